What follows belongs to an exercise in optimizing a design on an open flow for small area and a short achievable clock period; a production flow would make more cautious choices. At most, simulation tests tie the RTL to the original design; equivalence was not proved. Runs are listed by start time; runs that overlapped did not see each other's results, and the first one shown may already differ from the original design. Not every run is shown, and edits may drop behaviour that the tests do not exercise. No functional check of the RTL was part of runs 2 and 3.

File: design.v
module mul_ci_pipe #(
    parameter int WIDTH = 32,
    parameter int PIPE  = 3
) (
    input  logic             clock,
    input  logic             aclr,
    input  logic             clken,
    input  logic             start,
    input  logic [2:0]       n,
    input  logic [WIDTH-1:0] dataa,
    input  logic [WIDTH-1:0] datab,
    output logic [WIDTH-1:0] result,
    output logic             done,
    output logic             busy
);
    localparam int PW = 2 * WIDTH;
    localparam int XW = WIDTH + 1;
    typedef enum logic [2:0] {
        OP_MUL    = 3'd0,
        OP_MULXUU = 3'd1,
        OP_MULXSS = 3'd2,
        OP_MULXSU = 3'd3,
        OP_MAC    = 3'd4,
        OP_MACCLR = 3'd5,
        OP_ACCHI  = 3'd6,
        OP_RSVD   = 3'd7
    } op_e;
    logic                 cap_vld_d, cap_vld_q;
    op_e                  cap_op_d, cap_op_q;
    logic signed [XW-1:0] cap_a_d, cap_a_q;
    logic signed [XW-1:0] cap_b_d, cap_b_q;
    logic signed [PW-1:0] prod_c;
    logic                 ret_vld;
    op_e                  ret_op;
    logic        [PW-1:0] ret_prod;
    logic                 done_d, done_q;
    logic [WIDTH-1:0]     result_d, result_q;
    logic [PW-1:0]        acc_d, acc_q;
    always_comb begin
        logic sign_a;
        logic sign_b;
        sign_a    = (n == OP_MULXSS) || (n == OP_MULXSU) || (n == OP_MAC) || (n == OP_MACCLR);
        sign_b    = (n == OP_MULXSS) || (n == OP_MAC) || (n == OP_MACCLR);
        cap_vld_d = start;
        cap_op_d  = op_e'(n);
        cap_a_d   = {sign_a & dataa[WIDTH-1], dataa};
        cap_b_d   = {sign_b & datab[WIDTH-1], datab};
    end
    always_ff @(posedge clock) begin
        if (aclr) begin
            cap_vld_q <= 1'b0;
            cap_op_q  <= OP_MUL;
            cap_a_q   <= '0;
            cap_b_q   <= '0;
        end else if (clken) begin
            cap_vld_q <= cap_vld_d;
            cap_op_q  <= cap_op_d;
            cap_a_q   <= cap_a_d;
            cap_b_q   <= cap_b_d;
        end
    end
    assign prod_c = PW'(cap_a_q) * PW'(cap_b_q);
    generate
        if (PIPE == 1) begin : g_no_stage
            assign ret_vld  = cap_vld_q;
            assign ret_op   = cap_op_q;
            assign ret_prod = prod_c;
            assign busy     = cap_vld_q;
        end else begin : g_stage
            logic          stg_vld_d  [PIPE-1];
            logic          stg_vld_q  [PIPE-1];
            op_e           stg_op_d   [PIPE-1];
            op_e           stg_op_q   [PIPE-1];
            logic [PW-1:0] stg_prod_d [PIPE-1];
            logic [PW-1:0] stg_prod_q [PIPE-1];
            logic          any_vld;
            always_comb begin
                stg_vld_d[0]  = cap_vld_q;
                stg_op_d[0]   = cap_op_q;
                stg_prod_d[0] = prod_c;
                for (int i = 1; i < PIPE - 1; i++) begin
                    stg_vld_d[i]  = stg_vld_q[i-1];
                    stg_op_d[i]   = stg_op_q[i-1];
                    stg_prod_d[i] = stg_prod_q[i-1];
                end
            end
            always_ff @(posedge clock) begin
                if (aclr) begin
                    for (int i = 0; i < PIPE - 1; i++) begin
                        stg_vld_q[i]  <= 1'b0;
                        stg_op_q[i]   <= OP_MUL;
                        stg_prod_q[i] <= '0;
                    end
                end else if (clken) begin
                    for (int i = 0; i < PIPE - 1; i++) begin
                        stg_vld_q[i]  <= stg_vld_d[i];
                        stg_op_q[i]   <= stg_op_d[i];
                        stg_prod_q[i] <= stg_prod_d[i];
                    end
                end
            end
            always_comb begin
                any_vld = cap_vld_q;
                for (int i = 0; i < PIPE - 1; i++) begin
                    any_vld = any_vld | stg_vld_q[i];
                end
            end
            assign ret_vld  = stg_vld_q[PIPE-2];
            assign ret_op   = stg_op_q[PIPE-2];
            assign ret_prod = stg_prod_q[PIPE-2];
            assign busy     = any_vld;
        end
    endgenerate
    always_comb begin
        done_d   = ret_vld;
        result_d = result_q;
        acc_d    = acc_q;
        if (ret_vld) begin
            case (ret_op)
                OP_MUL:    result_d = ret_prod[WIDTH-1:0];
                OP_MULXUU,
                OP_MULXSS,
                OP_MULXSU: result_d = ret_prod[PW-1:WIDTH];
                OP_MAC: begin
                    acc_d    = acc_q + ret_prod;
                    result_d = acc_d[WIDTH-1:0];
                end
                OP_MACCLR: begin
                    acc_d    = ret_prod;
                    result_d = acc_d[WIDTH-1:0];
                end
                OP_ACCHI:  result_d = acc_q[PW-1:WIDTH];
                default:   result_d = '0;
            endcase
        end
    end
    always_ff @(posedge clock) begin
        if (aclr) begin
            done_q   <= 1'b0;
            result_q <= '0;
            acc_q    <= '0;
        end else if (clken) begin
            done_q   <= done_d;
            result_q <= result_d;
            acc_q    <= acc_d;
        end
    end
    assign done   = done_q;
    assign result = result_q;
endmodule
File: run.sh
#!/bin/bash
# synth_recipe.tcl (not shown) runs the flow's synth.tcl, then flattens the netlist and writes it again
# the make line also repeats each setting of config.mk as NAME=value (left out here)
make -C /OpenROAD-flow-scripts/flow DESIGN_CONFIG=/design/flow/config.mk WORK_HOME=/design/flow/orfs CLKGATE_MAP_FILE= SYNTH_SCRIPT=/design/flow/synth_recipe.tcl finish
File: config.mk
export PLATFORM = sky130hd
export DESIGN_NAME = mul_ci_pipe
export DESIGN_NICKNAME = mul_ci_pipe
export VERILOG_FILES = /design/flow/design.v
export SDC_FILE = /design/flow/constraint.sdc
export NUM_CORES = 4
export LEC_CHECK = 0
export CAP_MARGIN = 20
export CORE_MARGIN = 2
export CORE_UTILIZATION = 40
export PLACE_DENSITY = 0.6
export SLEW_MARGIN = 20
File: constraint.sdc
create_clock -name core_clock -period 10.0 [get_ports {clock}]
set_input_delay 2.0000 -clock core_clock [delete_from_list [all_inputs] [get_ports {clock}]]
set_output_delay 2.0000 -clock core_clock [all_outputs]
set_load 0.01 [all_outputs]
==> results_dict.tcl, run 1 <==
set metrics [dict create \
    run_status "no timing/DRC/antenna violations" \
    setup-tns-final_ns 0 \
    grt_usage 0.232 \
    finalClockSkew_ns 0.0508 \
    synth_edf_count 0 \
    core-area_sq_um 134000 \
    route.detailed.wl_per_inst_um 20.3 \
    grt_antenna_before_repair 0 \
    category_of_the_critical_setup_timing_path "reg2reg" \
    timing.max_slew.rel_slack 0.259 \
    synth_top_cell_area_share 0.417 \
    ys_seq_area_frac 0.112 \
    layout_common_cells "sky130_fd_sc_hd__fa_1, sky130_fd_sc_hd__inv_1, sky130_fd_sc_hd__nand2_1" \
    cap_violations 0 \
    die_width_um 372 \
    grt_start_max_net_pins 106 \
    synth.cell_area_sq_um 54100 \
    crit_path_start_kind "flip-flop" \
    fmax_mhz 115 \
    first_global_vias 43300 \
    synth_area_per_cell_sq_um 8.99 \
    synth_async_sr_flop_share 0 \
    place.port_buffers 104 \
    path_clk_slew_ns 0.06 \
    dp_hpwl_um 126000 \
    slew_viol_final 0 \
    cts_sinks 303 \
    pin_count 105 \
    avgViaCountPerCell 5.27 \
    ant_nets 0 \
    globalRoute.totalOverflow 0 \
    drt_first_iter_violations 2903 \
    cts_hold_buffers_added 0 \
    yosysUniqueCellTypes 77 \
    crit_path_end_kind "flip-flop" \
    detail_route.drc_violations 0 \
    clock_tree.htree_level_count 2 \
    cp_data_required_time_ns 10.47 \
    postCtsResizedCells 0 \
    postCtsSetupRepairBufs 0 \
    ant_diodes 0 \
    insertion_delay_ns 0.65 \
    mostFrequentLayoutCell "sky130_fd_sc_hd__fa_1" \
    cp_data_arrival_time_ns 9.19 \
    min-delay-path-class "reg2reg" \
    postSynthCellCount 6018 \
    final.fill_count 13100 \
    yosysTopAreaCell "sky130_fd_sc_hd__fa_1" \
    die_height_um 372 \
    placementRows 134 \
    cts_tree "done" \
    synth_ff_type "sky130_fd_sc_hd__dfxtp_1" \
    drive_above_1_share 0.0382 \
    multiInputGateArea_sq_um 42500 \
    final_nets 7379 \
    report.final.hold_viol_count 0 \
    synth.area.top_cells "sky130_fd_sc_hd__fa_1, sky130_fd_sc_hd__dfxtp_1, sky130_fd_sc_hd__inv_1" \
    areaGrowthSynthToFinish_pct 7.60 \
    route.vias.total 40600 \
    routed_wl_um 157000 \
    clock_tree.root_cell "sky130_fd_sc_hd__clkbuf_16" \
    fp.dieArea_sq_um 138000 \
    ys_ff_latch 303 \
    setup_repair_after_global_routing_missed_its_margin "no" \
    numCtsBuffers 40 \
    final_critical_path_share_of_the_clock_period 0.873 \
    worst_pin_slew_ns 1.11 \
    floorplan.initialDensity 0.404 \
    cts_buffer_depth 3 \
    globalplace.congestion 0.923 \
    synth_warnings 7 \
    cp_max_fo 23 \
    timing.final.crit_period_ns 8.73 \
    register_area_sq_um 6080 \
    final_core_utilization 0.435 \
    drt_pre_antenna_iters 5 \
    fin_worst_hold_slack_ns 0.454 \
    grt_first_pass_wirelength_um 250000 \
    timing.final.setup_violations 0 \
]
worst paths after layout:
check	startpoint	end	slack, ns	cells past startpoint
max	cap_b_q[5]$_SDFFE_PP0P_	g_stage.stg_prod_q[0][53]$_SDFFE_PP0P_	1.27	25
min	result_q[22]$_SDFFE_PP0P_	result_q[22]$_SDFFE_PP0P_	0.45	2
max reg2reg	cap_b_q[5]$_SDFFE_PP0P_	g_stage.stg_prod_q[0][53]$_SDFFE_PP0P_	1.27	25
min reg2reg	result_q[22]$_SDFFE_PP0P_	result_q[22]$_SDFFE_PP0P_	0.45	2
layer usage:
layer | track usage | up-vias | share of wire
met3 | 0.0270 | 190 | 0.051
met2 | 0.381 | 1111 | 0.47
li1 | - | 18300 | -
met1 | 0.328 | 21100 | 0.46
met4 | 0.0561 | 0 | 0.022
met5 | 0 | - | 0
critical path, stage by stage, from the launching register on:
cell	delay, ns
sky130_fd_sc_hd__dfxtp_1	1.01
sky130_fd_sc_hd__buf_4	0.34
sky130_fd_sc_hd__nand2_1	0.09
sky130_fd_sc_hd__fa_1	0.48
sky130_fd_sc_hd__fa_1	0.50
sky130_fd_sc_hd__inv_1	0.05
sky130_fd_sc_hd__fa_1	0.48
sky130_fd_sc_hd__inv_1	0.07
sky130_fd_sc_hd__fa_1	0.54
sky130_fd_sc_hd__inv_1	0.06
sky130_fd_sc_hd__fa_1	0.49
sky130_fd_sc_hd__fa_1	0.51
sky130_fd_sc_hd__fa_1	0.49
sky130_fd_sc_hd__inv_1	0.05
sky130_fd_sc_hd__fa_1	0.53
sky130_fd_sc_hd__inv_1	0.06
sky130_fd_sc_hd__ha_1	0.37
sky130_fd_sc_hd__nand2_1	0.16
sky130_fd_sc_hd__or3_1	0.42
sky130_fd_sc_hd__a211oi_1	0.44
sky130_fd_sc_hd__o2111ai_1	0.25
sky130_fd_sc_hd__a21oi_1	0.35
sky130_fd_sc_hd__nor2_1	0.13
sky130_fd_sc_hd__o41ai_1	0.40
sky130_fd_sc_hd__xnor2_1	0.17
sky130_fd_sc_hd__o22ai_1	0.10
cells in the mapped netlist (all sizes together) (4+ instances only):
cell	number
a22o	5
o22ai	8
or3	11
a211o	7
o221ai	56
o21a	16
a31o	4
o31ai	12
clkbuf	327
buf	30
and3	12
o2111ai	6
a31oi	24
dfxtp	303
a21boi	13
mux2i	209
o21ai	111
xor2	31
nor2b	42
fa	1126
nor3	26
nor2	297
nor3b	6
inv	1122
ha	275
o21bai	21
o32ai	4
o31a	5
a22oi	19
a21o	58
a32o	5
nand3	37
xnor2	93
a211oi	30
a21oi	234
nand4	26
o211ai	40
nand2	742
nor4	8
or2	5
nand2b	17
and2	546
mux2	11
stage by stage:
step | std cells | worst slack [ns] | cell area, sq um
final | 7704 | 1.27 | 58200
after CTS | 7704 | 1.29 | 58200
after global placement | 7633 | 1.34 | 56800
after detailed placement | 7633 | 1.31 | 56800
after floorplan | 6018 | 2.02 | 54100
after global routing | 7704 | 0.701 | 58200
sequential cells by signal, indices dropped and copies added (netlist names):
name / count
acc_q: 64
cap_a_q: 33
cap_b_q: 33
cap_op_q: 3
cap_vld_q: 1
done_q: 1
g_stage.stg_op_q: 6
g_stage.stg_prod_q: 128
g_stage.stg_vld_q: 2
result_q: 32
final cells by class:
type / instances / share of cell area
clock buffer: 49 / 0.0188
clock inverter: 22 / 0.00501
inverter: 1123 / 0.0724
multi-input combinational: 4235 / 0.730
sequential: 303 / 0.104
tap: 1768 / 0.0380
timing repair buffer: 204 / 0.0312
cell families (layout without fill, tap and decap cells):
group,Yosys count,count (layout),share of synthesized area
AOI/OAI and AO/OA,704,704,0.0858
xor gates and xnor gates,124,124,0.0201
adders and majority gates,1401,1401,0.480
buffers and inverters,1480,1398,0.103
DFF,303,303,0.112
muxes,220,220,0.0410
and+or+nand+nor,1786,1786,0.158
Power of run 1 is not shown: the default activity estimate is doubtful for this run.
## Run 2: large edit since run 1, in outline
design.v: 150 -> 3430 lines; modules unchanged: 0
  mul_ci_pipe: edited, 150 -> 3411 lines, shown in part
  csa_fa: new, 10 lines
  csa_ha: new, 9 lines
==> module mul_ci_pipe, changes in run 2, first 47 of 3497 lines <==
@@ -15,34 +15,29 @@
 );
-    localparam int PW = 2 * WIDTH;
-    localparam int XW = WIDTH + 1;
-    typedef enum logic [2:0] {
-        OP_MUL    = 3'd0,
-        OP_MULXUU = 3'd1,
-        OP_MULXSS = 3'd2,
-        OP_MULXSU = 3'd3,
-        OP_MAC    = 3'd4,
-        OP_MACCLR = 3'd5,
-        OP_ACCHI  = 3'd6,
-        OP_RSVD   = 3'd7
-    } op_e;
-    logic                 cap_vld_d, cap_vld_q;
-    op_e                  cap_op_d, cap_op_q;
-    logic signed [XW-1:0] cap_a_d, cap_a_q;
-    logic signed [XW-1:0] cap_b_d, cap_b_q;
-    logic signed [PW-1:0] prod_c;
-    logic                 ret_vld;
-    op_e                  ret_op;
-    logic        [PW-1:0] ret_prod;
-    logic                 done_d, done_q;
-    logic [WIDTH-1:0]     result_d, result_q;
-    logic [PW-1:0]        acc_d, acc_q;
+    logic sign_a, sign_b;
+    logic [33:0] bx;    
+    assign sign_a = (n == 3'd2) || (n == 3'd3) || (n == 3'd4) || (n == 3'd5);
+    assign sign_b = (n == 3'd2) || (n == 3'd4) || (n == 3'd5);
+    logic [31:0] a_q;
+    logic        a_x_q;
+    logic [2:0]  op_q, op2_q, op3_q;
+    logic        v1_q, v2_q, v3_q;
+    logic [34:0] bxe;
+    logic [16:0] bo, bt, bn, bo_q, bt_q, bn_q;
+    assign bxe = {sign_b & datab[31], sign_b & datab[31], datab, 1'b0};
     always_comb begin
-        logic sign_a;
-        logic sign_b;
-        sign_a    = (n == OP_MULXSS) || (n == OP_MULXSU) || (n == OP_MAC) || (n == OP_MACCLR);
-        sign_b    = (n == OP_MULXSS) || (n == OP_MAC) || (n == OP_MACCLR);
-        cap_vld_d = start;
-        cap_op_d  = op_e'(n);
-        cap_a_d   = {sign_a & dataa[WIDTH-1], dataa};
-        cap_b_d   = {sign_b & datab[WIDTH-1], datab};
+        for (int j = 0; j < 17; j++) begin
+            bo[j] = bxe[2*j+1] ^ bxe[2*j];
==> module csa_fa as of run 2 <==
module csa_fa (
    input  logic a,
    input  logic b,
    input  logic c,
    output logic s,
    output logic co
);
    assign s  = a ^ b ^ c;
    assign co = (a & b) | (a & c) | (b & c);
endmodule
==> module csa_ha as of run 2 <==
module csa_ha (
    input  logic a,
    input  logic b,
    output logic s,
    output logic co
);
    assign s  = a ^ b;
    assign co = a & b;
endmodule
--- a/config.mk
+++ b/config.mk
@@ -12 +12,3 @@
 export SLEW_MARGIN = 20
+export SYNTH_HIERARCHICAL = 1
+export SYNTH_MINIMUM_KEEP_SIZE = 0
==> results_dict.tcl, run 2 <==
set metrics [dict create \
    fp.dieArea_sq_um 110000 \
    insertion_delay_ns 0.67 \
    cts_sinks 480 \
    core-area_sq_um 107000 \
    dp_slack_ns 5.11 \
    pin_count 105 \
    layout_common_cells "sky130_fd_sc_hd__xnor2_1, sky130_fd_sc_hd__fa_1, sky130_fd_sc_hd__a22oi_1" \
    finalClockSkew_ns 0.0267 \
    critPathBufInv 4 \
    worstPathCellList "buf_4, inv_1, nor3_4, buf_4, nand2_1, fa_1, inv_1, ha_1, a21oi_1, o21ai_0, a221oi_1, o32ai_1, nor2_2, o211ai_4, xnor2_1, o21ai_0" \
    grt_start_max_net_pins 164 \
    place.port_buffers 104 \
    first_global_vias 32600 \
    crit_path_start_kind "flip-flop" \
    globalplace.congestion 0.927 \
    synth_edf_count 380 \
    routed_wl_um 143000 \
    ant_nets 0 \
    synth.top_cells.by_count "sky130_fd_sc_hd__xnor2_1, sky130_fd_sc_hd__fa_1, sky130_fd_sc_hd__a22oi_1, sky130_fd_sc_hd__edfxtp_1, sky130_fd_sc_hd__clkbuf_1" \
    yosysUniqueCellTypes 80 \
    min-delay-path-class "reg2reg" \
    fmax_mhz 204 \
    final_critical_path_share_of_the_clock_period 0.490 \
    setup_repair_after_global_routing_missed_its_margin "no" \
    drive_above_1_share 0.0580 \
    worst_pin_slew_ns 1.14 \
    dpl-instance-area_sq_um 45000 \
    die_width_um 332 \
    final.fill_count 9930 \
    cap_violations 0 \
    design_area_sq_um 46900 \
    grt_first_pass_wirelength_um 213000 \
    grt_usage 0.256 \
    synth.cell_area_sq_um 42900 \
    numCtsBuffers 57 \
    placementRows 120 \
    floorplan.initialDensity 0.402 \
    ys_ff_latch 480 \
    cts_hold_buffers_added 0 \
    ys_seq_area_frac 0.312 \
    cts_buffer_depth 3 \
    detail_route.drc_violations 0 \
    cp_data_arrival_time_ns 5.43 \
    route.detailed.wl_per_inst_um 27.6 \
    cts_tree "done" \
    drt_first_iter_violations 3837 \
    cp_data_required_time_ns 10.53 \
    path_clk_slew_ns 0.06 \
    setup-tns-final_ns 0 \
    synth_area_per_cell_sq_um 11.1 \
    avgViaCountPerCell 6.12 \
    dp_hpwl_um 89600 \
    cp_slowest_stage_delay_ns 0.52 \
    yosysTopAreaCell "sky130_fd_sc_hd__edfxtp_1" \
    crit_path_end_kind "flip-flop" \
    timing.final.crit_period_ns 4.90 \
    globalRoute.totalOverflow 0 \
    category_of_the_critical_setup_timing_path "reg2reg" \
    largest_registers "acc_q: 64 flops, a_q: 32 flops, result_q: 32 flops" \
    synth_async_sr_flop_share 0 \
    route.vias.total 31700 \
    postCtsResizedCells 0 \
    clock_tree.htree_level_count 2 \
    synth_ff_type "sky130_fd_sc_hd__edfxtp_1" \
    die_height_um 332 \
    max_flop_register "acc_q" \
    synth_warnings 7 \
    mostFrequentLayoutCell "sky130_fd_sc_hd__xnor2_1" \
    crit_family "compound AO/OA/AOI/OAI gates" \
    drt_pre_antenna_iters 8 \
    report.final.hold_viol_count 0 \
    crit_path_top_delay_cell "sky130_fd_sc_hd__a221oi_1" \
    synth_top_cell_area_share 0.266 \
    run_status "no timing/DRC/antenna violations" \
    clock_tree.root_cell "sky130_fd_sc_hd__clkbuf_16" \
    grt_antenna_before_repair 4 \
    timing.final.setup_violations 0 \
    synth.area.top_cells "sky130_fd_sc_hd__edfxtp_1, sky130_fd_sc_hd__fa_1, sky130_fd_sc_hd__xnor2_1" \
    cp_max_fo 45 \
    slew_viol_final 0 \
    synthMostInstantiatedCell "sky130_fd_sc_hd__xnor2_1" \
    areaGrowthSynthToFinish_pct 9.20 \
    timing.max_slew.rel_slack 0.235 \
    final_nets 4469 \
    final_critical_path_setup_slack_ns 5.10 \
    postCtsSetupRepairBufs 0 \
    postSynthCellCount 3862 \
    largest_register_ff_count 64 \
]
-- run 2: cell count changes after synthesis, sizes merged, moves of 380 or more --
cell	previous run	this run
and2	546	4
edfxtp	0	380
nand2	742	278
xnor2	93	589
inv	1122	196
fa	1126	544
a22oi	19	513
-- run 2: cell families after synthesis --
group	count (synthesis)	share of synthesized area
DFF	480	0.312
other	2	0.000175
and+or+nand+nor	549	0.0607
muxes	8	0.00189
xor gates and xnor gates	633	0.129
AOI/OAI and AO/OA	919	0.153
adders and majority gates	668	0.290
buffers and inverters	603	0.0532
-- run 2: per-module statistics from Yosys, one instance, submodules excluded --
| module | cell area, sq um | cells inside | copies in the design | flip-flops and latches |
|---|---|---|---|---|
| mul_ci_pipe | 32600 | 3335 | 1 | 480 |
| csa_ha | 12.5 | 1 | 34 | 0 |
| csa_fa | 20.0 | 1 | 493 | 0 |
-- run 2: final cells by class --
| cell class | count | area [sq um] | share of cell area |
|---|---|---|---|
| multi-input cells | 2794 | 27300 | 0.582 |
| repair buffers | 201 | 1780 | 0.0381 |
| flip-flops and latches | 480 | 13400 | 0.286 |
| clock inverters | 31 | 339 | 0.00723 |
| well taps | 1403 | 1760 | 0.0374 |
| inverters | 196 | 736 | 0.0157 |
| clock buffers | 75 | 1550 | 0.0330 |
| diodes | 1 | 2.50 | 0.0000534 |
-- run 2: path summary, 6_finish.rpt --
path,slack [ns],start,cells past startpoint,endpoint
worst max-delay path,5.10,op3_q[2]$_DFFE_PP_,16,acc_q[47]$_SDFFE_PP0P_
worst min-delay path,0.42,s1_4_0$_DFFE_PP_,0,ps0_4$_DFFE_PP_
worst max register to register,5.10,op3_q[2]$_DFFE_PP_,16,acc_q[47]$_SDFFE_PP0P_
worst min register to register,0.42,s1_4_0$_DFFE_PP_,0,ps0_4$_DFFE_PP_
-- run 2: per-stage QoR --
| stage | std cells | hold slack, ns | util |
|---|---|---|---|
| floorplan | 3877 | 0.400 | - |
| global placement | 5074 | 0.402 | 0.421 |
| detailed placement | 5074 | 0.405 | 0.421 |
| CTS | 5180 | 0.418 | 0.439 |
| global route | 5180 | 0.425 | 0.439 |
| finish | 5181 | 0.415 | 0.439 |
-- run 2: layer usage --
layer	wire (um)	share of wire	vias up	track usage
met5	15	0.00011	-	0
met4	5590	0.039	2	0.0917
met3	17300	0.12	454	0.0786
met2	61300	0.43	2161	0.380
met1	58600	0.41	15900	0.352
li1	-	-	13100	-
Power of run 2 is not shown: the default activity estimate is doubtful for this run.
==> run 3: too many edits to list; what changed since run 2 <==
design.v: 3430 -> 3358 lines; modules unchanged: 2
  mul_ci_pipe: edited, 3411 -> 3339 lines, shown in part
==> module mul_ci_pipe, changes in run 3, first 53 of 1634 lines <==
@@ -15,13 +15,12 @@
 );
-    logic sign_a, sign_b;
-    logic [33:0] bx;    
-    assign sign_a = (n == 3'd2) || (n == 3'd3) || (n == 3'd4) || (n == 3'd5);
-    assign sign_b = (n == 3'd2) || (n == 3'd4) || (n == 3'd5);
+    logic        sign_a, sign_b;
+    logic [34:0] bxe;
+    logic [16:0] bo, bt, bn, bo_q, bt_q, bn_q;
     logic [31:0] a_q;
     logic        a_x_q;
-    logic [2:0]  op_q, op2_q, op3_q;
+    logic [2:0]  op1_q, op2_q;
     logic        v1_q, v2_q, v3_q;
-    logic [34:0] bxe;
-    logic [16:0] bo, bt, bn, bo_q, bt_q, bn_q;
-    assign bxe = {sign_b & datab[31], sign_b & datab[31], datab, 1'b0};
+    assign sign_a = (n == 3'd2) || (n == 3'd3) || (n == 3'd4) || (n == 3'd5);
+    assign sign_b = (n == 3'd2) || (n == 3'd4) || (n == 3'd5);
+    assign bxe    = {sign_b & datab[31], sign_b & datab[31], datab, 1'b0};
     always_comb begin
@@ -40,3 +39,4 @@
             bn_q  <= bn;
-            op_q  <= n;
+            op1_q <= n;
+            op2_q <= op1_q;
         end
@@ -54,9 +54,13 @@
     end
+    assign busy = v1_q | v2_q | v3_q;
+    logic sel_lo_q, sel_hi_q, sel_ah_q, is_mac_q, is_clr_q;
     always_ff @(posedge clock) begin
         if (clken) begin
-            op2_q <= op_q;
-            op3_q <= op2_q;
+            sel_lo_q <= (op2_q == 3'd0) || (op2_q == 3'd4) || (op2_q == 3'd5);
+            sel_hi_q <= (op2_q == 3'd1) || (op2_q == 3'd2) || (op2_q == 3'd3);
+            sel_ah_q <= (op2_q == 3'd6);
+            is_mac_q <= (op2_q == 3'd4);
+            is_clr_q <= (op2_q == 3'd5);
         end
     end
-    assign busy = v1_q | v2_q | v3_q;
     logic w1;
@@ -1691,2 +1695,3 @@
     logic w1630;
+    logic [32:0] plo_s2;
     logic s1_0_0;
@@ -1864,693 +1869,638 @@
     logic s1_63_1;
-    logic ps0_0;
-    logic ps1_0;
-    logic ps0_1;
==> results_dict.tcl, run 3 <==
set metrics [dict create \
    synth_area_per_cell_sq_um 11.0 \
    routed_wl_um 138000 \
    reg2regPathDepth 12 \
    synth.top_cells.by_count "sky130_fd_sc_hd__xnor2_1, sky130_fd_sc_hd__a22oi_1, sky130_fd_sc_hd__fa_1, sky130_fd_sc_hd__edfxtp_1, sky130_fd_sc_hd__clkbuf_1" \
    wl_met1_um 58000 \
    cts_tree "done" \
    mostFrequentLayoutCell "sky130_fd_sc_hd__xnor2_1" \
    r2r_slack_ns 6.17 \
    crit_path_end_kind "output pin" \
    timing.max_slew.rel_slack 0.258 \
    category_of_the_critical_setup_timing_path "reg2out" \
    timing.final.setup_violations 0 \
    routed-wl-met3_um 15200 \
    synth_warnings 7 \
    synth_top_cell_area_share 0.248 \
    ys_seq_area_frac 0.310 \
    ant_diodes 0 \
    final_nets 4521 \
    route.vias.total 32100 \
    timing.hold.worst_path_depth 0 \
    synth.cell_area_sq_um 43300 \
    grt_start_max_net_pins 166 \
    timing.final.crit_period_ns 3.94 \
    postSynthCellCount 3922 \
    setup-tns-final_ns 0 \
    final.fill_count 10100 \
    die_height_um 333 \
    synth_ff_type "sky130_fd_sc_hd__edfxtp_1" \
    pin_count 105 \
    cp_data_required_time_ns 8.00 \
    globalRoute.totalOverflow 0 \
    cts_buffer_depth 3 \
    grt_first_pass_wirelength_um 207000 \
    drt_first_iter_violations 3949 \
    finalClockSkew_ns 0.0360 \
    insertion_delay_ns 0.68 \
    cap_violations 0 \
    yosysTopAreaCell "sky130_fd_sc_hd__edfxtp_1" \
    final_critical_path_share_of_the_clock_period 0.394 \
    worstPathCellList "or3_1, clkdlybuf4s50_1" \
    fmax_mhz 254 \
    ant_nets 0 \
    cts_hold_buffers_added 0 \
    first_global_vias 32800 \
    worst_pin_slew_ns 1.11 \
    place.port_buffers 104 \
    cp_data_arrival_time_ns 1.94 \
    grt_antenna_before_repair 2 \
    die_width_um 333 \
    cts_sinks 491 \
    slew_viol_final 0 \
    run_status "no timing/DRC/antenna violations" \
    drt_pre_antenna_iters 6 \
    crit_path_start_kind "flip-flop" \
    floorplan.initialDensity 0.404 \
    setup_repair_after_global_routing_missed_its_margin "no" \
    yosysUniqueCellTypes 82 \
    core-area_sq_um 107000 \
    wl_met2_um 59400 \
    path_clk_slew_ns 0.06 \
    cp_max_fo 5 \
    avgViaCountPerCell 6.12 \
    startpoint_of_the_tightest_hold_check_path "op1_q[2]$_DFFE_PP_" \
    report.final.hold_viol_count 0 \
    route.detailed.wl_per_inst_um 26.4 \
    postCtsSetupRepairBufs 0 \
    synth.area.top_cells "sky130_fd_sc_hd__edfxtp_1, sky130_fd_sc_hd__fa_1, sky130_fd_sc_hd__xnor2_1" \
    clock_tree.root_cell "sky130_fd_sc_hd__clkbuf_16" \
    dr.max_layer_used "met5" \
    synth_edf_count 358 \
    clock_tree.htree_level_count 2 \
    numCtsBuffers 57 \
    synthMostInstantiatedCell "sky130_fd_sc_hd__xnor2_1" \
    placementRows 120 \
    cp_slowest_stage_delay_ns 0.52 \
    areaGrowthSynthToFinish_pct 9.10 \
    layout_common_cells "sky130_fd_sc_hd__xnor2_1, sky130_fd_sc_hd__a22oi_1, sky130_fd_sc_hd__fa_1" \
    synth_async_sr_flop_share 0 \
    drive_above_1_share 0.0607 \
    cp-startpoint "v3_q$_SDFFE_PP0P_" \
    fp.dieArea_sq_um 111000 \
    globalplace.congestion 0.883 \
    grt_usage 0.245 \
    dp_hpwl_um 85300 \
    ys_ff_latch 491 \
    detail_route.drc_violations 0 \
    crit_path_top_delay_cell "sky130_fd_sc_hd__clkdlybuf4s50_1" \
    postCtsResizedCells 0 \
    reg2reg_from "s1_6_0$_DFFE_PP_" \
    min-delay-path-class "reg2reg" \
]
[run 3: cell count changes in the layout (fill, tap and decap cells not counted), sizes merged, moves of 27 or more]
cell | previous run | this run
inv | 200 | 24
nor2 | 79 | 144
fa | 544 | 498
xnor2 | 589 | 633
and2 | 4 | 43
ha | 124 | 161
a21oi | 138 | 171
a22oi | 513 | 546
dfxtp | 100 | 133
a21o | 22 | 53
nand2 | 278 | 251
[run 3: area by class of cell]
cell class	count	area (sq um)	area share
multi-input combinational	3021	28400	0.600
clock inverter	31	260	0.00551
inverter	18	67.6	0.00143
clock buffer	76	1590	0.0337
timing repair buffer	202	1790	0.0379
tap	1403	1760	0.0372
sequential	491	13400	0.284
[run 3: final timing paths]
path	end
max	busy
min	op2_q[2]$_DFFE_PP_
max reg2reg	plo_q[28]$_DFFE_PP_
min reg2reg	op2_q[2]$_DFFE_PP_
[run 3: logic make-up after synthesis]
group                    Yosys count  share of synthesized area
AO/OA/AOI/OAI                   1044                      0.171
XOR/XNOR                         690                      0.140
adder cells (fa/ha/maj)          659                      0.277
buffers and inverters            425                     0.0370
flip-flops                       491                      0.310
multiplexers                       6                    0.00139
other                              2                   0.000173
AND/OR/NAND/NOR                  605                     0.0640
[run 3: per-layer routing]
metal,vias to the layer above,track usage
li1,13700,-
met1,15900,0.337
met2,2063,0.366
met3,427,0.0656
met4,2,0.0992
met5,-,0.00130
[run 3: stage by stage]
step	cell area (sq um)	setup WS [ns]	cells	utilization	hold WS, ns
final	47200	6.06	5242	0.441	0.418
after detailed placement	45400	5.51	5135	0.423	0.405
after global placement	45400	5.55	5135	0.423	0.404
after CTS	47200	6.02	5242	0.441	0.420
after global routing	47200	5.98	5242	0.441	0.425
after floorplan	43400	6.50	3937	-	0.400
[run 3: per-module statistics from Yosys, one instance, submodules excluded]
module | cells inside | copies in the design | area (sq um)
mul_ci_pipe | 3395 | 1 | 33000
csa_fa | 1 | 493 | 20.0
csa_ha | 1 | 34 | 12.5
[run 3: critical path: cells and delay by family (launching register included)]
kind	cells	cell delay (ns)
flip-flops	1	0.33
buffers and inverters	1	0.52
AND/OR/NAND/NOR	1	0.45
Power of run 3 is not shown: the default activity estimate is doubtful for this run.
==> run 4: too many edits to list; what changed since run 3 <==
design.v: 3358 -> 3354 lines; modules unchanged: 2
  mul_ci_pipe: edited, 3339 -> 3335 lines, shown in part
==> module mul_ci_pipe, changes in run 4, first 38 of 2711 lines <==
@@ -17,3 +17,4 @@
     logic [34:0] bxe;
-    logic [16:0] bo, bt, bn, bo_q, bt_q, bn_q;
+    logic [15:0] bo, bt, bn, bo_q, bt_q, bn_q;
+    logic        bu_q;
     logic [31:0] a_q;
@@ -26,3 +27,3 @@
     always_comb begin
-        for (int j = 0; j < 17; j++) begin
+        for (int j = 0; j < 16; j++) begin
             bo[j] = bxe[2*j+1] ^ bxe[2*j];
@@ -39,2 +40,3 @@
             bn_q  <= bn;
+            bu_q  <= ~sign_b & datab[31];
             op1_q <= n;
@@ -1693,4 +1695,2 @@
     logic w1628;
-    logic w1629;
-    logic w1630;
     logic [32:0] plo_s2;
@@ -1929,1071 +1929,1071 @@
     logic [31:0] plo_q;
-    assign w1 = (bo_q[0] & a_q[0]) ^ bn_q[0];
-    assign w2 = ((bo_q[0] & a_q[1]) | (bt_q[0] & a_q[0])) ^ bn_q[0];
-    assign w3 = ((bo_q[0] & a_q[2]) | (bt_q[0] & a_q[1])) ^ bn_q[0];
-    assign w4 = ((bo_q[0] & a_q[3]) | (bt_q[0] & a_q[2])) ^ bn_q[0];
-    assign w5 = ((bo_q[0] & a_q[4]) | (bt_q[0] & a_q[3])) ^ bn_q[0];
-    assign w6 = ((bo_q[0] & a_q[5]) | (bt_q[0] & a_q[4])) ^ bn_q[0];
-    assign w7 = ((bo_q[0] & a_q[6]) | (bt_q[0] & a_q[5])) ^ bn_q[0];
-    assign w8 = ((bo_q[0] & a_q[7]) | (bt_q[0] & a_q[6])) ^ bn_q[0];
-    assign w9 = ((bo_q[0] & a_q[8]) | (bt_q[0] & a_q[7])) ^ bn_q[0];
-    assign w10 = ((bo_q[0] & a_q[9]) | (bt_q[0] & a_q[8])) ^ bn_q[0];
-    assign w11 = ((bo_q[0] & a_q[10]) | (bt_q[0] & a_q[9])) ^ bn_q[0];
-    assign w12 = ((bo_q[0] & a_q[11]) | (bt_q[0] & a_q[10])) ^ bn_q[0];
-    assign w13 = ((bo_q[0] & a_q[12]) | (bt_q[0] & a_q[11])) ^ bn_q[0];
-    assign w14 = ((bo_q[0] & a_q[13]) | (bt_q[0] & a_q[12])) ^ bn_q[0];
-    assign w15 = ((bo_q[0] & a_q[14]) | (bt_q[0] & a_q[13])) ^ bn_q[0];
-    assign w16 = ((bo_q[0] & a_q[15]) | (bt_q[0] & a_q[14])) ^ bn_q[0];
--- a/config.mk
+++ b/config.mk
@@ -9,4 +9,5 @@
 export CORE_MARGIN = 2
-export CORE_UTILIZATION = 40
-export PLACE_DENSITY = 0.6
+export CORE_UTILIZATION = 55
+export CTS_CLUSTER_SIZE = 30
+export PLACE_DENSITY = 0.7
 export SLEW_MARGIN = 20
==> results_dict.tcl, run 4 <==
set metrics [dict create \
    synth_async_sr_flop_share 0 \
    synth_edf_count 486 \
    setup-tns-final_ns 0 \
    final_nets 4237 \
    drive_above_1_share 0.0602 \
    synthMostInstantiatedCell "sky130_fd_sc_hd__xnor2_1" \
    first_global_vias 33000 \
    dp_hpwl_um 80300 \
    reg2reg_from "is_mac_q$_DFFE_PP_" \
    fmax_mhz 224 \
    die_width_um 283 \
    synth_ff_type "sky130_fd_sc_hd__edfxtp_1" \
    floorplan.initialDensity 0.555 \
    synth_top_cell_area_share 0.340 \
    clock_tree.htree_level_count 2 \
    placementRows 102 \
    mostFrequentLayoutCell "sky130_fd_sc_hd__xnor2_1" \
    cap_violations 0 \
    grt_usage 0.321 \
    synth.cell_area_sq_um 42900 \
    path_clk_slew_ns 0.06 \
    cp_max_fo 83 \
    timing.final.crit_period_ns 4.46 \
    cp-startpoint "aclr" \
    core-area_sq_um 77300 \
    worstPathCellList "buf_2, buf_4, inv_1, o21ai_4, buf_4" \
    critPathBufInv 4 \
    areaGrowthSynthToFinish_pct 8.29 \
    final_critical_path_setup_slack_ns 5.54 \
    grt_start_max_net_pins 134 \
    layout_common_cells "sky130_fd_sc_hd__xnor2_1, sky130_fd_sc_hd__a22oi_1, sky130_fd_sc_hd__fa_1" \
    crit_path_top_delay_cell "sky130_fd_sc_hd__buf_4" \
    avgViaCountPerCell 6.81 \
    yosysUniqueCellTypes 84 \
    cp_data_required_time_ns 10.27 \
    route.detailed.wl_per_inst_um 28.4 \
    critical-path-top-cell-by-count "sky130_fd_sc_hd__buf_4" \
    grt_antenna_before_repair 2 \
    startpoint_of_the_tightest_hold_check_path "s1_57_0$_DFFE_PP_" \
    fin_worst_hold_slack_ns 0.416 \
    drt_pre_antenna_iters 6 \
    crit_family "buffers and inverters" \
    design_area_sq_um 46500 \
    postCtsResizedCells 0 \
    place.port_buffers 104 \
    dp_slack_ns 4.91 \
    ant_nets 0 \
    cts_sinks 490 \
    clock_tree.root_cell "sky130_fd_sc_hd__clkbuf_16" \
    final_critical_path_share_of_the_clock_period 0.446 \
    report.final.hold_viol_count 0 \
    slew_viol_final 0 \
    cp_data_arrival_time_ns 4.73 \
    die_height_um 283 \
    synth_warnings 7 \
    globalRoute.totalOverflow 0 \
    yosysTopAreaCell "sky130_fd_sc_hd__edfxtp_1" \
    drt_first_iter_violations 4542 \
    pin_count 105 \
    synth_area_per_cell_sq_um 11.9 \
    synth.top_cells.by_count "sky130_fd_sc_hd__xnor2_1, sky130_fd_sc_hd__a22oi_1, sky130_fd_sc_hd__fa_1, sky130_fd_sc_hd__edfxtp_1, sky130_fd_sc_hd__clkbuf_1" \
    cts_buffer_depth 3 \
    postSynthCellCount 3601 \
    crit_path_start_kind "input port" \
    detail_route.drc_violations 0 \
    postCtsSetupRepairBufs 0 \
    category_of_the_critical_setup_timing_path "in2reg" \
    numCtsBuffers 55 \
    grt_first_pass_wirelength_um 197000 \
    cp_slowest_stage_delay_ns 0.86 \
    synth.area.top_cells "sky130_fd_sc_hd__edfxtp_1, sky130_fd_sc_hd__fa_1, sky130_fd_sc_hd__xnor2_1" \
    finalClockSkew_ns 0.0461 \
    routed_wl_um 130000 \
    run_status "no timing/DRC/antenna violations" \
    cts_tree "done" \
    cts_hold_buffers_added 0 \
    timing.final.setup_violations 0 \
    dpl-instance-area_sq_um 44700 \
    insertion_delay_ns 0.65 \
    globalplace.congestion 0.901 \
    min-delay-path-class "reg2reg" \
    timing.max_slew.rel_slack 0.275 \
    ys_ff_latch 490 \
    route.vias.total 31300 \
    worst_pin_slew_ns 1.09 \
    setup_repair_after_global_routing_missed_its_margin "no" \
    crit_path_end_kind "flip-flop" \
    fp.dieArea_sq_um 80300 \
    ys_seq_area_frac 0.342 \
]
[run 4: cell families after synthesis]
logic type      synth area share
compound gates             0.154
xor+xnor                   0.135
fa+ha+maj                  0.279
buf+inv                   0.0349
flops                      0.342
mux                      0.00143
other cells            0.0000874
simple gates              0.0541
[run 4: metal layers]
layer	global-route usage	part of all wire
met4	0.151	0.056
met1	0.415	0.36
met3	0.106	0.14
met2	0.491	0.44
met5	0.00238	0.00012
[run 4: worst paths after layout]
| path | depth (start not counted) | end | slack [ns] |
|---|---|---|---|
| worst max-delay path | 5 | pend_q[30]$_DFFE_PP_ | 5.54 |
| worst min-delay path | 0 | ph1_57$_DFFE_PP_ | 0.42 |
| worst max register to register | 14 | result_q[30]$_DFFE_PP_ | 6.18 |
| worst min register to register | 0 | ph1_57$_DFFE_PP_ | 0.42 |
[run 4: through the flow]
step / utilization / instances
after global placement: 0.577 / 4491
after CTS: 0.601 / 4592
final: 0.601 / 4593
after floorplan: - / 3616
after global routing: 0.601 / 4592
after detailed placement: 0.577 / 4491
[run 4: area by class of cell]
type                            instances  area [sq um]
Fill cell                            6110         30900
Multi-Input combinational cell       2730         26800
Sequential cell                       490         14700
Timing Repair Buffer                  193          1730
Clock buffer                           64          1410
Tap cell                             1040          1300
Clock inverter                         37           405
Inverter                               38           143
Antenna cell                            1          2.50
[run 4: Yosys stat by module, one instance, submodules excluded]
module	cells inside	copies in the design	flops+latches
csa_ha	1	34	0
csa_fa	1	492	0
mul_ci_pipe	3075	1	490
Power of run 4 is not shown: the default activity estimate is doubtful for this run.
==> run 5, diff against run 4 <==
--- a/config.mk
+++ b/config.mk
@@ -9,5 +9,4 @@
 export CORE_MARGIN = 2
-export CORE_UTILIZATION = 55
-export CTS_CLUSTER_SIZE = 30
-export PLACE_DENSITY = 0.7
+export CORE_UTILIZATION = 40
+export PLACE_DENSITY = 0.6
 export SLEW_MARGIN = 20
==> results_dict.tcl, run 5 <==
set metrics [dict create \
    timing.final.crit_period_ns 3.88 \
    clock_tree.root_cell "sky130_fd_sc_hd__clkbuf_16" \
    crit_family "buffers and inverters" \
    synth_area_per_cell_sq_um 11.9 \
    postCtsResizedCells 0 \
    crit_path_end_kind "output pin" \
    crit_path_start_kind "flip-flop" \
    first_global_vias 31300 \
    dpl-instance-area_sq_um 45100 \
    yosysUniqueCellTypes 84 \
    numCtsBuffers 57 \
    synth_compound_area_frac 0.154 \
    synth_ff_type "sky130_fd_sc_hd__edfxtp_1" \
    grt_usage 0.239 \
    report.final.hold_viol_count 0 \
    grt_first_pass_wirelength_um 200000 \
    ys_ff_latch 490 \
    routed_wl_um 133000 \
    cp_data_required_time_ns 8.00 \
    route.vias.total 30000 \
    route.detailed.wl_per_inst_um 26.8 \
    synth_top_cell_area_share 0.340 \
    cts_hold_buffers_added 0 \
    worst_pin_slew_ns 0.939 \
    category_of_the_critical_setup_timing_path "reg2out" \
    slew_viol_final 0 \
    synth.cell_area_sq_um 42900 \
    layout_common_cells "sky130_fd_sc_hd__xnor2_1, sky130_fd_sc_hd__a22oi_1, sky130_fd_sc_hd__fa_1" \
    timing.final.setup_violations 0 \
    setup_repair_after_global_routing_missed_its_margin "no" \
    synthMuxAreaShare 0.00143 \
    path_clk_slew_ns 0.06 \
    ant_diodes 0 \
    fp.dieArea_sq_um 110000 \
    place.port_buffers 104 \
    fmax_mhz 258 \
    final_critical_path_share_of_the_clock_period 0.388 \
    core-area_sq_um 107000 \
    dominant_combinational_cell_family_by_area_after_synthesis "adder cells" \
    die_height_um 332 \
    cp_data_arrival_time_ns 1.88 \
    drive_above_1_share 0.0629 \
    dp_hpwl_um 82300 \
    floorplan.initialDensity 0.402 \
    insertion_delay_ns 0.67 \
    placementRows 120 \
    postCtsSetupRepairBufs 0 \
    yosys.area_share.simple 0.0541 \
    pin_count 105 \
    min-delay-path-class "reg2reg" \
    setup-tns-final_ns 0 \
    drt_pre_antenna_iters 7 \
    fin_worst_hold_slack_ns 0.412 \
    globalRoute.totalOverflow 0 \
    synth_async_sr_flop_share 0 \
    ant_nets 0 \
    grt_start_max_net_pins 172 \
    synth_edf_count 486 \
    clock_tree.htree_level_count 2 \
    synth.area.top_cells "sky130_fd_sc_hd__edfxtp_1, sky130_fd_sc_hd__fa_1, sky130_fd_sc_hd__xnor2_1" \
    mostFrequentLayoutCell "sky130_fd_sc_hd__xnor2_1" \
    cts_sinks 490 \
    die_width_um 332 \
    cp_max_fo 3 \
    ys_seq_area_frac 0.342 \
    synthMostInstantiatedCell "sky130_fd_sc_hd__xnor2_1" \
    timing.max_slew.rel_slack 0.374 \
    cp_slowest_stage_delay_ns 0.51 \
    drt_first_iter_violations 3608 \
    final_nets 4243 \
    xor_xnor_share_of_the_synthesized_area 0.135 \
    cts_tree "done" \
    globalplace.congestion 0.878 \
    yosysTopAreaCell "sky130_fd_sc_hd__edfxtp_1" \
    postSynthCellCount 3601 \
    synth_warnings 7 \
    design_area_sq_um 47100 \
    areaGrowthSynthToFinish_pct 9.87 \
    run_status "no timing/DRC/antenna violations" \
    crit_path_top_delay_cell "sky130_fd_sc_hd__clkdlybuf4s50_1" \
    cap_violations 0 \
    synthAdderAreaFrac 0.279 \
    synth.top_cells.by_count "sky130_fd_sc_hd__xnor2_1, sky130_fd_sc_hd__a22oi_1, sky130_fd_sc_hd__fa_1, sky130_fd_sc_hd__edfxtp_1, sky130_fd_sc_hd__clkbuf_1" \
    cts_buffer_depth 3 \
    grt_antenna_before_repair 0 \
    worstPathCellList "or3_1, clkdlybuf4s50_1" \
    detail_route.drc_violations 0 \
    avgViaCountPerCell 6.05 \
    finalClockSkew_ns 0.0245 \
    critPathBufInv 1 \
]
==> run 5: final cells by class <==
cell class                 count  area (sq um)
fill                        9775         59600
clock inverter                38           520
timing repair buffer         197          1760
clock buffer                  67          1490
sequential                   490         14700
inverter                      38           143
multi-input combinational   2730         26800
tap                         1403          1760
==> run 5: cell families after synthesis <==
kind of cell             Yosys count
XOR/XNOR                         661
flip-flops                       490
other                              1
multiplexers                       6
adder cells (fa/ha/maj)          658
buffers and inverters            396
AO/OA/AOI/OAI                    928
AND/OR/NAND/NOR                  461
==> run 5: final timing paths <==
kind	startpoint	endpoint	slack, ns	cells after the start
setup / recovery	v3_q$_SDFFE_PP0P_	busy	6.12	2
hold / removal	s1_63_1$_DFFE_PP_	ph1_63$_DFFE_PP_	0.41	0
setup reg to reg	pcy_q$_DFFE_PP_	result_q[24]$_DFFE_PP_	6.31	11
hold reg to reg	s1_63_1$_DFFE_PP_	ph1_63$_DFFE_PP_	0.41	0
==> run 5: through the flow <==
step	instances	utilization	setup slack, ns
2_1_floorplan	3616	-	0.181
3_3_place_gp	4857	0.423	5.58
3_5_place_dp	4857	0.423	5.53
4_1_cts	4962	0.441	5.77
5_1_grt	4963	0.442	6.06
6_report	4963	0.442	6.12
==> run 5: per-module statistics from Yosys (local to each module, per instance) <==
module | flip-flops and latches | cell area (sq um)
mul_ci_pipe | 490 | 32600
csa_fa | 0 | 20.0
csa_ha | 0 | 12.5
==> run 5: routing by layer <==
layer	up-vias	part of all wire	GRT usage	wire length (um)
met2	1921	0.45	0.365	59500
met1	15000	0.41	0.323	54000
li1	12700	-	-	-
met5	-	0	0	0
met3	412	0.11	0.0645	14800
met4	0	0.036	0.0916	4810
Power of run 5 is not shown: the default activity estimate is doubtful for this run.
==> run 6, diff against run 5 <==
--- a/design.v
+++ b/design.v
@@ -56,3 +56,8 @@
     end
-    assign busy = v1_q | v2_q | v3_q;
+    logic busy_q;
+    always_ff @(posedge clock) begin
+        if (aclr) busy_q <= 1'b0;
+        else if (clken) busy_q <= start | v1_q | v2_q;
+    end
+    assign busy = busy_q;
     logic sel_lo_q, sel_hi_q, sel_ah_q, is_mac_q, is_clr_q;
==> flow/run.sh (new file) <==
#!/bin/bash
# The standard layout, with repair_timing aiming for more setup slack than the clock needs,
# so that the resizer works on the paths that set the achieved period. Everything else
# (synthesis, constraints, clock period, floorplan, power grid) is the standard flow.
set -euo pipefail
bash standard.sh SETUP_SLACK_MARGIN=6.5 finish > make_finish.log 2>&1
==> standard.sh (new file) <==
#!/bin/bash
# synth_recipe.tcl (not shown) runs the flow's synth.tcl, then flattens the netlist and writes it again
# the make line also repeats each setting of config.mk as NAME=value (left out here)
make -C /OpenROAD-flow-scripts/flow DESIGN_CONFIG=/design/flow/config.mk WORK_HOME=/design/flow/orfs CLKGATE_MAP_FILE= SYNTH_SCRIPT=/design/flow/synth_recipe.tcl "${@:-finish}"
removed: run.sh
==> results_dict.tcl, run 6 <==
set metrics [dict create \
    grt_antenna_before_repair 1 \
    slew_viol_final 0 \
    synth_warnings 7 \
    timing.final.crit_period_ns 3.51 \
    worst_pin_slew_ns 1.04 \
    synth_edf_count 486 \
    clock_tree.root_cell "sky130_fd_sc_hd__clkbuf_16" \
    cp_data_arrival_time_ns 4.01 \
    drive_above_1_share 0.0878 \
    synth.top_cells.by_count "sky130_fd_sc_hd__xnor2_1, sky130_fd_sc_hd__a22oi_1, sky130_fd_sc_hd__fa_1, sky130_fd_sc_hd__edfxtp_1, sky130_fd_sc_hd__clkbuf_1" \
    category_of_the_critical_setup_timing_path "reg2reg" \
    grt_usage 0.241 \
    ys_seq_area_frac 0.340 \
    cts_buffer_depth 3 \
    final_critical_path_share_of_the_clock_period 0.351 \
    layout_common_cells "sky130_fd_sc_hd__xnor2_1, sky130_fd_sc_hd__a22oi_1, sky130_fd_sc_hd__fa_1" \
    mostFrequentLayoutCell "sky130_fd_sc_hd__xnor2_1" \
    timing.max_slew.rel_slack 0.307 \
    drt_pre_antenna_iters 7 \
    setup_repair_after_global_routing_missed_its_margin "yes" \
    first_global_vias 31600 \
    crit_path_start_kind "flip-flop" \
    final.fill_count 9813 \
    grt_start_max_net_pins 177 \
    cp_max_fo 5 \
    yosysTopAreaCell "sky130_fd_sc_hd__edfxtp_1" \
    synth.area.top_cells "sky130_fd_sc_hd__edfxtp_1, sky130_fd_sc_hd__fa_1, sky130_fd_sc_hd__xnor2_1" \
    route.detailed.wl_per_inst_um 27.0 \
    route.vias.total 30800 \
    numCtsBuffers 58 \
    synthMostInstantiatedCell "sky130_fd_sc_hd__xnor2_1" \
    final_nets 4303 \
    dp_hpwl_um 83500 \
    globalplace.congestion 0.884 \
    insertion_delay_ns 0.69 \
    ant_nets 0 \
    timing.hold.worst_path_depth 0 \
    placementRows 120 \
    finalClockSkew_ns 0.0599 \
    floorplan.initialDensity 0.403 \
    synth_async_sr_flop_share 0 \
    yosysUniqueCellTypes 79 \
    fp.dieArea_sq_um 111000 \
    reg2regPathDepth 14 \
    synth_top_cell_area_share 0.338 \
    cts_sinks 491 \
    die_width_um 333 \
    cp_data_required_time_ns 10.50 \
    crit_path_end_kind "flip-flop" \
    clock_tree.htree_level_count 2 \
    areaGrowthSynthToFinish_pct 11.8 \
    path_clk_slew_ns 0.07 \
    cap_violations 0 \
    fmax_mhz 285 \
    postSynthCellCount 3648 \
    run_status "no timing/DRC/antenna violations" \
    timing.final.setup_violations 0 \
    core-area_sq_um 107000 \
    min-delay-path-class "reg2reg" \
    drt_first_iter_violations 3691 \
    place.port_buffers 104 \
    synth.cell_area_sq_um 43200 \
    routed_wl_um 136000 \
    die_height_um 333 \
    cts_tree "done" \
    fin_worst_hold_slack_ns 0.409 \
    synth_area_per_cell_sq_um 11.8 \
    synth_ff_type "sky130_fd_sc_hd__edfxtp_1" \
    detail_route.drc_violations 0 \
    report.final.hold_viol_count 0 \
    grt_first_pass_wirelength_um 202000 \
    setup-tns-final_ns 0 \
    pin_count 105 \
    avgViaCountPerCell 6.12 \
    ys_ff_latch 491 \
    globalRoute.totalOverflow 0 \
]
[run 6: cell types whose count changed in the layout (fill, tap and decap cells not counted), sizes merged, moves of 8 or more]
cell	change
buf	+17
o21bai	-14
nand3	+9
clkdlybuf4s50	-34
nor2b	+8
clkdlybuf4s15	+8
nor2	+13
o21ai	-13
a21o	+14
a21oi	-13
a31oi	+11
clkinvlp	+11
dlygate4sd2	+26
nand2	+10
[run 6: through the flow]
step	util	instance area, sq um	setup slack [ns]	instances
final	0.451	48300	6.49	5026
after global routing	0.451	48300	6.41	5024
after CTS	0.444	47600	6.45	5006
after detailed placement	0.424	45300	5.57	4889
after global placement	0.424	45300	5.62	4889
after floorplan	-	43300	5.81	3663
[run 6: cell type report]
cell class | count | area (sq um) | area share
clock inverters | 45 | 457 | 0.00946
inverters | 33 | 124 | 0.00257
clock buffers | 62 | 1470 | 0.0304
well taps | 1403 | 1760 | 0.0364
flip-flops and latches | 491 | 14700 | 0.304
multi-input cells | 2768 | 27500 | 0.569
repair buffers | 222 | 2290 | 0.0474
diodes | 2 | 5.00 | 0.000104
[run 6: path summary, 6_finish.rpt]
| kind | start | end | slack [ns] |
|---|---|---|---|
| setup / recovery | is_mac_q$_DFFE_PP_ | result_q[31]$_DFFE_PP_ | 6.49 |
| hold / removal | op1_q[0]$_DFFE_PP_ | op2_q[0]$_DFFE_PP_ | 0.41 |
| setup reg to reg | is_mac_q$_DFFE_PP_ | result_q[31]$_DFFE_PP_ | 6.49 |
| hold reg to reg | op1_q[0]$_DFFE_PP_ | op2_q[0]$_DFFE_PP_ | 0.41 |
[run 6: Yosys stat by module, one instance, submodules excluded]
| module | cell area, sq um | cells inside |
|---|---|---|
| csa_ha | 12.5 | 1 |
| mul_ci_pipe | 32900 | 3122 |
| csa_fa | 20.0 | 1 |
[run 6: worst max-delay path, cell delays in order, from the launching register on]
cell and delay (ns):
sky130_fd_sc_hd__edfxtp_1 0.41, sky130_fd_sc_hd__buf_6 0.17, sky130_fd_sc_hd__buf_12 0.13, sky130_fd_sc_hd__nand2_2 0.07
sky130_fd_sc_hd__inv_1 0.07, sky130_fd_sc_hd__ha_4 0.22, sky130_fd_sc_hd__a211oi_2 0.31, sky130_fd_sc_hd__o21ai_2 0.11
sky130_fd_sc_hd__a221oi_4 0.31, sky130_fd_sc_hd__o21a_2 0.19, sky130_fd_sc_hd__a41o_1 0.26, sky130_fd_sc_hd__o21ai_2 0.09
sky130_fd_sc_hd__a221o_2 0.42, sky130_fd_sc_hd__mux2_4 0.32, sky130_fd_sc_hd__a41oi_4 0.25
[run 6: logic make-up after synthesis]
kind of cell    count (synthesis)  share of synthesized area
flops                         491                      0.340
simple gates                  493                     0.0568
mux                             5                    0.00128
xor+xnor                      658                      0.133
other cells                     1                  0.0000869
compound gates                938                      0.156
fa+ha+maj                     658                      0.277
buf+inv                       404                     0.0352
[run 6: repair_timing]
action / in CTS / in global routing
cloned: 0 / 4
resized for setup: 90 / 130
pin swaps: 8 / 31
setup endpoints to repair: 171 / 81
hold buffers: 0 / 0
endpoints found under the hold margin: 0 / 0
setup buffers: 10 / 14
[run 6: layer usage]
metal	wire [um]	GRT usage	up-vias
met2	60100	0.368	1988
met1	56300	0.332	15500
met4	5230	0.0886	0
li1	-	-	12900
met3	14300	0.0610	381
met5	0	0	-
Power of run 6 is not shown: the default activity estimate is doubtful for this run.
==> run 7, diff against run 6 <==
--- a/config.mk
+++ b/config.mk
@@ -10,2 +10,4 @@
 export CORE_UTILIZATION = 40
+export CTS_CLUSTER_DIAMETER = 150
+export CTS_CLUSTER_SIZE = 20
 export PLACE_DENSITY = 0.6
==> results_dict.tcl, run 7 <==
set metrics [dict create \
    cap_violations 0 \
    timing.final.crit_period_ns 3.47 \
    floorplan.initialDensity 0.403 \
    route.vias.total 30500 \
    fmax_mhz 288 \
    min-delay-path-class "reg2reg" \
    cts_buffer_depth 3 \
    dp_hpwl_um 83500 \
    clock_tree.root_cell "sky130_fd_sc_hd__clkbuf_16" \
    grt_first_pass_wirelength_um 201000 \
    synth_ff_type "sky130_fd_sc_hd__edfxtp_1" \
    place.port_buffers 104 \
    synth_area_per_cell_sq_um 11.8 \
    slew_viol_final 0 \
    avgViaCountPerCell 6.15 \
    layout_common_cells "sky130_fd_sc_hd__xnor2_1, sky130_fd_sc_hd__a22oi_1, sky130_fd_sc_hd__fa_1" \
    crit_path_start_kind "flip-flop" \
    mostFrequentLayoutCell "sky130_fd_sc_hd__xnor2_1" \
    crit_path_top_delay_cell "sky130_fd_sc_hd__edfxtp_1" \
    cts_tree "done" \
    postSynthCellCount 3648 \
    synth.top_cells.by_count "sky130_fd_sc_hd__xnor2_1, sky130_fd_sc_hd__a22oi_1, sky130_fd_sc_hd__fa_1, sky130_fd_sc_hd__edfxtp_1, sky130_fd_sc_hd__clkbuf_1" \
    globalplace.congestion 0.884 \
    category_of_the_critical_setup_timing_path "reg2reg" \
    route.detailed.wl_per_inst_um 27.1 \
    globalRoute.totalOverflow 0 \
    final_critical_path_share_of_the_clock_period 0.347 \
    setup-tns-final_ns 0 \
    first_global_vias 31200 \
    cts_sinks 491 \
    path_clk_slew_ns 0.09 \
    cts_hold_buffers_added 0 \
    cp_data_required_time_ns 10.47 \
    fp.dieArea_sq_um 111000 \
    clock_tree.htree_level_count 1 \
    ys_seq_area_frac 0.340 \
    die_width_um 333 \
    reg2reg_from "is_mac_q$_DFFE_PP_" \
    synthMostInstantiatedCell "sky130_fd_sc_hd__xnor2_1" \
    placementRows 120 \
    ys_ff_latch 491 \
    finalClockSkew_ns 0.0283 \
    drive_above_1_share 0.0717 \
    synth_edf_count 486 \
    areaGrowthSynthToFinish_pct 9.26 \
    final_critical_path_setup_slack_ns 6.53 \
    final_core_utilization 0.441 \
    startpoint_of_the_tightest_hold_check_path "op1_q[2]$_DFFE_PP_" \
    worstPathCellList "buf_12, buf_4, and2_4, ha_4, o211a_4, a221oi_4, o21a_2, a41o_1, o21ai_2, a221o_2, mux2_4, a41oi_4" \
    pin_count 105 \
    insertion_delay_ns 0.66 \
    detail_route.drc_violations 0 \
    crit_path_end_kind "flip-flop" \
    ant_nets 0 \
    die_height_um 333 \
    cp_data_arrival_time_ns 3.94 \
    grt_start_max_net_pins 177 \
    synth_top_cell_area_share 0.338 \
    grt_usage 0.239 \
    synth.area.top_cells "sky130_fd_sc_hd__edfxtp_1, sky130_fd_sc_hd__fa_1, sky130_fd_sc_hd__xnor2_1" \
    yosysUniqueCellTypes 79 \
    run_status "no timing/DRC/antenna violations" \
    numCtsBuffers 28 \
    drt_first_iter_violations 3601 \
    routed_wl_um 135000 \
    timing.final.setup_violations 0 \
    worst_pin_slew_ns 0.989 \
    dr.max_layer_used "met4" \
    report.final.hold_viol_count 0 \
    setup_repair_after_global_routing_missed_its_margin "yes" \
    synth_warnings 7 \
    wl_met2_um 60500 \
    drt_pre_antenna_iters 6 \
    synth_async_sr_flop_share 0 \
    timing.max_slew.rel_slack 0.341 \
    cp-startpoint "is_mac_q$_DFFE_PP_" \
    yosysTopAreaCell "sky130_fd_sc_hd__edfxtp_1" \
    cp_max_fo 8 \
    synth.cell_area_sq_um 43200 \
    cp_slowest_stage_delay_ns 0.46 \
    dp_slack_ns 5.57 \
    core-area_sq_um 107000 \
    grt_antenna_before_repair 1 \
    final_nets 4272 \
    routed-wl-met3_um 14500 \
    wl_met1_um 55400 \
]
==> run 7: cell counts after synthesis <==
No cell type changed its count.
==> run 7: cells by family after synthesis <==
logic type | after synthesis | share of synthesized area
compound gates | 938 | 0.156
xor+xnor | 658 | 0.133
fa+ha+maj | 658 | 0.277
buf+inv | 404 | 0.0352
flops | 491 | 0.340
mux | 5 | 0.00128
other cells | 1 | 0.0000869
simple gates | 493 | 0.0568
==> run 7: per-layer routing <==
metal,GRT usage,vias up
met3,0.0595,339
met2,0.368,1997
met4,0.0745,0
met1,0.332,15400
met5,0,-
li1,-,12800
==> run 7: layout make-up <==
class / count / area [sq um]
sequential: 491 / 14700
fill: 9917 / 59900
multi-input combinational: 2768 / 27500
antenna: 1 / 2.50
inverter: 33 / 124
clock inverter: 3 / 67.6
tap: 1403 / 1760
timing repair buffer: 221 / 2250
clock buffer: 41 / 749
==> run 7: Yosys stat by module, one instance, submodules excluded <==
module / cells / cell area [sq um]
mul_ci_pipe: 3122 / 32900
csa_fa: 1 / 20.0
csa_ha: 1 / 12.5
==> run 7: worst paths after layout <==
check	to	slack, ns	depth (start not counted)
min	op2_q[2]$_DFFE_PP_	0.42	0
min reg2reg	op2_q[2]$_DFFE_PP_	0.42	0
max	result_q[31]$_DFFE_PP_	6.53	12
max reg2reg	result_q[31]$_DFFE_PP_	6.53	12
==> run 7: repair_timing <==
item,CTS,global route
setup endpoints to repair,162,86
gates resized for setup,82,148
cloned,0,1
pin swaps,9,33
setup buffers,9,17
==> run 7: worst max-delay path, delay by kind of cell, from the launching register on <==
kind / cells / cell delay [ns]
compound gates: 7 / 1.79
flops: 1 / 0.46
mux: 1 / 0.32
fa+ha+maj: 1 / 0.23
simple gates: 1 / 0.15
buf+inv: 2 / 0.33
==> run 7: metrics by stage <==
stage               hold slack [ns]  cells  instance area, sq um
floorplan                     0.400   3663                 43300
global placement              0.402   4889                 45300
detailed placement            0.405   4889                 45300
CTS                           0.410   4942                 46400
global route                  0.441   4960                 47200
finish                        0.425   4961                 47200
Power of run 7 is not shown: the default activity estimate is doubtful for this run.
==> run 8, diff against run 7 <==
--- a/design.v
+++ b/design.v
@@ -62,3 +62,3 @@
     assign busy = busy_q;
-    logic sel_lo_q, sel_hi_q, sel_ah_q, is_mac_q, is_clr_q;
+    logic sel_lo_q, sel_hi_q, sel_ah_q, is_mac_q, is_clr_q, sel_pl_q;
     always_ff @(posedge clock) begin
@@ -70,2 +70,3 @@
             is_clr_q <= (op2_q == 3'd5);
+            sel_pl_q <= (op2_q == 3'd0) || (op2_q == 3'd5);
         end
@@ -3307,4 +3308,3 @@
     logic [32:0] lsum;
-    logic [31:0] acc_lo_q;
-    logic [31:0] acc_hi_q, pend_q;
+    logic [31:0] acc_lo_q, acc_hi_q, pend_q;
     logic        pend_c_q;
@@ -3315,6 +3315,11 @@
     assign phi  = ph0 + ph1 + {31'd0, pcy_q};
-    assign lsum = {1'b0, acc_lo_q & {32{is_mac_q}}} + {1'b0, plo_q};
+    assign lsum = {1'b0, acc_lo_q} + {1'b0, plo_q};
     assign hsum = acc_hi_q + pend_q + {31'd0, pend_c_q};
-    assign result_d = ({32{sel_lo_q}} & lsum[31:0]) | ({32{sel_hi_q}} & phi) |
-                      ({32{sel_ah_q}} & hsum);
+    logic s_mac, s_pl, s_hi, s_ah;
+    assign s_mac = is_mac_q & ~aclr;
+    assign s_pl  = sel_pl_q & ~aclr;
+    assign s_hi  = sel_hi_q & ~aclr;
+    assign s_ah  = sel_ah_q & ~aclr;
+    assign result_d = ({32{s_mac}} & lsum[31:0]) | ({32{s_pl}} & plo_q) |
+                      ({32{s_hi}} & phi) | ({32{s_ah}} & hsum);
     logic upd_res, upd_acc;
@@ -3327,3 +3332,3 @@
     always_ff @(posedge clock) begin
-        if (upd_res) result_q <= result_d & {32{~aclr}};
+        if (upd_res) result_q <= result_d;
     end
@@ -3331,6 +3336,6 @@
         if (upd_acc) begin
-            acc_lo_q <= lsum[31:0] & {32{~aclr}};
-            acc_hi_q <= hsum & {32{is_mac_q & ~aclr}};
+            acc_lo_q <= (is_mac_q ? lsum[31:0] : plo_q) & {32{~aclr}};
+            acc_hi_q <= hsum & {32{s_mac}};
             pend_q   <= phi & {32{~aclr}};
-            pend_c_q <= lsum[32] & ~aclr;
+            pend_c_q <= lsum[32] & s_mac;
         end
==> results_dict.tcl, run 8 <==
set metrics [dict create \
    yosysUniqueCellTypes 69 \
    worst_pin_slew_ns 0.806 \
    dp_slack_ns 5.13 \
    cts_tree "done" \
    grt_antenna_before_repair 2 \
    cp_data_arrival_time_ns 1.47 \
    yosysTopAreaCell "sky130_fd_sc_hd__edfxtp_1" \
    synth_compound_area_frac 0.155 \
    timing.max_slew.rel_slack 0.463 \
    ant_nets 0 \
    timing.critical_path.to "result[26]" \
    worstPathCellList "dlygate4sd2_1" \
    final_nets 4273 \
    ys_seq_area_frac 0.342 \
    floorplan.initialDensity 0.402 \
    synthMuxAreaShare 0.00209 \
    mostFrequentLayoutCell "sky130_fd_sc_hd__xnor2_1" \
    fp.dieArea_sq_um 110000 \
    crit_path_start_kind "flip-flop" \
    r2r_end "s1_35_3$_DFFE_PP_" \
    path_clk_slew_ns 0.09 \
    report.final.hold_viol_count 0 \
    cp_data_required_time_ns 8.00 \
    cp_max_fo 1 \
    yosys.area_share.simple 0.0544 \
    placementRows 120 \
    synth_warnings 7 \
    globalRoute.totalOverflow 0 \
    synth_area_per_cell_sq_um 11.8 \
    category_of_the_critical_setup_timing_path "reg2out" \
    grt_start_max_net_pins 88 \
    synth.cell_area_sq_um 43000 \
    timing.final.setup_violations 0 \
    synthAdderAreaFrac 0.278 \
    min-delay-path-class "reg2reg" \
    cp_slowest_stage_delay_ns 0.50 \
    timing.final.crit_period_ns 3.47 \
    drive_above_1_share 0.0562 \
    route.detailed.wl_per_inst_um 26.8 \
    layout_common_cells "sky130_fd_sc_hd__xnor2_1, sky130_fd_sc_hd__a22oi_1, sky130_fd_sc_hd__fa_1" \
    avgViaCountPerCell 6.09 \
    first_global_vias 30600 \
    cts_hold_buffers_added 0 \
    crit_path_end_kind "output pin" \
    synth_async_sr_flop_share 0 \
    dp_hpwl_um 84700 \
    synth_top_cell_area_share 0.339 \
    insertion_delay_ns 0.67 \
    synth_ff_type "sky130_fd_sc_hd__edfxtp_1" \
    setup_repair_after_global_routing_missed_its_margin "yes" \
    cp-startpoint "result_q[26]$_DFFE_PP_" \
    globalplace.congestion 0.884 \
    detail_route.drc_violations 0 \
    drt_pre_antenna_iters 6 \
    synthMostInstantiatedCell "sky130_fd_sc_hd__xnor2_1" \
    route.vias.total 30200 \
    r2r_slack_ns 6.53 \
    final_critical_path_setup_slack_ns 6.53 \
    areaGrowthSynthToFinish_pct 8.71 \
    cap_violations 0 \
    numCtsBuffers 28 \
    xor_xnor_share_of_the_synthesized_area 0.134 \
    setup-tns-final_ns 0 \
    drt_first_iter_violations 3623 \
    synth.area.top_cells "sky130_fd_sc_hd__edfxtp_1, sky130_fd_sc_hd__fa_1, sky130_fd_sc_hd__xnor2_1" \
    pin_count 105 \
    dominant_combinational_cell_family_by_area_after_synthesis "adder cells" \
    synth.top_cells.by_count "sky130_fd_sc_hd__xnor2_1, sky130_fd_sc_hd__a22oi_1, sky130_fd_sc_hd__fa_1, sky130_fd_sc_hd__edfxtp_1, sky130_fd_sc_hd__clkbuf_1" \
    run_status "no timing/DRC/antenna violations" \
    final_critical_path_share_of_the_clock_period 0.347 \
    place.port_buffers 104 \
    die_width_um 332 \
    fmax_mhz 288 \
    postSynthCellCount 3647 \
    timing.critical_path.depth 1 \
    grt_first_pass_wirelength_um 198000 \
    crit_family "flip-flops" \
    routed_wl_um 133000 \
    grt_usage 0.236 \
    core-area_sq_um 107000 \
    cts_buffer_depth 3 \
    reg2reg_from "bo_q[6]$_DFFE_PP_" \
    critPathBufInv 1 \
    ys_ff_latch 491 \
    cts_sinks 491 \
    crit_path_top_delay_cell "sky130_fd_sc_hd__edfxtp_1" \
    ant_diodes 0 \
    die_height_um 332 \
    synth_edf_count 486 \
    clock_tree.htree_level_count 1 \
    reg2regPathDepth 7 \
    finalClockSkew_ns 0.0441 \
    slew_viol_final 0 \
    clock_tree.root_cell "sky130_fd_sc_hd__clkbuf_16" \
]
-- run 8: cell count changes after synthesis, sizes merged, moves of 14 or more --
cell | before | now
nor2 | 158 | 144
o21ai | 90 | 111
clkbuf | 344 | 320
nand2 | 91 | 148
buf | 27 | 41
and2 | 72 | 45
-- run 8: repair_timing --
item,CTS,global route
cloned,3,1
gates resized for setup,77,104
setup buffers,6,8
pin swaps,9,20
endpoints found under the setup margin,343,172
-- run 8: per-layer routing --
layer,GRT usage,routed length [um],vias to the layer above
li1,-,-,12800
met1,0.325,54800,15200
met2,0.364,59700,1801
met3,0.0598,13700,370
met4,0.0800,4780,4
met5,0.00391,74,-
-- run 8: cells by family after synthesis --
group | count (synthesis)
compound gates | 951
xor+xnor | 659
fa+ha+maj | 658
buf+inv | 390
flops | 491
mux | 9
other cells | 1
simple gates | 488
-- run 8: per-module statistics from Yosys (local to each module, per instance) --
module	cells	copies in the design
csa_fa	1	492
csa_ha	1	34
mul_ci_pipe	3121	1
-- run 8: metrics by stage --
| step | hold slack, ns | area, sq um | util | cells |
|---|---|---|---|---|
| CTS | 0.430 | 46300 | 0.433 | 4952 |
| global route | 0.444 | 46800 | 0.437 | 4961 |
| detailed placement | 0.406 | 45200 | 0.423 | 4899 |
| finish | 0.426 | 46800 | 0.437 | 4961 |
| floorplan | 0.400 | 43100 | - | 3662 |
| global placement | 0.403 | 45200 | 0.423 | 4899 |
-- run 8: cell type report --
cell class	count	area (sq um)
fill	9897	60100
multi-input combinational	2783	27200
sequential	491	14700
timing repair buffer	211	2190
tap	1403	1760
clock buffer	41	749
inverter	29	109
clock inverter	3	67.6
-- run 8: worst min-delay path by stage --
| stage | start | end | cells past startpoint |
|---|---|---|---|
| after CTS | s1_59_0$_DFFE_PP_ | ph0_59$_DFFE_PP_ | 0 |
| after floorplan | op1_q[0]$_DFFE_PP_ | op2_q[0]$_DFFE_PP_ | 0 |
| final | s1_59_0$_DFFE_PP_ | ph0_59$_DFFE_PP_ | 0 |
| after global routing | s1_61_0$_DFFE_PP_ | ph0_61$_DFFE_PP_ | 0 |
| after detailed placement | s1_61_0$_DFFE_PP_ | ph0_61$_DFFE_PP_ | 0 |
| after global placement | op1_q[1]$_DFFE_PP_ | op2_q[1]$_DFFE_PP_ | 0 |
Power of run 8 is not shown: the default activity estimate is doubtful for this run.
==> run 9, diff against run 8 <==
==> flow/run.sh (replaced) <==
#!/bin/bash
# The standard layout, with repair_timing aiming for more setup slack than the clock needs,
# so that the resizer works on the paths that set the achieved period, and clock tree
# synthesis without dummy balancing loads. Everything else (synthesis, constraints, clock
# period, floorplan, power grid) is the standard flow.
set -euo pipefail
bash standard.sh SETUP_SLACK_MARGIN=6.5 \
  "CTS_ARGS=-sink_clustering_enable -repair_clock_nets -sink_clustering_size 20 -sink_clustering_max_diameter 150 -dont_use_dummy_load" \
  finish > make_finish.log 2>&1
==> results_dict.tcl, run 9 <==
set metrics [dict create \
    cp_slowest_stage_delay_ns 0.41 \
    synth.cell_area_sq_um 43000 \
    cp_data_arrival_time_ns 3.91 \
    avgViaCountPerCell 6.10 \
    globalplace.congestion 0.884 \
    cts_hold_buffers_added 0 \
    route.detailed.wl_per_inst_um 26.9 \
    multiInputGateArea_sq_um 27200 \
    postSynthCellCount 3647 \
    dp_hpwl_um 84700 \
    pin_count 105 \
    r2r_slack_ns 6.52 \
    place.port_buffers 104 \
    slew_viol_final 0 \
    worst_pin_slew_ns 0.812 \
    globalRoute.totalOverflow 0 \
    setup_repair_after_global_routing_missed_its_margin "yes" \
    crit_path_end_kind "flip-flop" \
    cts_tree "done" \
    insertion_delay_ns 0.65 \
    report.final.hold_viol_count 0 \
    setup-tns-final_ns 0 \
    startpoint_of_the_tightest_hold_check_path "s1_59_0$_DFFE_PP_" \
    synth_ff_type "sky130_fd_sc_hd__edfxtp_1" \
    layout_common_cells "sky130_fd_sc_hd__xnor2_1, sky130_fd_sc_hd__a22oi_1, sky130_fd_sc_hd__fa_1" \
    core-area_sq_um 107000 \
    yosysUniqueCellTypes 69 \
    cts_sinks 491 \
    category_of_the_critical_setup_timing_path "reg2reg" \
    drt_first_iter_violations 3603 \
    timing.final.crit_period_ns 3.48 \
    ant_nets 0 \
    first_global_vias 30700 \
    cp-startpoint "s1_6_2$_DFFE_PP_" \
    crit_family "compound AO/OA/AOI/OAI gates" \
    register_area_sq_um 14700 \
    cp_max_fo 4 \
    synth_area_per_cell_sq_um 11.8 \
    synth_edf_count 486 \
    crit_path_top_delay_cell "sky130_fd_sc_hd__edfxtp_1" \
    timing.final.setup_violations 0 \
    cts_buffer_depth 3 \
    synthMostInstantiatedCell "sky130_fd_sc_hd__xnor2_1" \
    route.vias.total 30100 \
    yosysTopAreaCell "sky130_fd_sc_hd__edfxtp_1" \
    areaGrowthSynthToFinish_pct 8.26 \
    grt_first_pass_wirelength_um 198000 \
    reg2reg_from "s1_6_2$_DFFE_PP_" \
    placementRows 120 \
    final_critical_path_share_of_the_clock_period 0.348 \
    grt_usage 0.236 \
    final.fill_count 9912 \
    min-delay-path-class "reg2reg" \
    drt_pre_antenna_iters 6 \
    fmax_mhz 287 \
    numCtsBuffers 28 \
    synth_async_sr_flop_share 0 \
    clock_tree.htree_level_count 1 \
    cp_data_required_time_ns 10.43 \
    synth_top_cell_area_share 0.339 \
    grt_antenna_before_repair 2 \
    grt_start_max_net_pins 88 \
    die_height_um 332 \
    synth.top_cells.by_count "sky130_fd_sc_hd__xnor2_1, sky130_fd_sc_hd__a22oi_1, sky130_fd_sc_hd__fa_1, sky130_fd_sc_hd__edfxtp_1, sky130_fd_sc_hd__clkbuf_1" \
    die_width_um 332 \
    routed_wl_um 133000 \
    critPathBufInv 0 \
    place.detailed.instances 4899 \
    clock_tree.root_cell "sky130_fd_sc_hd__clkbuf_16" \
    fp.dieArea_sq_um 110000 \
    path_clk_slew_ns 0.09 \
    finalClockSkew_ns 0.0469 \
    critical-path-top-cell-by-count "sky130_fd_sc_hd__fa_2" \
    ys_seq_area_frac 0.342 \
    mostFrequentLayoutCell "sky130_fd_sc_hd__xnor2_1" \
    worstPathCellList "fa_2, fa_2, ha_4, a21oi_4, o311ai_4, a221o_1, and2_4, a221o_2, a31oi_4, o21ai_0, xnor2_1" \
    dpl-instance-area_sq_um 45200 \
    synth_warnings 7 \
    run_status "no timing/DRC/antenna violations" \
    ant_diodes 0 \
    design_area_sq_um 46600 \
    fin_cells 4943 \
    crit_path_start_kind "flip-flop" \
    ys_ff_latch 491 \
    detail_route.drc_violations 0 \
    floorplan.initialDensity 0.402 \
    drive_above_1_share 0.0551 \
    timing.max_slew.rel_slack 0.458 \
    cap_violations 0 \
    synth.area.top_cells "sky130_fd_sc_hd__edfxtp_1, sky130_fd_sc_hd__fa_1, sky130_fd_sc_hd__xnor2_1" \
    final_nets 4271 \
]
## run 9: final timing paths
| kind | end | depth (start not counted) |
|---|---|---|
| max reg2reg | plo_q[30]$_DFFE_PP_ | 11 |
| min reg2reg | ph0_59$_DFFE_PP_ | 0 |
| max | plo_q[30]$_DFFE_PP_ | 11 |
| min | ph0_59$_DFFE_PP_ | 0 |
## run 9: metrics by stage
step / hold WS, ns / setup slack [ns] / utilization
floorplan: 0.400 / 6.34 / -
global placement: 0.403 / 5.19 / 0.423
detailed placement: 0.406 / 5.13 / 0.423
CTS: 0.430 / 6.50 / 0.432
global route: 0.443 / 6.43 / 0.436
finish: 0.426 / 6.52 / 0.436
## run 9: cell families (layout without fill, tap and decap cells)
family	Yosys count	in the layout	synth area share
adders and majority gates	658	658	0.278
xor gates and xnor gates	659	659	0.134
AOI/OAI and AO/OA	951	953	0.155
other	1	16	0.0000872
and+or+nand+nor	488	488	0.0544
muxes	9	9	0.00209
DFF	491	491	0.342
buffers and inverters	390	266	0.0341
## run 9: layer usage
layer  track usage  vias to the layer above  wire length, um
met5             0                        -               13
met4        0.0833                        2             5180
met3        0.0626                      390            13600
met2         0.363                     1800            59300
met1         0.322                    15200            55100
li1              -                    12800                -
## run 9: layout make-up
class	instances	area share
Tap cell	1403	0.0377
Timing Repair Buffer	209	0.0460
Inverter	29	0.00234
Sequential cell	491	0.316
Clock buffer	28	0.0150
Multi-Input combinational cell	2783	0.583
## run 9: timing repair
item / in CTS / in global routing
setup buffers: 6 / 7
pin swaps: 8 / 16
endpoints found under the setup margin: 336 / 166
gates resized for setup: 76 / 96
gates cloned: 3 / 0
## run 9: per-module statistics from Yosys (local to each module, per instance)
module       cells  flip-flops and latches  times used  cell area, sq um
mul_ci_pipe   3121                     491           1             32700
csa_fa           1                       0         492              20.0
csa_ha           1                       0          34              12.5
Power of run 9 is not shown: the default activity estimate is doubtful for this run.
==> run 10, diff against run 9 <==
--- a/config.mk
+++ b/config.mk
@@ -9,6 +9,6 @@
 export CORE_MARGIN = 2
-export CORE_UTILIZATION = 40
+export CORE_UTILIZATION = 55
 export CTS_CLUSTER_DIAMETER = 150
 export CTS_CLUSTER_SIZE = 20
-export PLACE_DENSITY = 0.6
+export PLACE_DENSITY = 0.7
 export SLEW_MARGIN = 20
==> results_dict.tcl, run 10 <==
set metrics [dict create \
    cts_buffer_depth 3 \
    pin_count 105 \
    timing.final.crit_period_ns 3.49 \
    cap_violations 0 \
    crit_path_end_kind "flip-flop" \
    final_critical_path_setup_slack_ns 6.51 \
    globalplace.congestion 0.910 \
    place.port_buffers 104 \
    fmax_mhz 286 \
    drive_above_1_share 0.0539 \
    slew_viol_final 0 \
    drt_pre_antenna_iters 9 \
    floorplan.initialDensity 0.555 \
    grt_usage 0.313 \
    worst_pin_slew_ns 0.989 \
    detail_route.drc_violations 0 \
    grt_antenna_before_repair 3 \
    synth_ff_type "sky130_fd_sc_hd__edfxtp_1" \
    fp.dieArea_sq_um 80500 \
    ant_nets 0 \
    placementRows 102 \
    place.detailed.instances 4540 \
    final_critical_path_share_of_the_clock_period 0.349 \
    drt_first_iter_violations 3691 \
    fin_worst_hold_slack_ns 0.413 \
    clock_tree.root_cell "sky130_fd_sc_hd__clkbuf_16" \
    reg2regPathDepth 7 \
    dp_slack_ns 5.06 \
    areaGrowthSynthToFinish_pct 7.19 \
    cts_tree "done" \
    min-delay-path-class "reg2reg" \
    insertion_delay_ns 0.64 \
    final_nets 4273 \
    synth_top_cell_area_share 0.339 \
    timing.hold.worst_path_depth 0 \
    ys_ff_latch 491 \
    avgViaCountPerCell 6.70 \
    layout_common_cells "sky130_fd_sc_hd__xnor2_1, sky130_fd_sc_hd__a22oi_1, sky130_fd_sc_hd__fa_1" \
    fin_cells 4584 \
    ys_seq_area_frac 0.342 \
    synth.top_cells.by_count "sky130_fd_sc_hd__xnor2_1, sky130_fd_sc_hd__a22oi_1, sky130_fd_sc_hd__fa_1, sky130_fd_sc_hd__edfxtp_1, sky130_fd_sc_hd__clkbuf_1" \
    route.vias.total 30700 \
    mostFrequentLayoutCell "sky130_fd_sc_hd__xnor2_1" \
    cp_data_required_time_ns 10.34 \
    timing.final.setup_violations 0 \
    first_global_vias 31600 \
    synth_warnings 7 \
    setup_repair_after_global_routing_missed_its_margin "yes" \
    path_clk_slew_ns 0.09 \
    route.detailed.wl_per_inst_um 27.7 \
    yosysUniqueCellTypes 69 \
    globalRoute.totalOverflow 0 \
    report.final.hold_viol_count 0 \
    numCtsBuffers 28 \
    synth.cell_area_sq_um 43000 \
    synth.area.top_cells "sky130_fd_sc_hd__edfxtp_1, sky130_fd_sc_hd__fa_1, sky130_fd_sc_hd__xnor2_1" \
    cp_data_arrival_time_ns 3.83 \
    grt_start_max_net_pins 104 \
    routed_wl_um 127000 \
    setup-tns-final_ns 0 \
    synth_area_per_cell_sq_um 11.8 \
    postSynthCellCount 3647 \
    timing.max_slew.rel_slack 0.340 \
    core-area_sq_um 77500 \
    multiInputGateArea_sq_um 27200 \
    die_width_um 284 \
    synth_async_sr_flop_share 0 \
    synth_edf_count 486 \
    register_area_sq_um 14700 \
    category_of_the_critical_setup_timing_path "reg2reg" \
    finalClockSkew_ns 0.0666 \
    synthMostInstantiatedCell "sky130_fd_sc_hd__xnor2_1" \
    final.fill_count 6324 \
    yosysTopAreaCell "sky130_fd_sc_hd__edfxtp_1" \
    crit_path_start_kind "flip-flop" \
    dp_hpwl_um 80500 \
    run_status "no timing/DRC/antenna violations" \
    cts_sinks 491 \
    clock_tree.htree_level_count 1 \
    cp_max_fo 33 \
    die_height_um 284 \
    grt_first_pass_wirelength_um 192000 \
]
## run 10: cell counts after synthesis
Identical to the previous run, type by type.
## run 10: path summary, 6_finish.rpt
check	to	slack, ns	start
hold / removal	op2_q[0]$_DFFE_PP_	0.41	op1_q[0]$_DFFE_PP_
setup / recovery	s1_35_3$_DFFE_PP_	6.51	a_q[18]$_DFFE_PP_
setup reg to reg	s1_35_3$_DFFE_PP_	6.51	a_q[18]$_DFFE_PP_
hold reg to reg	op2_q[0]$_DFFE_PP_	0.41	op1_q[0]$_DFFE_PP_
## run 10: through the flow
| stage | util | cell area, sq um |
|---|---|---|
| floorplan | - | 43100 |
| global placement | 0.578 | 44800 |
| detailed placement | 0.578 | 44800 |
| CTS | 0.589 | 45600 |
| global route | 0.595 | 46100 |
| finish | 0.595 | 46100 |
## run 10: timing repair
item | CTS | global route
pin swaps | 4 | 17
hold buffers | 0 | 0
setup buffers | 3 | 8
setup endpoints to repair | 278 | 191
gates cloned | 2 | 1
gates resized for setup | 57 | 116
## run 10: layout make-up
| cell class | instances | share of cell area |
|---|---|---|
| antenna | 2 | 0.000109 |
| clock buffer | 28 | 0.0152 |
| inverter | 29 | 0.00236 |
| multi-input combinational | 2784 | 0.589 |
| sequential | 491 | 0.319 |
| tap | 1040 | 0.0282 |
| timing repair buffer | 210 | 0.0461 |
## run 10: cell families after synthesis
family,after synthesis,synth area share
DFF,491,0.342
xor gates and xnor gates,659,0.134
buffers and inverters,390,0.0341
and+or+nand+nor,488,0.0544
AOI/OAI and AO/OA,951,0.155
other,1,0.0000872
adders and majority gates,658,0.278
muxes,9,0.00209
## run 10: worst max-delay path: stages, from the launching register on
cell and delay, ns:
sky130_fd_sc_hd__edfxtp_1 0.32, sky130_fd_sc_hd__buf_4 0.46, sky130_fd_sc_hd__a22oi_1 0.20, sky130_fd_sc_hd__xnor2_1 0.18, sky130_fd_sc_hd__fa_1 0.56, sky130_fd_sc_hd__fa_1 0.57
sky130_fd_sc_hd__fa_1 0.55, sky130_fd_sc_hd__fa_1 0.40
## run 10: layer usage
| layer | vias up | track usage | part of all wire |
|---|---|---|---|
| li1 | 12800 | - | - |
| met1 | 15100 | 0.416 | 0.38 |
| met2 | 2265 | 0.473 | 0.44 |
| met3 | 520 | 0.100 | 0.13 |
| met4 | 8 | 0.132 | 0.049 |
| met5 | - | 0.00893 | 0.00090 |
## run 10: per-module statistics from Yosys, one instance, submodules excluded
module | cells inside | area [sq um] | flops+latches | copies in the design
csa_fa | 1 | 20.0 | 0 | 492
csa_ha | 1 | 12.5 | 0 | 34
mul_ci_pipe | 3121 | 32700 | 491 | 1
Power of run 10 is not shown: the default activity estimate is doubtful for this run.
==> run 11, diff against run 10 <==
--- a/flow/run.sh
+++ b/flow/run.sh
@@ -6,3 +6,3 @@
 set -euo pipefail
-bash standard.sh SETUP_SLACK_MARGIN=6.5 \
+bash standard.sh SETUP_SLACK_MARGIN=6.6 \
   "CTS_ARGS=-sink_clustering_enable -repair_clock_nets -sink_clustering_size 20 -sink_clustering_max_diameter 150 -dont_use_dummy_load" \
--- a/config.mk
+++ b/config.mk
@@ -9,6 +9,6 @@
 export CORE_MARGIN = 2
-export CORE_UTILIZATION = 55
+export CORE_UTILIZATION = 40
 export CTS_CLUSTER_DIAMETER = 150
 export CTS_CLUSTER_SIZE = 20
-export PLACE_DENSITY = 0.7
+export PLACE_DENSITY = 0.6
 export SLEW_MARGIN = 20
==> results_dict.tcl, run 11 <==
set metrics [dict create \
    run_status "no timing/DRC/antenna violations" \
    timing.final.crit_period_ns 3.40 \
    synthMostInstantiatedCell "sky130_fd_sc_hd__xnor2_1" \
    grt_start_max_net_pins 84 \
    numCtsBuffers 28 \
    category_of_the_critical_setup_timing_path "reg2reg" \
    wl_met1_um 56500 \
    crit_path_end_kind "flip-flop" \
    timing.max_slew.rel_slack 0.328 \
    cts_hold_buffers_added 0 \
    pin_count 105 \
    first_global_vias 31200 \
    drive_above_1_share 0.0686 \
    synth_async_sr_flop_share 0 \
    synth.top_cells.by_count "sky130_fd_sc_hd__xnor2_1, sky130_fd_sc_hd__a22oi_1, sky130_fd_sc_hd__fa_1, sky130_fd_sc_hd__edfxtp_1, sky130_fd_sc_hd__clkbuf_1" \
    worstPathCellList "buf_6, a22oi_1, xnor2_1, fa_1, fa_1, fa_1, fa_1" \
    die_width_um 332 \
    routed_wl_um 137000 \
    setup-tns-final_ns 0 \
    drt_pre_antenna_iters 7 \
    clock_tree.htree_level_count 1 \
    yosysUniqueCellTypes 69 \
    route.detailed.wl_per_inst_um 27.6 \
    synth_ff_type "sky130_fd_sc_hd__edfxtp_1" \
    fin_worst_hold_slack_ns 0.414 \
    fp.dieArea_sq_um 110000 \
    final.fill_count 9894 \
    grt_usage 0.243 \
    cp_slowest_stage_delay_ns 0.61 \
    final_nets 4288 \
    placementRows 120 \
    insertion_delay_ns 0.64 \
    cp_data_required_time_ns 10.37 \
    min-delay-path-class "reg2reg" \
    cts_sinks 491 \
    avgViaCountPerCell 6.18 \
    timing.final.setup_violations 0 \
    layout_common_cells "sky130_fd_sc_hd__xnor2_1, sky130_fd_sc_hd__a22oi_1, sky130_fd_sc_hd__fa_1" \
    cap_violations 0 \
    dp_hpwl_um 84500 \
    globalRoute.totalOverflow 0 \
    floorplan.initialDensity 0.402 \
    final_critical_path_share_of_the_clock_period 0.340 \
    slew_viol_final 0 \
    setup_repair_after_global_routing_missed_its_margin "yes" \
    drt_first_iter_violations 3836 \
    die_height_um 332 \
    ys_seq_area_frac 0.342 \
    finalClockSkew_ns 0.0316 \
    cp_data_arrival_time_ns 3.78 \
    worst_pin_slew_ns 1.01 \
    cp_max_fo 33 \
    crit_path_start_kind "flip-flop" \
    synth_area_per_cell_sq_um 11.8 \
    fmax_mhz 294 \
    critPathBufInv 1 \
    crit_path_top_delay_cell "sky130_fd_sc_hd__fa_1" \
    core-area_sq_um 107000 \
    ys_ff_latch 491 \
    crit_family "adder cells" \
    routed-wl-met3_um 15300 \
    cts_buffer_depth 3 \
    synth_warnings 7 \
    detail_route.drc_violations 0 \
    ant_diodes 0 \
    clock_tree.root_cell "sky130_fd_sc_hd__clkbuf_16" \
    areaGrowthSynthToFinish_pct 9.56 \
    synth_top_cell_area_share 0.339 \
    cts_tree "done" \
    wl_met2_um 60200 \
    grt_first_pass_wirelength_um 203000 \
    synth.area.top_cells "sky130_fd_sc_hd__edfxtp_1, sky130_fd_sc_hd__fa_1, sky130_fd_sc_hd__xnor2_1" \
    path_clk_slew_ns 0.09 \
    route.vias.total 30600 \
    dr.max_layer_used "met4" \
    globalplace.congestion 0.890 \
    critical-path-top-cell-by-count "sky130_fd_sc_hd__fa_1" \
    grt_antenna_before_repair 0 \
    synth.cell_area_sq_um 43000 \
    report.final.hold_viol_count 0 \
    postSynthCellCount 3647 \
    mostFrequentLayoutCell "sky130_fd_sc_hd__xnor2_1" \
    synth_edf_count 486 \
    yosysTopAreaCell "sky130_fd_sc_hd__edfxtp_1" \
    place.port_buffers 104 \
    ant_nets 0 \
]
==> run 11: changes by cell type in the layout (fill, tap and decap cells not counted), moves of 8 or more <==
cell,previous run,this run
sky130_fd_sc_hd__o21ai_0,104,93
sky130_fd_sc_hd__buf_6,67,35
sky130_fd_sc_hd__buf_2,1,13
sky130_fd_sc_hd__dlygate4sd2_1,33,12
sky130_fd_sc_hd__o21ai_1,2,11
sky130_fd_sc_hd__buf_8,9,21
sky130_fd_sc_hd__clkbuf_8,1,9
sky130_fd_sc_hd__buf_12,1,19
==> run 11: final cells by class <==
class                           instances  area, sq um  share of cell area
Timing Repair Buffer                  227         2540              0.0538
Multi-Input combinational cell       2782        27300               0.580
Tap cell                             1403         1760              0.0373
Sequential cell                       491        14700               0.312
Inverter                               29          109             0.00231
Clock buffer                           28          701              0.0149
==> run 11: metal layers <==
| metal | global-route usage | vias up |
|---|---|---|
| li1 | - | 12800 |
| met1 | 0.339 | 15300 |
| met2 | 0.366 | 2088 |
| met3 | 0.0635 | 395 |
| met4 | 0.0849 | 0 |
| met5 | 0.00261 | - |
==> run 11: worst register-to-register path, cell delays in order, from the launching register on <==
cell and delay, ns:
sky130_fd_sc_hd__edfxtp_1 0.34, sky130_fd_sc_hd__buf_6 0.38, sky130_fd_sc_hd__a22oi_1 0.18, sky130_fd_sc_hd__xnor2_1 0.18, sky130_fd_sc_hd__fa_1 0.55, sky130_fd_sc_hd__fa_1 0.45
sky130_fd_sc_hd__fa_1 0.61, sky130_fd_sc_hd__fa_1 0.47
==> run 11: modules after synthesis, one instance, submodules excluded <==
module       cell area (sq um)  flops+latches  times used
mul_ci_pipe              32700            491           1
csa_fa                    20.0              0         492
csa_ha                    12.5              0          34
==> run 11: final timing paths <==
path                     start           endpoint  slack [ns]  depth (start not counted)
min reg2reg  s1_63_0$_DFFE_PP_   ph0_63$_DFFE_PP_        0.41                          0
max reg2reg  a_q[18]$_DFFE_PP_  s1_34_3$_DFFE_PP_        6.60                          7
min          s1_63_0$_DFFE_PP_   ph0_63$_DFFE_PP_        0.41                          0
max          a_q[18]$_DFFE_PP_  s1_34_3$_DFFE_PP_        6.60                          7
==> run 11: repair_timing <==
item,4_1_cts,5_1_grt
cloned,1,2
endpoints found under the setup margin,368,246
gates resized for setup,180,179
setup buffers,9,18
pin swaps,15,32
==> run 11: per-stage QoR <==
step	instances	setup WS [ns]	instance area (sq um)	utilization
after floorplan	3662	6.34	43100	-
after global placement	4902	4.96	45200	0.423
after detailed placement	4902	4.93	45200	0.423
after CTS	4940	6.51	46400	0.434
after global routing	4960	6.52	47100	0.441
final	4960	6.60	47100	0.441
==> run 11: cells by family after synthesis <==
family	synth area share
DFF	0.342
other	0.0000872
adders and majority gates	0.278
muxes	0.00209
xor gates and xnor gates	0.134
and+or+nand+nor	0.0544
buffers and inverters	0.0341
AOI/OAI and AO/OA	0.155
Power of run 11 is not shown: the default activity estimate is doubtful for this run.
==> run 12, diff against run 11 <==
--- a/design.v
+++ b/design.v
@@ -3037,3 +3037,357 @@
     csa_fa u_w1627 (.a(s1_56_0), .b(s1_56_1), .c(w1530), .s(w1627), .co(w1628));
-    assign plo_s2 = {1'b0, {w1582, w1580, w1578, w1576, w1574, w1572, w1570, w1568, w1566, w1564, w1562, w1560, w1558, w1556, w1554, w1552, w1550, w1548, w1546, w1544, w1542, w1540, w1538, w1536, w1535, w1463, s1_5_0, s1_4_0, s1_3_0, s1_2_0, s1_1_0, s1_0_0}} + {1'b0, {w1583, w1581, w1579, w1577, w1575, w1573, w1571, w1569, w1567, w1565, w1563, w1561, w1559, w1557, w1555, w1553, w1551, w1549, w1547, w1545, w1543, w1541, w1539, w1537, 1'b0, 1'b0, 1'b0, 1'b0, 1'b0, 1'b0, 1'b0, s1_0_1}};
+    logic ap_p0, ap_g0;
+    csa_ha u_ap_pg0 (.a(s1_0_0), .b(s1_0_1), .s(ap_p0), .co(ap_g0));
+    logic ap_p8, ap_g8;
+    csa_ha u_ap_pg8 (.a(w1536), .b(w1537), .s(ap_p8), .co(ap_g8));
+    logic ap_p9, ap_g9;
+    csa_ha u_ap_pg9 (.a(w1538), .b(w1539), .s(ap_p9), .co(ap_g9));
+    logic ap_p10, ap_g10;
+    csa_ha u_ap_pg10 (.a(w1540), .b(w1541), .s(ap_p10), .co(ap_g10));
+    logic ap_p11, ap_g11;
+    csa_ha u_ap_pg11 (.a(w1542), .b(w1543), .s(ap_p11), .co(ap_g11));
+    logic ap_p12, ap_g12;
+    csa_ha u_ap_pg12 (.a(w1544), .b(w1545), .s(ap_p12), .co(ap_g12));
+    logic ap_p13, ap_g13;
+    csa_ha u_ap_pg13 (.a(w1546), .b(w1547), .s(ap_p13), .co(ap_g13));
+    logic ap_p14, ap_g14;
+    csa_ha u_ap_pg14 (.a(w1548), .b(w1549), .s(ap_p14), .co(ap_g14));
+    logic ap_p15, ap_g15;
+    csa_ha u_ap_pg15 (.a(w1550), .b(w1551), .s(ap_p15), .co(ap_g15));
+    logic ap_p16, ap_g16;
+    csa_ha u_ap_pg16 (.a(w1552), .b(w1553), .s(ap_p16), .co(ap_g16));
+    logic ap_p17, ap_g17;
+    csa_ha u_ap_pg17 (.a(w1554), .b(w1555), .s(ap_p17), .co(ap_g17));
+    logic ap_p18, ap_g18;
+    csa_ha u_ap_pg18 (.a(w1556), .b(w1557), .s(ap_p18), .co(ap_g18));
+    logic ap_p19, ap_g19;
+    csa_ha u_ap_pg19 (.a(w1558), .b(w1559), .s(ap_p19), .co(ap_g19));
+    logic ap_p20, ap_g20;
+    csa_ha u_ap_pg20 (.a(w1560), .b(w1561), .s(ap_p20), .co(ap_g20));
+    logic ap_p21, ap_g21;
+    csa_ha u_ap_pg21 (.a(w1562), .b(w1563), .s(ap_p21), .co(ap_g21));
+    logic ap_p22, ap_g22;
+    csa_ha u_ap_pg22 (.a(w1564), .b(w1565), .s(ap_p22), .co(ap_g22));
+    logic ap_p23, ap_g23;
+    csa_ha u_ap_pg23 (.a(w1566), .b(w1567), .s(ap_p23), .co(ap_g23));
+    logic ap_p24, ap_g24;
+    csa_ha u_ap_pg24 (.a(w1568), .b(w1569), .s(ap_p24), .co(ap_g24));
+    logic ap_p25, ap_g25;
+    csa_ha u_ap_pg25 (.a(w1570), .b(w1571), .s(ap_p25), .co(ap_g25));
+    logic ap_p26, ap_g26;
+    csa_ha u_ap_pg26 (.a(w1572), .b(w1573), .s(ap_p26), .co(ap_g26));
+    logic ap_p27, ap_g27;
+    csa_ha u_ap_pg27 (.a(w1574), .b(w1575), .s(ap_p27), .co(ap_g27));
+    logic ap_p28, ap_g28;
+    csa_ha u_ap_pg28 (.a(w1576), .b(w1577), .s(ap_p28), .co(ap_g28));
+    logic ap_p29, ap_g29;
+    csa_ha u_ap_pg29 (.a(w1578), .b(w1579), .s(ap_p29), .co(ap_g29));
+    logic ap_p30, ap_g30;
+    csa_ha u_ap_pg30 (.a(w1580), .b(w1581), .s(ap_p30), .co(ap_g30));
+    logic ap_p31, ap_g31;
+    csa_ha u_ap_pg31 (.a(w1582), .b(w1583), .s(ap_p31), .co(ap_g31));
+    logic ap_G1, ap_P1;
+    assign ap_G1 = 1'b0 | (s1_1_0 & ap_g0);
+    assign ap_P1 = s1_1_0 & ap_p0;
+    logic ap_G2, ap_P2;
+    assign ap_G2 = 1'b0 | (s1_3_0 & 1'b0);
+    assign ap_P2 = s1_3_0 & s1_2_0;
+    logic ap_G3, ap_P3;
+    assign ap_G3 = 1'b0 | (s1_5_0 & 1'b0);
+    assign ap_P3 = s1_5_0 & s1_4_0;
+    logic ap_G4, ap_P4;
+    assign ap_G4 = 1'b0 | (w1535 & 1'b0);
+    assign ap_P4 = w1535 & w1463;
+    logic ap_G5, ap_P5;
+    assign ap_G5 = ap_g9 | (ap_p9 & ap_g8);
+    assign ap_P5 = ap_p9 & ap_p8;
+    logic ap_G6, ap_P6;
+    assign ap_G6 = ap_g11 | (ap_p11 & ap_g10);
+    assign ap_P6 = ap_p11 & ap_p10;
+    logic ap_G7, ap_P7;
+    assign ap_G7 = ap_g13 | (ap_p13 & ap_g12);
+    assign ap_P7 = ap_p13 & ap_p12;
+    logic ap_G8, ap_P8;
+    assign ap_G8 = ap_g15 | (ap_p15 & ap_g14);
+    assign ap_P8 = ap_p15 & ap_p14;
+    logic ap_G9, ap_P9;
+    assign ap_G9 = ap_g17 | (ap_p17 & ap_g16);
+    assign ap_P9 = ap_p17 & ap_p16;
+    logic ap_G10, ap_P10;
+    assign ap_G10 = ap_g19 | (ap_p19 & ap_g18);
+    assign ap_P10 = ap_p19 & ap_p18;
+    logic ap_G11, ap_P11;
+    assign ap_G11 = ap_g21 | (ap_p21 & ap_g20);
+    assign ap_P11 = ap_p21 & ap_p20;
+    logic ap_G12, ap_P12;
+    assign ap_G12 = ap_g23 | (ap_p23 & ap_g22);
+    assign ap_P12 = ap_p23 & ap_p22;
+    logic ap_G13, ap_P13;
+    assign ap_G13 = ap_g25 | (ap_p25 & ap_g24);
+    assign ap_P13 = ap_p25 & ap_p24;
+    logic ap_G14, ap_P14;
+    assign ap_G14 = ap_g27 | (ap_p27 & ap_g26);
+    assign ap_P14 = ap_p27 & ap_p26;
+    logic ap_G15, ap_P15;
+    assign ap_G15 = ap_g29 | (ap_p29 & ap_g28);
+    assign ap_P15 = ap_p29 & ap_p28;
+    logic ap_G16, ap_P16;
+    assign ap_G16 = ap_g31 | (ap_p31 & ap_g30);
+    assign ap_P16 = ap_p31 & ap_p30;
+    logic ap_G17, ap_P17;
+    assign ap_G17 = 1'b0 | (s1_2_0 & ap_G1);
+    assign ap_P17 = s1_2_0 & ap_P1;
+    logic ap_G18, ap_P18;
+    assign ap_G18 = ap_G2 | (ap_P2 & ap_G1);
+    assign ap_P18 = ap_P2 & ap_P1;
+    logic ap_G19, ap_P19;
+    assign ap_G19 = 1'b0 | (w1463 & ap_G3);
+    assign ap_P19 = w1463 & ap_P3;
+    logic ap_G20, ap_P20;
+    assign ap_G20 = ap_G4 | (ap_P4 & ap_G3);
+    assign ap_P20 = ap_P4 & ap_P3;
+    logic ap_G21, ap_P21;
+    assign ap_G21 = ap_g10 | (ap_p10 & ap_G5);
+    assign ap_P21 = ap_p10 & ap_P5;
+    logic ap_G22, ap_P22;
+    assign ap_G22 = ap_G6 | (ap_P6 & ap_G5);
+    assign ap_P22 = ap_P6 & ap_P5;
+    logic ap_G23, ap_P23;
+    assign ap_G23 = ap_g14 | (ap_p14 & ap_G7);
+    assign ap_P23 = ap_p14 & ap_P7;
+    logic ap_G24, ap_P24;
+    assign ap_G24 = ap_G8 | (ap_P8 & ap_G7);
+    assign ap_P24 = ap_P8 & ap_P7;
+    logic ap_G25, ap_P25;
+    assign ap_G25 = ap_g18 | (ap_p18 & ap_G9);
+    assign ap_P25 = ap_p18 & ap_P9;
+    logic ap_G26, ap_P26;
+    assign ap_G26 = ap_G10 | (ap_P10 & ap_G9);
+    assign ap_P26 = ap_P10 & ap_P9;
+    logic ap_G27, ap_P27;
+    assign ap_G27 = ap_g22 | (ap_p22 & ap_G11);
+    assign ap_P27 = ap_p22 & ap_P11;
+    logic ap_G28, ap_P28;
+    assign ap_G28 = ap_G12 | (ap_P12 & ap_G11);
+    assign ap_P28 = ap_P12 & ap_P11;
+    logic ap_G29, ap_P29;
+    assign ap_G29 = ap_g26 | (ap_p26 & ap_G13);
+    assign ap_P29 = ap_p26 & ap_P13;
+    logic ap_G30, ap_P30;
+    assign ap_G30 = ap_G14 | (ap_P14 & ap_G13);
+    assign ap_P30 = ap_P14 & ap_P13;
+    logic ap_G31, ap_P31;
+    assign ap_G31 = ap_g30 | (ap_p30 & ap_G15);
+    assign ap_P31 = ap_p30 & ap_P15;
+    logic ap_G32, ap_P32;
+    assign ap_G32 = ap_G16 | (ap_P16 & ap_G15);
+    assign ap_P32 = ap_P16 & ap_P15;
+    logic ap_G33, ap_P33;
+    assign ap_G33 = 1'b0 | (s1_4_0 & ap_G18);
+    assign ap_P33 = s1_4_0 & ap_P18;
+    logic ap_G34, ap_P34;
+    assign ap_G34 = ap_G3 | (ap_P3 & ap_G18);
+    assign ap_P34 = ap_P3 & ap_P18;
+    logic ap_G35, ap_P35;
+    assign ap_G35 = ap_G19 | (ap_P19 & ap_G18);
+    assign ap_P35 = ap_P19 & ap_P18;
+    logic ap_G36, ap_P36;
+    assign ap_G36 = ap_G20 | (ap_P20 & ap_G18);
+    assign ap_P36 = ap_P20 & ap_P18;
+    logic ap_G37, ap_P37;
+    assign ap_G37 = ap_g12 | (ap_p12 & ap_G22);
+    assign ap_P37 = ap_p12 & ap_P22;
+    logic ap_G38, ap_P38;
+    assign ap_G38 = ap_G7 | (ap_P7 & ap_G22);
+    assign ap_P38 = ap_P7 & ap_P22;
+    logic ap_G39, ap_P39;
+    assign ap_G39 = ap_G23 | (ap_P23 & ap_G22);
+    assign ap_P39 = ap_P23 & ap_P22;
+    logic ap_G40, ap_P40;
+    assign ap_G40 = ap_G24 | (ap_P24 & ap_G22);
+    assign ap_P40 = ap_P24 & ap_P22;
+    logic ap_G41, ap_P41;
+    assign ap_G41 = ap_g20 | (ap_p20 & ap_G26);
+    assign ap_P41 = ap_p20 & ap_P26;
+    logic ap_G42, ap_P42;
+    assign ap_G42 = ap_G11 | (ap_P11 & ap_G26);
+    assign ap_P42 = ap_P11 & ap_P26;
+    logic ap_G43, ap_P43;
+    assign ap_G43 = ap_G27 | (ap_P27 & ap_G26);
+    assign ap_P43 = ap_P27 & ap_P26;
+    logic ap_G44, ap_P44;
+    assign ap_G44 = ap_G28 | (ap_P28 & ap_G26);
+    assign ap_P44 = ap_P28 & ap_P26;
+    logic ap_G45, ap_P45;
+    assign ap_G45 = ap_g28 | (ap_p28 & ap_G30);
+    assign ap_P45 = ap_p28 & ap_P30;
+    logic ap_G46, ap_P46;
+    assign ap_G46 = ap_G15 | (ap_P15 & ap_G30);
+    assign ap_P46 = ap_P15 & ap_P30;
+    logic ap_G47, ap_P47;
+    assign ap_G47 = ap_G31 | (ap_P31 & ap_G30);
+    assign ap_P47 = ap_P31 & ap_P30;
+    logic ap_G48, ap_P48;
+    assign ap_G48 = ap_G32 | (ap_P32 & ap_G30);
+    assign ap_P48 = ap_P32 & ap_P30;
+    logic ap_G49, ap_P49;
+    assign ap_G49 = ap_g8 | (ap_p8 & ap_G36);
+    assign ap_P49 = ap_p8 & ap_P36;
+    logic ap_G50, ap_P50;
+    assign ap_G50 = ap_G5 | (ap_P5 & ap_G36);
+    assign ap_P50 = ap_P5 & ap_P36;
+    logic ap_G51, ap_P51;
+    assign ap_G51 = ap_G21 | (ap_P21 & ap_G36);
+    assign ap_P51 = ap_P21 & ap_P36;
+    logic ap_G52, ap_P52;
+    assign ap_G52 = ap_G22 | (ap_P22 & ap_G36);
+    assign ap_P52 = ap_P22 & ap_P36;
+    logic ap_G53, ap_P53;
+    assign ap_G53 = ap_G37 | (ap_P37 & ap_G36);
+    assign ap_P53 = ap_P37 & ap_P36;
+    logic ap_G54, ap_P54;
+    assign ap_G54 = ap_G38 | (ap_P38 & ap_G36);
+    assign ap_P54 = ap_P38 & ap_P36;
+    logic ap_G55, ap_P55;
+    assign ap_G55 = ap_G39 | (ap_P39 & ap_G36);
+    assign ap_P55 = ap_P39 & ap_P36;
+    logic ap_G56, ap_P56;
+    assign ap_G56 = ap_G40 | (ap_P40 & ap_G36);
+    assign ap_P56 = ap_P40 & ap_P36;
+    logic ap_G57, ap_P57;
+    assign ap_G57 = ap_g24 | (ap_p24 & ap_G44);
+    assign ap_P57 = ap_p24 & ap_P44;
+    logic ap_G58, ap_P58;
+    assign ap_G58 = ap_G13 | (ap_P13 & ap_G44);
+    assign ap_P58 = ap_P13 & ap_P44;
+    logic ap_G59, ap_P59;
+    assign ap_G59 = ap_G29 | (ap_P29 & ap_G44);
+    assign ap_P59 = ap_P29 & ap_P44;
+    logic ap_G60, ap_P60;
+    assign ap_G60 = ap_G30 | (ap_P30 & ap_G44);
+    assign ap_P60 = ap_P30 & ap_P44;
+    logic ap_G61, ap_P61;
+    assign ap_G61 = ap_G45 | (ap_P45 & ap_G44);
+    assign ap_P61 = ap_P45 & ap_P44;
+    logic ap_G62, ap_P62;
+    assign ap_G62 = ap_G46 | (ap_P46 & ap_G44);
+    assign ap_P62 = ap_P46 & ap_P44;
+    logic ap_G63, ap_P63;
+    assign ap_G63 = ap_G47 | (ap_P47 & ap_G44);
+    assign ap_P63 = ap_P47 & ap_P44;
+    logic ap_G64, ap_P64;
+    assign ap_G64 = ap_G48 | (ap_P48 & ap_G44);
+    assign ap_P64 = ap_P48 & ap_P44;
+    logic ap_G65, ap_P65;
+    assign ap_G65 = ap_g16 | (ap_p16 & ap_G56);
+    assign ap_P65 = ap_p16 & ap_P56;
+    logic ap_G66, ap_P66;
+    assign ap_G66 = ap_G9 | (ap_P9 & ap_G56);
+    assign ap_P66 = ap_P9 & ap_P56;
+    logic ap_G67, ap_P67;
+    assign ap_G67 = ap_G25 | (ap_P25 & ap_G56);
+    assign ap_P67 = ap_P25 & ap_P56;
+    logic ap_G68, ap_P68;
+    assign ap_G68 = ap_G26 | (ap_P26 & ap_G56);
+    assign ap_P68 = ap_P26 & ap_P56;
+    logic ap_G69, ap_P69;
+    assign ap_G69 = ap_G41 | (ap_P41 & ap_G56);
+    assign ap_P69 = ap_P41 & ap_P56;
+    logic ap_G70, ap_P70;
+    assign ap_G70 = ap_G42 | (ap_P42 & ap_G56);
+    assign ap_P70 = ap_P42 & ap_P56;
+    logic ap_G71, ap_P71;
+    assign ap_G71 = ap_G43 | (ap_P43 & ap_G56);
+    assign ap_P71 = ap_P43 & ap_P56;
+    logic ap_G72, ap_P72;
+    assign ap_G72 = ap_G44 | (ap_P44 & ap_G56);
+    assign ap_P72 = ap_P44 & ap_P56;
+    logic ap_G73, ap_P73;
+    assign ap_G73 = ap_G57 | (ap_P57 & ap_G56);
+    assign ap_P73 = ap_P57 & ap_P56;
+    logic ap_G74, ap_P74;
+    assign ap_G74 = ap_G58 | (ap_P58 & ap_G56);
+    assign ap_P74 = ap_P58 & ap_P56;
+    logic ap_G75, ap_P75;
+    assign ap_G75 = ap_G59 | (ap_P59 & ap_G56);
+    assign ap_P75 = ap_P59 & ap_P56;
+    logic ap_G76, ap_P76;
+    assign ap_G76 = ap_G60 | (ap_P60 & ap_G56);
+    assign ap_P76 = ap_P60 & ap_P56;
+    logic ap_G77, ap_P77;
+    assign ap_G77 = ap_G61 | (ap_P61 & ap_G56);
+    assign ap_P77 = ap_P61 & ap_P56;
+    logic ap_G78, ap_P78;
+    assign ap_G78 = ap_G62 | (ap_P62 & ap_G56);
+    assign ap_P78 = ap_P62 & ap_P56;
+    logic ap_G79, ap_P79;
+    assign ap_G79 = ap_G63 | (ap_P63 & ap_G56);
+    assign ap_P79 = ap_P63 & ap_P56;
+    logic ap_G80, ap_P80;
+    assign ap_G80 = ap_G64 | (ap_P64 & ap_G56);
+    assign ap_P80 = ap_P64 & ap_P56;
+    logic ap_s0;
+    assign ap_s0 = ap_p0;
+    logic ap_s1;
+    assign ap_s1 = s1_1_0 ^ ap_g0;
+    logic ap_s2;
+    assign ap_s2 = s1_2_0 ^ ap_G1;
+    logic ap_s3;
+    assign ap_s3 = s1_3_0 ^ ap_G17;
+    logic ap_s4;
+    assign ap_s4 = s1_4_0 ^ ap_G18;
+    logic ap_s5;
+    assign ap_s5 = s1_5_0 ^ ap_G33;
+    logic ap_s6;
+    assign ap_s6 = w1463 ^ ap_G34;
+    logic ap_s7;
+    assign ap_s7 = w1535 ^ ap_G35;
+    logic ap_s8;
+    assign ap_s8 = ap_p8 ^ ap_G36;
+    logic ap_s9;
+    assign ap_s9 = ap_p9 ^ ap_G49;
+    logic ap_s10;
+    assign ap_s10 = ap_p10 ^ ap_G50;
+    logic ap_s11;
+    assign ap_s11 = ap_p11 ^ ap_G51;
+    logic ap_s12;
+    assign ap_s12 = ap_p12 ^ ap_G52;
+    logic ap_s13;
+    assign ap_s13 = ap_p13 ^ ap_G53;
+    logic ap_s14;
+    assign ap_s14 = ap_p14 ^ ap_G54;
+    logic ap_s15;
+    assign ap_s15 = ap_p15 ^ ap_G55;
+    logic ap_s16;
+    assign ap_s16 = ap_p16 ^ ap_G56;
+    logic ap_s17;
+    assign ap_s17 = ap_p17 ^ ap_G65;
+    logic ap_s18;
+    assign ap_s18 = ap_p18 ^ ap_G66;
+    logic ap_s19;
+    assign ap_s19 = ap_p19 ^ ap_G67;
+    logic ap_s20;
+    assign ap_s20 = ap_p20 ^ ap_G68;
+    logic ap_s21;
+    assign ap_s21 = ap_p21 ^ ap_G69;
+    logic ap_s22;
+    assign ap_s22 = ap_p22 ^ ap_G70;
+    logic ap_s23;
+    assign ap_s23 = ap_p23 ^ ap_G71;
+    logic ap_s24;
+    assign ap_s24 = ap_p24 ^ ap_G72;
+    logic ap_s25;
+    assign ap_s25 = ap_p25 ^ ap_G73;
+    logic ap_s26;
+    assign ap_s26 = ap_p26 ^ ap_G74;
+    logic ap_s27;
+    assign ap_s27 = ap_p27 ^ ap_G75;
+    logic ap_s28;
+    assign ap_s28 = ap_p28 ^ ap_G76;
+    logic ap_s29;
+    assign ap_s29 = ap_p29 ^ ap_G77;
+    logic ap_s30;
+    assign ap_s30 = ap_p30 ^ ap_G78;
+    logic ap_s31;
+    assign ap_s31 = ap_p31 ^ ap_G79;
+    assign plo_s2 = {ap_G80, {ap_s31, ap_s30, ap_s29, ap_s28, ap_s27, ap_s26, ap_s25, ap_s24, ap_s23, ap_s22, ap_s21, ap_s20, ap_s19, ap_s18, ap_s17, ap_s16, ap_s15, ap_s14, ap_s13, ap_s12, ap_s11, ap_s10, ap_s9, ap_s8, ap_s7, ap_s6, ap_s5, ap_s4, ap_s3, ap_s2, ap_s1, ap_s0}};
     always_ff @(posedge clock) begin
@@ -3314,5 +3668,1113 @@
     assign ph1  = {ph1_63, 1'b0, ph1_61, 1'b0, ph1_59, 1'b0, ph1_57, 1'b0, ph1_55, 1'b0, ph1_53, 1'b0, ph1_51, ph1_50, ph1_49, ph1_48, ph1_47, ph1_46, ph1_45, ph1_44, ph1_43, ph1_42, ph1_41, ph1_40, ph1_39, ph1_38, ph1_37, ph1_36, ph1_35, ph1_34, ph1_33, ph1_32};
-    assign phi  = ph0 + ph1 + {31'd0, pcy_q};
-    assign lsum = {1'b0, acc_lo_q} + {1'b0, plo_q};
-    assign hsum = acc_hi_q + pend_q + {31'd0, pend_c_q};
+    logic aph_p0, aph_g0;
+    csa_ha u_aph_pg0 (.a(ph0[0]), .b(ph1[0]), .s(aph_p0), .co(aph_g0));
+    logic aph_p1, aph_g1;
+    csa_ha u_aph_pg1 (.a(ph0[1]), .b(ph1[1]), .s(aph_p1), .co(aph_g1));
+    logic aph_p2, aph_g2;
+    csa_ha u_aph_pg2 (.a(ph0[2]), .b(ph1[2]), .s(aph_p2), .co(aph_g2));
+    logic aph_p3, aph_g3;
+    csa_ha u_aph_pg3 (.a(ph0[3]), .b(ph1[3]), .s(aph_p3), .co(aph_g3));
+    logic aph_p4, aph_g4;
+    csa_ha u_aph_pg4 (.a(ph0[4]), .b(ph1[4]), .s(aph_p4), .co(aph_g4));
+    logic aph_p5, aph_g5;
+    csa_ha u_aph_pg5 (.a(ph0[5]), .b(ph1[5]), .s(aph_p5), .co(aph_g5));
+    logic aph_p6, aph_g6;
+    csa_ha u_aph_pg6 (.a(ph0[6]), .b(ph1[6]), .s(aph_p6), .co(aph_g6));
+    logic aph_p7, aph_g7;
+    csa_ha u_aph_pg7 (.a(ph0[7]), .b(ph1[7]), .s(aph_p7), .co(aph_g7));
+    logic aph_p8, aph_g8;
+    csa_ha u_aph_pg8 (.a(ph0[8]), .b(ph1[8]), .s(aph_p8), .co(aph_g8));
+    logic aph_p9, aph_g9;
+    csa_ha u_aph_pg9 (.a(ph0[9]), .b(ph1[9]), .s(aph_p9), .co(aph_g9));
+    logic aph_p10, aph_g10;
+    csa_ha u_aph_pg10 (.a(ph0[10]), .b(ph1[10]), .s(aph_p10), .co(aph_g10));
+    logic aph_p11, aph_g11;
+    csa_ha u_aph_pg11 (.a(ph0[11]), .b(ph1[11]), .s(aph_p11), .co(aph_g11));
+    logic aph_p12, aph_g12;
+    csa_ha u_aph_pg12 (.a(ph0[12]), .b(ph1[12]), .s(aph_p12), .co(aph_g12));
+    logic aph_p13, aph_g13;
+    csa_ha u_aph_pg13 (.a(ph0[13]), .b(ph1[13]), .s(aph_p13), .co(aph_g13));
+    logic aph_p14, aph_g14;
+    csa_ha u_aph_pg14 (.a(ph0[14]), .b(ph1[14]), .s(aph_p14), .co(aph_g14));
+    logic aph_p15, aph_g15;
+    csa_ha u_aph_pg15 (.a(ph0[15]), .b(ph1[15]), .s(aph_p15), .co(aph_g15));
+    logic aph_p16, aph_g16;
+    csa_ha u_aph_pg16 (.a(ph0[16]), .b(ph1[16]), .s(aph_p16), .co(aph_g16));
+    logic aph_p17, aph_g17;
+    csa_ha u_aph_pg17 (.a(ph0[17]), .b(ph1[17]), .s(aph_p17), .co(aph_g17));
+    logic aph_p18, aph_g18;
+    csa_ha u_aph_pg18 (.a(ph0[18]), .b(ph1[18]), .s(aph_p18), .co(aph_g18));
+    logic aph_p19, aph_g19;
+    csa_ha u_aph_pg19 (.a(ph0[19]), .b(ph1[19]), .s(aph_p19), .co(aph_g19));
+    logic aph_p20, aph_g20;
+    csa_ha u_aph_pg20 (.a(ph0[20]), .b(ph1[20]), .s(aph_p20), .co(aph_g20));
+    logic aph_p21, aph_g21;
+    csa_ha u_aph_pg21 (.a(ph0[21]), .b(ph1[21]), .s(aph_p21), .co(aph_g21));
+    logic aph_p22, aph_g22;
+    csa_ha u_aph_pg22 (.a(ph0[22]), .b(ph1[22]), .s(aph_p22), .co(aph_g22));
+    logic aph_p23, aph_g23;
+    csa_ha u_aph_pg23 (.a(ph0[23]), .b(ph1[23]), .s(aph_p23), .co(aph_g23));
+    logic aph_p24, aph_g24;
+    csa_ha u_aph_pg24 (.a(ph0[24]), .b(ph1[24]), .s(aph_p24), .co(aph_g24));
+    logic aph_p25, aph_g25;
+    csa_ha u_aph_pg25 (.a(ph0[25]), .b(ph1[25]), .s(aph_p25), .co(aph_g25));
+    logic aph_p26, aph_g26;
+    csa_ha u_aph_pg26 (.a(ph0[26]), .b(ph1[26]), .s(aph_p26), .co(aph_g26));
+    logic aph_p27, aph_g27;
+    csa_ha u_aph_pg27 (.a(ph0[27]), .b(ph1[27]), .s(aph_p27), .co(aph_g27));
+    logic aph_p28, aph_g28;
+    csa_ha u_aph_pg28 (.a(ph0[28]), .b(ph1[28]), .s(aph_p28), .co(aph_g28));
+    logic aph_p29, aph_g29;
+    csa_ha u_aph_pg29 (.a(ph0[29]), .b(ph1[29]), .s(aph_p29), .co(aph_g29));
+    logic aph_p30, aph_g30;
+    csa_ha u_aph_pg30 (.a(ph0[30]), .b(ph1[30]), .s(aph_p30), .co(aph_g30));
+    logic aph_p31, aph_g31;
+    csa_ha u_aph_pg31 (.a(ph0[31]), .b(ph1[31]), .s(aph_p31), .co(aph_g31));
+    logic aph_gc;
+    assign aph_gc = aph_g0 | (aph_p0 & pcy_q);
+    logic aph_G1, aph_P1;
+    assign aph_G1 = aph_g1 | (aph_p1 & aph_gc);
+    assign aph_P1 = aph_p1 & aph_p0;
+    logic aph_G2, aph_P2;
+    assign aph_G2 = aph_g3 | (aph_p3 & aph_g2);
+    assign aph_P2 = aph_p3 & aph_p2;
+    logic aph_G3, aph_P3;
+    assign aph_G3 = aph_g5 | (aph_p5 & aph_g4);
+    assign aph_P3 = aph_p5 & aph_p4;
+    logic aph_G4, aph_P4;
+    assign aph_G4 = aph_g7 | (aph_p7 & aph_g6);
+    assign aph_P4 = aph_p7 & aph_p6;
+    logic aph_G5, aph_P5;
+    assign aph_G5 = aph_g9 | (aph_p9 & aph_g8);
+    assign aph_P5 = aph_p9 & aph_p8;
+    logic aph_G6, aph_P6;
+    assign aph_G6 = aph_g11 | (aph_p11 & aph_g10);
+    assign aph_P6 = aph_p11 & aph_p10;
+    logic aph_G7, aph_P7;
+    assign aph_G7 = aph_g13 | (aph_p13 & aph_g12);
+    assign aph_P7 = aph_p13 & aph_p12;
+    logic aph_G8, aph_P8;
+    assign aph_G8 = aph_g15 | (aph_p15 & aph_g14);
+    assign aph_P8 = aph_p15 & aph_p14;
+    logic aph_G9, aph_P9;
+    assign aph_G9 = aph_g17 | (aph_p17 & aph_g16);
+    assign aph_P9 = aph_p17 & aph_p16;
+    logic aph_G10, aph_P10;
+    assign aph_G10 = aph_g19 | (aph_p19 & aph_g18);
+    assign aph_P10 = aph_p19 & aph_p18;
+    logic aph_G11, aph_P11;
+    assign aph_G11 = aph_g21 | (aph_p21 & aph_g20);
+    assign aph_P11 = aph_p21 & aph_p20;
+    logic aph_G12, aph_P12;
+    assign aph_G12 = aph_g23 | (aph_p23 & aph_g22);
+    assign aph_P12 = aph_p23 & aph_p22;
+    logic aph_G13, aph_P13;
+    assign aph_G13 = aph_g25 | (aph_p25 & aph_g24);
+    assign aph_P13 = aph_p25 & aph_p24;
+    logic aph_G14, aph_P14;
+    assign aph_G14 = aph_g27 | (aph_p27 & aph_g26);
+    assign aph_P14 = aph_p27 & aph_p26;
+    logic aph_G15, aph_P15;
+    assign aph_G15 = aph_g29 | (aph_p29 & aph_g28);
+    assign aph_P15 = aph_p29 & aph_p28;
+    logic aph_G16, aph_P16;
+    assign aph_G16 = aph_g31 | (aph_p31 & aph_g30);
+    assign aph_P16 = aph_p31 & aph_p30;
+    logic aph_G17, aph_P17;
+    assign aph_G17 = aph_g2 | (aph_p2 & aph_G1);
+    assign aph_P17 = aph_p2 & aph_P1;
+    logic aph_G18, aph_P18;
+    assign aph_G18 = aph_G2 | (aph_P2 & aph_G1);
+    assign aph_P18 = aph_P2 & aph_P1;
+    logic aph_G19, aph_P19;
+    assign aph_G19 = aph_g6 | (aph_p6 & aph_G3);
+    assign aph_P19 = aph_p6 & aph_P3;
+    logic aph_G20, aph_P20;
+    assign aph_G20 = aph_G4 | (aph_P4 & aph_G3);
+    assign aph_P20 = aph_P4 & aph_P3;
+    logic aph_G21, aph_P21;
+    assign aph_G21 = aph_g10 | (aph_p10 & aph_G5);
+    assign aph_P21 = aph_p10 & aph_P5;
+    logic aph_G22, aph_P22;
+    assign aph_G22 = aph_G6 | (aph_P6 & aph_G5);
+    assign aph_P22 = aph_P6 & aph_P5;
+    logic aph_G23, aph_P23;
+    assign aph_G23 = aph_g14 | (aph_p14 & aph_G7);
+    assign aph_P23 = aph_p14 & aph_P7;
+    logic aph_G24, aph_P24;
+    assign aph_G24 = aph_G8 | (aph_P8 & aph_G7);
+    assign aph_P24 = aph_P8 & aph_P7;
+    logic aph_G25, aph_P25;
+    assign aph_G25 = aph_g18 | (aph_p18 & aph_G9);
+    assign aph_P25 = aph_p18 & aph_P9;
+    logic aph_G26, aph_P26;
+    assign aph_G26 = aph_G10 | (aph_P10 & aph_G9);
+    assign aph_P26 = aph_P10 & aph_P9;
+    logic aph_G27, aph_P27;
+    assign aph_G27 = aph_g22 | (aph_p22 & aph_G11);
+    assign aph_P27 = aph_p22 & aph_P11;
+    logic aph_G28, aph_P28;
+    assign aph_G28 = aph_G12 | (aph_P12 & aph_G11);
+    assign aph_P28 = aph_P12 & aph_P11;
+    logic aph_G29, aph_P29;
+    assign aph_G29 = aph_g26 | (aph_p26 & aph_G13);
+    assign aph_P29 = aph_p26 & aph_P13;
+    logic aph_G30, aph_P30;
+    assign aph_G30 = aph_G14 | (aph_P14 & aph_G13);
+    assign aph_P30 = aph_P14 & aph_P13;
+    logic aph_G31, aph_P31;
+    assign aph_G31 = aph_g30 | (aph_p30 & aph_G15);
+    assign aph_P31 = aph_p30 & aph_P15;
+    logic aph_G32, aph_P32;
+    assign aph_G32 = aph_G16 | (aph_P16 & aph_G15);
+    assign aph_P32 = aph_P16 & aph_P15;
+    logic aph_G33, aph_P33;
+    assign aph_G33 = aph_g4 | (aph_p4 & aph_G18);
+    assign aph_P33 = aph_p4 & aph_P18;
+    logic aph_G34, aph_P34;
+    assign aph_G34 = aph_G3 | (aph_P3 & aph_G18);
+    assign aph_P34 = aph_P3 & aph_P18;
+    logic aph_G35, aph_P35;
+    assign aph_G35 = aph_G19 | (aph_P19 & aph_G18);
+    assign aph_P35 = aph_P19 & aph_P18;
+    logic aph_G36, aph_P36;
+    assign aph_G36 = aph_G20 | (aph_P20 & aph_G18);
+    assign aph_P36 = aph_P20 & aph_P18;
+    logic aph_G37, aph_P37;
+    assign aph_G37 = aph_g12 | (aph_p12 & aph_G22);
+    assign aph_P37 = aph_p12 & aph_P22;
+    logic aph_G38, aph_P38;
+    assign aph_G38 = aph_G7 | (aph_P7 & aph_G22);
+    assign aph_P38 = aph_P7 & aph_P22;
+    logic aph_G39, aph_P39;
+    assign aph_G39 = aph_G23 | (aph_P23 & aph_G22);
+    assign aph_P39 = aph_P23 & aph_P22;
+    logic aph_G40, aph_P40;
+    assign aph_G40 = aph_G24 | (aph_P24 & aph_G22);
+    assign aph_P40 = aph_P24 & aph_P22;
+    logic aph_G41, aph_P41;
+    assign aph_G41 = aph_g20 | (aph_p20 & aph_G26);
+    assign aph_P41 = aph_p20 & aph_P26;
+    logic aph_G42, aph_P42;
+    assign aph_G42 = aph_G11 | (aph_P11 & aph_G26);
+    assign aph_P42 = aph_P11 & aph_P26;
+    logic aph_G43, aph_P43;
+    assign aph_G43 = aph_G27 | (aph_P27 & aph_G26);
+    assign aph_P43 = aph_P27 & aph_P26;
+    logic aph_G44, aph_P44;
+    assign aph_G44 = aph_G28 | (aph_P28 & aph_G26);
+    assign aph_P44 = aph_P28 & aph_P26;
+    logic aph_G45, aph_P45;
+    assign aph_G45 = aph_g28 | (aph_p28 & aph_G30);
+    assign aph_P45 = aph_p28 & aph_P30;
+    logic aph_G46, aph_P46;
+    assign aph_G46 = aph_G15 | (aph_P15 & aph_G30);
+    assign aph_P46 = aph_P15 & aph_P30;
+    logic aph_G47, aph_P47;
+    assign aph_G47 = aph_G31 | (aph_P31 & aph_G30);
+    assign aph_P47 = aph_P31 & aph_P30;
+    logic aph_G48, aph_P48;
+    assign aph_G48 = aph_G32 | (aph_P32 & aph_G30);
+    assign aph_P48 = aph_P32 & aph_P30;
+    logic aph_G49, aph_P49;
+    assign aph_G49 = aph_g8 | (aph_p8 & aph_G36);
+    assign aph_P49 = aph_p8 & aph_P36;
+    logic aph_G50, aph_P50;
+    assign aph_G50 = aph_G5 | (aph_P5 & aph_G36);
+    assign aph_P50 = aph_P5 & aph_P36;
+    logic aph_G51, aph_P51;
+    assign aph_G51 = aph_G21 | (aph_P21 & aph_G36);
+    assign aph_P51 = aph_P21 & aph_P36;
+    logic aph_G52, aph_P52;
+    assign aph_G52 = aph_G22 | (aph_P22 & aph_G36);
+    assign aph_P52 = aph_P22 & aph_P36;
+    logic aph_G53, aph_P53;
+    assign aph_G53 = aph_G37 | (aph_P37 & aph_G36);
+    assign aph_P53 = aph_P37 & aph_P36;
+    logic aph_G54, aph_P54;
+    assign aph_G54 = aph_G38 | (aph_P38 & aph_G36);
+    assign aph_P54 = aph_P38 & aph_P36;
+    logic aph_G55, aph_P55;
+    assign aph_G55 = aph_G39 | (aph_P39 & aph_G36);
+    assign aph_P55 = aph_P39 & aph_P36;
+    logic aph_G56, aph_P56;
+    assign aph_G56 = aph_G40 | (aph_P40 & aph_G36);
+    assign aph_P56 = aph_P40 & aph_P36;
+    logic aph_G57, aph_P57;
+    assign aph_G57 = aph_g24 | (aph_p24 & aph_G44);
+    assign aph_P57 = aph_p24 & aph_P44;
+    logic aph_G58, aph_P58;
+    assign aph_G58 = aph_G13 | (aph_P13 & aph_G44);
+    assign aph_P58 = aph_P13 & aph_P44;
+    logic aph_G59, aph_P59;
+    assign aph_G59 = aph_G29 | (aph_P29 & aph_G44);
+    assign aph_P59 = aph_P29 & aph_P44;
+    logic aph_G60, aph_P60;
+    assign aph_G60 = aph_G30 | (aph_P30 & aph_G44);
+    assign aph_P60 = aph_P30 & aph_P44;
+    logic aph_G61, aph_P61;
+    assign aph_G61 = aph_G45 | (aph_P45 & aph_G44);
+    assign aph_P61 = aph_P45 & aph_P44;
+    logic aph_G62, aph_P62;
+    assign aph_G62 = aph_G46 | (aph_P46 & aph_G44);
+    assign aph_P62 = aph_P46 & aph_P44;
+    logic aph_G63, aph_P63;
+    assign aph_G63 = aph_G47 | (aph_P47 & aph_G44);
+    assign aph_P63 = aph_P47 & aph_P44;
+    logic aph_G64, aph_P64;
+    assign aph_G64 = aph_G48 | (aph_P48 & aph_G44);
+    assign aph_P64 = aph_P48 & aph_P44;
+    logic aph_G65, aph_P65;
+    assign aph_G65 = aph_g16 | (aph_p16 & aph_G56);
+    assign aph_P65 = aph_p16 & aph_P56;
+    logic aph_G66, aph_P66;
+    assign aph_G66 = aph_G9 | (aph_P9 & aph_G56);
+    assign aph_P66 = aph_P9 & aph_P56;
+    logic aph_G67, aph_P67;
+    assign aph_G67 = aph_G25 | (aph_P25 & aph_G56);
+    assign aph_P67 = aph_P25 & aph_P56;
+    logic aph_G68, aph_P68;
+    assign aph_G68 = aph_G26 | (aph_P26 & aph_G56);
+    assign aph_P68 = aph_P26 & aph_P56;
+    logic aph_G69, aph_P69;
+    assign aph_G69 = aph_G41 | (aph_P41 & aph_G56);
+    assign aph_P69 = aph_P41 & aph_P56;
+    logic aph_G70, aph_P70;
+    assign aph_G70 = aph_G42 | (aph_P42 & aph_G56);
+    assign aph_P70 = aph_P42 & aph_P56;
+    logic aph_G71, aph_P71;
+    assign aph_G71 = aph_G43 | (aph_P43 & aph_G56);
+    assign aph_P71 = aph_P43 & aph_P56;
+    logic aph_G72, aph_P72;
+    assign aph_G72 = aph_G44 | (aph_P44 & aph_G56);
+    assign aph_P72 = aph_P44 & aph_P56;
+    logic aph_G73, aph_P73;
+    assign aph_G73 = aph_G57 | (aph_P57 & aph_G56);
+    assign aph_P73 = aph_P57 & aph_P56;
+    logic aph_G74, aph_P74;
+    assign aph_G74 = aph_G58 | (aph_P58 & aph_G56);
+    assign aph_P74 = aph_P58 & aph_P56;
+    logic aph_G75, aph_P75;
+    assign aph_G75 = aph_G59 | (aph_P59 & aph_G56);
+    assign aph_P75 = aph_P59 & aph_P56;
+    logic aph_G76, aph_P76;
+    assign aph_G76 = aph_G60 | (aph_P60 & aph_G56);
+    assign aph_P76 = aph_P60 & aph_P56;
+    logic aph_G77, aph_P77;
+    assign aph_G77 = aph_G61 | (aph_P61 & aph_G56);
+    assign aph_P77 = aph_P61 & aph_P56;
+    logic aph_G78, aph_P78;
+    assign aph_G78 = aph_G62 | (aph_P62 & aph_G56);
+    assign aph_P78 = aph_P62 & aph_P56;
+    logic aph_G79, aph_P79;
+    assign aph_G79 = aph_G63 | (aph_P63 & aph_G56);
+    assign aph_P79 = aph_P63 & aph_P56;
+    logic aph_G80, aph_P80;
+    assign aph_G80 = aph_G64 | (aph_P64 & aph_G56);
+    assign aph_P80 = aph_P64 & aph_P56;
+    logic aph_s0;
+    assign aph_s0 = aph_p0 ^ pcy_q;
+    logic aph_s1;
+    assign aph_s1 = aph_p1 ^ aph_gc;
+    logic aph_s2;
+    assign aph_s2 = aph_p2 ^ aph_G1;
+    logic aph_s3;
+    assign aph_s3 = aph_p3 ^ aph_G17;
+    logic aph_s4;
+    assign aph_s4 = aph_p4 ^ aph_G18;
+    logic aph_s5;
+    assign aph_s5 = aph_p5 ^ aph_G33;
+    logic aph_s6;
+    assign aph_s6 = aph_p6 ^ aph_G34;
+    logic aph_s7;
+    assign aph_s7 = aph_p7 ^ aph_G35;
+    logic aph_s8;
+    assign aph_s8 = aph_p8 ^ aph_G36;
+    logic aph_s9;
+    assign aph_s9 = aph_p9 ^ aph_G49;
+    logic aph_s10;
+    assign aph_s10 = aph_p10 ^ aph_G50;
+    logic aph_s11;
+    assign aph_s11 = aph_p11 ^ aph_G51;
+    logic aph_s12;
+    assign aph_s12 = aph_p12 ^ aph_G52;
+    logic aph_s13;
+    assign aph_s13 = aph_p13 ^ aph_G53;
+    logic aph_s14;
+    assign aph_s14 = aph_p14 ^ aph_G54;
+    logic aph_s15;
+    assign aph_s15 = aph_p15 ^ aph_G55;
+    logic aph_s16;
+    assign aph_s16 = aph_p16 ^ aph_G56;
+    logic aph_s17;
+    assign aph_s17 = aph_p17 ^ aph_G65;
+    logic aph_s18;
+    assign aph_s18 = aph_p18 ^ aph_G66;
+    logic aph_s19;
+    assign aph_s19 = aph_p19 ^ aph_G67;
+    logic aph_s20;
+    assign aph_s20 = aph_p20 ^ aph_G68;
+    logic aph_s21;
+    assign aph_s21 = aph_p21 ^ aph_G69;
+    logic aph_s22;
+    assign aph_s22 = aph_p22 ^ aph_G70;
+    logic aph_s23;
+    assign aph_s23 = aph_p23 ^ aph_G71;
+    logic aph_s24;
+    assign aph_s24 = aph_p24 ^ aph_G72;
+    logic aph_s25;
+    assign aph_s25 = aph_p25 ^ aph_G73;
+    logic aph_s26;
+    assign aph_s26 = aph_p26 ^ aph_G74;
+    logic aph_s27;
+    assign aph_s27 = aph_p27 ^ aph_G75;
+    logic aph_s28;
+    assign aph_s28 = aph_p28 ^ aph_G76;
+    logic aph_s29;
+    assign aph_s29 = aph_p29 ^ aph_G77;
+    logic aph_s30;
+    assign aph_s30 = aph_p30 ^ aph_G78;
+    logic aph_s31;
+    assign aph_s31 = aph_p31 ^ aph_G79;
+    assign phi = {aph_s31, aph_s30, aph_s29, aph_s28, aph_s27, aph_s26, aph_s25, aph_s24, aph_s23, aph_s22, aph_s21, aph_s20, aph_s19, aph_s18, aph_s17, aph_s16, aph_s15, aph_s14, aph_s13, aph_s12, aph_s11, aph_s10, aph_s9, aph_s8, aph_s7, aph_s6, aph_s5, aph_s4, aph_s3, aph_s2, aph_s1, aph_s0};
+    logic alo_p0, alo_g0;
+    csa_ha u_alo_pg0 (.a(acc_lo_q[0]), .b(plo_q[0]), .s(alo_p0), .co(alo_g0));
+    logic alo_p1, alo_g1;
+    csa_ha u_alo_pg1 (.a(acc_lo_q[1]), .b(plo_q[1]), .s(alo_p1), .co(alo_g1));
+    logic alo_p2, alo_g2;
+    csa_ha u_alo_pg2 (.a(acc_lo_q[2]), .b(plo_q[2]), .s(alo_p2), .co(alo_g2));
+    logic alo_p3, alo_g3;
+    csa_ha u_alo_pg3 (.a(acc_lo_q[3]), .b(plo_q[3]), .s(alo_p3), .co(alo_g3));
+    logic alo_p4, alo_g4;
+    csa_ha u_alo_pg4 (.a(acc_lo_q[4]), .b(plo_q[4]), .s(alo_p4), .co(alo_g4));
+    logic alo_p5, alo_g5;
+    csa_ha u_alo_pg5 (.a(acc_lo_q[5]), .b(plo_q[5]), .s(alo_p5), .co(alo_g5));
+    logic alo_p6, alo_g6;
+    csa_ha u_alo_pg6 (.a(acc_lo_q[6]), .b(plo_q[6]), .s(alo_p6), .co(alo_g6));
+    logic alo_p7, alo_g7;
+    csa_ha u_alo_pg7 (.a(acc_lo_q[7]), .b(plo_q[7]), .s(alo_p7), .co(alo_g7));
+    logic alo_p8, alo_g8;
+    csa_ha u_alo_pg8 (.a(acc_lo_q[8]), .b(plo_q[8]), .s(alo_p8), .co(alo_g8));
+    logic alo_p9, alo_g9;
+    csa_ha u_alo_pg9 (.a(acc_lo_q[9]), .b(plo_q[9]), .s(alo_p9), .co(alo_g9));
+    logic alo_p10, alo_g10;
+    csa_ha u_alo_pg10 (.a(acc_lo_q[10]), .b(plo_q[10]), .s(alo_p10), .co(alo_g10));
+    logic alo_p11, alo_g11;
+    csa_ha u_alo_pg11 (.a(acc_lo_q[11]), .b(plo_q[11]), .s(alo_p11), .co(alo_g11));
+    logic alo_p12, alo_g12;
+    csa_ha u_alo_pg12 (.a(acc_lo_q[12]), .b(plo_q[12]), .s(alo_p12), .co(alo_g12));
+    logic alo_p13, alo_g13;
+    csa_ha u_alo_pg13 (.a(acc_lo_q[13]), .b(plo_q[13]), .s(alo_p13), .co(alo_g13));
+    logic alo_p14, alo_g14;
+    csa_ha u_alo_pg14 (.a(acc_lo_q[14]), .b(plo_q[14]), .s(alo_p14), .co(alo_g14));
+    logic alo_p15, alo_g15;
+    csa_ha u_alo_pg15 (.a(acc_lo_q[15]), .b(plo_q[15]), .s(alo_p15), .co(alo_g15));
+    logic alo_p16, alo_g16;
+    csa_ha u_alo_pg16 (.a(acc_lo_q[16]), .b(plo_q[16]), .s(alo_p16), .co(alo_g16));
+    logic alo_p17, alo_g17;
+    csa_ha u_alo_pg17 (.a(acc_lo_q[17]), .b(plo_q[17]), .s(alo_p17), .co(alo_g17));
+    logic alo_p18, alo_g18;
+    csa_ha u_alo_pg18 (.a(acc_lo_q[18]), .b(plo_q[18]), .s(alo_p18), .co(alo_g18));
+    logic alo_p19, alo_g19;
+    csa_ha u_alo_pg19 (.a(acc_lo_q[19]), .b(plo_q[19]), .s(alo_p19), .co(alo_g19));
+    logic alo_p20, alo_g20;
+    csa_ha u_alo_pg20 (.a(acc_lo_q[20]), .b(plo_q[20]), .s(alo_p20), .co(alo_g20));
+    logic alo_p21, alo_g21;
+    csa_ha u_alo_pg21 (.a(acc_lo_q[21]), .b(plo_q[21]), .s(alo_p21), .co(alo_g21));
+    logic alo_p22, alo_g22;
+    csa_ha u_alo_pg22 (.a(acc_lo_q[22]), .b(plo_q[22]), .s(alo_p22), .co(alo_g22));
+    logic alo_p23, alo_g23;
+    csa_ha u_alo_pg23 (.a(acc_lo_q[23]), .b(plo_q[23]), .s(alo_p23), .co(alo_g23));
+    logic alo_p24, alo_g24;
+    csa_ha u_alo_pg24 (.a(acc_lo_q[24]), .b(plo_q[24]), .s(alo_p24), .co(alo_g24));
+    logic alo_p25, alo_g25;
+    csa_ha u_alo_pg25 (.a(acc_lo_q[25]), .b(plo_q[25]), .s(alo_p25), .co(alo_g25));
+    logic alo_p26, alo_g26;
+    csa_ha u_alo_pg26 (.a(acc_lo_q[26]), .b(plo_q[26]), .s(alo_p26), .co(alo_g26));
+    logic alo_p27, alo_g27;
+    csa_ha u_alo_pg27 (.a(acc_lo_q[27]), .b(plo_q[27]), .s(alo_p27), .co(alo_g27));
+    logic alo_p28, alo_g28;
+    csa_ha u_alo_pg28 (.a(acc_lo_q[28]), .b(plo_q[28]), .s(alo_p28), .co(alo_g28));
+    logic alo_p29, alo_g29;
+    csa_ha u_alo_pg29 (.a(acc_lo_q[29]), .b(plo_q[29]), .s(alo_p29), .co(alo_g29));
+    logic alo_p30, alo_g30;
+    csa_ha u_alo_pg30 (.a(acc_lo_q[30]), .b(plo_q[30]), .s(alo_p30), .co(alo_g30));
+    logic alo_p31, alo_g31;
+    csa_ha u_alo_pg31 (.a(acc_lo_q[31]), .b(plo_q[31]), .s(alo_p31), .co(alo_g31));
+    logic alo_G1, alo_P1;
+    assign alo_G1 = alo_g1 | (alo_p1 & alo_g0);
+    assign alo_P1 = alo_p1 & alo_p0;
+    logic alo_G2, alo_P2;
+    assign alo_G2 = alo_g3 | (alo_p3 & alo_g2);
+    assign alo_P2 = alo_p3 & alo_p2;
+    logic alo_G3, alo_P3;
+    assign alo_G3 = alo_g5 | (alo_p5 & alo_g4);
+    assign alo_P3 = alo_p5 & alo_p4;
+    logic alo_G4, alo_P4;
+    assign alo_G4 = alo_g7 | (alo_p7 & alo_g6);
+    assign alo_P4 = alo_p7 & alo_p6;
+    logic alo_G5, alo_P5;
+    assign alo_G5 = alo_g9 | (alo_p9 & alo_g8);
+    assign alo_P5 = alo_p9 & alo_p8;
+    logic alo_G6, alo_P6;
+    assign alo_G6 = alo_g11 | (alo_p11 & alo_g10);
+    assign alo_P6 = alo_p11 & alo_p10;
+    logic alo_G7, alo_P7;
+    assign alo_G7 = alo_g13 | (alo_p13 & alo_g12);
+    assign alo_P7 = alo_p13 & alo_p12;
+    logic alo_G8, alo_P8;
+    assign alo_G8 = alo_g15 | (alo_p15 & alo_g14);
+    assign alo_P8 = alo_p15 & alo_p14;
+    logic alo_G9, alo_P9;
+    assign alo_G9 = alo_g17 | (alo_p17 & alo_g16);
+    assign alo_P9 = alo_p17 & alo_p16;
+    logic alo_G10, alo_P10;
+    assign alo_G10 = alo_g19 | (alo_p19 & alo_g18);
+    assign alo_P10 = alo_p19 & alo_p18;
+    logic alo_G11, alo_P11;
+    assign alo_G11 = alo_g21 | (alo_p21 & alo_g20);
+    assign alo_P11 = alo_p21 & alo_p20;
+    logic alo_G12, alo_P12;
+    assign alo_G12 = alo_g23 | (alo_p23 & alo_g22);
+    assign alo_P12 = alo_p23 & alo_p22;
+    logic alo_G13, alo_P13;
+    assign alo_G13 = alo_g25 | (alo_p25 & alo_g24);
+    assign alo_P13 = alo_p25 & alo_p24;
+    logic alo_G14, alo_P14;
+    assign alo_G14 = alo_g27 | (alo_p27 & alo_g26);
+    assign alo_P14 = alo_p27 & alo_p26;
+    logic alo_G15, alo_P15;
+    assign alo_G15 = alo_g29 | (alo_p29 & alo_g28);
+    assign alo_P15 = alo_p29 & alo_p28;
+    logic alo_G16, alo_P16;
+    assign alo_G16 = alo_g31 | (alo_p31 & alo_g30);
+    assign alo_P16 = alo_p31 & alo_p30;
+    logic alo_G17, alo_P17;
+    assign alo_G17 = alo_g2 | (alo_p2 & alo_G1);
+    assign alo_P17 = alo_p2 & alo_P1;
+    logic alo_G18, alo_P18;
+    assign alo_G18 = alo_G2 | (alo_P2 & alo_G1);
+    assign alo_P18 = alo_P2 & alo_P1;
+    logic alo_G19, alo_P19;
+    assign alo_G19 = alo_g6 | (alo_p6 & alo_G3);
+    assign alo_P19 = alo_p6 & alo_P3;
+    logic alo_G20, alo_P20;
+    assign alo_G20 = alo_G4 | (alo_P4 & alo_G3);
+    assign alo_P20 = alo_P4 & alo_P3;
+    logic alo_G21, alo_P21;
+    assign alo_G21 = alo_g10 | (alo_p10 & alo_G5);
+    assign alo_P21 = alo_p10 & alo_P5;
+    logic alo_G22, alo_P22;
+    assign alo_G22 = alo_G6 | (alo_P6 & alo_G5);
+    assign alo_P22 = alo_P6 & alo_P5;
+    logic alo_G23, alo_P23;
+    assign alo_G23 = alo_g14 | (alo_p14 & alo_G7);
+    assign alo_P23 = alo_p14 & alo_P7;
+    logic alo_G24, alo_P24;
+    assign alo_G24 = alo_G8 | (alo_P8 & alo_G7);
+    assign alo_P24 = alo_P8 & alo_P7;
+    logic alo_G25, alo_P25;
+    assign alo_G25 = alo_g18 | (alo_p18 & alo_G9);
+    assign alo_P25 = alo_p18 & alo_P9;
+    logic alo_G26, alo_P26;
+    assign alo_G26 = alo_G10 | (alo_P10 & alo_G9);
+    assign alo_P26 = alo_P10 & alo_P9;
+    logic alo_G27, alo_P27;
+    assign alo_G27 = alo_g22 | (alo_p22 & alo_G11);
+    assign alo_P27 = alo_p22 & alo_P11;
+    logic alo_G28, alo_P28;
+    assign alo_G28 = alo_G12 | (alo_P12 & alo_G11);
+    assign alo_P28 = alo_P12 & alo_P11;
+    logic alo_G29, alo_P29;
+    assign alo_G29 = alo_g26 | (alo_p26 & alo_G13);
+    assign alo_P29 = alo_p26 & alo_P13;
+    logic alo_G30, alo_P30;
+    assign alo_G30 = alo_G14 | (alo_P14 & alo_G13);
+    assign alo_P30 = alo_P14 & alo_P13;
+    logic alo_G31, alo_P31;
+    assign alo_G31 = alo_g30 | (alo_p30 & alo_G15);
+    assign alo_P31 = alo_p30 & alo_P15;
+    logic alo_G32, alo_P32;
+    assign alo_G32 = alo_G16 | (alo_P16 & alo_G15);
+    assign alo_P32 = alo_P16 & alo_P15;
+    logic alo_G33, alo_P33;
+    assign alo_G33 = alo_g4 | (alo_p4 & alo_G18);
+    assign alo_P33 = alo_p4 & alo_P18;
+    logic alo_G34, alo_P34;
+    assign alo_G34 = alo_G3 | (alo_P3 & alo_G18);
+    assign alo_P34 = alo_P3 & alo_P18;
+    logic alo_G35, alo_P35;
+    assign alo_G35 = alo_G19 | (alo_P19 & alo_G18);
+    assign alo_P35 = alo_P19 & alo_P18;
+    logic alo_G36, alo_P36;
+    assign alo_G36 = alo_G20 | (alo_P20 & alo_G18);
+    assign alo_P36 = alo_P20 & alo_P18;
+    logic alo_G37, alo_P37;
+    assign alo_G37 = alo_g12 | (alo_p12 & alo_G22);
+    assign alo_P37 = alo_p12 & alo_P22;
+    logic alo_G38, alo_P38;
+    assign alo_G38 = alo_G7 | (alo_P7 & alo_G22);
+    assign alo_P38 = alo_P7 & alo_P22;
+    logic alo_G39, alo_P39;
+    assign alo_G39 = alo_G23 | (alo_P23 & alo_G22);
+    assign alo_P39 = alo_P23 & alo_P22;
+    logic alo_G40, alo_P40;
+    assign alo_G40 = alo_G24 | (alo_P24 & alo_G22);
+    assign alo_P40 = alo_P24 & alo_P22;
+    logic alo_G41, alo_P41;
+    assign alo_G41 = alo_g20 | (alo_p20 & alo_G26);
+    assign alo_P41 = alo_p20 & alo_P26;
+    logic alo_G42, alo_P42;
+    assign alo_G42 = alo_G11 | (alo_P11 & alo_G26);
+    assign alo_P42 = alo_P11 & alo_P26;
+    logic alo_G43, alo_P43;
+    assign alo_G43 = alo_G27 | (alo_P27 & alo_G26);
+    assign alo_P43 = alo_P27 & alo_P26;
+    logic alo_G44, alo_P44;
+    assign alo_G44 = alo_G28 | (alo_P28 & alo_G26);
+    assign alo_P44 = alo_P28 & alo_P26;
+    logic alo_G45, alo_P45;
+    assign alo_G45 = alo_g28 | (alo_p28 & alo_G30);
+    assign alo_P45 = alo_p28 & alo_P30;
+    logic alo_G46, alo_P46;
+    assign alo_G46 = alo_G15 | (alo_P15 & alo_G30);
+    assign alo_P46 = alo_P15 & alo_P30;
+    logic alo_G47, alo_P47;
+    assign alo_G47 = alo_G31 | (alo_P31 & alo_G30);
+    assign alo_P47 = alo_P31 & alo_P30;
+    logic alo_G48, alo_P48;
+    assign alo_G48 = alo_G32 | (alo_P32 & alo_G30);
+    assign alo_P48 = alo_P32 & alo_P30;
+    logic alo_G49, alo_P49;
+    assign alo_G49 = alo_g8 | (alo_p8 & alo_G36);
+    assign alo_P49 = alo_p8 & alo_P36;
+    logic alo_G50, alo_P50;
+    assign alo_G50 = alo_G5 | (alo_P5 & alo_G36);
+    assign alo_P50 = alo_P5 & alo_P36;
+    logic alo_G51, alo_P51;
+    assign alo_G51 = alo_G21 | (alo_P21 & alo_G36);
+    assign alo_P51 = alo_P21 & alo_P36;
+    logic alo_G52, alo_P52;
+    assign alo_G52 = alo_G22 | (alo_P22 & alo_G36);
+    assign alo_P52 = alo_P22 & alo_P36;
+    logic alo_G53, alo_P53;
+    assign alo_G53 = alo_G37 | (alo_P37 & alo_G36);
+    assign alo_P53 = alo_P37 & alo_P36;
+    logic alo_G54, alo_P54;
+    assign alo_G54 = alo_G38 | (alo_P38 & alo_G36);
+    assign alo_P54 = alo_P38 & alo_P36;
+    logic alo_G55, alo_P55;
+    assign alo_G55 = alo_G39 | (alo_P39 & alo_G36);
+    assign alo_P55 = alo_P39 & alo_P36;
+    logic alo_G56, alo_P56;
+    assign alo_G56 = alo_G40 | (alo_P40 & alo_G36);
+    assign alo_P56 = alo_P40 & alo_P36;
+    logic alo_G57, alo_P57;
+    assign alo_G57 = alo_g24 | (alo_p24 & alo_G44);
+    assign alo_P57 = alo_p24 & alo_P44;
+    logic alo_G58, alo_P58;
+    assign alo_G58 = alo_G13 | (alo_P13 & alo_G44);
+    assign alo_P58 = alo_P13 & alo_P44;
+    logic alo_G59, alo_P59;
+    assign alo_G59 = alo_G29 | (alo_P29 & alo_G44);
+    assign alo_P59 = alo_P29 & alo_P44;
+    logic alo_G60, alo_P60;
+    assign alo_G60 = alo_G30 | (alo_P30 & alo_G44);
+    assign alo_P60 = alo_P30 & alo_P44;
+    logic alo_G61, alo_P61;
+    assign alo_G61 = alo_G45 | (alo_P45 & alo_G44);
+    assign alo_P61 = alo_P45 & alo_P44;
+    logic alo_G62, alo_P62;
+    assign alo_G62 = alo_G46 | (alo_P46 & alo_G44);
+    assign alo_P62 = alo_P46 & alo_P44;
+    logic alo_G63, alo_P63;
+    assign alo_G63 = alo_G47 | (alo_P47 & alo_G44);
+    assign alo_P63 = alo_P47 & alo_P44;
+    logic alo_G64, alo_P64;
+    assign alo_G64 = alo_G48 | (alo_P48 & alo_G44);
+    assign alo_P64 = alo_P48 & alo_P44;
+    logic alo_G65, alo_P65;
+    assign alo_G65 = alo_g16 | (alo_p16 & alo_G56);
+    assign alo_P65 = alo_p16 & alo_P56;
+    logic alo_G66, alo_P66;
+    assign alo_G66 = alo_G9 | (alo_P9 & alo_G56);
+    assign alo_P66 = alo_P9 & alo_P56;
+    logic alo_G67, alo_P67;
+    assign alo_G67 = alo_G25 | (alo_P25 & alo_G56);
+    assign alo_P67 = alo_P25 & alo_P56;
+    logic alo_G68, alo_P68;
+    assign alo_G68 = alo_G26 | (alo_P26 & alo_G56);
+    assign alo_P68 = alo_P26 & alo_P56;
+    logic alo_G69, alo_P69;
+    assign alo_G69 = alo_G41 | (alo_P41 & alo_G56);
+    assign alo_P69 = alo_P41 & alo_P56;
+    logic alo_G70, alo_P70;
+    assign alo_G70 = alo_G42 | (alo_P42 & alo_G56);
+    assign alo_P70 = alo_P42 & alo_P56;
+    logic alo_G71, alo_P71;
+    assign alo_G71 = alo_G43 | (alo_P43 & alo_G56);
+    assign alo_P71 = alo_P43 & alo_P56;
+    logic alo_G72, alo_P72;
+    assign alo_G72 = alo_G44 | (alo_P44 & alo_G56);
+    assign alo_P72 = alo_P44 & alo_P56;
+    logic alo_G73, alo_P73;
+    assign alo_G73 = alo_G57 | (alo_P57 & alo_G56);
+    assign alo_P73 = alo_P57 & alo_P56;
+    logic alo_G74, alo_P74;
+    assign alo_G74 = alo_G58 | (alo_P58 & alo_G56);
+    assign alo_P74 = alo_P58 & alo_P56;
+    logic alo_G75, alo_P75;
+    assign alo_G75 = alo_G59 | (alo_P59 & alo_G56);
+    assign alo_P75 = alo_P59 & alo_P56;
+    logic alo_G76, alo_P76;
+    assign alo_G76 = alo_G60 | (alo_P60 & alo_G56);
+    assign alo_P76 = alo_P60 & alo_P56;
+    logic alo_G77, alo_P77;
+    assign alo_G77 = alo_G61 | (alo_P61 & alo_G56);
+    assign alo_P77 = alo_P61 & alo_P56;
+    logic alo_G78, alo_P78;
+    assign alo_G78 = alo_G62 | (alo_P62 & alo_G56);
+    assign alo_P78 = alo_P62 & alo_P56;
+    logic alo_G79, alo_P79;
+    assign alo_G79 = alo_G63 | (alo_P63 & alo_G56);
+    assign alo_P79 = alo_P63 & alo_P56;
+    logic alo_G80, alo_P80;
+    assign alo_G80 = alo_G64 | (alo_P64 & alo_G56);
+    assign alo_P80 = alo_P64 & alo_P56;
+    logic alo_s0;
+    assign alo_s0 = alo_p0;
+    logic alo_s1;
+    assign alo_s1 = alo_p1 ^ alo_g0;
+    logic alo_s2;
+    assign alo_s2 = alo_p2 ^ alo_G1;
+    logic alo_s3;
+    assign alo_s3 = alo_p3 ^ alo_G17;
+    logic alo_s4;
+    assign alo_s4 = alo_p4 ^ alo_G18;
+    logic alo_s5;
+    assign alo_s5 = alo_p5 ^ alo_G33;
+    logic alo_s6;
+    assign alo_s6 = alo_p6 ^ alo_G34;
+    logic alo_s7;
+    assign alo_s7 = alo_p7 ^ alo_G35;
+    logic alo_s8;
+    assign alo_s8 = alo_p8 ^ alo_G36;
+    logic alo_s9;
+    assign alo_s9 = alo_p9 ^ alo_G49;
+    logic alo_s10;
+    assign alo_s10 = alo_p10 ^ alo_G50;
+    logic alo_s11;
+    assign alo_s11 = alo_p11 ^ alo_G51;
+    logic alo_s12;
+    assign alo_s12 = alo_p12 ^ alo_G52;
+    logic alo_s13;
+    assign alo_s13 = alo_p13 ^ alo_G53;
+    logic alo_s14;
+    assign alo_s14 = alo_p14 ^ alo_G54;
+    logic alo_s15;
+    assign alo_s15 = alo_p15 ^ alo_G55;
+    logic alo_s16;
+    assign alo_s16 = alo_p16 ^ alo_G56;
+    logic alo_s17;
+    assign alo_s17 = alo_p17 ^ alo_G65;
+    logic alo_s18;
+    assign alo_s18 = alo_p18 ^ alo_G66;
+    logic alo_s19;
+    assign alo_s19 = alo_p19 ^ alo_G67;
+    logic alo_s20;
+    assign alo_s20 = alo_p20 ^ alo_G68;
+    logic alo_s21;
+    assign alo_s21 = alo_p21 ^ alo_G69;
+    logic alo_s22;
+    assign alo_s22 = alo_p22 ^ alo_G70;
+    logic alo_s23;
+    assign alo_s23 = alo_p23 ^ alo_G71;
+    logic alo_s24;
+    assign alo_s24 = alo_p24 ^ alo_G72;
+    logic alo_s25;
+    assign alo_s25 = alo_p25 ^ alo_G73;
+    logic alo_s26;
+    assign alo_s26 = alo_p26 ^ alo_G74;
+    logic alo_s27;
+    assign alo_s27 = alo_p27 ^ alo_G75;
+    logic alo_s28;
+    assign alo_s28 = alo_p28 ^ alo_G76;
+    logic alo_s29;
+    assign alo_s29 = alo_p29 ^ alo_G77;
+    logic alo_s30;
+    assign alo_s30 = alo_p30 ^ alo_G78;
+    logic alo_s31;
+    assign alo_s31 = alo_p31 ^ alo_G79;
+    assign lsum = {alo_G80, {alo_s31, alo_s30, alo_s29, alo_s28, alo_s27, alo_s26, alo_s25, alo_s24, alo_s23, alo_s22, alo_s21, alo_s20, alo_s19, alo_s18, alo_s17, alo_s16, alo_s15, alo_s14, alo_s13, alo_s12, alo_s11, alo_s10, alo_s9, alo_s8, alo_s7, alo_s6, alo_s5, alo_s4, alo_s3, alo_s2, alo_s1, alo_s0}};
+    logic ahi_p0, ahi_g0;
+    csa_ha u_ahi_pg0 (.a(acc_hi_q[0]), .b(pend_q[0]), .s(ahi_p0), .co(ahi_g0));
+    logic ahi_p1, ahi_g1;
+    csa_ha u_ahi_pg1 (.a(acc_hi_q[1]), .b(pend_q[1]), .s(ahi_p1), .co(ahi_g1));
+    logic ahi_p2, ahi_g2;
+    csa_ha u_ahi_pg2 (.a(acc_hi_q[2]), .b(pend_q[2]), .s(ahi_p2), .co(ahi_g2));
+    logic ahi_p3, ahi_g3;
+    csa_ha u_ahi_pg3 (.a(acc_hi_q[3]), .b(pend_q[3]), .s(ahi_p3), .co(ahi_g3));
+    logic ahi_p4, ahi_g4;
+    csa_ha u_ahi_pg4 (.a(acc_hi_q[4]), .b(pend_q[4]), .s(ahi_p4), .co(ahi_g4));
+    logic ahi_p5, ahi_g5;
+    csa_ha u_ahi_pg5 (.a(acc_hi_q[5]), .b(pend_q[5]), .s(ahi_p5), .co(ahi_g5));
+    logic ahi_p6, ahi_g6;
+    csa_ha u_ahi_pg6 (.a(acc_hi_q[6]), .b(pend_q[6]), .s(ahi_p6), .co(ahi_g6));
+    logic ahi_p7, ahi_g7;
+    csa_ha u_ahi_pg7 (.a(acc_hi_q[7]), .b(pend_q[7]), .s(ahi_p7), .co(ahi_g7));
+    logic ahi_p8, ahi_g8;
+    csa_ha u_ahi_pg8 (.a(acc_hi_q[8]), .b(pend_q[8]), .s(ahi_p8), .co(ahi_g8));
+    logic ahi_p9, ahi_g9;
+    csa_ha u_ahi_pg9 (.a(acc_hi_q[9]), .b(pend_q[9]), .s(ahi_p9), .co(ahi_g9));
+    logic ahi_p10, ahi_g10;
+    csa_ha u_ahi_pg10 (.a(acc_hi_q[10]), .b(pend_q[10]), .s(ahi_p10), .co(ahi_g10));
+    logic ahi_p11, ahi_g11;
+    csa_ha u_ahi_pg11 (.a(acc_hi_q[11]), .b(pend_q[11]), .s(ahi_p11), .co(ahi_g11));
+    logic ahi_p12, ahi_g12;
+    csa_ha u_ahi_pg12 (.a(acc_hi_q[12]), .b(pend_q[12]), .s(ahi_p12), .co(ahi_g12));
+    logic ahi_p13, ahi_g13;
+    csa_ha u_ahi_pg13 (.a(acc_hi_q[13]), .b(pend_q[13]), .s(ahi_p13), .co(ahi_g13));
+    logic ahi_p14, ahi_g14;
+    csa_ha u_ahi_pg14 (.a(acc_hi_q[14]), .b(pend_q[14]), .s(ahi_p14), .co(ahi_g14));
+    logic ahi_p15, ahi_g15;
+    csa_ha u_ahi_pg15 (.a(acc_hi_q[15]), .b(pend_q[15]), .s(ahi_p15), .co(ahi_g15));
+    logic ahi_p16, ahi_g16;
+    csa_ha u_ahi_pg16 (.a(acc_hi_q[16]), .b(pend_q[16]), .s(ahi_p16), .co(ahi_g16));
+    logic ahi_p17, ahi_g17;
+    csa_ha u_ahi_pg17 (.a(acc_hi_q[17]), .b(pend_q[17]), .s(ahi_p17), .co(ahi_g17));
+    logic ahi_p18, ahi_g18;
+    csa_ha u_ahi_pg18 (.a(acc_hi_q[18]), .b(pend_q[18]), .s(ahi_p18), .co(ahi_g18));
+    logic ahi_p19, ahi_g19;
+    csa_ha u_ahi_pg19 (.a(acc_hi_q[19]), .b(pend_q[19]), .s(ahi_p19), .co(ahi_g19));
+    logic ahi_p20, ahi_g20;
+    csa_ha u_ahi_pg20 (.a(acc_hi_q[20]), .b(pend_q[20]), .s(ahi_p20), .co(ahi_g20));
+    logic ahi_p21, ahi_g21;
+    csa_ha u_ahi_pg21 (.a(acc_hi_q[21]), .b(pend_q[21]), .s(ahi_p21), .co(ahi_g21));
+    logic ahi_p22, ahi_g22;
+    csa_ha u_ahi_pg22 (.a(acc_hi_q[22]), .b(pend_q[22]), .s(ahi_p22), .co(ahi_g22));
+    logic ahi_p23, ahi_g23;
+    csa_ha u_ahi_pg23 (.a(acc_hi_q[23]), .b(pend_q[23]), .s(ahi_p23), .co(ahi_g23));
+    logic ahi_p24, ahi_g24;
+    csa_ha u_ahi_pg24 (.a(acc_hi_q[24]), .b(pend_q[24]), .s(ahi_p24), .co(ahi_g24));
+    logic ahi_p25, ahi_g25;
+    csa_ha u_ahi_pg25 (.a(acc_hi_q[25]), .b(pend_q[25]), .s(ahi_p25), .co(ahi_g25));
+    logic ahi_p26, ahi_g26;
+    csa_ha u_ahi_pg26 (.a(acc_hi_q[26]), .b(pend_q[26]), .s(ahi_p26), .co(ahi_g26));
+    logic ahi_p27, ahi_g27;
+    csa_ha u_ahi_pg27 (.a(acc_hi_q[27]), .b(pend_q[27]), .s(ahi_p27), .co(ahi_g27));
+    logic ahi_p28, ahi_g28;
+    csa_ha u_ahi_pg28 (.a(acc_hi_q[28]), .b(pend_q[28]), .s(ahi_p28), .co(ahi_g28));
+    logic ahi_p29, ahi_g29;
+    csa_ha u_ahi_pg29 (.a(acc_hi_q[29]), .b(pend_q[29]), .s(ahi_p29), .co(ahi_g29));
+    logic ahi_p30, ahi_g30;
+    csa_ha u_ahi_pg30 (.a(acc_hi_q[30]), .b(pend_q[30]), .s(ahi_p30), .co(ahi_g30));
+    logic ahi_p31, ahi_g31;
+    csa_ha u_ahi_pg31 (.a(acc_hi_q[31]), .b(pend_q[31]), .s(ahi_p31), .co(ahi_g31));
+    logic ahi_gc;
+    assign ahi_gc = ahi_g0 | (ahi_p0 & pend_c_q);
+    logic ahi_G1, ahi_P1;
+    assign ahi_G1 = ahi_g1 | (ahi_p1 & ahi_gc);
+    assign ahi_P1 = ahi_p1 & ahi_p0;
+    logic ahi_G2, ahi_P2;
+    assign ahi_G2 = ahi_g3 | (ahi_p3 & ahi_g2);
+    assign ahi_P2 = ahi_p3 & ahi_p2;
+    logic ahi_G3, ahi_P3;
+    assign ahi_G3 = ahi_g5 | (ahi_p5 & ahi_g4);
+    assign ahi_P3 = ahi_p5 & ahi_p4;
+    logic ahi_G4, ahi_P4;
+    assign ahi_G4 = ahi_g7 | (ahi_p7 & ahi_g6);
+    assign ahi_P4 = ahi_p7 & ahi_p6;
+    logic ahi_G5, ahi_P5;
+    assign ahi_G5 = ahi_g9 | (ahi_p9 & ahi_g8);
+    assign ahi_P5 = ahi_p9 & ahi_p8;
+    logic ahi_G6, ahi_P6;
+    assign ahi_G6 = ahi_g11 | (ahi_p11 & ahi_g10);
+    assign ahi_P6 = ahi_p11 & ahi_p10;
+    logic ahi_G7, ahi_P7;
+    assign ahi_G7 = ahi_g13 | (ahi_p13 & ahi_g12);
+    assign ahi_P7 = ahi_p13 & ahi_p12;
+    logic ahi_G8, ahi_P8;
+    assign ahi_G8 = ahi_g15 | (ahi_p15 & ahi_g14);
+    assign ahi_P8 = ahi_p15 & ahi_p14;
+    logic ahi_G9, ahi_P9;
+    assign ahi_G9 = ahi_g17 | (ahi_p17 & ahi_g16);
+    assign ahi_P9 = ahi_p17 & ahi_p16;
+    logic ahi_G10, ahi_P10;
+    assign ahi_G10 = ahi_g19 | (ahi_p19 & ahi_g18);
+    assign ahi_P10 = ahi_p19 & ahi_p18;
+    logic ahi_G11, ahi_P11;
+    assign ahi_G11 = ahi_g21 | (ahi_p21 & ahi_g20);
+    assign ahi_P11 = ahi_p21 & ahi_p20;
+    logic ahi_G12, ahi_P12;
+    assign ahi_G12 = ahi_g23 | (ahi_p23 & ahi_g22);
+    assign ahi_P12 = ahi_p23 & ahi_p22;
+    logic ahi_G13, ahi_P13;
+    assign ahi_G13 = ahi_g25 | (ahi_p25 & ahi_g24);
+    assign ahi_P13 = ahi_p25 & ahi_p24;
+    logic ahi_G14, ahi_P14;
+    assign ahi_G14 = ahi_g27 | (ahi_p27 & ahi_g26);
+    assign ahi_P14 = ahi_p27 & ahi_p26;
+    logic ahi_G15, ahi_P15;
+    assign ahi_G15 = ahi_g29 | (ahi_p29 & ahi_g28);
+    assign ahi_P15 = ahi_p29 & ahi_p28;
+    logic ahi_G16, ahi_P16;
+    assign ahi_G16 = ahi_g31 | (ahi_p31 & ahi_g30);
+    assign ahi_P16 = ahi_p31 & ahi_p30;
+    logic ahi_G17, ahi_P17;
+    assign ahi_G17 = ahi_g2 | (ahi_p2 & ahi_G1);
+    assign ahi_P17 = ahi_p2 & ahi_P1;
+    logic ahi_G18, ahi_P18;
+    assign ahi_G18 = ahi_G2 | (ahi_P2 & ahi_G1);
+    assign ahi_P18 = ahi_P2 & ahi_P1;
+    logic ahi_G19, ahi_P19;
+    assign ahi_G19 = ahi_g6 | (ahi_p6 & ahi_G3);
+    assign ahi_P19 = ahi_p6 & ahi_P3;
+    logic ahi_G20, ahi_P20;
+    assign ahi_G20 = ahi_G4 | (ahi_P4 & ahi_G3);
+    assign ahi_P20 = ahi_P4 & ahi_P3;
+    logic ahi_G21, ahi_P21;
+    assign ahi_G21 = ahi_g10 | (ahi_p10 & ahi_G5);
+    assign ahi_P21 = ahi_p10 & ahi_P5;
+    logic ahi_G22, ahi_P22;
+    assign ahi_G22 = ahi_G6 | (ahi_P6 & ahi_G5);
+    assign ahi_P22 = ahi_P6 & ahi_P5;
+    logic ahi_G23, ahi_P23;
+    assign ahi_G23 = ahi_g14 | (ahi_p14 & ahi_G7);
+    assign ahi_P23 = ahi_p14 & ahi_P7;
+    logic ahi_G24, ahi_P24;
+    assign ahi_G24 = ahi_G8 | (ahi_P8 & ahi_G7);
+    assign ahi_P24 = ahi_P8 & ahi_P7;
+    logic ahi_G25, ahi_P25;
+    assign ahi_G25 = ahi_g18 | (ahi_p18 & ahi_G9);
+    assign ahi_P25 = ahi_p18 & ahi_P9;
+    logic ahi_G26, ahi_P26;
+    assign ahi_G26 = ahi_G10 | (ahi_P10 & ahi_G9);
+    assign ahi_P26 = ahi_P10 & ahi_P9;
+    logic ahi_G27, ahi_P27;
+    assign ahi_G27 = ahi_g22 | (ahi_p22 & ahi_G11);
+    assign ahi_P27 = ahi_p22 & ahi_P11;
+    logic ahi_G28, ahi_P28;
+    assign ahi_G28 = ahi_G12 | (ahi_P12 & ahi_G11);
+    assign ahi_P28 = ahi_P12 & ahi_P11;
+    logic ahi_G29, ahi_P29;
+    assign ahi_G29 = ahi_g26 | (ahi_p26 & ahi_G13);
+    assign ahi_P29 = ahi_p26 & ahi_P13;
+    logic ahi_G30, ahi_P30;
+    assign ahi_G30 = ahi_G14 | (ahi_P14 & ahi_G13);
+    assign ahi_P30 = ahi_P14 & ahi_P13;
+    logic ahi_G31, ahi_P31;
+    assign ahi_G31 = ahi_g30 | (ahi_p30 & ahi_G15);
+    assign ahi_P31 = ahi_p30 & ahi_P15;
+    logic ahi_G32, ahi_P32;
+    assign ahi_G32 = ahi_G16 | (ahi_P16 & ahi_G15);
+    assign ahi_P32 = ahi_P16 & ahi_P15;
+    logic ahi_G33, ahi_P33;
+    assign ahi_G33 = ahi_g4 | (ahi_p4 & ahi_G18);
+    assign ahi_P33 = ahi_p4 & ahi_P18;
+    logic ahi_G34, ahi_P34;
+    assign ahi_G34 = ahi_G3 | (ahi_P3 & ahi_G18);
+    assign ahi_P34 = ahi_P3 & ahi_P18;
+    logic ahi_G35, ahi_P35;
+    assign ahi_G35 = ahi_G19 | (ahi_P19 & ahi_G18);
+    assign ahi_P35 = ahi_P19 & ahi_P18;
+    logic ahi_G36, ahi_P36;
+    assign ahi_G36 = ahi_G20 | (ahi_P20 & ahi_G18);
+    assign ahi_P36 = ahi_P20 & ahi_P18;
+    logic ahi_G37, ahi_P37;
+    assign ahi_G37 = ahi_g12 | (ahi_p12 & ahi_G22);
+    assign ahi_P37 = ahi_p12 & ahi_P22;
+    logic ahi_G38, ahi_P38;
+    assign ahi_G38 = ahi_G7 | (ahi_P7 & ahi_G22);
+    assign ahi_P38 = ahi_P7 & ahi_P22;
+    logic ahi_G39, ahi_P39;
+    assign ahi_G39 = ahi_G23 | (ahi_P23 & ahi_G22);
+    assign ahi_P39 = ahi_P23 & ahi_P22;
+    logic ahi_G40, ahi_P40;
+    assign ahi_G40 = ahi_G24 | (ahi_P24 & ahi_G22);
+    assign ahi_P40 = ahi_P24 & ahi_P22;
+    logic ahi_G41, ahi_P41;
+    assign ahi_G41 = ahi_g20 | (ahi_p20 & ahi_G26);
+    assign ahi_P41 = ahi_p20 & ahi_P26;
+    logic ahi_G42, ahi_P42;
+    assign ahi_G42 = ahi_G11 | (ahi_P11 & ahi_G26);
+    assign ahi_P42 = ahi_P11 & ahi_P26;
+    logic ahi_G43, ahi_P43;
+    assign ahi_G43 = ahi_G27 | (ahi_P27 & ahi_G26);
+    assign ahi_P43 = ahi_P27 & ahi_P26;
+    logic ahi_G44, ahi_P44;
+    assign ahi_G44 = ahi_G28 | (ahi_P28 & ahi_G26);
+    assign ahi_P44 = ahi_P28 & ahi_P26;
+    logic ahi_G45, ahi_P45;
+    assign ahi_G45 = ahi_g28 | (ahi_p28 & ahi_G30);
+    assign ahi_P45 = ahi_p28 & ahi_P30;
+    logic ahi_G46, ahi_P46;
+    assign ahi_G46 = ahi_G15 | (ahi_P15 & ahi_G30);
+    assign ahi_P46 = ahi_P15 & ahi_P30;
+    logic ahi_G47, ahi_P47;
+    assign ahi_G47 = ahi_G31 | (ahi_P31 & ahi_G30);
+    assign ahi_P47 = ahi_P31 & ahi_P30;
+    logic ahi_G48, ahi_P48;
+    assign ahi_G48 = ahi_G32 | (ahi_P32 & ahi_G30);
+    assign ahi_P48 = ahi_P32 & ahi_P30;
+    logic ahi_G49, ahi_P49;
+    assign ahi_G49 = ahi_g8 | (ahi_p8 & ahi_G36);
+    assign ahi_P49 = ahi_p8 & ahi_P36;
+    logic ahi_G50, ahi_P50;
+    assign ahi_G50 = ahi_G5 | (ahi_P5 & ahi_G36);
+    assign ahi_P50 = ahi_P5 & ahi_P36;
+    logic ahi_G51, ahi_P51;
+    assign ahi_G51 = ahi_G21 | (ahi_P21 & ahi_G36);
+    assign ahi_P51 = ahi_P21 & ahi_P36;
+    logic ahi_G52, ahi_P52;
+    assign ahi_G52 = ahi_G22 | (ahi_P22 & ahi_G36);
+    assign ahi_P52 = ahi_P22 & ahi_P36;
+    logic ahi_G53, ahi_P53;
+    assign ahi_G53 = ahi_G37 | (ahi_P37 & ahi_G36);
+    assign ahi_P53 = ahi_P37 & ahi_P36;
+    logic ahi_G54, ahi_P54;
+    assign ahi_G54 = ahi_G38 | (ahi_P38 & ahi_G36);
+    assign ahi_P54 = ahi_P38 & ahi_P36;
+    logic ahi_G55, ahi_P55;
+    assign ahi_G55 = ahi_G39 | (ahi_P39 & ahi_G36);
+    assign ahi_P55 = ahi_P39 & ahi_P36;
+    logic ahi_G56, ahi_P56;
+    assign ahi_G56 = ahi_G40 | (ahi_P40 & ahi_G36);
+    assign ahi_P56 = ahi_P40 & ahi_P36;
+    logic ahi_G57, ahi_P57;
+    assign ahi_G57 = ahi_g24 | (ahi_p24 & ahi_G44);
+    assign ahi_P57 = ahi_p24 & ahi_P44;
+    logic ahi_G58, ahi_P58;
+    assign ahi_G58 = ahi_G13 | (ahi_P13 & ahi_G44);
+    assign ahi_P58 = ahi_P13 & ahi_P44;
+    logic ahi_G59, ahi_P59;
+    assign ahi_G59 = ahi_G29 | (ahi_P29 & ahi_G44);
+    assign ahi_P59 = ahi_P29 & ahi_P44;
+    logic ahi_G60, ahi_P60;
+    assign ahi_G60 = ahi_G30 | (ahi_P30 & ahi_G44);
+    assign ahi_P60 = ahi_P30 & ahi_P44;
+    logic ahi_G61, ahi_P61;
+    assign ahi_G61 = ahi_G45 | (ahi_P45 & ahi_G44);
+    assign ahi_P61 = ahi_P45 & ahi_P44;
+    logic ahi_G62, ahi_P62;
+    assign ahi_G62 = ahi_G46 | (ahi_P46 & ahi_G44);
+    assign ahi_P62 = ahi_P46 & ahi_P44;
+    logic ahi_G63, ahi_P63;
+    assign ahi_G63 = ahi_G47 | (ahi_P47 & ahi_G44);
+    assign ahi_P63 = ahi_P47 & ahi_P44;
+    logic ahi_G64, ahi_P64;
+    assign ahi_G64 = ahi_G48 | (ahi_P48 & ahi_G44);
+    assign ahi_P64 = ahi_P48 & ahi_P44;
+    logic ahi_G65, ahi_P65;
+    assign ahi_G65 = ahi_g16 | (ahi_p16 & ahi_G56);
+    assign ahi_P65 = ahi_p16 & ahi_P56;
+    logic ahi_G66, ahi_P66;
+    assign ahi_G66 = ahi_G9 | (ahi_P9 & ahi_G56);
+    assign ahi_P66 = ahi_P9 & ahi_P56;
+    logic ahi_G67, ahi_P67;
+    assign ahi_G67 = ahi_G25 | (ahi_P25 & ahi_G56);
+    assign ahi_P67 = ahi_P25 & ahi_P56;
+    logic ahi_G68, ahi_P68;
+    assign ahi_G68 = ahi_G26 | (ahi_P26 & ahi_G56);
+    assign ahi_P68 = ahi_P26 & ahi_P56;
+    logic ahi_G69, ahi_P69;
+    assign ahi_G69 = ahi_G41 | (ahi_P41 & ahi_G56);
+    assign ahi_P69 = ahi_P41 & ahi_P56;
+    logic ahi_G70, ahi_P70;
+    assign ahi_G70 = ahi_G42 | (ahi_P42 & ahi_G56);
+    assign ahi_P70 = ahi_P42 & ahi_P56;
+    logic ahi_G71, ahi_P71;
+    assign ahi_G71 = ahi_G43 | (ahi_P43 & ahi_G56);
+    assign ahi_P71 = ahi_P43 & ahi_P56;
+    logic ahi_G72, ahi_P72;
+    assign ahi_G72 = ahi_G44 | (ahi_P44 & ahi_G56);
+    assign ahi_P72 = ahi_P44 & ahi_P56;
+    logic ahi_G73, ahi_P73;
+    assign ahi_G73 = ahi_G57 | (ahi_P57 & ahi_G56);
+    assign ahi_P73 = ahi_P57 & ahi_P56;
+    logic ahi_G74, ahi_P74;
+    assign ahi_G74 = ahi_G58 | (ahi_P58 & ahi_G56);
+    assign ahi_P74 = ahi_P58 & ahi_P56;
+    logic ahi_G75, ahi_P75;
+    assign ahi_G75 = ahi_G59 | (ahi_P59 & ahi_G56);
+    assign ahi_P75 = ahi_P59 & ahi_P56;
+    logic ahi_G76, ahi_P76;
+    assign ahi_G76 = ahi_G60 | (ahi_P60 & ahi_G56);
+    assign ahi_P76 = ahi_P60 & ahi_P56;
+    logic ahi_G77, ahi_P77;
+    assign ahi_G77 = ahi_G61 | (ahi_P61 & ahi_G56);
+    assign ahi_P77 = ahi_P61 & ahi_P56;
+    logic ahi_G78, ahi_P78;
+    assign ahi_G78 = ahi_G62 | (ahi_P62 & ahi_G56);
+    assign ahi_P78 = ahi_P62 & ahi_P56;
+    logic ahi_G79, ahi_P79;
+    assign ahi_G79 = ahi_G63 | (ahi_P63 & ahi_G56);
+    assign ahi_P79 = ahi_P63 & ahi_P56;
+    logic ahi_G80, ahi_P80;
+    assign ahi_G80 = ahi_G64 | (ahi_P64 & ahi_G56);
+    assign ahi_P80 = ahi_P64 & ahi_P56;
+    logic ahi_s0;
+    assign ahi_s0 = ahi_p0 ^ pend_c_q;
+    logic ahi_s1;
+    assign ahi_s1 = ahi_p1 ^ ahi_gc;
+    logic ahi_s2;
+    assign ahi_s2 = ahi_p2 ^ ahi_G1;
+    logic ahi_s3;
+    assign ahi_s3 = ahi_p3 ^ ahi_G17;
+    logic ahi_s4;
+    assign ahi_s4 = ahi_p4 ^ ahi_G18;
+    logic ahi_s5;
+    assign ahi_s5 = ahi_p5 ^ ahi_G33;
+    logic ahi_s6;
+    assign ahi_s6 = ahi_p6 ^ ahi_G34;
+    logic ahi_s7;
+    assign ahi_s7 = ahi_p7 ^ ahi_G35;
+    logic ahi_s8;
+    assign ahi_s8 = ahi_p8 ^ ahi_G36;
+    logic ahi_s9;
+    assign ahi_s9 = ahi_p9 ^ ahi_G49;
+    logic ahi_s10;
+    assign ahi_s10 = ahi_p10 ^ ahi_G50;
+    logic ahi_s11;
+    assign ahi_s11 = ahi_p11 ^ ahi_G51;
+    logic ahi_s12;
+    assign ahi_s12 = ahi_p12 ^ ahi_G52;
+    logic ahi_s13;
+    assign ahi_s13 = ahi_p13 ^ ahi_G53;
+    logic ahi_s14;
+    assign ahi_s14 = ahi_p14 ^ ahi_G54;
+    logic ahi_s15;
+    assign ahi_s15 = ahi_p15 ^ ahi_G55;
+    logic ahi_s16;
+    assign ahi_s16 = ahi_p16 ^ ahi_G56;
+    logic ahi_s17;
+    assign ahi_s17 = ahi_p17 ^ ahi_G65;
+    logic ahi_s18;
+    assign ahi_s18 = ahi_p18 ^ ahi_G66;
+    logic ahi_s19;
+    assign ahi_s19 = ahi_p19 ^ ahi_G67;
+    logic ahi_s20;
+    assign ahi_s20 = ahi_p20 ^ ahi_G68;
+    logic ahi_s21;
+    assign ahi_s21 = ahi_p21 ^ ahi_G69;
+    logic ahi_s22;
+    assign ahi_s22 = ahi_p22 ^ ahi_G70;
+    logic ahi_s23;
+    assign ahi_s23 = ahi_p23 ^ ahi_G71;
+    logic ahi_s24;
+    assign ahi_s24 = ahi_p24 ^ ahi_G72;
+    logic ahi_s25;
+    assign ahi_s25 = ahi_p25 ^ ahi_G73;
+    logic ahi_s26;
+    assign ahi_s26 = ahi_p26 ^ ahi_G74;
+    logic ahi_s27;
+    assign ahi_s27 = ahi_p27 ^ ahi_G75;
+    logic ahi_s28;
+    assign ahi_s28 = ahi_p28 ^ ahi_G76;
+    logic ahi_s29;
+    assign ahi_s29 = ahi_p29 ^ ahi_G77;
+    logic ahi_s30;
+    assign ahi_s30 = ahi_p30 ^ ahi_G78;
+    logic ahi_s31;
+    assign ahi_s31 = ahi_p31 ^ ahi_G79;
+    assign hsum = {ahi_s31, ahi_s30, ahi_s29, ahi_s28, ahi_s27, ahi_s26, ahi_s25, ahi_s24, ahi_s23, ahi_s22, ahi_s21, ahi_s20, ahi_s19, ahi_s18, ahi_s17, ahi_s16, ahi_s15, ahi_s14, ahi_s13, ahi_s12, ahi_s11, ahi_s10, ahi_s9, ahi_s8, ahi_s7, ahi_s6, ahi_s5, ahi_s4, ahi_s3, ahi_s2, ahi_s1, ahi_s0};
     logic s_mac, s_pl, s_hi, s_ah;
==> results_dict.tcl, run 12 <==
set metrics [dict create \
    synthMostInstantiatedCell "sky130_fd_sc_hd__xnor2_1" \
    cp-startpoint "aclr" \
    cts_tree "done" \
    timing.max_slew.rel_slack 0.390 \
    cp_data_arrival_time_ns 3.78 \
    r2r_slack_ns 6.60 \
    synth_area_per_cell_sq_um 12.1 \
    insertion_delay_ns 0.62 \
    synth.area.top_cells "sky130_fd_sc_hd__edfxtp_1, sky130_fd_sc_hd__fa_1, sky130_fd_sc_hd__xnor2_1" \
    routed_wl_um 131000 \
    globalplace.congestion 0.866 \
    synth_ff_type "sky130_fd_sc_hd__edfxtp_1" \
    r2r_end "result_q[28]$_DFFE_PP_" \
    reg2reg_from "acc_hi_q[0]$_DFFE_PP_" \
    wl_met2_um 58000 \
    die_height_um 329 \
    die_width_um 329 \
    fp.dieArea_sq_um 108000 \
    category_of_the_critical_setup_timing_path "in2reg" \
    timing.critical_path.to "result_q[31]$_DFFE_PP_" \
    mostFrequentLayoutCell "sky130_fd_sc_hd__xnor2_1" \
    min-delay-path-class "reg2reg" \
    pin_count 105 \
    cp_data_required_time_ns 10.36 \
    crit_path_end_kind "flip-flop" \
    worst_pin_slew_ns 0.915 \
    final_critical_path_share_of_the_clock_period 0.342 \
    grt_antenna_before_repair 1 \
    clock_tree.root_cell "sky130_fd_sc_hd__clkbuf_16" \
    path_clk_slew_ns 0.09 \
    crit_path_start_kind "input port" \
    layout_common_cells "sky130_fd_sc_hd__xnor2_1, sky130_fd_sc_hd__a22oi_1, sky130_fd_sc_hd__fa_1" \
    ant_nets 0 \
    core-area_sq_um 105000 \
    timing.final.setup_violations 0 \
    wl_met1_um 53700 \
    cp_max_fo 34 \
    drive_above_1_share 0.0737 \
    setup_repair_after_global_routing_missed_its_margin "yes" \
    dr.max_layer_used "met4" \
    synth_async_sr_flop_share 0 \
    routed-wl-met3_um 13600 \
    run_status "no timing/DRC/antenna violations" \
    floorplan.initialDensity 0.402 \
    detail_route.drc_violations 0 \
    drt_first_iter_violations 3198 \
    clock_tree.htree_level_count 1 \
    cts_hold_buffers_added 0 \
    ys_ff_latch 491 \
    route.detailed.wl_per_inst_um 27.4 \
    setup-tns-final_ns 0 \
    grt_first_pass_wirelength_um 194000 \
    cts_sinks 491 \
    dp_hpwl_um 80200 \
    avgViaCountPerCell 6.11 \
    cap_violations 0 \
    postSynthCellCount 3473 \
    synth_top_cell_area_share 0.346 \
    yosysTopAreaCell "sky130_fd_sc_hd__edfxtp_1" \
    grt_usage 0.240 \
    fmax_mhz 292 \
    reg2regPathDepth 14 \
    placementRows 119 \
    place.port_buffers 104 \
    grt_start_max_net_pins 73 \
    numCtsBuffers 28 \
    synth_edf_count 486 \
    synth.top_cells.by_count "sky130_fd_sc_hd__xnor2_1, sky130_fd_sc_hd__a22oi_1, sky130_fd_sc_hd__fa_1, sky130_fd_sc_hd__edfxtp_1, sky130_fd_sc_hd__clkbuf_1" \
    synth.cell_area_sq_um 42200 \
    finalClockSkew_ns 0.0485 \
    final_nets 4147 \
    ys_seq_area_frac 0.348 \
    synth_warnings 7 \
    areaGrowthSynthToFinish_pct 9.93 \
    timing.final.crit_period_ns 3.42 \
    route.vias.total 29200 \
    cts_buffer_depth 3 \
    yosysUniqueCellTypes 68 \
    report.final.hold_viol_count 0 \
    drt_pre_antenna_iters 8 \
    first_global_vias 29800 \
    slew_viol_final 0 \
    globalRoute.totalOverflow 0 \
]
run 12: worst max-delay path, stage by stage:
cell and delay, ns:
sky130_fd_sc_hd__buf_6 0.30, sky130_fd_sc_hd__buf_6 0.31, sky130_fd_sc_hd__nand2b_4 0.33, sky130_fd_sc_hd__buf_4 0.34, sky130_fd_sc_hd__nor2_1 0.09, sky130_fd_sc_hd__a211oi_1 0.25, sky130_fd_sc_hd__o211ai_1 0.13
run 12: what timing repair did:
action	in CTS	in global routing
setup buffers	14	8
resized for setup	178	157
pin swaps	32	45
cloned	3	0
setup endpoints to repair	466	245
run 12: kinds of logic (layout without fill, tap and decap cells):
family,Yosys count,in the layout,synth area share
AND/OR/NAND/NOR,458,458,0.0545
multiplexers,17,17,0.00406
XOR/XNOR,622,622,0.129
buffers and inverters,385,279,0.0343
other,2,25,0.000178
flip-flops,491,491,0.348
AO/OA/AOI/OAI,814,817,0.139
adder cells (fa/ha/maj),684,684,0.291
run 12: worst min-delay path by stage:
stage | from | end | slack [ns] | cells after the start
floorplan | op1_q[0]$_DFFE_PP_ | op2_q[0]$_DFFE_PP_ | 0.40 | 0
global placement | s1_61_0$_DFFE_PP_ | ph0_61$_DFFE_PP_ | 0.40 | 0
detailed placement | op1_q[2]$_DFFE_PP_ | op2_q[2]$_DFFE_PP_ | 0.40 | 0
CTS | s1_63_0$_DFFE_PP_ | ph0_63$_DFFE_PP_ | 0.39 | 0
global route | s1_63_0$_DFFE_PP_ | ph0_63$_DFFE_PP_ | 0.39 | 0
finish | s1_63_0$_DFFE_PP_ | ph0_63$_DFFE_PP_ | 0.40 | 0
run 12: per-module statistics from Yosys (local to each module, per instance):
| module | cells | flops+latches | area, sq um | times used |
|---|---|---|---|---|
| csa_fa | 1 | 0 | 20.0 | 492 |
| csa_ha | 1 | 0 | 12.5 | 155 |
| mul_ci_pipe | 2826 | 491 | 30400 | 1 |
run 12: layout make-up:
type / instances / area [sq um]
well taps: 1391 / 1740
diodes: 3 / 7.51
multi-input cells: 2620 / 26600
inverters: 28 / 105
clock buffers: 28 / 701
fillers: 9637 / 58600
repair buffers: 223 / 2470
flip-flops and latches: 491 / 14700
run 12: metal layers:
layer / vias to the layer above / GRT usage
li1: 12200 / -
met1: 14700 / 0.331
met2: 1871 / 0.367
met3: 414 / 0.0522
met4: 0 / 0.0957
met5: - / 0
run 12: per-stage QoR:
stage          hold WS [ns]  std cells  utilization  cell area [sq um]  setup WS [ns]
6_report              0.402       4784        0.442              46400           6.58
5_1_grt               0.390       4781        0.442              46400           6.44
3_3_place_gp          0.402       4728        0.423              44400           4.68
2_1_floorplan         0.400       3493            -              42300           6.26
3_5_place_dp          0.405       4728        0.423              44400           4.64
4_1_cts               0.391       4773        0.436              45700           6.52
Power of run 12 is not shown: the default activity estimate is doubtful for this run.
==> run 13, diff against run 12 <==
--- a/design.v
+++ b/design.v
@@ -3136,193 +3136,124 @@
     logic ap_G17, ap_P17;
-    assign ap_G17 = 1'b0 | (s1_2_0 & ap_G1);
-    assign ap_P17 = s1_2_0 & ap_P1;
+    assign ap_G17 = ap_G2 | (ap_P2 & ap_G1);
+    assign ap_P17 = ap_P2 & ap_P1;
     logic ap_G18, ap_P18;
-    assign ap_G18 = ap_G2 | (ap_P2 & ap_G1);
-    assign ap_P18 = ap_P2 & ap_P1;
+    assign ap_G18 = ap_G4 | (ap_P4 & ap_G3);
+    assign ap_P18 = ap_P4 & ap_P3;
     logic ap_G19, ap_P19;
-    assign ap_G19 = 1'b0 | (w1463 & ap_G3);
-    assign ap_P19 = w1463 & ap_P3;
+    assign ap_G19 = ap_G6 | (ap_P6 & ap_G5);
+    assign ap_P19 = ap_P6 & ap_P5;
     logic ap_G20, ap_P20;
-    assign ap_G20 = ap_G4 | (ap_P4 & ap_G3);
-    assign ap_P20 = ap_P4 & ap_P3;
+    assign ap_G20 = ap_G8 | (ap_P8 & ap_G7);
+    assign ap_P20 = ap_P8 & ap_P7;
     logic ap_G21, ap_P21;
-    assign ap_G21 = ap_g10 | (ap_p10 & ap_G5);
-    assign ap_P21 = ap_p10 & ap_P5;
+    assign ap_G21 = ap_G10 | (ap_P10 & ap_G9);
+    assign ap_P21 = ap_P10 & ap_P9;
     logic ap_G22, ap_P22;
-    assign ap_G22 = ap_G6 | (ap_P6 & ap_G5);
-    assign ap_P22 = ap_P6 & ap_P5;
+    assign ap_G22 = ap_G12 | (ap_P12 & ap_G11);
+    assign ap_P22 = ap_P12 & ap_P11;
     logic ap_G23, ap_P23;
-    assign ap_G23 = ap_g14 | (ap_p14 & ap_G7);
-    assign ap_P23 = ap_p14 & ap_P7;
+    assign ap_G23 = ap_G14 | (ap_P14 & ap_G13);
+    assign ap_P23 = ap_P14 & ap_P13;
     logic ap_G24, ap_P24;
-    assign ap_G24 = ap_G8 | (ap_P8 & ap_G7);
-    assign ap_P24 = ap_P8 & ap_P7;
+    assign ap_G24 = ap_G16 | (ap_P16 & ap_G15);
+    assign ap_P24 = ap_P16 & ap_P15;
     logic ap_G25, ap_P25;
-    assign ap_G25 = ap_g18 | (ap_p18 & ap_G9);
-    assign ap_P25 = ap_p18 & ap_P9;
+    assign ap_G25 = ap_G18 | (ap_P18 & ap_G17);
+    assign ap_P25 = ap_P18 & ap_P17;
     logic ap_G26, ap_P26;
-    assign ap_G26 = ap_G10 | (ap_P10 & ap_G9);
-    assign ap_P26 = ap_P10 & ap_P9;
+    assign ap_G26 = ap_G20 | (ap_P20 & ap_G19);
+    assign ap_P26 = ap_P20 & ap_P19;
     logic ap_G27, ap_P27;
-    assign ap_G27 = ap_g22 | (ap_p22 & ap_G11);
-    assign ap_P27 = ap_p22 & ap_P11;
+    assign ap_G27 = ap_G22 | (ap_P22 & ap_G21);
+    assign ap_P27 = ap_P22 & ap_P21;
     logic ap_G28, ap_P28;
-    assign ap_G28 = ap_G12 | (ap_P12 & ap_G11);
-    assign ap_P28 = ap_P12 & ap_P11;
+    assign ap_G28 = ap_G24 | (ap_P24 & ap_G23);
+    assign ap_P28 = ap_P24 & ap_P23;
     logic ap_G29, ap_P29;
-    assign ap_G29 = ap_g26 | (ap_p26 & ap_G13);
-    assign ap_P29 = ap_p26 & ap_P13;
+    assign ap_G29 = ap_G26 | (ap_P26 & ap_G25);
+    assign ap_P29 = ap_P26 & ap_P25;
     logic ap_G30, ap_P30;
-    assign ap_G30 = ap_G14 | (ap_P14 & ap_G13);
-    assign ap_P30 = ap_P14 & ap_P13;
+    assign ap_G30 = ap_G28 | (ap_P28 & ap_G27);
+    assign ap_P30 = ap_P28 & ap_P27;
     logic ap_G31, ap_P31;
-    assign ap_G31 = ap_g30 | (ap_p30 & ap_G15);
-    assign ap_P31 = ap_p30 & ap_P15;
+    assign ap_G31 = ap_G30 | (ap_P30 & ap_G29);
+    assign ap_P31 = ap_P30 & ap_P29;
     logic ap_G32, ap_P32;
-    assign ap_G32 = ap_G16 | (ap_P16 & ap_G15);
-    assign ap_P32 = ap_P16 & ap_P15;
+    assign ap_G32 = ap_G27 | (ap_P27 & ap_G29);
+    assign ap_P32 = ap_P27 & ap_P29;
     logic ap_G33, ap_P33;
-    assign ap_G33 = 1'b0 | (s1_4_0 & ap_G18);
-    assign ap_P33 = s1_4_0 & ap_P18;
+    assign ap_G33 = ap_G19 | (ap_P19 & ap_G25);
+    assign ap_P33 = ap_P19 & ap_P25;
     logic ap_G34, ap_P34;
-    assign ap_G34 = ap_G3 | (ap_P3 & ap_G18);
-    assign ap_P34 = ap_P3 & ap_P18;
+    assign ap_G34 = ap_G21 | (ap_P21 & ap_G29);
+    assign ap_P34 = ap_P21 & ap_P29;
     logic ap_G35, ap_P35;
-    assign ap_G35 = ap_G19 | (ap_P19 & ap_G18);
-    assign ap_P35 = ap_P19 & ap_P18;
+    assign ap_G35 = ap_G23 | (ap_P23 & ap_G32);
+    assign ap_P35 = ap_P23 & ap_P32;
     logic ap_G36, ap_P36;
-    assign ap_G36 = ap_G20 | (ap_P20 & ap_G18);
-    assign ap_P36 = ap_P20 & ap_P18;
+    assign ap_G36 = ap_G3 | (ap_P3 & ap_G17);
+    assign ap_P36 = ap_P3 & ap_P17;
     logic ap_G37, ap_P37;
-    assign ap_G37 = ap_g12 | (ap_p12 & ap_G22);
-    assign ap_P37 = ap_p12 & ap_P22;
+    assign ap_G37 = ap_G5 | (ap_P5 & ap_G25);
+    assign ap_P37 = ap_P5 & ap_P25;
     logic ap_G38, ap_P38;
-    assign ap_G38 = ap_G7 | (ap_P7 & ap_G22);
-    assign ap_P38 = ap_P7 & ap_P22;
+    assign ap_G38 = ap_G7 | (ap_P7 & ap_G33);
+    assign ap_P38 = ap_P7 & ap_P33;
     logic ap_G39, ap_P39;
-    assign ap_G39 = ap_G23 | (ap_P23 & ap_G22);
-    assign ap_P39 = ap_P23 & ap_P22;
+    assign ap_G39 = ap_G9 | (ap_P9 & ap_G29);
+    assign ap_P39 = ap_P9 & ap_P29;
     logic ap_G40, ap_P40;
-    assign ap_G40 = ap_G24 | (ap_P24 & ap_G22);
-    assign ap_P40 = ap_P24 & ap_P22;
+    assign ap_G40 = ap_G11 | (ap_P11 & ap_G34);
+    assign ap_P40 = ap_P11 & ap_P34;
     logic ap_G41, ap_P41;
-    assign ap_G41 = ap_g20 | (ap_p20 & ap_G26);
-    assign ap_P41 = ap_p20 & ap_P26;
+    assign ap_G41 = ap_G13 | (ap_P13 & ap_G32);
+    assign ap_P41 = ap_P13 & ap_P32;
     logic ap_G42, ap_P42;
-    assign ap_G42 = ap_G11 | (ap_P11 & ap_G26);
-    assign ap_P42 = ap_P11 & ap_P26;
+    assign ap_G42 = ap_G15 | (ap_P15 & ap_G35);
+    assign ap_P42 = ap_P15 & ap_P35;
     logic ap_G43, ap_P43;
-    assign ap_G43 = ap_G27 | (ap_P27 & ap_G26);
-    assign ap_P43 = ap_P27 & ap_P26;
+    assign ap_G43 = 1'b0 | (s1_2_0 & ap_G1);
+    assign ap_P43 = s1_2_0 & ap_P1;
     logic ap_G44, ap_P44;
-    assign ap_G44 = ap_G28 | (ap_P28 & ap_G26);
-    assign ap_P44 = ap_P28 & ap_P26;
+    assign ap_G44 = 1'b0 | (s1_4_0 & ap_G17);
+    assign ap_P44 = s1_4_0 & ap_P17;
     logic ap_G45, ap_P45;
-    assign ap_G45 = ap_g28 | (ap_p28 & ap_G30);
-    assign ap_P45 = ap_p28 & ap_P30;
+    assign ap_G45 = 1'b0 | (w1463 & ap_G36);
+    assign ap_P45 = w1463 & ap_P36;
     logic ap_G46, ap_P46;
-    assign ap_G46 = ap_G15 | (ap_P15 & ap_G30);
-    assign ap_P46 = ap_P15 & ap_P30;
+    assign ap_G46 = ap_g8 | (ap_p8 & ap_G25);
+    assign ap_P46 = ap_p8 & ap_P25;
     logic ap_G47, ap_P47;
-    assign ap_G47 = ap_G31 | (ap_P31 & ap_G30);
-    assign ap_P47 = ap_P31 & ap_P30;
+    assign ap_G47 = ap_g10 | (ap_p10 & ap_G37);
+    assign ap_P47 = ap_p10 & ap_P37;
     logic ap_G48, ap_P48;
-    assign ap_G48 = ap_G32 | (ap_P32 & ap_G30);
-    assign ap_P48 = ap_P32 & ap_P30;
+    assign ap_G48 = ap_g12 | (ap_p12 & ap_G33);
+    assign ap_P48 = ap_p12 & ap_P33;
     logic ap_G49, ap_P49;
-    assign ap_G49 = ap_g8 | (ap_p8 & ap_G36);
-    assign ap_P49 = ap_p8 & ap_P36;
+    assign ap_G49 = ap_g14 | (ap_p14 & ap_G38);
+    assign ap_P49 = ap_p14 & ap_P38;
     logic ap_G50, ap_P50;
-    assign ap_G50 = ap_G5 | (ap_P5 & ap_G36);
-    assign ap_P50 = ap_P5 & ap_P36;
+    assign ap_G50 = ap_g16 | (ap_p16 & ap_G29);
+    assign ap_P50 = ap_p16 & ap_P29;
     logic ap_G51, ap_P51;
-    assign ap_G51 = ap_G21 | (ap_P21 & ap_G36);
-    assign ap_P51 = ap_P21 & ap_P36;
+    assign ap_G51 = ap_g18 | (ap_p18 & ap_G39);
+    assign ap_P51 = ap_p18 & ap_P39;
     logic ap_G52, ap_P52;
-    assign ap_G52 = ap_G22 | (ap_P22 & ap_G36);
-    assign ap_P52 = ap_P22 & ap_P36;
+    assign ap_G52 = ap_g20 | (ap_p20 & ap_G34);
+    assign ap_P52 = ap_p20 & ap_P34;
     logic ap_G53, ap_P53;
-    assign ap_G53 = ap_G37 | (ap_P37 & ap_G36);
-    assign ap_P53 = ap_P37 & ap_P36;
+    assign ap_G53 = ap_g22 | (ap_p22 & ap_G40);
+    assign ap_P53 = ap_p22 & ap_P40;
     logic ap_G54, ap_P54;
-    assign ap_G54 = ap_G38 | (ap_P38 & ap_G36);
-    assign ap_P54 = ap_P38 & ap_P36;
+    assign ap_G54 = ap_g24 | (ap_p24 & ap_G32);
+    assign ap_P54 = ap_p24 & ap_P32;
     logic ap_G55, ap_P55;
-    assign ap_G55 = ap_G39 | (ap_P39 & ap_G36);
-    assign ap_P55 = ap_P39 & ap_P36;
+    assign ap_G55 = ap_g26 | (ap_p26 & ap_G41);
+    assign ap_P55 = ap_p26 & ap_P41;
     logic ap_G56, ap_P56;
-    assign ap_G56 = ap_G40 | (ap_P40 & ap_G36);
-    assign ap_P56 = ap_P40 & ap_P36;
+    assign ap_G56 = ap_g28 | (ap_p28 & ap_G35);
+    assign ap_P56 = ap_p28 & ap_P35;
     logic ap_G57, ap_P57;
-    assign ap_G57 = ap_g24 | (ap_p24 & ap_G44);
-    assign ap_P57 = ap_p24 & ap_P44;
-    logic ap_G58, ap_P58;
-    assign ap_G58 = ap_G13 | (ap_P13 & ap_G44);
-    assign ap_P58 = ap_P13 & ap_P44;
-    logic ap_G59, ap_P59;
-    assign ap_G59 = ap_G29 | (ap_P29 & ap_G44);
-    assign ap_P59 = ap_P29 & ap_P44;
-    logic ap_G60, ap_P60;
-    assign ap_G60 = ap_G30 | (ap_P30 & ap_G44);
-    assign ap_P60 = ap_P30 & ap_P44;
-    logic ap_G61, ap_P61;
-    assign ap_G61 = ap_G45 | (ap_P45 & ap_G44);
-    assign ap_P61 = ap_P45 & ap_P44;
-    logic ap_G62, ap_P62;
-    assign ap_G62 = ap_G46 | (ap_P46 & ap_G44);
-    assign ap_P62 = ap_P46 & ap_P44;
-    logic ap_G63, ap_P63;
-    assign ap_G63 = ap_G47 | (ap_P47 & ap_G44);
-    assign ap_P63 = ap_P47 & ap_P44;
-    logic ap_G64, ap_P64;
-    assign ap_G64 = ap_G48 | (ap_P48 & ap_G44);
-    assign ap_P64 = ap_P48 & ap_P44;
-    logic ap_G65, ap_P65;
-    assign ap_G65 = ap_g16 | (ap_p16 & ap_G56);
-    assign ap_P65 = ap_p16 & ap_P56;
-    logic ap_G66, ap_P66;
-    assign ap_G66 = ap_G9 | (ap_P9 & ap_G56);
-    assign ap_P66 = ap_P9 & ap_P56;
-    logic ap_G67, ap_P67;
-    assign ap_G67 = ap_G25 | (ap_P25 & ap_G56);
-    assign ap_P67 = ap_P25 & ap_P56;
-    logic ap_G68, ap_P68;
-    assign ap_G68 = ap_G26 | (ap_P26 & ap_G56);
-    assign ap_P68 = ap_P26 & ap_P56;
-    logic ap_G69, ap_P69;
-    assign ap_G69 = ap_G41 | (ap_P41 & ap_G56);
-    assign ap_P69 = ap_P41 & ap_P56;
-    logic ap_G70, ap_P70;
-    assign ap_G70 = ap_G42 | (ap_P42 & ap_G56);
-    assign ap_P70 = ap_P42 & ap_P56;
-    logic ap_G71, ap_P71;
-    assign ap_G71 = ap_G43 | (ap_P43 & ap_G56);
-    assign ap_P71 = ap_P43 & ap_P56;
-    logic ap_G72, ap_P72;
-    assign ap_G72 = ap_G44 | (ap_P44 & ap_G56);
-    assign ap_P72 = ap_P44 & ap_P56;
-    logic ap_G73, ap_P73;
-    assign ap_G73 = ap_G57 | (ap_P57 & ap_G56);
-    assign ap_P73 = ap_P57 & ap_P56;
-    logic ap_G74, ap_P74;
-    assign ap_G74 = ap_G58 | (ap_P58 & ap_G56);
-    assign ap_P74 = ap_P58 & ap_P56;
-    logic ap_G75, ap_P75;
-    assign ap_G75 = ap_G59 | (ap_P59 & ap_G56);
-    assign ap_P75 = ap_P59 & ap_P56;
-    logic ap_G76, ap_P76;
-    assign ap_G76 = ap_G60 | (ap_P60 & ap_G56);
-    assign ap_P76 = ap_P60 & ap_P56;
-    logic ap_G77, ap_P77;
-    assign ap_G77 = ap_G61 | (ap_P61 & ap_G56);
-    assign ap_P77 = ap_P61 & ap_P56;
-    logic ap_G78, ap_P78;
-    assign ap_G78 = ap_G62 | (ap_P62 & ap_G56);
-    assign ap_P78 = ap_P62 & ap_P56;
-    logic ap_G79, ap_P79;
-    assign ap_G79 = ap_G63 | (ap_P63 & ap_G56);
-    assign ap_P79 = ap_P63 & ap_P56;
-    logic ap_G80, ap_P80;
-    assign ap_G80 = ap_G64 | (ap_P64 & ap_G56);
-    assign ap_P80 = ap_P64 & ap_P56;
+    assign ap_G57 = ap_g30 | (ap_p30 & ap_G42);
+    assign ap_P57 = ap_p30 & ap_P42;
     logic ap_s0;
@@ -3334,60 +3265,60 @@
     logic ap_s3;
-    assign ap_s3 = s1_3_0 ^ ap_G17;
+    assign ap_s3 = s1_3_0 ^ ap_G43;
     logic ap_s4;
-    assign ap_s4 = s1_4_0 ^ ap_G18;
+    assign ap_s4 = s1_4_0 ^ ap_G17;
     logic ap_s5;
-    assign ap_s5 = s1_5_0 ^ ap_G33;
+    assign ap_s5 = s1_5_0 ^ ap_G44;
     logic ap_s6;
-    assign ap_s6 = w1463 ^ ap_G34;
+    assign ap_s6 = w1463 ^ ap_G36;
     logic ap_s7;
-    assign ap_s7 = w1535 ^ ap_G35;
+    assign ap_s7 = w1535 ^ ap_G45;
     logic ap_s8;
-    assign ap_s8 = ap_p8 ^ ap_G36;
+    assign ap_s8 = ap_p8 ^ ap_G25;
     logic ap_s9;
-    assign ap_s9 = ap_p9 ^ ap_G49;
+    assign ap_s9 = ap_p9 ^ ap_G46;
     logic ap_s10;
-    assign ap_s10 = ap_p10 ^ ap_G50;
+    assign ap_s10 = ap_p10 ^ ap_G37;
     logic ap_s11;
-    assign ap_s11 = ap_p11 ^ ap_G51;
+    assign ap_s11 = ap_p11 ^ ap_G47;
     logic ap_s12;
-    assign ap_s12 = ap_p12 ^ ap_G52;
+    assign ap_s12 = ap_p12 ^ ap_G33;
     logic ap_s13;
-    assign ap_s13 = ap_p13 ^ ap_G53;
+    assign ap_s13 = ap_p13 ^ ap_G48;
     logic ap_s14;
-    assign ap_s14 = ap_p14 ^ ap_G54;
+    assign ap_s14 = ap_p14 ^ ap_G38;
     logic ap_s15;
-    assign ap_s15 = ap_p15 ^ ap_G55;
+    assign ap_s15 = ap_p15 ^ ap_G49;
     logic ap_s16;
-    assign ap_s16 = ap_p16 ^ ap_G56;
+    assign ap_s16 = ap_p16 ^ ap_G29;
     logic ap_s17;
-    assign ap_s17 = ap_p17 ^ ap_G65;
+    assign ap_s17 = ap_p17 ^ ap_G50;
     logic ap_s18;
-    assign ap_s18 = ap_p18 ^ ap_G66;
+    assign ap_s18 = ap_p18 ^ ap_G39;
     logic ap_s19;
-    assign ap_s19 = ap_p19 ^ ap_G67;
+    assign ap_s19 = ap_p19 ^ ap_G51;
     logic ap_s20;
-    assign ap_s20 = ap_p20 ^ ap_G68;
+    assign ap_s20 = ap_p20 ^ ap_G34;
     logic ap_s21;
-    assign ap_s21 = ap_p21 ^ ap_G69;
+    assign ap_s21 = ap_p21 ^ ap_G52;
     logic ap_s22;
-    assign ap_s22 = ap_p22 ^ ap_G70;
+    assign ap_s22 = ap_p22 ^ ap_G40;
     logic ap_s23;
-    assign ap_s23 = ap_p23 ^ ap_G71;
+    assign ap_s23 = ap_p23 ^ ap_G53;
     logic ap_s24;
-    assign ap_s24 = ap_p24 ^ ap_G72;
+    assign ap_s24 = ap_p24 ^ ap_G32;
     logic ap_s25;
-    assign ap_s25 = ap_p25 ^ ap_G73;
+    assign ap_s25 = ap_p25 ^ ap_G54;
     logic ap_s26;
-    assign ap_s26 = ap_p26 ^ ap_G74;
+    assign ap_s26 = ap_p26 ^ ap_G41;
     logic ap_s27;
-    assign ap_s27 = ap_p27 ^ ap_G75;
+    assign ap_s27 = ap_p27 ^ ap_G55;
     logic ap_s28;
-    assign ap_s28 = ap_p28 ^ ap_G76;
+    assign ap_s28 = ap_p28 ^ ap_G35;
     logic ap_s29;
-    assign ap_s29 = ap_p29 ^ ap_G77;
+    assign ap_s29 = ap_p29 ^ ap_G56;
     logic ap_s30;
-    assign ap_s30 = ap_p30 ^ ap_G78;
+    assign ap_s30 = ap_p30 ^ ap_G42;
     logic ap_s31;
-    assign ap_s31 = ap_p31 ^ ap_G79;
-    assign plo_s2 = {ap_G80, {ap_s31, ap_s30, ap_s29, ap_s28, ap_s27, ap_s26, ap_s25, ap_s24, ap_s23, ap_s22, ap_s21, ap_s20, ap_s19, ap_s18, ap_s17, ap_s16, ap_s15, ap_s14, ap_s13, ap_s12, ap_s11, ap_s10, ap_s9, ap_s8, ap_s7, ap_s6, ap_s5, ap_s4, ap_s3, ap_s2, ap_s1, ap_s0}};
+    assign ap_s31 = ap_p31 ^ ap_G57;
+    assign plo_s2 = {ap_G31, {ap_s31, ap_s30, ap_s29, ap_s28, ap_s27, ap_s26, ap_s25, ap_s24, ap_s23, ap_s22, ap_s21, ap_s20, ap_s19, ap_s18, ap_s17, ap_s16, ap_s15, ap_s14, ap_s13, ap_s12, ap_s11, ap_s10, ap_s9, ap_s8, ap_s7, ap_s6, ap_s5, ap_s4, ap_s3, ap_s2, ap_s1, ap_s0}};
     always_ff @(posedge clock) begin
@@ -3783,193 +3714,124 @@
     logic aph_G17, aph_P17;
-    assign aph_G17 = aph_g2 | (aph_p2 & aph_G1);
-    assign aph_P17 = aph_p2 & aph_P1;
+    assign aph_G17 = aph_G2 | (aph_P2 & aph_G1);
+    assign aph_P17 = aph_P2 & aph_P1;
     logic aph_G18, aph_P18;
-    assign aph_G18 = aph_G2 | (aph_P2 & aph_G1);
-    assign aph_P18 = aph_P2 & aph_P1;
+    assign aph_G18 = aph_G4 | (aph_P4 & aph_G3);
+    assign aph_P18 = aph_P4 & aph_P3;
     logic aph_G19, aph_P19;
-    assign aph_G19 = aph_g6 | (aph_p6 & aph_G3);
-    assign aph_P19 = aph_p6 & aph_P3;
+    assign aph_G19 = aph_G6 | (aph_P6 & aph_G5);
+    assign aph_P19 = aph_P6 & aph_P5;
     logic aph_G20, aph_P20;
-    assign aph_G20 = aph_G4 | (aph_P4 & aph_G3);
-    assign aph_P20 = aph_P4 & aph_P3;
+    assign aph_G20 = aph_G8 | (aph_P8 & aph_G7);
+    assign aph_P20 = aph_P8 & aph_P7;
     logic aph_G21, aph_P21;
-    assign aph_G21 = aph_g10 | (aph_p10 & aph_G5);
-    assign aph_P21 = aph_p10 & aph_P5;
+    assign aph_G21 = aph_G10 | (aph_P10 & aph_G9);
+    assign aph_P21 = aph_P10 & aph_P9;
     logic aph_G22, aph_P22;
-    assign aph_G22 = aph_G6 | (aph_P6 & aph_G5);
-    assign aph_P22 = aph_P6 & aph_P5;
+    assign aph_G22 = aph_G12 | (aph_P12 & aph_G11);
+    assign aph_P22 = aph_P12 & aph_P11;
     logic aph_G23, aph_P23;
-    assign aph_G23 = aph_g14 | (aph_p14 & aph_G7);
-    assign aph_P23 = aph_p14 & aph_P7;
+    assign aph_G23 = aph_G14 | (aph_P14 & aph_G13);
+    assign aph_P23 = aph_P14 & aph_P13;
     logic aph_G24, aph_P24;
-    assign aph_G24 = aph_G8 | (aph_P8 & aph_G7);
-    assign aph_P24 = aph_P8 & aph_P7;
+    assign aph_G24 = aph_G16 | (aph_P16 & aph_G15);
+    assign aph_P24 = aph_P16 & aph_P15;
     logic aph_G25, aph_P25;
-    assign aph_G25 = aph_g18 | (aph_p18 & aph_G9);
-    assign aph_P25 = aph_p18 & aph_P9;
+    assign aph_G25 = aph_G18 | (aph_P18 & aph_G17);
+    assign aph_P25 = aph_P18 & aph_P17;
     logic aph_G26, aph_P26;
-    assign aph_G26 = aph_G10 | (aph_P10 & aph_G9);
-    assign aph_P26 = aph_P10 & aph_P9;
+    assign aph_G26 = aph_G20 | (aph_P20 & aph_G19);
+    assign aph_P26 = aph_P20 & aph_P19;
     logic aph_G27, aph_P27;
-    assign aph_G27 = aph_g22 | (aph_p22 & aph_G11);
-    assign aph_P27 = aph_p22 & aph_P11;
+    assign aph_G27 = aph_G22 | (aph_P22 & aph_G21);
+    assign aph_P27 = aph_P22 & aph_P21;
     logic aph_G28, aph_P28;
-    assign aph_G28 = aph_G12 | (aph_P12 & aph_G11);
-    assign aph_P28 = aph_P12 & aph_P11;
+    assign aph_G28 = aph_G24 | (aph_P24 & aph_G23);
+    assign aph_P28 = aph_P24 & aph_P23;
     logic aph_G29, aph_P29;
-    assign aph_G29 = aph_g26 | (aph_p26 & aph_G13);
-    assign aph_P29 = aph_p26 & aph_P13;
+    assign aph_G29 = aph_G26 | (aph_P26 & aph_G25);
+    assign aph_P29 = aph_P26 & aph_P25;
     logic aph_G30, aph_P30;
-    assign aph_G30 = aph_G14 | (aph_P14 & aph_G13);
-    assign aph_P30 = aph_P14 & aph_P13;
+    assign aph_G30 = aph_G28 | (aph_P28 & aph_G27);
+    assign aph_P30 = aph_P28 & aph_P27;
     logic aph_G31, aph_P31;
-    assign aph_G31 = aph_g30 | (aph_p30 & aph_G15);
-    assign aph_P31 = aph_p30 & aph_P15;
+    assign aph_G31 = aph_G30 | (aph_P30 & aph_G29);
+    assign aph_P31 = aph_P30 & aph_P29;
     logic aph_G32, aph_P32;
-    assign aph_G32 = aph_G16 | (aph_P16 & aph_G15);
-    assign aph_P32 = aph_P16 & aph_P15;
+    assign aph_G32 = aph_G27 | (aph_P27 & aph_G29);
+    assign aph_P32 = aph_P27 & aph_P29;
     logic aph_G33, aph_P33;
-    assign aph_G33 = aph_g4 | (aph_p4 & aph_G18);
-    assign aph_P33 = aph_p4 & aph_P18;
+    assign aph_G33 = aph_G19 | (aph_P19 & aph_G25);
+    assign aph_P33 = aph_P19 & aph_P25;
     logic aph_G34, aph_P34;
-    assign aph_G34 = aph_G3 | (aph_P3 & aph_G18);
-    assign aph_P34 = aph_P3 & aph_P18;
+    assign aph_G34 = aph_G21 | (aph_P21 & aph_G29);
+    assign aph_P34 = aph_P21 & aph_P29;
     logic aph_G35, aph_P35;
-    assign aph_G35 = aph_G19 | (aph_P19 & aph_G18);
-    assign aph_P35 = aph_P19 & aph_P18;
+    assign aph_G35 = aph_G23 | (aph_P23 & aph_G32);
+    assign aph_P35 = aph_P23 & aph_P32;
     logic aph_G36, aph_P36;
-    assign aph_G36 = aph_G20 | (aph_P20 & aph_G18);
-    assign aph_P36 = aph_P20 & aph_P18;
+    assign aph_G36 = aph_G3 | (aph_P3 & aph_G17);
+    assign aph_P36 = aph_P3 & aph_P17;
     logic aph_G37, aph_P37;
-    assign aph_G37 = aph_g12 | (aph_p12 & aph_G22);
-    assign aph_P37 = aph_p12 & aph_P22;
+    assign aph_G37 = aph_G5 | (aph_P5 & aph_G25);
+    assign aph_P37 = aph_P5 & aph_P25;
     logic aph_G38, aph_P38;
-    assign aph_G38 = aph_G7 | (aph_P7 & aph_G22);
-    assign aph_P38 = aph_P7 & aph_P22;
+    assign aph_G38 = aph_G7 | (aph_P7 & aph_G33);
+    assign aph_P38 = aph_P7 & aph_P33;
     logic aph_G39, aph_P39;
-    assign aph_G39 = aph_G23 | (aph_P23 & aph_G22);
-    assign aph_P39 = aph_P23 & aph_P22;
+    assign aph_G39 = aph_G9 | (aph_P9 & aph_G29);
+    assign aph_P39 = aph_P9 & aph_P29;
     logic aph_G40, aph_P40;
-    assign aph_G40 = aph_G24 | (aph_P24 & aph_G22);
-    assign aph_P40 = aph_P24 & aph_P22;
+    assign aph_G40 = aph_G11 | (aph_P11 & aph_G34);
+    assign aph_P40 = aph_P11 & aph_P34;
     logic aph_G41, aph_P41;
-    assign aph_G41 = aph_g20 | (aph_p20 & aph_G26);
-    assign aph_P41 = aph_p20 & aph_P26;
+    assign aph_G41 = aph_G13 | (aph_P13 & aph_G32);
+    assign aph_P41 = aph_P13 & aph_P32;
     logic aph_G42, aph_P42;
-    assign aph_G42 = aph_G11 | (aph_P11 & aph_G26);
-    assign aph_P42 = aph_P11 & aph_P26;
+    assign aph_G42 = aph_G15 | (aph_P15 & aph_G35);
+    assign aph_P42 = aph_P15 & aph_P35;
     logic aph_G43, aph_P43;
-    assign aph_G43 = aph_G27 | (aph_P27 & aph_G26);
-    assign aph_P43 = aph_P27 & aph_P26;
+    assign aph_G43 = aph_g2 | (aph_p2 & aph_G1);
+    assign aph_P43 = aph_p2 & aph_P1;
     logic aph_G44, aph_P44;
-    assign aph_G44 = aph_G28 | (aph_P28 & aph_G26);
-    assign aph_P44 = aph_P28 & aph_P26;
+    assign aph_G44 = aph_g4 | (aph_p4 & aph_G17);
+    assign aph_P44 = aph_p4 & aph_P17;
     logic aph_G45, aph_P45;
-    assign aph_G45 = aph_g28 | (aph_p28 & aph_G30);
-    assign aph_P45 = aph_p28 & aph_P30;
+    assign aph_G45 = aph_g6 | (aph_p6 & aph_G36);
+    assign aph_P45 = aph_p6 & aph_P36;
     logic aph_G46, aph_P46;
-    assign aph_G46 = aph_G15 | (aph_P15 & aph_G30);
-    assign aph_P46 = aph_P15 & aph_P30;
+    assign aph_G46 = aph_g8 | (aph_p8 & aph_G25);
+    assign aph_P46 = aph_p8 & aph_P25;
     logic aph_G47, aph_P47;
-    assign aph_G47 = aph_G31 | (aph_P31 & aph_G30);
-    assign aph_P47 = aph_P31 & aph_P30;
+    assign aph_G47 = aph_g10 | (aph_p10 & aph_G37);
+    assign aph_P47 = aph_p10 & aph_P37;
     logic aph_G48, aph_P48;
-    assign aph_G48 = aph_G32 | (aph_P32 & aph_G30);
-    assign aph_P48 = aph_P32 & aph_P30;
+    assign aph_G48 = aph_g12 | (aph_p12 & aph_G33);
+    assign aph_P48 = aph_p12 & aph_P33;
     logic aph_G49, aph_P49;
-    assign aph_G49 = aph_g8 | (aph_p8 & aph_G36);
-    assign aph_P49 = aph_p8 & aph_P36;
+    assign aph_G49 = aph_g14 | (aph_p14 & aph_G38);
+    assign aph_P49 = aph_p14 & aph_P38;
     logic aph_G50, aph_P50;
-    assign aph_G50 = aph_G5 | (aph_P5 & aph_G36);
-    assign aph_P50 = aph_P5 & aph_P36;
+    assign aph_G50 = aph_g16 | (aph_p16 & aph_G29);
+    assign aph_P50 = aph_p16 & aph_P29;
     logic aph_G51, aph_P51;
-    assign aph_G51 = aph_G21 | (aph_P21 & aph_G36);
-    assign aph_P51 = aph_P21 & aph_P36;
+    assign aph_G51 = aph_g18 | (aph_p18 & aph_G39);
+    assign aph_P51 = aph_p18 & aph_P39;
     logic aph_G52, aph_P52;
-    assign aph_G52 = aph_G22 | (aph_P22 & aph_G36);
-    assign aph_P52 = aph_P22 & aph_P36;
+    assign aph_G52 = aph_g20 | (aph_p20 & aph_G34);
+    assign aph_P52 = aph_p20 & aph_P34;
     logic aph_G53, aph_P53;
-    assign aph_G53 = aph_G37 | (aph_P37 & aph_G36);
-    assign aph_P53 = aph_P37 & aph_P36;
+    assign aph_G53 = aph_g22 | (aph_p22 & aph_G40);
+    assign aph_P53 = aph_p22 & aph_P40;
     logic aph_G54, aph_P54;
-    assign aph_G54 = aph_G38 | (aph_P38 & aph_G36);
-    assign aph_P54 = aph_P38 & aph_P36;
+    assign aph_G54 = aph_g24 | (aph_p24 & aph_G32);
+    assign aph_P54 = aph_p24 & aph_P32;
     logic aph_G55, aph_P55;
-    assign aph_G55 = aph_G39 | (aph_P39 & aph_G36);
-    assign aph_P55 = aph_P39 & aph_P36;
+    assign aph_G55 = aph_g26 | (aph_p26 & aph_G41);
+    assign aph_P55 = aph_p26 & aph_P41;
     logic aph_G56, aph_P56;
-    assign aph_G56 = aph_G40 | (aph_P40 & aph_G36);
-    assign aph_P56 = aph_P40 & aph_P36;
+    assign aph_G56 = aph_g28 | (aph_p28 & aph_G35);
+    assign aph_P56 = aph_p28 & aph_P35;
     logic aph_G57, aph_P57;
-    assign aph_G57 = aph_g24 | (aph_p24 & aph_G44);
-    assign aph_P57 = aph_p24 & aph_P44;
-    logic aph_G58, aph_P58;
-    assign aph_G58 = aph_G13 | (aph_P13 & aph_G44);
-    assign aph_P58 = aph_P13 & aph_P44;
-    logic aph_G59, aph_P59;
-    assign aph_G59 = aph_G29 | (aph_P29 & aph_G44);
-    assign aph_P59 = aph_P29 & aph_P44;
-    logic aph_G60, aph_P60;
-    assign aph_G60 = aph_G30 | (aph_P30 & aph_G44);
-    assign aph_P60 = aph_P30 & aph_P44;
-    logic aph_G61, aph_P61;
-    assign aph_G61 = aph_G45 | (aph_P45 & aph_G44);
-    assign aph_P61 = aph_P45 & aph_P44;
-    logic aph_G62, aph_P62;
-    assign aph_G62 = aph_G46 | (aph_P46 & aph_G44);
-    assign aph_P62 = aph_P46 & aph_P44;
-    logic aph_G63, aph_P63;
-    assign aph_G63 = aph_G47 | (aph_P47 & aph_G44);
-    assign aph_P63 = aph_P47 & aph_P44;
-    logic aph_G64, aph_P64;
-    assign aph_G64 = aph_G48 | (aph_P48 & aph_G44);
-    assign aph_P64 = aph_P48 & aph_P44;
-    logic aph_G65, aph_P65;
-    assign aph_G65 = aph_g16 | (aph_p16 & aph_G56);
-    assign aph_P65 = aph_p16 & aph_P56;
-    logic aph_G66, aph_P66;
-    assign aph_G66 = aph_G9 | (aph_P9 & aph_G56);
-    assign aph_P66 = aph_P9 & aph_P56;
-    logic aph_G67, aph_P67;
-    assign aph_G67 = aph_G25 | (aph_P25 & aph_G56);
-    assign aph_P67 = aph_P25 & aph_P56;
-    logic aph_G68, aph_P68;
-    assign aph_G68 = aph_G26 | (aph_P26 & aph_G56);
-    assign aph_P68 = aph_P26 & aph_P56;
-    logic aph_G69, aph_P69;
-    assign aph_G69 = aph_G41 | (aph_P41 & aph_G56);
-    assign aph_P69 = aph_P41 & aph_P56;
-    logic aph_G70, aph_P70;
-    assign aph_G70 = aph_G42 | (aph_P42 & aph_G56);
-    assign aph_P70 = aph_P42 & aph_P56;
-    logic aph_G71, aph_P71;
-    assign aph_G71 = aph_G43 | (aph_P43 & aph_G56);
-    assign aph_P71 = aph_P43 & aph_P56;
-    logic aph_G72, aph_P72;
-    assign aph_G72 = aph_G44 | (aph_P44 & aph_G56);
-    assign aph_P72 = aph_P44 & aph_P56;
-    logic aph_G73, aph_P73;
-    assign aph_G73 = aph_G57 | (aph_P57 & aph_G56);
-    assign aph_P73 = aph_P57 & aph_P56;
-    logic aph_G74, aph_P74;
-    assign aph_G74 = aph_G58 | (aph_P58 & aph_G56);
-    assign aph_P74 = aph_P58 & aph_P56;
-    logic aph_G75, aph_P75;
-    assign aph_G75 = aph_G59 | (aph_P59 & aph_G56);
-    assign aph_P75 = aph_P59 & aph_P56;
-    logic aph_G76, aph_P76;
-    assign aph_G76 = aph_G60 | (aph_P60 & aph_G56);
-    assign aph_P76 = aph_P60 & aph_P56;
-    logic aph_G77, aph_P77;
-    assign aph_G77 = aph_G61 | (aph_P61 & aph_G56);
-    assign aph_P77 = aph_P61 & aph_P56;
-    logic aph_G78, aph_P78;
-    assign aph_G78 = aph_G62 | (aph_P62 & aph_G56);
-    assign aph_P78 = aph_P62 & aph_P56;
-    logic aph_G79, aph_P79;
-    assign aph_G79 = aph_G63 | (aph_P63 & aph_G56);
-    assign aph_P79 = aph_P63 & aph_P56;
-    logic aph_G80, aph_P80;
-    assign aph_G80 = aph_G64 | (aph_P64 & aph_G56);
-    assign aph_P80 = aph_P64 & aph_P56;
+    assign aph_G57 = aph_g30 | (aph_p30 & aph_G42);
+    assign aph_P57 = aph_p30 & aph_P42;
     logic aph_s0;
@@ -3981,59 +3843,59 @@
     logic aph_s3;
-    assign aph_s3 = aph_p3 ^ aph_G17;
+    assign aph_s3 = aph_p3 ^ aph_G43;
     logic aph_s4;
-    assign aph_s4 = aph_p4 ^ aph_G18;
+    assign aph_s4 = aph_p4 ^ aph_G17;
     logic aph_s5;
-    assign aph_s5 = aph_p5 ^ aph_G33;
+    assign aph_s5 = aph_p5 ^ aph_G44;
     logic aph_s6;
-    assign aph_s6 = aph_p6 ^ aph_G34;
+    assign aph_s6 = aph_p6 ^ aph_G36;
     logic aph_s7;
-    assign aph_s7 = aph_p7 ^ aph_G35;
+    assign aph_s7 = aph_p7 ^ aph_G45;
     logic aph_s8;
-    assign aph_s8 = aph_p8 ^ aph_G36;
+    assign aph_s8 = aph_p8 ^ aph_G25;
     logic aph_s9;
-    assign aph_s9 = aph_p9 ^ aph_G49;
+    assign aph_s9 = aph_p9 ^ aph_G46;
     logic aph_s10;
-    assign aph_s10 = aph_p10 ^ aph_G50;
+    assign aph_s10 = aph_p10 ^ aph_G37;
     logic aph_s11;
-    assign aph_s11 = aph_p11 ^ aph_G51;
+    assign aph_s11 = aph_p11 ^ aph_G47;
     logic aph_s12;
-    assign aph_s12 = aph_p12 ^ aph_G52;
+    assign aph_s12 = aph_p12 ^ aph_G33;
     logic aph_s13;
-    assign aph_s13 = aph_p13 ^ aph_G53;
+    assign aph_s13 = aph_p13 ^ aph_G48;
     logic aph_s14;
-    assign aph_s14 = aph_p14 ^ aph_G54;
+    assign aph_s14 = aph_p14 ^ aph_G38;
     logic aph_s15;
-    assign aph_s15 = aph_p15 ^ aph_G55;
+    assign aph_s15 = aph_p15 ^ aph_G49;
     logic aph_s16;
-    assign aph_s16 = aph_p16 ^ aph_G56;
+    assign aph_s16 = aph_p16 ^ aph_G29;
     logic aph_s17;
-    assign aph_s17 = aph_p17 ^ aph_G65;
+    assign aph_s17 = aph_p17 ^ aph_G50;
     logic aph_s18;
-    assign aph_s18 = aph_p18 ^ aph_G66;
+    assign aph_s18 = aph_p18 ^ aph_G39;
     logic aph_s19;
-    assign aph_s19 = aph_p19 ^ aph_G67;
+    assign aph_s19 = aph_p19 ^ aph_G51;
     logic aph_s20;
-    assign aph_s20 = aph_p20 ^ aph_G68;
+    assign aph_s20 = aph_p20 ^ aph_G34;
     logic aph_s21;
-    assign aph_s21 = aph_p21 ^ aph_G69;
+    assign aph_s21 = aph_p21 ^ aph_G52;
     logic aph_s22;
-    assign aph_s22 = aph_p22 ^ aph_G70;
+    assign aph_s22 = aph_p22 ^ aph_G40;
     logic aph_s23;
-    assign aph_s23 = aph_p23 ^ aph_G71;
+    assign aph_s23 = aph_p23 ^ aph_G53;
     logic aph_s24;
-    assign aph_s24 = aph_p24 ^ aph_G72;
+    assign aph_s24 = aph_p24 ^ aph_G32;
     logic aph_s25;
-    assign aph_s25 = aph_p25 ^ aph_G73;
+    assign aph_s25 = aph_p25 ^ aph_G54;
     logic aph_s26;
-    assign aph_s26 = aph_p26 ^ aph_G74;
+    assign aph_s26 = aph_p26 ^ aph_G41;
     logic aph_s27;
-    assign aph_s27 = aph_p27 ^ aph_G75;
+    assign aph_s27 = aph_p27 ^ aph_G55;
     logic aph_s28;
-    assign aph_s28 = aph_p28 ^ aph_G76;
+    assign aph_s28 = aph_p28 ^ aph_G35;
     logic aph_s29;
-    assign aph_s29 = aph_p29 ^ aph_G77;
+    assign aph_s29 = aph_p29 ^ aph_G56;
     logic aph_s30;
-    assign aph_s30 = aph_p30 ^ aph_G78;
+    assign aph_s30 = aph_p30 ^ aph_G42;
     logic aph_s31;
-    assign aph_s31 = aph_p31 ^ aph_G79;
+    assign aph_s31 = aph_p31 ^ aph_G57;
     assign phi = {aph_s31, aph_s30, aph_s29, aph_s28, aph_s27, aph_s26, aph_s25, aph_s24, aph_s23, aph_s22, aph_s21, aph_s20, aph_s19, aph_s18, aph_s17, aph_s16, aph_s15, aph_s14, aph_s13, aph_s12, aph_s11, aph_s10, aph_s9, aph_s8, aph_s7, aph_s6, aph_s5, aph_s4, aph_s3, aph_s2, aph_s1, aph_s0};
@@ -4152,193 +4014,124 @@
     logic alo_G17, alo_P17;
-    assign alo_G17 = alo_g2 | (alo_p2 & alo_G1);
-    assign alo_P17 = alo_p2 & alo_P1;
+    assign alo_G17 = alo_G2 | (alo_P2 & alo_G1);
+    assign alo_P17 = alo_P2 & alo_P1;
     logic alo_G18, alo_P18;
-    assign alo_G18 = alo_G2 | (alo_P2 & alo_G1);
-    assign alo_P18 = alo_P2 & alo_P1;
+    assign alo_G18 = alo_G4 | (alo_P4 & alo_G3);
+    assign alo_P18 = alo_P4 & alo_P3;
     logic alo_G19, alo_P19;
-    assign alo_G19 = alo_g6 | (alo_p6 & alo_G3);
-    assign alo_P19 = alo_p6 & alo_P3;
+    assign alo_G19 = alo_G6 | (alo_P6 & alo_G5);
+    assign alo_P19 = alo_P6 & alo_P5;
     logic alo_G20, alo_P20;
-    assign alo_G20 = alo_G4 | (alo_P4 & alo_G3);
-    assign alo_P20 = alo_P4 & alo_P3;
+    assign alo_G20 = alo_G8 | (alo_P8 & alo_G7);
+    assign alo_P20 = alo_P8 & alo_P7;
     logic alo_G21, alo_P21;
-    assign alo_G21 = alo_g10 | (alo_p10 & alo_G5);
-    assign alo_P21 = alo_p10 & alo_P5;
+    assign alo_G21 = alo_G10 | (alo_P10 & alo_G9);
+    assign alo_P21 = alo_P10 & alo_P9;
     logic alo_G22, alo_P22;
-    assign alo_G22 = alo_G6 | (alo_P6 & alo_G5);
-    assign alo_P22 = alo_P6 & alo_P5;
+    assign alo_G22 = alo_G12 | (alo_P12 & alo_G11);
+    assign alo_P22 = alo_P12 & alo_P11;
     logic alo_G23, alo_P23;
-    assign alo_G23 = alo_g14 | (alo_p14 & alo_G7);
-    assign alo_P23 = alo_p14 & alo_P7;
+    assign alo_G23 = alo_G14 | (alo_P14 & alo_G13);
+    assign alo_P23 = alo_P14 & alo_P13;
     logic alo_G24, alo_P24;
-    assign alo_G24 = alo_G8 | (alo_P8 & alo_G7);
-    assign alo_P24 = alo_P8 & alo_P7;
+    assign alo_G24 = alo_G16 | (alo_P16 & alo_G15);
+    assign alo_P24 = alo_P16 & alo_P15;
     logic alo_G25, alo_P25;
-    assign alo_G25 = alo_g18 | (alo_p18 & alo_G9);
-    assign alo_P25 = alo_p18 & alo_P9;
+    assign alo_G25 = alo_G18 | (alo_P18 & alo_G17);
+    assign alo_P25 = alo_P18 & alo_P17;
     logic alo_G26, alo_P26;
-    assign alo_G26 = alo_G10 | (alo_P10 & alo_G9);
-    assign alo_P26 = alo_P10 & alo_P9;
+    assign alo_G26 = alo_G20 | (alo_P20 & alo_G19);
+    assign alo_P26 = alo_P20 & alo_P19;
     logic alo_G27, alo_P27;
-    assign alo_G27 = alo_g22 | (alo_p22 & alo_G11);
-    assign alo_P27 = alo_p22 & alo_P11;
+    assign alo_G27 = alo_G22 | (alo_P22 & alo_G21);
+    assign alo_P27 = alo_P22 & alo_P21;
     logic alo_G28, alo_P28;
-    assign alo_G28 = alo_G12 | (alo_P12 & alo_G11);
-    assign alo_P28 = alo_P12 & alo_P11;
+    assign alo_G28 = alo_G24 | (alo_P24 & alo_G23);
+    assign alo_P28 = alo_P24 & alo_P23;
     logic alo_G29, alo_P29;
-    assign alo_G29 = alo_g26 | (alo_p26 & alo_G13);
-    assign alo_P29 = alo_p26 & alo_P13;
+    assign alo_G29 = alo_G26 | (alo_P26 & alo_G25);
+    assign alo_P29 = alo_P26 & alo_P25;
     logic alo_G30, alo_P30;
-    assign alo_G30 = alo_G14 | (alo_P14 & alo_G13);
-    assign alo_P30 = alo_P14 & alo_P13;
+    assign alo_G30 = alo_G28 | (alo_P28 & alo_G27);
+    assign alo_P30 = alo_P28 & alo_P27;
     logic alo_G31, alo_P31;
-    assign alo_G31 = alo_g30 | (alo_p30 & alo_G15);
-    assign alo_P31 = alo_p30 & alo_P15;
+    assign alo_G31 = alo_G30 | (alo_P30 & alo_G29);
+    assign alo_P31 = alo_P30 & alo_P29;
     logic alo_G32, alo_P32;
-    assign alo_G32 = alo_G16 | (alo_P16 & alo_G15);
-    assign alo_P32 = alo_P16 & alo_P15;
+    assign alo_G32 = alo_G27 | (alo_P27 & alo_G29);
+    assign alo_P32 = alo_P27 & alo_P29;
     logic alo_G33, alo_P33;
-    assign alo_G33 = alo_g4 | (alo_p4 & alo_G18);
-    assign alo_P33 = alo_p4 & alo_P18;
+    assign alo_G33 = alo_G19 | (alo_P19 & alo_G25);
+    assign alo_P33 = alo_P19 & alo_P25;
     logic alo_G34, alo_P34;
-    assign alo_G34 = alo_G3 | (alo_P3 & alo_G18);
-    assign alo_P34 = alo_P3 & alo_P18;
+    assign alo_G34 = alo_G21 | (alo_P21 & alo_G29);
+    assign alo_P34 = alo_P21 & alo_P29;
     logic alo_G35, alo_P35;
-    assign alo_G35 = alo_G19 | (alo_P19 & alo_G18);
-    assign alo_P35 = alo_P19 & alo_P18;
+    assign alo_G35 = alo_G23 | (alo_P23 & alo_G32);
+    assign alo_P35 = alo_P23 & alo_P32;
     logic alo_G36, alo_P36;
-    assign alo_G36 = alo_G20 | (alo_P20 & alo_G18);
-    assign alo_P36 = alo_P20 & alo_P18;
+    assign alo_G36 = alo_G3 | (alo_P3 & alo_G17);
+    assign alo_P36 = alo_P3 & alo_P17;
     logic alo_G37, alo_P37;
-    assign alo_G37 = alo_g12 | (alo_p12 & alo_G22);
-    assign alo_P37 = alo_p12 & alo_P22;
+    assign alo_G37 = alo_G5 | (alo_P5 & alo_G25);
+    assign alo_P37 = alo_P5 & alo_P25;
     logic alo_G38, alo_P38;
-    assign alo_G38 = alo_G7 | (alo_P7 & alo_G22);
-    assign alo_P38 = alo_P7 & alo_P22;
+    assign alo_G38 = alo_G7 | (alo_P7 & alo_G33);
+    assign alo_P38 = alo_P7 & alo_P33;
     logic alo_G39, alo_P39;
-    assign alo_G39 = alo_G23 | (alo_P23 & alo_G22);
-    assign alo_P39 = alo_P23 & alo_P22;
+    assign alo_G39 = alo_G9 | (alo_P9 & alo_G29);
+    assign alo_P39 = alo_P9 & alo_P29;
     logic alo_G40, alo_P40;
-    assign alo_G40 = alo_G24 | (alo_P24 & alo_G22);
-    assign alo_P40 = alo_P24 & alo_P22;
+    assign alo_G40 = alo_G11 | (alo_P11 & alo_G34);
+    assign alo_P40 = alo_P11 & alo_P34;
     logic alo_G41, alo_P41;
-    assign alo_G41 = alo_g20 | (alo_p20 & alo_G26);
-    assign alo_P41 = alo_p20 & alo_P26;
+    assign alo_G41 = alo_G13 | (alo_P13 & alo_G32);
+    assign alo_P41 = alo_P13 & alo_P32;
     logic alo_G42, alo_P42;
-    assign alo_G42 = alo_G11 | (alo_P11 & alo_G26);
-    assign alo_P42 = alo_P11 & alo_P26;
+    assign alo_G42 = alo_G15 | (alo_P15 & alo_G35);
+    assign alo_P42 = alo_P15 & alo_P35;
     logic alo_G43, alo_P43;
-    assign alo_G43 = alo_G27 | (alo_P27 & alo_G26);
-    assign alo_P43 = alo_P27 & alo_P26;
+    assign alo_G43 = alo_g2 | (alo_p2 & alo_G1);
+    assign alo_P43 = alo_p2 & alo_P1;
     logic alo_G44, alo_P44;
-    assign alo_G44 = alo_G28 | (alo_P28 & alo_G26);
-    assign alo_P44 = alo_P28 & alo_P26;
+    assign alo_G44 = alo_g4 | (alo_p4 & alo_G17);
+    assign alo_P44 = alo_p4 & alo_P17;
     logic alo_G45, alo_P45;
-    assign alo_G45 = alo_g28 | (alo_p28 & alo_G30);
-    assign alo_P45 = alo_p28 & alo_P30;
+    assign alo_G45 = alo_g6 | (alo_p6 & alo_G36);
+    assign alo_P45 = alo_p6 & alo_P36;
     logic alo_G46, alo_P46;
-    assign alo_G46 = alo_G15 | (alo_P15 & alo_G30);
-    assign alo_P46 = alo_P15 & alo_P30;
+    assign alo_G46 = alo_g8 | (alo_p8 & alo_G25);
+    assign alo_P46 = alo_p8 & alo_P25;
     logic alo_G47, alo_P47;
-    assign alo_G47 = alo_G31 | (alo_P31 & alo_G30);
-    assign alo_P47 = alo_P31 & alo_P30;
+    assign alo_G47 = alo_g10 | (alo_p10 & alo_G37);
+    assign alo_P47 = alo_p10 & alo_P37;
     logic alo_G48, alo_P48;
-    assign alo_G48 = alo_G32 | (alo_P32 & alo_G30);
-    assign alo_P48 = alo_P32 & alo_P30;
+    assign alo_G48 = alo_g12 | (alo_p12 & alo_G33);
+    assign alo_P48 = alo_p12 & alo_P33;
     logic alo_G49, alo_P49;
-    assign alo_G49 = alo_g8 | (alo_p8 & alo_G36);
-    assign alo_P49 = alo_p8 & alo_P36;
+    assign alo_G49 = alo_g14 | (alo_p14 & alo_G38);
+    assign alo_P49 = alo_p14 & alo_P38;
     logic alo_G50, alo_P50;
-    assign alo_G50 = alo_G5 | (alo_P5 & alo_G36);
-    assign alo_P50 = alo_P5 & alo_P36;
+    assign alo_G50 = alo_g16 | (alo_p16 & alo_G29);
+    assign alo_P50 = alo_p16 & alo_P29;
     logic alo_G51, alo_P51;
-    assign alo_G51 = alo_G21 | (alo_P21 & alo_G36);
-    assign alo_P51 = alo_P21 & alo_P36;
+    assign alo_G51 = alo_g18 | (alo_p18 & alo_G39);
+    assign alo_P51 = alo_p18 & alo_P39;
     logic alo_G52, alo_P52;
-    assign alo_G52 = alo_G22 | (alo_P22 & alo_G36);
-    assign alo_P52 = alo_P22 & alo_P36;
+    assign alo_G52 = alo_g20 | (alo_p20 & alo_G34);
+    assign alo_P52 = alo_p20 & alo_P34;
     logic alo_G53, alo_P53;
-    assign alo_G53 = alo_G37 | (alo_P37 & alo_G36);
-    assign alo_P53 = alo_P37 & alo_P36;
+    assign alo_G53 = alo_g22 | (alo_p22 & alo_G40);
+    assign alo_P53 = alo_p22 & alo_P40;
     logic alo_G54, alo_P54;
-    assign alo_G54 = alo_G38 | (alo_P38 & alo_G36);
-    assign alo_P54 = alo_P38 & alo_P36;
+    assign alo_G54 = alo_g24 | (alo_p24 & alo_G32);
+    assign alo_P54 = alo_p24 & alo_P32;
     logic alo_G55, alo_P55;
-    assign alo_G55 = alo_G39 | (alo_P39 & alo_G36);
-    assign alo_P55 = alo_P39 & alo_P36;
+    assign alo_G55 = alo_g26 | (alo_p26 & alo_G41);
+    assign alo_P55 = alo_p26 & alo_P41;
     logic alo_G56, alo_P56;
-    assign alo_G56 = alo_G40 | (alo_P40 & alo_G36);
-    assign alo_P56 = alo_P40 & alo_P36;
+    assign alo_G56 = alo_g28 | (alo_p28 & alo_G35);
+    assign alo_P56 = alo_p28 & alo_P35;
     logic alo_G57, alo_P57;
-    assign alo_G57 = alo_g24 | (alo_p24 & alo_G44);
-    assign alo_P57 = alo_p24 & alo_P44;
-    logic alo_G58, alo_P58;
-    assign alo_G58 = alo_G13 | (alo_P13 & alo_G44);
-    assign alo_P58 = alo_P13 & alo_P44;
-    logic alo_G59, alo_P59;
-    assign alo_G59 = alo_G29 | (alo_P29 & alo_G44);
-    assign alo_P59 = alo_P29 & alo_P44;
-    logic alo_G60, alo_P60;
-    assign alo_G60 = alo_G30 | (alo_P30 & alo_G44);
-    assign alo_P60 = alo_P30 & alo_P44;
-    logic alo_G61, alo_P61;
-    assign alo_G61 = alo_G45 | (alo_P45 & alo_G44);
-    assign alo_P61 = alo_P45 & alo_P44;
-    logic alo_G62, alo_P62;
-    assign alo_G62 = alo_G46 | (alo_P46 & alo_G44);
-    assign alo_P62 = alo_P46 & alo_P44;
-    logic alo_G63, alo_P63;
-    assign alo_G63 = alo_G47 | (alo_P47 & alo_G44);
-    assign alo_P63 = alo_P47 & alo_P44;
-    logic alo_G64, alo_P64;
-    assign alo_G64 = alo_G48 | (alo_P48 & alo_G44);
-    assign alo_P64 = alo_P48 & alo_P44;
-    logic alo_G65, alo_P65;
-    assign alo_G65 = alo_g16 | (alo_p16 & alo_G56);
-    assign alo_P65 = alo_p16 & alo_P56;
-    logic alo_G66, alo_P66;
-    assign alo_G66 = alo_G9 | (alo_P9 & alo_G56);
-    assign alo_P66 = alo_P9 & alo_P56;
-    logic alo_G67, alo_P67;
-    assign alo_G67 = alo_G25 | (alo_P25 & alo_G56);
-    assign alo_P67 = alo_P25 & alo_P56;
-    logic alo_G68, alo_P68;
-    assign alo_G68 = alo_G26 | (alo_P26 & alo_G56);
-    assign alo_P68 = alo_P26 & alo_P56;
-    logic alo_G69, alo_P69;
-    assign alo_G69 = alo_G41 | (alo_P41 & alo_G56);
-    assign alo_P69 = alo_P41 & alo_P56;
-    logic alo_G70, alo_P70;
-    assign alo_G70 = alo_G42 | (alo_P42 & alo_G56);
-    assign alo_P70 = alo_P42 & alo_P56;
-    logic alo_G71, alo_P71;
-    assign alo_G71 = alo_G43 | (alo_P43 & alo_G56);
-    assign alo_P71 = alo_P43 & alo_P56;
-    logic alo_G72, alo_P72;
-    assign alo_G72 = alo_G44 | (alo_P44 & alo_G56);
-    assign alo_P72 = alo_P44 & alo_P56;
-    logic alo_G73, alo_P73;
-    assign alo_G73 = alo_G57 | (alo_P57 & alo_G56);
-    assign alo_P73 = alo_P57 & alo_P56;
-    logic alo_G74, alo_P74;
-    assign alo_G74 = alo_G58 | (alo_P58 & alo_G56);
-    assign alo_P74 = alo_P58 & alo_P56;
-    logic alo_G75, alo_P75;
-    assign alo_G75 = alo_G59 | (alo_P59 & alo_G56);
-    assign alo_P75 = alo_P59 & alo_P56;
-    logic alo_G76, alo_P76;
-    assign alo_G76 = alo_G60 | (alo_P60 & alo_G56);
-    assign alo_P76 = alo_P60 & alo_P56;
-    logic alo_G77, alo_P77;
-    assign alo_G77 = alo_G61 | (alo_P61 & alo_G56);
-    assign alo_P77 = alo_P61 & alo_P56;
-    logic alo_G78, alo_P78;
-    assign alo_G78 = alo_G62 | (alo_P62 & alo_G56);
-    assign alo_P78 = alo_P62 & alo_P56;
-    logic alo_G79, alo_P79;
-    assign alo_G79 = alo_G63 | (alo_P63 & alo_G56);
-    assign alo_P79 = alo_P63 & alo_P56;
-    logic alo_G80, alo_P80;
-    assign alo_G80 = alo_G64 | (alo_P64 & alo_G56);
-    assign alo_P80 = alo_P64 & alo_P56;
+    assign alo_G57 = alo_g30 | (alo_p30 & alo_G42);
+    assign alo_P57 = alo_p30 & alo_P42;
     logic alo_s0;
@@ -4350,60 +4143,60 @@
     logic alo_s3;
-    assign alo_s3 = alo_p3 ^ alo_G17;
+    assign alo_s3 = alo_p3 ^ alo_G43;
     logic alo_s4;
-    assign alo_s4 = alo_p4 ^ alo_G18;
+    assign alo_s4 = alo_p4 ^ alo_G17;
     logic alo_s5;
-    assign alo_s5 = alo_p5 ^ alo_G33;
+    assign alo_s5 = alo_p5 ^ alo_G44;
     logic alo_s6;
-    assign alo_s6 = alo_p6 ^ alo_G34;
+    assign alo_s6 = alo_p6 ^ alo_G36;
     logic alo_s7;
-    assign alo_s7 = alo_p7 ^ alo_G35;
+    assign alo_s7 = alo_p7 ^ alo_G45;
     logic alo_s8;
-    assign alo_s8 = alo_p8 ^ alo_G36;
+    assign alo_s8 = alo_p8 ^ alo_G25;
     logic alo_s9;
-    assign alo_s9 = alo_p9 ^ alo_G49;
+    assign alo_s9 = alo_p9 ^ alo_G46;
     logic alo_s10;
-    assign alo_s10 = alo_p10 ^ alo_G50;
+    assign alo_s10 = alo_p10 ^ alo_G37;
     logic alo_s11;
-    assign alo_s11 = alo_p11 ^ alo_G51;
+    assign alo_s11 = alo_p11 ^ alo_G47;
     logic alo_s12;
-    assign alo_s12 = alo_p12 ^ alo_G52;
+    assign alo_s12 = alo_p12 ^ alo_G33;
     logic alo_s13;
-    assign alo_s13 = alo_p13 ^ alo_G53;
+    assign alo_s13 = alo_p13 ^ alo_G48;
     logic alo_s14;
-    assign alo_s14 = alo_p14 ^ alo_G54;
+    assign alo_s14 = alo_p14 ^ alo_G38;
     logic alo_s15;
-    assign alo_s15 = alo_p15 ^ alo_G55;
+    assign alo_s15 = alo_p15 ^ alo_G49;
     logic alo_s16;
-    assign alo_s16 = alo_p16 ^ alo_G56;
+    assign alo_s16 = alo_p16 ^ alo_G29;
     logic alo_s17;
-    assign alo_s17 = alo_p17 ^ alo_G65;
+    assign alo_s17 = alo_p17 ^ alo_G50;
     logic alo_s18;
-    assign alo_s18 = alo_p18 ^ alo_G66;
+    assign alo_s18 = alo_p18 ^ alo_G39;
     logic alo_s19;
-    assign alo_s19 = alo_p19 ^ alo_G67;
+    assign alo_s19 = alo_p19 ^ alo_G51;
     logic alo_s20;
-    assign alo_s20 = alo_p20 ^ alo_G68;
+    assign alo_s20 = alo_p20 ^ alo_G34;
     logic alo_s21;
-    assign alo_s21 = alo_p21 ^ alo_G69;
+    assign alo_s21 = alo_p21 ^ alo_G52;
     logic alo_s22;
-    assign alo_s22 = alo_p22 ^ alo_G70;
+    assign alo_s22 = alo_p22 ^ alo_G40;
     logic alo_s23;
-    assign alo_s23 = alo_p23 ^ alo_G71;
+    assign alo_s23 = alo_p23 ^ alo_G53;
     logic alo_s24;
-    assign alo_s24 = alo_p24 ^ alo_G72;
+    assign alo_s24 = alo_p24 ^ alo_G32;
     logic alo_s25;
-    assign alo_s25 = alo_p25 ^ alo_G73;
+    assign alo_s25 = alo_p25 ^ alo_G54;
     logic alo_s26;
-    assign alo_s26 = alo_p26 ^ alo_G74;
+    assign alo_s26 = alo_p26 ^ alo_G41;
     logic alo_s27;
-    assign alo_s27 = alo_p27 ^ alo_G75;
+    assign alo_s27 = alo_p27 ^ alo_G55;
     logic alo_s28;
-    assign alo_s28 = alo_p28 ^ alo_G76;
+    assign alo_s28 = alo_p28 ^ alo_G35;
     logic alo_s29;
-    assign alo_s29 = alo_p29 ^ alo_G77;
+    assign alo_s29 = alo_p29 ^ alo_G56;
     logic alo_s30;
-    assign alo_s30 = alo_p30 ^ alo_G78;
+    assign alo_s30 = alo_p30 ^ alo_G42;
     logic alo_s31;
-    assign alo_s31 = alo_p31 ^ alo_G79;
-    assign lsum = {alo_G80, {alo_s31, alo_s30, alo_s29, alo_s28, alo_s27, alo_s26, alo_s25, alo_s24, alo_s23, alo_s22, alo_s21, alo_s20, alo_s19, alo_s18, alo_s17, alo_s16, alo_s15, alo_s14, alo_s13, alo_s12, alo_s11, alo_s10, alo_s9, alo_s8, alo_s7, alo_s6, alo_s5, alo_s4, alo_s3, alo_s2, alo_s1, alo_s0}};
+    assign alo_s31 = alo_p31 ^ alo_G57;
+    assign lsum = {alo_G31, {alo_s31, alo_s30, alo_s29, alo_s28, alo_s27, alo_s26, alo_s25, alo_s24, alo_s23, alo_s22, alo_s21, alo_s20, alo_s19, alo_s18, alo_s17, alo_s16, alo_s15, alo_s14, alo_s13, alo_s12, alo_s11, alo_s10, alo_s9, alo_s8, alo_s7, alo_s6, alo_s5, alo_s4, alo_s3, alo_s2, alo_s1, alo_s0}};
     logic ahi_p0, ahi_g0;
@@ -4523,193 +4316,124 @@
     logic ahi_G17, ahi_P17;
-    assign ahi_G17 = ahi_g2 | (ahi_p2 & ahi_G1);
-    assign ahi_P17 = ahi_p2 & ahi_P1;
+    assign ahi_G17 = ahi_G2 | (ahi_P2 & ahi_G1);
+    assign ahi_P17 = ahi_P2 & ahi_P1;
     logic ahi_G18, ahi_P18;
-    assign ahi_G18 = ahi_G2 | (ahi_P2 & ahi_G1);
-    assign ahi_P18 = ahi_P2 & ahi_P1;
+    assign ahi_G18 = ahi_G4 | (ahi_P4 & ahi_G3);
+    assign ahi_P18 = ahi_P4 & ahi_P3;
     logic ahi_G19, ahi_P19;
-    assign ahi_G19 = ahi_g6 | (ahi_p6 & ahi_G3);
-    assign ahi_P19 = ahi_p6 & ahi_P3;
+    assign ahi_G19 = ahi_G6 | (ahi_P6 & ahi_G5);
+    assign ahi_P19 = ahi_P6 & ahi_P5;
     logic ahi_G20, ahi_P20;
-    assign ahi_G20 = ahi_G4 | (ahi_P4 & ahi_G3);
-    assign ahi_P20 = ahi_P4 & ahi_P3;
+    assign ahi_G20 = ahi_G8 | (ahi_P8 & ahi_G7);
+    assign ahi_P20 = ahi_P8 & ahi_P7;
     logic ahi_G21, ahi_P21;
-    assign ahi_G21 = ahi_g10 | (ahi_p10 & ahi_G5);
-    assign ahi_P21 = ahi_p10 & ahi_P5;
+    assign ahi_G21 = ahi_G10 | (ahi_P10 & ahi_G9);
+    assign ahi_P21 = ahi_P10 & ahi_P9;
     logic ahi_G22, ahi_P22;
-    assign ahi_G22 = ahi_G6 | (ahi_P6 & ahi_G5);
-    assign ahi_P22 = ahi_P6 & ahi_P5;
+    assign ahi_G22 = ahi_G12 | (ahi_P12 & ahi_G11);
+    assign ahi_P22 = ahi_P12 & ahi_P11;
     logic ahi_G23, ahi_P23;
-    assign ahi_G23 = ahi_g14 | (ahi_p14 & ahi_G7);
-    assign ahi_P23 = ahi_p14 & ahi_P7;
+    assign ahi_G23 = ahi_G14 | (ahi_P14 & ahi_G13);
+    assign ahi_P23 = ahi_P14 & ahi_P13;
     logic ahi_G24, ahi_P24;
-    assign ahi_G24 = ahi_G8 | (ahi_P8 & ahi_G7);
-    assign ahi_P24 = ahi_P8 & ahi_P7;
+    assign ahi_G24 = ahi_G16 | (ahi_P16 & ahi_G15);
+    assign ahi_P24 = ahi_P16 & ahi_P15;
     logic ahi_G25, ahi_P25;
-    assign ahi_G25 = ahi_g18 | (ahi_p18 & ahi_G9);
-    assign ahi_P25 = ahi_p18 & ahi_P9;
+    assign ahi_G25 = ahi_G18 | (ahi_P18 & ahi_G17);
+    assign ahi_P25 = ahi_P18 & ahi_P17;
     logic ahi_G26, ahi_P26;
-    assign ahi_G26 = ahi_G10 | (ahi_P10 & ahi_G9);
-    assign ahi_P26 = ahi_P10 & ahi_P9;
+    assign ahi_G26 = ahi_G20 | (ahi_P20 & ahi_G19);
+    assign ahi_P26 = ahi_P20 & ahi_P19;
     logic ahi_G27, ahi_P27;
-    assign ahi_G27 = ahi_g22 | (ahi_p22 & ahi_G11);
-    assign ahi_P27 = ahi_p22 & ahi_P11;
+    assign ahi_G27 = ahi_G22 | (ahi_P22 & ahi_G21);
+    assign ahi_P27 = ahi_P22 & ahi_P21;
     logic ahi_G28, ahi_P28;
-    assign ahi_G28 = ahi_G12 | (ahi_P12 & ahi_G11);
-    assign ahi_P28 = ahi_P12 & ahi_P11;
+    assign ahi_G28 = ahi_G24 | (ahi_P24 & ahi_G23);
+    assign ahi_P28 = ahi_P24 & ahi_P23;
     logic ahi_G29, ahi_P29;
-    assign ahi_G29 = ahi_g26 | (ahi_p26 & ahi_G13);
-    assign ahi_P29 = ahi_p26 & ahi_P13;
+    assign ahi_G29 = ahi_G26 | (ahi_P26 & ahi_G25);
+    assign ahi_P29 = ahi_P26 & ahi_P25;
     logic ahi_G30, ahi_P30;
-    assign ahi_G30 = ahi_G14 | (ahi_P14 & ahi_G13);
-    assign ahi_P30 = ahi_P14 & ahi_P13;
+    assign ahi_G30 = ahi_G28 | (ahi_P28 & ahi_G27);
+    assign ahi_P30 = ahi_P28 & ahi_P27;
     logic ahi_G31, ahi_P31;
-    assign ahi_G31 = ahi_g30 | (ahi_p30 & ahi_G15);
-    assign ahi_P31 = ahi_p30 & ahi_P15;
+    assign ahi_G31 = ahi_G30 | (ahi_P30 & ahi_G29);
+    assign ahi_P31 = ahi_P30 & ahi_P29;
     logic ahi_G32, ahi_P32;
-    assign ahi_G32 = ahi_G16 | (ahi_P16 & ahi_G15);
-    assign ahi_P32 = ahi_P16 & ahi_P15;
+    assign ahi_G32 = ahi_G27 | (ahi_P27 & ahi_G29);
+    assign ahi_P32 = ahi_P27 & ahi_P29;
     logic ahi_G33, ahi_P33;
-    assign ahi_G33 = ahi_g4 | (ahi_p4 & ahi_G18);
-    assign ahi_P33 = ahi_p4 & ahi_P18;
+    assign ahi_G33 = ahi_G19 | (ahi_P19 & ahi_G25);
+    assign ahi_P33 = ahi_P19 & ahi_P25;
     logic ahi_G34, ahi_P34;
-    assign ahi_G34 = ahi_G3 | (ahi_P3 & ahi_G18);
-    assign ahi_P34 = ahi_P3 & ahi_P18;
+    assign ahi_G34 = ahi_G21 | (ahi_P21 & ahi_G29);
+    assign ahi_P34 = ahi_P21 & ahi_P29;
     logic ahi_G35, ahi_P35;
-    assign ahi_G35 = ahi_G19 | (ahi_P19 & ahi_G18);
-    assign ahi_P35 = ahi_P19 & ahi_P18;
+    assign ahi_G35 = ahi_G23 | (ahi_P23 & ahi_G32);
+    assign ahi_P35 = ahi_P23 & ahi_P32;
     logic ahi_G36, ahi_P36;
-    assign ahi_G36 = ahi_G20 | (ahi_P20 & ahi_G18);
-    assign ahi_P36 = ahi_P20 & ahi_P18;
+    assign ahi_G36 = ahi_G3 | (ahi_P3 & ahi_G17);
+    assign ahi_P36 = ahi_P3 & ahi_P17;
     logic ahi_G37, ahi_P37;
-    assign ahi_G37 = ahi_g12 | (ahi_p12 & ahi_G22);
-    assign ahi_P37 = ahi_p12 & ahi_P22;
+    assign ahi_G37 = ahi_G5 | (ahi_P5 & ahi_G25);
+    assign ahi_P37 = ahi_P5 & ahi_P25;
     logic ahi_G38, ahi_P38;
-    assign ahi_G38 = ahi_G7 | (ahi_P7 & ahi_G22);
-    assign ahi_P38 = ahi_P7 & ahi_P22;
+    assign ahi_G38 = ahi_G7 | (ahi_P7 & ahi_G33);
+    assign ahi_P38 = ahi_P7 & ahi_P33;
     logic ahi_G39, ahi_P39;
-    assign ahi_G39 = ahi_G23 | (ahi_P23 & ahi_G22);
-    assign ahi_P39 = ahi_P23 & ahi_P22;
+    assign ahi_G39 = ahi_G9 | (ahi_P9 & ahi_G29);
+    assign ahi_P39 = ahi_P9 & ahi_P29;
     logic ahi_G40, ahi_P40;
-    assign ahi_G40 = ahi_G24 | (ahi_P24 & ahi_G22);
-    assign ahi_P40 = ahi_P24 & ahi_P22;
+    assign ahi_G40 = ahi_G11 | (ahi_P11 & ahi_G34);
+    assign ahi_P40 = ahi_P11 & ahi_P34;
     logic ahi_G41, ahi_P41;
-    assign ahi_G41 = ahi_g20 | (ahi_p20 & ahi_G26);
-    assign ahi_P41 = ahi_p20 & ahi_P26;
+    assign ahi_G41 = ahi_G13 | (ahi_P13 & ahi_G32);
+    assign ahi_P41 = ahi_P13 & ahi_P32;
     logic ahi_G42, ahi_P42;
-    assign ahi_G42 = ahi_G11 | (ahi_P11 & ahi_G26);
-    assign ahi_P42 = ahi_P11 & ahi_P26;
+    assign ahi_G42 = ahi_G15 | (ahi_P15 & ahi_G35);
+    assign ahi_P42 = ahi_P15 & ahi_P35;
     logic ahi_G43, ahi_P43;
-    assign ahi_G43 = ahi_G27 | (ahi_P27 & ahi_G26);
-    assign ahi_P43 = ahi_P27 & ahi_P26;
+    assign ahi_G43 = ahi_g2 | (ahi_p2 & ahi_G1);
+    assign ahi_P43 = ahi_p2 & ahi_P1;
     logic ahi_G44, ahi_P44;
-    assign ahi_G44 = ahi_G28 | (ahi_P28 & ahi_G26);
-    assign ahi_P44 = ahi_P28 & ahi_P26;
+    assign ahi_G44 = ahi_g4 | (ahi_p4 & ahi_G17);
+    assign ahi_P44 = ahi_p4 & ahi_P17;
     logic ahi_G45, ahi_P45;
-    assign ahi_G45 = ahi_g28 | (ahi_p28 & ahi_G30);
-    assign ahi_P45 = ahi_p28 & ahi_P30;
+    assign ahi_G45 = ahi_g6 | (ahi_p6 & ahi_G36);
+    assign ahi_P45 = ahi_p6 & ahi_P36;
     logic ahi_G46, ahi_P46;
-    assign ahi_G46 = ahi_G15 | (ahi_P15 & ahi_G30);
-    assign ahi_P46 = ahi_P15 & ahi_P30;
+    assign ahi_G46 = ahi_g8 | (ahi_p8 & ahi_G25);
+    assign ahi_P46 = ahi_p8 & ahi_P25;
     logic ahi_G47, ahi_P47;
-    assign ahi_G47 = ahi_G31 | (ahi_P31 & ahi_G30);
-    assign ahi_P47 = ahi_P31 & ahi_P30;
+    assign ahi_G47 = ahi_g10 | (ahi_p10 & ahi_G37);
+    assign ahi_P47 = ahi_p10 & ahi_P37;
     logic ahi_G48, ahi_P48;
-    assign ahi_G48 = ahi_G32 | (ahi_P32 & ahi_G30);
-    assign ahi_P48 = ahi_P32 & ahi_P30;
+    assign ahi_G48 = ahi_g12 | (ahi_p12 & ahi_G33);
+    assign ahi_P48 = ahi_p12 & ahi_P33;
     logic ahi_G49, ahi_P49;
-    assign ahi_G49 = ahi_g8 | (ahi_p8 & ahi_G36);
-    assign ahi_P49 = ahi_p8 & ahi_P36;
+    assign ahi_G49 = ahi_g14 | (ahi_p14 & ahi_G38);
+    assign ahi_P49 = ahi_p14 & ahi_P38;
     logic ahi_G50, ahi_P50;
-    assign ahi_G50 = ahi_G5 | (ahi_P5 & ahi_G36);
-    assign ahi_P50 = ahi_P5 & ahi_P36;
+    assign ahi_G50 = ahi_g16 | (ahi_p16 & ahi_G29);
+    assign ahi_P50 = ahi_p16 & ahi_P29;
     logic ahi_G51, ahi_P51;
-    assign ahi_G51 = ahi_G21 | (ahi_P21 & ahi_G36);
-    assign ahi_P51 = ahi_P21 & ahi_P36;
+    assign ahi_G51 = ahi_g18 | (ahi_p18 & ahi_G39);
+    assign ahi_P51 = ahi_p18 & ahi_P39;
     logic ahi_G52, ahi_P52;
-    assign ahi_G52 = ahi_G22 | (ahi_P22 & ahi_G36);
-    assign ahi_P52 = ahi_P22 & ahi_P36;
+    assign ahi_G52 = ahi_g20 | (ahi_p20 & ahi_G34);
+    assign ahi_P52 = ahi_p20 & ahi_P34;
     logic ahi_G53, ahi_P53;
-    assign ahi_G53 = ahi_G37 | (ahi_P37 & ahi_G36);
-    assign ahi_P53 = ahi_P37 & ahi_P36;
+    assign ahi_G53 = ahi_g22 | (ahi_p22 & ahi_G40);
+    assign ahi_P53 = ahi_p22 & ahi_P40;
     logic ahi_G54, ahi_P54;
-    assign ahi_G54 = ahi_G38 | (ahi_P38 & ahi_G36);
-    assign ahi_P54 = ahi_P38 & ahi_P36;
+    assign ahi_G54 = ahi_g24 | (ahi_p24 & ahi_G32);
+    assign ahi_P54 = ahi_p24 & ahi_P32;
     logic ahi_G55, ahi_P55;
-    assign ahi_G55 = ahi_G39 | (ahi_P39 & ahi_G36);
-    assign ahi_P55 = ahi_P39 & ahi_P36;
+    assign ahi_G55 = ahi_g26 | (ahi_p26 & ahi_G41);
+    assign ahi_P55 = ahi_p26 & ahi_P41;
     logic ahi_G56, ahi_P56;
-    assign ahi_G56 = ahi_G40 | (ahi_P40 & ahi_G36);
-    assign ahi_P56 = ahi_P40 & ahi_P36;
+    assign ahi_G56 = ahi_g28 | (ahi_p28 & ahi_G35);
+    assign ahi_P56 = ahi_p28 & ahi_P35;
     logic ahi_G57, ahi_P57;
-    assign ahi_G57 = ahi_g24 | (ahi_p24 & ahi_G44);
-    assign ahi_P57 = ahi_p24 & ahi_P44;
-    logic ahi_G58, ahi_P58;
-    assign ahi_G58 = ahi_G13 | (ahi_P13 & ahi_G44);
-    assign ahi_P58 = ahi_P13 & ahi_P44;
-    logic ahi_G59, ahi_P59;
-    assign ahi_G59 = ahi_G29 | (ahi_P29 & ahi_G44);
-    assign ahi_P59 = ahi_P29 & ahi_P44;
-    logic ahi_G60, ahi_P60;
-    assign ahi_G60 = ahi_G30 | (ahi_P30 & ahi_G44);
-    assign ahi_P60 = ahi_P30 & ahi_P44;
-    logic ahi_G61, ahi_P61;
-    assign ahi_G61 = ahi_G45 | (ahi_P45 & ahi_G44);
-    assign ahi_P61 = ahi_P45 & ahi_P44;
-    logic ahi_G62, ahi_P62;
-    assign ahi_G62 = ahi_G46 | (ahi_P46 & ahi_G44);
-    assign ahi_P62 = ahi_P46 & ahi_P44;
-    logic ahi_G63, ahi_P63;
-    assign ahi_G63 = ahi_G47 | (ahi_P47 & ahi_G44);
-    assign ahi_P63 = ahi_P47 & ahi_P44;
-    logic ahi_G64, ahi_P64;
-    assign ahi_G64 = ahi_G48 | (ahi_P48 & ahi_G44);
-    assign ahi_P64 = ahi_P48 & ahi_P44;
-    logic ahi_G65, ahi_P65;
-    assign ahi_G65 = ahi_g16 | (ahi_p16 & ahi_G56);
-    assign ahi_P65 = ahi_p16 & ahi_P56;
-    logic ahi_G66, ahi_P66;
-    assign ahi_G66 = ahi_G9 | (ahi_P9 & ahi_G56);
-    assign ahi_P66 = ahi_P9 & ahi_P56;
-    logic ahi_G67, ahi_P67;
-    assign ahi_G67 = ahi_G25 | (ahi_P25 & ahi_G56);
-    assign ahi_P67 = ahi_P25 & ahi_P56;
-    logic ahi_G68, ahi_P68;
-    assign ahi_G68 = ahi_G26 | (ahi_P26 & ahi_G56);
-    assign ahi_P68 = ahi_P26 & ahi_P56;
-    logic ahi_G69, ahi_P69;
-    assign ahi_G69 = ahi_G41 | (ahi_P41 & ahi_G56);
-    assign ahi_P69 = ahi_P41 & ahi_P56;
-    logic ahi_G70, ahi_P70;
-    assign ahi_G70 = ahi_G42 | (ahi_P42 & ahi_G56);
-    assign ahi_P70 = ahi_P42 & ahi_P56;
-    logic ahi_G71, ahi_P71;
-    assign ahi_G71 = ahi_G43 | (ahi_P43 & ahi_G56);
-    assign ahi_P71 = ahi_P43 & ahi_P56;
-    logic ahi_G72, ahi_P72;
-    assign ahi_G72 = ahi_G44 | (ahi_P44 & ahi_G56);
-    assign ahi_P72 = ahi_P44 & ahi_P56;
-    logic ahi_G73, ahi_P73;
-    assign ahi_G73 = ahi_G57 | (ahi_P57 & ahi_G56);
-    assign ahi_P73 = ahi_P57 & ahi_P56;
-    logic ahi_G74, ahi_P74;
-    assign ahi_G74 = ahi_G58 | (ahi_P58 & ahi_G56);
-    assign ahi_P74 = ahi_P58 & ahi_P56;
-    logic ahi_G75, ahi_P75;
-    assign ahi_G75 = ahi_G59 | (ahi_P59 & ahi_G56);
-    assign ahi_P75 = ahi_P59 & ahi_P56;
-    logic ahi_G76, ahi_P76;
-    assign ahi_G76 = ahi_G60 | (ahi_P60 & ahi_G56);
-    assign ahi_P76 = ahi_P60 & ahi_P56;
-    logic ahi_G77, ahi_P77;
-    assign ahi_G77 = ahi_G61 | (ahi_P61 & ahi_G56);
-    assign ahi_P77 = ahi_P61 & ahi_P56;
-    logic ahi_G78, ahi_P78;
-    assign ahi_G78 = ahi_G62 | (ahi_P62 & ahi_G56);
-    assign ahi_P78 = ahi_P62 & ahi_P56;
-    logic ahi_G79, ahi_P79;
-    assign ahi_G79 = ahi_G63 | (ahi_P63 & ahi_G56);
-    assign ahi_P79 = ahi_P63 & ahi_P56;
-    logic ahi_G80, ahi_P80;
-    assign ahi_G80 = ahi_G64 | (ahi_P64 & ahi_G56);
-    assign ahi_P80 = ahi_P64 & ahi_P56;
+    assign ahi_G57 = ahi_g30 | (ahi_p30 & ahi_G42);
+    assign ahi_P57 = ahi_p30 & ahi_P42;
     logic ahi_s0;
@@ -4721,59 +4445,59 @@
     logic ahi_s3;
-    assign ahi_s3 = ahi_p3 ^ ahi_G17;
+    assign ahi_s3 = ahi_p3 ^ ahi_G43;
     logic ahi_s4;
-    assign ahi_s4 = ahi_p4 ^ ahi_G18;
+    assign ahi_s4 = ahi_p4 ^ ahi_G17;
     logic ahi_s5;
-    assign ahi_s5 = ahi_p5 ^ ahi_G33;
+    assign ahi_s5 = ahi_p5 ^ ahi_G44;
     logic ahi_s6;
-    assign ahi_s6 = ahi_p6 ^ ahi_G34;
+    assign ahi_s6 = ahi_p6 ^ ahi_G36;
     logic ahi_s7;
-    assign ahi_s7 = ahi_p7 ^ ahi_G35;
+    assign ahi_s7 = ahi_p7 ^ ahi_G45;
     logic ahi_s8;
-    assign ahi_s8 = ahi_p8 ^ ahi_G36;
+    assign ahi_s8 = ahi_p8 ^ ahi_G25;
     logic ahi_s9;
-    assign ahi_s9 = ahi_p9 ^ ahi_G49;
+    assign ahi_s9 = ahi_p9 ^ ahi_G46;
     logic ahi_s10;
-    assign ahi_s10 = ahi_p10 ^ ahi_G50;
+    assign ahi_s10 = ahi_p10 ^ ahi_G37;
     logic ahi_s11;
-    assign ahi_s11 = ahi_p11 ^ ahi_G51;
+    assign ahi_s11 = ahi_p11 ^ ahi_G47;
     logic ahi_s12;
-    assign ahi_s12 = ahi_p12 ^ ahi_G52;
+    assign ahi_s12 = ahi_p12 ^ ahi_G33;
     logic ahi_s13;
-    assign ahi_s13 = ahi_p13 ^ ahi_G53;
+    assign ahi_s13 = ahi_p13 ^ ahi_G48;
     logic ahi_s14;
-    assign ahi_s14 = ahi_p14 ^ ahi_G54;
+    assign ahi_s14 = ahi_p14 ^ ahi_G38;
     logic ahi_s15;
-    assign ahi_s15 = ahi_p15 ^ ahi_G55;
+    assign ahi_s15 = ahi_p15 ^ ahi_G49;
     logic ahi_s16;
-    assign ahi_s16 = ahi_p16 ^ ahi_G56;
+    assign ahi_s16 = ahi_p16 ^ ahi_G29;
     logic ahi_s17;
-    assign ahi_s17 = ahi_p17 ^ ahi_G65;
+    assign ahi_s17 = ahi_p17 ^ ahi_G50;
     logic ahi_s18;
-    assign ahi_s18 = ahi_p18 ^ ahi_G66;
+    assign ahi_s18 = ahi_p18 ^ ahi_G39;
     logic ahi_s19;
-    assign ahi_s19 = ahi_p19 ^ ahi_G67;
+    assign ahi_s19 = ahi_p19 ^ ahi_G51;
     logic ahi_s20;
-    assign ahi_s20 = ahi_p20 ^ ahi_G68;
+    assign ahi_s20 = ahi_p20 ^ ahi_G34;
     logic ahi_s21;
-    assign ahi_s21 = ahi_p21 ^ ahi_G69;
+    assign ahi_s21 = ahi_p21 ^ ahi_G52;
     logic ahi_s22;
-    assign ahi_s22 = ahi_p22 ^ ahi_G70;
+    assign ahi_s22 = ahi_p22 ^ ahi_G40;
     logic ahi_s23;
-    assign ahi_s23 = ahi_p23 ^ ahi_G71;
+    assign ahi_s23 = ahi_p23 ^ ahi_G53;
     logic ahi_s24;
-    assign ahi_s24 = ahi_p24 ^ ahi_G72;
+    assign ahi_s24 = ahi_p24 ^ ahi_G32;
     logic ahi_s25;
-    assign ahi_s25 = ahi_p25 ^ ahi_G73;
+    assign ahi_s25 = ahi_p25 ^ ahi_G54;
     logic ahi_s26;
-    assign ahi_s26 = ahi_p26 ^ ahi_G74;
+    assign ahi_s26 = ahi_p26 ^ ahi_G41;
     logic ahi_s27;
-    assign ahi_s27 = ahi_p27 ^ ahi_G75;
+    assign ahi_s27 = ahi_p27 ^ ahi_G55;
     logic ahi_s28;
-    assign ahi_s28 = ahi_p28 ^ ahi_G76;
+    assign ahi_s28 = ahi_p28 ^ ahi_G35;
     logic ahi_s29;
-    assign ahi_s29 = ahi_p29 ^ ahi_G77;
+    assign ahi_s29 = ahi_p29 ^ ahi_G56;
     logic ahi_s30;
-    assign ahi_s30 = ahi_p30 ^ ahi_G78;
+    assign ahi_s30 = ahi_p30 ^ ahi_G42;
     logic ahi_s31;
-    assign ahi_s31 = ahi_p31 ^ ahi_G79;
+    assign ahi_s31 = ahi_p31 ^ ahi_G57;
     assign hsum = {ahi_s31, ahi_s30, ahi_s29, ahi_s28, ahi_s27, ahi_s26, ahi_s25, ahi_s24, ahi_s23, ahi_s22, ahi_s21, ahi_s20, ahi_s19, ahi_s18, ahi_s17, ahi_s16, ahi_s15, ahi_s14, ahi_s13, ahi_s12, ahi_s11, ahi_s10, ahi_s9, ahi_s8, ahi_s7, ahi_s6, ahi_s5, ahi_s4, ahi_s3, ahi_s2, ahi_s1, ahi_s0};
==> results_dict.tcl, run 13 <==
set metrics [dict create \
    worstPathCellList "ha_1, ha_2, or2_4, ha_4, o21a_1, o2111a_2, a211oi_4, buf_6, o31ai_4, a21o_1, nor2_4, o31ai_4, a31o_2, ha_4, nor2b_4, a22oi_2, nand2_1" \
    drt_first_iter_violations 3336 \
    die_width_um 328 \
    fp.dieArea_sq_um 108000 \
    cp-startpoint "ph0_32$_DFFE_PP_" \
    route.detailed.wl_per_inst_um 28.2 \
    grt_first_pass_wirelength_um 195000 \
    crit_family "compound AO/OA/AOI/OAI gates" \
    final_critical_path_share_of_the_clock_period 0.367 \
    insertion_delay_ns 0.65 \
    globalplace.congestion 0.844 \
    crit_path_end_kind "flip-flop" \
    crit_path_start_kind "flip-flop" \
    drive_above_1_share 0.111 \
    dp_hpwl_um 78600 \
    synth.cell_area_sq_um 42000 \
    placementRows 118 \
    synth_edf_count 486 \
    routed_wl_um 132000 \
    grt_antenna_before_repair 3 \
    setup-tns-final_ns 0 \
    run_status "no timing/DRC/antenna violations" \
    route.vias.total 28700 \
    clock_tree.htree_level_count 1 \
    synth_ff_type "sky130_fd_sc_hd__edfxtp_1" \
    avgViaCountPerCell 6.11 \
    synth_area_per_cell_sq_um 12.4 \
    timing.final.setup_violations 0 \
    areaGrowthSynthToFinish_pct 12.3 \
    cp_slowest_stage_delay_ns 0.38 \
    cts_buffer_depth 3 \
    critPathBufInv 1 \
    startpoint_of_the_tightest_hold_check_path "s1_62_0$_DFFE_PP_" \
    die_height_um 328 \
    place.detailed.instances 4617 \
    cap_violations 0 \
    setup_repair_after_global_routing_missed_its_margin "yes" \
    yosysUniqueCellTypes 58 \
    grt_start_max_net_pins 80 \
    crit_path_top_delay_cell "sky130_fd_sc_hd__edfxtp_1" \
    globalRoute.totalOverflow 0 \
    ys_seq_area_frac 0.350 \
    synthMostInstantiatedCell "sky130_fd_sc_hd__xnor2_1" \
    cp_data_required_time_ns 10.39 \
    drt_pre_antenna_iters 6 \
    timing.max_slew.rel_slack 0.203 \
    path_clk_slew_ns 0.08 \
    report.final.hold_viol_count 0 \
    synth.top_cells.by_count "sky130_fd_sc_hd__xnor2_1, sky130_fd_sc_hd__a22oi_1, sky130_fd_sc_hd__fa_1, sky130_fd_sc_hd__edfxtp_1, sky130_fd_sc_hd__clkbuf_1" \
    layout_common_cells "sky130_fd_sc_hd__xnor2_1, sky130_fd_sc_hd__a22oi_1, sky130_fd_sc_hd__edfxtp_1" \
    final.fill_count 9327 \
    reg2reg_from "ph0_32$_DFFE_PP_" \
    worst_pin_slew_ns 1.20 \
    synth_warnings 7 \
    final_nets 4122 \
    synth_async_sr_flop_share 0 \
    grt_usage 0.242 \
    cp_data_arrival_time_ns 4.06 \
    numCtsBuffers 28 \
    cts_tree "done" \
    ant_nets 0 \
    pin_count 105 \
    floorplan.initialDensity 0.404 \
    min-delay-path-class "reg2reg" \
    timing.final.crit_period_ns 3.67 \
    place.port_buffers 104 \
    synth_top_cell_area_share 0.348 \
    detail_route.drc_violations 0 \
    postSynthCellCount 3376 \
    first_global_vias 30200 \
    cp_max_fo 3 \
    synth.area.top_cells "sky130_fd_sc_hd__edfxtp_1, sky130_fd_sc_hd__fa_1, sky130_fd_sc_hd__xnor2_1" \
    fmax_mhz 272 \
    core-area_sq_um 104000 \
    mostFrequentLayoutCell "sky130_fd_sc_hd__xnor2_1" \
    cts_sinks 491 \
    fin_cells 4702 \
    category_of_the_critical_setup_timing_path "reg2reg" \
    ys_ff_latch 491 \
    yosysTopAreaCell "sky130_fd_sc_hd__edfxtp_1" \
    finalClockSkew_ns 0.0516 \
    slew_viol_final 0 \
    clock_tree.root_cell "sky130_fd_sc_hd__clkbuf_16" \
]
## run 13: final timing paths
check | slack (ns) | depth (start not counted) | to
worst min-delay path | 0.43 | 0 | ph0_62$_DFFE_PP_
worst max register to register | 6.33 | 17 | result_q[30]$_DFFE_PP_
worst max-delay path | 6.33 | 17 | result_q[30]$_DFFE_PP_
worst min register to register | 0.43 | 0 | ph0_62$_DFFE_PP_
## run 13: routing by layer
metal	vias up	GRT usage	part of all wire
li1	11900	-	-
met1	14600	0.322	0.39
met2	1869	0.378	0.45
met3	380	0.0585	0.11
met4	2	0.0988	0.041
met5	-	0.00266	0.000068
## run 13: repair_timing
action                     CTS  global route
setup buffers               33            17
cloned                       3             3
hold buffers                 0             0
resized for setup          263           235
pin swaps                  101            92
setup endpoints to repair  362           175
## run 13: cell families (layout without fill, tap and decap cells)
kind of cell / Yosys count / after routing / share of synthesized area
muxes: 21 / 21 / 0.00501
xor gates and xnor gates: 604 / 604 / 0.126
other: 2 / 23 / 0.000179
and+or+nand+nor: 401 / 401 / 0.0487
AOI/OAI and AO/OA: 760 / 762 / 0.132
adders and majority gates: 728 / 728 / 0.305
buffers and inverters: 369 / 292 / 0.0330
DFF: 491 / 491 / 0.350
## run 13: Yosys stat by module, one instance, submodules excluded
module,flip-flops and latches,cells inside
mul_ci_pipe,491,2729
csa_fa,0,1
csa_ha,0,1
## run 13: through the flow
step                hold slack (ns)  instance area, sq um  worst slack [ns]  utilization
global placement              0.401                 44300              4.98        0.426
detailed placement            0.406                 44300              4.97        0.426
global route                  0.432                 47200              6.15        0.454
CTS                           0.428                 46100              6.19        0.445
finish                        0.428                 47200              6.33        0.454
floorplan                     0.400                 42200              6.23            -
## run 13: layout make-up
class                           instances  area, sq um  area share
Tap cell                             1380         1730      0.0366
Sequential cell                       491        14700       0.312
Antenna cell                            1         2.50   0.0000531
Inverter                               14         52.6     0.00111
Clock buffer                           28          701      0.0149
Timing Repair Buffer                  250         2860      0.0606
Multi-Input combinational cell       2538        27100       0.575
## run 13: worst reg2reg max path: cells and delay by family (launching register included)
family	cells	cell delay (ns)
AO/OA/AOI/OAI	8	1.48
adder cells (fa/ha/maj)	4	0.81
buffers and inverters	1	0.16
flip-flops	1	0.38
AND/OR/NAND/NOR	4	0.59
Power of run 13 is not shown: the default activity estimate is doubtful for this run.
==> run 14, diff against run 13 <==
==> design.v: back to that of run 12 <==
==> flow/run.sh (replaced) <==
#!/bin/bash
# The standard layout, with repair_timing aiming for more setup slack than the clock needs,
# so that the resizer works on the paths that set the achieved period. Everything else
# (synthesis, constraints, clock period, floorplan, power grid) is the standard flow.
set -euo pipefail
bash standard.sh SETUP_SLACK_MARGIN=6.65 finish > make_finish.log 2>&1
==> results_dict.tcl, run 14 <==
set metrics [dict create \
    run_status "no timing/DRC/antenna violations" \
    globalplace.congestion 0.887 \
    synth_ff_type "sky130_fd_sc_hd__edfxtp_1" \
    category_of_the_critical_setup_timing_path "reg2reg" \
    synth_top_cell_area_share 0.346 \
    timing.max_slew.rel_slack 0.302 \
    cp_slowest_stage_delay_ns 0.59 \
    r2r_slack_ns 6.54 \
    drive_above_1_share 0.146 \
    reg2regPathDepth 8 \
    synth.top_cells.by_count "sky130_fd_sc_hd__xnor2_1, sky130_fd_sc_hd__a22oi_1, sky130_fd_sc_hd__fa_1, sky130_fd_sc_hd__edfxtp_1, sky130_fd_sc_hd__clkbuf_1" \
    grt_start_max_net_pins 181 \
    min-delay-path-class "reg2reg" \
    cts_tree "done" \
    path_clk_slew_ns 0.10 \
    crit_path_end_kind "flip-flop" \
    pin_count 105 \
    synth_async_sr_flop_share 0 \
    first_global_vias 29900 \
    ant_nets 0 \
    report.final.hold_viol_count 0 \
    yosysTopAreaCell "sky130_fd_sc_hd__edfxtp_1" \
    holdPathEnd "ph0_63$_DFFE_PP_" \
    critPathBufInv 2 \
    fp.dieArea_sq_um 108000 \
    synth_edf_count 486 \
    fin_cells 4836 \
    grt_first_pass_wirelength_um 193000 \
    cp_data_required_time_ns 10.36 \
    cts_buffer_depth 3 \
    insertion_delay_ns 0.67 \
    cts_sinks 491 \
    synth_area_per_cell_sq_um 12.1 \
    die_height_um 329 \
    floorplan.initialDensity 0.402 \
    worstPathCellList "buf_6, clkbuf_16, a22oi_2, xnor2_1, fa_1, fa_1, fa_1, fa_2" \
    route.detailed.wl_per_inst_um 28.2 \
    worst_pin_slew_ns 1.05 \
    grt_antenna_before_repair 3 \
    timing.hold.worst_path_depth 0 \
    die_width_um 329 \
    ys_ff_latch 491 \
    r2r_end "s1_18_1$_DFFE_PP_" \
    postSynthCellCount 3473 \
    drt_first_iter_violations 3674 \
    place.detailed.instances 4725 \
    yosysUniqueCellTypes 68 \
    mostFrequentLayoutCell "sky130_fd_sc_hd__xnor2_1" \
    synth.cell_area_sq_um 42200 \
    globalRoute.totalOverflow 0 \
    placementRows 119 \
    setup-tns-final_ns 0 \
    synth_warnings 7 \
    grt_usage 0.239 \
    final_critical_path_share_of_the_clock_period 0.346 \
    register_area_sq_um 14700 \
    cp_data_arrival_time_ns 3.82 \
    setup_repair_after_global_routing_missed_its_margin "yes" \
    areaGrowthSynthToFinish_pct 13.4 \
    layout_common_cells "sky130_fd_sc_hd__xnor2_1, sky130_fd_sc_hd__edfxtp_1, sky130_fd_sc_hd__a22oi_1" \
    timing.final.setup_violations 0 \
    detail_route.drc_violations 0 \
    cp_max_fo 4 \
    final.fill_count 9551 \
    fmax_mhz 289 \
    ys_seq_area_frac 0.348 \
    crit_path_start_kind "flip-flop" \
    routed_wl_um 136000 \
    final_core_utilization 0.456 \
    slew_viol_final 0 \
    drt_pre_antenna_iters 7 \
    synthMostInstantiatedCell "sky130_fd_sc_hd__xnor2_1" \
    clock_tree.htree_level_count 1 \
    crit_family "adder cells" \
    timing.final.crit_period_ns 3.46 \
    finalClockSkew_ns 0.0639 \
    startpoint_of_the_tightest_hold_check_path "s1_63_0$_DFFE_PP_" \
    cap_violations 0 \
    route.vias.total 29500 \
    clock_tree.root_cell "sky130_fd_sc_hd__clkbuf_16" \
    dp_hpwl_um 79400 \
    final_nets 4183 \
    reg2reg_from "a_q[16]$_DFFE_PP_" \
    multiInputGateArea_sq_um 27400 \
    avgViaCountPerCell 6.09 \
    numCtsBuffers 28 \
    crit_path_top_delay_cell "sky130_fd_sc_hd__fa_1" \
    place.port_buffers 104 \
    synth.area.top_cells "sky130_fd_sc_hd__edfxtp_1, sky130_fd_sc_hd__fa_1, sky130_fd_sc_hd__xnor2_1" \
    core-area_sq_um 105000 \
    critical-path-top-cell-by-count "sky130_fd_sc_hd__fa_1" \
]
## run 14: cell count changes after synthesis, sizes merged, moves of 19 or more
cell	delta
nand2	+21
o21ai	+37
buf	+19
a21oi	+29
a22oi	-30
ha	-44
## run 14: area by class of cell
type | instances | area share
inverters | 28 | 0.00220
flip-flops and latches | 491 | 0.307
well taps | 1391 | 0.0364
repair buffers | 259 | 0.0648
clock buffers | 42 | 0.0157
diodes | 2 | 0.000105
clock inverters | 3 | 0.000916
multi-input cells | 2620 | 0.573
## run 14: per-layer routing
metal	routed length, um	GRT usage	up-vias	part of all wire
li1	-	-	12300	-
met1	54000	0.325	14700	0.40
met2	59700	0.365	2038	0.44
met3	16300	0.0627	394	0.12
met4	6260	0.0940	2	0.046
met5	13	0	-	0.000095
## run 14: kinds of logic (layout without fill, tap and decap cells)
logic type	count (synthesis)	count (layout)	share of synthesized area
buffers and inverters	385	332	0.0343
flip-flops	491	491	0.348
AO/OA/AOI/OAI	814	817	0.139
adder cells (fa/ha/maj)	684	684	0.291
other	2	24	0.000178
multiplexers	17	17	0.00406
AND/OR/NAND/NOR	458	458	0.0545
XOR/XNOR	622	622	0.129
## run 14: worst max-delay path by stage
stage,startpoint,depth (start not counted),slack (ns),to
global route,pend_q[0]$_DFFE_PP_,15,6.40,result_q[29]$_DFFE_PP_
floorplan,aclr,4,6.26,acc_hi_q[0]$_DFFE_PP_
CTS,pend_q[0]$_DFFE_PP_,14,6.46,result_q[22]$_DFFE_PP_
global placement,aclr,5,5.06,acc_hi_q[28]$_DFFE_PP_
finish,a_q[16]$_DFFE_PP_,8,6.54,s1_18_1$_DFFE_PP_
detailed placement,aclr,5,5.01,acc_hi_q[21]$_DFFE_PP_
## run 14: worst register-to-register path: stages, from the launching register on
cell and delay [ns]:
sky130_fd_sc_hd__edfxtp_1 0.52, sky130_fd_sc_hd__buf_6 0.19, sky130_fd_sc_hd__clkbuf_16 0.16, sky130_fd_sc_hd__a22oi_2 0.17, sky130_fd_sc_hd__xnor2_1 0.11, sky130_fd_sc_hd__fa_1 0.59
sky130_fd_sc_hd__fa_1 0.45, sky130_fd_sc_hd__fa_1 0.53, sky130_fd_sc_hd__fa_2 0.44
## run 14: repair_timing
item                                    4_1_cts  5_1_grt
cloned                                        2       18
gates resized for setup                     298      334
setup buffers                                11       33
hold buffers                                  0        0
pin swaps                                    39      123
endpoints found under the setup margin      271      156
## run 14: modules after synthesis (local to each module, per instance)
module / cells inside / flops+latches / copies in the design
csa_fa: 1 / 0 / 492
mul_ci_pipe: 2826 / 491 / 1
csa_ha: 1 / 0 / 155
## run 14: metrics by stage
step                worst slack, ns  hold slack [ns]  instance area, sq um
finish                         6.54            0.422                 47800
global route                   6.40            0.429                 47800
CTS                            6.46            0.420                 45900
detailed placement             5.01            0.405                 44400
global placement               5.06            0.402                 44400
floorplan                      6.26            0.400                 42300
Power of run 14 is not shown: the default activity estimate is doubtful for this run.
==> run 15, diff against run 14 <==
==> design.v: back to that of run 8 <==
==> results_dict.tcl, run 15 <==
set metrics [dict create \
    report.final.hold_viol_count 0 \
    timing.hold.worst_path_depth 0 \
    synthAdderAreaFrac 0.278 \
    cp_data_arrival_time_ns 3.81 \
    yosys.area_share.simple 0.0544 \
    grt_start_max_net_pins 187 \
    ys_ff_latch 491 \
    crit_path_top_delay_cell "sky130_fd_sc_hd__fa_1" \
    crit_family "adder cells" \
    synthMuxAreaShare 0.00209 \
    dp_slack_ns 5.10 \
    synthMostInstantiatedCell "sky130_fd_sc_hd__xnor2_1" \
    route.detailed.wl_per_inst_um 27.2 \
    cts_hold_buffers_added 0 \
    final_nets 4307 \
    path_clk_slew_ns 0.09 \
    cts_tree "done" \
    final_critical_path_setup_slack_ns 6.57 \
    drive_above_1_share 0.115 \
    grt_antenna_before_repair 2 \
    ant_diodes 0 \
    first_global_vias 31000 \
    routed_wl_um 136000 \
    route.vias.total 30700 \
    synth.cell_area_sq_um 43000 \
    cp_max_fo 17 \
    ant_nets 0 \
    cp_slowest_stage_delay_ns 0.63 \
    dp_hpwl_um 84500 \
    avgViaCountPerCell 6.14 \
    detail_route.drc_violations 0 \
    ys_seq_area_frac 0.342 \
    synth_top_cell_area_share 0.339 \
    die_height_um 332 \
    cp_data_required_time_ns 10.39 \
    xor_xnor_share_of_the_synthesized_area 0.134 \
    floorplan.initialDensity 0.402 \
    place.port_buffers 104 \
    min-delay-path-class "reg2reg" \
    critPathBufInv 2 \
    worst_pin_slew_ns 1.11 \
    pin_count 105 \
    grt_first_pass_wirelength_um 199000 \
    setup_repair_after_global_routing_missed_its_margin "yes" \
    globalplace.congestion 0.887 \
    die_width_um 332 \
    synth_async_sr_flop_share 0 \
    dominant_combinational_cell_family_by_area_after_synthesis "adder cells" \
    category_of_the_critical_setup_timing_path "reg2reg" \
    drt_pre_antenna_iters 9 \
    timing.final.setup_violations 0 \
    synth_ff_type "sky130_fd_sc_hd__edfxtp_1" \
    slew_viol_final 0 \
    placementRows 120 \
    run_status "no timing/DRC/antenna violations" \
    timing.final.crit_period_ns 3.43 \
    drt_first_iter_violations 3940 \
    globalRoute.totalOverflow 0 \
    crit_path_start_kind "flip-flop" \
    yosysUniqueCellTypes 69 \
    timing.max_slew.rel_slack 0.259 \
    reg2regPathDepth 8 \
    worstPathCellList "buf_4, buf_12, a22oi_2, xnor2_1, fa_1, fa_1, fa_1, fa_1" \
    fp.dieArea_sq_um 110000 \
    core-area_sq_um 107000 \
    setup-tns-final_ns 0 \
    areaGrowthSynthToFinish_pct 12.3 \
    postSynthCellCount 3647 \
    cap_violations 0 \
    final_critical_path_share_of_the_clock_period 0.343 \
    timing.critical_path.depth 8 \
    finalClockSkew_ns 0.0499 \
    cts_buffer_depth 3 \
    synth_compound_area_frac 0.155 \
    insertion_delay_ns 0.67 \
    crit_path_end_kind "flip-flop" \
    clock_tree.root_cell "sky130_fd_sc_hd__clkbuf_16" \
    mostFrequentLayoutCell "sky130_fd_sc_hd__xnor2_1" \
    synth.top_cells.by_count "sky130_fd_sc_hd__xnor2_1, sky130_fd_sc_hd__a22oi_1, sky130_fd_sc_hd__fa_1, sky130_fd_sc_hd__edfxtp_1, sky130_fd_sc_hd__clkbuf_1" \
    critical-path-top-cell-by-count "sky130_fd_sc_hd__fa_1" \
    synth.area.top_cells "sky130_fd_sc_hd__edfxtp_1, sky130_fd_sc_hd__fa_1, sky130_fd_sc_hd__xnor2_1" \
    clock_tree.htree_level_count 1 \
    synth_warnings 7 \
    grt_usage 0.238 \
    synth_area_per_cell_sq_um 11.8 \
    yosysTopAreaCell "sky130_fd_sc_hd__edfxtp_1" \
    synth_edf_count 486 \
    fmax_mhz 292 \
    layout_common_cells "sky130_fd_sc_hd__xnor2_1, sky130_fd_sc_hd__edfxtp_1, sky130_fd_sc_hd__fa_1" \
    numCtsBuffers 29 \
    cts_sinks 491 \
]
run 15: path summary, 6_finish.rpt:
path,slack (ns),startpoint,to
hold reg to reg,0.42,s1_63_1$_DFFE_PP_,ph1_63$_DFFE_PP_
setup reg to reg,6.57,bo_q[3]$_DFFE_PP_,s1_37_3$_DFFE_PP_
setup / recovery,6.57,bo_q[3]$_DFFE_PP_,s1_37_3$_DFFE_PP_
hold / removal,0.42,s1_63_1$_DFFE_PP_,ph1_63$_DFFE_PP_
run 15: logic make-up (layout without fill, tap and decap cells):
logic type / count (synthesis) / after routing
AOI/OAI and AO/OA: 951 / 953
xor gates and xnor gates: 659 / 659
adders and majority gates: 658 / 658
DFF: 491 / 491
and+or+nand+nor: 488 / 488
buffers and inverters: 390 / 321
muxes: 9 / 9
other: 1 / 16
run 15: per-layer routing:
| layer | routed length, um | global-route usage | share of wire |
|---|---|---|---|
| met1 | 55400 | 0.327 | 0.41 |
| met2 | 60300 | 0.363 | 0.44 |
| met3 | 14900 | 0.0616 | 0.11 |
| met4 | 5180 | 0.0840 | 0.038 |
| met5 | 11 | 0.00261 | 0.000081 |
run 15: worst register-to-register path, cell delays in order (launching register included):
cell and delay, ns:
sky130_fd_sc_hd__edfxtp_1 0.40, sky130_fd_sc_hd__buf_4 0.16, sky130_fd_sc_hd__buf_12 0.17, sky130_fd_sc_hd__a22oi_2 0.24, sky130_fd_sc_hd__xnor2_1 0.12, sky130_fd_sc_hd__fa_1 0.63
sky130_fd_sc_hd__fa_1 0.45, sky130_fd_sc_hd__fa_1 0.51, sky130_fd_sc_hd__fa_1 0.47
run 15: timing repair:
item / in CTS / in global routing
setup endpoints to repair: 354 / 176
resized for setup: 275 / 290
setup buffers: 14 / 25
pin swaps: 19 / 62
gates cloned: 2 / 7
run 15: final cells by class:
cell class	instances	area, sq um
Clock inverter	6	105
Fill cell	9760	58600
Tap cell	1403	1760
Sequential cell	491	14700
Timing Repair Buffer	244	2930
Clock buffer	42	774
Multi-Input combinational cell	2783	27900
Inverter	29	109
run 15: per-stage QoR:
| stage | hold slack, ns | std cells | instance area [sq um] | util |
|---|---|---|---|---|
| after floorplan | 0.400 | 3662 | 43200 | - |
| after global placement | 0.403 | 4902 | 45300 | 0.423 |
| after detailed placement | 0.405 | 4902 | 45300 | 0.423 |
| after CTS | 0.426 | 4966 | 46800 | 0.438 |
| after global routing | 0.437 | 4998 | 48300 | 0.452 |
| final | 0.421 | 4998 | 48300 | 0.452 |
run 15: per-module statistics from Yosys (local to each module, per instance):
module       area [sq um]  cells inside
csa_ha               12.5             1
mul_ci_pipe         32700          3121
csa_fa               20.0             1
Power of run 15 is not shown: the default activity estimate is doubtful for this run.
==> run 16, diff against run 15 <==
==> design.v: back to that of run 12 <==
==> flow/run.sh (replaced) <==
#!/bin/bash
# The standard layout, with repair_timing aiming for more setup slack than the clock needs,
# so that the resizer works on the paths that set the achieved period, and clock tree
# synthesis without dummy balancing loads. Everything else (synthesis, constraints, clock
# period, floorplan, power grid) is the standard flow.
set -euo pipefail
bash standard.sh SETUP_SLACK_MARGIN=6.55 \
  "CTS_ARGS=-sink_clustering_enable -repair_clock_nets -sink_clustering_size 20 -sink_clustering_max_diameter 150 -dont_use_dummy_load" \
  finish > make_finish.log 2>&1
==> results_dict.tcl, run 16 <==
set metrics [dict create \
    clock_tree.htree_level_count 1 \
    category_of_the_critical_setup_timing_path "reg2reg" \
    cts_tree "done" \
    cp_max_fo 3 \
    min-delay-path-class "reg2reg" \
    timing.final.setup_violations 0 \
    final_core_utilization 0.440 \
    first_global_vias 30100 \
    cap_violations 0 \
    synth_area_per_cell_sq_um 12.1 \
    mostFrequentLayoutCell "sky130_fd_sc_hd__xnor2_1" \
    pin_count 105 \
    insertion_delay_ns 0.65 \
    synth_top_cell_area_share 0.346 \
    drt_first_iter_violations 3532 \
    drt_pre_antenna_iters 9 \
    synth_async_sr_flop_share 0 \
    wl_met2_um 59400 \
    ys_ff_latch 491 \
    synthMostInstantiatedCell "sky130_fd_sc_hd__xnor2_1" \
    fin_worst_hold_slack_ns 0.425 \
    routed_wl_um 131000 \
    holdPathEnd "ph0_63$_DFFE_PP_" \
    ys_seq_area_frac 0.348 \
    cts_hold_buffers_added 0 \
    setup-tns-final_ns 0 \
    r2r_slack_ns 6.54 \
    report.final.hold_viol_count 0 \
    cts_buffer_depth 3 \
    final.fill_count 9659 \
    startpoint_of_the_tightest_hold_check_path "s1_63_0$_DFFE_PP_" \
    run_status "no timing/DRC/antenna violations" \
    globalplace.congestion 0.880 \
    timing.hold.worst_path_depth 0 \
    areaGrowthSynthToFinish_pct 9.62 \
    grt_start_max_net_pins 85 \
    slew_viol_final 0 \
    dr.max_layer_used "met5" \
    grt_usage 0.239 \
    cts_sinks 491 \
    reg2regPathDepth 16 \
    floorplan.initialDensity 0.402 \
    core-area_sq_um 105000 \
    timing.final.crit_period_ns 3.46 \
    avgViaCountPerCell 6.11 \
    crit_path_end_kind "flip-flop" \
    crit_path_start_kind "flip-flop" \
    r2r_end "result_q[31]$_DFFE_PP_" \
    route.vias.total 29200 \
    multiInputGateArea_sq_um 26600 \
    register_area_sq_um 14700 \
    worst_pin_slew_ns 1.04 \
    place.port_buffers 104 \
    postSynthCellCount 3473 \
    final_nets 4148 \
    cp_data_arrival_time_ns 3.83 \
    ant_nets 0 \
    path_clk_slew_ns 0.09 \
    synth.top_cells.by_count "sky130_fd_sc_hd__xnor2_1, sky130_fd_sc_hd__a22oi_1, sky130_fd_sc_hd__fa_1, sky130_fd_sc_hd__edfxtp_1, sky130_fd_sc_hd__clkbuf_1" \
    clock_tree.root_cell "sky130_fd_sc_hd__clkbuf_16" \
    final_critical_path_share_of_the_clock_period 0.346 \
    drive_above_1_share 0.0717 \
    timing.max_slew.rel_slack 0.306 \
    dp_hpwl_um 79800 \
    yosysUniqueCellTypes 68 \
    die_width_um 329 \
    setup_repair_after_global_routing_missed_its_margin "yes" \
    synth.area.top_cells "sky130_fd_sc_hd__edfxtp_1, sky130_fd_sc_hd__fa_1, sky130_fd_sc_hd__xnor2_1" \
    numCtsBuffers 29 \
    grt_antenna_before_repair 2 \
    die_height_um 329 \
    detail_route.drc_violations 0 \
    finalClockSkew_ns 0.0779 \
    yosysTopAreaCell "sky130_fd_sc_hd__edfxtp_1" \
    wl_met1_um 52500 \
    cp_data_required_time_ns 10.37 \
    grt_first_pass_wirelength_um 193000 \
    placementRows 119 \
    fp.dieArea_sq_um 108000 \
    fmax_mhz 289 \
    synth.cell_area_sq_um 42200 \
    routed-wl-met3_um 14200 \
    globalRoute.totalOverflow 0 \
    layout_common_cells "sky130_fd_sc_hd__xnor2_1, sky130_fd_sc_hd__a22oi_1, sky130_fd_sc_hd__fa_1" \
    synth_warnings 7 \
    route.detailed.wl_per_inst_um 27.4 \
    synth_ff_type "sky130_fd_sc_hd__edfxtp_1" \
    reg2reg_from "acc_hi_q[0]$_DFFE_PP_" \
    synth_edf_count 486 \
]
## run 16: repair_timing
action | in CTS | in global routing
resized for setup | 140 | 142
setup endpoints to repair | 259 | 134
gates cloned | 2 | 0
setup buffers | 14 | 11
pin swaps | 40 | 40
## run 16: modules after synthesis, one instance, submodules excluded
module       flops+latches  area, sq um  cells
csa_fa                   0         20.0      1
csa_ha                   0         12.5      1
mul_ci_pipe            491        30400   2826
## run 16: worst max path at each step
stage,from,end,slack (ns)
final,acc_hi_q[0]$_DFFE_PP_,result_q[31]$_DFFE_PP_,6.54
after global routing,acc_hi_q[0]$_DFFE_PP_,result_q[31]$_DFFE_PP_,6.39
after CTS,acc_hi_q[0]$_DFFE_PP_,result_q[31]$_DFFE_PP_,6.44
after global placement,aclr,acc_hi_q[5]$_DFFE_PP_,5.06
after floorplan,aclr,acc_hi_q[0]$_DFFE_PP_,6.26
after detailed placement,aclr,acc_lo_q[5]$_DFFE_PP_,5.05
## run 16: final cells by class
class | count | area share
clock buffer | 29 | 0.0157
inverter | 28 | 0.00227
timing repair buffer | 224 | 0.0517
multi-input combinational | 2619 | 0.575
tap | 1391 | 0.0376
sequential | 491 | 0.318
antenna | 1 | 0.0000541
## run 16: kinds of logic after synthesis
logic type                 count (synthesis)  synth area share
AOI/OAI and AO/OA                        814             0.139
xor gates and xnor gates                 622             0.129
adders and majority gates                684             0.291
buffers and inverters                    385            0.0343
DFF                                      491             0.348
muxes                                     17           0.00406
other                                      2          0.000178
and+or+nand+nor                          458            0.0545
## run 16: stage by stage
step	area, sq um	worst slack, ns	std cells
2_1_floorplan	42300	6.26	3493
3_3_place_gp	44400	5.06	4726
3_5_place_dp	44400	5.05	4726
4_1_cts	45700	6.44	4771
5_1_grt	46200	6.39	4782
6_report	46200	6.54	4783
## run 16: routing by layer
layer  vias to the layer above  global-route usage
li1                      12200                   -
met1                     14800               0.319
met2                      1876               0.376
met3                       390              0.0601
met4                         4              0.0897
met5                         -                   0
## run 16: critical path, cell delays in order (launching register included)
cell,delay (ns)
sky130_fd_sc_hd__edfxtp_1,0.38
sky130_fd_sc_hd__ha_1,0.29
sky130_fd_sc_hd__ha_2,0.15
sky130_fd_sc_hd__or2_4,0.11
sky130_fd_sc_hd__ha_4,0.11
sky130_fd_sc_hd__o211ai_1,0.09
sky130_fd_sc_hd__buf_4,0.16
sky130_fd_sc_hd__a21oi_4,0.17
sky130_fd_sc_hd__o2111ai_4,0.15
sky130_fd_sc_hd__buf_6,0.16
sky130_fd_sc_hd__buf_6,0.11
sky130_fd_sc_hd__a211oi_4,0.36
sky130_fd_sc_hd__o2111ai_2,0.20
sky130_fd_sc_hd__a21oi_2,0.26
sky130_fd_sc_hd__and2_4,0.20
sky130_fd_sc_hd__mux2i_1,0.18
sky130_fd_sc_hd__o211ai_1,0.10
Power of run 16 is not shown: the default activity estimate is doubtful for this run.
==> run 17, diff against run 16 <==
==> flow/run.sh (replaced) <==
#!/bin/bash
# The standard layout, with repair_timing aiming for more setup slack than the clock needs,
# so that the resizer works on the paths that set the achieved period. Everything else
# (synthesis, constraints, clock period, floorplan, power grid) is the standard flow.
set -euo pipefail
bash standard.sh SETUP_SLACK_MARGIN=6.6 finish > make_finish.log 2>&1
==> results_dict.tcl, run 17 <==
set metrics [dict create \
    globalplace.congestion 0.866 \
    avgViaCountPerCell 6.10 \
    cap_violations 0 \
    synth.cell_area_sq_um 42200 \
    synth_top_cell_area_share 0.346 \
    dominant_combinational_cell_family_by_area_after_synthesis "adder cells" \
    r2r_slack_ns 6.58 \
    report.final.hold_viol_count 0 \
    clock_tree.htree_level_count 1 \
    final_critical_path_share_of_the_clock_period 0.343 \
    ys_ff_latch 491 \
    timing.final.setup_violations 0 \
    synth_async_sr_flop_share 0 \
    register_area_sq_um 14700 \
    min-delay-path-class "reg2reg" \
    setup_repair_after_global_routing_missed_its_margin "yes" \
    synth.top_cells.by_count "sky130_fd_sc_hd__xnor2_1, sky130_fd_sc_hd__a22oi_1, sky130_fd_sc_hd__fa_1, sky130_fd_sc_hd__edfxtp_1, sky130_fd_sc_hd__clkbuf_1" \
    final.fill_count 9657 \
    worst_pin_slew_ns 0.918 \
    place.port_buffers 104 \
    pin_count 105 \
    timing.final.crit_period_ns 3.43 \
    final_core_utilization 0.443 \
    placementRows 119 \
    numCtsBuffers 28 \
    ant_nets 0 \
    dp_hpwl_um 80200 \
    run_status "no timing/DRC/antenna violations" \
    grt_antenna_before_repair 0 \
    synth_warnings 7 \
    fin_worst_hold_slack_ns 0.425 \
    insertion_delay_ns 0.64 \
    synth_ff_type "sky130_fd_sc_hd__edfxtp_1" \
    multiInputGateArea_sq_um 26700 \
    fmax_mhz 292 \
    grt_usage 0.240 \
    drt_first_iter_violations 3242 \
    routed_wl_um 131000 \
    cts_buffer_depth 3 \
    synthAdderAreaFrac 0.291 \
    crit_path_end_kind "flip-flop" \
    slew_viol_final 0 \
    category_of_the_critical_setup_timing_path "in2reg" \
    synth_area_per_cell_sq_um 12.1 \
    first_global_vias 29900 \
    final_nets 4147 \
    synth_compound_area_frac 0.139 \
    synthMuxAreaShare 0.00406 \
    ys_seq_area_frac 0.348 \
    mostFrequentLayoutCell "sky130_fd_sc_hd__xnor2_1" \
    cp_data_required_time_ns 10.38 \
    timing.max_slew.rel_slack 0.388 \
    core-area_sq_um 105000 \
    die_width_um 329 \
    route.detailed.wl_per_inst_um 27.4 \
    xor_xnor_share_of_the_synthesized_area 0.129 \
    grt_first_pass_wirelength_um 194000 \
    areaGrowthSynthToFinish_pct 10.3 \
    grt_start_max_net_pins 73 \
    crit_path_start_kind "input port" \
    die_height_um 329 \
    drive_above_1_share 0.0743 \
    fp.dieArea_sq_um 108000 \
    drt_pre_antenna_iters 6 \
    synth.area.top_cells "sky130_fd_sc_hd__edfxtp_1, sky130_fd_sc_hd__fa_1, sky130_fd_sc_hd__xnor2_1" \
    yosys.area_share.simple 0.0545 \
    finalClockSkew_ns 0.0173 \
    postSynthCellCount 3473 \
    cts_sinks 491 \
    clock_tree.root_cell "sky130_fd_sc_hd__clkbuf_16" \
    setup-tns-final_ns 0 \
    layout_common_cells "sky130_fd_sc_hd__xnor2_1, sky130_fd_sc_hd__a22oi_1, sky130_fd_sc_hd__fa_1" \
    cp_max_fo 34 \
    floorplan.initialDensity 0.402 \
    yosysTopAreaCell "sky130_fd_sc_hd__edfxtp_1" \
    cts_tree "done" \
    route.vias.total 29300 \
    yosysUniqueCellTypes 68 \
    synthMostInstantiatedCell "sky130_fd_sc_hd__xnor2_1" \
    cp_data_arrival_time_ns 3.81 \
    path_clk_slew_ns 0.09 \
    detail_route.drc_violations 0 \
    globalRoute.totalOverflow 0 \
    synth_edf_count 486 \
]
-- run 17: cell types whose count changed in the layout (fill, tap and decap cells not counted), sizes merged --
| cell | delta |
|---|---|
| diode | +1 |
| o31a | +1 |
| clkbuf | +20 |
| dlygate4sd2 | -19 |
| buf | -6 |
| clkdlybuf4s15 | +16 |
| clkinv | +3 |
-- run 17: cells by family after synthesis --
group / after synthesis
AO/OA/AOI/OAI: 814
adder cells (fa/ha/maj): 684
XOR/XNOR: 622
flip-flops: 491
AND/OR/NAND/NOR: 458
buffers and inverters: 385
multiplexers: 17
other: 2
-- run 17: area by class of cell --
cell class	instances	share of cell area
repair buffers	223	0.0543
clock inverters	3	0.000941
inverters	28	0.00226
diodes	2	0.000108
well taps	1391	0.0374
multi-input cells	2620	0.573
clock buffers	41	0.0161
flip-flops and latches	491	0.316
-- run 17: worst max-delay path: stages --
cell	delay, ns
sky130_fd_sc_hd__buf_6	0.30
sky130_fd_sc_hd__buf_6	0.31
sky130_fd_sc_hd__nand2b_4	0.33
sky130_fd_sc_hd__buf_4	0.34
sky130_fd_sc_hd__nor2_1	0.09
sky130_fd_sc_hd__a211oi_1	0.25
sky130_fd_sc_hd__o211ai_1	0.13
-- run 17: repair_timing --
item,in CTS,in global routing
hold buffers,0,0
setup buffers,14,8
cloned,3,0
pin swaps,32,42
setup endpoints to repair,476,202
gates resized for setup,189,184
-- run 17: final timing paths --
| check | from | end | cells past startpoint |
|---|---|---|---|
| worst max-delay path | aclr | result_q[31]$_DFFE_PP_ | 7 |
| worst min-delay path | s1_57_0$_DFFE_PP_ | ph1_57$_DFFE_PP_ | 0 |
| worst max register to register | bn_q[12]$_DFFE_PP_ | s1_44_1$_DFFE_PP_ | 6 |
| worst min register to register | s1_57_0$_DFFE_PP_ | ph1_57$_DFFE_PP_ | 0 |
-- run 17: per-layer routing --
| metal | track usage | up-vias | part of all wire |
|---|---|---|---|
| met5 | 0 | - | 0 |
| met4 | 0.0982 | 0 | 0.043 |
| li1 | - | 12200 | - |
| met2 | 0.366 | 1865 | 0.44 |
| met3 | 0.0533 | 406 | 0.10 |
| met1 | 0.331 | 14800 | 0.41 |
-- run 17: modules after synthesis (local to each module, per instance) --
module       cell area (sq um)  flip-flops and latches  cells  copies in the design
csa_fa                    20.0                       0      1                   492
csa_ha                    12.5                       0      1                   155
mul_ci_pipe              30400                     491   2826                     1
-- run 17: per-stage QoR --
stage	cell area [sq um]	worst slack [ns]	cells
floorplan	42300	6.26	3493
global placement	44400	4.68	4728
detailed placement	44400	4.64	4728
CTS	45800	6.52	4789
global route	46500	6.44	4797
finish	46500	6.57	4799
Power of run 17 is not shown: the default activity estimate is doubtful for this run.
==> run 18, diff against run 17 <==
--- a/design.v
+++ b/design.v
@@ -4039,371 +4039,3 @@
     assign phi = {aph_s31, aph_s30, aph_s29, aph_s28, aph_s27, aph_s26, aph_s25, aph_s24, aph_s23, aph_s22, aph_s21, aph_s20, aph_s19, aph_s18, aph_s17, aph_s16, aph_s15, aph_s14, aph_s13, aph_s12, aph_s11, aph_s10, aph_s9, aph_s8, aph_s7, aph_s6, aph_s5, aph_s4, aph_s3, aph_s2, aph_s1, aph_s0};
-    logic alo_p0, alo_g0;
-    csa_ha u_alo_pg0 (.a(acc_lo_q[0]), .b(plo_q[0]), .s(alo_p0), .co(alo_g0));
-    logic alo_p1, alo_g1;
-    csa_ha u_alo_pg1 (.a(acc_lo_q[1]), .b(plo_q[1]), .s(alo_p1), .co(alo_g1));
-    logic alo_p2, alo_g2;
-    csa_ha u_alo_pg2 (.a(acc_lo_q[2]), .b(plo_q[2]), .s(alo_p2), .co(alo_g2));
-    logic alo_p3, alo_g3;
-    csa_ha u_alo_pg3 (.a(acc_lo_q[3]), .b(plo_q[3]), .s(alo_p3), .co(alo_g3));
-    logic alo_p4, alo_g4;
-    csa_ha u_alo_pg4 (.a(acc_lo_q[4]), .b(plo_q[4]), .s(alo_p4), .co(alo_g4));
-    logic alo_p5, alo_g5;
-    csa_ha u_alo_pg5 (.a(acc_lo_q[5]), .b(plo_q[5]), .s(alo_p5), .co(alo_g5));
-    logic alo_p6, alo_g6;
-    csa_ha u_alo_pg6 (.a(acc_lo_q[6]), .b(plo_q[6]), .s(alo_p6), .co(alo_g6));
-    logic alo_p7, alo_g7;
-    csa_ha u_alo_pg7 (.a(acc_lo_q[7]), .b(plo_q[7]), .s(alo_p7), .co(alo_g7));
-    logic alo_p8, alo_g8;
-    csa_ha u_alo_pg8 (.a(acc_lo_q[8]), .b(plo_q[8]), .s(alo_p8), .co(alo_g8));
-    logic alo_p9, alo_g9;
-    csa_ha u_alo_pg9 (.a(acc_lo_q[9]), .b(plo_q[9]), .s(alo_p9), .co(alo_g9));
-    logic alo_p10, alo_g10;
-    csa_ha u_alo_pg10 (.a(acc_lo_q[10]), .b(plo_q[10]), .s(alo_p10), .co(alo_g10));
-    logic alo_p11, alo_g11;
-    csa_ha u_alo_pg11 (.a(acc_lo_q[11]), .b(plo_q[11]), .s(alo_p11), .co(alo_g11));
-    logic alo_p12, alo_g12;
-    csa_ha u_alo_pg12 (.a(acc_lo_q[12]), .b(plo_q[12]), .s(alo_p12), .co(alo_g12));
-    logic alo_p13, alo_g13;
-    csa_ha u_alo_pg13 (.a(acc_lo_q[13]), .b(plo_q[13]), .s(alo_p13), .co(alo_g13));
-    logic alo_p14, alo_g14;
-    csa_ha u_alo_pg14 (.a(acc_lo_q[14]), .b(plo_q[14]), .s(alo_p14), .co(alo_g14));
-    logic alo_p15, alo_g15;
-    csa_ha u_alo_pg15 (.a(acc_lo_q[15]), .b(plo_q[15]), .s(alo_p15), .co(alo_g15));
-    logic alo_p16, alo_g16;
-    csa_ha u_alo_pg16 (.a(acc_lo_q[16]), .b(plo_q[16]), .s(alo_p16), .co(alo_g16));
-    logic alo_p17, alo_g17;
-    csa_ha u_alo_pg17 (.a(acc_lo_q[17]), .b(plo_q[17]), .s(alo_p17), .co(alo_g17));
-    logic alo_p18, alo_g18;
-    csa_ha u_alo_pg18 (.a(acc_lo_q[18]), .b(plo_q[18]), .s(alo_p18), .co(alo_g18));
-    logic alo_p19, alo_g19;
-    csa_ha u_alo_pg19 (.a(acc_lo_q[19]), .b(plo_q[19]), .s(alo_p19), .co(alo_g19));
-    logic alo_p20, alo_g20;
-    csa_ha u_alo_pg20 (.a(acc_lo_q[20]), .b(plo_q[20]), .s(alo_p20), .co(alo_g20));
-    logic alo_p21, alo_g21;
-    csa_ha u_alo_pg21 (.a(acc_lo_q[21]), .b(plo_q[21]), .s(alo_p21), .co(alo_g21));
-    logic alo_p22, alo_g22;
-    csa_ha u_alo_pg22 (.a(acc_lo_q[22]), .b(plo_q[22]), .s(alo_p22), .co(alo_g22));
-    logic alo_p23, alo_g23;
-    csa_ha u_alo_pg23 (.a(acc_lo_q[23]), .b(plo_q[23]), .s(alo_p23), .co(alo_g23));
-    logic alo_p24, alo_g24;
-    csa_ha u_alo_pg24 (.a(acc_lo_q[24]), .b(plo_q[24]), .s(alo_p24), .co(alo_g24));
-    logic alo_p25, alo_g25;
-    csa_ha u_alo_pg25 (.a(acc_lo_q[25]), .b(plo_q[25]), .s(alo_p25), .co(alo_g25));
-    logic alo_p26, alo_g26;
-    csa_ha u_alo_pg26 (.a(acc_lo_q[26]), .b(plo_q[26]), .s(alo_p26), .co(alo_g26));
-    logic alo_p27, alo_g27;
-    csa_ha u_alo_pg27 (.a(acc_lo_q[27]), .b(plo_q[27]), .s(alo_p27), .co(alo_g27));
-    logic alo_p28, alo_g28;
-    csa_ha u_alo_pg28 (.a(acc_lo_q[28]), .b(plo_q[28]), .s(alo_p28), .co(alo_g28));
-    logic alo_p29, alo_g29;
-    csa_ha u_alo_pg29 (.a(acc_lo_q[29]), .b(plo_q[29]), .s(alo_p29), .co(alo_g29));
-    logic alo_p30, alo_g30;
-    csa_ha u_alo_pg30 (.a(acc_lo_q[30]), .b(plo_q[30]), .s(alo_p30), .co(alo_g30));
-    logic alo_p31, alo_g31;
-    csa_ha u_alo_pg31 (.a(acc_lo_q[31]), .b(plo_q[31]), .s(alo_p31), .co(alo_g31));
-    logic alo_G1, alo_P1;
-    assign alo_G1 = alo_g1 | (alo_p1 & alo_g0);
-    assign alo_P1 = alo_p1 & alo_p0;
-    logic alo_G2, alo_P2;
-    assign alo_G2 = alo_g3 | (alo_p3 & alo_g2);
-    assign alo_P2 = alo_p3 & alo_p2;
-    logic alo_G3, alo_P3;
-    assign alo_G3 = alo_g5 | (alo_p5 & alo_g4);
-    assign alo_P3 = alo_p5 & alo_p4;
-    logic alo_G4, alo_P4;
-    assign alo_G4 = alo_g7 | (alo_p7 & alo_g6);
-    assign alo_P4 = alo_p7 & alo_p6;
-    logic alo_G5, alo_P5;
-    assign alo_G5 = alo_g9 | (alo_p9 & alo_g8);
-    assign alo_P5 = alo_p9 & alo_p8;
-    logic alo_G6, alo_P6;
-    assign alo_G6 = alo_g11 | (alo_p11 & alo_g10);
-    assign alo_P6 = alo_p11 & alo_p10;
-    logic alo_G7, alo_P7;
-    assign alo_G7 = alo_g13 | (alo_p13 & alo_g12);
-    assign alo_P7 = alo_p13 & alo_p12;
-    logic alo_G8, alo_P8;
-    assign alo_G8 = alo_g15 | (alo_p15 & alo_g14);
-    assign alo_P8 = alo_p15 & alo_p14;
-    logic alo_G9, alo_P9;
-    assign alo_G9 = alo_g17 | (alo_p17 & alo_g16);
-    assign alo_P9 = alo_p17 & alo_p16;
-    logic alo_G10, alo_P10;
-    assign alo_G10 = alo_g19 | (alo_p19 & alo_g18);
-    assign alo_P10 = alo_p19 & alo_p18;
-    logic alo_G11, alo_P11;
-    assign alo_G11 = alo_g21 | (alo_p21 & alo_g20);
-    assign alo_P11 = alo_p21 & alo_p20;
-    logic alo_G12, alo_P12;
-    assign alo_G12 = alo_g23 | (alo_p23 & alo_g22);
-    assign alo_P12 = alo_p23 & alo_p22;
-    logic alo_G13, alo_P13;
-    assign alo_G13 = alo_g25 | (alo_p25 & alo_g24);
-    assign alo_P13 = alo_p25 & alo_p24;
-    logic alo_G14, alo_P14;
-    assign alo_G14 = alo_g27 | (alo_p27 & alo_g26);
-    assign alo_P14 = alo_p27 & alo_p26;
-    logic alo_G15, alo_P15;
-    assign alo_G15 = alo_g29 | (alo_p29 & alo_g28);
-    assign alo_P15 = alo_p29 & alo_p28;
-    logic alo_G16, alo_P16;
-    assign alo_G16 = alo_g31 | (alo_p31 & alo_g30);
-    assign alo_P16 = alo_p31 & alo_p30;
-    logic alo_G17, alo_P17;
-    assign alo_G17 = alo_g2 | (alo_p2 & alo_G1);
-    assign alo_P17 = alo_p2 & alo_P1;
-    logic alo_G18, alo_P18;
-    assign alo_G18 = alo_G2 | (alo_P2 & alo_G1);
-    assign alo_P18 = alo_P2 & alo_P1;
-    logic alo_G19, alo_P19;
-    assign alo_G19 = alo_g6 | (alo_p6 & alo_G3);
-    assign alo_P19 = alo_p6 & alo_P3;
-    logic alo_G20, alo_P20;
-    assign alo_G20 = alo_G4 | (alo_P4 & alo_G3);
-    assign alo_P20 = alo_P4 & alo_P3;
-    logic alo_G21, alo_P21;
-    assign alo_G21 = alo_g10 | (alo_p10 & alo_G5);
-    assign alo_P21 = alo_p10 & alo_P5;
-    logic alo_G22, alo_P22;
-    assign alo_G22 = alo_G6 | (alo_P6 & alo_G5);
-    assign alo_P22 = alo_P6 & alo_P5;
-    logic alo_G23, alo_P23;
-    assign alo_G23 = alo_g14 | (alo_p14 & alo_G7);
-    assign alo_P23 = alo_p14 & alo_P7;
-    logic alo_G24, alo_P24;
-    assign alo_G24 = alo_G8 | (alo_P8 & alo_G7);
-    assign alo_P24 = alo_P8 & alo_P7;
-    logic alo_G25, alo_P25;
-    assign alo_G25 = alo_g18 | (alo_p18 & alo_G9);
-    assign alo_P25 = alo_p18 & alo_P9;
-    logic alo_G26, alo_P26;
-    assign alo_G26 = alo_G10 | (alo_P10 & alo_G9);
-    assign alo_P26 = alo_P10 & alo_P9;
-    logic alo_G27, alo_P27;
-    assign alo_G27 = alo_g22 | (alo_p22 & alo_G11);
-    assign alo_P27 = alo_p22 & alo_P11;
-    logic alo_G28, alo_P28;
-    assign alo_G28 = alo_G12 | (alo_P12 & alo_G11);
-    assign alo_P28 = alo_P12 & alo_P11;
-    logic alo_G29, alo_P29;
-    assign alo_G29 = alo_g26 | (alo_p26 & alo_G13);
-    assign alo_P29 = alo_p26 & alo_P13;
-    logic alo_G30, alo_P30;
-    assign alo_G30 = alo_G14 | (alo_P14 & alo_G13);
-    assign alo_P30 = alo_P14 & alo_P13;
-    logic alo_G31, alo_P31;
-    assign alo_G31 = alo_g30 | (alo_p30 & alo_G15);
-    assign alo_P31 = alo_p30 & alo_P15;
-    logic alo_G32, alo_P32;
-    assign alo_G32 = alo_G16 | (alo_P16 & alo_G15);
-    assign alo_P32 = alo_P16 & alo_P15;
-    logic alo_G33, alo_P33;
-    assign alo_G33 = alo_g4 | (alo_p4 & alo_G18);
-    assign alo_P33 = alo_p4 & alo_P18;
-    logic alo_G34, alo_P34;
-    assign alo_G34 = alo_G3 | (alo_P3 & alo_G18);
-    assign alo_P34 = alo_P3 & alo_P18;
-    logic alo_G35, alo_P35;
-    assign alo_G35 = alo_G19 | (alo_P19 & alo_G18);
-    assign alo_P35 = alo_P19 & alo_P18;
-    logic alo_G36, alo_P36;
-    assign alo_G36 = alo_G20 | (alo_P20 & alo_G18);
-    assign alo_P36 = alo_P20 & alo_P18;
-    logic alo_G37, alo_P37;
-    assign alo_G37 = alo_g12 | (alo_p12 & alo_G22);
-    assign alo_P37 = alo_p12 & alo_P22;
-    logic alo_G38, alo_P38;
-    assign alo_G38 = alo_G7 | (alo_P7 & alo_G22);
-    assign alo_P38 = alo_P7 & alo_P22;
-    logic alo_G39, alo_P39;
-    assign alo_G39 = alo_G23 | (alo_P23 & alo_G22);
-    assign alo_P39 = alo_P23 & alo_P22;
-    logic alo_G40, alo_P40;
-    assign alo_G40 = alo_G24 | (alo_P24 & alo_G22);
-    assign alo_P40 = alo_P24 & alo_P22;
-    logic alo_G41, alo_P41;
-    assign alo_G41 = alo_g20 | (alo_p20 & alo_G26);
-    assign alo_P41 = alo_p20 & alo_P26;
-    logic alo_G42, alo_P42;
-    assign alo_G42 = alo_G11 | (alo_P11 & alo_G26);
-    assign alo_P42 = alo_P11 & alo_P26;
-    logic alo_G43, alo_P43;
-    assign alo_G43 = alo_G27 | (alo_P27 & alo_G26);
-    assign alo_P43 = alo_P27 & alo_P26;
-    logic alo_G44, alo_P44;
-    assign alo_G44 = alo_G28 | (alo_P28 & alo_G26);
-    assign alo_P44 = alo_P28 & alo_P26;
-    logic alo_G45, alo_P45;
-    assign alo_G45 = alo_g28 | (alo_p28 & alo_G30);
-    assign alo_P45 = alo_p28 & alo_P30;
-    logic alo_G46, alo_P46;
-    assign alo_G46 = alo_G15 | (alo_P15 & alo_G30);
-    assign alo_P46 = alo_P15 & alo_P30;
-    logic alo_G47, alo_P47;
-    assign alo_G47 = alo_G31 | (alo_P31 & alo_G30);
-    assign alo_P47 = alo_P31 & alo_P30;
-    logic alo_G48, alo_P48;
-    assign alo_G48 = alo_G32 | (alo_P32 & alo_G30);
-    assign alo_P48 = alo_P32 & alo_P30;
-    logic alo_G49, alo_P49;
-    assign alo_G49 = alo_g8 | (alo_p8 & alo_G36);
-    assign alo_P49 = alo_p8 & alo_P36;
-    logic alo_G50, alo_P50;
-    assign alo_G50 = alo_G5 | (alo_P5 & alo_G36);
-    assign alo_P50 = alo_P5 & alo_P36;
-    logic alo_G51, alo_P51;
-    assign alo_G51 = alo_G21 | (alo_P21 & alo_G36);
-    assign alo_P51 = alo_P21 & alo_P36;
-    logic alo_G52, alo_P52;
-    assign alo_G52 = alo_G22 | (alo_P22 & alo_G36);
-    assign alo_P52 = alo_P22 & alo_P36;
-    logic alo_G53, alo_P53;
-    assign alo_G53 = alo_G37 | (alo_P37 & alo_G36);
-    assign alo_P53 = alo_P37 & alo_P36;
-    logic alo_G54, alo_P54;
-    assign alo_G54 = alo_G38 | (alo_P38 & alo_G36);
-    assign alo_P54 = alo_P38 & alo_P36;
-    logic alo_G55, alo_P55;
-    assign alo_G55 = alo_G39 | (alo_P39 & alo_G36);
-    assign alo_P55 = alo_P39 & alo_P36;
-    logic alo_G56, alo_P56;
-    assign alo_G56 = alo_G40 | (alo_P40 & alo_G36);
-    assign alo_P56 = alo_P40 & alo_P36;
-    logic alo_G57, alo_P57;
-    assign alo_G57 = alo_g24 | (alo_p24 & alo_G44);
-    assign alo_P57 = alo_p24 & alo_P44;
-    logic alo_G58, alo_P58;
-    assign alo_G58 = alo_G13 | (alo_P13 & alo_G44);
-    assign alo_P58 = alo_P13 & alo_P44;
-    logic alo_G59, alo_P59;
-    assign alo_G59 = alo_G29 | (alo_P29 & alo_G44);
-    assign alo_P59 = alo_P29 & alo_P44;
-    logic alo_G60, alo_P60;
-    assign alo_G60 = alo_G30 | (alo_P30 & alo_G44);
-    assign alo_P60 = alo_P30 & alo_P44;
-    logic alo_G61, alo_P61;
-    assign alo_G61 = alo_G45 | (alo_P45 & alo_G44);
-    assign alo_P61 = alo_P45 & alo_P44;
-    logic alo_G62, alo_P62;
-    assign alo_G62 = alo_G46 | (alo_P46 & alo_G44);
-    assign alo_P62 = alo_P46 & alo_P44;
-    logic alo_G63, alo_P63;
-    assign alo_G63 = alo_G47 | (alo_P47 & alo_G44);
-    assign alo_P63 = alo_P47 & alo_P44;
-    logic alo_G64, alo_P64;
-    assign alo_G64 = alo_G48 | (alo_P48 & alo_G44);
-    assign alo_P64 = alo_P48 & alo_P44;
-    logic alo_G65, alo_P65;
-    assign alo_G65 = alo_g16 | (alo_p16 & alo_G56);
-    assign alo_P65 = alo_p16 & alo_P56;
-    logic alo_G66, alo_P66;
-    assign alo_G66 = alo_G9 | (alo_P9 & alo_G56);
-    assign alo_P66 = alo_P9 & alo_P56;
-    logic alo_G67, alo_P67;
-    assign alo_G67 = alo_G25 | (alo_P25 & alo_G56);
-    assign alo_P67 = alo_P25 & alo_P56;
-    logic alo_G68, alo_P68;
-    assign alo_G68 = alo_G26 | (alo_P26 & alo_G56);
-    assign alo_P68 = alo_P26 & alo_P56;
-    logic alo_G69, alo_P69;
-    assign alo_G69 = alo_G41 | (alo_P41 & alo_G56);
-    assign alo_P69 = alo_P41 & alo_P56;
-    logic alo_G70, alo_P70;
-    assign alo_G70 = alo_G42 | (alo_P42 & alo_G56);
-    assign alo_P70 = alo_P42 & alo_P56;
-    logic alo_G71, alo_P71;
-    assign alo_G71 = alo_G43 | (alo_P43 & alo_G56);
-    assign alo_P71 = alo_P43 & alo_P56;
-    logic alo_G72, alo_P72;
-    assign alo_G72 = alo_G44 | (alo_P44 & alo_G56);
-    assign alo_P72 = alo_P44 & alo_P56;
-    logic alo_G73, alo_P73;
-    assign alo_G73 = alo_G57 | (alo_P57 & alo_G56);
-    assign alo_P73 = alo_P57 & alo_P56;
-    logic alo_G74, alo_P74;
-    assign alo_G74 = alo_G58 | (alo_P58 & alo_G56);
-    assign alo_P74 = alo_P58 & alo_P56;
-    logic alo_G75, alo_P75;
-    assign alo_G75 = alo_G59 | (alo_P59 & alo_G56);
-    assign alo_P75 = alo_P59 & alo_P56;
-    logic alo_G76, alo_P76;
-    assign alo_G76 = alo_G60 | (alo_P60 & alo_G56);
-    assign alo_P76 = alo_P60 & alo_P56;
-    logic alo_G77, alo_P77;
-    assign alo_G77 = alo_G61 | (alo_P61 & alo_G56);
-    assign alo_P77 = alo_P61 & alo_P56;
-    logic alo_G78, alo_P78;
-    assign alo_G78 = alo_G62 | (alo_P62 & alo_G56);
-    assign alo_P78 = alo_P62 & alo_P56;
-    logic alo_G79, alo_P79;
-    assign alo_G79 = alo_G63 | (alo_P63 & alo_G56);
-    assign alo_P79 = alo_P63 & alo_P56;
-    logic alo_G80, alo_P80;
-    assign alo_G80 = alo_G64 | (alo_P64 & alo_G56);
-    assign alo_P80 = alo_P64 & alo_P56;
-    logic alo_s0;
-    assign alo_s0 = alo_p0;
-    logic alo_s1;
-    assign alo_s1 = alo_p1 ^ alo_g0;
-    logic alo_s2;
-    assign alo_s2 = alo_p2 ^ alo_G1;
-    logic alo_s3;
-    assign alo_s3 = alo_p3 ^ alo_G17;
-    logic alo_s4;
-    assign alo_s4 = alo_p4 ^ alo_G18;
-    logic alo_s5;
-    assign alo_s5 = alo_p5 ^ alo_G33;
-    logic alo_s6;
-    assign alo_s6 = alo_p6 ^ alo_G34;
-    logic alo_s7;
-    assign alo_s7 = alo_p7 ^ alo_G35;
-    logic alo_s8;
-    assign alo_s8 = alo_p8 ^ alo_G36;
-    logic alo_s9;
-    assign alo_s9 = alo_p9 ^ alo_G49;
-    logic alo_s10;
-    assign alo_s10 = alo_p10 ^ alo_G50;
-    logic alo_s11;
-    assign alo_s11 = alo_p11 ^ alo_G51;
-    logic alo_s12;
-    assign alo_s12 = alo_p12 ^ alo_G52;
-    logic alo_s13;
-    assign alo_s13 = alo_p13 ^ alo_G53;
-    logic alo_s14;
-    assign alo_s14 = alo_p14 ^ alo_G54;
-    logic alo_s15;
-    assign alo_s15 = alo_p15 ^ alo_G55;
-    logic alo_s16;
-    assign alo_s16 = alo_p16 ^ alo_G56;
-    logic alo_s17;
-    assign alo_s17 = alo_p17 ^ alo_G65;
-    logic alo_s18;
-    assign alo_s18 = alo_p18 ^ alo_G66;
-    logic alo_s19;
-    assign alo_s19 = alo_p19 ^ alo_G67;
-    logic alo_s20;
-    assign alo_s20 = alo_p20 ^ alo_G68;
-    logic alo_s21;
-    assign alo_s21 = alo_p21 ^ alo_G69;
-    logic alo_s22;
-    assign alo_s22 = alo_p22 ^ alo_G70;
-    logic alo_s23;
-    assign alo_s23 = alo_p23 ^ alo_G71;
-    logic alo_s24;
-    assign alo_s24 = alo_p24 ^ alo_G72;
-    logic alo_s25;
-    assign alo_s25 = alo_p25 ^ alo_G73;
-    logic alo_s26;
-    assign alo_s26 = alo_p26 ^ alo_G74;
-    logic alo_s27;
-    assign alo_s27 = alo_p27 ^ alo_G75;
-    logic alo_s28;
-    assign alo_s28 = alo_p28 ^ alo_G76;
-    logic alo_s29;
-    assign alo_s29 = alo_p29 ^ alo_G77;
-    logic alo_s30;
-    assign alo_s30 = alo_p30 ^ alo_G78;
-    logic alo_s31;
-    assign alo_s31 = alo_p31 ^ alo_G79;
-    assign lsum = {alo_G80, {alo_s31, alo_s30, alo_s29, alo_s28, alo_s27, alo_s26, alo_s25, alo_s24, alo_s23, alo_s22, alo_s21, alo_s20, alo_s19, alo_s18, alo_s17, alo_s16, alo_s15, alo_s14, alo_s13, alo_s12, alo_s11, alo_s10, alo_s9, alo_s8, alo_s7, alo_s6, alo_s5, alo_s4, alo_s3, alo_s2, alo_s1, alo_s0}};
+    assign lsum = {1'b0, acc_lo_q} + {1'b0, plo_q};
     logic ahi_p0, ahi_g0;
==> flow/run.sh (replaced) <==
#!/bin/bash
# The standard layout, with repair_timing aiming for more setup slack than the clock needs,
# so that the resizer works on the paths that set the achieved period, and clock tree
# synthesis without dummy balancing loads. Everything else (synthesis, constraints, clock
# period, floorplan, power grid) is the standard flow.
set -euo pipefail
bash standard.sh SETUP_SLACK_MARGIN=6.6 \
  "CTS_ARGS=-sink_clustering_enable -repair_clock_nets -sink_clustering_size 20 -sink_clustering_max_diameter 150 -dont_use_dummy_load" \
  finish > make_finish.log 2>&1
==> results_dict.tcl, run 18 <==
set metrics [dict create \
    route.detailed.wl_per_inst_um 27.8 \
    grt_start_max_net_pins 78 \
    cts_tree "done" \
    synth_ff_type "sky130_fd_sc_hd__edfxtp_1" \
    clock_tree.root_cell "sky130_fd_sc_hd__clkbuf_16" \
    core-area_sq_um 105000 \
    cts_buffer_depth 3 \
    postSynthCellCount 3472 \
    cp_max_fo 4 \
    timing.final.setup_violations 0 \
    clock_tree.htree_level_count 1 \
    drive_above_1_share 0.0921 \
    cp_data_required_time_ns 10.38 \
    fmax_mhz 290 \
    timing.final.crit_period_ns 3.45 \
    cap_violations 0 \
    synth_area_per_cell_sq_um 12.2 \
    synth.cell_area_sq_um 42400 \
    drt_pre_antenna_iters 7 \
    ys_ff_latch 491 \
    ant_nets 0 \
    grt_first_pass_wirelength_um 198000 \
    insertion_delay_ns 0.65 \
    areaGrowthSynthToFinish_pct 10.6 \
    ant_diodes 0 \
    globalplace.congestion 0.893 \
    setup_repair_after_global_routing_missed_its_margin "yes" \
    min-delay-path-class "reg2reg" \
    grt_usage 0.244 \
    ys_seq_area_frac 0.347 \
    drt_first_iter_violations 3424 \
    cts_sinks 491 \
    routed_wl_um 133000 \
    detail_route.drc_violations 0 \
    numCtsBuffers 28 \
    place.port_buffers 104 \
    dp_hpwl_um 81900 \
    first_global_vias 30600 \
    design_area_sq_um 46900 \
    synth_warnings 7 \
    critical-path-top-cell-by-count "sky130_fd_sc_hd__o211ai_1" \
    fin_worst_hold_slack_ns 0.421 \
    synth_async_sr_flop_share 0 \
    run_status "no timing/DRC/antenna violations" \
    synth.area.top_cells "sky130_fd_sc_hd__edfxtp_1, sky130_fd_sc_hd__fa_1, sky130_fd_sc_hd__xnor2_1" \
    cp_slowest_stage_delay_ns 0.51 \
    die_height_um 330 \
    grt_antenna_before_repair 4 \
    slew_viol_final 0 \
    category_of_the_critical_setup_timing_path "reg2reg" \
    yosysUniqueCellTypes 76 \
    avgViaCountPerCell 6.22 \
    fp.dieArea_sq_um 109000 \
    final_nets 4153 \
    layout_common_cells "sky130_fd_sc_hd__xnor2_1, sky130_fd_sc_hd__a22oi_1, sky130_fd_sc_hd__fa_1" \
    dpl-instance-area_sq_um 44600 \
    report.final.hold_viol_count 0 \
    synthMostInstantiatedCell "sky130_fd_sc_hd__xnor2_1" \
    mostFrequentLayoutCell "sky130_fd_sc_hd__xnor2_1" \
    crit_path_end_kind "flip-flop" \
    finalClockSkew_ns 0.0510 \
    synth_edf_count 486 \
    crit_path_top_delay_cell "sky130_fd_sc_hd__o31ai_1" \
    crit_path_start_kind "flip-flop" \
    timing.max_slew.rel_slack 0.169 \
    worst_pin_slew_ns 1.24 \
    placementRows 119 \
    cts_hold_buffers_added 0 \
    route.vias.total 29800 \
    globalRoute.totalOverflow 0 \
    path_clk_slew_ns 0.09 \
    worstPathCellList "ha_1, o21ai_0, o211ai_1, a21oi_1, o31ai_1, a21oi_2, o41ai_2, xor2_1, a221oi_1, o211ai_1" \
    floorplan.initialDensity 0.403 \
    synth_top_cell_area_share 0.344 \
    pin_count 105 \
    setup-tns-final_ns 0 \
    yosysTopAreaCell "sky130_fd_sc_hd__edfxtp_1" \
    cp_data_arrival_time_ns 3.83 \
    final_critical_path_share_of_the_clock_period 0.345 \
    die_width_um 330 \
    synth.top_cells.by_count "sky130_fd_sc_hd__xnor2_1, sky130_fd_sc_hd__a22oi_1, sky130_fd_sc_hd__fa_1, sky130_fd_sc_hd__edfxtp_1, sky130_fd_sc_hd__clkbuf_1" \
]
==> run 18: final cells by class <==
| type | instances | area (sq um) |
|---|---|---|
| fill | 9596 | 58400 |
| inverter | 21 | 78.8 |
| tap | 1391 | 1740 |
| clock buffer | 28 | 701 |
| multi-input combinational | 2626 | 27100 |
| sequential | 491 | 14700 |
| timing repair buffer | 234 | 2510 |
==> run 18: kinds of logic after synthesis <==
family / Yosys count / share of synthesized area
DFF: 491 / 0.347
other: 2 / 0.000177
xor gates and xnor gates: 644 / 0.133
AOI/OAI and AO/OA: 848 / 0.146
muxes: 10 / 0.00236
buffers and inverters: 377 / 0.0342
and+or+nand+nor: 420 / 0.0497
adders and majority gates: 680 / 0.288
==> run 18: path summary, 6_finish.rpt <==
path	from	end	slack, ns	depth (start not counted)
hold / removal	s1_62_0$_DFFE_PP_	ph0_62$_DFFE_PP_	0.42	0
setup / recovery	plo_q[2]$_DFFE_PP_	result_q[31]$_DFFE_PP_	6.55	10
setup reg to reg	plo_q[2]$_DFFE_PP_	result_q[31]$_DFFE_PP_	6.55	10
hold reg to reg	s1_62_0$_DFFE_PP_	ph0_62$_DFFE_PP_	0.42	0
==> run 18: Yosys stat by module (local to each module, per instance) <==
| module | cell area [sq um] | flip-flops and latches | cells | copies in the design |
|---|---|---|---|---|
| csa_ha | 12.5 | 0 | 1 | 123 |
| mul_ci_pipe | 31000 | 491 | 2857 | 1 |
| csa_fa | 20.0 | 0 | 1 | 492 |
==> run 18: layer usage <==
layer / global-route usage / routed length (um)
met5: 0 / 44
met4: 0.0839 / 5210
met3: 0.0646 / 14800
met2: 0.372 / 58600
met1: 0.336 / 54700
==> run 18: through the flow <==
stage / setup slack (ns) / utilization / instances
floorplan: 6.34 / - / 3492
global placement: 5.15 / 0.424 / 4726
detailed placement: 5.11 / 0.424 / 4726
CTS: 6.54 / 0.438 / 4771
global route: 6.33 / 0.445 / 4791
finish: 6.55 / 0.445 / 4791
==> run 18: critical path, delay by kind of cell, from the launching register on <==
family,cells,cell delay (ns)
AO/OA/AOI/OAI,8,2.20
adder cells (fa/ha/maj),1,0.39
XOR/XNOR,1,0.15
flip-flops,1,0.46
==> run 18: what timing repair did <==
item                                    4_1_cts  5_1_grt
resized for setup                           214      175
pin swaps                                    49       48
setup buffers                                16       19
endpoints found under the setup margin      422      297
gates cloned                                  1        1
Power of run 18 is not shown: the default activity estimate is doubtful for this run.
==> run 19, diff against run 18 <==
==> flow/run.sh (replaced) <==
#!/bin/bash
# The standard layout, with repair_timing aiming for more setup slack than the clock needs,
# so that the resizer works on the paths that set the achieved period. Everything else
# (synthesis, constraints, clock period, floorplan, power grid) is the standard flow.
set -euo pipefail
bash standard.sh SETUP_SLACK_MARGIN=6.6 finish > make_finish.log 2>&1
==> results_dict.tcl, run 19 <==
set metrics [dict create \
    run_status "no timing/DRC/antenna violations" \
    final_core_utilization 0.447 \
    synth_edf_count 486 \
    synth.area.top_cells "sky130_fd_sc_hd__edfxtp_1, sky130_fd_sc_hd__fa_1, sky130_fd_sc_hd__xnor2_1" \
    critical-path-top-cell-by-count "sky130_fd_sc_hd__o211ai_1" \
    yosysTopAreaCell "sky130_fd_sc_hd__edfxtp_1" \
    avgViaCountPerCell 6.16 \
    ant_nets 0 \
    synth.cell_area_sq_um 42400 \
    grt_first_pass_wirelength_um 199000 \
    clock_tree.htree_level_count 1 \
    path_clk_slew_ns 0.09 \
    cp_data_required_time_ns 10.38 \
    final_nets 4158 \
    cp_data_arrival_time_ns 3.84 \
    timing.max_slew.rel_slack 0.147 \
    routed_wl_um 134000 \
    dp_hpwl_um 81900 \
    floorplan.initialDensity 0.403 \
    grt_start_max_net_pins 78 \
    worst_pin_slew_ns 1.28 \
    category_of_the_critical_setup_timing_path "reg2reg" \
    cts_hold_buffers_added 0 \
    first_global_vias 30700 \
    setup-tns-final_ns 0 \
    synth_async_sr_flop_share 0 \
    synth.top_cells.by_count "sky130_fd_sc_hd__xnor2_1, sky130_fd_sc_hd__a22oi_1, sky130_fd_sc_hd__fa_1, sky130_fd_sc_hd__edfxtp_1, sky130_fd_sc_hd__clkbuf_1" \
    grt_use_met3 0.0650 \
    use_met1 0.336 \
    report.final.hold_viol_count 0 \
    synth_top_cell_area_share 0.344 \
    grt_usage 0.244 \
    areaGrowthSynthToFinish_pct 11.1 \
    cts_tree "done" \
    grt.busiest_layer "met2" \
    globalRoute.totalOverflow 0 \
    register_area_sq_um 14700 \
    layout_common_cells "sky130_fd_sc_hd__xnor2_1, sky130_fd_sc_hd__a22oi_1, sky130_fd_sc_hd__fa_1" \
    synth_warnings 7 \
    final.fill_count 9595 \
    route.detailed.wl_per_inst_um 27.8 \
    crit_path_start_kind "flip-flop" \
    die_width_um 330 \
    fp.dieArea_sq_um 109000 \
    ys_seq_area_frac 0.347 \
    place.port_buffers 104 \
    synth_ff_type "sky130_fd_sc_hd__edfxtp_1" \
    fmax_mhz 289 \
    yosysUniqueCellTypes 76 \
    drt_pre_antenna_iters 6 \
    globalplace.congestion 0.893 \
    finalClockSkew_ns 0.0392 \
    cts_buffer_depth 3 \
    ys_ff_latch 491 \
    cp_slowest_stage_delay_ns 0.51 \
    cts_sinks 491 \
    worstPathCellList "ha_1, o21ai_0, o211ai_1, a21oi_1, o31ai_1, a21oi_2, o41ai_2, xor2_1, a221oi_1, o211ai_1" \
    route.vias.total 29700 \
    setup_repair_after_global_routing_missed_its_margin "yes" \
    drt_first_iter_violations 3385 \
    core-area_sq_um 105000 \
    grt_antenna_before_repair 5 \
    cap_violations 0 \
    drive_above_1_share 0.0959 \
    slew_viol_final 0 \
    clock_tree.root_cell "sky130_fd_sc_hd__clkbuf_16" \
    synthMostInstantiatedCell "sky130_fd_sc_hd__xnor2_1" \
    postSynthCellCount 3472 \
    numCtsBuffers 28 \
    mostFrequentLayoutCell "sky130_fd_sc_hd__xnor2_1" \
    crit_path_top_delay_cell "sky130_fd_sc_hd__o31ai_1" \
    final_critical_path_share_of_the_clock_period 0.346 \
    multiInputGateArea_sq_um 27200 \
    cp_max_fo 4 \
    ant_diodes 0 \
    die_height_um 330 \
    min-delay-path-class "reg2reg" \
    timing.final.setup_violations 0 \
    timing.final.crit_period_ns 3.46 \
    placementRows 119 \
    synth_area_per_cell_sq_um 12.2 \
    insertion_delay_ns 0.67 \
    groute.layer.met2.usage 0.373 \
    detail_route.drc_violations 0 \
    crit_path_end_kind "flip-flop" \
    pin_count 105 \
]
## run 19: cell counts after synthesis
Identical to the previous run, type by type.
## run 19: critical path, delay by kind of cell (launching register included)
family          cells  cell delay, ns
fa+ha+maj           1            0.38
xor+xnor            1            0.16
compound gates      8            2.20
flops               1            0.46
## run 19: worst paths after layout
check,from,end,slack [ns],cells after the start
max,plo_q[2]$_DFFE_PP_,result_q[31]$_DFFE_PP_,6.54,10
min,s1_62_0$_DFFE_PP_,ph0_62$_DFFE_PP_,0.42,0
max reg2reg,plo_q[2]$_DFFE_PP_,result_q[31]$_DFFE_PP_,6.54,10
min reg2reg,s1_62_0$_DFFE_PP_,ph0_62$_DFFE_PP_,0.42,0
## run 19: layout make-up
| cell class | instances | area share |
|---|---|---|
| multi-input combinational | 2626 | 0.577 |
| sequential | 491 | 0.312 |
| timing repair buffer | 239 | 0.0554 |
| tap | 1391 | 0.0370 |
| clock buffer | 42 | 0.0162 |
| inverter | 21 | 0.00167 |
| clock inverter | 2 | 0.000824 |
## run 19: cells by family (layout without fill, tap and decap cells)
logic type / Yosys count / after routing / share of synthesized area
buf+inv: 377 / 304 / 0.0342
other cells: 2 / 22 / 0.000177
xor+xnor: 644 / 644 / 0.133
flops: 491 / 491 / 0.347
mux: 10 / 10 / 0.00236
fa+ha+maj: 680 / 680 / 0.288
compound gates: 848 / 850 / 0.146
simple gates: 420 / 420 / 0.0497
## run 19: Yosys stat by module (local to each module, per instance)
| module | cells | copies in the design |
|---|---|---|
| mul_ci_pipe | 2857 | 1 |
| csa_ha | 1 | 123 |
| csa_fa | 1 | 492 |
## run 19: routing by layer
metal	vias to the layer above	part of all wire	wire length (um)
met3	392	0.11	14400
met1	15100	0.41	54900
met2	1913	0.44	59000
met5	-	0.00021	28
li1	12300	-	-
met4	4	0.039	5230
## run 19: through the flow
| step | setup slack, ns | cell area, sq um | hold slack, ns | std cells |
|---|---|---|---|---|
| 3_3_place_gp | 5.15 | 44600 | 0.401 | 4726 |
| 5_1_grt | 6.32 | 47100 | 0.426 | 4812 |
| 3_5_place_dp | 5.11 | 44600 | 0.406 | 4726 |
| 4_1_cts | 6.54 | 46200 | 0.423 | 4789 |
| 6_report | 6.54 | 47100 | 0.422 | 4812 |
| 2_1_floorplan | 6.34 | 42500 | 0.400 | 3492 |
## run 19: what timing repair did
action,4_1_cts,5_1_grt
setup buffers,18,22
gates resized for setup,225,199
pin swaps,55,47
cloned,1,1
endpoints found under the setup margin,422,219
Power of run 19 is not shown: the default activity estimate is doubtful for this run.
==> run 20, diff against run 19 <==
==> design.v: back to that of run 12 <==
==> flow/run.sh (replaced) <==
#!/bin/bash
# The standard layout, with repair_timing aiming for more setup slack than the clock needs,
# so that the resizer works on the paths that set the achieved period, and clock tree
# synthesis without dummy balancing loads. Everything else (synthesis, constraints, clock
# period, floorplan, power grid) is the standard flow.
set -euo pipefail
bash standard.sh SETUP_SLACK_MARGIN=6.6 \
  "CTS_ARGS=-sink_clustering_enable -repair_clock_nets -sink_clustering_size 20 -sink_clustering_max_diameter 150 -dont_use_dummy_load" \
  finish > make_finish.log 2>&1
--- a/config.mk
+++ b/config.mk
@@ -9,6 +9,6 @@
 export CORE_MARGIN = 2
-export CORE_UTILIZATION = 40
+export CORE_UTILIZATION = 45
 export CTS_CLUSTER_DIAMETER = 150
 export CTS_CLUSTER_SIZE = 20
-export PLACE_DENSITY = 0.6
+export PLACE_DENSITY = 0.65
 export SLEW_MARGIN = 20
==> results_dict.tcl, run 20 <==
set metrics [dict create \
    synth.cell_area_sq_um 42200 \
    core-area_sq_um 93000 \
    grt_start_max_net_pins 182 \
    final.fill_count 8199 \
    synth_top_cell_area_share 0.346 \
    synthMostInstantiatedCell "sky130_fd_sc_hd__xnor2_1" \
    slew_viol_final 0 \
    setup-tns-final_ns 0 \
    final_nets 4146 \
    mostFrequentLayoutCell "sky130_fd_sc_hd__xnor2_1" \
    numCtsBuffers 28 \
    timing.final.crit_period_ns 3.49 \
    yosysUniqueCellTypes 68 \
    clock_tree.htree_level_count 1 \
    dr.max_layer_used "met4" \
    synth_ff_type "sky130_fd_sc_hd__edfxtp_1" \
    layout_common_cells "sky130_fd_sc_hd__xnor2_1, sky130_fd_sc_hd__a22oi_1, sky130_fd_sc_hd__fa_1" \
    globalplace.congestion 0.911 \
    routed_wl_um 127000 \
    drive_above_1_share 0.0755 \
    min-delay-path-class "reg2reg" \
    multiInputGateArea_sq_um 26700 \
    routed-wl-met3_um 14800 \
    clock_tree.root_cell "sky130_fd_sc_hd__clkbuf_16" \
    synth_area_per_cell_sq_um 12.1 \
    timing.final.setup_violations 0 \
    ys_ff_latch 491 \
    synth_async_sr_flop_share 0 \
    synth.area.top_cells "sky130_fd_sc_hd__edfxtp_1, sky130_fd_sc_hd__fa_1, sky130_fd_sc_hd__xnor2_1" \
    pin_count 105 \
    setup_repair_after_global_routing_missed_its_margin "yes" \
    category_of_the_critical_setup_timing_path "reg2reg" \
    first_global_vias 29900 \
    fin_cells 4643 \
    cap_violations 0 \
    final_critical_path_setup_slack_ns 6.51 \
    wl_met2_um 56200 \
    postSynthCellCount 3473 \
    fp.dieArea_sq_um 96200 \
    run_status "no timing/DRC/antenna violations" \
    die_width_um 310 \
    areaGrowthSynthToFinish_pct 9.68 \
    place.detailed.instances 4588 \
    ant_diodes 0 \
    synth_warnings 7 \
    reg2regPathDepth 14 \
    timing.hold.worst_path_depth 0 \
    globalRoute.totalOverflow 0 \
    wl_met1_um 49100 \
    crit_path_end_kind "flip-flop" \
    synth.top_cells.by_count "sky130_fd_sc_hd__xnor2_1, sky130_fd_sc_hd__a22oi_1, sky130_fd_sc_hd__fa_1, sky130_fd_sc_hd__edfxtp_1, sky130_fd_sc_hd__clkbuf_1" \
    final_critical_path_share_of_the_clock_period 0.349 \
    drt_first_iter_violations 3455 \
    cp_data_arrival_time_ns 3.84 \
    place.port_buffers 104 \
    path_clk_slew_ns 0.09 \
    yosysTopAreaCell "sky130_fd_sc_hd__edfxtp_1" \
    avgViaCountPerCell 6.31 \
    register_area_sq_um 14700 \
    dp_slack_ns 5.07 \
    grt_antenna_before_repair 0 \
    placementRows 112 \
    die_height_um 310 \
    cp_data_required_time_ns 10.35 \
    timing.max_slew.rel_slack 0.306 \
    insertion_delay_ns 0.63 \
    finalClockSkew_ns 0.0448 \
    worst_pin_slew_ns 1.04 \
    floorplan.initialDensity 0.453 \
    synth_edf_count 486 \
    grt_usage 0.261 \
    cts_tree "done" \
    route.vias.total 29300 \
    ys_seq_area_frac 0.348 \
    cts_sinks 491 \
    cp_max_fo 3 \
    crit_path_start_kind "flip-flop" \
    report.final.hold_viol_count 0 \
    drt_pre_antenna_iters 6 \
    fmax_mhz 286 \
    detail_route.drc_violations 0 \
    grt_first_pass_wirelength_um 188000 \
    ant_nets 0 \
    fin_worst_hold_slack_ns 0.425 \
    route.detailed.wl_per_inst_um 27.3 \
    dp_hpwl_um 76800 \
    cts_buffer_depth 3 \
]
## run 20: layout make-up
type | instances | area share
Clock buffer | 28 | 0.0151
Inverter | 28 | 0.00227
Multi-Input combinational cell | 2619 | 0.578
Sequential cell | 491 | 0.318
Tap cell | 1254 | 0.0339
Timing Repair Buffer | 223 | 0.0531
## run 20: kinds of logic (layout without fill, tap and decap cells)
logic type               count (synthesis)  count (layout)  synth area share
multiplexers                            17              17           0.00406
adder cells (fa/ha/maj)                684             684             0.291
AND/OR/NAND/NOR                        458             458            0.0545
other                                    2              22          0.000178
AO/OA/AOI/OAI                          814             816             0.139
flip-flops                             491             491             0.348
XOR/XNOR                               622             622             0.129
buffers and inverters                  385             279            0.0343
## run 20: metal layers
layer | vias up | track usage
met2 | 2035 | 0.401
met5 | - | 0.00101
met1 | 14700 | 0.344
met4 | 0 | 0.123
li1 | 12200 | -
met3 | 442 | 0.0726
## run 20: what timing repair did
item / 4_1_cts / 5_1_grt
setup buffers: 15 / 10
gates resized for setup: 166 / 172
endpoints found under the setup margin: 271 / 222
gates cloned: 1 / 1
hold buffers: 0 / 0
pin swaps: 27 / 48
## run 20: per-stage QoR
step,util,cell area [sq um]
3_5_place_dp,0.476,44300
6_report,0.497,46300
2_1_floorplan,-,42300
4_1_cts,0.490,45600
5_1_grt,0.497,46300
3_3_place_gp,0.476,44300
## run 20: path summary, 6_finish.rpt
check | from | to | slack (ns)
setup / recovery | acc_hi_q[0]$_DFFE_PP_ | result_q[22]$_DFFE_PP_ | 6.51
hold / removal | op1_q[0]$_DFFE_PP_ | op2_q[0]$_DFFE_PP_ | 0.42
setup reg to reg | acc_hi_q[0]$_DFFE_PP_ | result_q[22]$_DFFE_PP_ | 6.51
hold reg to reg | op1_q[0]$_DFFE_PP_ | op2_q[0]$_DFFE_PP_ | 0.42
## run 20: modules after synthesis (local to each module, per instance)
| module | flops+latches | cells | copies in the design | area, sq um |
|---|---|---|---|---|
| csa_fa | 0 | 1 | 492 | 20.0 |
| csa_ha | 0 | 1 | 155 | 12.5 |
| mul_ci_pipe | 491 | 2826 | 1 | 30400 |
## run 20: critical path, cell delays in order (launching register included)
cell,delay [ns]
sky130_fd_sc_hd__edfxtp_1,0.39
sky130_fd_sc_hd__ha_1,0.31
sky130_fd_sc_hd__ha_2,0.16
sky130_fd_sc_hd__or2_4,0.24
sky130_fd_sc_hd__ha_4,0.15
sky130_fd_sc_hd__o211ai_1,0.18
sky130_fd_sc_hd__buf_4,0.17
sky130_fd_sc_hd__a21oi_4,0.07
sky130_fd_sc_hd__o2111ai_4,0.25
sky130_fd_sc_hd__a21oi_2,0.10
sky130_fd_sc_hd__o31a_1,0.29
sky130_fd_sc_hd__o41ai_2,0.35
sky130_fd_sc_hd__xor2_1,0.28
sky130_fd_sc_hd__nand2b_4,0.18
sky130_fd_sc_hd__o2111ai_2,0.09
Power of run 20 is not shown: the default activity estimate is doubtful for this run.
==> run 21, diff against run 20 <==
--- a/flow/run.sh
+++ b/flow/run.sh
@@ -7,3 +7,3 @@
 bash standard.sh SETUP_SLACK_MARGIN=6.6 \
-  "CTS_ARGS=-sink_clustering_enable -repair_clock_nets -sink_clustering_size 20 -sink_clustering_max_diameter 150 -dont_use_dummy_load" \
+  "CTS_ARGS=-sink_clustering_enable -repair_clock_nets -sink_clustering_size 24 -sink_clustering_max_diameter 150 -dont_use_dummy_load" \
   finish > make_finish.log 2>&1
--- a/config.mk
+++ b/config.mk
@@ -9,6 +9,6 @@
 export CORE_MARGIN = 2
-export CORE_UTILIZATION = 45
+export CORE_UTILIZATION = 40
 export CTS_CLUSTER_DIAMETER = 150
-export CTS_CLUSTER_SIZE = 20
-export PLACE_DENSITY = 0.65
+export CTS_CLUSTER_SIZE = 24
+export PLACE_DENSITY = 0.6
 export SLEW_MARGIN = 20
==> results_dict.tcl, run 21 <==
set metrics [dict create \
    final_critical_path_share_of_the_clock_period 0.346 \
    drt_pre_antenna_iters 6 \
    slew_viol_final 0 \
    timing.final.crit_period_ns 3.46 \
    avgViaCountPerCell 6.08 \
    die_width_um 329 \
    postSynthCellCount 3473 \
    layout_common_cells "sky130_fd_sc_hd__xnor2_1, sky130_fd_sc_hd__a22oi_1, sky130_fd_sc_hd__fa_1" \
    ant_nets 0 \
    dp_slack_ns 4.64 \
    numCtsBuffers 24 \
    crit_path_end_kind "flip-flop" \
    grt_start_max_net_pins 73 \
    synth_ff_type "sky130_fd_sc_hd__edfxtp_1" \
    fin_cells 4781 \
    yosysTopAreaCell "sky130_fd_sc_hd__edfxtp_1" \
    worst_pin_slew_ns 0.910 \
    cts_sinks 491 \
    clock_tree.htree_level_count 1 \
    place.detailed.instances 4728 \
    report.final.hold_viol_count 0 \
    fp.dieArea_sq_um 108000 \
    grt_first_pass_wirelength_um 193000 \
    areaGrowthSynthToFinish_pct 9.98 \
    grt_antenna_before_repair 2 \
    synth.area.top_cells "sky130_fd_sc_hd__edfxtp_1, sky130_fd_sc_hd__fa_1, sky130_fd_sc_hd__xnor2_1" \
    mostFrequentLayoutCell "sky130_fd_sc_hd__xnor2_1" \
    crit_path_start_kind "input port" \
    setup_repair_after_global_routing_missed_its_margin "yes" \
    synth.cell_area_sq_um 42200 \
    synth_async_sr_flop_share 0 \
    synthMostInstantiatedCell "sky130_fd_sc_hd__xnor2_1" \
    route.vias.total 29000 \
    pin_count 105 \
    cp_max_fo 34 \
    setup-tns-final_ns 0 \
    category_of_the_critical_setup_timing_path "in2reg" \
    die_height_um 329 \
    first_global_vias 29800 \
    drt_first_iter_violations 3289 \
    fmax_mhz 289 \
    floorplan.initialDensity 0.402 \
    globalRoute.totalOverflow 0 \
    cp_data_required_time_ns 10.34 \
    route.detailed.wl_per_inst_um 27.4 \
    ys_ff_latch 491 \
    timing.final.setup_violations 0 \
    timing.max_slew.rel_slack 0.393 \
    cap_violations 0 \
    cts_tree "done" \
    routed_wl_um 131000 \
    ys_seq_area_frac 0.348 \
    path_clk_slew_ns 0.11 \
    grt_usage 0.239 \
    run_status "no timing/DRC/antenna violations" \
    place.port_buffers 104 \
    final_critical_path_setup_slack_ns 6.54 \
    detail_route.drc_violations 0 \
    cts_hold_buffers_added 0 \
    yosysUniqueCellTypes 68 \
    dp_hpwl_um 80200 \
    placementRows 119 \
    finalClockSkew_ns 0.0486 \
    synth_area_per_cell_sq_um 12.1 \
    synth_top_cell_area_share 0.346 \
    final_nets 4144 \
    globalplace.congestion 0.866 \
    insertion_delay_ns 0.62 \
    synth_warnings 7 \
    synth_edf_count 486 \
    min-delay-path-class "reg2reg" \
    cts_buffer_depth 3 \
    core-area_sq_um 105000 \
    synth.top_cells.by_count "sky130_fd_sc_hd__xnor2_1, sky130_fd_sc_hd__a22oi_1, sky130_fd_sc_hd__fa_1, sky130_fd_sc_hd__edfxtp_1, sky130_fd_sc_hd__clkbuf_1" \
    clock_tree.root_cell "sky130_fd_sc_hd__clkbuf_16" \
    cp_data_arrival_time_ns 3.80 \
    drive_above_1_share 0.0729 \
]
run 21: changes by cell type in the layout (fill, tap and decap cells not counted), moves of 4 or more:
cell,delta
sky130_fd_sc_hd__a22oi_1,-5
sky130_fd_sc_hd__a22oi_2,+5
sky130_fd_sc_hd__buf_12,+14
sky130_fd_sc_hd__buf_6,-13
sky130_fd_sc_hd__clkbuf_16,-4
sky130_fd_sc_hd__nor2_1,+6
sky130_fd_sc_hd__nor2_2,-4
run 21: metrics by stage:
| step | hold WS (ns) | instance area (sq um) | utilization |
|---|---|---|---|
| finish | 0.427 | 46400 | 0.442 |
| global route | 0.438 | 46400 | 0.442 |
| CTS | 0.428 | 45700 | 0.435 |
| floorplan | 0.400 | 42300 | - |
| global placement | 0.402 | 44400 | 0.423 |
| detailed placement | 0.405 | 44400 | 0.423 |
run 21: layout make-up:
class / count / area [sq um]
well taps: 1391 / 1740
flip-flops and latches: 491 / 14700
diodes: 3 / 7.51
multi-input cells: 2620 / 26600
repair buffers: 224 / 2580
clock buffers: 24 / 601
fillers: 9648 / 58600
inverters: 28 / 105
run 21: critical path, stage by stage:
cell and delay (ns):
sky130_fd_sc_hd__buf_6 0.30, sky130_fd_sc_hd__buf_6 0.31, sky130_fd_sc_hd__nand2b_1 0.14, sky130_fd_sc_hd__buf_4 0.32, sky130_fd_sc_hd__nor2_1 0.10, sky130_fd_sc_hd__a21oi_1 0.15, sky130_fd_sc_hd__o21ai_0 0.09, sky130_fd_sc_hd__a211oi_1 0.20
sky130_fd_sc_hd__o211ai_1 0.13
run 21: routing by layer:
layer | GRT usage | routed length (um) | part of all wire
met1 | 0.329 | 54200 | 0.41
met3 | 0.0537 | 13200 | 0.10
met4 | 0.0968 | 5480 | 0.042
met5 | 0 | 0 | 0
met2 | 0.366 | 58200 | 0.44
run 21: logic make-up (layout without fill, tap and decap cells):
kind of cell	after synthesis	count (layout)	synth area share
AO/OA/AOI/OAI	814	817	0.139
adder cells (fa/ha/maj)	684	684	0.291
XOR/XNOR	622	622	0.129
flip-flops	491	491	0.348
AND/OR/NAND/NOR	458	458	0.0545
buffers and inverters	385	276	0.0343
multiplexers	17	17	0.00406
other	2	25	0.000178
run 21: modules after synthesis, one instance, submodules excluded:
| module | copies in the design | cell area (sq um) | flops+latches |
|---|---|---|---|
| mul_ci_pipe | 1 | 30400 | 491 |
| csa_fa | 492 | 20.0 | 0 |
| csa_ha | 155 | 12.5 | 0 |
run 21: worst paths after layout:
path                            depth (start not counted)  slack (ns)                      to             startpoint
worst max register to register                         14        6.58  result_q[28]$_DFFE_PP_  acc_hi_q[0]$_DFFE_PP_
worst max-delay path                                    9        6.54  result_q[31]$_DFFE_PP_                   aclr
worst min-delay path                                    0        0.43        ph0_61$_DFFE_PP_      s1_61_0$_DFFE_PP_
worst min register to register                          0        0.43        ph0_61$_DFFE_PP_      s1_61_0$_DFFE_PP_
run 21: what timing repair did:
action,in CTS,in global routing
setup endpoints to repair,474,214
pin swaps,31,29
resized for setup,172,193
cloned,3,0
setup buffers,14,9
hold endpoints to repair,0,0
Power of run 21 is not shown: the default activity estimate is doubtful for this run.

-- static timing again, ports no longer ideal --
No port has a modelled driver above. Below, the same layouts with a new extraction and two added sets of constraints. Step 1 sets driving cells, clkbuf_16 on the clock port and buf_2 on the other inputs (assumed; they add their load-dependent delay and slew). Step 2 times the ports against the registers' clock, not the clock port: input delays grow and output delays shrink by t, the midpoint of the rising clock arrivals with the driver on. a / b / c = ideal ports / drivers / drivers and shift; a / b = the first two.
| run | t (ns) | slack for setup (ns) | worst setup path after step 2 | slew at the worst register clock pin (ns) |
|---|---|---|---|---|
| run 1 | 0.703 | 1.272 / 1.272 / 1.272 | register to register | 0.07 / 0.07 |
| run 2 | 0.722 | 5.101 / 5.101 / 5.101 | register to register | 0.07 / 0.07 |
| run 3 | 0.731 | 6.061 / 5.989 / 5.526 | input to register | 0.07 / 0.07 |
| run 4 | 0.685 | 5.541 / 5.573 / 4.887 | input to register | 0.07 / 0.07 |
| run 5 | 0.728 | 6.119 / 6.052 / 5.532 | input to register | 0.07 / 0.07 |
| run 6 | 0.730 | 6.491 / 6.481 / 6.000 | input to register | 0.07 / 0.07 |
| run 7 | 0.718 | 6.528 / 6.485 / 6.010 | input to register | 0.10 / 0.10 |
| run 8 | 0.714 | 6.529 / 6.460 / 5.855 | input to register | 0.10 / 0.10 |
| run 9 | 0.699 | 6.520 / 6.478 / 5.883 | input to register | 0.10 / 0.10 |
| run 10 | 0.665 | 6.506 / 6.506 / 5.954 | input to register | 0.09 / 0.09 |
| run 11 | 0.698 | 6.598 / 6.569 / 6.087 | input to register | 0.11 / 0.11 |
| run 12 | 0.666 | 6.577 / 6.570 / 5.938 | input to register | 0.09 / 0.09 |
| run 13 | 0.685 | 6.329 / 6.329 / 5.962 | input to register | 0.10 / 0.10 |
| run 14 | 0.707 | 6.539 / 6.539 / 6.046 | input to register | 0.10 / 0.10 |
| run 15 | 0.712 | 6.573 / 6.573 / 6.029 | input to register | 0.10 / 0.10 |
| run 16 | 0.678 | 6.541 / 6.510 / 5.941 | input to register | 0.10 / 0.10 |
| run 17 | 0.698 | 6.570 / 6.585 / 5.902 | input to register | 0.09 / 0.09 |
| run 18 | 0.689 | 6.554 / 6.554 / 5.918 | input to register | 0.11 / 0.11 |
| run 19 | 0.716 | 6.539 / 6.539 / 5.872 | input to register | 0.11 / 0.11 |
| run 20 | 0.680 | 6.506 / 6.506 / 5.930 | input to register | 0.10 / 0.10 |
| run 21 | 0.665 | 6.538 / 6.567 / 5.902 | input to register | 0.12 / 0.12 |
After both steps every run listed still meets setup and hold. For run 8, which loses most, drivers alone change the setup slack by -0.069 ns; drivers and shift together by -0.674 ns.
